Context: an optimization exercise on an open-source flow, tuned for small area, a short achievable clock period and few clock cycles. The choices shown serve that exercise and are no tape-out recipe.
RTL that was checked went through simulation tests only; none was proved equivalent to the original.
Runs are listed by start time; runs that overlapped did not see each other's results, and the first one shown may already differ from the original design.
The series may have gaps, and a smaller design here may also do less where the tests do not look.
Only the layout flow was run in runs 6 to 11, 27, 28, 30, 31, 38, 39, 43, 46 and 47; the RTL was not checked for function there.

[flow/design.v]
module axi_bram2axis #(
  parameter int AXI_DATA_WIDTH      = 512,
  parameter int AXI_XFER_SIZE_WIDTH = 32,
  parameter int BRAM_ADDR_WIDTH     = 32,
  parameter int BRAM_DATA_WIDTH     = 512,
  parameter int BRAM_DELAY          = 2,
  parameter int FIFO_DEPTH          = BRAM_DELAY + 2
) (
  input  logic                           clk,
  input  logic                           rst,
  input  logic                           i_bs2a_start,
  output logic                           o_bs2a_done,
  input  logic [AXI_XFER_SIZE_WIDTH-1:0] i_bs2a_data_size_bytes,
  output logic                           o_bs2a_rden,
  output logic [BRAM_ADDR_WIDTH-1:0]     o_bs2a_rdaddr,
  input  logic [BRAM_DATA_WIDTH-1:0]     i_bs2a_rddata,
  output logic                           m_axis_tvalid,
  input  logic                           m_axis_tready,
  output logic [AXI_DATA_WIDTH-1:0]      m_axis_tdata,
  output logic                           m_axis_tlast
);
  localparam int CW = BRAM_ADDR_WIDTH + 1;
  localparam int SW = AXI_XFER_SIZE_WIDTH + 3;
  localparam int WW = (SW > CW) ? SW : CW;
  localparam int PW = (FIFO_DEPTH > 1) ? $clog2(FIFO_DEPTH) : 1;
  localparam int FW = $clog2(FIFO_DEPTH + 1);
  typedef enum logic {IDLE, BUSY} state_t;
  state_t                    state_q, state_d;
  logic [CW-1:0]             depth_q, depth_d;
  logic [CW-1:0]             rd_cnt_q, rd_cnt_d;
  logic [CW-1:0]             tx_cnt_q, tx_cnt_d;
  logic [BRAM_DELAY-1:0]     vld_q, vld_d;
  logic [PW-1:0]             wr_ptr_q, wr_ptr_d, rd_ptr_q, rd_ptr_d;
  logic [FW-1:0]             cnt_q, cnt_d;
  logic [AXI_DATA_WIDTH-1:0] mem_q [FIFO_DEPTH];
  logic                      push, pop, credit;
  function automatic logic [PW-1:0] nxt(input logic [PW-1:0] p);
    nxt = (p == PW'(FIFO_DEPTH - 1)) ? '0 : p + PW'(1);
  endfunction
  assign credit        = (32'(cnt_q) + 32'($countones(vld_q))) < 32'(FIFO_DEPTH);
  assign o_bs2a_rden   = (state_q == BUSY) && (rd_cnt_q < depth_q) && credit;
  assign o_bs2a_rdaddr = rd_cnt_q[BRAM_ADDR_WIDTH-1:0];
  assign o_bs2a_done   = (state_q == IDLE);
  assign push          = vld_q[BRAM_DELAY-1];
  assign m_axis_tvalid = (cnt_q != '0);
  assign m_axis_tdata  = mem_q[rd_ptr_q];
  assign m_axis_tlast  = m_axis_tvalid && (tx_cnt_q == depth_q - CW'(1));
  assign pop           = m_axis_tvalid && m_axis_tready;
  always_comb begin
    state_d  = state_q;
    depth_d  = depth_q;
    rd_cnt_d = rd_cnt_q;
    tx_cnt_d = tx_cnt_q;
    vld_d    = BRAM_DELAY'({vld_q, o_bs2a_rden});
    wr_ptr_d = push ? nxt(wr_ptr_q) : wr_ptr_q;
    rd_ptr_d = pop ? nxt(rd_ptr_q) : rd_ptr_q;
    cnt_d    = cnt_q;
    if (push && !pop) cnt_d = cnt_q + FW'(1);
    if (!push && pop) cnt_d = cnt_q - FW'(1);
    unique case (state_q)
      IDLE: if (i_bs2a_start) begin
        state_d  = BUSY;
        depth_d  = CW'(WW'({i_bs2a_data_size_bytes, 3'b000}) / WW'(BRAM_DATA_WIDTH));
        rd_cnt_d = '0;
        tx_cnt_d = '0;
      end
      BUSY: begin
        if (o_bs2a_rden) rd_cnt_d = rd_cnt_q + CW'(1);
        if (pop)         tx_cnt_d = tx_cnt_q + CW'(1);
        if (tx_cnt_q == depth_q) state_d = IDLE;
      end
      default: state_d = IDLE;
    endcase
  end
  always_ff @(posedge clk) begin
    if (rst) begin
      state_q  <= IDLE;
      depth_q  <= '0;
      rd_cnt_q <= '0;
      tx_cnt_q <= '0;
      vld_q    <= '0;
      wr_ptr_q <= '0;
      rd_ptr_q <= '0;
      cnt_q    <= '0;
    end else begin
      state_q  <= state_d;
      depth_q  <= depth_d;
      rd_cnt_q <= rd_cnt_d;
      tx_cnt_q <= tx_cnt_d;
      vld_q    <= vld_d;
      wr_ptr_q <= wr_ptr_d;
      rd_ptr_q <= rd_ptr_d;
      cnt_q    <= cnt_d;
    end
  end
  always_ff @(posedge clk) begin
    if (!rst && push) mem_q[wr_ptr_q] <= i_bs2a_rddata;
  end
endmodule
[flow/run.sh]
#!/bin/bash
# synth_recipe.tcl (not shown) runs the flow's synth.tcl, then flattens the netlist and writes it again
# the make line also repeats each setting of config.mk as NAME=value (left out here)
make -C /OpenROAD-flow-scripts/flow DESIGN_CONFIG=/design/flow/config.mk WORK_HOME=/design/flow/orfs CLKGATE_MAP_FILE= SYNTH_SCRIPT=/design/flow/synth_recipe.tcl finish
[flow/config.mk]
export PLATFORM = sky130hd
export DESIGN_NAME = axi_bram2axis
export DESIGN_NICKNAME = axi_bram2axis
export VERILOG_FILES = /design/flow/design.v
export SDC_FILE = /design/flow/constraint.sdc
export NUM_CORES = 4
export LEC_CHECK = 0
export CAP_MARGIN = 20
export CORE_MARGIN = 2
export CORE_UTILIZATION = 40
export SLEW_MARGIN = 20
[flow/constraint.sdc]
create_clock -name core_clock -period 5.0 [get_ports {clk}]
set_input_delay 1.0000 -clock core_clock [delete_from_list [all_inputs] [get_ports {clk}]]
set_output_delay 1.0000 -clock core_clock [all_outputs]
set_load 0.01 [all_outputs]
==> impl_metrics.json, run 1 <==
{
  "status": "complete, no violations",
  "final_cells": 7651,
  "postCtsSetupRepairBufs": 0,
  "via_per_inst": 5.283,
  "slowest_stage": "ha_1",
  "rsz0062_at_grt": "no",
  "cts-hold-fix-buffers": 0,
  "cts_buffers": 218,
  "fp.dieW_um": 451.3,
  "cp_num_buf_inv": 2,
  "fill_cells": 15800,
  "grt_overflow": 0,
  "fin_crit_sh_pct": 94.93,
  "yosys.cell_count.top_type": "edfxtp_1",
  "synth_top_cell_by_area": "edfxtp_1",
  "cts_buffer_depth": 3,
  "multiInputGateArea_sq_um": 15500,
  "route.met3.wl_um": 14960,
  "syn2layout_area_growth_pct": 27.94,
  "clock_latency_ns": 0.87,
  "grt_start_max_net_pins": 89,
  "postRouteAntennaNets": 0,
  "path_class": "register to primary output",
  "drive_gt1_share_pct": 19.72,
  "report.final.slew_viol_count": 0,
  "path_cells": "inv_1 -> ha_1 -> nand3_1 -> nor3_1 -> mux2i_1 -> nand3_1 -> a31oi_1 -> and4_2 -> dlygate4sd2_1",
  "hold_viol_final": 0,
  "syn-cell-area_sq_um": 80030,
  "wl_met2_um": 115200,
  "async_flop_share_pct": 0,
  "port_buffers": 1089,
  "layout.nets": 5367,
  "initial_core_util_pct": 40.16,
  "ys_ff_latch": 2152,
  "fp-row-count": 164,
  "antenna_found_initial": 88,
  "topRoutingLayerUsed": "met5",
  "crit_top_cell": "nand3_1",
  "clock-sinks": 2152,
  "firstDrtPassIters": 5,
  "die_h_um": 451.3,
  "finalCoreUtilization_pct": 51.39,
  "netlist_top_cells_count": "edfxtp_1 (2,048), mux4_2 (512), dfxtp_1 (104), nand2_1 (98)",
  "die_area_sq_um": 203700,
  "fmax_mhz": 210.7,
  "yosys.cell_types.count": 60,
  "place_hpwl_um": 152400,
  "path_clk_slew_ns": 0.06,
  "cts-root-buf": "clkbuf_16",
  "regArea_sq_um": 63590,
  "maxCapViolCount": 0,
  "critical_path.max_stage_delay_ns": 0.48,
  "place_ws_ns": 0.7360,
  "dp.cells": 7219,
  "clock_skew_ns": 0.03977,
  "ys_seq_area_share_pct": 79.45,
  "grt_usage_pct": 21.22,
  "setup_slack_ns": 0.2534,
  "crit_fanout": 13,
  "cts_tree": "built",
  "setup_viol": 0,
  "synth_edf_count": 2048,
  "grt_pass1_vias": 41140,
  "synth_area_leaders": "edfxtp_1 (77%), mux4_2 (14%), dfxtp_1 (2.6%)",
  "globalplace.congestion": 0.8727,
  "wl_um": 219400,
  "slew-limit-headroom_pct": 37.85,
  "period_needed_ns": 4.747,
  "arrival_ns": 3.75,
  "avgRoutedWirePerCell_um": 28.68,
  "wl_met1_um": 81160,
  "core_area_sq_um": 199200,
  "yosysWarnings": 1,
  "avgSynthCellArea_sq_um": 22.72,
  "hold_path_class": "register to register",
  "synth_top_area_share_pct": 76.85,
  "setup_tns_ns": 0,
  "grt_pass1_wl_um": 307600,
  "num_vias": 40420,
  "synth-main-ff-cell": "edfxtp_1",
  "htree_levels": 4,
  "critPathCaptureType": "primary output",
  "crit_required_ns": 4.00,
  "pin_count": 1096,
  "worst_slew_pin_slew_ns": 0.9087,
  "drc": 0,
  "start_kind": "register",
  "drtIter0Drc": 3311,
  "synth_cells": 3522,
  "crit_family": "simple AND/OR/NAND/NOR gates"
}
sequential cells by signal, indices dropped and copies added (netlist names), named ones only:
signal	cells
mem_q	2048
vld_q	2
state_q	1
rd_ptr_q	2
wr_ptr_q	2
tx_cnt_q	33
rd_cnt_q	33
cnt_q	3
depth_q	26
cell type report:
cell class,count,share of cell area [%]
multi-input combinational,1140,15.14
clock inverter,144,1.374
tap,2656,3.246
antenna,25,0.06110
inverter,46,0.1686
timing repair buffer,1225,12.39
sequential,2152,62.11
clock buffer,263,5.514
cell usage in the layout (no fill, tap or decap), types with 65 or more instances in the layout:
| master | instances |
|---|---|
| mux4_2 | 512 |
| nor2_1 | 65 |
| nand2_1 | 98 |
| clkdlybuf4s50_1 | 1087 |
| dfxtp_1 | 102 |
| edfxtp_1 | 2048 |
| clkbuf_16 | 219 |
| a21oi_1 | 74 |
| buf_4 | 74 |
through the flow:
step,instance area (sq um),hold WS [ns]
5_1_grt,102400,0.4910
2_1_floorplan,80060,0.4311
4_1_cts,102300,0.4709
3_3_place_gp,95250,0.4475
3_5_place_dp,95250,0.4519
6_report,102400,0.4693
logic make-up (layout without fill, tap and decap cells):
kind of cell	Yosys count	count (layout)	share of synthesized area (%)
AOI/OAI and AO/OA	174	174	1.345
xor gates and xnor gates	49	49	0.5363
adders and majority gates	36	36	0.5722
buffers and inverters	230	1678	1.243
DFF	2152	2152	79.45
muxes	524	524	14.57
other	0	25	0
and+or+nand+nor	357	357	2.289
timing repair:
item,4_1_cts,5_1_grt
resized for setup,6,1
endpoints found under the hold margin,0,0
endpoints found under the setup margin,1,1
per-layer routing:
layer  GRT usage (%)  up-vias
met4           8.105       34
met3           5.704      441
met1           25.11    21270
met5               0        -
met2           36.87     1299
li1                -    17380
path summary, 6_finish.rpt:
path                      from            to  slack [ns]  cells after the start
hold / removal    rd_cnt_q[32]  rd_cnt_q[32]        0.47                      1
hold reg to reg   rd_cnt_q[32]  rd_cnt_q[32]        0.47                      1
setup reg to reg   depth_q[24]   rd_cnt_q[8]        1.74                     10
setup / recovery    depth_q[1]  m_axis_tlast        0.25                      9
Testbench counts, summed over its fixed seeds: cycles 7,978.
Power of run 1 is not shown: the default activity estimate is doubtful for this run.
==> run 2: changes to the inputs <==
==> flow/design.v (replaced) <==
module axi_bram2axis #(
  parameter int AXI_DATA_WIDTH      = 512,
  parameter int AXI_XFER_SIZE_WIDTH = 32,
  parameter int BRAM_ADDR_WIDTH     = 32,
  parameter int BRAM_DATA_WIDTH     = 512,
  parameter int BRAM_DELAY          = 2,
  parameter int FIFO_DEPTH          = BRAM_DELAY + 2
) (
  input  logic                           clk,
  input  logic                           rst,
  input  logic                           i_bs2a_start,
  output logic                           o_bs2a_done,
  input  logic [AXI_XFER_SIZE_WIDTH-1:0] i_bs2a_data_size_bytes,
  output logic                           o_bs2a_rden,
  output logic [BRAM_ADDR_WIDTH-1:0]     o_bs2a_rdaddr,
  input  logic [BRAM_DATA_WIDTH-1:0]     i_bs2a_rddata,
  output logic                           m_axis_tvalid,
  input  logic                           m_axis_tready,
  output logic [AXI_DATA_WIDTH-1:0]      m_axis_tdata,
  output logic                           m_axis_tlast
);
  localparam int NW = AXI_XFER_SIZE_WIDTH - 6;
  logic          done_q;    
  logic          rden_q;    
  logic          vld_q;     
  logic          last_q;    
  logic [NW-1:0] w_q;       
  logic [NW-1:0] rem_q;     
  logic [NW-1:0] n_in;
  logic          acc, adv, go;
  assign n_in = i_bs2a_data_size_bytes[AXI_XFER_SIZE_WIDTH-1:6];
  assign go   = i_bs2a_start && (n_in != '0);
  assign acc  = vld_q && m_axis_tready;
  assign adv  = acc && !last_q;
  assign o_bs2a_rden   = !done_q || go;
  assign o_bs2a_rdaddr = BRAM_ADDR_WIDTH'(adv ? w_q + NW'(1) : w_q);
  assign o_bs2a_done   = done_q;
  assign m_axis_tvalid = vld_q;
  assign m_axis_tdata  = i_bs2a_rddata;
  assign m_axis_tlast  = last_q;
  always_ff @(posedge clk) begin
    if (rst) begin
      done_q <= 1'b1;
      rden_q <= 1'b0;
      vld_q  <= 1'b0;
      w_q    <= '0;
    end else begin
      rden_q <= o_bs2a_rden;
      vld_q  <= rden_q && !done_q && !acc;
      if (done_q) begin
        if (go) done_q <= 1'b0;
      end else if (acc) begin
        if (last_q) begin
          done_q <= 1'b1;
          w_q    <= '0;
        end else begin
          w_q <= w_q + NW'(1);
        end
      end
    end
  end
  always_ff @(posedge clk) begin
    if (done_q) begin
      rem_q  <= n_in;
      last_q <= (n_in == NW'(1));
    end else if (adv) begin
      rem_q  <= rem_q - NW'(1);
      last_q <= (rem_q == NW'(2));
    end
  end
endmodule
==> run 2 against run 1 <==
Synthesized area down 91%; the flow now stops in 3_2_place_iop; synthesized cell count shrank 73%.
==> impl_metrics.json, run 2 <==
{
  "stop_stage": "3_2_place_iop",
  "syn-cell-area_sq_um": 7518,
  "fp.dieW_um": 141.1,
  "ys_ff_latch": 56,
  "yosys.cell_types.count": 51,
  "fp-row-count": 50,
  "status": "did not finish",
  "async_flop_share_pct": 0,
  "synth-main-ff-cell": "dfxtp_1",
  "avgSynthCellArea_sq_um": 7.856,
  "initial_core_util_pct": 40.46,
  "synth_top_cell_by_area": "buf_4",
  "netlist_top_cells_count": "buf_4 (517), nand2_1 (48), nor2_1 (34), nand3_1 (31), dfxtp_1 (29)",
  "die_h_um": 141.1,
  "ys_seq_area_share_pct": 18.51,
  "synth_area_leaders": "buf_4 (52%), edfxtp_1 (11%), dfxtp_1 (7.7%)",
  "synth_edf_count": 27,
  "synth_top_area_share_pct": 51.62,
  "synth_cells": 957,
  "firstError": "[ERROR PPL-0024] Number of IO pins (1096) exceeds maximum number of available positions (504). Increase the die perimeter from 564.40um to 1490.56um.",
  "yosys.cell_count.top_type": "buf_4",
  "yosysWarnings": 1
}
[run 2: cell families after synthesis]
kind of cell             Yosys count  share of synthesized area (%)
AO/OA/AOI/OAI                     83                          7.239
XOR/XNOR                          39                          4.543
adder cells (fa/ha/maj)            3                         0.4993
buffers and inverters            560                          53.80
flip-flops                        56                          18.51
multiplexers                       4                         0.5326
other                              1                        0.04988
AND/OR/NAND/NOR                  211                          14.83
Testbench counts for the RTL of run 2, summed over its fixed seeds: cycles 13,371.
==> run 3: changes to the inputs <==
--- a/flow/config.mk
+++ b/flow/config.mk
@@ -6,6 +6,6 @@
 export NUM_CORES = 4
 export LEC_CHECK = 0
 export CAP_MARGIN = 20
-export CORE_MARGIN = 2
-export CORE_UTILIZATION = 40
+export CORE_AREA = 5 5 385 385
+export DIE_AREA = 0 0 390 390
 export SLEW_MARGIN = 20
==> run 3 against run 2 <==
Now clean on timing, DRC and antenna; synthesized cell count unchanged; synthesized area is the same.
==> impl_metrics.json, run 3 <==
{
  "status": "complete, no violations",
  "synth_area_leaders": "buf_4 (52%), edfxtp_1 (11%), dfxtp_1 (7.7%)",
  "ys_seq_area_share_pct": 18.51,
  "yosys.cell_count.top_type": "buf_4",
  "place_hpwl_um": 72060,
  "arrival_ns": 3.69,
  "fmax_mhz": 213.3,
  "slew-limit-headroom_pct": 42.15,
  "final_cell_mix": "clkdlybuf4s50_1 (56), nand2_1 (48), nor2_1 (34)",
  "clock-sinks": 56,
  "final_common_cell": "clkdlybuf4s50_1",
  "worst_slew_pin_slew_ns": 0.8598,
  "cts_tree": "built",
  "rrSetupSlack_ns": 2.20,
  "firstDrtPassIters": 7,
  "htree_levels": 2,
  "yosys.cell_types.count": 51,
  "start_kind": "input port",
  "yosysWarnings": 1,
  "port_buffers": 60,
  "final_area_sq_um": 6820,
  "crit_family": "simple AND/OR/NAND/NOR gates",
  "setup_viol": 0,
  "die_area_sq_um": 152100,
  "num_vias": 4480,
  "cts-root-buf": "clkbuf_16",
  "fin_crit_sh_pct": 93.76,
  "hold_viol_final": 0,
  "globalplace.congestion": 0.8706,
  "grt_pass1_wl_um": 84700,
  "crit_required_ns": 4.00,
  "pin_count": 1096,
  "layout.nets": 1045,
  "path_clk_slew_ns": 0.09,
  "clock_skew_ns": 0.01064,
  "critPathCaptureType": "primary output",
  "wl_um": 76630,
  "slowest_stage": "clkdlybuf4s50_1",
  "avgRoutedWirePerCell_um": 31.88,
  "syn-cell-area_sq_um": 7518,
  "hold_path_class": "register to register",
  "drtIter0Drc": 351,
  "rsz0062_at_grt": "no",
  "top_regs": "rem_q (26), w_q (26)",
  "postRouteAntennaNets": 0,
  "initial_core_util_pct": 5.240,
  "period_needed_ns": 4.688,
  "grt_pass1_vias": 4256,
  "cts_buffer_depth": 2,
  "fill_cells": 17000,
  "maxCapViolCount": 0,
  "place_ws_ns": 0.3361,
  "drive_gt1_share_pct": 6.263,
  "setup_tns_ns": 0,
  "cts_buffers": 5,
  "antenna_found_initial": 4,
  "report.final.slew_viol_count": 0,
  "cts-hold-fix-buffers": 0,
  "fp-row-count": 139,
  "synth_top_area_share_pct": 51.62,
  "crit_fanout": 12,
  "syn2layout_area_growth_pct": -9.286,
  "synth_cells": 957,
  "ys_ff_latch": 56,
  "netlist_top_cells_count": "buf_4 (517), nand2_1 (48), nor2_1 (34), nand3_1 (31), dfxtp_1 (29)",
  "cp_num_buf_inv": 2,
  "clock_latency_ns": 0.33,
  "critical_path.max_stage_delay_ns": 0.56,
  "core_area_sq_um": 143500,
  "cts-resized-gates": 0,
  "fp.dieW_um": 390,
  "path_class": "input port to primary output",
  "path_cells": "clkdlybuf4s50_1 -> and3b_1 -> nand4_1 -> nor3_1 -> xor2_1 -> clkdlybuf4s50_1",
  "grt_start_max_net_pins": 36,
  "via_per_inst": 1.864,
  "crit_top_cell": "clkdlybuf4s50_1",
  "die_h_um": 390,
  "grt_overflow": 0,
  "placed_cell_area_sq_um": 6646,
  "synth_top_cell_by_area": "buf_4",
  "synth_edf_count": 27,
  "avgSynthCellArea_sq_um": 7.856,
  "synth-main-ff-cell": "dfxtp_1",
  "setup_slack_ns": 0.3118,
  "drc": 0,
  "async_flop_share_pct": 0,
  "postCtsSetupRepairBufs": 0,
  "grt_usage_pct": 9.506
}
[run 3: worst paths after layout]
check / from / endpoint / cells past startpoint
max: m_axis_tready / o_bs2a_rdaddr[22] / 6
min: rden_q / vld_q / 2
max reg2reg: done_q / w_q[23] / 6
min reg2reg: rden_q / vld_q / 2
[run 3: through the flow]
| stage | utilization [%] | hold WS [ns] | cells |
|---|---|---|---|
| 2_1_floorplan | - | 0.3975 | 961 |
| 3_5_place_dp | 4.632 | 0.4124 | 2390 |
| 3_3_place_gp | 4.622 | 0.4181 | 2389 |
| 5_1_grt | 4.746 | 0.4577 | 2400 |
| 6_report | 4.753 | 0.4435 | 2404 |
| 4_1_cts | 4.743 | 0.4358 | 2398 |
[run 3: kinds of logic after synthesis]
family,count (synthesis),synth area share (%)
other,1,0.04988
multiplexers,4,0.5326
AND/OR/NAND/NOR,211,14.83
flip-flops,56,18.51
buffers and inverters,560,53.80
adder cells (fa/ha/maj),3,0.4993
AO/OA/AOI/OAI,83,7.239
XOR/XNOR,39,4.543
[run 3: worst register-to-register path, cell delays in order, from the launching register on]
cell and delay (ns):
dfxtp_1 0.54, buf_4 0.28, buf_4 0.26, or2_2 0.41, nor4_1 0.67, or4b_1 0.51
nand3_1 0.10
[run 3: area by class of cell]
type / instances / area [sq um] / area share, %
inverters: 13 / 48.80 / 0.7155
clock inverters: 3 / 33.78 / 0.4953
diodes: 6 / 15.01 / 0.2201
well taps: 1903 / 2381 / 34.91
multi-input cells: 345 / 2105 / 30.86
repair buffers: 73 / 720.7 / 10.57
flip-flops and latches: 56 / 1391 / 20.40
clock buffers: 5 / 125.1 / 1.835
[run 3: layer usage]
layer | GRT usage, % | vias up | share of wire [%] | routed length, um
met5 | 1.372 | - | 0.39 | 300
met4 | 2.397 | 4 | 2.7 | 2106
met3 | 15.82 | 149 | 34 | 26250
met2 | 17.04 | 697 | 51 | 39100
met1 | 3.042 | 1860 | 12 | 8873
li1 | - | 1770 | - | -
Power of run 3 is not shown: the default activity estimate is doubtful for this run.
==> run 4: changes to the inputs <==
--- a/flow/config.mk
+++ b/flow/config.mk
@@ -8,4 +8,5 @@
 export CAP_MARGIN = 20
 export CORE_AREA = 5 5 385 385
 export DIE_AREA = 0 0 390 390
+export SETUP_SLACK_MARGIN = 2.6
 export SLEW_MARGIN = 20
==> run 4 against run 3 <==
First-iteration DRC count is 41% lower; die area stayed put; clock-buffer cell count stayed put; final area is 14% higher; clock skew is 0.0023 ns higher; sequential share of layout area is 2.1 points lower; synthesized cell count stayed put; critical path depth is 1 higher; via count is 6.7% higher; wire length is 3.2% higher; synthesized area stayed put; utilization is 0.65 points higher.
==> impl_metrics.json, run 4 <==
{
  "status": "complete, no violations",
  "grt_overflow": 0,
  "postRouteAntennaNets": 0,
  "drive_gt1_share_pct": 36.86,
  "synthAdderAreaFrac_pct": 0.4993,
  "grt_use_met2_pct": 17.41,
  "synth_top_cell_by_area": "buf_4",
  "antenna_found_initial": 11,
  "start_kind": "input port",
  "final_cell_mix": "nand2_1 (42), buf_4 (34), edfxtp_1 (27)",
  "crit_required_ns": 4.00,
  "final_common_cell": "nand2_1",
  "grt_start_max_net_pins": 34,
  "antenna_cells": 0,
  "via_per_inst": 1.966,
  "clock_skew_ns": 0.01294,
  "synth_edf_count": 27,
  "worst_slew_pin_slew_ns": 0.7551,
  "grt_busiest_layer": "met2",
  "rsz0062_at_grt": "yes",
  "startpoint": "m_axis_tready",
  "synthMuxAreaShare_pct": 0.5325,
  "r2r-start": "rem_q[6]",
  "fill_cells": 16910,
  "grt_usage_pct": 9.841,
  "period_needed_ns": 3.292,
  "report.final.slew_viol_count": 0,
  "fmax_mhz": 303.8,
  "slowest_stage": "clkdlybuf4s15_1",
  "yosys.cell_count.top_type": "buf_4",
  "yosysWarnings": 1,
  "rrSetupSlack_ns": 2.68,
  "firstDrtPassIters": 5,
  "setup_tns_ns": 0,
  "synth_comb_area_leader": "buffers and inverters",
  "path_clk_slew_ns": 0.08,
  "synthSimpleGateAreaFrac_pct": 14.83,
  "avgSynthCellArea_sq_um": 7.856,
  "yosys.cell_types.count": 51,
  "clock_latency_ns": 0.33,
  "slew-limit-headroom_pct": 49.20,
  "min-delay-start": "rden_q",
  "cts-root-buf": "clkbuf_16",
  "avgRoutedWirePerCell_um": 32.51,
  "fin_crit_sh_pct": 65.83,
  "hold_path_class": "register to register",
  "core_area_sq_um": 143500,
  "synth_top_area_share_pct": 51.62,
  "cts_buffer_depth": 2,
  "synth_compound_gate_area_share_pct": 7.239,
  "syn-cell-area_sq_um": 7518,
  "grt_pass1_wl_um": 87910,
  "wl_um": 79070,
  "fp.dieW_um": 390,
  "synth_xor_area_share_pct": 4.543,
  "synth_cells": 957,
  "die_area_sq_um": 152100,
  "initial_core_util_pct": 5.240,
  "globalRouteMet3Util_pct": 17.12,
  "maxCapViolCount": 0,
  "path_class": "input port to primary output",
  "crit_fanout": 3,
  "hold_viol_final": 0,
  "htree_levels": 2,
  "grt.met1_usage_pct": 2.900,
  "netlist_top_cells_count": "buf_4 (517), nand2_1 (48), nor2_1 (34), nand3_1 (31), dfxtp_1 (29)",
  "critPathCaptureType": "primary output",
  "cts_buffers": 5,
  "port_buffers": 60,
  "pin_count": 1096,
  "top_regs": "rem_q (26), w_q (26)",
  "syn2layout_area_growth_pct": 3.162,
  "layout.nets": 1079,
  "cp_num_buf_inv": 3,
  "die_h_um": 390,
  "drtIter0Drc": 206,
  "synth-main-ff-cell": "dfxtp_1",
  "globalplace.congestion": 0.9557,
  "critical_path.max_stage_delay_ns": 0.28,
  "async_flop_share_pct": 0,
  "ys_seq_area_share_pct": 18.51,
  "grt_pass1_vias": 4470,
  "place_hpwl_um": 73020,
  "fp-row-count": 139,
  "synth_area_leaders": "buf_4 (52%), edfxtp_1 (11%), dfxtp_1 (7.7%)",
  "clock-sinks": 56,
  "num_vias": 4782,
  "path_cells": "buf_8 -> and3b_2 -> nand4_1 -> buf_4 -> nor2_1 -> xor2_1 -> clkdlybuf4s15_1",
  "drc": 0,
  "setup_viol": 0,
  "cts_tree": "built",
  "arrival_ns": 2.29,
  "ys_ff_latch": 56,
  "crit_family": "buffers and inverters"
}
-- run 4: final cells by class --
class	instances	area, sq um	area share (%)
clock buffers	5	125.1	1.613
clock inverters	3	33.78	0.4356
inverters	13	48.80	0.6291
multi-input cells	345	2744	35.38
flip-flops and latches	56	1416	18.26
well taps	1903	2381	30.70
repair buffers	107	1007	12.99
-- run 4: worst paths after layout --
| kind | endpoint | depth (start not counted) |
|---|---|---|
| worst min-delay path | vld_q | 2 |
| worst max register to register | rem_q[19] | 4 |
| worst max-delay path | o_bs2a_rdaddr[15] | 7 |
| worst min register to register | vld_q | 2 |
-- run 4: logic make-up after synthesis --
kind of cell    after synthesis
mux                           4
compound gates               83
fa+ha+maj                     3
xor+xnor                     39
flops                        56
buf+inv                     560
simple gates                211
other cells                   1
-- run 4: routing by layer --
layer / share of wire [%] / up-vias
li1: - / 1822
met1: 10 / 2034
met2: 50 / 733
met3: 36 / 189
met4: 3.2 / 4
met5: 0.10 / -
-- run 4: tightest hold or removal path, stage by stage, from the launching register on --
cell and delay, ns:
dfxtp_1 0.30, nand2_1 0.04, a21oi_1 0.03
-- run 4: what timing repair did --
action | in CTS | in global routing
setup endpoints to repair | 91 | 38
pin swaps | 23 | 16
setup buffers | 29 | 11
gates resized for setup | 270 | 35
hold buffers | 0 | 0
-- run 4: metrics by stage --
stage	cell area, sq um	hold WS [ns]	util [%]	worst slack, ns	std cells
after global routing	7756	0.4547	5.406	1.676	2432
final	7756	0.4076	5.406	1.708	2432
after global placement	6753	0.4065	4.706	0.5234	2384
after CTS	7555	0.4127	5.265	1.715	2421
after floorplan	7722	0.3975	-	1.893	961
after detailed placement	6755	0.4063	4.708	0.5616	2384
Power of run 4 is not shown: the default activity estimate is doubtful for this run.
==> run 5: changes to the inputs <==
--- a/flow/config.mk
+++ b/flow/config.mk
@@ -5,6 +5,7 @@
 export SDC_FILE = /design/flow/constraint.sdc
 export NUM_CORES = 4
 export LEC_CHECK = 0
+export ABC_CLOCK_PERIOD_IN_PS = 1500
 export CAP_MARGIN = 20
 export CORE_AREA = 5 5 385 385
 export DIE_AREA = 0 0 390 390
==> run 5 against run 4 <==
Via count unchanged; clock skew unchanged; clock-buffer cell count unchanged; wire length did not move; final area did not move; sequential share of layout area is the same; flip-flop and latch count is the same; synthesized cell count unchanged; critical path type unchanged; highest routed layer unchanged.
==> impl_metrics.json, run 5 <==
{
  "top_regs": "rem_q (26), w_q (26)",
  "path_class": "input port to primary output",
  "synth-main-ff-cell": "dfxtp_1",
  "fin_crit_sh_pct": 65.83,
  "synth_top_area_share_pct": 51.62,
  "fp-row-count": 139,
  "fmax_mhz": 303.8,
  "synth_area_leaders": "buf_4 (52%), edfxtp_1 (11%), dfxtp_1 (7.7%)",
  "fp.dieW_um": 390,
  "start_kind": "input port",
  "htree_levels": 2,
  "clock_latency_ns": 0.33,
  "cts_buffers": 5,
  "globalplace.congestion": 0.9557,
  "synth_edf_count": 27,
  "ys_seq_area_share_pct": 18.51,
  "place_ws_ns": 0.5616,
  "yosys.cell_count.top_type": "buf_4",
  "path_clk_slew_ns": 0.08,
  "hold_viol_final": 0,
  "maxCapViolCount": 0,
  "cts_buffer_depth": 2,
  "via_per_inst": 1.966,
  "setup_slack_ns": 1.708,
  "place_hpwl_um": 73020,
  "postRouteAntennaNets": 0,
  "final_area_sq_um": 7756,
  "placed_cell_area_sq_um": 6755,
  "wl_um": 79070,
  "die_area_sq_um": 152100,
  "initial_core_util_pct": 5.240,
  "setup_tns_ns": 0,
  "clock_skew_ns": 0.01294,
  "critPathCaptureType": "primary output",
  "firstDrtPassIters": 5,
  "slew-limit-headroom_pct": 49.20,
  "avgRoutedWirePerCell_um": 32.51,
  "yosys.cell_types.count": 51,
  "ys_ff_latch": 56,
  "syn2layout_area_growth_pct": 3.162,
  "cts-hold-fix-buffers": 0,
  "cts-root-buf": "clkbuf_16",
  "cts_tree": "built",
  "grt_overflow": 0,
  "grt_usage_pct": 9.841,
  "port_buffers": 60,
  "worst_slew_pin_slew_ns": 0.7551,
  "period_needed_ns": 3.292,
  "grt_start_max_net_pins": 34,
  "syn-cell-area_sq_um": 7518,
  "setup_viol": 0,
  "antenna_cells": 0,
  "async_flop_share_pct": 0,
  "drtIter0Drc": 206,
  "final_cell_mix": "nand2_1 (42), buf_4 (34), edfxtp_1 (27)",
  "clock-sinks": 56,
  "report.final.slew_viol_count": 0,
  "netlist_top_cells_count": "buf_4 (517), nand2_1 (48), nor2_1 (34), nand3_1 (31), dfxtp_1 (29)",
  "core_area_sq_um": 143500,
  "status": "complete, no violations",
  "layout.nets": 1079,
  "hold_path_class": "register to register",
  "die_h_um": 390,
  "pin_count": 1096,
  "synth_cells": 957,
  "synth_top_cell_by_area": "buf_4",
  "grt_pass1_vias": 4470,
  "crit_required_ns": 4.00,
  "drc": 0,
  "arrival_ns": 2.29,
  "yosysWarnings": 1,
  "antenna_found_initial": 11,
  "drive_gt1_share_pct": 36.86,
  "avgSynthCellArea_sq_um": 7.856,
  "rsz0062_at_grt": "yes",
  "final_common_cell": "nand2_1",
  "crit_fanout": 3,
  "num_vias": 4782,
  "grt_pass1_wl_um": 87910
}
==> run 5: cell counts in the layout (fill, tap and decap cells not counted) <==
No cell type changed its count.
==> run 5: final cells by class <==
class / count / area, sq um
inverter: 13 / 48.80
timing repair buffer: 107 / 1007
clock inverter: 3 / 33.78
clock buffer: 5 / 125.1
fill: 16910 / 135700
sequential: 56 / 1416
multi-input combinational: 345 / 2744
tap: 1903 / 2381
==> run 5: timing repair <==
item / in CTS / in global routing
gates resized for setup: 270 / 35
setup buffers: 29 / 11
pin swaps: 23 / 16
setup endpoints to repair: 91 / 38
==> run 5: worst max-delay path, stage by stage <==
cell and delay (ns):
buf_8 0.08, and3b_2 0.20, nand4_1 0.17, buf_4 0.20, nor2_1 0.12, xor2_1 0.24
clkdlybuf4s15_1 0.28
==> run 5: layer usage <==
metal / global-route usage [%] / vias up / share of wire [%]
met5: 0.3190 / - / 0.10
met3: 17.12 / 189 / 36
met4: 2.664 / 4 / 3.2
li1: - / 1822 / -
met2: 17.41 / 733 / 50
met1: 2.900 / 2034 / 10
==> run 5: final timing paths <==
check / from / end / slack [ns] / cells past startpoint
worst max-delay path: m_axis_tready / o_bs2a_rdaddr[15] / 1.71 / 7
worst min-delay path: rden_q / vld_q / 0.41 / 2
worst max register to register: rem_q[6] / rem_q[19] / 2.68 / 4
worst min register to register: rden_q / vld_q / 0.41 / 2
==> run 5: metrics by stage <==
step,utilization (%),std cells,hold WS [ns]
after floorplan,-,961,0.3975
after global placement,4.706,2384,0.4065
after global routing,5.406,2432,0.4547
after detailed placement,4.708,2384,0.4063
final,5.406,2432,0.4076
after CTS,5.265,2421,0.4127
==> run 5: cell families after synthesis <==
kind of cell	Yosys count	share of synthesized area, %
buffers and inverters	560	53.80
and+or+nand+nor	211	14.83
AOI/OAI and AO/OA	83	7.239
DFF	56	18.51
xor gates and xnor gates	39	4.543
muxes	4	0.5326
adders and majority gates	3	0.4993
other	1	0.04988
Power of run 5 is not shown: the default activity estimate is doubtful for this run.
==> run 6: changes to the inputs <==
--- a/flow/design.v
+++ b/flow/design.v
@@ -25,15 +25,17 @@
   logic          vld_q;     
   logic          last_q;    
   logic [NW-1:0] w_q;       
-  logic [NW-1:0] rem_q;     
-  logic [NW-1:0] n_in;
-  logic          acc, adv, go;
-  assign n_in = i_bs2a_data_size_bytes[AXI_XFER_SIZE_WIDTH-1:6];
-  assign go   = i_bs2a_start && (n_in != '0);
-  assign acc  = vld_q && m_axis_tready;
-  assign adv  = acc && !last_q;
+  logic [NW-1:0] a_q;       
+  logic [NW-1:0] n_q;       
+  logic [NW-1:0] n_in, w_inc;
+  logic          go, acc, is_last;
+  assign n_in    = i_bs2a_data_size_bytes[AXI_XFER_SIZE_WIDTH-1:6];
+  assign go      = i_bs2a_start && (n_in != '0);
+  assign acc     = vld_q && m_axis_tready;
+  assign w_inc   = w_q + NW'(1);
+  assign is_last = (w_inc == n_q);
   assign o_bs2a_rden   = !done_q || go;
-  assign o_bs2a_rdaddr = BRAM_ADDR_WIDTH'(adv ? w_q + NW'(1) : w_q);
+  assign o_bs2a_rdaddr = BRAM_ADDR_WIDTH'(m_axis_tready ? a_q : w_q);
   assign o_bs2a_done   = done_q;
   assign m_axis_tvalid = vld_q;
   assign m_axis_tdata  = i_bs2a_rddata;
@@ -44,6 +46,7 @@
       rden_q <= 1'b0;
       vld_q  <= 1'b0;
       w_q    <= '0;
+      a_q    <= '0;
     end else begin
       rden_q <= o_bs2a_rden;
       vld_q  <= rden_q && !done_q && !acc;
@@ -53,19 +56,17 @@
         if (last_q) begin
           done_q <= 1'b1;
           w_q    <= '0;
+          a_q    <= '0;
         end else begin
-          w_q <= w_q + NW'(1);
+          w_q <= a_q;
         end
+      end else if (!vld_q) begin
+        a_q <= is_last ? w_q : w_inc;
       end
     end
   end
   always_ff @(posedge clk) begin
-    if (done_q) begin
-      rem_q  <= n_in;
-      last_q <= (n_in == NW'(1));
-    end else if (adv) begin
-      rem_q  <= rem_q - NW'(1);
-      last_q <= (rem_q == NW'(2));
-    end
+    if (done_q) n_q <= n_in;
+    if (!vld_q) last_q <= is_last;
   end
 endmodule
--- a/flow/config.mk
+++ b/flow/config.mk
@@ -5,7 +5,6 @@
 export SDC_FILE = /design/flow/constraint.sdc
 export NUM_CORES = 4
 export LEC_CHECK = 0
-export ABC_CLOCK_PERIOD_IN_PS = 1500
 export CAP_MARGIN = 20
 export CORE_AREA = 5 5 385 385
 export DIE_AREA = 0 0 390 390
==> run 6 against run 5 <==
Still clean; register-to-register slack worse by 0.65 ns; wire length up 12%; worst setup slack worse by 0.21 ns; highest routed layer unchanged.
==> impl_metrics.json, run 6 <==
{
  "fp.dieW_um": 390,
  "synth_compound_gate_area_share_pct": 9.748,
  "drive_gt1_share_pct": 37.24,
  "path_clk_slew_ns": 0.07,
  "crit_required_ns": 4.00,
  "synth_top_area_share_pct": 43.45,
  "wl_um": 88740,
  "rsz0062_at_grt": "yes",
  "synth_comb_area_leader": "buffers and inverters",
  "clock-sinks": 82,
  "report.final.slew_viol_count": 0,
  "slew-limit-headroom_pct": 47.94,
  "hold_viol_final": 0,
  "synthAdderAreaFrac_pct": 0.1385,
  "synth_area_leaders": "buf_4 (43%), dfxtp_1 (12%), edfxtp_1 (9.0%)",
  "grt_pass1_wl_um": 100700,
  "clock_skew_ns": 0.01817,
  "reg2regPathDepth": 11,
  "startpoint": "i_bs2a_data_size_bytes[14]",
  "cts_buffer_depth": 2,
  "grt_usage_pct": 10.89,
  "yosys.cell_count.top_type": "buf_4",
  "cts-hold-fix-buffers": 0,
  "yosys.cell_types.count": 63,
  "synthMuxAreaShare_pct": 2.852,
  "layout.nets": 1277,
  "fp-row-count": 139,
  "grt_start_max_net_pins": 45,
  "num_vias": 6656,
  "fill_cells": 16760,
  "path_class": "input port to primary output",
  "grt_overflow": 0,
  "antenna_cells": 0,
  "htree_levels": 3,
  "crit_family": "buffers and inverters",
  "cts-root-buf": "clkbuf_16",
  "top_regs": "a_q (26), n_q (26), w_q (26)",
  "worst_slew_pin_slew_ns": 0.7727,
  "ys_ff_latch": 82,
  "regToRegEndpoint": "a_q[12]",
  "postRouteAntennaNets": 0,
  "cp_num_buf_inv": 2,
  "slowest_stage": "clkdlybuf4s50_1",
  "status": "complete, no violations",
  "finalCoreUtilization_pct": 6.974,
  "die_h_um": 390,
  "final_cell_mix": "nand2_1 (71), buf_4 (71), buf_6 (47)",
  "start_kind": "input port",
  "setup_tns_ns": 0,
  "synth_xor_area_share_pct": 3.005,
  "cp_num_cells": 6,
  "synth-main-ff-cell": "dfxtp_1",
  "pin_count": 1096,
  "crit_end": "o_bs2a_rden",
  "fmax_mhz": 285.8,
  "period_needed_ns": 3.499,
  "antenna_found_initial": 3,
  "critPathCaptureType": "primary output",
  "async_flop_share_pct": 0,
  "synth_top_cell_by_area": "buf_4",
  "avgRoutedWirePerCell_um": 33.66,
  "synthSimpleGateAreaFrac_pct": 16.19,
  "syn-cell-area_sq_um": 9036,
  "globalplace.congestion": 0.8924,
  "cts_tree": "built",
  "critical_path.max_stage_delay_ns": 0.46,
  "avgSynthCellArea_sq_um": 8.068,
  "via_per_inst": 2.525,
  "maxCapViolCount": 0,
  "syn2layout_area_growth_pct": 10.73,
  "synth_cells": 1120,
  "synth_edf_count": 27,
  "netlist_top_cells_count": "buf_4 (523), nand2_1 (75), dfxtp_1 (55), a21oi_1 (34), nand3_1 (34)",
  "drtIter0Drc": 625,
  "core_area_sq_um": 143500,
  "initial_core_util_pct": 6.298,
  "firstDrtPassIters": 8,
  "r2r-start": "w_q[7]",
  "port_buffers": 59,
  "drc": 0,
  "place_hpwl_um": 77010,
  "arrival_ns": 2.50,
  "crit_fanout": 2,
  "fin_crit_sh_pct": 69.97,
  "die_area_sq_um": 152100,
  "hold_path_class": "register to register",
  "cts_buffers": 9,
  "ys_seq_area_share_pct": 21.16,
  "clock_latency_ns": 0.40,
  "path_cells": "clkdlybuf4s50_1 -> nor4_4 -> nand4_1 -> o21ai_2 -> nand2_1 -> buf_6",
  "grt_pass1_vias": 6352,
  "rrSetupSlack_ns": 2.03,
  "setup_viol": 0,
  "yosysWarnings": 1
}
[run 6: cell types whose count changed in the layout (fill, tap and decap cells not counted), moves of 15 or more]
cell	previous run	this run
a21oi_1	11	34
buf_6	22	47
nand3b_1	1	27
or3_1	3	18
a32oi_1	1	17
nand2_1	42	71
dfxtp_1	17	32
buf_4	34	71
buf_2	21	0
nor3_1	4	19
mux2_4	0	22
[run 6: layout make-up]
class | count | area [sq um] | share of cell area (%)
clock buffer | 9 | 225.2 | 2.251
tap | 1903 | 2381 | 23.80
sequential | 82 | 1983 | 19.82
clock inverter | 7 | 61.31 | 0.6127
multi-input combinational | 458 | 3505 | 35.03
inverter | 10 | 37.54 | 0.3751
timing repair buffer | 167 | 1813 | 18.12
[run 6: worst min-delay path by stage]
stage	start	end	slack, ns	depth (start not counted)
finish	rden_q	vld_q	0.47	1
global route	rden_q	vld_q	0.48	1
CTS	rden_q	vld_q	0.47	1
detailed placement	rden_q	vld_q	0.46	1
global placement	rden_q	vld_q	0.44	1
floorplan	rden_q	vld_q	0.43	1
[run 6: logic make-up (layout without fill, tap and decap cells)]
kind of cell               count (synthesis)  after routing
DFF                                       82             82
buffers and inverters                    591            193
other                                      1              6
muxes                                     23             23
xor gates and xnor gates                  31             31
AOI/OAI and AO/OA                        130            130
and+or+nand+nor                          261            267
adders and majority gates                  1              1
[run 6: timing repair]
item                                    4_1_cts  5_1_grt
gates resized for setup                     299       44
pin swaps                                    51       37
endpoints found under the setup margin       84       55
setup buffers                                67       21
cloned                                       13        1
[run 6: metrics by stage]
step	instance area (sq um)	cells	hold slack [ns]	worst slack, ns
after floorplan	9318	1125	0.4290	2.344
after global placement	8088	2518	0.4362	0.2332
after detailed placement	8088	2518	0.4564	0.2283
after CTS	9683	2614	0.4743	1.331
after global routing	10010	2636	0.4811	1.446
final	10010	2636	0.4657	1.501
[run 6: layer usage]
layer / wire [um] / track usage (%) / vias up / share of wire, %
met4: 2508 / 2.757 / 6 / 2.8
met2: 40500 / 17.69 / 1041 / 46
li1: - / - / 2514 / -
met3: 30830 / 17.56 / 151 / 35
met5: 436 / 2.041 / - / 0.49
met1: 14470 / 5.249 / 2944 / 16
Power of run 6 is not shown: the default activity estimate is doubtful for this run.
==> run 7: changes to the inputs <==
--- a/flow/config.mk
+++ b/flow/config.mk
@@ -8,5 +8,5 @@
 export CAP_MARGIN = 20
 export CORE_AREA = 5 5 385 385
 export DIE_AREA = 0 0 390 390
-export SETUP_SLACK_MARGIN = 2.6
+export SETUP_SLACK_MARGIN = 3.0
 export SLEW_MARGIN = 20
==> run 7 against run 6 <==
Still clean on timing, DRC and antenna; non-clock buffer count shrank 3; synthesized cell count unchanged; clock-buffer cell count is 3 higher; cell count about the same; wire length shrank 14%; final area up 0.26%; critical endpoint unchanged.
==> impl_metrics.json, run 7 <==
{
  "grt_usage_pct": 9.284,
  "avgSynthCellArea_sq_um": 8.068,
  "grt_pass1_wl_um": 89020,
  "slowest_stage": "nor4_4",
  "drive_gt1_share_pct": 40.22,
  "cts_buffer_depth": 2,
  "synth_cells": 1120,
  "grt_overflow": 0,
  "netlist_top_cells_count": "buf_4 (523), nand2_1 (75), dfxtp_1 (55), a21oi_1 (34), nand3_1 (34)",
  "grt_pass1_vias": 6367,
  "die_area_sq_um": 152100,
  "yosys.cell_count.top_type": "buf_4",
  "async_flop_share_pct": 0,
  "finalCoreUtilization_pct": 6.992,
  "top_regs": "a_q (26), n_q (26), w_q (26)",
  "fill_cells": 16710,
  "antenna_found_initial": 1,
  "htree_levels": 3,
  "postRouteAntennaNets": 0,
  "antenna_cells": 0,
  "clock_latency_ns": 0.35,
  "critical_path.max_stage_delay_ns": 0.39,
  "synth_area_leaders": "buf_4 (43%), dfxtp_1 (12%), edfxtp_1 (9.0%)",
  "path_clk_slew_ns": 0.06,
  "firstDrtPassIters": 5,
  "drtIter0Drc": 546,
  "crit_family": "simple AND/OR/NAND/NOR gates",
  "cts_tree": "built",
  "final_cell_mix": "nand2_1 (71), buf_4 (68), buf_6 (53)",
  "hold_viol_final": 0,
  "hold_path_class": "register to register",
  "cts_buffers": 9,
  "start_kind": "input port",
  "fin_crit_sh_pct": 61.80,
  "via_per_inst": 2.574,
  "num_vias": 6779,
  "report.final.slew_viol_count": 0,
  "crit_required_ns": 4.00,
  "slew-limit-headroom_pct": 45.61,
  "avgRoutedWirePerCell_um": 28.93,
  "ys_seq_area_share_pct": 21.16,
  "globalplace.congestion": 0.8207,
  "fmax_mhz": 323.6,
  "maxCapViolCount": 0,
  "path_cells": "buf_8 -> nor4_4 -> nand3_1 -> o21ai_2 -> nand2_1 -> buf_6",
  "clock-sinks": 82,
  "port_buffers": 59,
  "synth_top_area_share_pct": 43.45,
  "core_area_sq_um": 143500,
  "fp.dieW_um": 390,
  "grt_start_max_net_pins": 45,
  "layout.nets": 1275,
  "ys_ff_latch": 82,
  "synth-main-ff-cell": "dfxtp_1",
  "syn2layout_area_growth_pct": 11.02,
  "wl_um": 76190,
  "period_needed_ns": 3.090,
  "arrival_ns": 2.09,
  "rsz0062_at_grt": "yes",
  "setup_tns_ns": 0,
  "place_hpwl_um": 64310,
  "yosysWarnings": 1,
  "crit_fanout": 2,
  "cp_num_buf_inv": 2,
  "cts-hold-fix-buffers": 0,
  "pin_count": 1096,
  "yosys.cell_types.count": 63,
  "clock_skew_ns": 0.01060,
  "status": "complete, no violations",
  "synth_edf_count": 27,
  "final_common_cell": "nand2_1",
  "cts-root-buf": "clkbuf_16",
  "critPathCaptureType": "primary output",
  "initial_core_util_pct": 6.298,
  "syn-cell-area_sq_um": 9036,
  "drc": 0,
  "die_h_um": 390,
  "fp-row-count": 139,
  "path_class": "input port to primary output",
  "synth_top_cell_by_area": "buf_4",
  "worst_slew_pin_slew_ns": 0.8140,
  "setup_viol": 0
}
[run 7: cell types whose count changed in the layout (fill, tap and decap cells not counted), moves of 5 or more]
cell / delta
buf_6: +6
dfxtp_4: +5
clkdlybuf4s15_1: +5
dlymetal6s2s_1: -5
buf_2: +7
clkdlybuf4s50_1: -14
[run 7: final cells by class]
cell class / instances / area [sq um] / area share, %
Clock inverter: 4 / 70.07 / 0.6984
Sequential cell: 82 / 1998 / 19.92
Timing Repair Buffer: 164 / 1695 / 16.90
Clock buffer: 12 / 279.0 / 2.781
Tap cell: 1903 / 2381 / 23.73
Multi-Input combinational cell: 459 / 3571 / 35.59
Inverter: 10 / 37.54 / 0.3742
[run 7: metal layers]
layer,GRT usage (%),vias up,wire length [um]
met2,15.92,1021,36470
met3,12.11,243,22210
met1,5.387,2987,14220
met4,3.085,0,3286
li1,-,2528,-
met5,0,-,0
[run 7: metrics by stage]
stage / cells / cell area (sq um) / hold slack (ns) / worst slack [ns]
final: 2634 / 10030 / 0.4731 / 1.910
after global routing: 2634 / 10030 / 0.4879 / 1.839
after CTS: 2619 / 9763 / 0.4636 / 1.881
after detailed placement: 2518 / 8158 / 0.4538 / 0.9269
after global placement: 2518 / 8158 / 0.4304 / 0.9475
after floorplan: 1125 / 11320 / 0.4290 / 2.344
[run 7: cells by family after synthesis]
| group | share of synthesized area, % |
|---|---|
| mux | 2.852 |
| simple gates | 16.19 |
| xor+xnor | 3.005 |
| flops | 21.16 |
| compound gates | 9.748 |
| other cells | 0.04150 |
| buf+inv | 46.87 |
| fa+ha+maj | 0.1384 |
[run 7: timing repair]
| action | in CTS | in global routing |
|---|---|---|
| setup endpoints to repair | 598 | 583 |
| cloned | 12 | 1 |
| setup buffers | 73 | 14 |
| resized for setup | 351 | 61 |
| pin swaps | 66 | 36 |
[run 7: worst paths after layout]
path,slack (ns),depth (start not counted),to,from
worst max-delay path,1.91,6,o_bs2a_rden,i_bs2a_data_size_bytes[22]
worst min-delay path,0.47,1,vld_q,rden_q
worst max register to register,2.10,9,a_q[2],w_q[12]
worst min register to register,0.47,1,vld_q,rden_q
Power of run 7 is not shown: the default activity estimate is doubtful for this run.
==> run 8: changes to the inputs <==
--- a/flow/design.v
+++ b/flow/design.v
@@ -34,7 +34,7 @@
   assign acc     = vld_q && m_axis_tready;
   assign w_inc   = w_q + NW'(1);
   assign is_last = (w_inc == n_q);
-  assign o_bs2a_rden   = !done_q || go;
+  assign o_bs2a_rden   = !done_q;
   assign o_bs2a_rdaddr = BRAM_ADDR_WIDTH'(m_axis_tready ? a_q : w_q);
   assign o_bs2a_done   = done_q;
   assign m_axis_tvalid = vld_q;
@@ -60,7 +60,7 @@
         end else begin
           w_q <= a_q;
         end
-      end else if (!vld_q) begin
+      end else if (!vld_q && rden_q) begin
         a_q <= is_last ? w_q : w_inc;
       end
     end
--- a/flow/config.mk
+++ b/flow/config.mk
@@ -8,5 +8,5 @@
 export CAP_MARGIN = 20
 export CORE_AREA = 5 5 385 385
 export DIE_AREA = 0 0 390 390
-export SETUP_SLACK_MARGIN = 3.0
+export SETUP_SLACK_MARGIN = 2.4
 export SLEW_MARGIN = 20
==> run 8 against run 7 <==
Still clean on timing, DRC and antenna; clock-buffer cell count fell by 3; synthesized cell count shrank 2.0%; cell count shrank 1.2%.
==> impl_metrics.json, run 8 <==
{
  "firstDrtPassIters": 7,
  "report.final.slew_viol_count": 0,
  "num_vias": 6150,
  "arrival_ns": 3.37,
  "start_kind": "register",
  "globalplace.congestion": 0.8210,
  "cts-hold-fix-buffers": 0,
  "cts_buffers": 9,
  "avgSynthCellArea_sq_um": 8.174,
  "ys_ff_latch": 82,
  "fp.dieW_um": 390,
  "syn-cell-area_sq_um": 8975,
  "netlist_top_cells_count": "buf_4 (523), nand2_1 (74), dfxtp_1 (55), a21oi_1 (41), nand3_1 (39)",
  "yosysWarnings": 1,
  "hold_path_class": "register to register",
  "path_cells": "nand4_1 -> or4_4 -> or4_4 -> buf_6 -> nand3_4 -> o211ai_2 -> nor4_4 -> buf_6 -> buf_12 -> nor4_4 -> or3_1",
  "ys_seq_area_share_pct": 21.30,
  "slew-limit-headroom_pct": 61.04,
  "worst_slew_pin_slew_ns": 0.5791,
  "cp_num_buf_inv": 3,
  "slowest_stage": "or4_4",
  "grt_usage_pct": 9.013,
  "top_regs": "a_q (26), n_q (26), w_q (26)",
  "initial_core_util_pct": 6.255,
  "fp-row-count": 139,
  "htree_levels": 3,
  "die_h_um": 390,
  "hold_viol_final": 0,
  "core_area_sq_um": 143500,
  "min-delay-start": "a_q[4]",
  "async_flop_share_pct": 0,
  "maxCapViolCount": 0,
  "regArea_sq_um": 1982,
  "fin_crit_sh_pct": 62.98,
  "avgRoutedWirePerCell_um": 28.55,
  "setup_tns_ns": 0,
  "critical_path.max_stage_delay_ns": 0.58,
  "grt_start_max_net_pins": 30,
  "crit_family": "simple AND/OR/NAND/NOR gates",
  "pin_count": 1096,
  "grt_overflow": 0,
  "path_clk_slew_ns": 0.06,
  "startpoint": "w_q[0]",
  "period_needed_ns": 3.149,
  "cts_tree": "built",
  "wl_um": 74320,
  "multiInputGateArea_sq_um": 3354,
  "crit_fanout": 7,
  "critPathCaptureType": "register",
  "setup_viol": 0,
  "antenna_found_initial": 0,
  "yosys.cell_count.top_type": "buf_4",
  "synth_top_area_share_pct": 43.75,
  "clock-sinks": 82,
  "rsz0062_at_grt": "yes",
  "crit_required_ns": 5.22,
  "grt_pass1_vias": 5884,
  "synth_edf_count": 27,
  "drc": 0,
  "via_per_inst": 2.363,
  "status": "complete, no violations",
  "layout.nets": 1244,
  "clock_latency_ns": 0.34,
  "yosys.cell_types.count": 65,
  "clock_skew_ns": 0.005888,
  "synth_top_cell_by_area": "buf_4",
  "syn2layout_area_growth_pct": 7.849,
  "final_cell_mix": "nand2_1 (69), buf_4 (56), buf_6 (46)",
  "final_common_cell": "nand2_1",
  "grt_pass1_wl_um": 85460,
  "cts_buffer_depth": 2,
  "synth_cells": 1098,
  "cts-root-buf": "clkbuf_16",
  "port_buffers": 59,
  "synth-main-ff-cell": "dfxtp_1",
  "drtIter0Drc": 431,
  "synth_area_leaders": "buf_4 (44%), dfxtp_1 (12%), edfxtp_1 (9.0%)",
  "antenna_cells": 0,
  "drive_gt1_share_pct": 35.43,
  "die_area_sq_um": 152100,
  "path_class": "register to register",
  "postRouteAntennaNets": 0,
  "fill_cells": 16770,
  "r2r-start": "w_q[0]",
  "place_hpwl_um": 65210,
  "fmax_mhz": 317.6
}
## run 8: cell count changes in the layout (fill, tap and decap cells not counted), sizes merged, moves of 12 or more
cell and delta:
clkdlybuf4s50 +30, buf -25, o21ai -21, or3 -15, mux2i +14, a32oi -12
## run 8: cell type report
cell class,count,area share [%]
timing repair buffer,152,16.80
clock inverter,7,0.7885
clock buffer,9,2.327
sequential,82,20.48
tap,1903,24.60
inverter,9,0.3490
multi-input combinational,441,34.66
## run 8: what timing repair did
item | in CTS | in global routing
gates resized for setup | 227 | 49
endpoints found under the setup margin | 55 | 49
hold endpoints to repair | 0 | 0
pin swaps | 19 | 24
cloned | 6 | 0
setup buffers | 46 | 26
## run 8: kinds of logic after synthesis
family	Yosys count	synth area share (%)
compound gates	99	7.347
xor+xnor	28	2.732
fa+ha+maj	1	0.1394
buf+inv	580	46.55
flops	82	21.30
mux	38	4.559
other cells	1	0.04178
simple gates	269	17.33
## run 8: path summary, 6_finish.rpt
check / cells past startpoint / to / slack [ns]
worst min register to register: 2 / w_q[4] / 0.50
worst max-delay path: 11 / a_q[7] / 1.85
worst min-delay path: 2 / w_q[4] / 0.50
worst max register to register: 11 / a_q[7] / 1.85
## run 8: worst register-to-register path: cells and delay by family, from the launching register on
family                 cells  cell delay, ns
and+or+nand+nor            7            2.08
buffers and inverters      3            0.47
DFF                        1            0.39
AOI/OAI and AO/OA          1            0.10
## run 8: metal layers
layer  global-route usage [%]  up-vias  share of wire (%)
li1                         -     2378                  -
met1                    3.767     2750                 14
met2                    16.08      876                 50
met3                    13.66      142                 33
met4                    2.337        4                3.1
met5                   0.7974        -               0.20
## run 8: stage by stage
stage          setup slack, ns  util [%]  std cells  hold slack, ns  instance area [sq um]
2_1_floorplan            2.088         -       1103          0.4486                   9229
3_3_place_gp             1.035     5.666       2509          0.4732                   8129
3_5_place_dp            0.9520     5.666       2509          0.4849                   8129
4_1_cts                  1.844     6.461       2577          0.4962                   9270
5_1_grt                  1.709     6.746       2603          0.5228                   9679
6_report                 1.851     6.746       2603          0.4985                   9679
Power of run 8 is not shown: the default activity estimate is doubtful for this run.
==> run 9: changes to the inputs <==
==> flow/flow/run.sh (new file) <==
#!/bin/bash
# The standard layout, with the port buffers made from buf_2 cells instead of
# the buffer the resizer picks by default (a slow delay cell).
set -euo pipefail
export BUFFER_PORTS_ARGS="-buffer_cell sky130_fd_sc_hd__buf_2"
bash standard.sh > standard.log 2>&1
==> flow/standard.sh (new file) <==
#!/bin/bash
# synth_recipe.tcl (not shown) runs the flow's synth.tcl, then flattens the netlist and writes it again
# the make line also repeats each setting of config.mk as NAME=value (left out here)
make -C /OpenROAD-flow-scripts/flow DESIGN_CONFIG=/design/flow/config.mk WORK_HOME=/design/flow/orfs CLKGATE_MAP_FILE= SYNTH_SCRIPT=/design/flow/synth_recipe.tcl "${@:-finish}"
removed: flow/run.sh
==> run 9 against run 8 <==
Via count decreased by 2.9%; maximum frequency shrank 0.31%; global-route usage fell by 0.10 points.
==> impl_metrics.json, run 9 <==
{
  "initial_core_util_pct": 6.255,
  "fp-row-count": 139,
  "die_h_um": 390,
  "synth_edf_count": 27,
  "htree_levels": 3,
  "layout.nets": 1202,
  "hold_path_depth": 1,
  "cp_num_buf_inv": 2,
  "globalplace.congestion": 0.8212,
  "status": "complete, no violations",
  "antenna_found_initial": 7,
  "path_clk_slew_ns": 0.07,
  "grt_pass1_vias": 5655,
  "pin_count": 1096,
  "fp.dieW_um": 390,
  "cp_num_cells": 11,
  "grt_start_max_net_pins": 47,
  "core_area_sq_um": 143500,
  "critPathCaptureType": "register",
  "drc": 0,
  "synth_top_cell_by_area": "buf_4",
  "top_regs": "a_q (26), n_q (26), w_q (26)",
  "avgSynthCellArea_sq_um": 8.174,
  "syn2layout_area_growth_pct": -1.018,
  "synth_cells": 1098,
  "critical_path.max_stage_delay_ns": 0.50,
  "drive_gt1_share_pct": 32.22,
  "ys_ff_latch": 82,
  "clock-sinks": 82,
  "place_hpwl_um": 65190,
  "slew-limit-headroom_pct": 55.67,
  "final_cell_mix": "nand2_1 (72), a21oi_1 (41), dfxtp_1 (37), buf_2 (37)",
  "yosys.cell_types.count": 65,
  "path_cells": "ha_4 -> nand3_4 -> or3_4 -> xnor2_4 -> or3b_4 -> or4b_4 -> nor4_4 -> buf_12 -> buf_8 -> mux2i_1 -> nand2_1",
  "ys_seq_area_share_pct": 21.30,
  "postRouteAntennaNets": 0,
  "maxCapViolCount": 0,
  "avgRoutedWirePerCell_um": 28.56,
  "cts-hold-fix-buffers": 0,
  "grt_overflow": 0,
  "crit_family": "simple AND/OR/NAND/NOR gates",
  "reg2regPathDepth": 11,
  "yosysWarnings": 1,
  "crit_required_ns": 5.23,
  "cts_buffers": 9,
  "grt_pass1_wl_um": 84410,
  "final_common_cell": "nand2_1",
  "rsz0062_at_grt": "yes",
  "fmax_mhz": 316.6,
  "antenna_cells": 0,
  "synth_area_leaders": "buf_4 (44%), dfxtp_1 (12%), edfxtp_1 (9.0%)",
  "cts_buffer_depth": 2,
  "path_class": "register to register",
  "firstDrtPassIters": 4,
  "report.final.slew_viol_count": 0,
  "setup_tns_ns": 0,
  "finalCoreUtilization_pct": 6.191,
  "fin_crit_sh_pct": 63.18,
  "place_ws_ns": 0.8663,
  "die_area_sq_um": 152100,
  "crit_fanout": 8,
  "worst_slew_pin_slew_ns": 0.6589,
  "period_needed_ns": 3.159,
  "wl_um": 73140,
  "grt_usage_pct": 8.913,
  "slowest_stage": "or4b_4",
  "hold_path_class": "register to register",
  "drtIter0Drc": 387,
  "clock_skew_ns": 0.01018,
  "hold_viol_final": 0,
  "cts_tree": "built",
  "async_flop_share_pct": 0,
  "setup_slack_ns": 1.841,
  "cts-root-buf": "clkbuf_16",
  "setup_viol": 0,
  "start_kind": "register",
  "via_per_inst": 2.331,
  "syn-cell-area_sq_um": 8975,
  "num_vias": 5969,
  "clock_latency_ns": 0.35,
  "yosys.cell_count.top_type": "buf_4",
  "arrival_ns": 3.39,
  "netlist_top_cells_count": "buf_4 (523), nand2_1 (74), dfxtp_1 (55), a21oi_1 (41), nand3_1 (39)",
  "synth-main-ff-cell": "dfxtp_1",
  "port_buffers": 59,
  "synth_top_area_share_pct": 43.75
}
==> run 9: area by class of cell <==
cell class / count / area [sq um]
fill: 16840 / 134600
multi-input combinational: 441 / 3191
tap: 1903 / 2381
sequential: 82 / 1972
timing repair buffer: 110 / 1005
clock buffer: 9 / 225.2
clock inverter: 7 / 76.32
inverter: 9 / 33.78
==> run 9: worst reg2reg max path, delay by kind of cell (launching register included) <==
family                   cells  cell delay, ns
XOR/XNOR                     1            0.14
AND/OR/NAND/NOR              6            1.84
flip-flops                   1            0.36
adder cells (fa/ha/maj)      1            0.17
multiplexers                 1            0.19
buffers and inverters        2            0.34
==> run 9: kinds of logic after synthesis <==
logic type / share of synthesized area [%]
fa+ha+maj: 0.1394
xor+xnor: 2.732
simple gates: 17.33
mux: 4.559
other cells: 0.04178
flops: 21.30
compound gates: 7.347
buf+inv: 46.55
==> run 9: timing repair <==
action,in CTS,in global routing
gates cloned,3,2
resized for setup,90,19
endpoints found under the setup margin,54,46
pin swaps,10,8
setup buffers,26,9
==> run 9: per-stage QoR <==
step | cells | hold WS [ns] | area, sq um
2_1_floorplan | 1103 | 0.4486 | 9229
6_report | 2561 | 0.4809 | 8884
3_5_place_dp | 2505 | 0.4704 | 7791
4_1_cts | 2550 | 0.4885 | 8723
5_1_grt | 2561 | 0.4968 | 8884
3_3_place_gp | 2505 | 0.4679 | 7791
==> run 9: routing by layer <==
| layer | GRT usage, % | vias to the layer above | part of all wire [%] |
|---|---|---|---|
| li1 | - | 2296 | - |
| met1 | 4.124 | 2666 | 16 |
| met2 | 15.41 | 855 | 48 |
| met3 | 13.13 | 152 | 32 |
| met4 | 3.051 | 0 | 4.2 |
| met5 | 0 | - | 0 |
==> run 9: final timing paths <==
check / slack, ns / from / endpoint
worst max-delay path: 1.84 / w_q[0] / a_q[4]
worst min-delay path: 0.48 / done_q / rden_q
worst max register to register: 1.84 / w_q[0] / a_q[4]
worst min register to register: 0.48 / done_q / rden_q
Power of run 9 is not shown: the default activity estimate is doubtful for this run.
==> run 10: changes to the inputs <==
--- a/flow/design.v
+++ b/flow/design.v
@@ -1,3 +1,13 @@
+module axi_bram2axis_amux #(
+  parameter int W = 26
+) (
+  input  logic         sel,
+  input  logic [W-1:0] a,
+  input  logic [W-1:0] b,
+  output logic [W-1:0] y
+);
+  assign y = sel ? a : b;
+endmodule
 module axi_bram2axis #(
   parameter int AXI_DATA_WIDTH      = 512,
   parameter int AXI_XFER_SIZE_WIDTH = 32,
@@ -25,17 +35,31 @@
   logic          vld_q;     
   logic          last_q;    
   logic [NW-1:0] w_q;       
-  logic [NW-1:0] a_q;       
-  logic [NW-1:0] n_q;       
-  logic [NW-1:0] n_in, w_inc;
-  logic          go, acc, is_last;
-  assign n_in    = i_bs2a_data_size_bytes[AXI_XFER_SIZE_WIDTH-1:6];
-  assign go      = i_bs2a_start && (n_in != '0);
-  assign acc     = vld_q && m_axis_tready;
-  assign w_inc   = w_q + NW'(1);
-  assign is_last = (w_inc == n_q);
+  logic [NW-1:0] rem_q;     
+  logic [NW-1:0] n_in, w_inc, rem_dec, nxt, addr;
+  logic          go, acc;
+  assign n_in = i_bs2a_data_size_bytes[AXI_XFER_SIZE_WIDTH-1:6];
+  assign go   = i_bs2a_start && (n_in != '0);
+  assign acc  = vld_q && m_axis_tready;
+  always_comb begin
+    for (int i = 0; i < NW; i++) begin
+      logic c, b;
+      c = 1'b1;
+      b = 1'b1;
+      for (int j = 0; j < i; j++) begin
+        c = c & w_q[j];
+        b = b & !rem_q[j];
+      end
+      w_inc[i]   = w_q[i] ^ c;
+      rem_dec[i] = rem_q[i] ^ b;
+    end
+  end
+  assign nxt = (vld_q && !last_q) ? w_inc : w_q;
+  axi_bram2axis_amux #(.W(NW)) u_amux (
+    .sel(m_axis_tready), .a(nxt), .b(w_q), .y(addr)
+  );
   assign o_bs2a_rden   = !done_q;
-  assign o_bs2a_rdaddr = BRAM_ADDR_WIDTH'(m_axis_tready ? a_q : w_q);
+  assign o_bs2a_rdaddr = BRAM_ADDR_WIDTH'(addr);
   assign o_bs2a_done   = done_q;
   assign m_axis_tvalid = vld_q;
   assign m_axis_tdata  = i_bs2a_rddata;
@@ -46,7 +70,6 @@
       rden_q <= 1'b0;
       vld_q  <= 1'b0;
       w_q    <= '0;
-      a_q    <= '0;
     end else begin
       rden_q <= o_bs2a_rden;
       vld_q  <= rden_q && !done_q && !acc;
@@ -56,17 +79,15 @@
         if (last_q) begin
           done_q <= 1'b1;
           w_q    <= '0;
-          a_q    <= '0;
         end else begin
-          w_q <= a_q;
+          w_q <= w_inc;
         end
-      end else if (!vld_q && rden_q) begin
-        a_q <= is_last ? w_q : w_inc;
       end
     end
   end
   always_ff @(posedge clk) begin
-    if (done_q) n_q <= n_in;
-    if (!vld_q) last_q <= is_last;
+    if (done_q)                 rem_q <= n_in;
+    else if (acc && !last_q)    rem_q <= rem_dec;
+    if (!vld_q) last_q <= (rem_q == NW'(1));
   end
 endmodule
--- a/flow/config.mk
+++ b/flow/config.mk
@@ -8,5 +8,6 @@
 export CAP_MARGIN = 20
 export CORE_AREA = 5 5 385 385
 export DIE_AREA = 0 0 390 390
-export SETUP_SLACK_MARGIN = 2.4
 export SLEW_MARGIN = 20
+export SYNTH_HIERARCHICAL = 1
+export SYNTH_MINIMUM_KEEP_SIZE = 0
==> run 10 against run 9 <==
The layout now fails its checks (setup timing); cell count down 8.3%; synthesized area down 15%; non-clock buffer count shrank 33; critical path type is now register to primary output; wire length grew 48%; utilization is 1.2 points lower; clock skew rose by 0.0017 ns; global-route usage increased by 4.6 points; flip-flop and latch count down 26; final area fell by 20%; via count is 32% lower.
==> impl_metrics.json, run 10 <==
{
  "status": "failed layout checks",
  "so.violations": "setup timing",
  "synth-main-ff-cell": "dfxtp_1",
  "cts-hold-fix-buffers": 0,
  "regToRegEndpoint": "rem_q[25]",
  "grt_busiest_layer": "met3",
  "avgRoutedWirePerCell_um": 45.99,
  "fill_cells": 16930,
  "multiInputGateArea_sq_um": 2574,
  "slowest_stage": "dfxtp_2",
  "clock_latency_ns": 0.33,
  "netlist_top_cells_count": "buf_4 (520), ha_1 (49), a21oi_1 (42), nand2_1 (39), mux2_2 (31)",
  "ys_ff_latch": 56,
  "antenna_found_initial": 6,
  "final_common_cell": "buf_2",
  "grt_pass1_wl_um": 116600,
  "fin_crit_sh_pct": 121.5,
  "synth_area_leaders": "buf_4 (51%), edfxtp_1 (11%), ha_1 (8.0%)",
  "hold_path_class": "register to register",
  "clock_skew_ns": 0.01189,
  "place_hpwl_um": 102300,
  "report.final.slew_viol_count": 0,
  "hold_path_depth": 2,
  "htree_levels": 2,
  "port_buffers": 59,
  "rsz0062_at_grt": "yes",
  "grt_pass1_vias": 3954,
  "syn-cell-area_sq_um": 7659,
  "postRouteAntennaNets": 0,
  "clock-sinks": 56,
  "path_class": "register to primary output",
  "synth_cells": 888,
  "cts_buffers": 5,
  "synth_top_area_share_pct": 50.97,
  "crit_required_ns": 4.00,
  "grt_use_met2_pct": 17.84,
  "cts_tree": "built",
  "hold_viol_final": 0,
  "drtIter0Drc": 171,
  "min-delay-start": "rden_q",
  "synth_edf_count": 27,
  "setup_tns_ns": -5.453,
  "via_per_inst": 1.721,
  "whs_ns": 0.4193,
  "globalRouteMet3Util_pct": 29.59,
  "path_clk_slew_ns": 0.09,
  "fp.dieW_um": 390,
  "syn2layout_area_growth_pct": -7.074,
  "crit_top_cell": "ha_4",
  "num_vias": 4040,
  "drive_gt1_share_pct": 43.48,
  "wl_um": 108000,
  "ys_seq_area_share_pct": 18.17,
  "period_needed_ns": 6.073,
  "fp-row-count": 139,
  "die_area_sq_um": 152100,
  "setup_slack_ns": -1.073,
  "reg2regPathDepth": 27,
  "drc": 0,
  "cts_buffer_depth": 2,
  "final_cell_mix": "buf_2 (50), a21oi_1 (42), nand2_1 (38)",
  "yosys.cell_types.count": 32,
  "cts-root-buf": "clkbuf_16",
  "pin_count": 1096,
  "setup_viol": 9,
  "async_flop_share_pct": 0,
  "initial_core_util_pct": 5.338,
  "grt.met1_usage_pct": 4.896,
  "fmax_mhz": 164.7,
  "min_to": "vld_q",
  "critical_path.max_stage_delay_ns": 0.35,
  "r2r-start": "rem_q[0]",
  "grt_start_max_net_pins": 32,
  "maxCapViolCount": 0,
  "slew-limit-headroom_pct": 34.40,
  "start_kind": "register",
  "yosys.cell_count.top_type": "buf_4",
  "grt_overflow": 0,
  "synth_top_cell_by_area": "buf_4",
  "globalplace.congestion": 0.9902,
  "rrSetupSlack_ns": 0.17,
  "regArea_sq_um": 1394,
  "grt_usage_pct": 13.49,
  "worst_slew_pin_slew_ns": 0.9840,
  "avgSynthCellArea_sq_um": 8.625,
  "core_area_sq_um": 143500,
  "yosysWarnings": 7,
  "layout.nets": 1033,
  "arrival_ns": 5.07,
  "crit_fanout": 2,
  "firstDrtPassIters": 6,
  "top_regs": "rem_q (26), w_q (26)",
  "die_h_um": 390,
  "critPathCaptureType": "primary output"
}
[run 10: cell types whose count changed after synthesis, sizes merged, moves of 12 or more]
cell / previous run / this run
and2: 15 / 0
clkbuf: 30 / 10
dfxtp: 55 / 29
ha: 1 / 49
inv: 9 / 28
mux2: 23 / 51
mux2i: 15 / 0
nand2: 76 / 39
nand3: 40 / 2
nand4: 16 / 2
nor3: 17 / 2
or4: 12 / 0
xnor2: 16 / 2
[run 10: worst max-delay path: cells and delay by family (launching register included)]
family / cells / cell delay [ns]
mux: 2 / 0.51
fa+ha+maj: 24 / 3.75
flops: 1 / 0.35
buf+inv: 1 / 0.12
[run 10: metal layers]
metal	up-vias	part of all wire, %
met5	-	0.30
met4	8	3.7
met3	130	45
met2	856	38
met1	1597	13
li1	1449	-
[run 10: cell type report]
type                    instances  area share [%]
clock inverters                 2          0.2461
repair buffers                 77           6.839
well taps                    1903           33.46
clock buffers                   6           1.951
flip-flops and latches         56           19.59
multi-input cells             268           36.16
inverters                      28           1.477
diodes                          8          0.2813
[run 10: metrics by stage]
| step | instances | util [%] | cell area, sq um | setup WS [ns] |
|---|---|---|---|---|
| 2_1_floorplan | 893 | - | 7986 | -0.5473 |
| 3_3_place_gp | 2332 | 4.715 | 6765 | -0.7448 |
| 3_5_place_dp | 2332 | 4.715 | 6765 | -0.7634 |
| 4_1_cts | 2340 | 4.912 | 7048 | -1.122 |
| 5_1_grt | 2340 | 4.946 | 7097 | -1.187 |
| 6_report | 2348 | 4.960 | 7117 | -1.073 |
[run 10: repair_timing]
action	CTS	global route
pin swaps	4	4
setup buffers	0	0
setup endpoints to repair	12	12
gates resized for setup	40	11
[run 10: worst max-delay path by stage]
stage / from / end / cells past startpoint
finish: w_q[0] / o_bs2a_rdaddr[24] / 27
global route: w_q[0] / o_bs2a_rdaddr[24] / 27
CTS: w_q[1] / o_bs2a_rdaddr[24] / 27
detailed placement: w_q[1] / o_bs2a_rdaddr[24] / 27
global placement: w_q[1] / o_bs2a_rdaddr[24] / 27
floorplan: w_q[0] / o_bs2a_rdaddr[24] / 26
[run 10: cells by family after synthesis]
logic type	after synthesis	synth area share (%)
fa+ha+maj	49	8.005
simple gates	104	7.254
xor+xnor	3	0.3431
flops	56	18.17
other cells	1	0.04896
compound gates	55	3.643
mux	51	8.479
buf+inv	569	54.06
Power of run 10 is not shown: the default activity estimate is doubtful for this run.
==> run 11: changes to the inputs <==
--- a/flow/config.mk
+++ b/flow/config.mk
@@ -8,6 +8,7 @@
 export CAP_MARGIN = 20
 export CORE_AREA = 5 5 385 385
 export DIE_AREA = 0 0 390 390
+export SETUP_SLACK_MARGIN = 2.4
 export SLEW_MARGIN = 20
 export SYNTH_HIERARCHICAL = 1
 export SYNTH_MINIMUM_KEEP_SIZE = 0
==> run 11 against run 10 <==
The layout still fails its checks (setup timing); critical path depth did not move; global-route usage rose by 1.3 points; clock-buffer cell count did not move; final area rose by 6.9%; wire length rose by 9.2%; flip-flop and latch count did not move; synthesized cell count did not move; utilization rose by 0.34 points; hold slack improved by 0.0013 ns; maximum frequency rose by 0.13%; first-iteration DRC count rose by 35%; via count rose by 4.3%; critical path type unchanged.
==> impl_metrics.json, run 11 <==
{
  "critPathCaptureType": "primary output",
  "status": "failed layout checks",
  "core_area_sq_um": 143500,
  "place_hpwl_um": 112100,
  "critical_path.max_stage_delay_ns": 0.34,
  "avgRoutedWirePerCell_um": 50.39,
  "synth_compound_gate_area_share_pct": 3.643,
  "period_needed_ns": 6.065,
  "drtIter0Drc": 230,
  "yosysWarnings": 7,
  "cts_buffer_depth": 2,
  "wl_um": 118000,
  "synth_comb_area_leader": "buffers and inverters",
  "crit_fanout": 2,
  "path_class": "register to primary output",
  "num_vias": 4214,
  "hold_path_class": "register to register",
  "cts_buffers": 5,
  "final_cell_mix": "ha_4 (48), mux2_4 (42), nand2_1 (38)",
  "grt_usage_pct": 14.75,
  "final_area_sq_um": 7607,
  "ys_ff_latch": 56,
  "fill_cells": 16910,
  "final_common_cell": "ha_4",
  "via_per_inst": 1.800,
  "synthMuxAreaShare_pct": 8.479,
  "grt_pass1_wl_um": 126800,
  "htree_levels": 2,
  "synth_xor_area_share_pct": 0.3431,
  "top_regs": "rem_q (26), w_q (26)",
  "fp-row-count": 139,
  "synthSimpleGateAreaFrac_pct": 7.254,
  "maxCapViolCount": 0,
  "synth_edf_count": 27,
  "crit_top_cell": "ha_4",
  "drive_gt1_share_pct": 48.85,
  "syn2layout_area_growth_pct": -0.6698,
  "setup_slack_ns": -1.065,
  "worst_slew_pin_slew_ns": 0.9248,
  "fp.dieW_um": 390,
  "rsz0062_at_grt": "yes",
  "layout.nets": 1032,
  "die_area_sq_um": 152100,
  "min-delay-start": "rden_q",
  "drc": 0,
  "clock_skew_ns": 0.008853,
  "synth_cells": 888,
  "crit_required_ns": 4.00,
  "avgSynthCellArea_sq_um": 8.625,
  "fmax_mhz": 164.9,
  "grt_overflow": 0,
  "report.final.slew_viol_count": 0,
  "clock-sinks": 56,
  "dp.cells": 2327,
  "arrival_ns": 5.07,
  "cts_tree": "built",
  "final_cells": 2341,
  "cts-root-buf": "clkbuf_16",
  "grt_start_max_net_pins": 33,
  "placed_cell_area_sq_um": 7062,
  "so.violations": "setup timing",
  "pin_count": 1096,
  "startpoint": "w_q[1]",
  "die_h_um": 390,
  "initial_core_util_pct": 5.338,
  "hold_viol_final": 0,
  "cts-hold-fix-buffers": 0,
  "synth_top_area_share_pct": 50.97,
  "synth_area_leaders": "buf_4 (51%), edfxtp_1 (11%), ha_1 (8.0%)",
  "netlist_top_cells_count": "buf_4 (520), ha_1 (49), a21oi_1 (42), nand2_1 (39), mux2_2 (31)",
  "synth_top_cell_by_area": "buf_4",
  "globalplace.congestion": 0.9008,
  "port_buffers": 59,
  "setup_viol": 8,
  "start_kind": "register",
  "yosys.cell_count.top_type": "buf_4",
  "firstDrtPassIters": 4,
  "postRouteAntennaNets": 0,
  "antenna_found_initial": 12,
  "syn-cell-area_sq_um": 7659,
  "r2r-start": "w_q[1]",
  "path_clk_slew_ns": 0.08,
  "yosys.cell_types.count": 32,
  "clock_latency_ns": 0.32,
  "grt_pass1_vias": 3995,
  "async_flop_share_pct": 0,
  "synthAdderAreaFrac_pct": 8.005,
  "slew-limit-headroom_pct": 38.12,
  "synth-main-ff-cell": "dfxtp_1",
  "setup_tns_ns": -5.350,
  "fin_crit_sh_pct": 121.3,
  "slowest_stage": "dfxtp_2",
  "ys_seq_area_share_pct": 18.17
}
## run 11: cell counts after synthesis
No cell type changed its count.
## run 11: metrics by stage
stage                     hold WS, ns  worst slack [ns]  util (%)
after global placement         0.4021           -0.7689     4.922
after global routing           0.4291            -1.175     5.298
final                          0.4206            -1.065     5.302
after detailed placement       0.4096           -0.7633     4.922
after floorplan                0.3975           -0.5473         -
after CTS                      0.4217            -1.110     5.240
## run 11: cell type report
| type | count | area [sq um] | share of cell area, % |
|---|---|---|---|
| Antenna cell | 2 | 5.005 | 0.06579 |
| Clock buffer | 6 | 128.9 | 1.694 |
| Clock inverter | 2 | 38.79 | 0.5099 |
| Inverter | 28 | 108.9 | 1.431 |
| Multi-Input combinational cell | 268 | 2955 | 38.85 |
| Sequential cell | 56 | 1398 | 18.37 |
| Tap cell | 1903 | 2381 | 31.30 |
| Timing Repair Buffer | 76 | 591.8 | 7.780 |
## run 11: path summary, 6_finish.rpt
kind | to | slack, ns | cells after the start
max | o_bs2a_rdaddr[24] | -1.07 | 27
min | vld_q | 0.42 | 2
max reg2reg | w_q[25] | 0.36 | 28
min reg2reg | vld_q | 0.42 | 2
## run 11: cells by family (layout without fill, tap and decap cells)
logic type,Yosys count,after routing
AOI/OAI and AO/OA,55,55
xor gates and xnor gates,3,3
adders and majority gates,49,49
buffers and inverters,569,112
DFF,56,56
muxes,51,51
other,1,8
and+or+nand+nor,104,104
## run 11: timing repair
item,CTS,global route
pin swaps,22,7
endpoints found under the setup margin,93,56
gates resized for setup,60,15
setup buffers,2,2
## run 11: metal layers
metal	global-route usage [%]	wire length [um]	part of all wire (%)
met3	35.51	59070	50
met1	5.151	14130	12
met5	1.467	252	0.21
met4	3.064	3099	2.6
met2	18.00	41410	35
## run 11: worst max-delay path: cells and delay by family (launching register included)
kind,cells,cell delay (ns)
adders and majority gates,24,3.73
muxes,2,0.51
DFF,1,0.34
buffers and inverters,1,0.12
Power of run 11 is not shown: the default activity estimate is doubtful for this run.
==> run 12: changes to the inputs <==
==> flow/design.v (replaced) <==
module axi_bram2axis #(
  parameter int AXI_DATA_WIDTH      = 512,
  parameter int AXI_XFER_SIZE_WIDTH = 32,
  parameter int BRAM_ADDR_WIDTH     = 32,
  parameter int BRAM_DATA_WIDTH     = 512,
  parameter int BRAM_DELAY          = 2,
  parameter int FIFO_DEPTH          = BRAM_DELAY + 2
) (
  input  logic                           clk,
  input  logic                           rst,
  input  logic                           i_bs2a_start,
  output logic                           o_bs2a_done,
  input  logic [AXI_XFER_SIZE_WIDTH-1:0] i_bs2a_data_size_bytes,
  output logic                           o_bs2a_rden,
  output logic [BRAM_ADDR_WIDTH-1:0]     o_bs2a_rdaddr,
  input  logic [BRAM_DATA_WIDTH-1:0]     i_bs2a_rddata,
  output logic                           m_axis_tvalid,
  input  logic                           m_axis_tready,
  output logic [AXI_DATA_WIDTH-1:0]      m_axis_tdata,
  output logic                           m_axis_tlast
);
  localparam int NW = AXI_XFER_SIZE_WIDTH - 6;
  logic          done_q;    
  logic          rden_q;    
  logic          vld_q;     
  logic          last_q;    
  logic [NW-1:0] w_q;       
  logic [NW-1:0] a_q;       
  logic [NW-1:0] rem_q;     
  logic [NW-1:0] n_in, w_inc, rem_dec;
  logic          go, acc;
  assign n_in = i_bs2a_data_size_bytes[AXI_XFER_SIZE_WIDTH-1:6];
  assign go   = i_bs2a_start && (n_in != '0);
  assign acc  = vld_q && m_axis_tready;
  always_comb begin
    for (int i = 0; i < NW; i++) begin
      logic [NW-1:0] lo;
      lo         = (NW'(1) << i) - NW'(1);
      w_inc[i]   = (&(w_q | ~lo))    ? ~w_q[i]   : w_q[i];
      rem_dec[i] = (&(~rem_q | ~lo)) ? ~rem_q[i] : rem_q[i];
    end
  end
  assign o_bs2a_rden   = !done_q;
  assign o_bs2a_rdaddr = BRAM_ADDR_WIDTH'(m_axis_tready ? a_q : w_q);
  assign o_bs2a_done   = done_q;
  assign m_axis_tvalid = vld_q;
  assign m_axis_tdata  = i_bs2a_rddata;
  assign m_axis_tlast  = last_q;
  always_ff @(posedge clk) begin
    if (rst) begin
      done_q <= 1'b1;
      rden_q <= 1'b0;
      vld_q  <= 1'b0;
    end else begin
      rden_q <= o_bs2a_rden;
      vld_q  <= rden_q && !done_q && !acc;
      if (done_q) begin
        if (go) done_q <= 1'b0;
      end else if (acc && last_q) begin
        done_q <= 1'b1;
      end
    end
  end
  always_ff @(posedge clk) begin
    if (rst || done_q) begin
      w_q <= '0;
      a_q <= '0;
    end else if (acc) begin
      if (!last_q) w_q <= a_q;
    end else if (!vld_q && rden_q) begin
      a_q <= (rem_q == NW'(1)) ? w_q : w_inc;
    end
  end
  always_ff @(posedge clk) begin
    if (done_q)               rem_q <= n_in;
    else if (acc && !last_q)  rem_q <= rem_dec;
    if (!vld_q) last_q <= (rem_q == NW'(1));
  end
endmodule
--- a/flow/config.mk
+++ b/flow/config.mk
@@ -8,7 +8,4 @@
 export CAP_MARGIN = 20
 export CORE_AREA = 5 5 385 385
 export DIE_AREA = 0 0 390 390
-export SETUP_SLACK_MARGIN = 2.4
 export SLEW_MARGIN = 20
-export SYNTH_HIERARCHICAL = 1
-export SYNTH_MINIMUM_KEEP_SIZE = 0
==> run 12 against run 11 <==
The run now finishes clean; synthesized cell count increased by 13%; flip-flop and latch count rose by 26; via count grew 9.4%; cell count is 4.1% higher; maximum frequency increased by 77%; utilization is 0.37 points lower; clock skew increased by 0.012 ns; hold slack improved by 0.036 ns; critical endpoint is now o_bs2a_rdaddr[11]; highest routed layer is now met4.
==> impl_metrics.json, run 12 <==
{
  "grt_start_max_net_pins": 63,
  "hold_viol_final": 0,
  "drc": 0,
  "synth-main-ff-cell": "dfxtp_1",
  "final_common_cell": "nand2_1",
  "hold_path_class": "register to register",
  "place_hpwl_um": 64010,
  "grt_usage_pct": 8.736,
  "critPathCaptureType": "primary output",
  "die_h_um": 390,
  "yosys.cell_count.top_type": "buf_4",
  "worst_slew_pin_slew_ns": 1.067,
  "arrival_ns": 2.43,
  "via_per_inst": 1.891,
  "slew-limit-headroom_pct": 28.77,
  "syn2layout_area_growth_pct": -12.18,
  "r2r-start": "rem_q[18]",
  "cp_num_cells": 3,
  "port_buffers": 59,
  "yosysWarnings": 1,
  "layout.nets": 1083,
  "antenna_cells": 0,
  "avgRoutedWirePerCell_um": 28.74,
  "async_flop_share_pct": 0,
  "final_cell_mix": "nand2_1 (109), o21ai_0 (62), buf_2 (59)",
  "report.final.slew_viol_count": 0,
  "cts_buffers": 9,
  "die_area_sq_um": 152100,
  "crit_fanout": 32,
  "fp.dieW_um": 390,
  "firstDrtPassIters": 5,
  "clock-sinks": 82,
  "core_area_sq_um": 143500,
  "cts_buffer_depth": 2,
  "clock_skew_ns": 0.02129,
  "syn-cell-area_sq_um": 8063,
  "synth_area_leaders": "buf_4 (48%), dfxtp_1 (14%), edfxtp_1 (10%)",
  "synth_top_area_share_pct": 48.32,
  "fin_crit_sh_pct": 68.68,
  "reg2regPathDepth": 7,
  "htree_levels": 3,
  "globalplace.congestion": 0.7475,
  "initial_core_util_pct": 5.619,
  "grt_pass1_wl_um": 79430,
  "cts-resized-gates": 0,
  "crit_required_ns": 4.00,
  "cp_num_buf_inv": 2,
  "postCtsSetupRepairBufs": 0,
  "fill_cells": 16940,
  "setup_viol": 0,
  "grt_overflow": 0,
  "min-delay-start": "a_q[9]",
  "pin_count": 1096,
  "synth_cells": 1000,
  "ys_ff_latch": 82,
  "fmax_mhz": 291.2,
  "path_clk_slew_ns": 0.09,
  "status": "complete, no violations",
  "postRouteAntennaNets": 0,
  "critical_path.max_stage_delay_ns": 0.64,
  "period_needed_ns": 3.434,
  "antenna_found_initial": 4,
  "setup_tns_ns": 0,
  "cts-hold-fix-buffers": 0,
  "crit_family": "buffers and inverters",
  "netlist_top_cells_count": "buf_4 (519), nand2_1 (109), o21ai_0 (62), dfxtp_1 (55), a21oi_1 (51)",
  "start_kind": "input port",
  "clock_latency_ns": 0.39,
  "drive_gt1_share_pct": 22.06,
  "cts-root-buf": "clkbuf_16",
  "top_regs": "a_q (26), rem_q (26), w_q (26)",
  "grt_pass1_vias": 4540,
  "drtIter0Drc": 277,
  "ys_seq_area_share_pct": 23.71,
  "rsz0062_at_grt": "no",
  "avgSynthCellArea_sq_um": 8.063,
  "slowest_stage": "buf_2",
  "synth_edf_count": 27,
  "yosys.cell_types.count": 45,
  "cts_tree": "built",
  "path_class": "input port to primary output",
  "dp.cells": 2422,
  "fp-row-count": 139,
  "path_cells": "buf_2 -> o21ai_0 -> buf_2",
  "num_vias": 4610,
  "synth_top_cell_by_area": "buf_4",
  "hold_path_depth": 2,
  "crit_top_cell": "buf_2",
  "wl_um": 70060,
  "startpoint": "m_axis_tready",
  "rrSetupSlack_ns": 1.94,
  "maxCapViolCount": 0,
  "final_cells": 2438
}
## run 12: cell types whose count changed after synthesis, moves of 9 or more
cell and delta:
nand2_1 +70, o21ai_0 +51, nand3b_1 -23, clkbuf_1 +13, inv_1 -19, xnor2_1 +18, nor2_1 -11, ha_1 -44
dfxtp_1 +26, a21oi_1 +9, mux2_4 -20
## run 12: cells by family after synthesis
logic type               after synthesis  synth area share (%)
flip-flops                            82                 23.71
multiplexers                          23                 3.212
adder cells (fa/ha/maj)                5                0.7759
XOR/XNOR                              20                 2.173
AO/OA/AOI/OAI                        143                 9.947
AND/OR/NAND/NOR                      165                 9.715
buffers and inverters                561                 50.42
other                                  1               0.04651
## run 12: worst reg2reg max path: stages, from the launching register on
cell and delay [ns]:
edfxtp_1 0.45, or4_4 0.61, nor4b_4 0.80, buf_4 0.36, nand2_2 0.17, inv_2 0.29
xnor2_1 0.10, a22o_1 0.19
## run 12: final timing paths
path | end
max | o_bs2a_rdaddr[11]
min | w_q[9]
max reg2reg | a_q[0]
min reg2reg | w_q[9]
## run 12: through the flow
step	utilization (%)	setup WS, ns	cell area, sq um	hold WS (ns)
after CTS	4.935	1.485	7081	0.4619
after floorplan	-	2.279	8082	0.4382
after detailed placement	4.730	1.371	6787	0.4546
final	4.935	1.566	7081	0.4569
after global placement	4.730	1.458	6787	0.4513
after global routing	4.935	1.484	7081	0.4802
## run 12: per-layer routing
| layer | routed length, um | GRT usage (%) | vias to the layer above | part of all wire [%] |
|---|---|---|---|---|
| met5 | 0 | 0.09569 | - | 0 |
| met4 | 2271 | 2.697 | 0 | 3.2 |
| met3 | 22860 | 13.65 | 168 | 33 |
| met2 | 34570 | 15.08 | 658 | 49 |
| met1 | 10360 | 3.698 | 1974 | 15 |
| li1 | - | - | 1810 | - |
## run 12: cell type report
cell class / instances / area, sq um / area share [%]
Clock inverter: 7 / 68.82 / 0.9719
Inverter: 10 / 37.54 / 0.5301
Tap cell: 1903 / 2381 / 33.63
Sequential cell: 82 / 1913 / 27.02
Multi-Input combinational cell: 362 / 2115 / 29.86
Timing Repair Buffer: 65 / 340.3 / 4.806
Clock buffer: 9 / 225.2 / 3.181
Testbench counts for the RTL of run 12, summed over its fixed seeds: cycles 13,562.
Power of run 12 is not shown: the default activity estimate is doubtful for this run.
==> run 13: changes to the inputs <==
--- a/flow/config.mk
+++ b/flow/config.mk
@@ -8,4 +8,5 @@
 export CAP_MARGIN = 20
 export CORE_AREA = 5 5 385 385
 export DIE_AREA = 0 0 390 390
+export SETUP_SLACK_MARGIN = 2.5
 export SLEW_MARGIN = 20
==> run 13 against run 12 <==
Synthesized area unchanged; sequential share of layout area down 1.7 points; non-clock buffer count up 15; via count up 3.3%; register-to-register slack better by 0.72 ns; worst setup slack better by 0.57 ns; still clean; critical path depth unchanged.
==> impl_metrics.json, run 13 <==
{
  "status": "complete, no violations",
  "place_ws_ns": 1.605,
  "clock_skew_ns": 0.01817,
  "die_area_sq_um": 152100,
  "yosys.cell_count.top_type": "buf_4",
  "min-delay-start": "a_q[19]",
  "period_needed_ns": 2.860,
  "initial_core_util_pct": 5.619,
  "layout.nets": 1100,
  "startpoint": "m_axis_tready",
  "finalCoreUtilization_pct": 5.260,
  "place_hpwl_um": 62780,
  "grt_pass1_vias": 4553,
  "drc": 0,
  "drive_gt1_share_pct": 26.27,
  "htree_levels": 3,
  "avgRoutedWirePerCell_um": 28.49,
  "start_kind": "input port",
  "grt_usage_pct": 8.607,
  "avgSynthCellArea_sq_um": 8.063,
  "fmax_mhz": 349.7,
  "cts_buffers": 9,
  "via_per_inst": 1.938,
  "postRouteAntennaNets": 0,
  "port_buffers": 59,
  "clock-sinks": 82,
  "cts-hold-fix-buffers": 0,
  "synth_cells": 1000,
  "path_cells": "buf_16 -> mux2_2 -> buf_2",
  "crit_family": "multiplexers",
  "ys_seq_area_share_pct": 23.71,
  "core_area_sq_um": 143500,
  "regToRegEndpoint": "a_q[0]",
  "min_to": "w_q[19]",
  "final_common_cell": "nand2_1",
  "setup_slack_ns": 2.140,
  "syn-cell-area_sq_um": 8063,
  "cts-root-buf": "clkbuf_16",
  "cts_buffer_depth": 2,
  "final_cell_mix": "nand2_1 (107), o21ai_0 (59), dfxtp_1 (54)",
  "worst_slew_pin_slew_ns": 0.9059,
  "setup_viol": 0,
  "synth_area_leaders": "buf_4 (48%), dfxtp_1 (14%), edfxtp_1 (10%)",
  "path_clk_slew_ns": 0.08,
  "globalplace.congestion": 0.7341,
  "hold_path_class": "register to register",
  "fin_crit_sh_pct": 57.19,
  "ys_ff_latch": 82,
  "synth-main-ff-cell": "dfxtp_1",
  "die_h_um": 390,
  "cp_num_buf_inv": 2,
  "synth_top_cell_by_area": "buf_4",
  "rsz0062_at_grt": "yes",
  "crit_fanout": 8,
  "yosysWarnings": 1,
  "fp-row-count": 139,
  "synth_edf_count": 27,
  "cts_tree": "built",
  "rrSetupSlack_ns": 2.66,
  "top_regs": "a_q (26), rem_q (26), w_q (26)",
  "num_vias": 4761,
  "wl_um": 69990,
  "arrival_ns": 1.86,
  "drtIter0Drc": 315,
  "clock_latency_ns": 0.37,
  "grt_overflow": 0,
  "dp.cells": 2423,
  "hold_path_depth": 2,
  "slew-limit-headroom_pct": 38.97,
  "grt_start_max_net_pins": 61,
  "crit_required_ns": 4.00,
  "pin_count": 1096,
  "firstDrtPassIters": 5,
  "netlist_top_cells_count": "buf_4 (519), nand2_1 (109), o21ai_0 (62), dfxtp_1 (55), a21oi_1 (51)",
  "path_class": "input port to primary output",
  "report.final.slew_viol_count": 0,
  "fill_cells": 16920,
  "r2r-start": "rem_q[19]",
  "critical_path.max_stage_delay_ns": 0.48,
  "grt_pass1_wl_um": 78860,
  "antenna_found_initial": 1,
  "critPathCaptureType": "primary output",
  "setup_tns_ns": 0,
  "final_cells": 2457,
  "fp.dieW_um": 390,
  "hold_viol_final": 0,
  "maxCapViolCount": 0,
  "slowest_stage": "mux2_2",
  "synth_top_area_share_pct": 48.32,
  "reg2regPathDepth": 8,
  "async_flop_share_pct": 0,
  "yosys.cell_types.count": 45,
  "syn2layout_area_growth_pct": -6.394
}
[run 13: cell counts after synthesis]
Identical to the previous run, type by type.
[run 13: cell families (layout without fill, tap and decap cells)]
kind of cell	count (synthesis)	in the layout	synth area share (%)
fa+ha+maj	5	5	0.7759
flops	82	82	23.71
xor+xnor	20	20	2.173
compound gates	143	143	9.947
other cells	1	8	0.04651
simple gates	165	165	9.715
mux	23	23	3.212
buf+inv	561	108	50.42
[run 13: what timing repair did]
item / in CTS / in global routing
setup buffers: 5 / 5
gates cloned: 4 / 2
pin swaps: 2 / 2
endpoints found under the setup margin: 75 / 39
gates resized for setup: 49 / 10
[run 13: worst max-delay path by stage]
stage	slack, ns	endpoint	cells after the start
global placement	1.59	o_bs2a_rdaddr[17]	4
floorplan	2.49	o_bs2a_rdaddr[12]	2
CTS	2.12	o_bs2a_rdaddr[17]	4
global route	2.14	o_bs2a_rdaddr[17]	4
finish	2.14	o_bs2a_rdaddr[20]	3
detailed placement	1.61	o_bs2a_rdaddr[17]	4
[run 13: layout make-up]
| class | instances | area, sq um | share of cell area [%] |
|---|---|---|---|
| Clock inverter | 7 | 70.07 | 0.9284 |
| Antenna cell | 2 | 5.005 | 0.06631 |
| Timing Repair Buffer | 80 | 681.9 | 9.035 |
| Inverter | 10 | 47.55 | 0.6300 |
| Tap cell | 1903 | 2381 | 31.55 |
| Timing Repair inverter | 2 | 12.51 | 0.1658 |
| Clock buffer | 9 | 225.2 | 2.984 |
| Multi-Input combinational cell | 362 | 2211 | 29.29 |
| Sequential cell | 82 | 1913 | 25.35 |
[run 13: layer usage]
layer | global-route usage (%) | routed length, um | vias to the layer above
li1 | - | - | 1849
met4 | 2.924 | 2542 | 2
met2 | 14.87 | 34550 | 699
met1 | 3.496 | 9948 | 2025
met3 | 13.50 | 22920 | 186
met5 | 0.1595 | 32 | -
[run 13: tightest hold or removal path, stage by stage (launching register included)]
cell	delay [ns]
dfxtp_1	0.32
nand2_1	0.06
a21oi_1	0.05
[run 13: metrics by stage]
| stage | hold slack, ns | instance area (sq um) |
|---|---|---|
| after detailed placement | 0.4542 | 6794 |
| after floorplan | 0.4382 | 8100 |
| final | 0.4642 | 7547 |
| after global routing | 0.4863 | 7545 |
| after global placement | 0.4514 | 6794 |
| after CTS | 0.4667 | 7405 |
Power of run 13 is not shown: the default activity estimate is doubtful for this run.
==> run 14: changes to the inputs <==
==> flow/flow/run.sh (replaced) <==
#!/bin/bash
# The standard layout, with two changes: the port buffers are buf_2 cells
# instead of the resizer's default (a slow delay cell), and the control ports
# are kept together on one stretch of the bottom edge (flow/pins.tcl), next to
# the logic between them. The data ports are placed freely as before.
set -euo pipefail
export BUFFER_PORTS_ARGS="-buffer_cell sky130_fd_sc_hd__buf_2"
export PRE_IO_PLACEMENT_TCL="$PWD/flow/pins.tcl"
bash standard.sh > standard.log 2>&1
==> flow/flow/pins.tcl (new file) <==
# Keep the control ports on one stretch of the bottom edge.
set_io_pin_constraint -region bottom:145-245 -pin_names [get_ports {
  clk rst i_bs2a_start i_bs2a_data_size_bytes* o_bs2a_done o_bs2a_rden
  o_bs2a_rdaddr* m_axis_tvalid m_axis_tready m_axis_tlast}]
==> run 14 against run 13 <==
Final area decreased by 0.93%; synthesized area unchanged; clock-buffer cell count increased by 3; cell count decreased by 0.28%; maximum frequency increased by 10%; highest routed layer unchanged.
==> impl_metrics.json, run 14 <==
{
  "core_area_sq_um": 143500,
  "syn2layout_area_growth_pct": -7.263,
  "setup_slack_ns": 2.410,
  "cts-root-buf": "clkbuf_16",
  "netlist_top_cells_count": "buf_4 (519), nand2_1 (109), o21ai_0 (62), dfxtp_1 (55), a21oi_1 (51)",
  "cts-hold-fix-buffers": 0,
  "syn-cell-area_sq_um": 8063,
  "regArea_sq_um": 1912,
  "worst_slew_pin_slew_ns": 0.8648,
  "synth_cells": 1000,
  "rsz0062_at_grt": "yes",
  "yosys.cell_count.top_type": "buf_4",
  "port_buffers": 59,
  "hold_path_depth": 2,
  "pin_count": 1096,
  "yosysWarnings": 1,
  "yosys.cell_types.count": 45,
  "antenna_found_initial": 0,
  "grt_overflow": 0,
  "setup_tns_ns": 0,
  "fmax_mhz": 386.2,
  "min-delay-start": "a_q[7]",
  "startpoint": "m_axis_tready",
  "synth_edf_count": 27,
  "grt_pass1_vias": 4704,
  "hold_path_class": "register to register",
  "arrival_ns": 1.59,
  "globalplace.congestion": 0.7294,
  "cts_tree": "built",
  "slew-limit-headroom_pct": 42.29,
  "avgSynthCellArea_sq_um": 8.063,
  "reg2regPathDepth": 7,
  "clock_latency_ns": 0.35,
  "place_hpwl_um": 57180,
  "clock_skew_ns": 0.01297,
  "num_vias": 4719,
  "async_flop_share_pct": 0,
  "grt_pass1_wl_um": 72710,
  "place_ws_ns": 1.229,
  "htree_levels": 3,
  "multiInputGateArea_sq_um": 2196,
  "report.final.slew_viol_count": 0,
  "start_kind": "input port",
  "layout.nets": 1095,
  "ys_seq_area_share_pct": 23.71,
  "final_common_cell": "nand2_1",
  "path_class": "input port to primary output",
  "postRouteAntennaNets": 0,
  "setup_viol": 0,
  "via_per_inst": 1.926,
  "hold_viol_final": 0,
  "clock-sinks": 82,
  "synth_top_cell_by_area": "buf_4",
  "drive_gt1_share_pct": 24.13,
  "crit_required_ns": 4.00,
  "critPathCaptureType": "primary output",
  "maxCapViolCount": 0,
  "ys_ff_latch": 82,
  "status": "complete, no violations",
  "final_cell_mix": "nand2_1 (109), o21ai_0 (59), dfxtp_1 (55)",
  "antenna_cells": 0,
  "die_h_um": 390,
  "critical_path.max_stage_delay_ns": 0.17,
  "wl_um": 63460,
  "synth-main-ff-cell": "dfxtp_1",
  "initial_core_util_pct": 5.619,
  "cts_buffer_depth": 2,
  "fp.dieW_um": 390,
  "top_regs": "a_q (26), rem_q (26), w_q (26)",
  "drtIter0Drc": 316,
  "fp-row-count": 139,
  "grt_start_max_net_pins": 61,
  "path_cells": "clkbuf_16 -> buf_4 -> o21ai_2 -> buf_2",
  "period_needed_ns": 2.590,
  "die_area_sq_um": 152100,
  "firstDrtPassIters": 5,
  "cts_buffers": 9,
  "drc": 0,
  "slowest_stage": "buf_2",
  "path_clk_slew_ns": 0.06,
  "synth_top_area_share_pct": 48.32,
  "crit_fanout": 6,
  "rrSetupSlack_ns": 2.62,
  "avgRoutedWirePerCell_um": 25.90,
  "fill_cells": 16890,
  "r2r-start": "rem_q[18]",
  "grt_usage_pct": 7.795,
  "synth_area_leaders": "buf_4 (48%), dfxtp_1 (14%), edfxtp_1 (10%)",
  "fin_crit_sh_pct": 51.79
}
## run 14: metrics by stage
step	std cells	hold WS (ns)	cell area (sq um)	util, %
after floorplan	1005	0.4382	8100	-
after global placement	2423	0.4515	6793	4.734
after detailed placement	2423	0.4560	6793	4.734
after CTS	2447	0.4697	7387	5.148
after global routing	2450	0.4890	7477	5.211
final	2450	0.4681	7477	5.211
## run 14: per-layer routing
metal	wire, um	up-vias	share of wire, %	GRT usage, %
li1	-	1841	-	-
met1	9013	1975	14	3.197
met2	30740	703	48	13.29
met3	21230	198	33	12.35
met4	2437	2	3.8	2.684
met5	39	-	0.061	0.3828
## run 14: layout make-up
cell class / instances / share of cell area [%]
clock buffer: 12 / 3.564
sequential: 82 / 25.57
clock inverter: 4 / 0.3012
timing repair buffer: 76 / 8.735
multi-input combinational: 362 / 29.37
inverter: 10 / 0.5522
timing repair inverter: 1 / 0.06693
tap: 1903 / 31.84
## run 14: final timing paths
check                 endpoint
max          o_bs2a_rdaddr[22]
min                     w_q[7]
max reg2reg             a_q[0]
min reg2reg             w_q[7]
## run 14: cell families after synthesis
| logic type | after synthesis | share of synthesized area [%] |
|---|---|---|
| compound gates | 143 | 9.947 |
| xor+xnor | 20 | 2.173 |
| fa+ha+maj | 5 | 0.7759 |
| buf+inv | 561 | 50.42 |
| flops | 82 | 23.71 |
| mux | 23 | 3.212 |
| other cells | 1 | 0.04651 |
| simple gates | 165 | 9.715 |
## run 14: critical path: cells and delay by family
family          cells  cell delay (ns)
compound gates      1             0.14
buf+inv             3             0.44
## run 14: what timing repair did
action,CTS,global route
setup endpoints to repair,86,45
gates resized for setup,48,10
setup buffers,5,2
pin swaps,2,2
cloned,3,1
Power of run 14 is not shown: the default activity estimate is doubtful for this run.
==> run 15: changes to the inputs <==
--- a/flow/config.mk
+++ b/flow/config.mk
@@ -7,6 +7,9 @@
 export LEC_CHECK = 0
 export CAP_MARGIN = 20
 export CORE_AREA = 5 5 385 385
+export CTS_BUF_LIST = sky130_fd_sc_hd__clkbuf_8
+export CTS_CLUSTER_DIAMETER = 100
+export CTS_CLUSTER_SIZE = 50
 export DIE_AREA = 0 0 390 390
 export SETUP_SLACK_MARGIN = 2.5
 export SLEW_MARGIN = 20
==> run 15 against run 14 <==
Critical path depth shrank 1; synthesized area is the same; largest cell class unchanged; critical path type unchanged; utilization shrank 0.053 points; clock-buffer cell count is the same; wire length shrank 0.13%; highest routed layer unchanged; critical endpoint is now o_bs2a_rdaddr[20].
==> impl_metrics.json, run 15 <==
{
  "status": "complete, no violations",
  "cts-root-buf": "clkbuf_8",
  "yosys.cell_count.top_type": "buf_4",
  "initial_core_util_pct": 5.619,
  "fill_cells": 16910,
  "path_class": "input port to primary output",
  "layout.nets": 1094,
  "critical_path.max_stage_delay_ns": 0.32,
  "slew-limit-headroom_pct": 29.18,
  "synth_top_cell_by_area": "buf_4",
  "ys_seq_area_share_pct": 23.71,
  "cp_num_buf_inv": 2,
  "firstDrtPassIters": 5,
  "cts-hold-fix-buffers": 0,
  "avgRoutedWirePerCell_um": 25.88,
  "setup_viol": 0,
  "fmax_mhz": 386.8,
  "grt_overflow": 0,
  "slowest_stage": "mux2_4",
  "crit_required_ns": 4.00,
  "grt_pass1_vias": 4739,
  "period_needed_ns": 2.585,
  "die_area_sq_um": 152100,
  "synth-main-ff-cell": "dfxtp_1",
  "path_clk_slew_ns": 0.09,
  "htree_levels": 3,
  "clock_skew_ns": 0.01190,
  "dp.cells": 2423,
  "cts_buffer_depth": 2,
  "via_per_inst": 1.930,
  "fp.dieW_um": 390,
  "die_h_um": 390,
  "num_vias": 4726,
  "place_hpwl_um": 57180,
  "postRouteAntennaNets": 0,
  "crit_family": "multiplexers",
  "hold_viol_final": 0,
  "grt_start_max_net_pins": 61,
  "grt_usage_pct": 7.794,
  "port_buffers": 59,
  "fin_crit_sh_pct": 51.70,
  "yosys.cell_types.count": 45,
  "report.final.slew_viol_count": 0,
  "arrival_ns": 1.59,
  "drc": 0,
  "clock-sinks": 82,
  "netlist_top_cells_count": "buf_4 (519), nand2_1 (109), o21ai_0 (62), dfxtp_1 (55), a21oi_1 (51)",
  "rsz0062_at_grt": "yes",
  "clock_latency_ns": 0.37,
  "globalplace.congestion": 0.7294,
  "avgSynthCellArea_sq_um": 8.063,
  "antenna_found_initial": 0,
  "pin_count": 1096,
  "yosysWarnings": 1,
  "wl_um": 63380,
  "path_cells": "buf_16 -> mux2_4 -> buf_6",
  "top_regs": "a_q (26), rem_q (26), w_q (26)",
  "final_common_cell": "nand2_1",
  "maxCapViolCount": 0,
  "synth_area_leaders": "buf_4 (48%), dfxtp_1 (14%), edfxtp_1 (10%)",
  "drive_gt1_share_pct": 23.99,
  "synth_top_area_share_pct": 48.32,
  "core_area_sq_um": 143500,
  "syn-cell-area_sq_um": 8063,
  "whs_ns": 0.4722,
  "crit_fanout": 8,
  "final_cell_mix": "nand2_1 (108), o21ai_0 (59), dfxtp_1 (55)",
  "setup_tns_ns": 0,
  "antenna_cells": 0,
  "drtIter0Drc": 327,
  "start_kind": "input port",
  "syn2layout_area_growth_pct": -8.209,
  "cts_tree": "built",
  "fp-row-count": 139,
  "critPathCaptureType": "primary output",
  "synth_edf_count": 27,
  "ys_ff_latch": 82,
  "hold_path_class": "register to register",
  "final_cells": 2449,
  "worst_slew_pin_slew_ns": 1.058,
  "synth_cells": 1000,
  "grt_pass1_wl_um": 72710,
  "cts_buffers": 9,
  "async_flop_share_pct": 0
}
==> run 15: changes by cell type in the layout (fill, tap and decap cells not counted), moves of 4 or more <==
| cell | previous run | this run |
|---|---|---|
| mux2_4 | 19 | 23 |
| clkbuf_16 | 10 | 0 |
| clkbuf_8 | 4 | 12 |
| mux2_2 | 4 | 0 |
==> run 15: what timing repair did <==
action / in CTS / in global routing
resized for setup: 63 / 3
setup buffers: 5 / 1
pin swaps: 3 / 2
cloned: 4 / 0
setup endpoints to repair: 86 / 30
==> run 15: area by class of cell <==
cell class / instances / area, sq um / share of cell area (%)
Tap cell: 1903 / 2381 / 32.17
Multi-Input combinational cell: 362 / 2218 / 29.97
Sequential cell: 82 / 1912 / 25.83
Timing Repair Buffer: 75 / 655.6 / 8.859
Clock buffer: 12 / 165.2 / 2.232
Inverter: 10 / 41.29 / 0.5579
Clock inverter: 4 / 22.52 / 0.3043
Timing Repair inverter: 1 / 5.005 / 0.06762
==> run 15: per-layer routing <==
metal	track usage (%)	up-vias	part of all wire, %	wire length (um)
li1	-	1843	-	-
met1	3.146	1994	14	8838
met2	13.31	686	49	30740
met3	12.43	201	34	21280
met4	2.644	2	3.9	2474
met5	0.3828	-	0.062	39
==> run 15: cells by family after synthesis <==
group,Yosys count,share of synthesized area (%)
and+or+nand+nor,165,9.715
DFF,82,23.71
xor gates and xnor gates,20,2.173
adders and majority gates,5,0.7759
other,1,0.04651
muxes,23,3.212
AOI/OAI and AO/OA,143,9.947
buffers and inverters,561,50.42
==> run 15: per-stage QoR <==
stage                     setup WS, ns  util, %  cell area, sq um
after floorplan                  2.485        -              8100
after global placement           1.298    4.734              6793
after detailed placement         1.229    4.734              6793
after CTS                        2.412    5.145              7382
after global routing             2.412    5.158              7401
final                            2.415    5.158              7401
==> run 15: worst reg2reg max path: cells and delay by family, from the launching register on <==
family	cells	cell delay, ns
simple gates	3	1.10
flops	1	0.45
buf+inv	2	0.44
compound gates	1	0.20
xor+xnor	1	0.09
==> run 15: final timing paths <==
kind / start / to / slack (ns) / cells past startpoint
min: a_q[21] / w_q[21] / 0.47 / 2
max reg2reg: rem_q[18] / a_q[0] / 2.63 / 7
max: m_axis_tready / o_bs2a_rdaddr[20] / 2.41 / 3
min reg2reg: a_q[21] / w_q[21] / 0.47 / 2
Power of run 15 is not shown: the default activity estimate is doubtful for this run.
==> run 16: changes to the inputs <==
--- a/flow/design.v
+++ b/flow/design.v
@@ -62,18 +62,17 @@
     end
   end
   always_ff @(posedge clk) begin
-    if (rst || done_q) begin
+    if (rst) begin
       w_q <= '0;
       a_q <= '0;
-    end else if (acc) begin
-      if (!last_q) w_q <= a_q;
-    end else if (!vld_q && rden_q) begin
-      a_q <= (rem_q == NW'(1)) ? w_q : w_inc;
+    end else begin
+      if (acc) w_q <= a_q;
+      if (!vld_q && rden_q && !done_q) a_q <= (rem_q == NW'(1)) ? '0 : w_inc;
     end
   end
   always_ff @(posedge clk) begin
-    if (done_q)               rem_q <= n_in;
-    else if (acc && !last_q)  rem_q <= rem_dec;
+    if (done_q)                      rem_q <= n_in;
+    else if (!vld_q && rden_q)       rem_q <= rem_dec;
     if (!vld_q) last_q <= (rem_q == NW'(1));
   end
 endmodule
==> run 16 against run 15 <==
Wire length increased by 10%; non-clock buffer count decreased by 8; flip-flop and latch count unchanged; cell count decreased by 0.82%; still clean on timing, DRC and antenna; first-iteration DRC count decreased by 30%.
==> impl_metrics.json, run 16 <==
{
  "firstDrtPassIters": 4,
  "min_to": "a_q[13]",
  "fin_crit_sh_pct": 51.88,
  "synth_area_leaders": "buf_4 (49%), dfxtp_1 (14%), edfxtp_1 (10%)",
  "worst_slew_pin_slew_ns": 0.8304,
  "grt_pass1_wl_um": 78560,
  "crit_required_ns": 4.00,
  "regToRegEndpoint": "rem_q[21]",
  "r2r-start": "rem_q[0]",
  "avgSynthCellArea_sq_um": 8.048,
  "yosysWarnings": 1,
  "die_area_sq_um": 152100,
  "cts-root-buf": "clkbuf_8",
  "syn2layout_area_growth_pct": -9.085,
  "htree_levels": 3,
  "globalRouteMet3Util_pct": 16.28,
  "yosys.cell_types.count": 40,
  "core_area_sq_um": 143500,
  "synth_cells": 984,
  "final_common_cell": "nand2_1",
  "cts_tree": "built",
  "critPathCaptureType": "primary output",
  "cts_buffers": 9,
  "hold_path_class": "register to register",
  "fmax_mhz": 385.5,
  "cts-hold-fix-buffers": 0,
  "path_cells": "buf_16 -> mux2_2 -> buf_6",
  "syn-cell-area_sq_um": 7919,
  "grt_busiest_layer": "met3",
  "drive_gt1_share_pct": 23.38,
  "initial_core_util_pct": 5.519,
  "netlist_top_cells_count": "buf_4 (519), nand2_1 (117), dfxtp_1 (55), o21ai_0 (48), a21oi_1 (38)",
  "layout.nets": 1074,
  "hold_path_depth": 2,
  "crit_family": "multiplexers",
  "period_needed_ns": 2.594,
  "ys_seq_area_share_pct": 24.14,
  "maxCapViolCount": 0,
  "fp.dieW_um": 390,
  "cp_num_buf_inv": 2,
  "postRouteAntennaNets": 0,
  "num_vias": 4414,
  "synth_top_cell_by_area": "buf_4",
  "ys_ff_latch": 82,
  "final_cell_mix": "nand2_1 (115), dfxtp_1 (55), o21ai_0 (48)",
  "grt_start_max_net_pins": 62,
  "hold_viol_final": 0,
  "cts_buffer_depth": 2,
  "die_h_um": 390,
  "setup_viol": 0,
  "grt_pass1_vias": 4338,
  "min-delay-start": "a_q[13]",
  "antenna_cells": 0,
  "rsz0062_at_grt": "yes",
  "yosys.cell_count.top_type": "buf_4",
  "synth_top_area_share_pct": 49.20,
  "globalplace.congestion": 0.8221,
  "synth-main-ff-cell": "dfxtp_1",
  "top_regs": "a_q (26), rem_q (26), w_q (26)",
  "critical_path.max_stage_delay_ns": 0.35,
  "place_hpwl_um": 64350,
  "port_buffers": 59,
  "clock-sinks": 82,
  "via_per_inst": 1.817,
  "arrival_ns": 1.59,
  "grt_overflow": 0,
  "synth_edf_count": 27,
  "status": "complete, no violations",
  "setup_tns_ns": 0,
  "path_clk_slew_ns": 0.09,
  "drtIter0Drc": 230,
  "slowest_stage": "mux2_2",
  "grt_use_met2_pct": 13.60,
  "slew-limit-headroom_pct": 44.64,
  "clock_skew_ns": 0.01637,
  "avgRoutedWirePerCell_um": 28.72,
  "grt.met1_usage_pct": 2.942,
  "report.final.slew_viol_count": 0,
  "path_class": "input port to primary output",
  "start_kind": "input port",
  "crit_fanout": 7,
  "rrSetupSlack_ns": 2.65,
  "wl_um": 69760,
  "pin_count": 1096,
  "clock_latency_ns": 0.37,
  "drc": 0,
  "antenna_found_initial": 0,
  "fp-row-count": 139,
  "async_flop_share_pct": 0,
  "grt_usage_pct": 8.596,
  "reg2regPathDepth": 5
}
==> run 16: logic make-up (layout without fill, tap and decap cells) <==
kind of cell / count (synthesis) / after routing / synth area share, %
buffers and inverters: 552 / 89 / 50.86
and+or+nand+nor: 201 / 201 / 11.63
AOI/OAI and AO/OA: 97 / 97 / 6.620
DFF: 82 / 82 / 24.14
muxes: 26 / 26 / 3.697
xor gates and xnor gates: 20 / 20 / 2.212
adders and majority gates: 5 / 5 / 0.7900
other: 1 / 6 / 0.04736
==> run 16: routing by layer <==
layer / wire length [um] / vias up / share of wire [%]
met4: 1674 / 2 / 2.4
met5: 103 / - / 0.15
met3: 27310 / 135 / 39
li1: - / 1728 / -
met1: 8495 / 1809 / 12
met2: 32180 / 740 / 46
==> run 16: final cells by class <==
type	count	area, sq um
Clock buffer	9	123.9
Inverter	6	22.52
Fill cell	16950	136300
Multi-Input combinational cell	355	2100
Sequential cell	82	1912
Timing Repair Buffer	67	591.8
Clock inverter	7	68.82
Tap cell	1903	2381
==> run 16: how the worst max path moves through the flow <==
stage / startpoint / depth (start not counted) / slack [ns] / endpoint
final: m_axis_tready / 3 / 2.41 / o_bs2a_rdaddr[15]
after global routing: m_axis_tready / 3 / 2.40 / o_bs2a_rdaddr[13]
after CTS: m_axis_tready / 3 / 2.39 / o_bs2a_rdaddr[17]
after detailed placement: m_axis_tready / 3 / 1.73 / o_bs2a_rdaddr[17]
after global placement: m_axis_tready / 3 / 1.74 / o_bs2a_rdaddr[17]
after floorplan: m_axis_tready / 3 / 2.41 / o_bs2a_rdaddr[0]
==> run 16: stage by stage <==
step                      util (%)  instances  setup slack (ns)  instance area [sq um]  hold WS (ns)
final                        5.018       2429             2.406                   7199        0.4652
after global routing         5.018       2429             2.401                   7199        0.4889
after CTS                    4.931       2427             2.386                   7076        0.4672
after detailed placement     4.679       2409             1.727                   6714        0.4520
after global placement       4.679       2409             1.740                   6714        0.4526
after floorplan                  -        989             2.407                   8066        0.4376
==> run 16: worst register-to-register path, delay by kind of cell, from the launching register on <==
kind | cells | cell delay, ns
AOI/OAI and AO/OA | 2 | 0.35
and+or+nand+nor | 3 | 1.28
DFF | 1 | 0.42
==> run 16: what timing repair did <==
item | in CTS | in global routing
gates resized for setup | 23 | 17
cloned | 2 | 1
setup buffers | 0 | 1
endpoints found under the setup margin | 70 | 42
Testbench counts for the RTL of run 16, summed over its fixed seeds: cycles 13,562.
Power of run 16 is not shown: the default activity estimate is doubtful for this run.
==> run 17: changes to the inputs <==
==> flow/flow/run.sh (replaced) <==
#!/bin/bash
# The standard layout, with three changes:
# - the port buffers are buf_2 cells instead of the resizer's default (a slow
#   delay cell);
# - the control ports are kept together on one stretch of the bottom edge
#   (flow/pins.tcl), next to the logic between them;
# - after the standard synthesis, the read-address muxes (select m_axis_tready)
#   are rewritten as NAND2 gates (flow/nandmux.py), a faster path from the
#   select to the output with the same function.
set -euo pipefail
export BUFFER_PORTS_ARGS="-buffer_cell sky130_fd_sc_hd__buf_2"
export PRE_IO_PLACEMENT_TCL="$PWD/flow/pins.tcl"
R=orfs/results/sky130hd/axi_bram2axis/base
bash standard.sh synth > synth.log 2>&1
python3 flow/nandmux.py "$R/1_2_yosys.v" > nandmux.log 2>&1
rm -f "$R/1_synth.odb" "$R/1_synth.sdc"
bash standard.sh > standard.log 2>&1
==> flow/flow/nandmux.py (new file) <==
#!/usr/bin/env python3
"""Rewrite each 2:1 mux cell that drives a read-address output in the synthesized
netlist as three NAND2 cells and a shared inverter on the select:
    X = S ? A1 : A0  ->  X = nand(nand(S, A1), nand(~S, A0))
The function is unchanged; the path from the select to the output gets
shorter than through the mux cell. Usage: nandmux.py NETLIST (rewritten in place)."""
import re
import sys

path = sys.argv[1]
text = open(path).read()
inst = re.compile(
    r"^(\s*)sky130_fd_sc_hd__mux2_\d+\s+(\S+)\s*\(\s*"
    r"\.A0\(([^()]*)\),\s*\.A1\(([^()]*)\),\s*\.S\(([^()]*)\),\s*\.X\((o_bs2a_rdaddr\[\d+\])\)\s*\);",
    re.M,
)
sel_inv = {}
wires = []
count = 0


def net(g):
    """A net name as written in a port connection; an escaped name keeps the
    space that ends it."""
    g = g.strip()
    return g + " " if g.startswith("\\") else g


def rewrite(m):
    global count
    ind, name, a0, a1, s, x = (net(g) if i else g for i, g in enumerate(m.groups()))
    key = s
    if key not in sel_inv:
        k = len(sel_inv)
        sel_inv[key] = f"nandmux_seln_{k}"
        wires.append(sel_inv[key])
        inv = f"{ind}sky130_fd_sc_hd__inv_2 nandmux_inv_{k} (\n{ind}  .A({s}),\n{ind}  .Y({sel_inv[key]})\n{ind});\n"
    else:
        inv = ""
    sn = sel_inv[key]
    n1, n0 = f"nandmux_{count}_n1", f"nandmux_{count}_n0"
    wires.extend([n1, n0])
    out = (
        inv
        + f"{ind}sky130_fd_sc_hd__nand2_1 nandmux_{count}_g1 (\n{ind}  .A({s}),\n{ind}  .B({a1}),\n{ind}  .Y({n1})\n{ind});\n"
        + f"{ind}sky130_fd_sc_hd__nand2_1 nandmux_{count}_g0 (\n{ind}  .A({sn}),\n{ind}  .B({a0}),\n{ind}  .Y({n0})\n{ind});\n"
        + f"{ind}sky130_fd_sc_hd__nand2_1 nandmux_{count}_go (\n{ind}  .A({n1}),\n{ind}  .B({n0}),\n{ind}  .Y({x})\n{ind});"
    )
    count += 1
    return out


text = inst.sub(rewrite, text)
if count:
    decl = "".join(f"  wire {w};\n" for w in wires)
    # declare the new wires right after the module header
    head = re.search(r"^module\s+axi_bram2axis\s*\([^;]*\);\n", text, re.M)
    text = text[: head.end()] + decl + text[head.end():]
open(path, "w").write(text)
print(f"rewrote {count} muxes, {len(sel_inv)} select inverters")
==> run 17 against run 16 <==
Still clean; worst setup slack better by 0.070 ns; utilization hardly changed; die area stayed put; clock skew about the same; synthesized cell count is 5.6% higher; cell count grew 2.3%; first-iteration DRC count is 66% higher.
==> impl_metrics.json, run 17 <==
{
  "status": "complete, no violations",
  "hold_viol_final": 0,
  "hold_path_depth": 2,
  "firstDrtPassIters": 5,
  "setup_viol": 0,
  "synth_cells": 1039,
  "crit_required_ns": 4.00,
  "rrSetupSlack_ns": 2.65,
  "fin_crit_sh_pct": 50.47,
  "maxCapViolCount": 0,
  "avgRoutedWirePerCell_um": 25.78,
  "critPathCaptureType": "primary output",
  "clock_skew_ns": 0.01630,
  "syn-cell-area_sq_um": 7930,
  "cts_buffers": 9,
  "wl_um": 64030,
  "r2r-start": "rem_q[0]",
  "drive_gt1_share_pct": 24.27,
  "wl_met2_um": 29610,
  "globalplace.congestion": 0.7370,
  "avgSynthCellArea_sq_um": 7.632,
  "die_h_um": 390,
  "final_cell_mix": "nand2_1 (152), dfxtp_1 (55), o21ai_0 (48)",
  "yosysWarnings": 1,
  "wl_met1_um": 9558,
  "die_area_sq_um": 152100,
  "fp-row-count": 139,
  "drc": 0,
  "report.final.slew_viol_count": 0,
  "period_needed_ns": 2.524,
  "top_regs": "a_q (26), rem_q (26), w_q (26)",
  "port_buffers": 59,
  "place_hpwl_um": 58200,
  "arrival_ns": 1.52,
  "cts_tree": "built",
  "clock-sinks": 82,
  "min-delay-start": "a_q[13]",
  "cts_buffer_depth": 2,
  "grt_usage_pct": 7.831,
  "clock_latency_ns": 0.37,
  "regToRegEndpoint": "rem_q[11]",
  "core_area_sq_um": 143500,
  "path_clk_slew_ns": 0.09,
  "grt_pass1_wl_um": 72510,
  "worst_slew_pin_slew_ns": 1.087,
  "grt_overflow": 0,
  "start_kind": "input port",
  "route.met3.wl_um": 22730,
  "htree_levels": 3,
  "placed_cell_area_sq_um": 6703,
  "initial_core_util_pct": 5.527,
  "setup_tns_ns": 0,
  "drtIter0Drc": 382,
  "rsz0062_at_grt": "yes",
  "path_class": "input port to primary output",
  "hold_path_class": "register to register",
  "min_to": "a_q[13]",
  "crit_fanout": 6,
  "num_vias": 4737,
  "antenna_cells": 0,
  "antenna_found_initial": 0,
  "fp.dieW_um": 390,
  "grt_start_max_net_pins": 62,
  "cts-root-buf": "clkbuf_8",
  "fmax_mhz": 396.2,
  "topRoutingLayerUsed": "met5",
  "postRouteAntennaNets": 0,
  "via_per_inst": 1.907,
  "slew-limit-headroom_pct": 27.33,
  "grt_pass1_vias": 4490,
  "reg2regPathDepth": 4,
  "syn2layout_area_growth_pct": -8.662,
  "final_common_cell": "nand2_1",
  "layout.nets": 1129,
  "pin_count": 1096,
  "final_area_sq_um": 7243
}
run 17: worst max-delay path by stage:
stage	startpoint	end
CTS	m_axis_tready	o_bs2a_rdaddr[21]
detailed placement	m_axis_tready	o_bs2a_rdaddr[25]
global placement	m_axis_tready	o_bs2a_rdaddr[14]
floorplan	m_axis_tready	o_bs2a_rdaddr[10]
finish	m_axis_tready	o_bs2a_rdaddr[21]
global route	m_axis_tready	o_bs2a_rdaddr[21]
run 17: critical path: stages:
cell and delay [ns]:
buf_16 0.15, clkinv_8 0.08, nand2_1 0.07, nand2_2 0.08, buf_2 0.14
run 17: per-stage QoR:
step	utilization (%)	setup WS [ns]	cells	hold WS, ns
after CTS	4.925	2.456	2480	0.4719
after global routing	5.048	2.445	2484	0.4971
final	5.048	2.476	2484	0.4705
after detailed placement	4.671	1.946	2463	0.4592
after global placement	4.671	1.923	2463	0.4516
after floorplan	-	2.514	1044	0.4411
run 17: routing by layer:
metal	up-vias	track usage [%]
li1	1870	-
met1	1973	3.331
met2	708	12.56
met3	184	13.43
met4	2	2.370
met5	-	0.5742
run 17: what timing repair did:
action	4_1_cts	5_1_grt
setup buffers	0	0
hold buffers	0	0
gates resized for setup	34	26
cloned	1	4
pin swaps	2	8
endpoints found under the hold margin	0	0
endpoints found under the setup margin	71	44
run 17: cell type report:
class | instances | area [sq um]
clock buffers | 10 | 137.6
clock inverters | 6 | 65.06
fillers | 16970 | 136200
inverters | 9 | 70.07
multi-input cells | 407 | 2155
flip-flops and latches | 82 | 1912
well taps | 1903 | 2381
repair buffers | 65 | 505.5
repair inverters | 2 | 17.52
Power of run 17 is not shown: the default activity estimate is doubtful for this run.
==> run 18: changes to the inputs <==
==> flow/flow/pins.tcl (replaced) <==
# Keep the control ports together on the bottom edge: the read address and
# the ports next to it on a short stretch, the transfer size beside it.
set_io_pin_constraint -region bottom:160-205 -pin_names [get_ports {
  clk rst i_bs2a_start o_bs2a_done o_bs2a_rden m_axis_tvalid m_axis_tready
  m_axis_tlast o_bs2a_rdaddr[0] o_bs2a_rdaddr[1] o_bs2a_rdaddr[2]
  o_bs2a_rdaddr[3] o_bs2a_rdaddr[4] o_bs2a_rdaddr[5] o_bs2a_rdaddr[6]
  o_bs2a_rdaddr[7] o_bs2a_rdaddr[8] o_bs2a_rdaddr[9] o_bs2a_rdaddr[10]
  o_bs2a_rdaddr[11] o_bs2a_rdaddr[12] o_bs2a_rdaddr[13] o_bs2a_rdaddr[14]
  o_bs2a_rdaddr[15] o_bs2a_rdaddr[16] o_bs2a_rdaddr[17] o_bs2a_rdaddr[18]
  o_bs2a_rdaddr[19] o_bs2a_rdaddr[20] o_bs2a_rdaddr[21] o_bs2a_rdaddr[22]
  o_bs2a_rdaddr[23] o_bs2a_rdaddr[24] o_bs2a_rdaddr[25]}]
set_io_pin_constraint -region bottom:205-250 -pin_names [get_ports {
  i_bs2a_data_size_bytes* o_bs2a_rdaddr[26] o_bs2a_rdaddr[27]
  o_bs2a_rdaddr[28] o_bs2a_rdaddr[29] o_bs2a_rdaddr[30] o_bs2a_rdaddr[31]}]
==> run 18 against run 17 <==
Via count about the same; non-clock buffer count up 3; cell count about the same; clock skew decreased by 0.0068 ns; sequential share of layout area hardly changed; maximum frequency shrank 0.66%; critical path type unchanged; largest cell class unchanged.
==> impl_metrics.json, run 18 <==
{
  "grt_start_max_net_pins": 64,
  "postRouteAntennaNets": 0,
  "crit_required_ns": 4.00,
  "crit_fanout": 7,
  "wl_um": 62690,
  "setup_tns_ns": 0,
  "antenna_found_initial": 0,
  "fmax_mhz": 393.6,
  "fin_crit_sh_pct": 50.81,
  "final_cell_mix": "nand2_1 (152), dfxtp_1 (55), o21ai_0 (48)",
  "antenna_cells": 0,
  "path_class": "input port to primary output",
  "place_hpwl_um": 56740,
  "avgSynthCellArea_sq_um": 7.632,
  "cts_buffer_depth": 2,
  "num_vias": 4734,
  "path_cells": "buf_16 -> buf_8 -> nand2_1 -> nand2_2 -> buf_6",
  "drive_gt1_share_pct": 24.87,
  "grt_pass1_vias": 4537,
  "start_kind": "input port",
  "final_common_cell": "nand2_1",
  "maxCapViolCount": 0,
  "multiInputGateArea_sq_um": 2128,
  "core_area_sq_um": 143500,
  "top_regs": "a_q (26), rem_q (26), w_q (26)",
  "hold_path_depth": 2,
  "slew-limit-headroom_pct": 42.13,
  "via_per_inst": 1.904,
  "period_needed_ns": 2.540,
  "grt_overflow": 0,
  "critical_path.max_stage_delay_ns": 0.14,
  "status": "complete, no violations",
  "rsz0062_at_grt": "yes",
  "critPathCaptureType": "primary output",
  "die_area_sq_um": 152100,
  "fp.dieW_um": 390,
  "avgRoutedWirePerCell_um": 25.22,
  "clock_skew_ns": 0.009520,
  "grt_usage_pct": 7.689,
  "worst_slew_pin_slew_ns": 0.8649,
  "synth_cells": 1039,
  "port_buffers": 59,
  "regArea_sq_um": 1912,
  "cts-hold-fix-buffers": 0,
  "drc": 0,
  "cts_buffers": 9,
  "die_h_um": 390,
  "globalplace.congestion": 0.7459,
  "reg2regPathDepth": 4,
  "syn2layout_area_growth_pct": -8.520,
  "path_clk_slew_ns": 0.08,
  "firstDrtPassIters": 5,
  "grt_pass1_wl_um": 71710,
  "syn-cell-area_sq_um": 7930,
  "yosysWarnings": 1,
  "rrSetupSlack_ns": 2.67,
  "pin_count": 1096,
  "report.final.slew_viol_count": 0,
  "hold_viol_final": 0,
  "arrival_ns": 1.54,
  "cts-root-buf": "clkbuf_8",
  "hold_path_class": "register to register",
  "fp-row-count": 139,
  "htree_levels": 3,
  "drtIter0Drc": 324,
  "fill_cells": 16930,
  "slowest_stage": "buf_8",
  "clock-sinks": 82,
  "setup_viol": 0,
  "initial_core_util_pct": 5.527,
  "layout.nets": 1131,
  "clock_latency_ns": 0.36,
  "cts_tree": "built"
}
## run 18: timing repair
action	in CTS	in global routing
endpoints found under the setup margin	70	37
pin swaps	4	2
gates resized for setup	37	23
setup buffers	1	3
gates cloned	2	1
## run 18: final cells by class
class | count | area share [%]
Timing Repair inverter | 1 | 0.06899
Clock inverter | 6 | 1.207
Inverter | 9 | 0.9658
Sequential cell | 82 | 26.35
Clock buffer | 10 | 1.897
Timing Repair Buffer | 68 | 7.347
Multi-Input combinational cell | 407 | 29.34
Tap cell | 1903 | 32.82
## run 18: critical path: cells and delay by family
kind | cells | cell delay (ns)
buffers and inverters | 3 | 0.39
and+or+nand+nor | 2 | 0.14
## run 18: worst paths after layout
check                startpoint                 to
setup reg to reg       rem_q[0]          rem_q[15]
hold / removal          a_q[13]            a_q[13]
setup / recovery  m_axis_tready  o_bs2a_rdaddr[14]
hold reg to reg         a_q[13]            a_q[13]
## run 18: metrics by stage
step                cell area [sq um]  worst slack (ns)  std cells  hold WS (ns)  utilization, %
floorplan                        8034             2.514       1044        0.4411               -
global placement                 6695             1.899       2462        0.4560           4.666
detailed placement               6699             1.907       2462        0.4625           4.669
CTS                              7111             2.455       2481        0.4757           4.956
global route                     7254             2.448       2486        0.4958           5.056
finish                           7254             2.460       2486        0.4751           5.056
## run 18: per-layer routing
metal  share of wire, %  GRT usage, %
met3                 36         13.22
met1                 14         3.110
met4                3.6         2.470
met5               0.18        0.6380
met2                 47         12.44
Power of run 18 is not shown: the default activity estimate is doubtful for this run.
==> run 19: changes to the inputs <==
==> flow/flow/run.sh (replaced) <==
#!/bin/bash
# The standard layout, with three changes:
# - the port buffers are buf_2 cells instead of the resizer's default (a slow
#   delay cell);
# - the control ports are kept together on one stretch of the bottom edge
#   (flow/pins.tcl), next to the logic between them;
# - after the standard synthesis, the read-address muxes (select m_axis_tready)
#   are rewritten as a NAND2 and an OAI21 cell (flow/nandmux2.py), a faster path from the
#   select to the output with the same function.
set -euo pipefail
export BUFFER_PORTS_ARGS="-buffer_cell sky130_fd_sc_hd__buf_2"
export PRE_IO_PLACEMENT_TCL="$PWD/flow/pins.tcl"
R=orfs/results/sky130hd/axi_bram2axis/base
bash standard.sh synth > synth.log 2>&1
python3 flow/nandmux2.py "$R/1_2_yosys.v" > nandmux.log 2>&1
rm -f "$R/1_synth.odb" "$R/1_synth.sdc"
bash standard.sh > standard.log 2>&1
==> flow/flow/nandmux2.py (new file) <==
#!/usr/bin/env python3
"""Rewrite each 2:1 mux cell that drives a read-address output in the synthesized
netlist as a NAND2 and an OAI21 cell:
    X = S ? A1 : A0  ->  X = ~((S | ~A0) & ~(S & A1))
with ~A0 from an inverter of its own. The function is unchanged; the select
reaches the output through one or two simple gates instead of the mux cell.
Usage: nandmux2.py NETLIST (rewritten in place)."""
import re
import sys

path = sys.argv[1]
text = open(path).read()
inst = re.compile(
    r"^(\s*)sky130_fd_sc_hd__mux2_\d+\s+(\S+)\s*\(\s*"
    r"\.A0\(([^()]*)\),\s*\.A1\(([^()]*)\),\s*\.S\(([^()]*)\),\s*\.X\((o_bs2a_rdaddr\[\d+\])\)\s*\);",
    re.M,
)
wires = []
count = 0


def net(g):
    """A net name as written in a port connection; an escaped name keeps the
    space that ends it."""
    g = g.strip()
    return g + " " if g.startswith("\\") else g


def cell(ind, kind, name, pins):
    body = ",\n".join(f"{ind}  .{p}({n})" for p, n in pins)
    return f"{ind}sky130_fd_sc_hd__{kind} {name} (\n{body}\n{ind});\n"


def rewrite(m):
    global count
    ind = m.group(1)
    a0, a1, s, x = (net(g) for g in m.groups()[2:])
    k = f"nandmux_{count}"
    a0n, n1 = f"{k}_a0n", f"{k}_n1"
    wires.extend([a0n, n1])
    count += 1
    return (
        cell(ind, "inv_1", f"{k}_inv", [("A", a0), ("Y", a0n)])
        + cell(ind, "nand2_1", f"{k}_nand", [("A", s), ("B", a1), ("Y", n1)])
        + cell(ind, "o21ai_1", f"{k}_oai", [("A1", s), ("A2", a0n), ("B1", n1), ("Y", x)]).rstrip("\n")
    )


text = inst.sub(rewrite, text)
if count:
    decl = "".join(f"  wire {w};\n" for w in wires)
    head = re.search(r"^module\s+axi_bram2axis\s*\([^;]*\);\n", text, re.M)
    text = text[: head.end()] + decl + text[head.end():]
open(path, "w").write(text)
print(f"rewrote {count} muxes")
==> flow/flow/pins.tcl (replaced) <==
# Keep the control ports on one stretch of the bottom edge.
set_io_pin_constraint -region bottom:145-245 -pin_names [get_ports {
  clk rst i_bs2a_start i_bs2a_data_size_bytes* o_bs2a_done o_bs2a_rden
  o_bs2a_rdaddr* m_axis_tvalid m_axis_tready m_axis_tlast}]
removed: flow/flow/nandmux.py
==> run 19 against run 18 <==
Non-clock buffer count grew 1; hold slack lost 0.012 ns; synthesized area grew 0.27%; cell count shrank 0.12%; worst setup slack gained 0.042 ns; final area grew 0.95%; die area is the same; wire length grew 0.58%; utilization is essentially flat; critical path type unchanged.
==> impl_metrics.json, run 19 <==
{
  "crit_required_ns": 4.00,
  "fmax_mhz": 400.3,
  "layout.nets": 1128,
  "fin_crit_sh_pct": 49.97,
  "slew-limit-headroom_pct": 43.57,
  "clock_latency_ns": 0.37,
  "avgRoutedWirePerCell_um": 25.39,
  "drtIter0Drc": 245,
  "status": "complete, no violations",
  "hold_viol_final": 0,
  "maxCapViolCount": 0,
  "clock-sinks": 82,
  "syn-cell-area_sq_um": 7951,
  "rsz0062_at_grt": "yes",
  "via_per_inst": 1.909,
  "grt_pass1_wl_um": 71730,
  "die_area_sq_um": 152100,
  "syn2layout_area_growth_pct": -7.899,
  "top_regs": "a_q (26), rem_q (26), w_q (26)",
  "place_ws_ns": 1.662,
  "rrSetupSlack_ns": 2.66,
  "path_cells": "buf_16 -> buf_6 -> o21ai_2 -> buf_2",
  "cts_buffers": 9,
  "fp-row-count": 139,
  "num_vias": 4739,
  "regToRegEndpoint": "a_q[18]",
  "min_to": "w_q[16]",
  "period_needed_ns": 2.498,
  "pin_count": 1096,
  "initial_core_util_pct": 5.542,
  "start_kind": "input port",
  "final_area_sq_um": 7323,
  "avgSynthCellArea_sq_um": 7.675,
  "worst_slew_pin_slew_ns": 0.8464,
  "postCtsSetupRepairBufs": 0,
  "clock_skew_ns": 0.01997,
  "final_cells": 2483,
  "min-delay-start": "a_q[16]",
  "drive_gt1_share_pct": 21.38,
  "drc": 0,
  "final_common_cell": "nand2_1",
  "place_hpwl_um": 56970,
  "globalplace.congestion": 0.7319,
  "cts_tree": "built",
  "reg2regPathDepth": 5,
  "grt_start_max_net_pins": 62,
  "fp.dieW_um": 390,
  "port_buffers": 59,
  "fill_cells": 16940,
  "cp_num_cells": 4,
  "arrival_ns": 1.50,
  "antenna_found_initial": 0,
  "firstDrtPassIters": 4,
  "htree_levels": 3,
  "cts_buffer_depth": 2,
  "yosysWarnings": 1,
  "hold_path_class": "register to register",
  "setup_slack_ns": 2.502,
  "setup_viol": 0,
  "crit_fanout": 7,
  "critPathCaptureType": "primary output",
  "report.final.slew_viol_count": 0,
  "crit_family": "buffers and inverters",
  "postRouteAntennaNets": 0,
  "dp.cells": 2463,
  "slowest_stage": "buf_2",
  "antenna_cells": 0,
  "critical_path.max_stage_delay_ns": 0.14,
  "wl_um": 63050,
  "grt_pass1_vias": 4652,
  "cts-root-buf": "clkbuf_8",
  "hold_path_depth": 2,
  "grt_overflow": 0,
  "cts-hold-fix-buffers": 0,
  "path_clk_slew_ns": 0.10,
  "final_cell_mix": "nand2_1 (142), dfxtp_1 (55), o21ai_0 (48), buf_2 (48), a21oi_1 (38)",
  "r2r-start": "rem_q[10]",
  "cp_num_buf_inv": 3,
  "path_class": "input port to primary output",
  "grt_usage_pct": 7.683,
  "core_area_sq_um": 143500,
  "placed_cell_area_sq_um": 6777,
  "setup_tns_ns": 0,
  "die_h_um": 390,
  "synth_cells": 1036
}
[run 19: repair_timing]
action                     in CTS  in global routing
setup endpoints to repair      70                 40
resized for setup              34                  5
pin swaps                       6                  3
cloned                          1                  3
[run 19: layout make-up]
| cell class | count | area (sq um) | share of cell area [%] |
|---|---|---|---|
| inverters | 32 | 123.9 | 1.691 |
| multi-input cells | 381 | 2146 | 29.30 |
| repair buffers | 69 | 539.3 | 7.364 |
| clock buffers | 12 | 165.2 | 2.255 |
| clock inverters | 4 | 56.30 | 0.7688 |
| well taps | 1903 | 2381 | 32.51 |
| flip-flops and latches | 82 | 1912 | 26.11 |
[run 19: layer usage]
metal	part of all wire, %	vias to the layer above	wire length [um]	track usage, %
met5	0.060	-	38	0.2871
met4	3.9	2	2437	2.644
met3	35	198	21770	12.78
met2	47	715	29840	12.66
met1	14	1962	8951	3.138
li1	-	1862	-	-
[run 19: how the worst max path moves through the flow]
| stage | from | to | slack, ns |
|---|---|---|---|
| after global routing | done_q | o_bs2a_rden | 2.46 |
| after global placement | m_axis_tready | o_bs2a_rdaddr[15] | 1.64 |
| after CTS | m_axis_tready | o_bs2a_rdaddr[15] | 2.43 |
| after floorplan | m_axis_tready | o_bs2a_rdaddr[18] | 2.51 |
| after detailed placement | m_axis_tready | o_bs2a_rdaddr[13] | 1.66 |
| final | m_axis_tready | o_bs2a_rdaddr[6] | 2.50 |
[run 19: per-stage QoR]
step                util (%)  hold WS [ns]
CTS                    5.033        0.4704
detailed placement     4.723        0.4611
floorplan                  -        0.4411
finish                 5.104        0.4630
global route           5.104        0.4950
global placement       4.712        0.4573
[run 19: worst min-delay path, cell delays in order (launching register included)]
cell and delay, ns:
dfxtp_1 0.33, nand2_1 0.06, a21oi_1 0.05
Power of run 19 is not shown: the default activity estimate is doubtful for this run.
==> run 20: changes to the inputs <==
==> flow/flow/run.sh (replaced) <==
#!/bin/bash
# The standard layout, with three changes:
# - the port buffers are buf_2 cells instead of the resizer's default (a slow
#   delay cell);
# - the control ports are kept together on one stretch of the bottom edge
#   (flow/pins.tcl), next to the logic between them;
# - after the standard synthesis, the read-address muxes (select m_axis_tready)
#   are rewritten as NAND2 gates (flow/nandmux.py), a faster path from the
#   select to the output with the same function.
set -euo pipefail
export BUFFER_PORTS_ARGS="-buffer_cell sky130_fd_sc_hd__buf_2"
export PRE_IO_PLACEMENT_TCL="$PWD/flow/pins.tcl"
R=orfs/results/sky130hd/axi_bram2axis/base
bash standard.sh synth > synth.log 2>&1
python3 flow/nandmux.py "$R/1_2_yosys.v" > nandmux.log 2>&1
rm -f "$R/1_synth.odb" "$R/1_synth.sdc"
bash standard.sh > standard.log 2>&1
==> flow/flow/nandmux.py (new file) <==
#!/usr/bin/env python3
"""Rewrite each 2:1 mux cell that drives a read-address output in the synthesized
netlist as three NAND2 cells and a shared inverter on the select:
    X = S ? A1 : A0  ->  X = nand(nand(S, A1), nand(~S, A0))
The function is unchanged; the path from the select to the output gets
shorter than through the mux cell. Usage: nandmux.py NETLIST (rewritten in place)."""
import re
import sys

path = sys.argv[1]
text = open(path).read()
inst = re.compile(
    r"^(\s*)sky130_fd_sc_hd__mux2_\d+\s+(\S+)\s*\(\s*"
    r"\.A0\(([^()]*)\),\s*\.A1\(([^()]*)\),\s*\.S\(([^()]*)\),\s*\.X\((o_bs2a_rdaddr\[\d+\])\)\s*\);",
    re.M,
)
sel_inv = {}
wires = []
count = 0


def net(g):
    """A net name as written in a port connection; an escaped name keeps the
    space that ends it."""
    g = g.strip()
    return g + " " if g.startswith("\\") else g


def rewrite(m):
    global count
    ind, name, a0, a1, s, x = (net(g) if i else g for i, g in enumerate(m.groups()))
    key = s
    if key not in sel_inv:
        k = len(sel_inv)
        sel_inv[key] = f"nandmux_seln_{k}"
        wires.append(sel_inv[key])
        inv = f"{ind}sky130_fd_sc_hd__inv_2 nandmux_inv_{k} (\n{ind}  .A({s}),\n{ind}  .Y({sel_inv[key]})\n{ind});\n"
    else:
        inv = ""
    sn = sel_inv[key]
    n1, n0 = f"nandmux_{count}_n1", f"nandmux_{count}_n0"
    wires.extend([n1, n0])
    out = (
        inv
        + f"{ind}sky130_fd_sc_hd__nand2_1 nandmux_{count}_g1 (\n{ind}  .A({s}),\n{ind}  .B({a1}),\n{ind}  .Y({n1})\n{ind});\n"
        + f"{ind}sky130_fd_sc_hd__nand2_1 nandmux_{count}_g0 (\n{ind}  .A({sn}),\n{ind}  .B({a0}),\n{ind}  .Y({n0})\n{ind});\n"
        + f"{ind}sky130_fd_sc_hd__nand2_1 nandmux_{count}_go (\n{ind}  .A({n1}),\n{ind}  .B({n0}),\n{ind}  .Y({x})\n{ind});"
    )
    count += 1
    return out


text = inst.sub(rewrite, text)
if count:
    decl = "".join(f"  wire {w};\n" for w in wires)
    # declare the new wires right after the module header
    head = re.search(r"^module\s+axi_bram2axis\s*\([^;]*\);\n", text, re.M)
    text = text[: head.end()] + decl + text[head.end():]
open(path, "w").write(text)
print(f"rewrote {count} muxes, {len(sel_inv)} select inverters")
--- a/flow/config.mk
+++ b/flow/config.mk
@@ -11,5 +11,5 @@
 export CTS_CLUSTER_DIAMETER = 100
 export CTS_CLUSTER_SIZE = 50
 export DIE_AREA = 0 0 390 390
-export SETUP_SLACK_MARGIN = 2.5
+export SETUP_SLACK_MARGIN = 2.7
 export SLEW_MARGIN = 20
removed: flow/flow/nandmux2.py
==> run 20 against run 19 <==
Highest routed layer unchanged; flip-flop and latch count did not move; first-iteration DRC count rose by 32%; sequential share of layout area fell by 0.60 points; cell count rose by 0.32%; final area rose by 2.4%; worst setup slack improved by 0.037 ns; hold slack improved by 0.011 ns; maximum frequency rose by 1.5%; clock-buffer cell count fell by 2; clock skew fell by 0.0058 ns.
==> impl_metrics.json, run 20 <==
{
  "fin_crit_sh_pct": 49.23,
  "period_needed_ns": 2.461,
  "top_regs": "a_q (26), rem_q (26), w_q (26)",
  "crit_required_ns": 4.00,
  "multiInputGateArea_sq_um": 2270,
  "yosysWarnings": 1,
  "hold_path_depth": 2,
  "syn2layout_area_growth_pct": -5.428,
  "cts_buffers": 9,
  "cts_tree": "built",
  "avgRoutedWirePerCell_um": 27.44,
  "status": "complete, no violations",
  "fp-row-count": 139,
  "core_area_sq_um": 143500,
  "clock_latency_ns": 0.36,
  "path_class": "input port to primary output",
  "rsz0062_at_grt": "yes",
  "layout.nets": 1136,
  "regToRegEndpoint": "rem_q[12]",
  "reg2regPathDepth": 4,
  "final_common_cell": "nand2_1",
  "report.final.slew_viol_count": 0,
  "drtIter0Drc": 324,
  "clock_skew_ns": 0.01418,
  "postRouteAntennaNets": 0,
  "grt_busiest_layer": "met3",
  "globalplace.congestion": 0.7336,
  "globalRouteMet3Util_pct": 14.21,
  "grt_use_met2_pct": 13.91,
  "slew-limit-headroom_pct": 43.51,
  "synth_cells": 1039,
  "grt.met1_usage_pct": 3.278,
  "grt_usage_pct": 8.374,
  "rrSetupSlack_ns": 2.75,
  "worst_slew_pin_slew_ns": 0.8442,
  "htree_levels": 3,
  "antenna_cells": 0,
  "fill_cells": 16920,
  "syn-cell-area_sq_um": 7930,
  "hold_viol_final": 0,
  "avgSynthCellArea_sq_um": 7.632,
  "final_cell_mix": "nand2_1 (138), dfxtp_1 (54), o21ai_0 (48)",
  "die_area_sq_um": 152100,
  "initial_core_util_pct": 5.527,
  "die_h_um": 390,
  "antenna_found_initial": 0,
  "grt_start_max_net_pins": 64,
  "place_hpwl_um": 61850,
  "min-delay-start": "a_q[13]",
  "cts_buffer_depth": 2,
  "hold_path_class": "register to register",
  "fp.dieW_um": 390,
  "fmax_mhz": 406.3,
  "arrival_ns": 1.46,
  "wl_um": 68360,
  "num_vias": 4800,
  "pin_count": 1096,
  "cts-root-buf": "clkbuf_8",
  "crit_fanout": 8,
  "drive_gt1_share_pct": 27.72,
  "critPathCaptureType": "primary output",
  "via_per_inst": 1.927,
  "regArea_sq_um": 1913,
  "path_clk_slew_ns": 0.08,
  "start_kind": "input port",
  "setup_viol": 0,
  "maxCapViolCount": 0,
  "firstDrtPassIters": 4,
  "r2r-start": "rem_q[5]",
  "port_buffers": 59,
  "grt_overflow": 0,
  "setup_tns_ns": 0,
  "grt_pass1_wl_um": 77450,
  "drc": 0,
  "min_to": "w_q[13]",
  "clock-sinks": 82,
  "grt_pass1_vias": 4711
}
## run 20: layout make-up
| type | count | share of cell area, % |
|---|---|---|
| sequential | 82 | 25.51 |
| multi-input combinational | 407 | 30.26 |
| clock inverter | 6 | 0.4671 |
| timing repair inverter | 3 | 0.4338 |
| timing repair buffer | 71 | 8.809 |
| clock buffer | 10 | 1.835 |
| inverter | 9 | 0.9343 |
| tap | 1903 | 31.75 |
## run 20: stage by stage
step / util (%) / instances / worst slack, ns / hold slack (ns) / area, sq um
2_1_floorplan: - / 1044 / 2.534 / 0.4411 / 8073
3_3_place_gp: 4.685 / 2463 / 1.875 / 0.4533 / 6723
3_5_place_dp: 4.686 / 2463 / 1.863 / 0.4598 / 6724
4_1_cts: 5.157 / 2489 / 2.543 / 0.4727 / 7400
5_1_grt: 5.227 / 2491 / 2.522 / 0.4904 / 7500
6_report: 5.227 / 2491 / 2.539 / 0.4736 / 7500
## run 20: metal layers
metal  up-vias  wire (um)
li1       1882          -
met1      2012       9413
met2       734      32390
met3       170      24200
met4         2       2239
met5         -        111
## run 20: worst max path at each step
stage / start / to / slack, ns / depth (start not counted)
after CTS: m_axis_tready / o_bs2a_rdaddr[23] / 2.54 / 5
after global routing: m_axis_tready / o_bs2a_rdaddr[6] / 2.52 / 5
final: m_axis_tready / o_bs2a_rdaddr[10] / 2.54 / 5
after detailed placement: m_axis_tready / vld_q / 1.86 / 3
after floorplan: m_axis_tready / o_bs2a_rdaddr[10] / 2.53 / 5
after global placement: m_axis_tready / o_bs2a_rdaddr[15] / 1.88 / 5
## run 20: critical path, cell delays in order
cell     delay [ns]
buf_16         0.14
inv_12         0.08
nand2_4        0.05
nand2_4        0.08
buf_6          0.10
## run 20: what timing repair did
item,in CTS,in global routing
hold buffers,0,0
resized for setup,84,18
hold endpoints to repair,0,0
setup buffers,4,1
endpoints found under the setup margin,87,55
pin swaps,15,10
cloned,6,1
Power of run 20 is not shown: the default activity estimate is doubtful for this run.
==> run 21: changes to the inputs <==
--- a/flow/config.mk
+++ b/flow/config.mk
@@ -11,5 +11,5 @@
 export CTS_CLUSTER_DIAMETER = 100
 export CTS_CLUSTER_SIZE = 50
 export DIE_AREA = 0 0 390 390
-export SETUP_SLACK_MARGIN = 2.7
+export SETUP_SLACK_MARGIN = 1.8
 export SLEW_MARGIN = 20
==> run 21 against run 20 <==
Wire length down 16%; utilization down 0.46 points; flip-flop and latch count unchanged; critical path type unchanged; worst setup slack worse by 0.46 ns; critical path depth unchanged; largest cell class unchanged; clock skew down 0.0041 ns; non-clock buffer count down 9; final area down 8.8%.
==> impl_metrics.json, run 21 <==
{
  "slew-limit-headroom_pct": 31.03,
  "final_common_cell": "nand2_1",
  "clock-sinks": 82,
  "min_to": "a_q[13]",
  "drtIter0Drc": 337,
  "reg2regPathDepth": 5,
  "crit_fanout": 31,
  "postRouteAntennaNets": 0,
  "fp.dieW_um": 390,
  "clock_skew_ns": 0.01009,
  "globalplace.congestion": 0.7210,
  "die_h_um": 390,
  "fmax_mhz": 342.0,
  "initial_core_util_pct": 5.527,
  "cts_buffer_depth": 2,
  "syn2layout_area_growth_pct": -13.79,
  "critPathCaptureType": "primary output",
  "cp_num_buf_inv": 3,
  "syn-cell-area_sq_um": 7930,
  "slowest_stage": "clkbuf_4",
  "regToRegEndpoint": "a_q[6]",
  "cts-hold-fix-buffers": 0,
  "grt_usage_pct": 7.032,
  "fp-row-count": 139,
  "grt_pass1_wl_um": 66530,
  "maxCapViolCount": 0,
  "path_cells": "clkbuf_4 -> inv_2 -> nand2_1 -> nand2_1 -> buf_2",
  "hold_path_depth": 2,
  "yosysWarnings": 1,
  "crit_required_ns": 4.00,
  "path_class": "input port to primary output",
  "final_cell_mix": "nand2_1 (195), buf_2 (58), dfxtp_1 (55)",
  "hold_path_class": "register to register",
  "port_buffers": 59,
  "grt_pass1_vias": 4535,
  "status": "complete, no violations",
  "synth_cells": 1039,
  "wl_um": 57410,
  "drive_gt1_share_pct": 15.83,
  "rrSetupSlack_ns": 2.10,
  "cts_buffers": 9,
  "via_per_inst": 1.860,
  "start_kind": "input port",
  "cts-root-buf": "clkbuf_8",
  "min-delay-start": "a_q[13]",
  "antenna_cells": 0,
  "setup_slack_ns": 2.076,
  "fin_crit_sh_pct": 58.48,
  "pin_count": 1096,
  "path_clk_slew_ns": 0.08,
  "setup_viol": 0,
  "core_area_sq_um": 143500,
  "firstDrtPassIters": 4,
  "cts_tree": "built",
  "hold_viol_final": 0,
  "grt_overflow": 0,
  "clock_latency_ns": 0.36,
  "layout.nets": 1124,
  "critical_path.max_stage_delay_ns": 0.36,
  "r2r-start": "rem_q[10]",
  "htree_levels": 3,
  "rsz0062_at_grt": "no",
  "grt_start_max_net_pins": 62,
  "num_vias": 4610,
  "top_regs": "a_q (26), rem_q (26), w_q (26)",
  "setup_tns_ns": 0,
  "antenna_found_initial": 0,
  "avgSynthCellArea_sq_um": 7.632,
  "place_hpwl_um": 51800,
  "place_ws_ns": 1.878,
  "crit_top_cell": "nand2_1",
  "report.final.slew_viol_count": 0,
  "avgRoutedWirePerCell_um": 23.17,
  "arrival_ns": 1.92,
  "crit_family": "buffers and inverters",
  "period_needed_ns": 2.924,
  "worst_slew_pin_slew_ns": 1.032,
  "drc": 0,
  "die_area_sq_um": 152100
}
## run 21: timing repair
| item | CTS | global route |
|---|---|---|
| setup endpoints to repair | 0 | 2 |
| setup buffers | 0 | 0 |
| gates resized for setup | 0 | 1 |
## run 21: worst max-delay path by stage
stage                       start                end  slack [ns]  cells after the start
finish              m_axis_tready  o_bs2a_rdaddr[24]        2.08                      5
global route            rem_q[10]             a_q[6]        1.83                      5
CTS                 m_axis_tready  o_bs2a_rdaddr[24]        1.88                      5
detailed placement  m_axis_tready  o_bs2a_rdaddr[24]        1.88                      5
global placement    m_axis_tready  o_bs2a_rdaddr[21]        1.86                      5
floorplan           m_axis_tready  o_bs2a_rdaddr[10]        2.12                      5
## run 21: through the flow
stage	utilization (%)	hold WS (ns)	cells	area, sq um
final	4.765	0.4694	2478	6837
after floorplan	-	0.4411	1044	7949
after detailed placement	4.630	0.4596	2463	6643
after global routing	4.765	0.4908	2478	6837
after global placement	4.630	0.4520	2463	6643
after CTS	4.762	0.4720	2478	6833
## run 21: tightest hold or removal path, cell delays in order, from the launching register on
cell and delay, ns:
dfxtp_1 0.33, nand2_1 0.05, o21ai_1 0.05
## run 21: layout make-up
| cell class | instances | area [sq um] |
|---|---|---|
| clock buffer | 10 | 137.6 |
| multi-input combinational | 407 | 1999 |
| sequential | 82 | 1912 |
| inverter | 9 | 33.78 |
| tap | 1903 | 2381 |
| clock inverter | 5 | 52.55 |
| fill | 17030 | 136600 |
| timing repair buffer | 62 | 320.3 |
## run 21: per-layer routing
| layer | up-vias | GRT usage (%) | share of wire (%) |
|---|---|---|---|
| met3 | 183 | 11.52 | 34 |
| met2 | 700 | 10.80 | 44 |
| met4 | 4 | 3.271 | 5.4 |
| met1 | 1877 | 3.256 | 16 |
| li1 | 1846 | - | - |
| met5 | - | 0.6061 | 0.17 |
Power of run 21 is not shown: the default activity estimate is doubtful for this run.
==> run 22: changes to the inputs <==
--- a/flow/config.mk
+++ b/flow/config.mk
@@ -11,5 +11,5 @@
 export CTS_CLUSTER_DIAMETER = 100
 export CTS_CLUSTER_SIZE = 50
 export DIE_AREA = 0 0 390 390
-export SETUP_SLACK_MARGIN = 1.8
+export SETUP_SLACK_MARGIN = 0.0
 export SLEW_MARGIN = 20
==> run 22 against run 21 <==
Still clean on timing, DRC and antenna; register-to-register slack about the same; critical path depth stayed put; cell count unchanged; die area is the same; synthesized area unchanged; first-iteration DRC count stayed put; wire length about the same; sequential share of layout area hardly changed; non-clock buffer count did not move; worst setup slack got worse by 0.20 ns; critical path type unchanged; critical endpoint unchanged; largest cell class unchanged; highest routed layer unchanged.
==> impl_metrics.json, run 22 <==
{
  "crit_end": "o_bs2a_rdaddr[24]",
  "cts-resized-gates": 0,
  "worst_slew_pin_slew_ns": 1.034,
  "wl_um": 57410,
  "path_class": "input port to primary output",
  "hold_viol_final": 0,
  "firstDrtPassIters": 4,
  "reg2regPathDepth": 5,
  "startpoint": "m_axis_tready",
  "layout.nets": 1124,
  "wl_met1_um": 8904,
  "num_vias": 4617,
  "whs_ns": 0.4694,
  "final_cell_mix": "nand2_1 (195), buf_2 (59), dfxtp_1 (55)",
  "cts_buffer_depth": 2,
  "top_regs": "a_q (26), rem_q (26), w_q (26)",
  "path_clk_slew_ns": 0.08,
  "globalplace.congestion": 0.7210,
  "period_needed_ns": 3.122,
  "grt_pass1_vias": 4535,
  "grt_overflow": 0,
  "htree_levels": 3,
  "postRouteAntennaNets": 0,
  "cts_buffers": 9,
  "wl_met2_um": 25520,
  "crit_fanout": 31,
  "start_kind": "input port",
  "rsz0062_at_grt": "no",
  "cts-hold-fix-buffers": 0,
  "place_ws_ns": 1.878,
  "drtIter0Drc": 337,
  "setup_tns_ns": 0,
  "setup_slack_ns": 1.878,
  "setup_viol": 0,
  "rrSetupSlack_ns": 2.10,
  "topRoutingLayerUsed": "met5",
  "avgRoutedWirePerCell_um": 23.17,
  "report.final.slew_viol_count": 0,
  "die_h_um": 390,
  "avgSynthCellArea_sq_um": 7.632,
  "cts_tree": "built",
  "antenna_found_initial": 0,
  "pin_count": 1096,
  "antenna_cells": 0,
  "crit_required_ns": 4.00,
  "core_area_sq_um": 143500,
  "clock-sinks": 82,
  "grt_pass1_wl_um": 66530,
  "route.met3.wl_um": 19770,
  "final_common_cell": "nand2_1",
  "status": "complete, no violations",
  "place_hpwl_um": 51800,
  "clock_latency_ns": 0.36,
  "yosysWarnings": 1,
  "arrival_ns": 2.12,
  "syn2layout_area_growth_pct": -13.82,
  "clock_skew_ns": 0.01008,
  "synth_cells": 1039,
  "grt_start_max_net_pins": 62,
  "grt_usage_pct": 7.032,
  "initial_core_util_pct": 5.527,
  "fmax_mhz": 320.3,
  "syn-cell-area_sq_um": 7930,
  "hold_path_class": "register to register",
  "r2r-start": "rem_q[10]",
  "fp.dieW_um": 390,
  "critPathCaptureType": "primary output",
  "fill_cells": 17030,
  "maxCapViolCount": 0,
  "postCtsSetupRepairBufs": 0,
  "fp-row-count": 139,
  "drc": 0,
  "slew-limit-headroom_pct": 30.92,
  "cts-root-buf": "clkbuf_8",
  "die_area_sq_um": 152100,
  "regToRegEndpoint": "a_q[6]",
  "drive_gt1_share_pct": 15.83,
  "port_buffers": 59,
  "via_per_inst": 1.863,
  "fin_crit_sh_pct": 62.44
}
-- run 22: routing by layer --
metal	global-route usage, %	vias to the layer above
li1	-	1846
met1	3.256	1881
met2	10.80	703
met3	11.52	183
met4	3.271	4
met5	0.6061	-
-- run 22: worst max-delay path: stages --
cell and delay (ns):
buf_2 0.49, inv_2 0.25, nand2_1 0.11, nand2_1 0.10, buf_2 0.16
-- run 22: stage by stage --
stage / util [%] / std cells / instance area (sq um)
floorplan: - / 1044 / 7949
global placement: 4.630 / 2463 / 6643
detailed placement: 4.630 / 2463 / 6643
CTS: 4.762 / 2478 / 6833
global route: 4.763 / 2478 / 6834
finish: 4.763 / 2478 / 6834
-- run 22: final cells by class --
| cell class | count | area (sq um) | area share [%] |
|---|---|---|---|
| Clock buffer | 10 | 137.6 | 2.014 |
| Inverter | 9 | 33.78 | 0.4943 |
| Timing Repair Buffer | 62 | 317.8 | 4.650 |
| Tap cell | 1903 | 2381 | 34.84 |
| Multi-Input combinational cell | 407 | 1999 | 29.26 |
| Clock inverter | 5 | 52.55 | 0.7689 |
| Sequential cell | 82 | 1912 | 27.98 |
-- run 22: worst min-delay path by stage --
stage	startpoint	endpoint	slack [ns]	depth (start not counted)
floorplan	a_q[13]	a_q[13]	0.44	2
global placement	a_q[1]	w_q[1]	0.45	2
detailed placement	a_q[13]	a_q[13]	0.46	2
CTS	a_q[13]	a_q[13]	0.47	2
global route	a_q[21]	w_q[21]	0.49	2
finish	a_q[13]	a_q[13]	0.47	2
Power of run 22 is not shown: the default activity estimate is doubtful for this run.
==> run 23: changes to the inputs <==
==> flow/flow/run.sh (replaced) <==
#!/bin/bash
# The standard layout, with three changes:
# - the port buffers are buf_2 cells instead of the resizer's default (a slow
#   delay cell);
# - the control ports are kept together on one stretch of the bottom edge
#   (flow/pins.tcl), next to the logic between them;
# - after the standard synthesis, the read-address muxes (select m_axis_tready)
#   are rewritten as a NAND2 and an OAI21 cell (flow/nandmux2.py), a faster path from the
#   select to the output with the same function.
set -euo pipefail
export BUFFER_PORTS_ARGS="-buffer_cell sky130_fd_sc_hd__buf_2"
export PRE_IO_PLACEMENT_TCL="$PWD/flow/pins.tcl"
R=orfs/results/sky130hd/axi_bram2axis/base
bash standard.sh synth > synth.log 2>&1
python3 flow/nandmux2.py "$R/1_2_yosys.v" > nandmux.log 2>&1
rm -f "$R/1_synth.odb" "$R/1_synth.sdc"
bash standard.sh > standard.log 2>&1
==> flow/flow/nandmux2.py (new file) <==
#!/usr/bin/env python3
"""Rewrite each 2:1 mux cell that drives a read-address output in the synthesized
netlist as a NAND2 and an OAI21 cell:
    X = S ? A1 : A0  ->  X = ~((S | ~A0) & ~(S & A1))
with ~A0 from an inverter of its own. The function is unchanged; the select
reaches the output through one or two simple gates instead of the mux cell.
Usage: nandmux2.py NETLIST (rewritten in place)."""
import re
import sys

path = sys.argv[1]
text = open(path).read()
inst = re.compile(
    r"^(\s*)sky130_fd_sc_hd__mux2_\d+\s+(\S+)\s*\(\s*"
    r"\.A0\(([^()]*)\),\s*\.A1\(([^()]*)\),\s*\.S\(([^()]*)\),\s*\.X\((o_bs2a_rdaddr\[\d+\])\)\s*\);",
    re.M,
)
wires = []
count = 0


def net(g):
    """A net name as written in a port connection; an escaped name keeps the
    space that ends it."""
    g = g.strip()
    return g + " " if g.startswith("\\") else g


def cell(ind, kind, name, pins):
    body = ",\n".join(f"{ind}  .{p}({n})" for p, n in pins)
    return f"{ind}sky130_fd_sc_hd__{kind} {name} (\n{body}\n{ind});\n"


def rewrite(m):
    global count
    ind = m.group(1)
    a0, a1, s, x = (net(g) for g in m.groups()[2:])
    k = f"nandmux_{count}"
    a0n, n1 = f"{k}_a0n", f"{k}_n1"
    wires.extend([a0n, n1])
    count += 1
    return (
        cell(ind, "inv_1", f"{k}_inv", [("A", a0), ("Y", a0n)])
        + cell(ind, "nand2_1", f"{k}_nand", [("A", s), ("B", a1), ("Y", n1)])
        + cell(ind, "o21ai_1", f"{k}_oai", [("A1", s), ("A2", a0n), ("B1", n1), ("Y", x)]).rstrip("\n")
    )


text = inst.sub(rewrite, text)
if count:
    decl = "".join(f"  wire {w};\n" for w in wires)
    head = re.search(r"^module\s+axi_bram2axis\s*\([^;]*\);\n", text, re.M)
    text = text[: head.end()] + decl + text[head.end():]
open(path, "w").write(text)
print(f"rewrote {count} muxes")
--- a/flow/config.mk
+++ b/flow/config.mk
@@ -11,5 +11,5 @@
 export CTS_CLUSTER_DIAMETER = 100
 export CTS_CLUSTER_SIZE = 50
 export DIE_AREA = 0 0 390 390
-export SETUP_SLACK_MARGIN = 0.0
+export SETUP_SLACK_MARGIN = 2.2
 export SLEW_MARGIN = 20
removed: flow/flow/nandmux.py
==> run 23 against run 22 <==
First-iteration DRC count fell by 25%; cell count barely moved; final area rose by 1.1%; critical path depth fell by 1; via count rose by 0.95%; worst setup slack improved by 0.37 ns; synthesized area rose by 0.27%; sequential share of layout area fell by 0.30 points; clock-buffer cell count did not move; register-to-register slack improved by 0.40 ns.
==> impl_metrics.json, run 23 <==
{
  "status": "complete, no violations",
  "fp-row-count": 139,
  "critPathCaptureType": "primary output",
  "port_buffers": 59,
  "place_hpwl_um": 60070,
  "syn-cell-area_sq_um": 7951,
  "initial_core_util_pct": 5.542,
  "setup_viol": 0,
  "cts-hold-fix-buffers": 0,
  "reg2regPathDepth": 5,
  "grt_overflow": 0,
  "rrSetupSlack_ns": 2.50,
  "critical_path.max_stage_delay_ns": 0.31,
  "path_class": "input port to primary output",
  "hold_path_depth": 2,
  "fin_crit_sh_pct": 55.07,
  "htree_levels": 3,
  "pin_count": 1096,
  "num_vias": 4661,
  "path_clk_slew_ns": 0.09,
  "cts_tree": "built",
  "firstDrtPassIters": 4,
  "grt_pass1_vias": 4666,
  "min_to": "w_q[18]",
  "fmax_mhz": 363.2,
  "grt_pass1_wl_um": 74720,
  "cts-root-buf": "clkbuf_8",
  "whs_ns": 0.4717,
  "die_area_sq_um": 152100,
  "drive_gt1_share_pct": 15.85,
  "layout.nets": 1122,
  "period_needed_ns": 2.754,
  "route.met3.wl_um": 24070,
  "fp.dieW_um": 390,
  "avgSynthCellArea_sq_um": 7.675,
  "top_regs": "a_q (26), rem_q (26), w_q (26)",
  "crit_fanout": 54,
  "die_h_um": 390,
  "globalplace.congestion": 0.7174,
  "drc": 0,
  "rsz0062_at_grt": "no",
  "postRouteAntennaNets": 0,
  "grt_usage_pct": 8.084,
  "synth_cells": 1036,
  "postCtsSetupRepairBufs": 0,
  "setup_tns_ns": 0,
  "antenna_found_initial": 0,
  "core_area_sq_um": 143500,
  "syn2layout_area_growth_pct": -13.12,
  "min-delay-start": "a_q[18]",
  "final_common_cell": "nand2_1",
  "cts_buffer_depth": 2,
  "wl_met2_um": 30810,
  "yosysWarnings": 1,
  "path_cells": "clkbuf_8 -> nand2_1 -> o21ai_1 -> buf_2",
  "clock_latency_ns": 0.37,
  "wl_met1_um": 8537,
  "wl_um": 65780,
  "cts_buffers": 9,
  "topRoutingLayerUsed": "met5",
  "avgRoutedWirePerCell_um": 26.56,
  "drtIter0Drc": 254,
  "antenna_cells": 0,
  "maxCapViolCount": 0,
  "crit_required_ns": 4.00,
  "start_kind": "input port",
  "via_per_inst": 1.882,
  "r2r-start": "rem_q[10]",
  "worst_slew_pin_slew_ns": 1.031,
  "clock-sinks": 82,
  "report.final.slew_viol_count": 0,
  "regToRegEndpoint": "a_q[12]",
  "fill_cells": 16990,
  "clock_skew_ns": 0.008126,
  "slew-limit-headroom_pct": 31.09,
  "final_cell_mix": "nand2_1 (142), buf_2 (58), dfxtp_1 (55)",
  "hold_viol_final": 0,
  "arrival_ns": 1.75,
  "slowest_stage": "clkbuf_8",
  "hold_path_class": "register to register",
  "grt_start_max_net_pins": 62
}
[run 23: worst max path at each step]
stage                             start                end  slack (ns)  cells after the start
final                     m_axis_tready  o_bs2a_rdaddr[11]        2.25                      4
after global routing      m_axis_tready  o_bs2a_rdaddr[21]        2.20                      4
after CTS                 m_axis_tready  o_bs2a_rdaddr[15]        2.24                      4
after detailed placement  m_axis_tready              vld_q        1.79                      3
after global placement    m_axis_tready  o_bs2a_rdaddr[21]        1.79                      4
after floorplan           m_axis_tready   o_bs2a_rdaddr[0]        2.30                      4
[run 23: worst max-delay path: cells and delay by family]
family                 cells  cell delay [ns]
buffers and inverters      2             0.49
AOI/OAI and AO/OA          1             0.15
and+or+nand+nor            1             0.10
[run 23: routing by layer]
metal,GRT usage [%],up-vias
met5,0.7018,-
met4,2.517,6
met3,14.21,206
met2,13.29,689
met1,2.938,1916
li1,-,1844
[run 23: area by class of cell]
type / instances / area [sq um] / share of cell area (%)
well taps: 1903 / 2381 / 34.47
multi-input cells: 381 / 1939 / 28.07
flip-flops and latches: 82 / 1912 / 27.68
repair buffers: 63 / 354.1 / 5.126
clock buffers: 10 / 137.6 / 1.992
inverters: 32 / 120.1 / 1.739
clock inverters: 6 / 63.81 / 0.9237
[run 23: what timing repair did]
action | CTS | global route
gates cloned | 0 | 0
endpoints found under the hold margin | 0 | 0
setup endpoints to repair | 43 | 18
resized for setup | 3 | 2
[run 23: stage by stage]
step / worst slack (ns) / instances / util (%) / cell area, sq um
after detailed placement: 1.795 / 2461 / 4.664 / 6691
after CTS: 2.244 / 2477 / 4.810 / 6902
after floorplan: 2.297 / 1041 / - / 7974
after global placement: 1.793 / 2460 / 4.644 / 6664
after global routing: 2.203 / 2477 / 4.814 / 6908
final: 2.246 / 2477 / 4.814 / 6908
Power of run 23 is not shown: the default activity estimate is doubtful for this run.
==> run 24: changes to the inputs <==
==> flow/flow/run.sh (replaced) <==
#!/bin/bash
# The standard layout, with three changes:
# - the port buffers are buf_2 cells instead of the resizer's default (a slow
#   delay cell);
# - the control ports are kept together on one stretch of the bottom edge
#   (flow/pins.tcl), next to the logic between them;
# - after the standard synthesis, the read-address muxes (select m_axis_tready)
#   are rewritten as NAND2 gates (flow/nandmux.py), a faster path from the
#   select to the output with the same function.
set -euo pipefail
export BUFFER_PORTS_ARGS="-buffer_cell sky130_fd_sc_hd__buf_2"
export PRE_IO_PLACEMENT_TCL="$PWD/flow/pins.tcl"
R=orfs/results/sky130hd/axi_bram2axis/base
bash standard.sh synth > synth.log 2>&1
python3 flow/nandmux.py "$R/1_2_yosys.v" > nandmux.log 2>&1
rm -f "$R/1_synth.odb" "$R/1_synth.sdc"
bash standard.sh > standard.log 2>&1
==> flow/flow/nandmux.py (new file) <==
#!/usr/bin/env python3
"""Rewrite each 2:1 mux cell that drives a read-address output in the synthesized
netlist as three NAND2 cells and a shared inverter on the select:
    X = S ? A1 : A0  ->  X = nand(nand(S, A1), nand(~S, A0))
The function is unchanged; the path from the select to the output gets
shorter than through the mux cell. Usage: nandmux.py NETLIST (rewritten in place)."""
import re
import sys

path = sys.argv[1]
text = open(path).read()
inst = re.compile(
    r"^(\s*)sky130_fd_sc_hd__mux2_\d+\s+(\S+)\s*\(\s*"
    r"\.A0\(([^()]*)\),\s*\.A1\(([^()]*)\),\s*\.S\(([^()]*)\),\s*\.X\((o_bs2a_rdaddr\[\d+\])\)\s*\);",
    re.M,
)
sel_inv = {}
wires = []
count = 0


def net(g):
    """A net name as written in a port connection; an escaped name keeps the
    space that ends it."""
    g = g.strip()
    return g + " " if g.startswith("\\") else g


def rewrite(m):
    global count
    ind, name, a0, a1, s, x = (net(g) if i else g for i, g in enumerate(m.groups()))
    key = s
    if key not in sel_inv:
        k = len(sel_inv)
        sel_inv[key] = f"nandmux_seln_{k}"
        wires.append(sel_inv[key])
        inv = f"{ind}sky130_fd_sc_hd__inv_4 nandmux_inv_{k} (\n{ind}  .A({s}),\n{ind}  .Y({sel_inv[key]})\n{ind});\n"
    else:
        inv = ""
    sn = sel_inv[key]
    n1, n0 = f"nandmux_{count}_n1", f"nandmux_{count}_n0"
    wires.extend([n1, n0])
    out = (
        inv
        + f"{ind}sky130_fd_sc_hd__nand2_1 nandmux_{count}_g1 (\n{ind}  .A({s}),\n{ind}  .B({a1}),\n{ind}  .Y({n1})\n{ind});\n"
        + f"{ind}sky130_fd_sc_hd__nand2_1 nandmux_{count}_g0 (\n{ind}  .A({sn}),\n{ind}  .B({a0}),\n{ind}  .Y({n0})\n{ind});\n"
        + f"{ind}sky130_fd_sc_hd__nand2_2 nandmux_{count}_go (\n{ind}  .A({n1}),\n{ind}  .B({n0}),\n{ind}  .Y({x})\n{ind});"
    )
    count += 1
    return out


text = inst.sub(rewrite, text)
if count:
    decl = "".join(f"  wire {w};\n" for w in wires)
    # declare the new wires right after the module header
    head = re.search(r"^module\s+axi_bram2axis\s*\([^;]*\);\n", text, re.M)
    text = text[: head.end()] + decl + text[head.end():]
open(path, "w").write(text)
print(f"rewrote {count} muxes, {len(sel_inv)} select inverters")
removed: flow/flow/nandmux2.py
==> run 24 against run 23 <==
Still clean; clock skew up 0.0019 ns; clock-buffer cell count shrank 1; cell count is essentially flat; non-clock buffer count down 1; worst setup slack better by 0.037 ns; register-to-register slack hardly changed; via count increased by 0.79%; maximum frequency up 1.4%; sequential share of layout area decreased by 0.12 points; first-iteration DRC count increased by 16%; synthesized area rose by 0.65%; flip-flop and latch count unchanged; largest cell class unchanged.
==> impl_metrics.json, run 24 <==
{
  "port_buffers": 59,
  "via_per_inst": 1.895,
  "whs_ns": 0.4678,
  "slowest_stage": "buf_6",
  "setup_slack_ns": 2.284,
  "crit_required_ns": 4.00,
  "crit_fanout": 31,
  "initial_core_util_pct": 5.578,
  "grt_pass1_wl_um": 70010,
  "place_hpwl_um": 55930,
  "die_h_um": 390,
  "path_cells": "buf_6 -> inv_4 -> nand2_1 -> nand2_2 -> buf_2",
  "globalplace.congestion": 0.7291,
  "status": "complete, no violations",
  "r2r-start": "rem_q[10]",
  "num_vias": 4698,
  "firstDrtPassIters": 5,
  "yosysWarnings": 1,
  "final_common_cell": "nand2_1",
  "arrival_ns": 1.72,
  "cts_buffers": 9,
  "fp.dieW_um": 390,
  "syn-cell-area_sq_um": 8003,
  "final_cell_mix": "nand2_1 (168), buf_2 (58), dfxtp_1 (55)",
  "top_regs": "a_q (26), rem_q (26), w_q (26)",
  "avgSynthCellArea_sq_um": 7.702,
  "hold_path_class": "register to register",
  "setup_viol": 0,
  "critical_path.max_stage_delay_ns": 0.26,
  "grt_pass1_vias": 4518,
  "postRouteAntennaNets": 0,
  "critPathCaptureType": "primary output",
  "wl_um": 61340,
  "period_needed_ns": 2.716,
  "grt_overflow": 0,
  "syn2layout_area_growth_pct": -13.29,
  "core_area_sq_um": 143500,
  "report.final.slew_viol_count": 0,
  "path_clk_slew_ns": 0.08,
  "clock_latency_ns": 0.36,
  "clock_skew_ns": 0.01000,
  "cts_buffer_depth": 2,
  "grt_start_max_net_pins": 62,
  "layout.nets": 1124,
  "regArea_sq_um": 1912,
  "min-delay-start": "a_q[17]",
  "place_ws_ns": 1.926,
  "clock-sinks": 82,
  "drtIter0Drc": 295,
  "finalCoreUtilization_pct": 4.836,
  "setup_tns_ns": 0,
  "fmax_mhz": 368.1,
  "postCtsSetupRepairBufs": 0,
  "pin_count": 1096,
  "htree_levels": 3,
  "multiInputGateArea_sq_um": 2071,
  "rrSetupSlack_ns": 2.49,
  "synth_cells": 1039,
  "fp-row-count": 139,
  "grt_usage_pct": 7.495,
  "path_class": "input port to primary output",
  "drive_gt1_share_pct": 20.49,
  "rsz0062_at_grt": "no",
  "cts_tree": "built",
  "start_kind": "input port",
  "cts-root-buf": "clkbuf_8",
  "worst_slew_pin_slew_ns": 1.099,
  "slew-limit-headroom_pct": 26.59,
  "fin_crit_sh_pct": 54.33,
  "drc": 0,
  "fill_cells": 17020,
  "die_area_sq_um": 152100,
  "hold_viol_final": 0,
  "maxCapViolCount": 0,
  "antenna_found_initial": 0,
  "antenna_cells": 0,
  "avgRoutedWirePerCell_um": 24.74,
  "startpoint": "m_axis_tready"
}
run 24: final cells by class:
| class | instances | share of cell area (%) |
|---|---|---|
| multi-input combinational | 407 | 29.84 |
| inverter | 9 | 0.5950 |
| tap | 1903 | 34.31 |
| sequential | 82 | 27.55 |
| clock inverter | 7 | 1.244 |
| clock buffer | 9 | 1.785 |
| timing repair buffer | 62 | 4.670 |
run 24: layer usage:
metal | GRT usage (%) | part of all wire (%) | vias to the layer above
met5 | 0.7018 | 0.22 | -
met4 | 2.243 | 3.4 | 4
met3 | 12.49 | 35 | 181
met2 | 12.32 | 47 | 721
met1 | 3.173 | 14 | 1943
li1 | - | - | 1849
run 24: metrics by stage:
step | instances | instance area, sq um
final | 2479 | 6939
after global routing | 2479 | 6939
after CTS | 2479 | 6934
after detailed placement | 2463 | 6715
after global placement | 2463 | 6715
after floorplan | 1044 | 8024
run 24: worst max-delay path, delay by kind of cell:
| family | cells | cell delay (ns) |
|---|---|---|
| buf+inv | 3 | 0.53 |
| simple gates | 2 | 0.17 |
run 24: path summary, 6_finish.rpt:
path	endpoint	cells after the start
hold reg to reg	w_q[17]	2
setup reg to reg	a_q[20]	5
hold / removal	w_q[17]	2
setup / recovery	o_bs2a_rdaddr[19]	5
run 24: what timing repair did:
| item | in CTS | in global routing |
|---|---|---|
| hold buffers | 0 | 0 |
| setup endpoints to repair | 42 | 15 |
| gates resized for setup | 3 | 1 |
Power of run 24 is not shown: the default activity estimate is doubtful for this run.
==> run 25: changes to the inputs <==
==> flow/flow/run.sh (replaced) <==
#!/bin/bash
# The standard layout, with three changes:
# - the port buffers are buf_2 cells instead of the resizer's default (a slow
#   delay cell);
# - the control ports are kept together on one stretch of the bottom edge
#   (flow/pins.tcl), next to the logic between them;
# - after the standard synthesis, the read-address muxes (select m_axis_tready)
#   are rewritten as inverting muxes of inverted inputs (flow/mux2i.py), a faster path from the
#   select to the output with the same function.
set -euo pipefail
export BUFFER_PORTS_ARGS="-buffer_cell sky130_fd_sc_hd__buf_2"
export PRE_IO_PLACEMENT_TCL="$PWD/flow/pins.tcl"
R=orfs/results/sky130hd/axi_bram2axis/base
bash standard.sh synth > synth.log 2>&1
python3 flow/mux2i.py "$R/1_2_yosys.v" > nandmux.log 2>&1
rm -f "$R/1_synth.odb" "$R/1_synth.sdc"
bash standard.sh > standard.log 2>&1
==> flow/flow/mux2i.py (new file) <==
#!/usr/bin/env python3
"""Rewrite each 2:1 mux cell that drives a read-address output in the synthesized
netlist as an inverting mux of the inverted data inputs:
    X = S ? A1 : A0  ->  X = ~(S ? ~A1 : ~A0)
with ~A0 and ~A1 from inverters of their own. The function is unchanged; the
select reaches the output through the single stage of the inverting mux.
Usage: mux2i.py NETLIST (rewritten in place)."""
import re
import sys

path = sys.argv[1]
text = open(path).read()
inst = re.compile(
    r"^(\s*)sky130_fd_sc_hd__mux2_\d+\s+(\S+)\s*\(\s*"
    r"\.A0\(([^()]*)\),\s*\.A1\(([^()]*)\),\s*\.S\(([^()]*)\),\s*\.X\((o_bs2a_rdaddr\[\d+\])\)\s*\);",
    re.M,
)
wires = []
count = 0


def net(g):
    """A net name as written in a port connection; an escaped name keeps the
    space that ends it."""
    g = g.strip()
    return g + " " if g.startswith("\\") else g


def cell(ind, kind, name, pins):
    body = ",\n".join(f"{ind}  .{p}({n})" for p, n in pins)
    return f"{ind}sky130_fd_sc_hd__{kind} {name} (\n{body}\n{ind});\n"


def rewrite(m):
    global count
    ind = m.group(1)
    a0, a1, s, x = (net(g) for g in m.groups()[2:])
    k = f"muxi_{count}"
    a0n, a1n = f"{k}_a0n", f"{k}_a1n"
    wires.extend([a0n, a1n])
    count += 1
    return (
        cell(ind, "inv_1", f"{k}_inv0", [("A", a0), ("Y", a0n)])
        + cell(ind, "inv_1", f"{k}_inv1", [("A", a1), ("Y", a1n)])
        + cell(ind, "mux2i_1", f"{k}_mux", [("A0", a0n), ("A1", a1n), ("S", s), ("Y", x)]).rstrip("\n")
    )


text = inst.sub(rewrite, text)
if count:
    decl = "".join(f"  wire {w};\n" for w in wires)
    head = re.search(r"^module\s+axi_bram2axis\s*\([^;]*\);\n", text, re.M)
    text = text[: head.end()] + decl + text[head.end():]
open(path, "w").write(text)
print(f"rewrote {count} muxes")
removed: flow/flow/nandmux.py
==> run 25 against run 24 <==
Still clean on timing, DRC and antenna; utilization grew 0.080 points; clock-buffer cell count grew 1; non-clock buffer count grew 1; clock skew grew 0.0080 ns; hold slack gained 0.0015 ns; critical path type unchanged; first-iteration DRC count grew 2.0%; global-route usage grew 0.44 points; critical path depth shrank 2; synthesized area grew 0.98%; critical endpoint is now o_bs2a_rdaddr[22]; highest routed layer unchanged; final area grew 1.7%; maximum frequency shrank 3.4%.
==> impl_metrics.json, run 25 <==
{
  "rsz0062_at_grt": "no",
  "wl_met2_um": 29550,
  "initial_core_util_pct": 5.632,
  "die_area_sq_um": 152100,
  "worst_slew_pin_slew_ns": 0.8275,
  "grt_overflow": 0,
  "crit_fanout": 28,
  "hold_path_class": "register to register",
  "die_h_um": 390,
  "path_clk_slew_ns": 0.08,
  "via_per_inst": 1.867,
  "grt_start_max_net_pins": 62,
  "cts_buffers": 9,
  "cts-hold-fix-buffers": 0,
  "firstDrtPassIters": 4,
  "fp.dieW_um": 390,
  "final_area_sq_um": 7054,
  "cts-root-buf": "clkbuf_8",
  "setup_viol": 0,
  "clock-sinks": 82,
  "grt_usage_pct": 7.936,
  "clock_latency_ns": 0.36,
  "core_area_sq_um": 143500,
  "route.met3.wl_um": 22970,
  "avgSynthCellArea_sq_um": 7.801,
  "synth_cells": 1036,
  "pin_count": 1096,
  "final_cell_mix": "nand2_1 (116), inv_1 (59), buf_2 (58)",
  "start_kind": "input port",
  "port_buffers": 59,
  "rrSetupSlack_ns": 2.51,
  "globalplace.congestion": 0.7438,
  "fp-row-count": 139,
  "syn2layout_area_growth_pct": -12.71,
  "cts_buffer_depth": 2,
  "htree_levels": 3,
  "fmax_mhz": 355.5,
  "layout.nets": 1122,
  "cts_tree": "built",
  "place_hpwl_um": 59020,
  "period_needed_ns": 2.813,
  "top_regs": "a_q (26), rem_q (26), w_q (26)",
  "drive_gt1_share_pct": 16.20,
  "drc": 0,
  "status": "complete, no violations",
  "grt_pass1_vias": 4510,
  "critPathCaptureType": "primary output",
  "drtIter0Drc": 301,
  "num_vias": 4625,
  "yosysWarnings": 1,
  "fin_crit_sh_pct": 56.26,
  "placed_cell_area_sq_um": 6794,
  "avgRoutedWirePerCell_um": 25.95,
  "slew-limit-headroom_pct": 44.63,
  "report.final.slew_viol_count": 0,
  "postRouteAntennaNets": 0,
  "antenna_found_initial": 0,
  "wl_um": 64280,
  "wl_met1_um": 9292,
  "arrival_ns": 1.81,
  "maxCapViolCount": 0,
  "finalCoreUtilization_pct": 4.917,
  "path_class": "input port to primary output",
  "antenna_cells": 0,
  "dp.cells": 2460,
  "clock_skew_ns": 0.01803,
  "crit_required_ns": 4.00,
  "hold_viol_final": 0,
  "final_common_cell": "nand2_1",
  "setup_tns_ns": 0,
  "grt_pass1_wl_um": 73330,
  "syn-cell-area_sq_um": 8082,
  "final_cells": 2477,
  "topRoutingLayerUsed": "met5"
}
==> run 25: per-stage QoR <==
stage               worst slack [ns]  hold slack [ns]
floorplan                      2.188           0.4410
global placement               1.755           0.4547
detailed placement             1.760           0.4623
CTS                            2.204           0.4734
global route                   2.197           0.4879
finish                         2.187           0.4693
==> run 25: final cells by class <==
type                            count  area (sq um)
Fill cell                       16970        136400
Tap cell                         1903          2381
Multi-Input combinational cell    355          1981
Sequential cell                    82          1912
Timing Repair Buffer               63         342.8
Inverter                           58         217.7
Clock buffer                       10         137.6
Clock inverter                      6         82.58
==> run 25: layer usage <==
metal  global-route usage, %  vias up
li1                        -     1824
met1                   3.335     1941
met2                   12.79      658
met3                   13.62      196
met4                   2.337        6
met5                  0.7974        -
==> run 25: path summary, 6_finish.rpt <==
| path | endpoint | start | depth (start not counted) |
|---|---|---|---|
| worst max register to register | a_q[6] | rem_q[10] | 5 |
| worst min-delay path | w_q[1] | a_q[1] | 2 |
| worst min register to register | w_q[1] | a_q[1] | 2 |
| worst max-delay path | o_bs2a_rdaddr[22] | m_axis_tready | 3 |
==> run 25: critical path: stages <==
cell and delay, ns:
buf_8 0.26, mux2i_1 0.34, buf_2 0.20
==> run 25: timing repair <==
| item | 4_1_cts | 5_1_grt |
|---|---|---|
| endpoints found under the setup margin | 42 | 18 |
| setup buffers | 0 | 0 |
| resized for setup | 4 | 3 |
Power of run 25 is not shown: the default activity estimate is doubtful for this run.
==> run 26: changes to the inputs <==
==> flow/flow/run.sh (replaced) <==
#!/bin/bash
# The standard layout, with three changes:
# - the port buffers are buf_2 cells instead of the resizer's default (a slow
#   delay cell);
# - the control ports are kept together on one stretch of the bottom edge
#   (flow/pins.tcl), next to the logic between them;
# - after the standard synthesis, the read-address muxes (select m_axis_tready)
#   are rewritten as NAND2 gates (flow/nandmux.py), a faster path from the
#   select to the output with the same function.
set -euo pipefail
export BUFFER_PORTS_ARGS="-buffer_cell sky130_fd_sc_hd__buf_2"
export PRE_IO_PLACEMENT_TCL="$PWD/flow/pins.tcl"
R=orfs/results/sky130hd/axi_bram2axis/base
bash standard.sh synth > synth.log 2>&1
python3 flow/nandmux.py "$R/1_2_yosys.v" > nandmux.log 2>&1
rm -f "$R/1_synth.odb" "$R/1_synth.sdc"
bash standard.sh > standard.log 2>&1
==> flow/flow/nandmux.py (new file) <==
#!/usr/bin/env python3
"""Rewrite each 2:1 mux cell that drives a read-address output in the synthesized
netlist as three NAND2 cells and a shared inverter on the select:
    X = S ? A1 : A0  ->  X = nand(nand(S, A1), nand(~S, A0))
The function is unchanged; the path from the select to the output gets
shorter than through the mux cell. Usage: nandmux.py NETLIST (rewritten in place)."""
import re
import sys

path = sys.argv[1]
text = open(path).read()
inst = re.compile(
    r"^(\s*)sky130_fd_sc_hd__mux2_\d+\s+(\S+)\s*\(\s*"
    r"\.A0\(([^()]*)\),\s*\.A1\(([^()]*)\),\s*\.S\(([^()]*)\),\s*\.X\((o_bs2a_rdaddr\[\d+\])\)\s*\);",
    re.M,
)
sel_inv = {}
wires = []
count = 0


def net(g):
    """A net name as written in a port connection; an escaped name keeps the
    space that ends it."""
    g = g.strip()
    return g + " " if g.startswith("\\") else g


def rewrite(m):
    global count
    ind, name, a0, a1, s, x = (net(g) if i else g for i, g in enumerate(m.groups()))
    key = s
    if key not in sel_inv:
        k = len(sel_inv)
        sel_inv[key] = f"nandmux_seln_{k}"
        wires.append(sel_inv[key])
        inv = f"{ind}sky130_fd_sc_hd__inv_2 nandmux_inv_{k} (\n{ind}  .A({s}),\n{ind}  .Y({sel_inv[key]})\n{ind});\n"
    else:
        inv = ""
    sn = sel_inv[key]
    n1, n0 = f"nandmux_{count}_n1", f"nandmux_{count}_n0"
    wires.extend([n1, n0])
    out = (
        inv
        + f"{ind}sky130_fd_sc_hd__nand2_1 nandmux_{count}_g1 (\n{ind}  .A({s}),\n{ind}  .B({a1}),\n{ind}  .Y({n1})\n{ind});\n"
        + f"{ind}sky130_fd_sc_hd__nand2_1 nandmux_{count}_g0 (\n{ind}  .A({sn}),\n{ind}  .B({a0}),\n{ind}  .Y({n0})\n{ind});\n"
        + f"{ind}sky130_fd_sc_hd__nand2_1 nandmux_{count}_go (\n{ind}  .A({n1}),\n{ind}  .B({n0}),\n{ind}  .Y({x})\n{ind});"
    )
    count += 1
    return out


text = inst.sub(rewrite, text)
if count:
    decl = "".join(f"  wire {w};\n" for w in wires)
    # declare the new wires right after the module header
    head = re.search(r"^module\s+axi_bram2axis\s*\([^;]*\);\n", text, re.M)
    text = text[: head.end()] + decl + text[head.end():]
open(path, "w").write(text)
print(f"rewrote {count} muxes, {len(sel_inv)} select inverters")
--- a/flow/config.mk
+++ b/flow/config.mk
@@ -11,5 +11,6 @@
 export CTS_CLUSTER_DIAMETER = 100
 export CTS_CLUSTER_SIZE = 50
 export DIE_AREA = 0 0 390 390
+export PLACE_DENSITY = 0.85
 export SETUP_SLACK_MARGIN = 2.2
 export SLEW_MARGIN = 20
removed: flow/flow/mux2i.py
==> run 26 against run 25 <==
Critical path depth grew 2; global-route usage is 1.6 points higher; largest cell class unchanged; hold slack is essentially flat; final area shrank 2.7%; synthesized area is 1.9% lower; clock-buffer cell count unchanged; flip-flop and latch count unchanged.
==> impl_metrics.json, run 26 <==
{
  "clock_skew_ns": 0.007802,
  "antenna_found_initial": 0,
  "final_common_cell": "nand2_1",
  "cts-root-buf": "clkbuf_8",
  "layout.nets": 1123,
  "crit_required_ns": 4.00,
  "cts_tree": "built",
  "path_clk_slew_ns": 0.08,
  "hold_path_class": "register to register",
  "wl_um": 77710,
  "arrival_ns": 1.73,
  "syn-cell-area_sq_um": 7930,
  "rsz0062_at_grt": "no",
  "num_vias": 4891,
  "grt_overflow": 0,
  "status": "complete, no violations",
  "top_regs": "a_q (26), rem_q (26), w_q (26)",
  "place_hpwl_um": 72320,
  "drc": 0,
  "grt_usage_pct": 9.537,
  "report.final.slew_viol_count": 0,
  "period_needed_ns": 2.734,
  "maxCapViolCount": 0,
  "globalplace.congestion": 0.7923,
  "grt_start_max_net_pins": 62,
  "yosysWarnings": 1,
  "rrSetupSlack_ns": 2.53,
  "fp.dieW_um": 390,
  "slew-limit-headroom_pct": 23.71,
  "fp-row-count": 139,
  "place_ws_ns": 1.948,
  "setup_viol": 0,
  "core_area_sq_um": 143500,
  "htree_levels": 3,
  "worst_slew_pin_slew_ns": 1.144,
  "antenna_cells": 0,
  "synth_cells": 1039,
  "start_kind": "input port",
  "initial_core_util_pct": 5.527,
  "hold_viol_final": 0,
  "drtIter0Drc": 393,
  "finalCoreUtilization_pct": 4.783,
  "cts_buffer_depth": 2,
  "final_cell_mix": "nand2_1 (194), buf_2 (58), dfxtp_1 (55)",
  "syn2layout_area_growth_pct": -13.46,
  "firstDrtPassIters": 5,
  "path_class": "input port to primary output",
  "fmax_mhz": 365.8,
  "grt_pass1_wl_um": 86740,
  "r2r-start": "rem_q[10]",
  "die_h_um": 390,
  "setup_tns_ns": 0,
  "critPathCaptureType": "primary output",
  "port_buffers": 59,
  "cts_buffers": 9,
  "clock-sinks": 82,
  "fill_cells": 16930,
  "grt_pass1_vias": 4586,
  "avgSynthCellArea_sq_um": 7.632,
  "startpoint": "m_axis_tready",
  "drive_gt1_share_pct": 15.48,
  "setup_slack_ns": 2.266,
  "fin_crit_sh_pct": 54.68,
  "avgRoutedWirePerCell_um": 31.36,
  "clock_latency_ns": 0.36,
  "via_per_inst": 1.974,
  "postRouteAntennaNets": 0,
  "min-delay-start": "a_q[4]",
  "die_area_sq_um": 152100,
  "pin_count": 1096,
  "crit_fanout": 31
}
[run 26: worst max-delay path, cell delays in order]
cell	delay, ns
buf_6	0.23
inv_2	0.17
nand2_1	0.10
nand2_1	0.08
buf_2	0.15
[run 26: timing repair]
action / 4_1_cts / 5_1_grt
resized for setup: 3 / 1
hold buffers: 0 / 0
endpoints found under the setup margin: 42 / 13
setup buffers: 0 / 0
[run 26: path summary, 6_finish.rpt]
check                      endpoint  cells past startpoint
setup reg to reg            a_q[23]                      5
hold / removal               w_q[4]                      2
setup / recovery  o_bs2a_rdaddr[24]                      5
hold reg to reg              w_q[4]                      2
[run 26: layout make-up]
class,instances,area (sq um),area share [%]
clock buffer,10,137.6,2.005
clock inverter,6,75.07,1.094
inverter,9,33.78,0.4923
multi-input combinational,407,2007,29.24
sequential,82,1912,27.86
tap,1903,2381,34.69
timing repair buffer,61,316.6,4.613
[run 26: metal layers]
metal,routed length [um],GRT usage (%),up-vias,share of wire (%)
met5,592,2.967,-,0.76
met4,2334,2.370,10,3.0
met3,30450,17.86,158,39
met2,35800,15.44,817,46
met1,8529,3.052,2056,11
li1,-,-,1850,-
[run 26: metrics by stage]
stage | instances | hold WS (ns) | area (sq um)
finish | 2478 | 0.4691 | 6863
global route | 2478 | 0.4976 | 6863
CTS | 2478 | 0.4736 | 6857
detailed placement | 2462 | 0.4621 | 6635
global placement | 2462 | 0.4501 | 6635
floorplan | 1044 | 0.4411 | 7951
Power of run 26 is not shown: the default activity estimate is doubtful for this run.
==> run 27: changes to the inputs <==
--- a/flow/design.v
+++ b/flow/design.v
@@ -1,3 +1,13 @@
+module axi_bram2axis_amux #(
+  parameter int W = 26
+) (
+  input  logic         sel,
+  input  logic [W-1:0] a,
+  input  logic [W-1:0] b,
+  output logic [W-1:0] y
+);
+  assign y = sel ? a : b;
+endmodule
 module axi_bram2axis #(
   parameter int AXI_DATA_WIDTH      = 512,
   parameter int AXI_XFER_SIZE_WIDTH = 32,
@@ -25,23 +35,26 @@
   logic          vld_q;     
   logic          last_q;    
   logic [NW-1:0] w_q;       
-  logic [NW-1:0] a_q;       
   logic [NW-1:0] rem_q;     
-  logic [NW-1:0] n_in, w_inc, rem_dec;
-  logic          go, acc;
+  logic [NW-1:0] n_in, nxt, rem_dec, addr;
+  logic          go, acc, en;
   assign n_in = i_bs2a_data_size_bytes[AXI_XFER_SIZE_WIDTH-1:6];
   assign go   = i_bs2a_start && (n_in != '0);
   assign acc  = vld_q && m_axis_tready;
+  assign en   = vld_q && !last_q;
   always_comb begin
     for (int i = 0; i < NW; i++) begin
       logic [NW-1:0] lo;
       lo         = (NW'(1) << i) - NW'(1);
-      w_inc[i]   = (&(w_q | ~lo))    ? ~w_q[i]   : w_q[i];
-      rem_dec[i] = (&(~rem_q | ~lo)) ? ~rem_q[i] : rem_q[i];
+      nxt[i]     = (en && &(w_q | ~lo)) ? ~w_q[i]   : w_q[i];
+      rem_dec[i] = (&(~rem_q | ~lo))    ? ~rem_q[i] : rem_q[i];
     end
   end
+  axi_bram2axis_amux #(.W(NW)) u_amux (
+    .sel(m_axis_tready), .a(nxt), .b(w_q), .y(addr)
+  );
   assign o_bs2a_rden   = !done_q;
-  assign o_bs2a_rdaddr = BRAM_ADDR_WIDTH'(m_axis_tready ? a_q : w_q);
+  assign o_bs2a_rdaddr = BRAM_ADDR_WIDTH'(addr);
   assign o_bs2a_done   = done_q;
   assign m_axis_tvalid = vld_q;
   assign m_axis_tdata  = i_bs2a_rddata;
@@ -62,17 +75,12 @@
     end
   end
   always_ff @(posedge clk) begin
-    if (rst) begin
-      w_q <= '0;
-      a_q <= '0;
-    end else begin
-      if (acc) w_q <= a_q;
-      if (!vld_q && rden_q && !done_q) a_q <= (rem_q == NW'(1)) ? '0 : w_inc;
-    end
+    if (rst || done_q) w_q <= '0;
+    else if (acc)      w_q <= nxt;
   end
   always_ff @(posedge clk) begin
-    if (done_q)                      rem_q <= n_in;
-    else if (!vld_q && rden_q)       rem_q <= rem_dec;
+    if (done_q)                rem_q <= n_in;
+    else if (!vld_q && rden_q) rem_q <= rem_dec;
     if (!vld_q) last_q <= (rem_q == NW'(1));
   end
 endmodule
--- a/flow/config.mk
+++ b/flow/config.mk
@@ -11,6 +11,7 @@
 export CTS_CLUSTER_DIAMETER = 100
 export CTS_CLUSTER_SIZE = 50
 export DIE_AREA = 0 0 390 390
-export PLACE_DENSITY = 0.85
 export SETUP_SLACK_MARGIN = 2.2
 export SLEW_MARGIN = 20
+export SYNTH_HIERARCHICAL = 1
+export SYNTH_MINIMUM_KEEP_SIZE = 0
==> run 27 against run 26 <==
Wire length is 2.9% lower; clock-buffer cell count is 4 lower; first-iteration DRC count is 15% lower; flip-flop and latch count is 26 lower; final area is 0.89% lower; worst setup slack worse by 0.36 ns; still clean; highest routed layer unchanged; largest cell class unchanged; hold slack better by 0.018 ns; clock skew is 0.0022 ns higher; maximum frequency is 12% lower; critical path depth is 2 higher; global-route usage is 0.30 points lower; non-clock buffer count is 31 higher.
==> impl_metrics.json, run 27 <==
{
  "status": "complete, no violations",
  "die_h_um": 390,
  "port_buffers": 59,
  "grt_pass1_vias": 4554,
  "crit_required_ns": 4.00,
  "fin_crit_sh_pct": 61.79,
  "die_area_sq_um": 152100,
  "whs_ns": 0.4872,
  "final_common_cell": "nand2_1",
  "clock_skew_ns": 0.009966,
  "antenna_found_initial": 0,
  "maxCapViolCount": 0,
  "report.final.slew_viol_count": 0,
  "syn2layout_area_growth_pct": -8.914,
  "cts_buffers": 5,
  "hold_viol_final": 0,
  "wl_um": 75470,
  "hold_path_class": "register to register",
  "fmax_mhz": 323.7,
  "cts_tree": "built",
  "crit_fanout": 9,
  "worst_slew_pin_slew_ns": 0.6329,
  "layout.nets": 1092,
  "rsz0062_at_grt": "yes",
  "grt_overflow": 0,
  "start_kind": "register",
  "cts-hold-fix-buffers": 0,
  "yosysWarnings": 7,
  "antenna_cells": 0,
  "fp.dieW_um": 390,
  "slew-limit-headroom_pct": 57.42,
  "via_per_inst": 1.939,
  "setup_viol": 0,
  "drc": 0,
  "setup_tns_ns": 0,
  "initial_core_util_pct": 5.204,
  "htree_levels": 2,
  "period_needed_ns": 3.089,
  "arrival_ns": 2.09,
  "clock-sinks": 56,
  "drive_gt1_share_pct": 31.25,
  "critPathCaptureType": "primary output",
  "avgSynthCellArea_sq_um": 7.566,
  "firstDrtPassIters": 4,
  "postRouteAntennaNets": 0,
  "globalplace.congestion": 0.7771,
  "fp-row-count": 139,
  "core_area_sq_um": 143500,
  "cts_buffer_depth": 2,
  "top_regs": "rem_q (26), w_q (26)",
  "place_hpwl_um": 69670,
  "cts-root-buf": "clkbuf_8",
  "grt_pass1_wl_um": 84100,
  "syn-cell-area_sq_um": 7467,
  "clock_latency_ns": 0.32,
  "path_class": "register to primary output",
  "num_vias": 4745,
  "grt_usage_pct": 9.238,
  "drtIter0Drc": 333,
  "path_clk_slew_ns": 0.11,
  "final_cell_mix": "nand2_1 (120), buf_2 (51), o21ai_0 (42)",
  "synth_cells": 987,
  "avgRoutedWirePerCell_um": 30.84,
  "pin_count": 1096,
  "grt_start_max_net_pins": 63
}
## run 27: cell types whose count changed in the layout (fill, tap and decap cells not counted), sizes merged, moves of 5 or more
cell	before	now
a21oi	41	22
buf	61	92
dfxtp	55	29
nand2	195	129
nand3	21	16
nand4	7	16
nor2	20	26
o21ai	49	42
o31ai	2	11
or3	2	9
or4	3	14
xnor2	2	17
xor2	18	13
## run 27: layout make-up
cell class | instances | area [sq um]
multi-input combinational | 374 | 2188
fill | 16980 | 136700
clock buffer | 6 | 82.58
clock inverter | 2 | 15.01
timing repair inverter | 1 | 5.005
timing repair buffer | 92 | 615.6
tap | 1903 | 2381
sequential | 56 | 1461
inverter | 13 | 52.55
## run 27: through the flow
stage | util [%] | area [sq um] | instances | setup slack [ns]
final | 4.740 | 6802 | 2447 | 1.911
after global routing | 4.740 | 6802 | 2447 | 1.813
after CTS | 4.663 | 6690 | 2443 | 1.935
after detailed placement | 4.266 | 6121 | 2404 | 1.842
after global placement | 4.266 | 6121 | 2404 | 1.845
after floorplan | - | 7515 | 992 | 2.207
## run 27: final timing paths
check / startpoint / endpoint / slack, ns / cells after the start
setup / recovery: w_q[3] / o_bs2a_rdaddr[17] / 1.91 / 7
hold / removal: rden_q / vld_q / 0.49 / 1
setup reg to reg: rem_q[1] / rem_q[15] / 2.51 / 4
hold reg to reg: rden_q / vld_q / 0.49 / 1
## run 27: layer usage
layer	GRT usage [%]	part of all wire, %
met1	3.318	12
met2	15.56	48
met3	16.22	37
met4	2.103	2.8
met5	1.531	0.38
## run 27: what timing repair did
action / CTS / global route
gates cloned: 3 / 0
gates resized for setup: 80 / 19
pin swaps: 24 / 17
setup endpoints to repair: 27 / 27
setup buffers: 28 / 4
## run 27: critical path: stages (launching register included)
cell     delay [ns]
dfxtp_4        0.42
nand3_1        0.26
or4_4          0.58
nor2_4         0.11
xor2_1         0.15
nand2_1        0.08
nand2_2        0.08
buf_6          0.10
Power of run 27 is not shown: the default activity estimate is doubtful for this run.
==> run 28: changes to the inputs <==
--- a/flow/config.mk
+++ b/flow/config.mk
@@ -11,7 +11,7 @@
 export CTS_CLUSTER_DIAMETER = 100
 export CTS_CLUSTER_SIZE = 50
 export DIE_AREA = 0 0 390 390
-export SETUP_SLACK_MARGIN = 2.2
+export SETUP_SLACK_MARGIN = 2.4
 export SLEW_MARGIN = 20
 export SYNTH_HIERARCHICAL = 1
 export SYNTH_MINIMUM_KEEP_SIZE = 0
==> run 28 against run 27 <==
Final area up 2.2%; maximum frequency down 1.8%; synthesized cell count unchanged; via count down 2.0%; critical path depth unchanged; critical endpoint unchanged; highest routed layer unchanged.
==> impl_metrics.json, run 28 <==
{
  "cts_tree": "built",
  "hold_viol_final": 0,
  "fp-row-count": 139,
  "layout.nets": 1109,
  "cts_buffer_depth": 2,
  "fmax_mhz": 317.7,
  "die_area_sq_um": 152100,
  "grt_overflow": 0,
  "core_area_sq_um": 143500,
  "grt_pass1_wl_um": 81290,
  "antenna_found_initial": 0,
  "clock_skew_ns": 0.007025,
  "port_buffers": 59,
  "syn-cell-area_sq_um": 7467,
  "cts_buffers": 5,
  "whs_ns": 0.4945,
  "rsz0062_at_grt": "yes",
  "critPathCaptureType": "primary output",
  "initial_core_util_pct": 5.204,
  "wl_um": 73630,
  "clock_latency_ns": 0.33,
  "report.final.slew_viol_count": 0,
  "final_cells": 2464,
  "yosysWarnings": 7,
  "crit_required_ns": 4.00,
  "grt_usage_pct": 8.972,
  "arrival_ns": 2.15,
  "place_hpwl_um": 68110,
  "syn2layout_area_growth_pct": -6.937,
  "crit_fanout": 9,
  "maxCapViolCount": 0,
  "via_per_inst": 1.888,
  "start_kind": "register",
  "worst_slew_pin_slew_ns": 0.6825,
  "final_cell_mix": "nand2_1 (124), buf_2 (55), o21ai_0 (42)",
  "finalCoreUtilization_pct": 4.843,
  "synth_cells": 987,
  "htree_levels": 2,
  "path_clk_slew_ns": 0.11,
  "cts-hold-fix-buffers": 0,
  "firstDrtPassIters": 5,
  "drive_gt1_share_pct": 32.98,
  "dp.cells": 2404,
  "fp.dieW_um": 390,
  "path_class": "register to primary output",
  "cts-root-buf": "clkbuf_8",
  "final_common_cell": "nand2_1",
  "top_regs": "rem_q (26), w_q (26)",
  "globalplace.congestion": 0.7649,
  "num_vias": 4651,
  "clock-sinks": 56,
  "period_needed_ns": 3.148,
  "avgRoutedWirePerCell_um": 29.88,
  "grt_start_max_net_pins": 63,
  "pin_count": 1096,
  "drtIter0Drc": 304,
  "setup_viol": 0,
  "grt_pass1_vias": 4358,
  "hold_path_class": "register to register",
  "drc": 0,
  "setup_tns_ns": 0,
  "slew-limit-headroom_pct": 54.08,
  "antenna_cells": 0,
  "fin_crit_sh_pct": 62.95,
  "avgSynthCellArea_sq_um": 7.566,
  "die_h_um": 390,
  "postRouteAntennaNets": 0,
  "status": "complete, no violations"
}
## run 28: through the flow
stage | setup slack, ns | cell area (sq um)
final | 1.852 | 6949
after detailed placement | 1.801 | 6133
after global routing | 1.786 | 6949
after floorplan | 2.228 | 7540
after CTS | 1.855 | 6703
after global placement | 1.796 | 6133
## run 28: final timing paths
| path | endpoint | start | cells after the start | slack (ns) |
|---|---|---|---|---|
| setup / recovery | o_bs2a_rdaddr[17] | w_q[3] | 7 | 1.85 |
| hold / removal | vld_q | rden_q | 1 | 0.49 |
| setup reg to reg | w_q[23] | w_q[17] | 15 | 2.23 |
| hold reg to reg | vld_q | rden_q | 1 | 0.49 |
## run 28: routing by layer
| layer | GRT usage (%) | vias up | share of wire [%] |
|---|---|---|---|
| met4 | 2.076 | 4 | 2.8 |
| met1 | 2.999 | 1968 | 12 |
| met5 | 0.6699 | - | 0.20 |
| li1 | - | 1832 | - |
| met2 | 15.06 | 679 | 48 |
| met3 | 16.27 | 168 | 38 |
## run 28: final cells by class
type                       instances  area [sq um]
tap                             1903          2381
fill                           17000        136500
inverter                          13         52.55
clock buffer                       5         68.82
clock inverter                     3         20.02
timing repair inverter             1         5.005
timing repair buffer             111         788.3
sequential                        56          1456
multi-input combinational        372          2177
## run 28: repair_timing
action | 4_1_cts | 5_1_grt
pin swaps | 20 | 24
gates resized for setup | 69 | 36
setup buffers | 36 | 15
endpoints found under the setup margin | 27 | 31
endpoints found under the hold margin | 0 | 0
gates cloned | 1 | 0
## run 28: critical path, stage by stage, from the launching register on
cell	delay (ns)
dfxtp_4	0.43
nand3_1	0.23
or4_4	0.63
nor2_4	0.13
xor2_1	0.16
nand2_1	0.08
nand2_2	0.06
buf_6	0.10
Power of run 28 is not shown: the default activity estimate is doubtful for this run.
==> run 29: changes to the inputs <==
--- a/flow/design.v
+++ b/flow/design.v
@@ -1,13 +1,3 @@
-module axi_bram2axis_amux #(
-  parameter int W = 26
-) (
-  input  logic         sel,
-  input  logic [W-1:0] a,
-  input  logic [W-1:0] b,
-  output logic [W-1:0] y
-);
-  assign y = sel ? a : b;
-endmodule
 module axi_bram2axis #(
   parameter int AXI_DATA_WIDTH      = 512,
   parameter int AXI_XFER_SIZE_WIDTH = 32,
@@ -35,26 +25,23 @@
   logic          vld_q;     
   logic          last_q;    
   logic [NW-1:0] w_q;       
+  logic [NW-1:0] a_q;       
   logic [NW-1:0] rem_q;     
-  logic [NW-1:0] n_in, nxt, rem_dec, addr;
-  logic          go, acc, en;
+  logic [NW-1:0] n_in, w_inc, rem_dec;
+  logic          go, acc;
   assign n_in = i_bs2a_data_size_bytes[AXI_XFER_SIZE_WIDTH-1:6];
   assign go   = i_bs2a_start && (n_in != '0);
   assign acc  = vld_q && m_axis_tready;
-  assign en   = vld_q && !last_q;
   always_comb begin
     for (int i = 0; i < NW; i++) begin
       logic [NW-1:0] lo;
       lo         = (NW'(1) << i) - NW'(1);
-      nxt[i]     = (en && &(w_q | ~lo)) ? ~w_q[i]   : w_q[i];
-      rem_dec[i] = (&(~rem_q | ~lo))    ? ~rem_q[i] : rem_q[i];
+      w_inc[i]   = (&(w_q | ~lo))    ? ~w_q[i]   : w_q[i];
+      rem_dec[i] = (&(~rem_q | ~lo)) ? ~rem_q[i] : rem_q[i];
     end
   end
-  axi_bram2axis_amux #(.W(NW)) u_amux (
-    .sel(m_axis_tready), .a(nxt), .b(w_q), .y(addr)
-  );
   assign o_bs2a_rden   = !done_q;
-  assign o_bs2a_rdaddr = BRAM_ADDR_WIDTH'(addr);
+  assign o_bs2a_rdaddr = BRAM_ADDR_WIDTH'(m_axis_tready ? a_q : w_q);
   assign o_bs2a_done   = done_q;
   assign m_axis_tvalid = vld_q;
   assign m_axis_tdata  = i_bs2a_rddata;
@@ -75,12 +62,17 @@
     end
   end
   always_ff @(posedge clk) begin
-    if (rst || done_q) w_q <= '0;
-    else if (acc)      w_q <= nxt;
+    if (rst) begin
+      w_q <= '0;
+      a_q <= '0;
+    end else begin
+      if (acc) w_q <= a_q;
+      if (!vld_q && rden_q && !done_q) a_q <= (rem_q == NW'(1)) ? '0 : w_inc;
+    end
   end
   always_ff @(posedge clk) begin
-    if (done_q)                rem_q <= n_in;
-    else if (!vld_q && rden_q) rem_q <= rem_dec;
+    if (done_q)                      rem_q <= n_in;
+    else if (!vld_q && rden_q)       rem_q <= rem_dec;
     if (!vld_q) last_q <= (rem_q == NW'(1));
   end
 endmodule
--- a/flow/config.mk
+++ b/flow/config.mk
@@ -11,7 +11,5 @@
 export CTS_CLUSTER_DIAMETER = 100
 export CTS_CLUSTER_SIZE = 50
 export DIE_AREA = 0 0 390 390
-export SETUP_SLACK_MARGIN = 2.4
+export SETUP_SLACK_MARGIN = 2.2
 export SLEW_MARGIN = 20
-export SYNTH_HIERARCHICAL = 1
-export SYNTH_MINIMUM_KEEP_SIZE = 0
==> run 29 against run 28 <==
Still clean; sequential share of layout area is 6.9 points higher; die area is the same; flip-flop and latch count up 26; register-to-register slack gained 0.27 ns; synthesized area up 6.2%; maximum frequency increased by 17%; via count fell by 0.15%; utilization down 0.053 points; worst setup slack better by 0.45 ns; critical path type is now input port to primary output; critical endpoint is now o_bs2a_rdaddr[21].
==> impl_metrics.json, run 29 <==
{
  "antenna_found_initial": 0,
  "clock-sinks": 82,
  "drive_gt1_share_pct": 16.32,
  "min_to": "a_q[13]",
  "top_regs": "a_q (26), rem_q (26), w_q (26)",
  "hold_path_class": "register to register",
  "fmax_mhz": 370.8,
  "hold_path_depth": 2,
  "multiInputGateArea_sq_um": 2006,
  "initial_core_util_pct": 5.527,
  "cts-hold-fix-buffers": 0,
  "port_buffers": 59,
  "die_area_sq_um": 152100,
  "regToRegEndpoint": "a_q[10]",
  "path_clk_slew_ns": 0.09,
  "postRouteAntennaNets": 0,
  "cts-root-buf": "clkbuf_8",
  "wl_um": 63460,
  "cts_buffers": 9,
  "grt_pass1_vias": 4651,
  "yosysWarnings": 1,
  "cts_tree": "built",
  "report.final.slew_viol_count": 0,
  "setup_tns_ns": 0,
  "antenna_cells": 0,
  "fin_crit_sh_pct": 53.94,
  "crit_fanout": 31,
  "grt_start_max_net_pins": 62,
  "final_cell_mix": "nand2_1 (194), buf_2 (58), dfxtp_1 (55)",
  "start_kind": "input port",
  "fp.dieW_um": 390,
  "syn-cell-area_sq_um": 7930,
  "r2r-start": "rem_q[10]",
  "critPathCaptureType": "primary output",
  "grt_overflow": 0,
  "rrSetupSlack_ns": 2.50,
  "via_per_inst": 1.873,
  "core_area_sq_um": 143500,
  "path_class": "input port to primary output",
  "synth_cells": 1039,
  "grt_usage_pct": 7.787,
  "fill_cells": 17000,
  "layout.nets": 1124,
  "htree_levels": 3,
  "num_vias": 4644,
  "avgSynthCellArea_sq_um": 7.632,
  "syn2layout_area_growth_pct": -13.33,
  "place_hpwl_um": 57740,
  "firstDrtPassIters": 4,
  "status": "complete, no violations",
  "clock_skew_ns": 0.01526,
  "cts_buffer_depth": 2,
  "clock_latency_ns": 0.36,
  "worst_slew_pin_slew_ns": 1.056,
  "drtIter0Drc": 331,
  "pin_count": 1096,
  "grt_pass1_wl_um": 72360,
  "final_common_cell": "nand2_1",
  "whs_ns": 0.4694,
  "reg2regPathDepth": 5,
  "drc": 0,
  "fp-row-count": 139,
  "regArea_sq_um": 1912,
  "avgRoutedWirePerCell_um": 25.60,
  "period_needed_ns": 2.697,
  "setup_viol": 0,
  "min-delay-start": "a_q[13]",
  "globalplace.congestion": 0.7228,
  "finalCoreUtilization_pct": 4.790,
  "die_h_um": 390,
  "slew-limit-headroom_pct": 29.42,
  "rsz0062_at_grt": "no",
  "maxCapViolCount": 0,
  "arrival_ns": 1.70,
  "crit_required_ns": 4.00,
  "hold_viol_final": 0
}
[run 29: per-layer routing]
| layer | track usage (%) | share of wire (%) |
|---|---|---|
| met5 | 0.8612 | 0.23 |
| met1 | 3.295 | 14 |
| met3 | 13.79 | 37 |
| met4 | 2.230 | 3.2 |
| met2 | 12.22 | 45 |
[run 29: repair_timing]
item / in CTS / in global routing
gates cloned: 0 / 0
setup buffers: 0 / 0
resized for setup: 3 / 2
setup endpoints to repair: 41 / 17
[run 29: worst max-delay path: stages]
cell,delay [ns]
buf_8,0.16
inv_2,0.20
nand2_1,0.07
nand2_1,0.11
buf_2,0.14
[run 29: worst max-delay path by stage]
stage,cells past startpoint,to,from,slack [ns]
floorplan,5,o_bs2a_rdaddr[10],m_axis_tready,2.25
global placement,5,o_bs2a_rdaddr[24],m_axis_tready,1.89
detailed placement,5,o_bs2a_rdaddr[24],m_axis_tready,1.90
CTS,5,o_bs2a_rdaddr[21],m_axis_tready,2.26
global route,5,o_bs2a_rdaddr[21],m_axis_tready,2.23
finish,5,o_bs2a_rdaddr[21],m_axis_tready,2.30
[run 29: final cells by class]
type	count	share of cell area, %
clock buffers	11	2.203
well taps	1903	34.64
flip-flops and latches	82	27.82
inverters	9	0.4915
repair buffers	62	4.770
multi-input cells	407	29.18
clock inverters	5	0.8920
[run 29: metrics by stage]
stage                     cells  area [sq um]  setup slack, ns
after floorplan            1044          7951            2.253
after global placement     2463          6643            1.892
after global routing       2479          6873            2.229
after detailed placement   2463          6643            1.899
final                      2479          6873            2.303
after CTS                  2479          6864            2.256
Testbench counts for the RTL of run 29, summed over its fixed seeds: cycles 13,562.
Power of run 29 is not shown: the default activity estimate is doubtful for this run.
==> run 30: changes to the inputs <==
--- a/flow/design.v
+++ b/flow/design.v
@@ -1,3 +1,13 @@
+module axi_bram2axis_amux #(
+  parameter int W = 26
+) (
+  input  logic         sel,
+  input  logic [W-1:0] a,
+  input  logic [W-1:0] b,
+  output logic [W-1:0] y
+);
+  assign y = sel ? a : b;
+endmodule
 module axi_bram2axis #(
   parameter int AXI_DATA_WIDTH      = 512,
   parameter int AXI_XFER_SIZE_WIDTH = 32,
@@ -20,28 +30,37 @@
   output logic                           m_axis_tlast
 );
   localparam int NW = AXI_XFER_SIZE_WIDTH - 6;
+  localparam int GW = 8;
+  localparam int NG = (NW + GW - 1) / GW;
   logic          done_q;    
   logic          rden_q;    
   logic          vld_q;     
   logic          last_q;    
+  logic [NG-1:0] en_q;      
   logic [NW-1:0] w_q;       
-  logic [NW-1:0] a_q;       
   logic [NW-1:0] rem_q;     
-  logic [NW-1:0] n_in, w_inc, rem_dec;
-  logic          go, acc;
+  logic [NW-1:0] n_in, nxt, rem_dec, addr;
+  logic          go, acc, vld_d, last_d, en_d;
   assign n_in = i_bs2a_data_size_bytes[AXI_XFER_SIZE_WIDTH-1:6];
   assign go   = i_bs2a_start && (n_in != '0);
   assign acc  = vld_q && m_axis_tready;
+  assign vld_d  = rden_q && !done_q && !acc;
+  assign last_d = vld_q ? last_q : (rem_q == NW'(1));
+  assign en_d   = vld_d && !last_d;
   always_comb begin
     for (int i = 0; i < NW; i++) begin
-      logic [NW-1:0] lo;
+      logic [NW-1:0] lo, glo;
       lo         = (NW'(1) << i) - NW'(1);
-      w_inc[i]   = (&(w_q | ~lo))    ? ~w_q[i]   : w_q[i];
-      rem_dec[i] = (&(~rem_q | ~lo)) ? ~rem_q[i] : rem_q[i];
+      glo        = lo & ~((NW'(1) << (i / GW * GW)) - NW'(1));
+      nxt[i]     = (en_q[i / GW] && &(w_q | ~glo)) ? ~w_q[i]   : w_q[i];
+      rem_dec[i] = (&(~rem_q | ~lo))               ? ~rem_q[i] : rem_q[i];
     end
   end
+  axi_bram2axis_amux #(.W(NW)) u_amux (
+    .sel(m_axis_tready), .a(nxt), .b(w_q), .y(addr)
+  );
   assign o_bs2a_rden   = !done_q;
-  assign o_bs2a_rdaddr = BRAM_ADDR_WIDTH'(m_axis_tready ? a_q : w_q);
+  assign o_bs2a_rdaddr = BRAM_ADDR_WIDTH'(addr);
   assign o_bs2a_done   = done_q;
   assign m_axis_tvalid = vld_q;
   assign m_axis_tdata  = i_bs2a_rddata;
@@ -51,9 +70,12 @@
       done_q <= 1'b1;
       rden_q <= 1'b0;
       vld_q  <= 1'b0;
+      en_q   <= '0;
     end else begin
       rden_q <= o_bs2a_rden;
-      vld_q  <= rden_q && !done_q && !acc;
+      vld_q  <= vld_d;
+      for (int g = 0; g < NG; g++)
+        en_q[g] <= en_d && &(w_q | ~((NW'(1) << (g * GW)) - NW'(1)));
       if (done_q) begin
         if (go) done_q <= 1'b0;
       end else if (acc && last_q) begin
@@ -62,17 +84,12 @@
     end
   end
   always_ff @(posedge clk) begin
-    if (rst) begin
-      w_q <= '0;
-      a_q <= '0;
-    end else begin
-      if (acc) w_q <= a_q;
-      if (!vld_q && rden_q && !done_q) a_q <= (rem_q == NW'(1)) ? '0 : w_inc;
-    end
+    if (rst || done_q) w_q <= '0;
+    else if (acc)      w_q <= nxt;
   end
   always_ff @(posedge clk) begin
-    if (done_q)                      rem_q <= n_in;
-    else if (!vld_q && rden_q)       rem_q <= rem_dec;
-    if (!vld_q) last_q <= (rem_q == NW'(1));
+    if (done_q)                rem_q <= n_in;
+    else if (!vld_q && rden_q) rem_q <= rem_dec;
+    last_q <= last_d;
   end
 endmodule
--- a/flow/config.mk
+++ b/flow/config.mk
@@ -13,3 +13,5 @@
 export DIE_AREA = 0 0 390 390
 export SETUP_SLACK_MARGIN = 2.2
 export SLEW_MARGIN = 20
+export SYNTH_HIERARCHICAL = 1
+export SYNTH_MINIMUM_KEEP_SIZE = 0
==> run 30 against run 29 <==
Synthesized area is 6.8% lower; final area down 8.2%; largest cell class unchanged; flip-flop and latch count shrank 22; via count is 12% lower; utilization is 0.40 points lower; still clean; first-iteration DRC count fell by 24%.
==> impl_metrics.json, run 30 <==
{
  "setup_viol": 0,
  "rrSetupSlack_ns": 2.86,
  "die_h_um": 390,
  "cts_tree": "built",
  "final_cell_mix": "nand2_1 (133), buf_2 (58), o21ai_0 (31)",
  "report.final.slew_viol_count": 0,
  "fp-row-count": 139,
  "maxCapViolCount": 0,
  "antenna_cells": 0,
  "postRouteAntennaNets": 0,
  "htree_levels": 3,
  "min_to": "w_q[24]",
  "critPathCaptureType": "primary output",
  "core_area_sq_um": 143500,
  "grt_busiest_layer": "met3",
  "whs_ns": 0.5026,
  "die_area_sq_um": 152100,
  "via_per_inst": 1.704,
  "grt_use_met2_pct": 14.29,
  "regToRegEndpoint": "rem_q[22]",
  "drive_gt1_share_pct": 21.62,
  "pin_count": 1096,
  "hold_viol_final": 0,
  "reg2regPathDepth": 3,
  "cts-hold-fix-buffers": 0,
  "clock-sinks": 60,
  "fill_cells": 17010,
  "cts_buffers": 9,
  "slew-limit-headroom_pct": 43.65,
  "cts-root-buf": "clkbuf_8",
  "setup_tns_ns": 0,
  "grt_start_max_net_pins": 55,
  "drc": 0,
  "wl_um": 69340,
  "crit_required_ns": 4.00,
  "start_kind": "register",
  "yosysWarnings": 7,
  "fp.dieW_um": 390,
  "port_buffers": 59,
  "antenna_found_initial": 0,
  "grt_pass1_wl_um": 77250,
  "layout.nets": 1042,
  "hold_path_depth": 2,
  "globalplace.congestion": 0.7526,
  "path_clk_slew_ns": 0.06,
  "place_hpwl_um": 65340,
  "arrival_ns": 1.69,
  "min-delay-start": "w_q[24]",
  "fmax_mhz": 371.2,
  "path_class": "register to primary output",
  "syn-cell-area_sq_um": 7392,
  "firstDrtPassIters": 4,
  "synth_cells": 950,
  "period_needed_ns": 2.694,
  "num_vias": 4085,
  "clock_latency_ns": 0.34,
  "grt.met1_usage_pct": 2.609,
  "drtIter0Drc": 250,
  "r2r-start": "rem_q[0]",
  "grt_overflow": 0,
  "grt_pass1_vias": 4050,
  "fin_crit_sh_pct": 53.89,
  "grt_usage_pct": 8.534,
  "final_common_cell": "nand2_1",
  "avgRoutedWirePerCell_um": 28.91,
  "syn2layout_area_growth_pct": -14.69,
  "status": "complete, no violations",
  "crit_fanout": 7,
  "globalRouteMet3Util_pct": 15.73,
  "clock_skew_ns": 0.005864,
  "cts_buffer_depth": 2,
  "worst_slew_pin_slew_ns": 0.8444,
  "initial_core_util_pct": 5.152,
  "rsz0062_at_grt": "no",
  "avgSynthCellArea_sq_um": 7.781,
  "top_regs": "rem_q (26), w_q (26), en_q (4)",
  "hold_path_class": "register to register"
}
[run 30: final cells by class]
type / instances / area (sq um) / share of cell area (%)
Inverter: 11 / 41.29 / 0.6548
Clock inverter: 6 / 25.02 / 0.3968
Multi-Input combinational cell: 347 / 1918 / 30.42
Tap cell: 1903 / 2381 / 37.76
Sequential cell: 60 / 1486 / 23.57
Clock buffer: 10 / 137.6 / 2.183
Timing Repair Buffer: 61 / 316.6 / 5.020
[run 30: layer usage]
metal  vias to the layer above  routed length (um)  part of all wire, %
li1                       1596                   -                    -
met1                      1664                7473                   11
met2                       661               33000                   48
met3                       160               26630                   38
met4                         4                2056                  3.0
met5                         -                 172                 0.25
[run 30: stage by stage]
step	utilization, %	cells	setup slack (ns)	cell area (sq um)
floorplan	-	955	2.486	7411
global placement	4.241	2382	2.005	6085
detailed placement	4.241	2382	2.019	6085
CTS	4.365	2398	2.202	6262
global route	4.395	2398	2.206	6306
finish	4.395	2398	2.306	6306
[run 30: critical path: stages (launching register included)]
cell and delay (ns):
dfxtp_4 0.39, and4_4 0.25, and2_4 0.16, nand3_1 0.09, xnor2_1 0.18, nand2_1 0.07, nand2_1 0.09, buf_2 0.14
[run 30: timing repair]
item | CTS | global route
setup buffers | 0 | 0
cloned | 0 | 0
setup endpoints to repair | 26 | 22
pin swaps | 0 | 1
resized for setup | 7 | 18
[run 30: how the worst max path moves through the flow]
stage               depth (start not counted)           endpoint          start
detailed placement                          5  o_bs2a_rdaddr[22]  m_axis_tready
finish                                      7  o_bs2a_rdaddr[23]        w_q[17]
floorplan                                   5  o_bs2a_rdaddr[20]  m_axis_tready
CTS                                         7   o_bs2a_rdaddr[6]         w_q[2]
global route                                7  o_bs2a_rdaddr[23]        w_q[17]
global placement                            5  o_bs2a_rdaddr[17]  m_axis_tready
Power of run 30 is not shown: the default activity estimate is doubtful for this run.
==> run 31: changes to the inputs <==
--- a/flow/config.mk
+++ b/flow/config.mk
@@ -11,7 +11,7 @@
 export CTS_CLUSTER_DIAMETER = 100
 export CTS_CLUSTER_SIZE = 50
 export DIE_AREA = 0 0 390 390
-export SETUP_SLACK_MARGIN = 2.2
+export SETUP_SLACK_MARGIN = 2.4
 export SLEW_MARGIN = 20
 export SYNTH_HIERARCHICAL = 1
 export SYNTH_MINIMUM_KEEP_SIZE = 0
==> run 31 against run 30 <==
Critical path type unchanged; maximum frequency increased by 1.8%; highest routed layer unchanged; global-route usage about the same; critical endpoint is now o_bs2a_rdaddr[21]; still clean; register-to-register slack about the same.
==> impl_metrics.json, run 31 <==
{
  "startpoint": "w_q[16]",
  "hold_viol_final": 0,
  "worst_slew_pin_slew_ns": 0.7852,
  "arrival_ns": 1.65,
  "antenna_found_initial": 0,
  "num_vias": 4181,
  "final_common_cell": "nand2_1",
  "path_class": "register to primary output",
  "grt_pass1_wl_um": 77450,
  "report.final.slew_viol_count": 0,
  "drive_gt1_share_pct": 27.17,
  "antenna_cells": 0,
  "clock_skew_ns": 0.006800,
  "slew-limit-headroom_pct": 47.52,
  "htree_levels": 3,
  "clock-sinks": 60,
  "final_area_sq_um": 6533,
  "crit_top_cell": "nand2_1",
  "die_area_sq_um": 152100,
  "period_needed_ns": 2.648,
  "hold_path_class": "register to register",
  "die_h_um": 390,
  "fp.dieW_um": 390,
  "fp-row-count": 139,
  "cts-hold-fix-buffers": 0,
  "whs_ns": 0.5032,
  "port_buffers": 59,
  "syn-cell-area_sq_um": 7392,
  "setup_tns_ns": 0,
  "avgRoutedWirePerCell_um": 28.88,
  "maxCapViolCount": 0,
  "via_per_inst": 1.734,
  "min-delay-start": "w_q[24]",
  "path_clk_slew_ns": 0.06,
  "layout.nets": 1055,
  "path_cells": "and4_4 -> and2_4 -> nand2_2 -> xnor2_2 -> nand2_1 -> nand2_1 -> buf_2",
  "grt_pass1_vias": 4117,
  "yosysWarnings": 7,
  "drc": 0,
  "crit_required_ns": 4.00,
  "syn2layout_area_growth_pct": -11.63,
  "setup_viol": 0,
  "top_regs": "rem_q (26), w_q (26), en_q (4)",
  "avgSynthCellArea_sq_um": 7.781,
  "pin_count": 1096,
  "final_cell_mix": "nand2_1 (132), buf_2 (58), o21ai_0 (31)",
  "status": "complete, no violations",
  "grt_start_max_net_pins": 55,
  "critPathCaptureType": "primary output",
  "rsz0062_at_grt": "yes",
  "fmax_mhz": 377.7,
  "cp_num_buf_inv": 1,
  "cts-root-buf": "clkbuf_8",
  "slowest_stage": "dfxtp_4",
  "clock_latency_ns": 0.34,
  "start_kind": "register",
  "initial_core_util_pct": 5.152,
  "firstDrtPassIters": 4,
  "grt_usage_pct": 8.549,
  "place_hpwl_um": 65340,
  "globalplace.congestion": 0.7526,
  "cts_buffer_depth": 2,
  "grt_overflow": 0,
  "synth_cells": 950,
  "core_area_sq_um": 143500,
  "cts_buffers": 9,
  "fin_crit_sh_pct": 52.96,
  "cp_num_cells": 7,
  "crit_fanout": 4,
  "reg2regPathDepth": 3,
  "r2r-start": "rem_q[0]",
  "cts_tree": "built",
  "wl_um": 69640,
  "postRouteAntennaNets": 0,
  "drtIter0Drc": 189,
  "fill_cells": 16980,
  "crit_family": "simple AND/OR/NAND/NOR gates",
  "hold_path_depth": 2,
  "critical_path.max_stage_delay_ns": 0.35,
  "placed_cell_area_sq_um": 6085
}
run 31: layout make-up:
class / instances / area (sq um) / share of cell area, %
well taps: 1903 / 2381 / 36.45
repair buffers: 74 / 422.9 / 6.474
multi-input cells: 347 / 1999 / 30.61
clock inverters: 6 / 25.02 / 0.3831
flip-flops and latches: 60 / 1519 / 23.25
clock buffers: 10 / 137.6 / 2.107
inverters: 11 / 47.55 / 0.7278
run 31: through the flow:
step,instances,setup slack (ns),util (%)
floorplan,955,2.486,-
global placement,2382,2.005,4.241
detailed placement,2382,2.019,4.241
CTS,2404,2.368,4.433
global route,2411,2.283,4.553
finish,2411,2.352,4.553
run 31: path summary, 6_finish.rpt:
kind | end | slack [ns]
max | o_bs2a_rdaddr[21] | 2.35
min | w_q[24] | 0.50
max reg2reg | rem_q[22] | 2.87
min reg2reg | w_q[24] | 0.50
run 31: worst register-to-register path: stages, from the launching register on:
cell and delay [ns]:
edfxtp_1 0.47, nor4b_4 0.42, nand3_1 0.44, o41ai_1 0.47
run 31: per-layer routing:
metal  GRT usage, %  vias up  part of all wire [%]
li1               -     1628                     -
met1          2.663     1724                    11
met2          14.35      662                    48
met3          15.65      163                    38
met4          2.170        4                   2.9
met5          1.053        -                  0.25
run 31: what timing repair did:
| item | in CTS | in global routing |
|---|---|---|
| setup buffers | 6 | 7 |
| pin swaps | 2 | 11 |
| endpoints found under the setup margin | 26 | 27 |
| gates resized for setup | 29 | 31 |
Power of run 31 is not shown: the default activity estimate is doubtful for this run.
==> run 32: changes to the inputs <==
--- a/flow/design.v
+++ b/flow/design.v
@@ -30,7 +30,7 @@
   output logic                           m_axis_tlast
 );
   localparam int NW = AXI_XFER_SIZE_WIDTH - 6;
-  localparam int GW = 8;
+  localparam int GW = 4;
   localparam int NG = (NW + GW - 1) / GW;
   logic          done_q;    
   logic          rden_q;    
--- a/flow/config.mk
+++ b/flow/config.mk
@@ -11,7 +11,7 @@
 export CTS_CLUSTER_DIAMETER = 100
 export CTS_CLUSTER_SIZE = 50
 export DIE_AREA = 0 0 390 390
-export SETUP_SLACK_MARGIN = 2.4
+export SETUP_SLACK_MARGIN = 2.2
 export SLEW_MARGIN = 20
 export SYNTH_HIERARCHICAL = 1
 export SYNTH_MINIMUM_KEEP_SIZE = 0
==> run 32 against run 31 <==
Still clean on timing, DRC and antenna; clock-buffer cell count grew 1; sequential share of layout area grew 0.96 points; cell count decreased by 0.79%; clock skew up 0.0067 ns; via count rose by 0.12%; flip-flop and latch count rose by 3; synthesized cell count decreased by 0.32%; non-clock buffer count decreased by 13; critical path type is now input port to primary output; highest routed layer unchanged.
==> impl_metrics.json, run 32 <==
{
  "path_cells": "buf_6 -> inv_2 -> nand2_1 -> nand2_1 -> buf_2",
  "core_area_sq_um": 143500,
  "slew-limit-headroom_pct": 37.44,
  "place_hpwl_um": 70670,
  "avgRoutedWirePerCell_um": 31.35,
  "fmax_mhz": 364.4,
  "port_buffers": 59,
  "critPathCaptureType": "primary output",
  "setup_tns_ns": 0,
  "pin_count": 1096,
  "antenna_found_initial": 0,
  "fp.dieW_um": 390,
  "clock-sinks": 63,
  "maxCapViolCount": 0,
  "cts_buffers": 9,
  "die_area_sq_um": 152100,
  "status": "complete, no violations",
  "wl_um": 74990,
  "crit_fanout": 31,
  "grt_pass1_wl_um": 82920,
  "firstDrtPassIters": 5,
  "setup_viol": 0,
  "synth_cells": 947,
  "final_common_cell": "nand2_1",
  "die_h_um": 390,
  "fill_cells": 17020,
  "final_cell_mix": "nand2_1 (134), buf_2 (58), o21ai_0 (45)",
  "syn-cell-area_sq_um": 7397,
  "syn2layout_area_growth_pct": -15.04,
  "drtIter0Drc": 248,
  "avgSynthCellArea_sq_um": 7.811,
  "rrSetupSlack_ns": 2.79,
  "initial_core_util_pct": 5.155,
  "period_needed_ns": 2.744,
  "clock_latency_ns": 0.35,
  "slowest_stage": "buf_6",
  "fin_crit_sh_pct": 54.88,
  "reg2regPathDepth": 4,
  "crit_required_ns": 4.00,
  "num_vias": 4186,
  "worst_slew_pin_slew_ns": 0.9362,
  "arrival_ns": 1.74,
  "cts-hold-fix-buffers": 0,
  "critical_path.max_stage_delay_ns": 0.22,
  "cts_tree": "built",
  "yosysWarnings": 7,
  "fp-row-count": 139,
  "via_per_inst": 1.750,
  "hold_path_depth": 2,
  "path_class": "input port to primary output",
  "grt_usage_pct": 9.234,
  "top_regs": "rem_q (26), w_q (26), en_q (7)",
  "path_clk_slew_ns": 0.08,
  "layout.nets": 1040,
  "grt_pass1_vias": 4070,
  "drc": 0,
  "cts-root-buf": "clkbuf_8",
  "hold_viol_final": 0,
  "crit_top_cell": "nand2_1",
  "postRouteAntennaNets": 0,
  "grt_overflow": 0,
  "cts_buffer_depth": 2,
  "grt_start_max_net_pins": 62,
  "start_kind": "input port",
  "antenna_cells": 0,
  "drive_gt1_share_pct": 18.40,
  "rsz0062_at_grt": "no",
  "htree_levels": 3,
  "globalplace.congestion": 0.7629,
  "report.final.slew_viol_count": 0,
  "hold_path_class": "register to register",
  "clock_skew_ns": 0.01352
}
[run 32: worst max-delay path: cells and delay by family]
family	cells	cell delay, ns
buffers and inverters	3	0.54
and+or+nand+nor	2	0.19
[run 32: repair_timing]
item                       CTS  global route
setup buffers                0             0
setup endpoints to repair   26             0
gates resized for setup      2             0
[run 32: layout make-up]
type / count / area, sq um / area share [%]
clock inverters: 4 / 45.04 / 0.7167
clock buffers: 11 / 151.4 / 2.409
inverters: 11 / 46.29 / 0.7366
well taps: 1903 / 2381 / 37.89
multi-input cells: 339 / 1823 / 29.01
flip-flops and latches: 63 / 1521 / 24.21
repair buffers: 61 / 316.6 / 5.037
[run 32: final timing paths]
path / to / from
min: w_q[24] / w_q[24]
max reg2reg: rem_q[12] / rem_q[0]
min reg2reg: w_q[24] / w_q[24]
max: o_bs2a_rdaddr[19] / m_axis_tready
[run 32: metal layers]
metal | track usage, % | part of all wire, % | vias up
met5 | 0.2233 | 0.057 | -
met4 | 2.130 | 2.5 | 2
met3 | 17.10 | 39 | 150
met2 | 15.49 | 48 | 726
met1 | 2.920 | 11 | 1715
li1 | - | - | 1593
[run 32: metrics by stage]
stage | hold WS (ns) | setup slack (ns) | cell area (sq um) | cells | util, %
floorplan | 0.4531 | 2.487 | 7416 | 952 | -
global placement | 0.4652 | 1.936 | 6082 | 2377 | 4.239
detailed placement | 0.4782 | 1.928 | 6082 | 2377 | 4.239
CTS | 0.4902 | 2.274 | 6285 | 2392 | 4.380
global route | 0.5117 | 2.216 | 6285 | 2392 | 4.380
finish | 0.4943 | 2.256 | 6285 | 2392 | 4.380
Testbench counts for the RTL of run 32, summed over its fixed seeds: cycles 13,562.
Power of run 32 is not shown: the default activity estimate is doubtful for this run.
==> run 33: changes to the inputs <==
--- a/flow/config.mk
+++ b/flow/config.mk
@@ -11,7 +11,7 @@
 export CTS_CLUSTER_DIAMETER = 100
 export CTS_CLUSTER_SIZE = 50
 export DIE_AREA = 0 0 390 390
-export SETUP_SLACK_MARGIN = 2.2
+export SETUP_SLACK_MARGIN = 2.6
 export SLEW_MARGIN = 20
 export SYNTH_HIERARCHICAL = 1
 export SYNTH_MINIMUM_KEEP_SIZE = 0
==> run 33 against run 32 <==
Still clean; clock skew is 0.0011 ns lower; maximum frequency is 10% higher; wire length is 2.2% higher; critical path depth unchanged; first-iteration DRC count is 29% lower; largest cell class unchanged.
==> impl_metrics.json, run 33 <==
{
  "whs_ns": 0.5054,
  "postRouteAntennaNets": 0,
  "r2r-start": "rem_q[12]",
  "path_class": "input port to primary output",
  "avgSynthCellArea_sq_um": 7.811,
  "fmax_mhz": 402.5,
  "clock-sinks": 63,
  "finalCoreUtilization_pct": 4.928,
  "dp.cells": 2377,
  "fill_cells": 16940,
  "regToRegEndpoint": "rem_q[22]",
  "wl_um": 76670,
  "status": "complete, no violations",
  "grt_overflow": 0,
  "clock_latency_ns": 0.35,
  "cts_buffers": 9,
  "maxCapViolCount": 0,
  "rsz0062_at_grt": "yes",
  "top_regs": "rem_q (26), w_q (26), en_q (7)",
  "setup_tns_ns": 0,
  "cts-root-buf": "clkbuf_8",
  "final_common_cell": "nand2_1",
  "crit_required_ns": 4.00,
  "avgRoutedWirePerCell_um": 31.79,
  "place_hpwl_um": 71300,
  "clock_skew_ns": 0.01237,
  "report.final.slew_viol_count": 0,
  "worst_slew_pin_slew_ns": 0.6453,
  "die_area_sq_um": 152100,
  "rrSetupSlack_ns": 3.02,
  "grt_start_max_net_pins": 62,
  "drive_gt1_share_pct": 39.29,
  "arrival_ns": 1.48,
  "fp.dieW_um": 390,
  "core_area_sq_um": 143500,
  "setup_viol": 0,
  "final_cells": 2412,
  "hold_path_class": "register to register",
  "globalplace.congestion": 0.8284,
  "antenna_found_initial": 0,
  "yosysWarnings": 7,
  "initial_core_util_pct": 5.155,
  "startpoint": "m_axis_tready",
  "start_kind": "input port",
  "crit_end": "o_bs2a_rdaddr[0]",
  "crit_fanout": 6,
  "pin_count": 1096,
  "synth_cells": 947,
  "fin_crit_sh_pct": 49.69,
  "via_per_inst": 1.782,
  "num_vias": 4297,
  "cts_tree": "built",
  "cts_buffer_depth": 2,
  "slew-limit-headroom_pct": 56.98,
  "grt_pass1_wl_um": 84880,
  "drtIter0Drc": 177,
  "grt_usage_pct": 9.434,
  "hold_viol_final": 0,
  "syn-cell-area_sq_um": 7397,
  "critPathCaptureType": "primary output",
  "firstDrtPassIters": 5,
  "drc": 0,
  "htree_levels": 3,
  "layout.nets": 1059,
  "fp-row-count": 139,
  "grt_pass1_vias": 4132,
  "path_clk_slew_ns": 0.06,
  "port_buffers": 59,
  "die_h_um": 390,
  "syn2layout_area_growth_pct": -4.415,
  "final_cell_mix": "nand2_1 (66), nand2_2 (47), o21ai_0 (45)",
  "reg2regPathDepth": 4,
  "antenna_cells": 0,
  "period_needed_ns": 2.485
}
-- run 33: cell count changes in the layout (fill, tap and decap cells not counted), moves of 12 or more --
cell / previous run / this run
nand2_4: 0 / 21
dfxtp_1: 37 / 19
nand2_2: 0 / 47
nand2_1: 134 / 66
buf_4: 2 / 14
buf_6: 1 / 26
buf_2: 58 / 33
-- run 33: repair_timing --
item	4_1_cts	5_1_grt
setup endpoints to repair	47	34
resized for setup	103	39
setup buffers	1	12
pin swaps	16	15
hold buffers	0	0
cloned	5	1
-- run 33: critical path, cell delays in order --
cell      delay [ns]
buf_16          0.14
clkinv_8        0.08
nand2_2         0.08
nand2_4         0.05
buf_6           0.11
-- run 33: final cells by class --
class / instances / area (sq um) / share of cell area, %
multi-input combinational: 339 / 2128 / 30.10
clock buffer: 12 / 165.2 / 2.336
inverter: 11 / 82.58 / 1.168
clock inverter: 4 / 43.79 / 0.6194
timing repair buffer: 77 / 673.1 / 9.520
sequential: 63 / 1564 / 22.12
timing repair inverter: 3 / 32.53 / 0.4601
tap: 1903 / 2381 / 33.68
-- run 33: worst min path at each step --
stage,startpoint,to,slack (ns),cells after the start
floorplan,w_q[24],w_q[24],0.45,2
global placement,w_q[24],w_q[24],0.47,2
detailed placement,w_q[24],w_q[24],0.47,2
CTS,w_q[24],w_q[24],0.49,2
global route,w_q[20],en_q[6],0.53,2
finish,w_q[8],w_q[8],0.51,2
-- run 33: metrics by stage --
stage | cell area (sq um) | worst slack, ns
final | 7071 | 2.515
after global routing | 7071 | 2.496
after floorplan | 7492 | 2.561
after global placement | 6150 | 1.944
after detailed placement | 6150 | 1.943
after CTS | 6852 | 2.540
-- run 33: metal layers --
| metal | GRT usage [%] | part of all wire, % | wire length [um] |
|---|---|---|---|
| met1 | 1.885 | 7.4 | 5639 |
| met2 | 16.40 | 49 | 37630 |
| met3 | 18.11 | 40 | 30460 |
| met4 | 2.597 | 3.5 | 2653 |
| met5 | 1.340 | 0.36 | 278 |
Power of run 33 is not shown: the default activity estimate is doubtful for this run.
==> run 34: changes to the inputs <==
--- a/flow/config.mk
+++ b/flow/config.mk
@@ -11,7 +11,7 @@
 export CTS_CLUSTER_DIAMETER = 100
 export CTS_CLUSTER_SIZE = 50
 export DIE_AREA = 0 0 390 390
-export SETUP_SLACK_MARGIN = 2.6
+export SETUP_SLACK_MARGIN = 2.4
 export SLEW_MARGIN = 20
 export SYNTH_HIERARCHICAL = 1
 export SYNTH_MINIMUM_KEEP_SIZE = 0
==> run 34 against run 33 <==
Wire length shrank 2.2%; worst setup slack got worse by 0.099 ns; register-to-register slack lost 0.22 ns; cell count fell by 0.83%; largest cell class unchanged; die area unchanged; final area shrank 11%; synthesized area is the same; clock skew up 0.0019 ns; critical path depth stayed put; clock-buffer cell count decreased by 1; non-clock buffer count shrank 16.
==> impl_metrics.json, run 34 <==
{
  "status": "complete, no violations",
  "final_area_sq_um": 6302,
  "via_per_inst": 1.763,
  "crit_required_ns": 4.00,
  "avgRoutedWirePerCell_um": 31.36,
  "die_h_um": 390,
  "hold_viol_final": 0,
  "syn-cell-area_sq_um": 7397,
  "globalplace.congestion": 0.7629,
  "place_hpwl_um": 70670,
  "yosysWarnings": 7,
  "syn2layout_area_growth_pct": -14.80,
  "arrival_ns": 1.58,
  "path_class": "input port to primary output",
  "cts_buffers": 9,
  "firstDrtPassIters": 4,
  "placed_cell_area_sq_um": 6082,
  "postRouteAntennaNets": 0,
  "fp-row-count": 139,
  "avgSynthCellArea_sq_um": 7.811,
  "crit_fanout": 31,
  "finalCoreUtilization_pct": 4.392,
  "hold_path_class": "register to register",
  "cts_buffer_depth": 2,
  "num_vias": 4216,
  "drc": 0,
  "synth_cells": 947,
  "cts_tree": "built",
  "rrSetupSlack_ns": 2.80,
  "clock_latency_ns": 0.35,
  "path_clk_slew_ns": 0.08,
  "clock-sinks": 63,
  "slew-limit-headroom_pct": 36.91,
  "whs_ns": 0.4911,
  "final_cell_mix": "nand2_1 (134), buf_2 (58), o21ai_0 (45)",
  "fmax_mhz": 387.1,
  "pin_count": 1096,
  "start_kind": "input port",
  "cts-root-buf": "clkbuf_8",
  "fill_cells": 17020,
  "rsz0062_at_grt": "yes",
  "antenna_cells": 0,
  "critPathCaptureType": "primary output",
  "initial_core_util_pct": 5.155,
  "period_needed_ns": 2.583,
  "final_common_cell": "nand2_1",
  "worst_slew_pin_slew_ns": 0.9441,
  "report.final.slew_viol_count": 0,
  "grt_start_max_net_pins": 62,
  "regArea_sq_um": 1523,
  "grt_pass1_vias": 4068,
  "cts-hold-fix-buffers": 0,
  "setup_tns_ns": 0,
  "setup_viol": 0,
  "grt_usage_pct": 9.234,
  "port_buffers": 59,
  "grt_overflow": 0,
  "clock_skew_ns": 0.01425,
  "die_area_sq_um": 152100,
  "multiInputGateArea_sq_um": 1823,
  "drtIter0Drc": 244,
  "maxCapViolCount": 0,
  "htree_levels": 3,
  "layout.nets": 1040,
  "core_area_sq_um": 143500,
  "grt_pass1_wl_um": 82920,
  "fp.dieW_um": 390,
  "top_regs": "rem_q (26), w_q (26), en_q (7)",
  "drive_gt1_share_pct": 18.61,
  "fin_crit_sh_pct": 51.67,
  "wl_um": 75020,
  "antenna_found_initial": 0
}
==> run 34: worst max-delay path: stages <==
cell and delay, ns:
buf_12 0.15, inv_6 0.11, nand2_1 0.06, nand2_1 0.11
buf_2 0.14
==> run 34: timing repair <==
action,CTS,global route
setup buffers,0,0
setup endpoints to repair,31,10
gates cloned,0,0
gates resized for setup,6,2
hold endpoints to repair,0,0
==> run 34: cell type report <==
type / count / area share, %
multi-input cells: 339 / 28.93
flip-flops and latches: 63 / 24.16
inverters: 11 / 0.8537
well taps: 1903 / 37.78
clock inverters: 4 / 0.7147
clock buffers: 11 / 2.402
repair buffers: 61 / 5.162
==> run 34: layer usage <==
metal / wire length [um] / up-vias / share of wire (%) / track usage [%]
li1: - / 1600 / - / -
met1: 8265 / 1729 / 11 / 2.917
met2: 35780 / 737 / 48 / 15.49
met3: 29110 / 150 / 39 / 17.10
met4: 1857 / 0 / 2.5 / 2.130
met5: 0 / - / 0 / 0.2233
==> run 34: final timing paths <==
path	start	cells after the start	to
worst max register to register	rem_q[7]	4	rem_q[12]
worst min register to register	w_q[24]	2	w_q[24]
worst max-delay path	m_axis_tready	5	o_bs2a_rdaddr[19]
worst min-delay path	w_q[24]	2	w_q[24]
==> run 34: through the flow <==
stage / std cells / worst slack [ns]
2_1_floorplan: 952 / 2.487
3_3_place_gp: 2377 / 1.936
3_5_place_dp: 2377 / 1.928
4_1_cts: 2392 / 2.398
5_1_grt: 2392 / 2.385
6_report: 2392 / 2.417
Power of run 34 is not shown: the default activity estimate is doubtful for this run.
==> run 35: changes to the inputs <==
==> flow/flow/run.sh (replaced) <==
#!/bin/bash
# The standard layout, with four changes:
# - the port buffers are buf_2 cells instead of the resizer's default (a slow
#   delay cell);
# - the control ports are kept together on one stretch of the bottom edge
#   (flow/pins.tcl), next to the logic between them;
# - the clock tree is built without dummy loads;
# - after the standard synthesis, the read-address muxes (select m_axis_tready)
#   are rewritten as NAND2 gates (flow/nandmux.py), a faster path from the
#   select to the output with the same function.
set -euo pipefail
export BUFFER_PORTS_ARGS="-buffer_cell sky130_fd_sc_hd__buf_2"
export PRE_IO_PLACEMENT_TCL="$PWD/flow/pins.tcl"
export CTS_ARGS="-sink_clustering_enable -repair_clock_nets -sink_clustering_size 50 -sink_clustering_max_diameter 100 -buf_list sky130_fd_sc_hd__clkbuf_8 -dont_use_dummy_load"
R=orfs/results/sky130hd/axi_bram2axis/base
bash standard.sh synth > synth.log 2>&1
python3 flow/nandmux.py "$R/1_2_yosys.v" > nandmux.log 2>&1
rm -f "$R/1_synth.odb" "$R/1_synth.sdc"
bash standard.sh > standard.log 2>&1
==> run 35 against run 34 <==
Still clean on timing, DRC and antenna; worst setup slack worse by 0.0054 ns; wire length about the same; sequential share of layout area up 0.28 points; critical path type unchanged; largest cell class unchanged; highest routed layer is now met5.
==> impl_metrics.json, run 35 <==
{
  "pin_count": 1096,
  "yosysWarnings": 7,
  "grt_pass1_vias": 4051,
  "syn-cell-area_sq_um": 7397,
  "maxCapViolCount": 0,
  "fin_crit_sh_pct": 51.77,
  "final_cells": 2386,
  "postRouteAntennaNets": 0,
  "final_area_sq_um": 6230,
  "clock-sinks": 63,
  "crit_required_ns": 4.00,
  "avgRoutedWirePerCell_um": 31.41,
  "avgSynthCellArea_sq_um": 7.811,
  "grt_start_max_net_pins": 62,
  "grt_usage_pct": 9.226,
  "fp.dieW_um": 390,
  "clock_skew_ns": 0.02131,
  "final_common_cell": "nand2_1",
  "worst_slew_pin_slew_ns": 0.9143,
  "topRoutingLayerUsed": "met5",
  "globalplace.congestion": 0.7629,
  "arrival_ns": 1.59,
  "fp-row-count": 139,
  "grt_pass1_wl_um": 82840,
  "crit_fanout": 31,
  "wl_met1_um": 8272,
  "critPathCaptureType": "primary output",
  "placed_cell_area_sq_um": 6082,
  "hold_viol_final": 0,
  "route.met3.wl_um": 29060,
  "cts_tree": "built",
  "htree_levels": 3,
  "firstDrtPassIters": 5,
  "drive_gt1_share_pct": 17.60,
  "drc": 0,
  "dp.cells": 2377,
  "hold_path_class": "register to register",
  "num_vias": 4217,
  "grt_overflow": 0,
  "rsz0062_at_grt": "yes",
  "final_cell_mix": "nand2_1 (134), buf_2 (58), o21ai_0 (45)",
  "core_area_sq_um": 143500,
  "setup_tns_ns": 0,
  "antenna_found_initial": 0,
  "wl_um": 74940,
  "path_class": "input port to primary output",
  "antenna_cells": 0,
  "place_hpwl_um": 70670,
  "die_area_sq_um": 152100,
  "clock_latency_ns": 0.35,
  "drtIter0Drc": 221,
  "cts-root-buf": "clkbuf_8",
  "fill_cells": 17030,
  "path_clk_slew_ns": 0.07,
  "cts_buffer_depth": 2,
  "rrSetupSlack_ns": 2.79,
  "cts_buffers": 9,
  "start_kind": "input port",
  "slew-limit-headroom_pct": 38.90,
  "report.final.slew_viol_count": 0,
  "via_per_inst": 1.767,
  "postCtsSetupRepairBufs": 0,
  "port_buffers": 59,
  "top_regs": "rem_q (26), w_q (26), en_q (7)",
  "layout.nets": 1040,
  "die_h_um": 390,
  "syn2layout_area_growth_pct": -15.78,
  "fmax_mhz": 386.3,
  "status": "complete, no violations",
  "synth_cells": 947,
  "wl_met2_um": 35720,
  "setup_viol": 0,
  "initial_core_util_pct": 5.155,
  "period_needed_ns": 2.589
}
==> run 35: per-layer routing <==
layer | up-vias | track usage, %
li1 | 1597 | -
met2 | 735 | 15.48
met4 | 2 | 2.090
met3 | 150 | 17.10
met1 | 1733 | 2.923
met5 | - | 0.2233
==> run 35: timing repair <==
action	in CTS	in global routing
hold buffers	0	0
gates resized for setup	6	2
gates cloned	0	0
endpoints found under the setup margin	26	10
hold endpoints to repair	0	0
==> run 35: through the flow <==
step	worst slack (ns)	util, %	hold WS, ns
floorplan	2.487	-	0.4531
global placement	1.936	4.239	0.4652
detailed placement	1.928	4.239	0.4782
CTS	2.398	4.339	0.4902
global route	2.385	4.342	0.5117
finish	2.411	4.342	0.4883
==> run 35: area by class of cell <==
type / count / area (sq um) / share of cell area [%]
Sequential cell: 63 / 1523 / 24.44
Tap cell: 1903 / 2381 / 38.22
Multi-Input combinational cell: 339 / 1823 / 29.26
Inverter: 11 / 53.80 / 0.8636
Clock buffer: 9 / 123.9 / 1.988
Timing Repair Buffer: 61 / 325.3 / 5.222
==> run 35: final timing paths <==
kind,startpoint,endpoint,depth (start not counted)
setup / recovery,m_axis_tready,o_bs2a_rdaddr[19],5
hold / removal,w_q[24],w_q[24],2
setup reg to reg,rem_q[7],rem_q[12],4
hold reg to reg,w_q[24],w_q[24],2
==> run 35: worst max-delay path, cell delays in order <==
cell     delay [ns]
buf_12         0.15
inv_6          0.11
nand2_1        0.06
nand2_1        0.11
buf_2          0.14
Power of run 35 is not shown: the default activity estimate is doubtful for this run.
==> run 36: changes to the inputs <==
--- a/flow/flow/run.sh
+++ b/flow/flow/run.sh
@@ -1,6 +1,6 @@
 #!/bin/bash
 # The standard layout, with four changes:
-# - the port buffers are buf_2 cells instead of the resizer's default (a slow
+# - the port buffers are buf_1 cells instead of the resizer's default (a slow
 #   delay cell);
 # - the control ports are kept together on one stretch of the bottom edge
 #   (flow/pins.tcl), next to the logic between them;
@@ -9,7 +9,7 @@
 #   are rewritten as NAND2 gates (flow/nandmux.py), a faster path from the
 #   select to the output with the same function.
 set -euo pipefail
-export BUFFER_PORTS_ARGS="-buffer_cell sky130_fd_sc_hd__buf_2"
+export BUFFER_PORTS_ARGS="-buffer_cell sky130_fd_sc_hd__buf_1"
 export PRE_IO_PLACEMENT_TCL="$PWD/flow/pins.tcl"
 export CTS_ARGS="-sink_clustering_enable -repair_clock_nets -sink_clustering_size 50 -sink_clustering_max_diameter 100 -buf_list sky130_fd_sc_hd__clkbuf_8 -dont_use_dummy_load"
 R=orfs/results/sky130hd/axi_bram2axis/base
==> run 36 against run 35 <==
Final area grew 0.42%; hold slack gained 0.00059 ns; maximum frequency grew 0.30%; clock skew grew 0.0019 ns; global-route usage is essentially flat; wire length is essentially flat; critical path depth grew 1; cell count grew 0.13%; register-to-register slack lost 0.04 ns; die area is the same; first-iteration DRC count grew 38%.
==> impl_metrics.json, run 36 <==
{
  "status": "complete, no violations",
  "grt_pass1_vias": 4046,
  "placed_cell_area_sq_um": 6016,
  "fp-row-count": 139,
  "cts_tree": "built",
  "crit_fanout": 11,
  "firstDrtPassIters": 4,
  "cts_buffer_depth": 2,
  "avgSynthCellArea_sq_um": 7.811,
  "drtIter0Drc": 306,
  "grt_overflow": 0,
  "path_class": "input port to primary output",
  "fmax_mhz": 387.5,
  "cts_buffers": 9,
  "final_common_cell": "nand2_1",
  "antenna_found_initial": 0,
  "dp.cells": 2378,
  "crit_required_ns": 4.00,
  "port_buffers": 59,
  "cts-hold-fix-buffers": 0,
  "grt_pass1_wl_um": 82750,
  "rsz0062_at_grt": "yes",
  "hold_viol_final": 0,
  "cts-root-buf": "clkbuf_8",
  "start_kind": "input port",
  "initial_core_util_pct": 5.155,
  "setup_viol": 0,
  "grt_start_max_net_pins": 62,
  "hold_path_class": "register to register",
  "arrival_ns": 1.58,
  "critPathCaptureType": "primary output",
  "slew-limit-headroom_pct": 38.98,
  "synth_cells": 947,
  "crit_top_cell": "nand2_1",
  "layout.nets": 1043,
  "final_area_sq_um": 6256,
  "die_h_um": 390,
  "drc": 0,
  "reg2regPathDepth": 4,
  "clock-sinks": 63,
  "worst_slew_pin_slew_ns": 0.9131,
  "drive_gt1_share_pct": 9.259,
  "avgRoutedWirePerCell_um": 31.38,
  "final_cell_mix": "nand2_1 (134), o21ai_0 (45), buf_1 (45)",
  "place_hpwl_um": 70640,
  "core_area_sq_um": 143500,
  "wl_um": 74970,
  "syn-cell-area_sq_um": 7397,
  "antenna_cells": 0,
  "grt_usage_pct": 9.218,
  "postRouteAntennaNets": 0,
  "path_clk_slew_ns": 0.07,
  "htree_levels": 3,
  "path_cells": "buf_16 -> buf_12 -> inv_6 -> nand2_1 -> nand2_1 -> buf_2",
  "die_area_sq_um": 152100,
  "pin_count": 1096,
  "top_regs": "rem_q (26), w_q (26), en_q (7)",
  "clock_latency_ns": 0.35,
  "final_cells": 2389,
  "period_needed_ns": 2.581,
  "globalplace.congestion": 0.7763,
  "syn2layout_area_growth_pct": -15.43,
  "slowest_stage": "buf_12",
  "clock_skew_ns": 0.02325,
  "setup_tns_ns": 0,
  "fp.dieW_um": 390,
  "num_vias": 4218,
  "finalCoreUtilization_pct": 4.360,
  "postCtsSetupRepairBufs": 0,
  "critical_path.max_stage_delay_ns": 0.14,
  "fin_crit_sh_pct": 51.62,
  "hold_path_depth": 2,
  "maxCapViolCount": 0,
  "report.final.slew_viol_count": 0,
  "via_per_inst": 1.766,
  "yosysWarnings": 7
}
run 36: cell types whose count changed in the layout (fill, tap and decap cells not counted):
cell / previous run / this run
clkbuf_16: 0 / 2
dfxtp_1: 36 / 34
buf_1: 0 / 45
inv_4: 1 / 2
dfxtp_2: 1 / 3
clkbuf_2: 0 / 7
inv_2: 1 / 0
buf_16: 0 / 1
buf_2: 58 / 6
run 36: layer usage:
layer	share of wire, %	track usage [%]
met1	11	2.946
met2	48	15.40
met4	2.5	2.076
met3	39	17.14
met5	0	0.2233
run 36: timing repair:
action | CTS | global route
pin swaps | 0 | 3
gates cloned | 0 | 2
resized for setup | 19 | 13
setup endpoints to repair | 48 | 20
run 36: critical path, delay by kind of cell:
kind          cells  cell delay, ns
buf+inv           4            0.45
simple gates      2            0.12
run 36: area by class of cell:
cell class,count,area [sq um]
tap,1903,2381
fill,17030,137200
clock buffer,9,123.9
multi-input combinational,339,1823
timing repair buffer,64,346.6
sequential,63,1525
inverter,11,56.30
run 36: path summary, 6_finish.rpt:
kind / startpoint / to / slack [ns]
setup / recovery: m_axis_tready / o_bs2a_rdaddr[1] / 2.42
hold / removal: w_q[24] / w_q[24] / 0.49
setup reg to reg: rem_q[6] / rem_q[12] / 2.75
hold reg to reg: w_q[24] / w_q[24] / 0.49
run 36: metrics by stage:
stage / worst slack, ns / hold slack, ns
after global placement: 1.646 / 0.4638
final: 2.419 / 0.4888
after floorplan: 2.487 / 0.4531
after global routing: 2.372 / 0.4977
after detailed placement: 1.665 / 0.4735
after CTS: 2.388 / 0.4840
Power of run 36 is not shown: the default activity estimate is doubtful for this run.
==> run 37: changes to the inputs <==
--- a/flow/flow/run.sh
+++ b/flow/flow/run.sh
@@ -1,6 +1,6 @@
 #!/bin/bash
 # The standard layout, with four changes:
-# - the port buffers are buf_1 cells instead of the resizer's default (a slow
+# - the port buffers are buf_2 cells instead of the resizer's default (a slow
 #   delay cell);
 # - the control ports are kept together on one stretch of the bottom edge
 #   (flow/pins.tcl), next to the logic between them;
@@ -9,7 +9,7 @@
 #   are rewritten as NAND2 gates (flow/nandmux.py), a faster path from the
 #   select to the output with the same function.
 set -euo pipefail
-export BUFFER_PORTS_ARGS="-buffer_cell sky130_fd_sc_hd__buf_1"
+export BUFFER_PORTS_ARGS="-buffer_cell sky130_fd_sc_hd__buf_2"
 export PRE_IO_PLACEMENT_TCL="$PWD/flow/pins.tcl"
 export CTS_ARGS="-sink_clustering_enable -repair_clock_nets -sink_clustering_size 50 -sink_clustering_max_diameter 100 -buf_list sky130_fd_sc_hd__clkbuf_8 -dont_use_dummy_load"
 R=orfs/results/sky130hd/axi_bram2axis/base
--- a/flow/config.mk
+++ b/flow/config.mk
@@ -11,7 +11,7 @@
 export CTS_CLUSTER_DIAMETER = 100
 export CTS_CLUSTER_SIZE = 50
 export DIE_AREA = 0 0 390 390
-export SETUP_SLACK_MARGIN = 2.4
+export SETUP_SLACK_MARGIN = 2.5
 export SLEW_MARGIN = 20
 export SYNTH_HIERARCHICAL = 1
 export SYNTH_MINIMUM_KEEP_SIZE = 0
==> run 37 against run 36 <==
Clock skew decreased by 0.0037 ns; first-iteration DRC count decreased by 28%; critical path type unchanged; still clean; via count decreased by 1.5%.
==> impl_metrics.json, run 37 <==
{
  "yosysWarnings": 7,
  "place_hpwl_um": 68160,
  "arrival_ns": 1.48,
  "num_vias": 4156,
  "setup_viol": 0,
  "slew-limit-headroom_pct": 56.15,
  "report.final.slew_viol_count": 0,
  "final_cell_mix": "nand2_1 (116), buf_2 (48), o21ai_0 (45)",
  "place_ws_ns": 1.946,
  "firstDrtPassIters": 4,
  "regToRegEndpoint": "rem_q[12]",
  "rrSetupSlack_ns": 2.73,
  "grt_pass1_wl_um": 80600,
  "grt_start_max_net_pins": 62,
  "cts-hold-fix-buffers": 0,
  "crit_required_ns": 4.00,
  "globalplace.congestion": 0.7623,
  "critPathCaptureType": "primary output",
  "maxCapViolCount": 0,
  "cts_tree": "built",
  "syn2layout_area_growth_pct": -12.28,
  "postRouteAntennaNets": 0,
  "worst_slew_pin_slew_ns": 0.6577,
  "avgSynthCellArea_sq_um": 7.811,
  "clock-sinks": 63,
  "fin_crit_sh_pct": 49.59,
  "drc": 0,
  "reg2regPathDepth": 4,
  "grt_usage_pct": 8.946,
  "die_h_um": 390,
  "antenna_found_initial": 0,
  "avgRoutedWirePerCell_um": 30.39,
  "path_clk_slew_ns": 0.07,
  "final_common_cell": "nand2_1",
  "setup_slack_ns": 2.520,
  "start_kind": "input port",
  "hold_path_class": "register to register",
  "htree_levels": 3,
  "cts_buffers": 9,
  "top_regs": "rem_q (26), w_q (26), en_q (7)",
  "fp.dieW_um": 390,
  "initial_core_util_pct": 5.155,
  "synth_cells": 947,
  "fmax_mhz": 403.3,
  "core_area_sq_um": 143500,
  "drive_gt1_share_pct": 24.59,
  "r2r-start": "rem_q[0]",
  "crit_fanout": 5,
  "rsz0062_at_grt": "yes",
  "syn-cell-area_sq_um": 7397,
  "grt_overflow": 0,
  "wl_um": 72660,
  "clock_latency_ns": 0.34,
  "drtIter0Drc": 219,
  "grt_pass1_vias": 4061,
  "hold_viol_final": 0,
  "cts_buffer_depth": 2,
  "clock_skew_ns": 0.01955,
  "hold_path_depth": 2,
  "fp-row-count": 139,
  "min-delay-start": "w_q[24]",
  "die_area_sq_um": 152100,
  "status": "complete, no violations",
  "whs_ns": 0.4942,
  "antenna_cells": 0,
  "setup_tns_ns": 0,
  "pin_count": 1096,
  "layout.nets": 1045,
  "cts-root-buf": "clkbuf_8",
  "path_class": "input port to primary output",
  "min_to": "w_q[24]",
  "period_needed_ns": 2.480,
  "via_per_inst": 1.738,
  "port_buffers": 59
}
-- run 37: repair_timing --
item,CTS,global route
hold endpoints to repair,0,0
pin swaps,4,5
resized for setup,38,20
setup endpoints to repair,44,22
setup buffers,0,0
gates cloned,2,3
-- run 37: how the worst max path moves through the flow --
stage / startpoint / endpoint / cells after the start / slack, ns
after global routing: w_q[13] / o_bs2a_rdaddr[15] / 5 / 2.47
after detailed placement: m_axis_tready / en_q[6] / 6 / 1.95
after CTS: m_axis_tready / o_bs2a_rdaddr[9] / 5 / 2.50
final: m_axis_tready / o_bs2a_rdaddr[12] / 5 / 2.52
after global placement: m_axis_tready / en_q[6] / 6 / 1.97
after floorplan: m_axis_tready / o_bs2a_rdaddr[13] / 5 / 2.52
-- run 37: area by class of cell --
cell class	instances	area [sq um]
Fill cell	16990	137000
Tap cell	1903	2381
Multi-Input combinational cell	339	1873
Sequential cell	63	1535
Timing Repair Buffer	64	473.0
Clock buffer	9	123.9
Inverter	11	82.58
Timing Repair inverter	2	20.02
-- run 37: routing by layer --
layer / vias up / part of all wire [%] / track usage [%]
met5: - / 0 / 0
met4: 0 / 2.4 / 1.976
met3: 165 / 38 / 16.20
met2: 697 / 49 / 15.39
met1: 1694 / 11 / 2.797
li1: 1600 / - / -
-- run 37: critical path: stages --
cell,delay (ns)
buf_16,0.14
inv_8,0.07
nand2_1,0.05
nand2_2,0.08
buf_2,0.13
-- run 37: metrics by stage --
step | cells | area, sq um | utilization [%]
6_report | 2391 | 6489 | 4.522
4_1_cts | 2388 | 6372 | 4.441
3_5_place_dp | 2377 | 6087 | 4.242
3_3_place_gp | 2377 | 6087 | 4.242
2_1_floorplan | 952 | 7421 | -
5_1_grt | 2391 | 6489 | 4.522
Power of run 37 is not shown: the default activity estimate is doubtful for this run.
==> run 38: changes to the inputs <==
--- a/flow/design.v
+++ b/flow/design.v
@@ -2,11 +2,11 @@
   parameter int W = 26
 ) (
   input  logic         sel,
-  input  logic [W-1:0] a,
+  input  logic [W-1:0] c,
   input  logic [W-1:0] b,
   output logic [W-1:0] y
 );
-  assign y = sel ? a : b;
+  assign y = b ^ (c & {W{sel}});
 endmodule
 module axi_bram2axis #(
   parameter int AXI_DATA_WIDTH      = 512,
@@ -39,7 +39,7 @@
   logic [NG-1:0] en_q;      
   logic [NW-1:0] w_q;       
   logic [NW-1:0] rem_q;     
-  logic [NW-1:0] n_in, nxt, rem_dec, addr;
+  logic [NW-1:0] n_in, nxt, cy, rem_dec, addr;
   logic          go, acc, vld_d, last_d, en_d;
   assign n_in = i_bs2a_data_size_bytes[AXI_XFER_SIZE_WIDTH-1:6];
   assign go   = i_bs2a_start && (n_in != '0);
@@ -52,12 +52,13 @@
       logic [NW-1:0] lo, glo;
       lo         = (NW'(1) << i) - NW'(1);
       glo        = lo & ~((NW'(1) << (i / GW * GW)) - NW'(1));
-      nxt[i]     = (en_q[i / GW] && &(w_q | ~glo)) ? ~w_q[i]   : w_q[i];
-      rem_dec[i] = (&(~rem_q | ~lo))               ? ~rem_q[i] : rem_q[i];
+      cy[i]      = en_q[i / GW] && &(w_q | ~glo);
+      rem_dec[i] = (&(~rem_q | ~lo)) ? ~rem_q[i] : rem_q[i];
     end
   end
+  assign nxt = w_q ^ cy;
   axi_bram2axis_amux #(.W(NW)) u_amux (
-    .sel(m_axis_tready), .a(nxt), .b(w_q), .y(addr)
+    .sel(m_axis_tready), .c(cy), .b(w_q), .y(addr)
   );
   assign o_bs2a_rden   = !done_q;
   assign o_bs2a_rdaddr = BRAM_ADDR_WIDTH'(addr);
==> flow/flow/run.sh (replaced) <==
#!/bin/bash
# The standard layout, with three changes:
# - the port buffers are buf_2 cells instead of the resizer's default (a slow
#   delay cell);
# - the control ports are kept together on one stretch of the bottom edge
#   (flow/pins.tcl), next to the logic between them;
# - the clock tree is built without dummy loads.
set -euo pipefail
export BUFFER_PORTS_ARGS="-buffer_cell sky130_fd_sc_hd__buf_2"
export PRE_IO_PLACEMENT_TCL="$PWD/flow/pins.tcl"
export CTS_ARGS="-sink_clustering_enable -repair_clock_nets -sink_clustering_size 50 -sink_clustering_max_diameter 100 -buf_list sky130_fd_sc_hd__clkbuf_8 -dont_use_dummy_load"
bash standard.sh > standard.log 2>&1
--- a/flow/config.mk
+++ b/flow/config.mk
@@ -11,7 +11,7 @@
 export CTS_CLUSTER_DIAMETER = 100
 export CTS_CLUSTER_SIZE = 50
 export DIE_AREA = 0 0 390 390
-export SETUP_SLACK_MARGIN = 2.5
+export SETUP_SLACK_MARGIN = 2.4
 export SLEW_MARGIN = 20
 export SYNTH_HIERARCHICAL = 1
 export SYNTH_MINIMUM_KEEP_SIZE = 0
removed: flow/flow/nandmux.py
==> run 38 against run 37 <==
Flip-flop and latch count unchanged; highest routed layer is now met5; critical path depth decreased by 1; clock skew fell by 0.0054 ns; synthesized area shrank 2.0%; clock-buffer cell count did not move; synthesized cell count is 6.1% lower; non-clock buffer count fell by 2; utilization fell by 0.19 points; maximum frequency decreased by 2.6%; via count fell by 7.9%; critical endpoint unchanged; global-route usage up 0.53 points; critical path type unchanged.
==> impl_metrics.json, run 38 <==
{
  "crit_end": "o_bs2a_rdaddr[12]",
  "cts_tree": "built",
  "cts-root-buf": "clkbuf_8",
  "port_buffers": 59,
  "antenna_cells": 0,
  "antenna_found_initial": 0,
  "async_flop_share_pct": 0,
  "grt_pass1_vias": 3603,
  "core_area_sq_um": 143500,
  "syn2layout_area_growth_pct": -14.28,
  "avgSynthCellArea_sq_um": 8.150,
  "maxCapViolCount": 0,
  "crit_fanout": 14,
  "path_class": "input port to primary output",
  "report.final.slew_viol_count": 0,
  "arrival_ns": 1.55,
  "fp-row-count": 139,
  "cts_buffers": 9,
  "reg2regPathDepth": 3,
  "final_cell_mix": "nand2_1 (85), buf_2 (58), o21ai_0 (33), dfxtp_1 (33), nor2_1 (31)",
  "crit_required_ns": 4.00,
  "worst_slew_pin_slew_ns": 0.9886,
  "clock_skew_ns": 0.01417,
  "drc": 0,
  "multiInputGateArea_sq_um": 1798,
  "setup_viol": 0,
  "top_regs": "rem_q (26), w_q (26), en_q (7)",
  "syn-cell-area_sq_um": 7246,
  "globalplace.congestion": 0.9216,
  "start_kind": "input port",
  "synth_area_leaders": "buf_4 (54%), edfxtp_1 (11%), dfxtp_1 (10%)",
  "synth-main-ff-cell": "dfxtp_1",
  "period_needed_ns": 2.546,
  "fmax_mhz": 392.8,
  "rsz0062_at_grt": "no",
  "whs_ns": 0.5019,
  "fill_cells": 17000,
  "avgRoutedWirePerCell_um": 32.99,
  "yosys.cell_count.top_type": "buf_4",
  "slew-limit-headroom_pct": 34.10,
  "synth_cells": 889,
  "drtIter0Drc": 383,
  "yosysWarnings": 7,
  "synth_edf_count": 26,
  "cts-hold-fix-buffers": 0,
  "setup_tns_ns": 0,
  "layout.nets": 985,
  "htree_levels": 3,
  "via_per_inst": 1.641,
  "drive_gt1_share_pct": 24.53,
  "final_common_cell": "nand2_1",
  "hold_path_class": "register to register",
  "synth_top_area_share_pct": 53.67,
  "postRouteAntennaNets": 0,
  "initial_core_util_pct": 5.050,
  "grt_pass1_wl_um": 84060,
  "place_hpwl_um": 72830,
  "r2r-start": "rem_q[6]",
  "path_clk_slew_ns": 0.05,
  "pin_count": 1096,
  "regToRegEndpoint": "rem_q[17]",
  "fp.dieW_um": 390,
  "hold_viol_final": 0,
  "clock_latency_ns": 0.35,
  "firstDrtPassIters": 4,
  "grt_overflow": 0,
  "ys_ff_latch": 63,
  "cts_buffer_depth": 2,
  "yosys.cell_types.count": 46,
  "synth_top_cell_by_area": "buf_4",
  "status": "complete, no violations",
  "die_area_sq_um": 152100,
  "rrSetupSlack_ns": 2.94,
  "grt_usage_pct": 9.481,
  "startpoint": "m_axis_tready",
  "wl_um": 76890,
  "die_h_um": 390,
  "postCtsSetupRepairBufs": 0,
  "fin_crit_sh_pct": 50.91,
  "ys_seq_area_share_pct": 21.00,
  "num_vias": 3826,
  "grt_start_max_net_pins": 62,
  "critPathCaptureType": "primary output",
  "clock-sinks": 63,
  "regArea_sq_um": 1526,
  "netlist_top_cells_count": "buf_4 (518), nand2_1 (85), dfxtp_1 (37), o21ai_0 (33), nor2_1 (31)"
}
run 38: what timing repair did:
item / CTS / global route
pin swaps: 0 / 1
cloned: 0 / 1
resized for setup: 12 / 9
setup endpoints to repair: 26 / 11
run 38: layout make-up:
class,count,area share (%)
inverters,5,0.3828
repair buffers,62,5.761
well taps,1903,38.34
flip-flops and latches,63,24.58
multi-input cells,289,28.95
clock buffers,9,1.994
run 38: through the flow:
stage | worst slack [ns] | util [%] | instances | area, sq um
floorplan | 2.489 | - | 894 | 7264
global placement | 1.997 | 4.151 | 2321 | 5956
detailed placement | 1.983 | 4.151 | 2321 | 5956
CTS | 2.401 | 4.285 | 2330 | 6148
global route | 2.400 | 4.329 | 2331 | 6211
finish | 2.454 | 4.329 | 2331 | 6211
run 38: per-layer routing:
metal	wire length [um]	vias up	track usage, %	share of wire (%)
met1	7492	1606	2.617	9.7
met3	30590	130	18.18	40
met5	539	-	2.520	0.70
li1	-	1378	-	-
met4	2626	4	2.223	3.4
met2	35640	708	15.66	46
run 38: worst min path at each step:
stage	startpoint	end	slack, ns	depth (start not counted)
4_1_cts	w_q[24]	w_q[24]	0.51	2
2_1_floorplan	w_q[24]	w_q[24]	0.46	2
6_report	w_q[8]	w_q[8]	0.50	2
3_3_place_gp	w_q[24]	w_q[24]	0.49	2
5_1_grt	w_q[8]	w_q[8]	0.53	2
3_5_place_dp	w_q[24]	w_q[24]	0.50	2
run 38: cell families after synthesis:
group                      synth area share, %
AOI/OAI and AO/OA                        5.008
other                                  0.05175
and+or+nand+nor                          11.76
adders and majority gates                1.209
DFF                                      21.00
buffers and inverters                    55.53
xor gates and xnor gates                 5.440
run 38: worst max-delay path, stage by stage:
cell,delay (ns)
buf_16,0.11
nand2_1,0.07
xnor2_1,0.19
buf_2,0.17
Power of run 38 is not shown: the default activity estimate is doubtful for this run.
==> run 39: changes to the inputs <==
--- a/flow/config.mk
+++ b/flow/config.mk
@@ -11,7 +11,7 @@
 export CTS_CLUSTER_DIAMETER = 100
 export CTS_CLUSTER_SIZE = 50
 export DIE_AREA = 0 0 390 390
-export SETUP_SLACK_MARGIN = 2.4
+export SETUP_SLACK_MARGIN = 2.2
 export SLEW_MARGIN = 20
 export SYNTH_HIERARCHICAL = 1
 export SYNTH_MINIMUM_KEEP_SIZE = 0
==> run 39 against run 38 <==
Still clean on timing, DRC and antenna; sequential share of layout area rose by 0.42 points; synthesized cell count did not move; flip-flop and latch count did not move; worst setup slack got worse by 0.20 ns; cell count barely moved; maximum frequency fell by 7.2%; wire length fell by 0.17%; largest cell class unchanged.
==> impl_metrics.json, run 39 <==
{
  "status": "complete, no violations",
  "start_kind": "input port",
  "num_vias": 3775,
  "port_buffers": 59,
  "grt_overflow": 0,
  "fill_cells": 17020,
  "synth_area_leaders": "buf_4 (54%), edfxtp_1 (11%), dfxtp_1 (10%)",
  "firstDrtPassIters": 4,
  "top_regs": "rem_q (26), w_q (26), en_q (7)",
  "synth_top_area_share_pct": 53.67,
  "syn2layout_area_growth_pct": -16.01,
  "final_cell_mix": "nand2_1 (85), buf_2 (58), dfxtp_1 (37)",
  "synth_edf_count": 26,
  "hold_path_class": "register to register",
  "report.final.slew_viol_count": 0,
  "core_area_sq_um": 143500,
  "fin_crit_sh_pct": 54.87,
  "path_class": "input port to primary output",
  "place_hpwl_um": 72830,
  "htree_levels": 3,
  "synth_cells": 889,
  "globalplace.congestion": 0.9216,
  "postRouteAntennaNets": 0,
  "wl_um": 76760,
  "ys_ff_latch": 63,
  "setup_tns_ns": 0,
  "placed_cell_area_sq_um": 5956,
  "ys_seq_area_share_pct": 21.00,
  "antenna_cells": 0,
  "crit_required_ns": 4.00,
  "maxCapViolCount": 0,
  "yosys.cell_count.top_type": "buf_4",
  "fp-row-count": 139,
  "fmax_mhz": 364.5,
  "final_area_sq_um": 6086,
  "critPathCaptureType": "primary output",
  "path_clk_slew_ns": 0.06,
  "drtIter0Drc": 381,
  "yosys.cell_types.count": 46,
  "arrival_ns": 1.74,
  "die_area_sq_um": 152100,
  "worst_slew_pin_slew_ns": 0.9766,
  "rsz0062_at_grt": "no",
  "syn-cell-area_sq_um": 7246,
  "crit_fanout": 28,
  "slew-limit-headroom_pct": 34.90,
  "initial_core_util_pct": 5.050,
  "grt_start_max_net_pins": 62,
  "final_common_cell": "nand2_1",
  "via_per_inst": 1.620,
  "fp.dieW_um": 390,
  "cts_buffer_depth": 2,
  "antenna_found_initial": 0,
  "clock-sinks": 63,
  "period_needed_ns": 2.743,
  "drive_gt1_share_pct": 20.61,
  "synth-main-ff-cell": "dfxtp_1",
  "cts_buffers": 9,
  "hold_viol_final": 0,
  "grt_usage_pct": 9.475,
  "hold_path_depth": 2,
  "postCtsSetupRepairBufs": 0,
  "drc": 0,
  "clock_latency_ns": 0.34,
  "netlist_top_cells_count": "buf_4 (518), nand2_1 (85), dfxtp_1 (37), o21ai_0 (33), nor2_1 (31)",
  "cts_tree": "built",
  "cts-root-buf": "clkbuf_8",
  "reg2regPathDepth": 3,
  "yosysWarnings": 7,
  "avgRoutedWirePerCell_um": 32.94,
  "die_h_um": 390,
  "synth_top_cell_by_area": "buf_4",
  "clock_skew_ns": 0.01368,
  "pin_count": 1096,
  "grt_pass1_wl_um": 83950,
  "grt_pass1_vias": 3564,
  "setup_viol": 0,
  "avgSynthCellArea_sq_um": 8.150,
  "async_flop_share_pct": 0,
  "layout.nets": 984
}
## run 39: cell counts after synthesis
No cell type changed its count.
## run 39: worst max-delay path: stages
cell	delay, ns
buf_6	0.21
nand2_1	0.10
xnor2_1	0.24
buf_2	0.18
## run 39: logic make-up (layout without fill, tap and decap cells)
family / after synthesis / after routing / share of synthesized area [%]
buffers and inverters: 542 / 75 / 55.53
and+or+nand+nor: 172 / 172 / 11.76
DFF: 63 / 63 / 21.00
AOI/OAI and AO/OA: 59 / 59 / 5.008
xor gates and xnor gates: 45 / 45 / 5.440
adders and majority gates: 7 / 7 / 1.209
other: 1 / 6 / 0.05175
## run 39: cell type report
class / count / area (sq um) / share of cell area [%]
Multi-Input combinational cell: 289 / 1719 / 28.25
Timing Repair Buffer: 61 / 316.6 / 5.201
Clock buffer: 9 / 123.9 / 2.035
Inverter: 5 / 23.77 / 0.3906
Tap cell: 1903 / 2381 / 39.12
Sequential cell: 63 / 1521 / 25.00
## run 39: worst paths after layout
kind	start	to	slack (ns)
min reg2reg	w_q[24]	w_q[24]	0.50
max reg2reg	rem_q[6]	rem_q[17]	2.95
min	w_q[24]	w_q[24]	0.50
max	m_axis_tready	o_bs2a_rdaddr[9]	2.26
## run 39: stage by stage
step	util [%]	setup WS, ns	cells	hold WS, ns
floorplan	-	2.489	894	0.4642
global placement	4.151	1.997	2321	0.4882
detailed placement	4.151	1.983	2321	0.4971
CTS	4.242	2.267	2330	0.5063
global route	4.242	2.236	2330	0.5463
finish	4.242	2.257	2330	0.5049
## run 39: per-layer routing
metal / global-route usage [%] / vias to the layer above / wire (um)
li1: - / 1382 / -
met5: 2.520 / - / 539
met1: 2.617 / 1568 / 7519
met3: 18.18 / 128 / 30580
met2: 15.64 / 693 / 35500
met4: 2.223 / 4 / 2621
## run 39: timing repair
item | in CTS | in global routing
endpoints found under the setup margin | 26 | 0
hold buffers | 0 | 0
gates resized for setup | 2 | 0
Power of run 39 is not shown: the default activity estimate is doubtful for this run.
==> run 40: changes to the inputs <==
--- a/flow/design.v
+++ b/flow/design.v
@@ -39,24 +39,24 @@
   logic [NG-1:0] en_q;      
   logic [NW-1:0] w_q;       
   logic [NW-1:0] rem_q;     
-  logic [NW-1:0] n_in, nxt, cy, rem_dec, addr;
-  logic          go, acc, vld_d, last_d, en_d;
+  logic [NW-1:0] n_in, cy, rem_dec, addr;
+  logic          go, acc, vld_d, last_d, en_d, rem_en;
   assign n_in = i_bs2a_data_size_bytes[AXI_XFER_SIZE_WIDTH-1:6];
   assign go   = i_bs2a_start && (n_in != '0);
   assign acc  = vld_q && m_axis_tready;
   assign vld_d  = rden_q && !done_q && !acc;
   assign last_d = vld_q ? last_q : (rem_q == NW'(1));
   assign en_d   = vld_d && !last_d;
+  assign rem_en = !vld_q && rden_q;
   always_comb begin
     for (int i = 0; i < NW; i++) begin
       logic [NW-1:0] lo, glo;
       lo         = (NW'(1) << i) - NW'(1);
       glo        = lo & ~((NW'(1) << (i / GW * GW)) - NW'(1));
       cy[i]      = en_q[i / GW] && &(w_q | ~glo);
-      rem_dec[i] = (&(~rem_q | ~lo)) ? ~rem_q[i] : rem_q[i];
+      rem_dec[i] = rem_q[i] ^ (rem_en && &(~rem_q | ~lo));
     end
   end
-  assign nxt = w_q ^ cy;
   axi_bram2axis_amux #(.W(NW)) u_amux (
     .sel(m_axis_tready), .c(cy), .b(w_q), .y(addr)
   );
@@ -86,11 +86,10 @@
   end
   always_ff @(posedge clk) begin
     if (rst || done_q) w_q <= '0;
-    else if (acc)      w_q <= nxt;
+    else               w_q <= addr;
   end
   always_ff @(posedge clk) begin
-    if (done_q)                rem_q <= n_in;
-    else if (!vld_q && rden_q) rem_q <= rem_dec;
+    rem_q  <= done_q ? n_in : rem_dec;
     last_q <= last_d;
   end
 endmodule
--- a/flow/config.mk
+++ b/flow/config.mk
@@ -11,7 +11,7 @@
 export CTS_CLUSTER_DIAMETER = 100
 export CTS_CLUSTER_SIZE = 50
 export DIE_AREA = 0 0 390 390
-export SETUP_SLACK_MARGIN = 2.2
+export SETUP_SLACK_MARGIN = 2.5
 export SLEW_MARGIN = 20
 export SYNTH_HIERARCHICAL = 1
 export SYNTH_MINIMUM_KEEP_SIZE = 0
==> run 40 against run 39 <==
Register-to-register slack worse by 0.18 ns; die area stayed put; via count is 4.3% lower; wire length is 1.3% lower; flip-flop and latch count stayed put; non-clock buffer count is 7 higher; final area is 2.5% higher; hold slack hardly changed; first-iteration DRC count is 54% lower; synthesized area is 5.6% lower; global-route usage is 0.14 points lower; critical endpoint is now o_bs2a_rdaddr[2]; largest cell class unchanged; highest routed layer unchanged.
==> impl_metrics.json, run 40 <==
{
  "drc": 0,
  "avgSynthCellArea_sq_um": 8.022,
  "clock_latency_ns": 0.35,
  "htree_levels": 3,
  "topRoutingLayerUsed": "met5",
  "rsz0062_at_grt": "yes",
  "clock-sinks": 63,
  "path_cells": "buf_16 -> nand2_1 -> xnor2_2 -> buf_2",
  "cts-root-buf": "clkbuf_8",
  "synth_cells": 853,
  "antenna_found_initial": 0,
  "fin_crit_sh_pct": 50.90,
  "fp.dieW_um": 390,
  "critPathCaptureType": "primary output",
  "placed_cell_area_sq_um": 5725,
  "final_common_cell": "buf_2",
  "hold_viol_final": 0,
  "grt_usage_pct": 9.334,
  "firstDrtPassIters": 4,
  "syn2layout_area_growth_pct": -8.832,
  "synth_edf_count": 0,
  "setup_viol": 0,
  "via_per_inst": 1.566,
  "async_flop_share_pct": 0,
  "top_regs": "rem_q (26), w_q (26), en_q (7)",
  "yosys.cell_types.count": 47,
  "ys_seq_area_share_pct": 18.43,
  "drtIter0Drc": 175,
  "arrival_ns": 1.55,
  "port_buffers": 59,
  "route.met3.wl_um": 29590,
  "pin_count": 1096,
  "core_area_sq_um": 143500,
  "avgRoutedWirePerCell_um": 32.83,
  "fp-row-count": 139,
  "hold_path_class": "register to register",
  "grt_pass1_vias": 3637,
  "period_needed_ns": 2.545,
  "synth_area_leaders": "buf_4 (57%), dfxtp_1 (18%), xnor2_1 (3.7%)",
  "cts-hold-fix-buffers": 0,
  "initial_core_util_pct": 4.769,
  "layout.nets": 955,
  "place_hpwl_um": 71790,
  "worst_slew_pin_slew_ns": 0.6345,
  "clock_skew_ns": 0.01508,
  "antenna_cells": 0,
  "grt_start_max_net_pins": 33,
  "fmax_mhz": 392.9,
  "yosysWarnings": 7,
  "synth_top_area_share_pct": 56.83,
  "syn-cell-area_sq_um": 6843,
  "grt_pass1_wl_um": 82550,
  "die_area_sq_um": 152100,
  "cts_buffer_depth": 2,
  "report.final.slew_viol_count": 0,
  "die_h_um": 390,
  "wl_um": 75750,
  "critical_path.max_stage_delay_ns": 0.17,
  "setup_tns_ns": 0,
  "cts_tree": "built",
  "maxCapViolCount": 0,
  "ys_ff_latch": 63,
  "final_cell_mix": "buf_2 (54), dfxtp_1 (47), and2_1 (37)",
  "crit_required_ns": 4.00,
  "status": "complete, no violations",
  "cts_buffers": 9,
  "slowest_stage": "xnor2_2",
  "netlist_top_cells_count": "buf_4 (518), dfxtp_1 (63), nand2_1 (40), and2_1 (39), xnor2_1 (29)",
  "wl_met2_um": 37900,
  "yosys.cell_count.top_type": "buf_4",
  "num_vias": 3613,
  "drive_gt1_share_pct": 38.37,
  "final_area_sq_um": 6238,
  "globalplace.congestion": 0.9217,
  "crit_fanout": 7,
  "path_class": "input port to primary output",
  "start_kind": "input port",
  "slew-limit-headroom_pct": 57.31,
  "synth_top_cell_by_area": "buf_4",
  "postRouteAntennaNets": 0,
  "grt_overflow": 0,
  "path_clk_slew_ns": 0.06,
  "wl_met1_um": 6236,
  "synth-main-ff-cell": "dfxtp_1"
}
run 40: worst paths after layout:
check | start | end | slack [ns] | depth (start not counted)
worst max-delay path | m_axis_tready | o_bs2a_rdaddr[2] | 2.45 | 4
worst min-delay path | rem_q[19] | rem_q[19] | 0.51 | 2
worst max register to register | vld_q | rem_q[22] | 2.77 | 4
worst min register to register | rem_q[19] | rem_q[19] | 0.51 | 2
run 40: through the flow:
stage	util, %	setup slack [ns]	cells	hold slack (ns)
2_1_floorplan	-	2.516	858	0.4627
3_3_place_gp	3.990	1.985	2289	0.4823
3_5_place_dp	3.990	1.982	2289	0.4971
4_1_cts	4.246	2.477	2305	0.5106
5_1_grt	4.348	2.433	2307	0.5295
6_report	4.348	2.455	2307	0.5053
run 40: worst max-delay path: cells and delay by family:
family,cells,cell delay (ns)
buf+inv,2,0.28
xor+xnor,1,0.17
simple gates,1,0.09
run 40: layer usage:
metal | global-route usage, % | up-vias
met5 | 0.5423 | -
met4 | 2.150 | 2
met3 | 17.58 | 145
met2 | 16.47 | 705
met1 | 2.105 | 1442
li1 | - | 1319
run 40: layout make-up:
cell class                      instances  area, sq um
Sequential cell                        63         1286
Timing Repair Buffer                   68        452.9
Timing Repair inverter                  1        5.005
Inverter                                2        11.26
Tap cell                             1903         2381
Clock buffer                            9        123.9
Multi-Input combinational cell        261         1978
Fill cell                           16980       137200
run 40: repair_timing:
item | in CTS | in global routing
setup endpoints to repair | 28 | 26
pin swaps | 13 | 15
cloned | 3 | 1
setup buffers | 4 | 1
gates resized for setup | 43 | 33
run 40: cell families after synthesis:
group	share of synthesized area (%)
AO/OA/AOI/OAI	4.279
AND/OR/NAND/NOR	14.57
buffers and inverters	58.13
adder cells (fa/ha/maj)	0.1828
XOR/XNOR	4.352
other	0.05480
flip-flops	18.43
Testbench counts for the RTL of run 40, summed over its fixed seeds: cycles 13,562.
Power of run 40 is not shown: the default activity estimate is doubtful for this run.
==> run 41: changes to the inputs <==
--- a/flow/config.mk
+++ b/flow/config.mk
@@ -11,7 +11,7 @@
 export CTS_CLUSTER_DIAMETER = 100
 export CTS_CLUSTER_SIZE = 50
 export DIE_AREA = 0 0 390 390
-export SETUP_SLACK_MARGIN = 2.5
+export SETUP_SLACK_MARGIN = 2.4
 export SLEW_MARGIN = 20
 export SYNTH_HIERARCHICAL = 1
 export SYNTH_MINIMUM_KEEP_SIZE = 0
==> run 41 against run 40 <==
Highest routed layer unchanged; synthesized cell count is the same; maximum frequency shrank 0.99%; final area shrank 6.2%; sequential share of layout area grew 0.94 points; die area is the same; via count shrank 1.5%; synthesized area is the same; wire length shrank 9.5%.
==> impl_metrics.json, run 41 <==
{
  "grt_usage_pct": 8.410,
  "cts-root-buf": "clkbuf_8",
  "slew-limit-headroom_pct": 58.87,
  "fin_crit_sh_pct": 51.41,
  "layout.nets": 950,
  "status": "complete, no violations",
  "die_area_sq_um": 152100,
  "fmax_mhz": 389.0,
  "worst_slew_pin_slew_ns": 0.6118,
  "globalplace.congestion": 0.8055,
  "num_vias": 3559,
  "drc": 0,
  "syn2layout_area_growth_pct": -14.50,
  "wl_um": 68520,
  "globalRouteMet3Util_pct": 15.65,
  "grt_pass1_wl_um": 75090,
  "arrival_ns": 1.57,
  "postRouteAntennaNets": 0,
  "cp_num_buf_inv": 2,
  "maxCapViolCount": 0,
  "cts_tree": "built",
  "synth_edf_count": 0,
  "grt_overflow": 0,
  "crit_required_ns": 4.00,
  "port_buffers": 59,
  "via_per_inst": 1.546,
  "fp-row-count": 139,
  "avgSynthCellArea_sq_um": 8.022,
  "netlist_top_cells_count": "buf_4 (518), dfxtp_1 (63), nand2_1 (40), and2_1 (39), xnor2_1 (29)",
  "async_flop_share_pct": 0,
  "core_area_sq_um": 143500,
  "start_kind": "input port",
  "hold_viol_final": 0,
  "htree_levels": 3,
  "period_needed_ns": 2.570,
  "path_clk_slew_ns": 0.06,
  "antenna_cells": 0,
  "setup_viol": 0,
  "path_cells": "clkbuf_16 -> nand2_1 -> xnor2_2 -> buf_2",
  "initial_core_util_pct": 4.769,
  "cts-hold-fix-buffers": 0,
  "yosysWarnings": 7,
  "hold_path_class": "register to register",
  "synth_top_area_share_pct": 56.83,
  "synth_cells": 853,
  "final_common_cell": "dfxtp_1",
  "die_h_um": 390,
  "report.final.slew_viol_count": 0,
  "path_class": "input port to primary output",
  "top_regs": "rem_q (26), w_q (26), en_q (7)",
  "synth_top_cell_by_area": "buf_4",
  "grt_busiest_layer": "met3",
  "finalCoreUtilization_pct": 4.078,
  "crit_family": "buffers and inverters",
  "rsz0062_at_grt": "no",
  "synth-main-ff-cell": "dfxtp_1",
  "cts_buffers": 9,
  "grt_pass1_vias": 3497,
  "avgRoutedWirePerCell_um": 29.77,
  "critPathCaptureType": "primary output",
  "clock_skew_ns": 0.02550,
  "crit_fanout": 14,
  "drive_gt1_share_pct": 24.06,
  "ys_seq_area_share_pct": 18.43,
  "cts_buffer_depth": 2,
  "rrSetupSlack_ns": 2.76,
  "yosys.cell_count.top_type": "buf_4",
  "yosys.cell_types.count": 47,
  "synth_area_leaders": "buf_4 (57%), dfxtp_1 (18%), xnor2_1 (3.7%)",
  "slowest_stage": "xnor2_2",
  "pin_count": 1096,
  "clock-sinks": 63,
  "ys_ff_latch": 63,
  "firstDrtPassIters": 5,
  "final_cell_mix": "dfxtp_1 (63), buf_2 (58), nand2_1 (39), and2_1 (39), nor2_1 (22)",
  "setup_tns_ns": 0,
  "grt.met1_usage_pct": 2.037,
  "place_hpwl_um": 64670,
  "antenna_found_initial": 0,
  "whs_ns": 0.5002,
  "fp.dieW_um": 390,
  "drtIter0Drc": 195,
  "syn-cell-area_sq_um": 6843,
  "grt_use_met2_pct": 14.77,
  "critical_path.max_stage_delay_ns": 0.17,
  "grt_start_max_net_pins": 31,
  "clock_latency_ns": 0.35
}
-- run 41: worst paths after layout --
check | start | end | depth (start not counted)
worst max-delay path | m_axis_tready | o_bs2a_rdaddr[16] | 4
worst min-delay path | rem_q[23] | rem_q[23] | 2
worst max register to register | vld_q | rem_q[24] | 4
worst min register to register | rem_q[23] | rem_q[23] | 2
-- run 41: worst reg2reg max path, cell delays in order (launching register included) --
cell	delay, ns
dfxtp_1	0.40
nor4b_4	0.59
nand4_4	0.40
or4_1	0.60
a31oi_1	0.18
-- run 41: layer usage --
layer / vias up / part of all wire (%) / wire (um)
met5: - / 0.076 / 52
met4: 2 / 2.8 / 1948
met3: 159 / 38 / 26370
met2: 665 / 50 / 34180
met1: 1420 / 8.7 / 5977
li1: 1313 / - / -
-- run 41: cell type report --
cell class              instances  area, sq um
well taps                    1903         2381
multi-input cells             261         1700
clock buffers                   9        123.9
fillers                     17030       137600
inverters                       2        11.26
repair buffers                 64        372.9
flip-flops and latches         63         1261
-- run 41: cells by family after synthesis --
group | Yosys count | synth area share [%]
flip-flops | 63 | 18.43
other | 1 | 0.05480
XOR/XNOR | 34 | 4.352
AO/OA/AOI/OAI | 46 | 4.279
AND/OR/NAND/NOR | 174 | 14.57
adder cells (fa/ha/maj) | 1 | 0.1828
buffers and inverters | 534 | 58.13
-- run 41: per-stage QoR --
| stage | setup slack [ns] | area (sq um) | instances |
|---|---|---|---|
| floorplan | 2.467 | 6862 | 858 |
| global placement | 1.985 | 5583 | 2290 |
| detailed placement | 1.993 | 5583 | 2290 |
| CTS | 2.395 | 5792 | 2299 |
| global route | 2.402 | 5851 | 2302 |
| finish | 2.430 | 5851 | 2302 |
-- run 41: what timing repair did --
action,CTS,global route
setup buffers,0,2
endpoints found under the setup margin,26,25
pin swaps,1,2
cloned,0,1
gates resized for setup,14,3
Power of run 41 is not shown: the default activity estimate is doubtful for this run.
==> run 42: changes to the inputs <==
--- a/flow/flow/run.sh
+++ b/flow/flow/run.sh
@@ -8,5 +8,5 @@
 set -euo pipefail
 export BUFFER_PORTS_ARGS="-buffer_cell sky130_fd_sc_hd__buf_2"
 export PRE_IO_PLACEMENT_TCL="$PWD/flow/pins.tcl"
-export CTS_ARGS="-sink_clustering_enable -repair_clock_nets -sink_clustering_size 50 -sink_clustering_max_diameter 100 -buf_list sky130_fd_sc_hd__clkbuf_8 -dont_use_dummy_load"
+export CTS_ARGS="-sink_clustering_enable -repair_clock_nets -sink_clustering_size 50 -sink_clustering_max_diameter 100 -buf_list sky130_fd_sc_hd__clkbuf_4 -dont_use_dummy_load"
 bash standard.sh > standard.log 2>&1
--- a/flow/config.mk
+++ b/flow/config.mk
@@ -7,7 +7,7 @@
 export LEC_CHECK = 0
 export CAP_MARGIN = 20
 export CORE_AREA = 5 5 385 385
-export CTS_BUF_LIST = sky130_fd_sc_hd__clkbuf_8
+export CTS_BUF_LIST = sky130_fd_sc_hd__clkbuf_4
 export CTS_CLUSTER_DIAMETER = 100
 export CTS_CLUSTER_SIZE = 50
 export DIE_AREA = 0 0 390 390
==> run 42 against run 41 <==
Worst setup slack lost 0.0072 ns; cell count barely moved; clock skew increased by 0.010 ns; critical path depth did not move.
==> impl_metrics.json, run 42 <==
{
  "status": "complete, no violations",
  "grt_overflow": 0,
  "num_vias": 3563,
  "place_hpwl_um": 64670,
  "grt_usage_pct": 8.403,
  "slowest_stage": "xnor2_2",
  "antenna_found_initial": 0,
  "setup_tns_ns": 0,
  "layout.nets": 951,
  "grt_pass1_wl_um": 75060,
  "hold_path_class": "register to register",
  "cts-root-buf": "clkbuf_4",
  "maxCapViolCount": 0,
  "globalplace.congestion": 0.8055,
  "port_buffers": 59,
  "min_to": "rem_q[23]",
  "period_needed_ns": 2.578,
  "clock_skew_ns": 0.03565,
  "setup_viol": 0,
  "cp_num_cells": 4,
  "drtIter0Drc": 191,
  "avgRoutedWirePerCell_um": 29.76,
  "via_per_inst": 1.547,
  "drive_gt1_share_pct": 28.50,
  "cp_num_buf_inv": 2,
  "top_regs": "rem_q (26), w_q (26), en_q (7)",
  "die_h_um": 390,
  "finalCoreUtilization_pct": 4.080,
  "grt_pass1_vias": 3512,
  "final_common_cell": "buf_2",
  "drc": 0,
  "grt_start_max_net_pins": 31,
  "min-delay-start": "rem_q[23]",
  "critical_path.max_stage_delay_ns": 0.21,
  "synth_top_area_share_pct": 56.83,
  "path_class": "input port to primary output",
  "yosys.cell_count.top_type": "buf_4",
  "cts_buffer_depth": 2,
  "hold_viol_final": 0,
  "placed_cell_area_sq_um": 5583,
  "final_cell_mix": "buf_2 (58), dfxtp_1 (53), and2_1 (39)",
  "pin_count": 1096,
  "syn2layout_area_growth_pct": -14.45,
  "path_cells": "buf_16 -> nand2_2 -> xnor2_2 -> buf_2",
  "yosys.cell_types.count": 47,
  "crit_required_ns": 4.00,
  "cts_buffers": 9,
  "synth_edf_count": 0,
  "wl_um": 68540,
  "slew-limit-headroom_pct": 57.70,
  "fp.dieW_um": 390,
  "rrSetupSlack_ns": 2.77,
  "synth_area_leaders": "buf_4 (57%), dfxtp_1 (18%), xnor2_1 (3.7%)",
  "synth-main-ff-cell": "dfxtp_1",
  "cts_tree": "built",
  "core_area_sq_um": 143500,
  "ys_seq_area_share_pct": 18.43,
  "initial_core_util_pct": 4.769,
  "syn-cell-area_sq_um": 6843,
  "worst_slew_pin_slew_ns": 0.6287,
  "report.final.slew_viol_count": 0,
  "fill_cells": 17030,
  "netlist_top_cells_count": "buf_4 (518), dfxtp_1 (63), nand2_1 (40), and2_1 (39), xnor2_1 (29)",
  "fin_crit_sh_pct": 51.55,
  "die_area_sq_um": 152100,
  "clock_latency_ns": 0.41,
  "async_flop_share_pct": 0,
  "final_area_sq_um": 5854,
  "arrival_ns": 1.58,
  "r2r-start": "vld_q",
  "firstDrtPassIters": 4,
  "cts-hold-fix-buffers": 0,
  "crit_family": "buffers and inverters",
  "path_clk_slew_ns": 0.10,
  "ys_ff_latch": 63,
  "antenna_cells": 0,
  "synth_top_cell_by_area": "buf_4",
  "regToRegEndpoint": "rem_q[23]",
  "hold_path_depth": 2,
  "avgSynthCellArea_sq_um": 8.022,
  "reg2regPathDepth": 4,
  "postRouteAntennaNets": 0,
  "critPathCaptureType": "primary output",
  "fp-row-count": 139,
  "clock-sinks": 63,
  "rsz0062_at_grt": "yes",
  "fmax_mhz": 388.0,
  "yosysWarnings": 7,
  "htree_levels": 3,
  "synth_cells": 853,
  "start_kind": "input port",
  "crit_fanout": 14
}
## run 42: cell types whose count changed in the layout (fill, tap and decap cells not counted), moves of 2 or more
cell,change
xnor2_2,+4
dfxtp_1,-10
clkbuf_4,+9
xnor2_1,-4
nand2_1,-2
nand2_2,+2
dfxtp_2,+9
clkbuf_8,-9
## run 42: logic make-up (layout without fill, tap and decap cells)
logic type	count (synthesis)	after routing	share of synthesized area (%)
adder cells (fa/ha/maj)	1	1	0.1828
other	1	6	0.05480
AO/OA/AOI/OAI	46	46	4.279
buffers and inverters	534	76	58.13
flip-flops	63	63	18.43
XOR/XNOR	34	34	4.352
AND/OR/NAND/NOR	174	174	14.57
## run 42: timing repair
action	4_1_cts	5_1_grt
gates resized for setup	14	21
pin swaps	0	3
cloned	0	2
setup buffers	0	2
setup endpoints to repair	27	26
## run 42: metal layers
metal / track usage (%) / up-vias / wire length [um]
li1: - / 1311 / -
met1: 2.081 / 1442 / 5976
met2: 14.77 / 660 / 34280
met3: 15.54 / 148 / 26350
met4: 2.063 / 2 / 1886
met5: 0.3190 / - / 52
## run 42: area by class of cell
class / count / area (sq um) / share of cell area, %
well taps: 1903 / 2381 / 40.67
repair inverters: 1 / 5.005 / 0.08549
repair buffers: 64 / 372.9 / 6.369
flip-flops and latches: 63 / 1276 / 21.80
multi-input cells: 261 / 1740 / 29.73
clock buffers: 9 / 67.56 / 1.154
inverters: 2 / 11.26 / 0.1923
## run 42: worst reg2reg max path, stage by stage, from the launching register on
cell	delay, ns
dfxtp_1	0.41
nor4b_4	0.57
nand4_4	0.39
or4_1	0.62
a31oi_1	0.16
## run 42: how the worst max path moves through the flow
stage | endpoint | from
after floorplan | o_bs2a_rdaddr[10] | m_axis_tready
after global placement | o_bs2a_rdaddr[11] | m_axis_tready
after detailed placement | o_bs2a_rdaddr[11] | m_axis_tready
after CTS | o_bs2a_rdaddr[11] | m_axis_tready
after global routing | o_bs2a_rdaddr[11] | w_q[9]
final | o_bs2a_rdaddr[11] | m_axis_tready
## run 42: stage by stage
step,worst slack (ns),instances,hold slack (ns)
6_report,2.422,2303,0.5085
3_3_place_gp,1.985,2290,0.4852
2_1_floorplan,2.467,858,0.4627
5_1_grt,2.334,2303,0.5359
3_5_place_dp,1.993,2290,0.4894
4_1_cts,2.387,2299,0.5053
Power of run 42 is not shown: the default activity estimate is doubtful for this run.
==> run 43: changes to the inputs <==
--- a/flow/design.v
+++ b/flow/design.v
@@ -30,7 +30,7 @@
   output logic                           m_axis_tlast
 );
   localparam int NW = AXI_XFER_SIZE_WIDTH - 6;
-  localparam int GW = 4;
+  localparam int GW = 6;
   localparam int NG = (NW + GW - 1) / GW;
   logic          done_q;    
   logic          rden_q;    
--- a/flow/flow/run.sh
+++ b/flow/flow/run.sh
@@ -8,5 +8,5 @@
 set -euo pipefail
 export BUFFER_PORTS_ARGS="-buffer_cell sky130_fd_sc_hd__buf_2"
 export PRE_IO_PLACEMENT_TCL="$PWD/flow/pins.tcl"
-export CTS_ARGS="-sink_clustering_enable -repair_clock_nets -sink_clustering_size 50 -sink_clustering_max_diameter 100 -buf_list sky130_fd_sc_hd__clkbuf_4 -dont_use_dummy_load"
+export CTS_ARGS="-sink_clustering_enable -repair_clock_nets -sink_clustering_size 50 -sink_clustering_max_diameter 100 -buf_list sky130_fd_sc_hd__clkbuf_8 -dont_use_dummy_load"
 bash standard.sh > standard.log 2>&1
--- a/flow/config.mk
+++ b/flow/config.mk
@@ -7,7 +7,7 @@
 export LEC_CHECK = 0
 export CAP_MARGIN = 20
 export CORE_AREA = 5 5 385 385
-export CTS_BUF_LIST = sky130_fd_sc_hd__clkbuf_4
+export CTS_BUF_LIST = sky130_fd_sc_hd__clkbuf_8
 export CTS_CLUSTER_DIAMETER = 100
 export CTS_CLUSTER_SIZE = 50
 export DIE_AREA = 0 0 390 390
==> run 43 against run 42 <==
Largest cell class unchanged; critical path depth grew 2; global-route usage grew 0.58 points; non-clock buffer count up 3.
==> impl_metrics.json, run 43 <==
{
  "grt_start_max_net_pins": 34,
  "grt_usage_pct": 8.988,
  "top_regs": "rem_q (26), w_q (26), en_q (5)",
  "wl_um": 72810,
  "grt_pass1_vias": 3646,
  "ys_seq_area_share_pct": 18.00,
  "fp-row-count": 139,
  "final_cell_mix": "buf_2 (58), dfxtp_1 (51), nand2_1 (43)",
  "hold_path_class": "register to register",
  "place_ws_ns": 2.008,
  "avgSynthCellArea_sq_um": 7.999,
  "globalplace.congestion": 0.7876,
  "synth_compound_gate_area_share_pct": 4.206,
  "finalCoreUtilization_pct": 4.111,
  "worst_slew_pin_slew_ns": 0.7719,
  "setup_slack_ns": 2.419,
  "synthMuxAreaShare_pct": 0,
  "num_vias": 3586,
  "final_common_cell": "buf_2",
  "maxCapViolCount": 0,
  "synth-main-ff-cell": "dfxtp_1",
  "setup_tns_ns": 0,
  "grt_pass1_wl_um": 80050,
  "arrival_ns": 1.58,
  "crit_family": "simple AND/OR/NAND/NOR gates",
  "ys_ff_latch": 61,
  "crit_fanout": 4,
  "cts_buffers": 9,
  "cts-root-buf": "clkbuf_8",
  "pin_count": 1096,
  "die_h_um": 390,
  "synthAdderAreaFrac_pct": 0.1845,
  "via_per_inst": 1.558,
  "cts_buffer_depth": 2,
  "clock_skew_ns": 0.01613,
  "period_needed_ns": 2.581,
  "path_clk_slew_ns": 0.06,
  "htree_levels": 3,
  "clock_latency_ns": 0.35,
  "syn2layout_area_growth_pct": -13.04,
  "critPathCaptureType": "primary output",
  "synth_top_cell_by_area": "buf_4",
  "status": "complete, no violations",
  "synth_area_leaders": "buf_4 (57%), dfxtp_1 (18%), xnor2_1 (3.6%)",
  "place_hpwl_um": 68950,
  "die_area_sq_um": 152100,
  "postRouteAntennaNets": 0,
  "clock-sinks": 61,
  "antenna_found_initial": 0,
  "yosysWarnings": 7,
  "netlist_top_cells_count": "buf_4 (518), dfxtp_1 (61), nand2_1 (44), and2_1 (38), xnor2_1 (28)",
  "setup_viol": 0,
  "report.final.slew_viol_count": 0,
  "path_cells": "and3_4 -> and3_1 -> and2_1 -> nand2_1 -> xnor2_2 -> buf_2",
  "firstDrtPassIters": 4,
  "grt_overflow": 0,
  "initial_core_util_pct": 4.727,
  "avgRoutedWirePerCell_um": 31.63,
  "drtIter0Drc": 179,
  "start_kind": "register",
  "antenna_cells": 0,
  "synth_cells": 848,
  "final_cells": 2302,
  "syn-cell-area_sq_um": 6783,
  "port_buffers": 59,
  "critical_path.max_stage_delay_ns": 0.35,
  "synth_xor_area_share_pct": 4.519,
  "synthSimpleGateAreaFrac_pct": 14.41,
  "async_flop_share_pct": 0,
  "fmax_mhz": 387.4,
  "slew-limit-headroom_pct": 48.07,
  "core_area_sq_um": 143500,
  "fin_crit_sh_pct": 51.62,
  "yosys.cell_types.count": 45,
  "fp.dieW_um": 390,
  "path_class": "register to primary output",
  "rsz0062_at_grt": "yes",
  "hold_viol_final": 0,
  "slowest_stage": "dfxtp_2",
  "layout.nets": 950,
  "synth_top_area_share_pct": 57.33,
  "synth_edf_count": 0,
  "yosys.cell_count.top_type": "buf_4",
  "crit_required_ns": 4.00,
  "drc": 0,
  "synth_comb_area_leader": "buffers and inverters",
  "dp.cells": 2288,
  "cts_tree": "built",
  "drive_gt1_share_pct": 30.08,
  "cp_num_buf_inv": 1
}
## run 43: cell types whose count changed in the layout (fill, tap and decap cells not counted), moves of 4 or more
cell / change
and3_4: +4
clkbuf_4: -9
clkbuf_8: +9
nand2_1: +6
## run 43: per-stage QoR
stage / hold slack, ns / cell area, sq um
floorplan: 0.4491 / 6802
global placement: 0.4790 / 5532
detailed placement: 0.4839 / 5532
CTS: 0.4935 / 5758
global route: 0.5212 / 5898
finish: 0.4990 / 5898
## run 43: tightest hold or removal path, stage by stage, from the launching register on
cell     delay, ns
dfxtp_1       0.32
o31ai_1       0.06
a31oi_1       0.07
## run 43: metal layers
layer / global-route usage [%] / share of wire [%] / vias up
met5: 0.3828 / 0.066 / -
met1: 2.206 / 8.7 / 1431
met2: 15.49 / 49 / 706
met3: 17.13 / 40 / 148
li1: - / - / 1299
met4: 2.090 / 2.6 / 2
## run 43: repair_timing
item | CTS | global route
endpoints found under the setup margin | 26 | 30
hold endpoints to repair | 0 | 0
gates cloned | 0 | 1
hold buffers | 0 | 0
pin swaps | 1 | 3
gates resized for setup | 21 | 19
setup buffers | 3 | 1
## run 43: layout make-up
type,count,area (sq um)
clock buffer,9,123.9
tap,1903,2381
timing repair buffer,67,395.4
fill,17020,137600
inverter,2,7.507
sequential,61,1236
multi-input combinational,260,1754
## run 43: logic make-up (layout without fill, tap and decap cells)
logic type	Yosys count	in the layout
AO/OA/AOI/OAI	45	45
XOR/XNOR	35	35
adder cells (fa/ha/maj)	1	1
buffers and inverters	532	78
flip-flops	61	61
other	1	6
AND/OR/NAND/NOR	173	173
## run 43: final timing paths
| kind | startpoint | to | slack [ns] | cells after the start |
|---|---|---|---|---|
| worst max register to register | vld_q | rem_q[23] | 2.74 | 4 |
| worst min register to register | rem_q[10] | rem_q[10] | 0.50 | 2 |
| worst min-delay path | rem_q[10] | rem_q[10] | 0.50 | 2 |
| worst max-delay path | w_q[12] | o_bs2a_rdaddr[17] | 2.42 | 6 |
Power of run 43 is not shown: the default activity estimate is doubtful for this run.
==> run 44: changes to the inputs <==
--- a/flow/design.v
+++ b/flow/design.v
@@ -30,7 +30,7 @@
   output logic                           m_axis_tlast
 );
   localparam int NW = AXI_XFER_SIZE_WIDTH - 6;
-  localparam int GW = 6;
+  localparam int GW = 4;
   localparam int NG = (NW + GW - 1) / GW;
   logic          done_q;    
   logic          rden_q;    
--- a/flow/config.mk
+++ b/flow/config.mk
@@ -11,7 +11,8 @@
 export CTS_CLUSTER_DIAMETER = 100
 export CTS_CLUSTER_SIZE = 50
 export DIE_AREA = 0 0 390 390
-export SETUP_SLACK_MARGIN = 2.4
+export SETUP_SLACK_MARGIN = 2.5
 export SLEW_MARGIN = 20
 export SYNTH_HIERARCHICAL = 1
 export SYNTH_MINIMUM_KEEP_SIZE = 0
+export TNS_END_PERCENT = 10
==> run 44 against run 43 <==
Still clean on timing, DRC and antenna; clock-buffer cell count unchanged; synthesized area up 0.89%; first-iteration DRC count up 0.56%; synthesized cell count up 0.59%; flip-flop and latch count up 2; final area about the same; utilization about the same.
==> impl_metrics.json, run 44 <==
{
  "final_common_cell": "dfxtp_1",
  "synth_top_area_share_pct": 56.83,
  "place_ws_ns": 2.016,
  "worst_slew_pin_slew_ns": 0.6378,
  "critPathCaptureType": "primary output",
  "status": "complete, no violations",
  "syn2layout_area_growth_pct": -13.84,
  "start_kind": "input port",
  "fill_cells": 17010,
  "clock_latency_ns": 0.34,
  "synth_edf_count": 0,
  "syn-cell-area_sq_um": 6843,
  "grt_start_max_net_pins": 31,
  "hold_viol_final": 0,
  "port_buffers": 59,
  "globalplace.congestion": 0.8649,
  "drtIter0Drc": 180,
  "grt_pass1_wl_um": 82370,
  "core_area_sq_um": 143500,
  "cts-root-buf": "clkbuf_8",
  "die_area_sq_um": 152100,
  "fp.dieW_um": 390,
  "avgRoutedWirePerCell_um": 32.81,
  "crit_fanout": 14,
  "cts_buffer_depth": 2,
  "drive_gt1_share_pct": 25.25,
  "antenna_cells": 0,
  "netlist_top_cells_count": "buf_4 (518), dfxtp_1 (63), nand2_1 (40), and2_1 (39), xnor2_1 (29)",
  "finalCoreUtilization_pct": 4.109,
  "hold_path_class": "register to register",
  "arrival_ns": 1.54,
  "crit_required_ns": 4.00,
  "fmax_mhz": 394.1,
  "pin_count": 1096,
  "report.final.slew_viol_count": 0,
  "place_hpwl_um": 71460,
  "synth_top_cell_by_area": "buf_4",
  "rsz0062_at_grt": "yes",
  "cts_buffers": 9,
  "firstDrtPassIters": 4,
  "die_h_um": 390,
  "path_class": "input port to primary output",
  "multiInputGateArea_sq_um": 1720,
  "clock-sinks": 63,
  "final_cell_mix": "dfxtp_1 (63), buf_2 (58), and2_1 (39)",
  "initial_core_util_pct": 4.769,
  "postRouteAntennaNets": 0,
  "period_needed_ns": 2.537,
  "maxCapViolCount": 0,
  "grt_usage_pct": 9.302,
  "setup_slack_ns": 2.463,
  "fin_crit_sh_pct": 50.74,
  "synth_cells": 853,
  "grt_overflow": 0,
  "via_per_inst": 1.556,
  "setup_tns_ns": 0,
  "avgSynthCellArea_sq_um": 8.022,
  "drc": 0,
  "slew-limit-headroom_pct": 57.09,
  "async_flop_share_pct": 0,
  "htree_levels": 3,
  "synth-main-ff-cell": "dfxtp_1",
  "synth_area_leaders": "buf_4 (57%), dfxtp_1 (18%), xnor2_1 (3.7%)",
  "cts_tree": "built",
  "setup_viol": 0,
  "wl_um": 75550,
  "layout.nets": 951,
  "fp-row-count": 139,
  "num_vias": 3584,
  "yosys.cell_count.top_type": "buf_4",
  "clock_skew_ns": 0.01153,
  "grt_pass1_vias": 3502,
  "antenna_found_initial": 0,
  "top_regs": "rem_q (26), w_q (26), en_q (7)",
  "yosys.cell_types.count": 47,
  "regArea_sq_um": 1261,
  "yosysWarnings": 7,
  "ys_ff_latch": 63,
  "path_clk_slew_ns": 0.06,
  "ys_seq_area_share_pct": 18.43
}
## run 44: cell types whose count changed in the layout (fill, tap and decap cells not counted), moves of 4 or more
| cell | delta |
|---|---|
| dfxtp_1 | +12 |
| xnor2_2 | -4 |
| and3_4 | -5 |
| buf_4 | -4 |
| dfxtp_2 | -9 |
| xnor2_1 | +5 |
| nand2_1 | -7 |
## run 44: logic make-up after synthesis
kind of cell	after synthesis	share of synthesized area, %
other	1	0.05480
DFF	63	18.43
and+or+nand+nor	174	14.57
AOI/OAI and AO/OA	46	4.279
xor gates and xnor gates	34	4.352
buffers and inverters	534	58.13
adders and majority gates	1	0.1828
## run 44: metal layers
layer / up-vias / wire length (um) / track usage [%] / part of all wire (%)
met3: 162 / 29940 / 17.81 / 40
met1: 1419 / 6790 / 2.319 / 9.0
li1: 1309 / - / - / -
met2: 694 / 36900 / 16.01 / 49
met5: - / 0 / 0 / 0
met4: 0 / 1921 / 2.070 / 2.5
## run 44: per-stage QoR
step	instances	instance area (sq um)	hold slack, ns
after floorplan	858	6877	0.4627
after global placement	2290	5598	0.4869
after detailed placement	2290	5598	0.4877
after CTS	2300	5821	0.5014
after global routing	2303	5896	0.5227
final	2303	5896	0.5047
## run 44: what timing repair did
item | CTS | global route
gates resized for setup | 15 | 6
setup buffers | 0 | 1
cloned | 1 | 2
pin swaps | 4 | 1
setup endpoints to repair | 27 | 27
hold buffers | 0 | 0
endpoints found under the hold margin | 0 | 0
## run 44: area by class of cell
cell class	instances	area share, %
tap	1903	40.39
clock buffer	9	2.101
sequential	63	21.39
timing repair inverter	1	0.08489
multi-input combinational	261	29.18
timing repair buffer	64	6.664
inverter	2	0.1910
## run 44: final timing paths
| kind | startpoint | endpoint | slack (ns) | cells past startpoint |
|---|---|---|---|---|
| worst min register to register | rem_q[24] | rem_q[24] | 0.50 | 2 |
| worst min-delay path | rem_q[24] | rem_q[24] | 0.50 | 2 |
| worst max-delay path | m_axis_tready | o_bs2a_rdaddr[7] | 2.46 | 4 |
| worst max register to register | vld_q | rem_q[22] | 2.77 | 4 |
## run 44: critical path, stage by stage
cell     delay, ns
buf_16        0.12
nand2_1       0.07
xnor2_1       0.18
buf_2         0.17
Testbench counts for the RTL of run 44, summed over its fixed seeds: cycles 13,562.
Power of run 44 is not shown: the default activity estimate is doubtful for this run.
==> run 45: changes to the inputs <==
--- a/flow/config.mk
+++ b/flow/config.mk
@@ -11,7 +11,7 @@
 export CTS_CLUSTER_DIAMETER = 100
 export CTS_CLUSTER_SIZE = 50
 export DIE_AREA = 0 0 390 390
-export SETUP_SLACK_MARGIN = 2.5
+export SETUP_SLACK_MARGIN = 2.6
 export SLEW_MARGIN = 20
 export SYNTH_HIERARCHICAL = 1
 export SYNTH_MINIMUM_KEEP_SIZE = 0
==> run 45 against run 44 <==
Via count fell by 2.9%; non-clock buffer count increased by 3; final area grew 4.5%.
==> impl_metrics.json, run 45 <==
{
  "synth_area_leaders": "buf_4 (57%), dfxtp_1 (18%), xnor2_1 (3.7%)",
  "hold_viol_final": 0,
  "report.final.slew_viol_count": 0,
  "whs_ns": 0.5053,
  "postRouteAntennaNets": 0,
  "path_cells": "buf_16 -> nand2_2 -> xnor2_2 -> buf_2",
  "slew-limit-headroom_pct": 55.58,
  "clock-sinks": 63,
  "setup_tns_ns": 0,
  "multiInputGateArea_sq_um": 1908,
  "grt_overflow": 0,
  "final_cell_mix": "buf_2 (55), dfxtp_1 (51), and2_1 (38)",
  "place_hpwl_um": 69580,
  "clock_latency_ns": 0.35,
  "initial_core_util_pct": 4.769,
  "ys_seq_area_share_pct": 18.43,
  "cts_buffer_depth": 2,
  "core_area_sq_um": 143500,
  "yosysWarnings": 7,
  "antenna_cells": 0,
  "grt_pass1_vias": 3453,
  "globalplace.congestion": 0.9204,
  "firstDrtPassIters": 4,
  "path_class": "input port to primary output",
  "cts_tree": "built",
  "rsz0062_at_grt": "yes",
  "cts-hold-fix-buffers": 0,
  "synth_cells": 853,
  "wl_um": 73590,
  "drive_gt1_share_pct": 36.48,
  "path_clk_slew_ns": 0.05,
  "final_common_cell": "buf_2",
  "async_flop_share_pct": 0,
  "synth_top_cell_by_area": "buf_4",
  "crit_required_ns": 4.00,
  "setup_viol": 0,
  "yosys.cell_types.count": 47,
  "rrSetupSlack_ns": 2.72,
  "fp.dieW_um": 390,
  "syn2layout_area_growth_pct": -10.00,
  "worst_slew_pin_slew_ns": 0.6603,
  "status": "complete, no violations",
  "num_vias": 3481,
  "synth_edf_count": 0,
  "critPathCaptureType": "primary output",
  "grt_usage_pct": 9.102,
  "synth_top_area_share_pct": 56.83,
  "cts-root-buf": "clkbuf_8",
  "fill_cells": 17000,
  "synth-main-ff-cell": "dfxtp_1",
  "pin_count": 1096,
  "arrival_ns": 1.52,
  "netlist_top_cells_count": "buf_4 (518), dfxtp_1 (63), nand2_1 (40), and2_1 (39), xnor2_1 (29)",
  "port_buffers": 59,
  "drc": 0,
  "die_area_sq_um": 152100,
  "syn-cell-area_sq_um": 6843,
  "drtIter0Drc": 192,
  "fin_crit_sh_pct": 50.36,
  "regArea_sq_um": 1284,
  "crit_fanout": 7,
  "cp_num_buf_inv": 2,
  "clock_skew_ns": 0.02730,
  "grt_start_max_net_pins": 31,
  "antenna_found_initial": 0,
  "via_per_inst": 1.510,
  "cts_buffers": 9,
  "hold_path_class": "register to register",
  "top_regs": "rem_q (26), w_q (26), en_q (7)",
  "fmax_mhz": 397.1,
  "fp-row-count": 139,
  "htree_levels": 3,
  "grt_pass1_wl_um": 80540,
  "maxCapViolCount": 0,
  "die_h_um": 390,
  "avgRoutedWirePerCell_um": 31.91,
  "crit_family": "buffers and inverters",
  "ys_ff_latch": 63,
  "avgSynthCellArea_sq_um": 8.022,
  "critical_path.max_stage_delay_ns": 0.17,
  "layout.nets": 954,
  "period_needed_ns": 2.518,
  "slowest_stage": "buf_2",
  "yosys.cell_count.top_type": "buf_4",
  "start_kind": "input port"
}
run 45: cell families after synthesis:
family	share of synthesized area (%)
XOR/XNOR	4.352
AO/OA/AOI/OAI	4.279
buffers and inverters	58.13
flip-flops	18.43
adder cells (fa/ha/maj)	0.1828
other	0.05480
AND/OR/NAND/NOR	14.57
run 45: metal layers:
layer  wire [um]  vias up  global-route usage [%]
met2       36940      665                   16.03
met4        2113        2                   2.317
met5          82        -                  0.3828
met3       28990      116                   17.45
li1            -     1315                       -
met1        5464     1383                   1.817
run 45: worst min-delay path, stage by stage, from the launching register on:
cell and delay (ns):
dfxtp_1 0.31, o31ai_1 0.07, a31oi_1 0.08
run 45: cell type report:
cell class / count / area share, %
tap: 1903 / 38.66
multi-input combinational: 261 / 30.98
timing repair buffer: 67 / 7.233
inverter: 2 / 0.1829
timing repair inverter: 1 / 0.08127
clock buffer: 9 / 2.011
sequential: 63 / 20.85
run 45: repair_timing:
item                                    in CTS  in global routing
endpoints found under the setup margin      27                 30
setup buffers                                1                  2
gates cloned                                 3                  1
pin swaps                                    9                  8
resized for setup                           35                 26
run 45: worst paths after layout:
path / to / start / cells past startpoint
setup / recovery: o_bs2a_rdaddr[10] / m_axis_tready / 4
hold reg to reg: rem_q[25] / rem_q[25] / 2
hold / removal: rem_q[25] / rem_q[25] / 2
setup reg to reg: rem_q[22] / vld_q / 4
run 45: through the flow:
stage	utilization, %	instances	worst slack, ns	instance area [sq um]
2_1_floorplan	-	858	2.516	7012
3_3_place_gp	3.996	2290	2.003	5733
3_5_place_dp	3.996	2290	1.990	5733
4_1_cts	4.232	2303	2.484	6072
5_1_grt	4.292	2306	2.449	6158
6_report	4.292	2306	2.482	6158
Power of run 45 is not shown: the default activity estimate is doubtful for this run.
==> run 46: changes to the inputs <==
--- a/flow/design.v
+++ b/flow/design.v
@@ -35,17 +35,17 @@
   logic          done_q;    
   logic          rden_q;    
   logic          vld_q;     
-  logic          last_q;    
   logic [NG-1:0] en_q;      
   logic [NW-1:0] w_q;       
   logic [NW-1:0] rem_q;     
   logic [NW-1:0] n_in, cy, rem_dec, addr;
-  logic          go, acc, vld_d, last_d, en_d, rem_en;
+  logic          go, acc, last, vld_d, last_d, en_d, rem_en;
   assign n_in = i_bs2a_data_size_bytes[AXI_XFER_SIZE_WIDTH-1:6];
   assign go   = i_bs2a_start && (n_in != '0);
   assign acc  = vld_q && m_axis_tready;
   assign vld_d  = rden_q && !done_q && !acc;
-  assign last_d = vld_q ? last_q : (rem_q == NW'(1));
+  assign last   = (rem_q == '0);
+  assign last_d = vld_q ? last : (rem_q == NW'(1));
   assign en_d   = vld_d && !last_d;
   assign rem_en = !vld_q && rden_q;
   always_comb begin
@@ -65,7 +65,7 @@
   assign o_bs2a_done   = done_q;
   assign m_axis_tvalid = vld_q;
   assign m_axis_tdata  = i_bs2a_rddata;
-  assign m_axis_tlast  = last_q;
+  assign m_axis_tlast  = last;
   always_ff @(posedge clk) begin
     if (rst) begin
       done_q <= 1'b1;
@@ -79,7 +79,7 @@
         en_q[g] <= en_d && &(w_q | ~((NW'(1) << (g * GW)) - NW'(1)));
       if (done_q) begin
         if (go) done_q <= 1'b0;
-      end else if (acc && last_q) begin
+      end else if (acc && last) begin
         done_q <= 1'b1;
       end
     end
@@ -89,7 +89,6 @@
     else               w_q <= addr;
   end
   always_ff @(posedge clk) begin
-    rem_q  <= done_q ? n_in : rem_dec;
-    last_q <= last_d;
+    rem_q <= done_q ? n_in : rem_dec;
   end
 endmodule
--- a/flow/config.mk
+++ b/flow/config.mk
@@ -11,8 +11,7 @@
 export CTS_CLUSTER_DIAMETER = 100
 export CTS_CLUSTER_SIZE = 50
 export DIE_AREA = 0 0 390 390
-export SETUP_SLACK_MARGIN = 2.6
+export SETUP_SLACK_MARGIN = 2.4
 export SLEW_MARGIN = 20
 export SYNTH_HIERARCHICAL = 1
 export SYNTH_MINIMUM_KEEP_SIZE = 0
-export TNS_END_PERCENT = 10
==> run 46 against run 45 <==
Still clean on timing, DRC and antenna; final area fell by 3.8%; via count rose by 1.1%; sequential share of layout area rose by 0.096 points; cell count did not move; first-iteration DRC count fell by 10%; critical path depth did not move; synthesized cell count rose by 0.35%; utilization fell by 0.16 points; global-route usage fell by 0.13 points; clock-buffer cell count did not move; critical path type is now register to primary output; critical endpoint is now m_axis_tlast; largest cell class unchanged.
==> impl_metrics.json, run 46 <==
{
  "fin_crit_sh_pct": 54.34,
  "path_cells": "nor4_4 -> nand4_1 -> nor3_2 -> buf_2",
  "synthSimpleGateAreaFrac_pct": 14.31,
  "ys_seq_area_share_pct": 18.13,
  "synth_cells": 856,
  "start_kind": "register",
  "synth_comb_area_leader": "buffers and inverters",
  "synth-main-ff-cell": "dfxtp_1",
  "drtIter0Drc": 172,
  "crit_fanout": 3,
  "die_h_um": 390,
  "pin_count": 1096,
  "antenna_found_initial": 0,
  "period_needed_ns": 2.717,
  "syn2layout_area_growth_pct": -13.43,
  "fp-row-count": 139,
  "rsz0062_at_grt": "yes",
  "initial_core_util_pct": 4.772,
  "hold_viol_final": 0,
  "report.final.slew_viol_count": 0,
  "maxCapViolCount": 0,
  "core_area_sq_um": 143500,
  "drive_gt1_share_pct": 25.81,
  "wl_um": 72570,
  "grt.met1_usage_pct": 2.355,
  "via_per_inst": 1.526,
  "status": "complete, no violations",
  "synthAdderAreaFrac_pct": 0.1827,
  "finalCoreUtilization_pct": 4.131,
  "syn-cell-area_sq_um": 6847,
  "slew-limit-headroom_pct": 38.75,
  "fp.dieW_um": 390,
  "globalRouteMet3Util_pct": 16.83,
  "layout.nets": 954,
  "synthMuxAreaShare_pct": 0,
  "drc": 0,
  "hold_path_class": "register to register",
  "grt_pass1_wl_um": 79660,
  "final_common_cell": "dfxtp_1",
  "grt_usage_pct": 8.973,
  "critical_path.max_stage_delay_ns": 0.37,
  "worst_slew_pin_slew_ns": 0.9177,
  "synth_xor_area_share_pct": 4.477,
  "grt_busiest_layer": "met3",
  "synth_area_leaders": "buf_4 (57%), dfxtp_1 (18%), xnor2_1 (3.8%)",
  "top_regs": "rem_q (26), w_q (26), en_q (7)",
  "synth_top_area_share_pct": 56.80,
  "grt_use_met2_pct": 15.56,
  "netlist_top_cells_count": "buf_4 (518), dfxtp_1 (62), nand2_1 (43), and2_1 (39), xnor2_1 (30)",
  "clock_latency_ns": 0.34,
  "cts-hold-fix-buffers": 0,
  "firstDrtPassIters": 4,
  "yosys.cell_count.top_type": "buf_4",
  "synth_edf_count": 0,
  "grt_pass1_vias": 3476,
  "fmax_mhz": 368.0,
  "cts_tree": "built",
  "die_area_sq_um": 152100,
  "critPathCaptureType": "primary output",
  "ys_ff_latch": 62,
  "crit_required_ns": 4.00,
  "synth_compound_gate_area_share_pct": 4.349,
  "avgRoutedWirePerCell_um": 31.47,
  "slowest_stage": "nor4_4",
  "antenna_cells": 0,
  "path_class": "register to primary output",
  "async_flop_share_pct": 0,
  "place_hpwl_um": 68660,
  "num_vias": 3518,
  "path_clk_slew_ns": 0.06,
  "synth_top_cell_by_area": "buf_4",
  "avgSynthCellArea_sq_um": 7.998,
  "setup_tns_ns": 0,
  "grt_start_max_net_pins": 31,
  "grt_overflow": 0,
  "htree_levels": 3,
  "clock-sinks": 62,
  "globalplace.congestion": 0.7821,
  "final_cell_mix": "dfxtp_1 (62), buf_2 (58), nand2_1 (42)",
  "port_buffers": 59,
  "yosysWarnings": 7,
  "cts_buffer_depth": 2,
  "yosys.cell_types.count": 42,
  "cts_buffers": 9,
  "postRouteAntennaNets": 0,
  "cts-root-buf": "clkbuf_8",
  "clock_skew_ns": 0.01058,
  "setup_viol": 0,
  "arrival_ns": 1.72
}
==> run 46: layout make-up <==
cell class	instances	area (sq um)
Clock buffer	9	123.9
Fill cell	17010	137600
Inverter	4	18.77
Multi-Input combinational cell	260	1757
Sequential cell	62	1241
Tap cell	1903	2381
Timing Repair Buffer	68	405.4
==> run 46: path summary, 6_finish.rpt <==
check | start | to | slack, ns | depth (start not counted)
setup / recovery | rem_q[3] | m_axis_tlast | 2.28 | 4
hold / removal | rem_q[23] | rem_q[23] | 0.51 | 2
hold reg to reg | rem_q[23] | rem_q[23] | 0.51 | 2
setup reg to reg | vld_q | rem_q[21] | 2.55 | 4
==> run 46: worst max-delay path, delay by kind of cell (launching register included) <==
| kind | cells | cell delay (ns) |
|---|---|---|
| buf+inv | 1 | 0.18 |
| flops | 1 | 0.34 |
| simple gates | 3 | 0.87 |
==> run 46: metrics by stage <==
stage	cells	hold slack [ns]	setup slack, ns	cell area (sq um)
6_report	2306	0.5066	2.283	5927
5_1_grt	2306	0.5408	2.191	5927
4_1_cts	2304	0.5103	2.226	5878
3_5_place_dp	2289	0.4732	2.008	5562
3_3_place_gp	2289	0.4678	2.035	5562
2_1_floorplan	861	0.4531	2.467	6865
==> run 46: what timing repair did <==
action,in CTS,in global routing
setup buffers,5,2
gates resized for setup,21,5
pin swaps,9,5
cloned,1,0
hold endpoints to repair,0,0
setup endpoints to repair,36,8
==> run 46: cell families after synthesis <==
kind of cell | count (synthesis)
AOI/OAI and AO/OA | 45
other | 1
buffers and inverters | 539
DFF | 62
adders and majority gates | 1
xor gates and xnor gates | 35
and+or+nand+nor | 173
==> run 46: per-layer routing <==
| metal | share of wire (%) | wire length [um] | up-vias |
|---|---|---|---|
| met2 | 49 | 35770 | 696 |
| met4 | 2.5 | 1787 | 0 |
| li1 | - | - | 1302 |
| met5 | 0 | 0 | - |
| met3 | 39 | 28280 | 128 |
| met1 | 9.3 | 6737 | 1392 |
Power of run 46 is not shown: the default activity estimate is doubtful for this run.
==> run 47: changes to the inputs <==
--- a/flow/flow/run.sh
+++ b/flow/flow/run.sh
@@ -8,5 +8,5 @@
 set -euo pipefail
 export BUFFER_PORTS_ARGS="-buffer_cell sky130_fd_sc_hd__buf_2"
 export PRE_IO_PLACEMENT_TCL="$PWD/flow/pins.tcl"
-export CTS_ARGS="-sink_clustering_enable -repair_clock_nets -sink_clustering_size 50 -sink_clustering_max_diameter 100 -buf_list sky130_fd_sc_hd__clkbuf_8 -dont_use_dummy_load"
+export CTS_ARGS="-sink_clustering_enable -repair_clock_nets -sink_clustering_size 50 -sink_clustering_max_diameter 100 -buf_list sky130_fd_sc_hd__clkbuf_4 -dont_use_dummy_load"
 bash standard.sh > standard.log 2>&1
--- a/flow/config.mk
+++ b/flow/config.mk
@@ -7,7 +7,7 @@
 export LEC_CHECK = 0
 export CAP_MARGIN = 20
 export CORE_AREA = 5 5 385 385
-export CTS_BUF_LIST = sky130_fd_sc_hd__clkbuf_8
+export CTS_BUF_LIST = sky130_fd_sc_hd__clkbuf_4
 export CTS_CLUSTER_DIAMETER = 100
 export CTS_CLUSTER_SIZE = 50
 export DIE_AREA = 0 0 390 390
==> run 47 against run 46 <==
Global-route usage is essentially flat; die area is the same; worst setup slack lost 0.073 ns; clock skew grew 0.014 ns; final area grew 1.5%; first-iteration DRC count shrank 13%; synthesized area is the same; maximum frequency shrank 2.6%; synthesized cell count is the same; largest cell class unchanged.
==> impl_metrics.json, run 47 <==
{
  "crit_required_ns": 4.00,
  "globalplace.congestion": 0.7821,
  "top_regs": "rem_q (26), w_q (26), en_q (7)",
  "slew-limit-headroom_pct": 35.25,
  "grt_pass1_vias": 3555,
  "hold_viol_final": 0,
  "worst_slew_pin_slew_ns": 0.9702,
  "clock_latency_ns": 0.42,
  "fmax_mhz": 358.5,
  "hold_path_depth": 2,
  "crit_fanout": 4,
  "drc": 0,
  "core_area_sq_um": 143500,
  "htree_levels": 3,
  "maxCapViolCount": 0,
  "grt.met1_usage_pct": 2.389,
  "antenna_found_initial": 0,
  "ys_ff_latch": 62,
  "syn-cell-area_sq_um": 6847,
  "async_flop_share_pct": 0,
  "grt_use_met2_pct": 15.57,
  "period_needed_ns": 2.790,
  "synth_cells": 856,
  "path_clk_slew_ns": 0.10,
  "cts_buffers": 9,
  "grt_usage_pct": 8.977,
  "grt_start_max_net_pins": 31,
  "clock-sinks": 62,
  "fp-row-count": 139,
  "final_cell_mix": "buf_2 (58), dfxtp_1 (46), nand2_1 (39)",
  "via_per_inst": 1.562,
  "cts_tree": "built",
  "port_buffers": 59,
  "status": "complete, no violations",
  "drtIter0Drc": 149,
  "grt_pass1_wl_um": 79650,
  "pin_count": 1096,
  "clock_skew_ns": 0.02429,
  "drive_gt1_share_pct": 34.06,
  "avgRoutedWirePerCell_um": 31.49,
  "cts_buffer_depth": 2,
  "arrival_ns": 1.79,
  "yosysWarnings": 7,
  "wl_um": 72880,
  "report.final.slew_viol_count": 0,
  "final_common_cell": "buf_2",
  "firstDrtPassIters": 4,
  "num_vias": 3615,
  "start_kind": "register",
  "yosys.cell_count.top_type": "buf_4",
  "rsz0062_at_grt": "yes",
  "place_hpwl_um": 68660,
  "fp.dieW_um": 390,
  "yosys.cell_types.count": 42,
  "avgSynthCellArea_sq_um": 7.998,
  "syn2layout_area_growth_pct": -12.13,
  "synth_edf_count": 0,
  "fin_crit_sh_pct": 55.79,
  "layout.nets": 962,
  "grt_overflow": 0,
  "setup_tns_ns": 0,
  "die_area_sq_um": 152100,
  "critPathCaptureType": "primary output",
  "antenna_cells": 0,
  "globalRouteMet3Util_pct": 16.69,
  "synth_top_area_share_pct": 56.80,
  "synth-main-ff-cell": "dfxtp_1",
  "path_class": "register to primary output",
  "cts-root-buf": "clkbuf_4",
  "synth_area_leaders": "buf_4 (57%), dfxtp_1 (18%), xnor2_1 (3.8%)",
  "initial_core_util_pct": 4.772,
  "grt_busiest_layer": "met3",
  "die_h_um": 390,
  "reg2regPathDepth": 4,
  "postRouteAntennaNets": 0,
  "ys_seq_area_share_pct": 18.13,
  "hold_path_class": "register to register",
  "synth_top_cell_by_area": "buf_4",
  "netlist_top_cells_count": "buf_4 (518), dfxtp_1 (62), nand2_1 (43), and2_1 (39), xnor2_1 (30)",
  "setup_viol": 0
}
[run 47: through the flow]
stage	setup WS, ns	hold WS, ns	utilization, %	cell area (sq um)	cells
6_report	2.210	0.4983	4.193	6016	2314
5_1_grt	2.142	0.5135	4.193	6016	2314
4_1_cts	2.208	0.5123	4.084	5859	2307
3_5_place_dp	2.008	0.4732	3.876	5562	2289
3_3_place_gp	2.035	0.4678	3.876	5562	2289
2_1_floorplan	2.467	0.4531	-	6865	861
[run 47: final timing paths]
kind	from	endpoint	slack, ns
worst min register to register	w_q[4]	en_q[2]	0.50
worst min-delay path	w_q[4]	en_q[2]	0.50
worst max register to register	vld_q	rem_q[21]	2.56
worst max-delay path	rem_q[2]	m_axis_tlast	2.21
[run 47: cell type report]
type | count | area [sq um]
multi-input cells | 260 | 1819
repair inverters | 1 | 5.005
fillers | 17010 | 137500
flip-flops and latches | 62 | 1266
repair buffers | 75 | 457.9
inverters | 4 | 18.77
clock buffers | 9 | 67.56
well taps | 1903 | 2381
[run 47: per-layer routing]
metal	vias to the layer above	routed length, um
met1	1457	6965
met3	129	28080
met4	0	1843
met5	-	0
li1	1321	-
met2	708	35990
[run 47: repair_timing]
| item | CTS | global route |
|---|---|---|
| setup buffers | 8 | 6 |
| setup endpoints to repair | 36 | 16 |
| cloned | 1 | 1 |
| hold buffers | 0 | 0 |
| gates resized for setup | 29 | 28 |
| pin swaps | 10 | 9 |
[run 47: cell families after synthesis]
group / after synthesis / share of synthesized area (%)
AND/OR/NAND/NOR: 173 / 14.31
flip-flops: 62 / 18.13
AO/OA/AOI/OAI: 45 / 4.349
buffers and inverters: 539 / 58.50
XOR/XNOR: 35 / 4.477
adder cells (fa/ha/maj): 1 / 0.1827
other: 1 / 0.05477
[run 47: worst max-delay path, stage by stage (launching register included)]
cell	delay, ns
dfxtp_2	0.36
nor4_4	0.35
nand4_1	0.20
nor3_2	0.29
buf_2	0.19
Power of run 47 is not shown: the default activity estimate is doubtful for this run.

## what the ideal ports hide
Ports are ideal in the flow. The routed layouts listed here were re-timed in OpenROAD. Step 1, drivers: a clkbuf_16 drives clk and a buf_2 each remaining input, both assumed. Step 2, shift: input delay + t, output delay - t, t = (earliest + latest rising clock arrival at the registers) / 2. This alone moves slack from input paths to output paths. a / b / c = ideal ports / drivers / drivers and shift; a / b = the first two.
run | shift t [ns] | slack for setup (ns) | clock arrival spread, ns | cell pins on the clock port's net
run 1 | 0.928 | 0.253 / 0.163 / 1.091 | 0.062 / 0.062 | 1
run 3 | 0.392 | 0.312 / 0.285 / 0.285 | 0.011 / 0.011 | 1
run 4 | 0.390 | 1.708 / 1.649 / 1.649 | 0.014 / 0.014 | 1
run 5 | 0.390 | 1.708 / 1.649 / 1.649 | 0.014 / 0.014 | 1
run 6 | 0.445 | 1.501 / 1.434 / 1.434 | 0.020 / 0.021 | 1
run 7 | 0.385 | 1.910 / 1.715 / 1.715 | 0.010 / 0.010 | 1
run 8 | 0.377 | 1.851 / 1.851 / 1.692 | 0.006 / 0.006 | 1
run 9 | 0.380 | 1.841 / 1.841 / 1.841 | 0.010 / 0.010 | 1
run 10 | 0.378 | -1.073 / -1.127 / -0.749 | 0.011 / 0.012 | 1
run 11 | 0.380 | -1.065 / -1.127 / -0.747 | 0.009 / 0.008 | 1
run 12 | 0.428 | 1.566 / 1.464 / 1.420 | 0.021 / 0.022 | 1
run 13 | 0.407 | 2.140 / 1.918 / 1.918 | 0.018 / 0.018 | 1
run 14 | 0.378 | 2.410 / 2.133 / 2.115 | 0.013 / 0.013 | 1
run 15 | 0.402 | 2.415 / 2.119 / 1.944 | 0.012 / 0.012 | 1
run 16 | 0.398 | 2.406 / 2.123 / 2.123 | 0.016 / 0.016 | 1
run 17 | 0.393 | 2.476 / 2.206 / 2.206 | 0.017 / 0.016 | 1
run 18 | 0.382 | 2.460 / 2.253 / 2.253 | 0.009 / 0.009 | 1
run 19 | 0.393 | 2.502 / 2.184 / 2.184 | 0.020 / 0.020 | 1
run 20 | 0.386 | 2.539 / 2.220 / 2.220 | 0.014 / 0.014 | 1
run 21 | 0.381 | 2.076 / 2.051 / 2.051 | 0.010 / 0.010 | 1
run 22 | 0.381 | 1.878 / 1.855 / 1.855 | 0.011 / 0.010 | 1
run 23 | 0.397 | 2.246 / 2.206 / 2.206 | 0.008 / 0.008 | 1
run 24 | 0.391 | 2.284 / 2.242 / 2.242 | 0.010 / 0.010 | 1
run 25 | 0.389 | 2.187 / 2.133 / 2.133 | 0.018 / 0.018 | 1
run 26 | 0.391 | 2.266 / 2.223 / 2.223 | 0.008 / 0.008 | 1
run 27 | 0.349 | 1.911 / 1.876 / 2.224 | 0.012 / 0.011 | 1
run 28 | 0.350 | 1.852 / 1.826 / 2.176 | 0.007 / 0.007 | 1
run 29 | 0.388 | 2.303 / 2.263 / 2.263 | 0.015 / 0.015 | 1
run 30 | 0.366 | 2.306 / 2.276 / 2.286 | 0.007 / 0.007 | 1
run 31 | 0.366 | 2.352 / 2.323 / 2.374 | 0.007 / 0.007 | 1
run 32 | 0.372 | 2.256 / 2.214 / 2.214 | 0.014 / 0.014 | 1
run 33 | 0.379 | 2.515 / 2.213 / 2.213 | 0.013 / 0.013 | 1
run 34 | 0.373 | 2.417 / 2.367 / 2.290 | 0.015 / 0.014 | 1
run 35 | 0.363 | 2.411 / 2.362 / 2.327 | 0.022 / 0.022 | 1
run 36 | 0.368 | 2.419 / 2.324 / 2.276 | 0.024 / 0.023 | 1
run 37 | 0.361 | 2.520 / 2.273 / 2.273 | 0.019 / 0.019 | 1
run 38 | 0.368 | 2.454 / 2.308 / 2.308 | 0.014 / 0.014 | 1
run 39 | 0.366 | 2.257 / 2.212 / 2.212 | 0.014 / 0.014 | 1
run 40 | 0.373 | 2.455 / 2.179 / 2.167 | 0.015 / 0.015 | 1
run 41 | 0.366 | 2.430 / 2.269 / 2.269 | 0.025 / 0.025 | 1
run 42 | 0.422 | 2.422 / 2.278 / 2.278 | 0.036 / 0.036 | 1
run 43 | 0.375 | 2.419 / 2.299 / 2.299 | 0.016 / 0.016 | 1
run 44 | 0.367 | 2.463 / 2.227 / 2.227 | 0.012 / 0.011 | 1
run 45 | 0.367 | 2.482 / 2.177 / 2.177 | 0.027 / 0.027 | 1
run 46 | 0.363 | 2.283 / 2.249 / 2.249 | 0.011 / 0.011 | 1
run 47 | 0.437 | 2.210 / 2.182 / 2.264 | 0.024 / 0.024 | 1
For run 15, which loses most, drivers alone change the setup slack by -0.296 ns; drivers and shift together by -0.471 ns.
